Background: an optimization exercise with open tools, aiming at small area, a short achievable clock period and few clock cycles. Do not read the settings as production practice.
RTL that was checked went through simulation tests only; none was proved equivalent to the original.
The runs stand in the order in which they began. Some may have run side by side, so a run need not build on the results above it, and the first need not be the original design.
Some runs may be left out. An edit can pass the tests and still lose a function that they never use.
Function not checked in runs 2 to 18 and 26: the RTL went through the layout flow alone.

`config.mk`:
```
export PLATFORM = sky130hd
export DESIGN_NAME = usb_audio_unpack_volume
export DESIGN_NICKNAME = usb_audio_unpack_volume
export VERILOG_FILES = /design/flow/design.v
export SDC_FILE = /design/flow/constraint.sdc
export NUM_CORES = 4
export LEC_CHECK = 0
export CAP_MARGIN = 20
export CORE_MARGIN = 2
export CORE_UTILIZATION = 40
export SLEW_MARGIN = 20
```
`constraint.sdc`:
```
create_clock -name core_clock -period 10.0 [get_ports {clk}]
set_input_delay 2.0000 -clock core_clock [delete_from_list [all_inputs] [get_ports {clk}]]
set_output_delay 2.0000 -clock core_clock [all_outputs]
set_load 0.01 [all_outputs]
```
`design.v`:
```
`timescale 1ns / 1ps
`default_nettype none
package uavol_pkg;
  localparam int VOLUME_STEPS = 101;
  localparam int GAIN_IDX_W   = $clog2(VOLUME_STEPS);
  localparam int GAIN_W       = 30;
  localparam int GAIN_SHIFT   = 29;
  localparam logic [1:0] CFG_RESOLUTION   = 2'd0;
  localparam logic [1:0] CFG_LEFT_VOLUME  = 2'd1;
  localparam logic [1:0] CFG_RIGHT_VOLUME = 2'd2;
  localparam logic [1:0] RES_16   = 2'd0;
  localparam logic [1:0] RES_24   = 2'd1;
  localparam logic [1:0] RES_32   = 2'd2;
  localparam logic [1:0] RES_NONE = 2'd3;
  typedef logic [GAIN_W-1:0] gain_t;
  typedef struct packed {
    logic signed [31:0] left_raw;
    logic signed [31:0] right_raw;
    gain_t              left_gain;
    gain_t              right_gain;
    logic               last;
  } frame_t;
  function automatic gain_t gain_table(input logic [GAIN_IDX_W-1:0] idx);
    gain_t g;
    case (idx)
      7'd0: g = 30'h20000000;
      7'd1: g = 30'h1c8520af;
      7'd2: g = 30'h196b230b;
      7'd3: g = 30'h16a77dea;
      7'd4: g = 30'h1430cd74;
      7'd5: g = 30'h11feb33c;
      7'd6: g = 30'h1009b9cf;
      7'd7: g = 30'h0e4b3b63;
      7'd8: g = 30'h0cbd4b3f;
      7'd9: g = 30'h0b5aa19b;
      7'd10: g = 30'h0a1e89b1;
      7'd11: g = 30'h0904d1bd;
      7'd12: g = 30'h0809bcc3;
      7'd13: g = 30'h0729f5d9;
      7'd14: g = 30'h066284d5;
      7'd15: g = 30'h05b0c438;
      7'd16: g = 30'h05125831;
      7'd17: g = 30'h04852697;
      7'd18: g = 30'h04074fcb;
      7'd19: g = 30'h03972853;
      7'd20: g = 30'h03333333;
      7'd21: g = 30'h02da1cde;
      7'd22: g = 30'h028ab6b4;
      7'd23: g = 30'h0243f2fd;
      7'd24: g = 30'h0204e158;
      7'd25: g = 30'h01ccab86;
      7'd26: g = 30'h019a9294;
      7'd27: g = 30'h016dec56;
      7'd28: g = 30'h0146211f;
      7'd29: g = 30'h0122a9c2;
      7'd30: g = 30'h01030dc4;
      7'd31: g = 30'h00e6e1c6;
      7'd32: g = 30'h00cdc613;
      7'd33: g = 30'h00b76562;
      7'd34: g = 30'h00a373ae;
      7'd35: g = 30'h0091ad38;
      7'd36: g = 30'h0081d59e;
      7'd37: g = 30'h0073b70f;
      7'd38: g = 30'h00672194;
      7'd39: g = 30'h005bea6e;
      7'd40: g = 30'h0051eb85;
      7'd41: g = 30'h004902e3;
      7'd42: g = 30'h00411245;
      7'd43: g = 30'h0039feb2;
      7'd44: g = 30'h0033b022;
      7'd45: g = 30'h002e1127;
      7'd46: g = 30'h00290ea8;
      7'd47: g = 30'h002497a2;
      7'd48: g = 30'h00209ce9;
      7'd49: g = 30'h001d10f9;
      7'd50: g = 30'h0019e7c6;
      7'd51: g = 30'h00171693;
      7'd52: g = 30'h001493ce;
      7'd53: g = 30'h001256f0;
      7'd54: g = 30'h0010585e;
      7'd55: g = 30'h000e9152;
      7'd56: g = 30'h000cfbc3;
      7'd57: g = 30'h000b924e;
      7'd58: g = 30'h000a5028;
      7'd59: g = 30'h0009310b;
      7'd60: g = 30'h00083126;
      7'd61: g = 30'h00074d16;
      7'd62: g = 30'h000681d3;
      7'd63: g = 30'h0005ccab;
      7'd64: g = 30'h00052b36;
      7'd65: g = 30'h00049b50;
      7'd66: g = 30'h00041b10;
      7'd67: g = 30'h0003a8c3;
      7'd68: g = 30'h000342e4;
      7'd69: g = 30'h0002e818;
      7'd70: g = 30'h0002972d;
      7'd71: g = 30'h00024f0e;
      7'd72: g = 30'h00020ec7;
      7'd73: g = 30'h0001d57e;
      7'd74: g = 30'h0001a26f;
      7'd75: g = 30'h000174ee;
      7'd76: g = 30'h00014c60;
      7'd77: g = 30'h0001283b;
      7'd78: g = 30'h00010804;
      7'd79: g = 30'h0000eb4d;
      7'd80: g = 30'h0000d1b7;
      7'd81: g = 30'h0000bae8;
      7'd82: g = 30'h0000a695;
      7'd83: g = 30'h00009477;
      7'd84: g = 30'h00008452;
      7'd85: g = 30'h000075ee;
      7'd86: g = 30'h0000691b;
      7'd87: g = 30'h00005dad;
      7'd88: g = 30'h0000537d;
      7'd89: g = 30'h00004a68;
      7'd90: g = 30'h00004251;
      7'd91: g = 30'h00003b1b;
      7'd92: g = 30'h000034ad;
      7'd93: g = 30'h00002ef3;
      7'd94: g = 30'h000029d7;
      7'd95: g = 30'h0000254b;
      7'd96: g = 30'h0000213c;
      7'd97: g = 30'h00001d9f;
      7'd98: g = 30'h00001a66;
      7'd99: g = 30'h00001787;
      7'd100: g = 30'h000014f8;
      default: g = 30'h000014f8;
    endcase
    gain_table = g;
  endfunction
  function automatic gain_t gain_of(input logic signed [15:0] vol);
    logic signed [16:0]    neg;
    logic [7:0]            cand;
    logic [GAIN_IDX_W-1:0] idx;
    neg  = -{vol[15], vol};
    cand = neg[15:8];
    if (neg[16]) begin
      idx = '0;
    end else if ({1'b0, cand} > 9'(VOLUME_STEPS - 1)) begin
      idx = GAIN_IDX_W'(VOLUME_STEPS - 1);
    end else begin
      idx = cand[GAIN_IDX_W-1:0];
    end
    gain_of = gain_table(idx);
  endfunction
endpackage
`default_nettype wire
`timescale 1ns / 1ps
`default_nettype none
module uavol_unpack (
  input  wire logic                 clk,
  input  wire logic                 rst_n,
  input  wire logic                 in_valid,
  output logic                      in_stall,
  input  wire logic [7:0]           in_data_byte,
  input  wire logic                 in_last_byte,
  input  wire logic [1:0]           resolution,
  input  wire logic signed [15:0]   left_volume,
  input  wire logic signed [15:0]   right_volume,
  output logic                      frm_valid,
  input  wire logic                 frm_ready,
  output uavol_pkg::frame_t         frm
);
  logic [2:0]         byte_pos_r, byte_pos_nxt;
  logic [23:0]        partial_r, partial_nxt;
  logic signed [31:0] held_left_r, held_left_nxt;
  logic               frm_valid_r, frm_valid_nxt;
  uavol_pkg::frame_t             frm_r;
  uavol_pkg::frame_t             frm_nxt;
  logic               accept;
  logic               unsupported;
  logic [2:0]         bps;
  logic [3:0]         frame_len;
  logic [2:0]         pos;
  logic               second;
  logic [2:0]         k_full;
  logic [1:0]         k;
  logic               sample_done;
  logic               emit;
  logic [31:0]        w_join;
  logic [31:0]        w_aligned;
  assign in_stall  = frm_valid_r && !frm_ready;
  assign accept    = in_valid && !in_stall;
  assign frm_valid = frm_valid_r;
  assign frm       = frm_r;
  always_comb begin
    unsupported = (resolution == uavol_pkg::RES_NONE);
    bps         = {1'b0, resolution} + 3'd2;
    frame_len   = {bps, 1'b0};
    pos         = ({1'b0, byte_pos_r} >= frame_len) ? 3'd0 : byte_pos_r;
    second      = (pos >= bps);
    k_full      = second ? (pos - bps) : pos;
    k           = k_full[1:0];
    sample_done = !(({1'b0, k} + 3'd1) < bps);
    w_join      = {8'd0, partial_r} | ({24'd0, in_data_byte} << {k, 3'd0});
    case (resolution)
      uavol_pkg::RES_16:  w_aligned = w_join << 16;
      uavol_pkg::RES_24:  w_aligned = w_join << 8;
      default: w_aligned = w_join;
    endcase
    emit = accept && !unsupported && sample_done && second;
  end
  always_comb begin
    byte_pos_nxt  = byte_pos_r;
    partial_nxt   = partial_r;
    held_left_nxt = held_left_r;
    if (accept) begin
      if (unsupported) begin
        byte_pos_nxt = 3'd0;
        partial_nxt  = '0;
      end else if (!sample_done) begin
        if (k == 2'd0) begin
          partial_nxt = {16'd0, in_data_byte};
        end else begin
          partial_nxt = partial_r | ({16'd0, in_data_byte} << {k, 3'd0});
        end
        byte_pos_nxt = pos + 3'd1;
      end else begin
        partial_nxt = '0;
        if (!second) begin
          held_left_nxt = w_aligned;
          byte_pos_nxt  = pos + 3'd1;
        end else begin
          byte_pos_nxt = 3'd0;
        end
      end
      if (in_last_byte) begin
        byte_pos_nxt = 3'd0;
        partial_nxt  = '0;
      end
    end
  end
  always_comb begin
    frm_nxt       = frm_r;
    frm_valid_nxt = frm_valid_r;
    if (emit) begin
      frm_valid_nxt      = 1'b1;
      frm_nxt.left_raw   = held_left_r;
      frm_nxt.right_raw  = w_aligned;
      frm_nxt.left_gain  = uavol_pkg::gain_of(left_volume);
      frm_nxt.right_gain = uavol_pkg::gain_of(right_volume);
      frm_nxt.last       = in_last_byte;
    end else if (frm_ready) begin
      frm_valid_nxt = 1'b0;
    end
  end
  always_ff @(posedge clk) begin
    if (!rst_n) begin
      byte_pos_r  <= '0;
      partial_r   <= '0;
      held_left_r <= '0;
      frm_valid_r <= 1'b0;
    end else begin
      byte_pos_r  <= byte_pos_nxt;
      partial_r   <= partial_nxt;
      held_left_r <= held_left_nxt;
      frm_valid_r <= frm_valid_nxt;
    end
  end
  always_ff @(posedge clk) begin
    frm_r <= frm_nxt;
  end
endmodule
`default_nettype wire
`timescale 1ns / 1ps
`default_nettype none
module uavol_scale (
  input  wire logic               clk,
  input  wire logic               rst_n,
  input  wire logic               frm_valid,
  output logic                    frm_ready,
  input  wire uavol_pkg::frame_t  frm,
  output logic                    out_valid,
  input  wire logic               out_stall,
  output logic signed [31:0]      out_left_sample,
  output logic signed [31:0]      out_right_sample,
  output logic                    out_last_frame
);
  logic               out_valid_r, out_valid_nxt;
  logic signed [31:0] left_r, right_r;
  logic               last_r;
  logic signed [62:0] prod_l;
  logic signed [62:0] prod_r;
  logic               load;
  assign frm_ready = !out_valid_r || !out_stall;
  assign load      = frm_valid && frm_ready;
  assign prod_l = 63'(frm.left_raw) * 63'($signed({1'b0, frm.left_gain}));
  assign prod_r = 63'(frm.right_raw) * 63'($signed({1'b0, frm.right_gain}));
  always_comb begin
    out_valid_nxt = out_valid_r;
    if (load) begin
      out_valid_nxt = 1'b1;
    end else if (!out_stall) begin
      out_valid_nxt = 1'b0;
    end
  end
  always_ff @(posedge clk) begin
    if (!rst_n) begin
      out_valid_r <= 1'b0;
    end else begin
      out_valid_r <= out_valid_nxt;
    end
  end
  always_ff @(posedge clk) begin
    if (load) begin
      left_r  <= prod_l[uavol_pkg::GAIN_SHIFT+31:uavol_pkg::GAIN_SHIFT];
      right_r <= prod_r[uavol_pkg::GAIN_SHIFT+31:uavol_pkg::GAIN_SHIFT];
      last_r  <= frm.last;
    end
  end
  assign out_valid        = out_valid_r;
  assign out_left_sample  = left_r;
  assign out_right_sample = right_r;
  assign out_last_frame   = last_r;
endmodule
`default_nettype wire
`timescale 1ns / 1ps
`default_nettype none
module usb_audio_unpack_volume (
  input  wire logic               clk,
  input  wire logic               rst_n,
  input  wire logic               in_valid,
  output logic                    in_stall,
  input  wire logic [7:0]         in_data_byte,
  input  wire logic               in_last_byte,
  output logic                    out_valid,
  input  wire logic               out_stall,
  output logic signed [31:0]      out_left_sample,
  output logic signed [31:0]      out_right_sample,
  output logic                    out_last_frame,
  input  wire logic               cfg_wr_en,
  input  wire logic [1:0]         cfg_index,
  input  wire logic [15:0]        cfg_data
);
  logic [1:0]         resolution_r;
  logic signed [15:0] left_volume_r;
  logic signed [15:0] right_volume_r;
  logic               frm_valid;
  logic               frm_ready;
  uavol_pkg::frame_t             frm;
  always_ff @(posedge clk) begin
    if (!rst_n) begin
      resolution_r   <= uavol_pkg::RES_16;
      left_volume_r  <= '0;
      right_volume_r <= '0;
    end else if (cfg_wr_en) begin
      unique case (cfg_index)
        uavol_pkg::CFG_RESOLUTION:   resolution_r   <= cfg_data[1:0];
        uavol_pkg::CFG_LEFT_VOLUME:  left_volume_r  <= cfg_data;
        uavol_pkg::CFG_RIGHT_VOLUME: right_volume_r <= cfg_data;
        default: begin
        end
      endcase
    end
  end
  uavol_unpack u_unpack (
    .clk          (clk),
    .rst_n        (rst_n),
    .in_valid     (in_valid),
    .in_stall     (in_stall),
    .in_data_byte (in_data_byte),
    .in_last_byte (in_last_byte),
    .resolution   (resolution_r),
    .left_volume  (left_volume_r),
    .right_volume (right_volume_r),
    .frm_valid    (frm_valid),
    .frm_ready    (frm_ready),
    .frm          (frm)
  );
  uavol_scale u_scale (
    .clk              (clk),
    .rst_n            (rst_n),
    .frm_valid        (frm_valid),
    .frm_ready        (frm_ready),
    .frm              (frm),
    .out_valid        (out_valid),
    .out_stall        (out_stall),
    .out_left_sample  (out_left_sample),
    .out_right_sample (out_right_sample),
    .out_last_frame   (out_last_frame)
  );
endmodule
`default_nettype wire
```
`run.sh`:
```
#!/bin/bash
# synth_recipe.tcl (not shown) runs the flow's synth.tcl, then flattens the netlist and writes it again
# the make line also repeats each setting of config.mk as NAME=value (left out here)
make -C /OpenROAD-flow-scripts/flow DESIGN_CONFIG=/design/flow/config.mk WORK_HOME=/design/flow/orfs CLKGATE_MAP_FILE= SYNTH_SCRIPT=/design/flow/synth_recipe.tcl finish
```
==> results of run 1 <==
layer usage:
| layer | vias up | global-route usage [%] | share of wire [%] |
|---|---|---|---|
| li1 | 26300 | - | - |
| met4 | 0 | 7.78 | 3.4 |
| met5 | - | 0 | 0 |
| met2 | 2416 | 41.1 | 47 |
| met1 | 32000 | 34.7 | 42 |
| met3 | 438 | 4.14 | 7.4 |
critical path: stages (launching register included):
cell and delay [ns]:
edfxtp_1 1.08, buf_4 0.33, and2_1 0.16, fa_1 0.44, fa_1 0.59, inv_1 0.07
fa_1 0.57, fa_1 0.46, fa_1 0.55, inv_1 0.05, fa_1 0.46, fa_1 0.51
fa_1 0.42, ha_1 0.35, and3_1 0.20, and3_1 0.17, a221oi_1 0.27, o21ai_0 0.22
a211oi_1 0.58, nor2_1 0.12, buf_4 0.20, a21bo_2 0.27, a41o_1 0.29, a21oi_1 0.18
xnor2_1 0.08
flip-flops by register name, indices dropped and copies added, names as in the netlist:
name and flops:
right_volume_r 16, resolution_r 2, u_unpack.frm_r 125, u_unpack.partial_r 24
left_volume_r 16, u_unpack.frm_valid_r 1, u_scale.right_r 32, u_scale.left_r 32
u_scale.out_valid_r 1, u_unpack.held_left_r 32, u_unpack.byte_pos_r 3, u_scale.last_r 1
path summary, 6_finish.rpt:
check	startpoint	endpoint	slack, ns
max	u_unpack.frm_r[107]$_DFFE_PP_	u_scale.left_r[25]$_DFFE_PP_	1.09
min	u_unpack.held_left_r[14]$_SDFFE_PN0P_	u_unpack.frm_r[107]$_DFFE_PP_	0.41
max reg2reg	u_unpack.frm_r[107]$_DFFE_PP_	u_scale.left_r[25]$_DFFE_PP_	1.09
min reg2reg	u_unpack.held_left_r[14]$_SDFFE_PN0P_	u_unpack.frm_r[107]$_DFFE_PP_	0.41
stage by stage:
step	hold slack (ns)	util (%)	cell area, µm²	instances	setup slack (ns)
2_1_floorplan	0.400	-	82700	8784	2.22
3_3_place_gp	0.405	42.1	86400	11200	1.20
3_5_place_dp	0.409	42.2	86400	11200	1.09
4_1_cts	0.415	42.8	87800	11300	1.04
5_1_grt	0.422	42.9	87900	11300	0.805
6_report	0.405	42.9	87900	11300	1.09
layout make-up:
cell class / count / share of cell area (%)
inverter: 1619 / 6.91
clock buffer: 52 / 1.30
antenna: 3 / 0.00854
sequential: 285 / 8.65
clock inverter: 24 / 0.307
multi-input combinational: 6326 / 76.1
tap: 2688 / 3.83
timing repair buffer: 296 / 2.90
cell usage in the layout (no fill, tap or decap), types with 41 or more instances in the layout:
cell | netlist | layout
o21ai_0 | 199 | 197
o211ai_1 | 41 | 41
buf_4 | 3 | 190
xnor2_1 | 73 | 73
a21o_1 | 68 | 68
edfxtp_1 | 190 | 190
nor3_1 | 61 | 60
clkbuf_16 | 0 | 43
xor2_1 | 44 | 44
nand2_1 | 1078 | 1078
dfxtp_1 | 95 | 95
nor2_1 | 223 | 223
and2_1 | 1200 | 1199
a21oi_1 | 273 | 273
inv_1 | 1615 | 1615
nand3_1 | 50 | 50
ha_1 | 407 | 407
a21boi_0 | 49 | 48
a31oi_1 | 42 | 42
fa_1 | 1990 | 1990
clkdlybuf4s50_1 | 0 | 97
cells by family (layout without fill, tap and decap cells):
logic type	Yosys count	after routing	synth area share [%]
simple gates	2818	2818	17.4
fa+ha+maj	2397	2397	54.3
buf+inv	2173	1991	9.98
compound gates	968	968	7.55
flops	285	285	9.20
xor+xnor	118	118	1.26
mux	25	25	0.307
other cells	0	3	0
==> impl_metrics.ini, run 1 <==
[routing]
routed_wirelength_um = 258000
firstDrtPassIters = 6
vias = 61100
vias_per_cell = 5.41
drc_errors = 0
drtIter0Drc = 5088
wl_per_cell_um = 22.8
drtAntennaViolNets = 0

[placement]
hpwl_um = 203000
port_buffers = 98
gp_congestion = 0.925

[job]
cap_violations = 0

[layout]
nFillCells = 19900
area_growth_pct = 6.27
drive_gt1_share_pct = 3.62
regArea_mm2 = 0.00761
multi_input_area_mm2 = 0.0669
fin_nets = 11000

[global_routing]
antenna_found_initial = 12
gr-usage-all-layers_pct = 25.3
grt_pass1_wl_um = 410000
grt.overflow.total = 0
grt_max_degree = 96
grt_pass1_vias = 67800

[setup_path]
crit_fanout = 22
cp-end-kind = register
critPathLaunchType = register
r2r_cells = 24
crit_required_ns = 10.42
critPathKind = reg2reg
worst-endpoint-arrival_ns = 9.34

[run_status]
status = no timing/DRC/antenna violations

[synthesis]
async_reset_ff_share_pct = 0
ys_seq_area_share_pct = 9.20
yosys.area.top_type_share_pct = 48.2
netlist_area_mm2 = 0.0827
synth_ff_type = edfxtp_1
yosysTopAreaCell = fa_1
synth_cells = 8784
ys_ff_latch = 285
synth_edf_count = 190
synth_most_common_cell = fa_1
synth_warnings = 3
syn_nets = 11200
synthTopCellsByCount = 1990 x fa_1, 1615 x inv_1, 1200 x and2_1, 1078 x nand2_1, 497 x clkbuf_1
yosysUniqueCellTypes = 92
synth_area_leaders = fa_1 48%, and2_1 9.1%, inv_1 7.3%
syn_area_per_cell_um2 = 9.42

[sta]
worstMarginPinSlew_ns = 1.22
setup-tns-final_ns = 0
finalSetupViolations = 0
clock-skew-final_ns = 0.0814
fin_crit_ns = 8.91
rsz0062_at_grt = no
fmaxAchievable_mhz = 112
hold_violations = 0
max-slew-margin-rel_pct = 17.9
drv_slew = 0
finalCritPeriodShare_pct = 89.1

[clocking]
cts-buffers-inserted = 42
cts_max_level = 2
ctsResizeCount = 0
cts_tree = done
cts_root_buf = clkbuf_16
clk_pin_slew_ns = 0.09
cts_setup_buffers = 0
holdBufCountCts = 0
clock_sinks = 285
clkLatencyLatePin_ns = 0.70
ctsLongestPathBuffers = 3

[min_path]
whs_path_depth = 0
hold_class = reg2reg

[die]
die_h_um = 459
row_count = 166
dieArea_mm2 = 0.210
core_area_mm2 = 0.205
start_util_pct = 40.3
ios = 99
die_w_um = 459
Testbench counts, summed over its fixed seeds: cycles 19,000.
Power of run 1 is not shown: the default activity estimate is doubtful for this run.
==> inputs of run 2 (changes only) <==
--- a/design.v
+++ b/design.v
@@ -14,11 +14,4 @@
   localparam logic [1:0] RES_NONE = 2'd3;
   typedef logic [GAIN_W-1:0] gain_t;
-  typedef struct packed {
-    logic signed [31:0] left_raw;
-    logic signed [31:0] right_raw;
-    gain_t              left_gain;
-    gain_t              right_gain;
-    logic               last;
-  } frame_t;
   function automatic gain_t gain_table(input logic [GAIN_IDX_W-1:0] idx);
     gain_t g;
@@ -129,18 +122,14 @@
     gain_table = g;
   endfunction
-  function automatic gain_t gain_of(input logic signed [15:0] vol);
-    logic signed [16:0]    neg;
-    logic [7:0]            cand;
-    logic [GAIN_IDX_W-1:0] idx;
-    neg  = -{vol[15], vol};
-    cand = neg[15:8];
-    if (neg[16]) begin
-      idx = '0;
-    end else if ({1'b0, cand} > 9'(VOLUME_STEPS - 1)) begin
-      idx = GAIN_IDX_W'(VOLUME_STEPS - 1);
+  function automatic logic [GAIN_IDX_W-1:0] gain_index(input logic [8:0] vc);
+    logic [7:0] cand;
+    cand = {1'b0, ~vc[7:1]} + {7'd0, vc[0]};
+    if (!vc[8]) begin
+      gain_index = '0;
+    end else if (cand > 8'(VOLUME_STEPS - 1)) begin
+      gain_index = GAIN_IDX_W'(VOLUME_STEPS - 1);
     end else begin
-      idx = cand[GAIN_IDX_W-1:0];
+      gain_index = cand[GAIN_IDX_W-1:0];
     end
-    gain_of = gain_table(idx);
   endfunction
 endpackage
@@ -152,39 +141,58 @@
   input  wire logic                 rst_n,
   input  wire logic                 in_valid,
-  output logic                      in_stall,
+  input  wire logic                 in_stall,
   input  wire logic [7:0]           in_data_byte,
   input  wire logic                 in_last_byte,
-  input  wire logic [1:0]           resolution,
-  input  wire logic signed [15:0]   left_volume,
-  input  wire logic signed [15:0]   right_volume,
-  output logic                      frm_valid,
-  input  wire logic                 frm_ready,
-  output uavol_pkg::frame_t         frm
+  input  wire logic                 cfg_wr_en,
+  input  wire logic [1:0]           cfg_index,
+  input  wire logic [15:0]          cfg_data,
+  output logic                      emit,         
+  output logic                      emit_ahead,   
+  output logic [31:0]               frm_left,
+  output logic [31:0]               frm_right,
+  output logic                      frm_last,
+  output logic [1:0]                frm_res_l,    
+  output logic [1:0]                frm_res_r,
+  output uavol_pkg::gain_t          frm_gain_l,
+  output uavol_pkg::gain_t          frm_gain_r
 );
-  logic [2:0]         byte_pos_r, byte_pos_nxt;
-  logic [23:0]        partial_r, partial_nxt;
-  logic signed [31:0] held_left_r, held_left_nxt;
-  logic               frm_valid_r, frm_valid_nxt;
-  uavol_pkg::frame_t             frm_r;
-  uavol_pkg::frame_t             frm_nxt;
-  logic               accept;
-  logic               unsupported;
-  logic [2:0]         bps;
-  logic [3:0]         frame_len;
-  logic [2:0]         pos;
-  logic               second;
-  logic [2:0]         k_full;
-  logic [1:0]         k;
-  logic               sample_done;
-  logic               emit;
-  logic [31:0]        w_join;
-  logic [31:0]        w_aligned;
-  assign in_stall  = frm_valid_r && !frm_ready;
-  assign accept    = in_valid && !in_stall;
-  assign frm_valid = frm_valid_r;
-  assign frm       = frm_r;
+  logic [1:0]  res_r, res_nxt;
+  logic [8:0]  vol_l_r, vol_r_r;
+  logic [2:0]  byte_pos_r, byte_pos_nxt;
+  logic [23:0] partial_r, partial_nxt;
+  logic [31:0] held_left_r, held_left_nxt;
+  logic [1:0]  held_res_r, held_res_nxt;
+  logic        accept;
+  logic        unsupported;
+  logic [2:0]  bps;
+  logic [3:0]  frame_len;
+  logic [2:0]  pos;
+  logic        second;
+  logic [2:0]  k_full;
+  logic [1:0]  k;
+  logic        sample_done;
+  logic [31:0] w_join;
+  logic [31:0] w_sample;
+  assign accept = in_valid && !in_stall;
   always_comb begin
-    unsupported = (resolution == uavol_pkg::RES_NONE);
-    bps         = {1'b0, resolution} + 3'd2;
+    res_nxt = res_r;
+    if (cfg_wr_en && cfg_index == uavol_pkg::CFG_RESOLUTION) res_nxt = cfg_data[1:0];
+  end
+  always_ff @(posedge clk) begin
+    if (!rst_n) begin
+      res_r   <= uavol_pkg::RES_16;
+      vol_l_r <= 9'h001;
+      vol_r_r <= 9'h001;
+    end else begin
+      res_r <= res_nxt;
+      if (cfg_wr_en && cfg_index == uavol_pkg::CFG_LEFT_VOLUME)
+        vol_l_r <= {cfg_data[15:8], cfg_data[7:0] == 8'd0};
+      if (cfg_wr_en && cfg_index == uavol_pkg::CFG_RIGHT_VOLUME)
+        vol_r_r <= {cfg_data[15:8], cfg_data[7:0] == 8'd0};
+    end
+  end
+  always_comb begin
+    unsupported = (res_r == uavol_pkg::RES_NONE);
+    bps         = {1'b0, res_r} + 3'd2;
     frame_len   = {bps, 1'b0};
     pos         = ({1'b0, byte_pos_r} >= frame_len) ? 3'd0 : byte_pos_r;
@@ -194,10 +202,6 @@
     sample_done = !(({1'b0, k} + 3'd1) < bps);
     w_join      = {8'd0, partial_r} | ({24'd0, in_data_byte} << {k, 3'd0});
-    case (resolution)
-      uavol_pkg::RES_16:  w_aligned = w_join << 16;
-      uavol_pkg::RES_24:  w_aligned = w_join << 8;
-      default: w_aligned = w_join;
-    endcase
-    emit = accept && !unsupported && sample_done && second;
+    w_sample    = w_join;
+    emit = accept && !unsupported && byte_pos_r == {res_r, 1'b1} + 3'd2;
   end
   always_comb begin
@@ -205,4 +209,5 @@
     partial_nxt   = partial_r;
     held_left_nxt = held_left_r;
+    held_res_nxt  = held_res_r;
     if (accept) begin
       if (unsupported) begin
@@ -219,5 +224,6 @@
         partial_nxt = '0;
         if (!second) begin
-          held_left_nxt = w_aligned;
+          held_left_nxt = w_sample;
+          held_res_nxt  = res_r;
           byte_pos_nxt  = pos + 3'd1;
         end else begin
@@ -231,18 +237,4 @@
     end
   end
-  always_comb begin
-    frm_nxt       = frm_r;
-    frm_valid_nxt = frm_valid_r;
-    if (emit) begin
-      frm_valid_nxt      = 1'b1;
-      frm_nxt.left_raw   = held_left_r;
-      frm_nxt.right_raw  = w_aligned;
-      frm_nxt.left_gain  = uavol_pkg::gain_of(left_volume);
-      frm_nxt.right_gain = uavol_pkg::gain_of(right_volume);
-      frm_nxt.last       = in_last_byte;
-    end else if (frm_ready) begin
-      frm_valid_nxt = 1'b0;
-    end
-  end
   always_ff @(posedge clk) begin
     if (!rst_n) begin
@@ -250,15 +242,20 @@
       partial_r   <= '0;
       held_left_r <= '0;
-      frm_valid_r <= 1'b0;
+      held_res_r  <= '0;
     end else begin
       byte_pos_r  <= byte_pos_nxt;
       partial_r   <= partial_nxt;
       held_left_r <= held_left_nxt;
-      frm_valid_r <= frm_valid_nxt;
+      held_res_r  <= held_res_nxt;
     end
   end
-  always_ff @(posedge clk) begin
-    frm_r <= frm_nxt;
-  end
+  assign emit_ahead = res_nxt != uavol_pkg::RES_NONE && byte_pos_nxt == {res_nxt, 1'b1} + 3'd2;
+  assign frm_res_l  = held_res_r;
+  assign frm_res_r  = res_r;
+  assign frm_left   = held_left_r;
+  assign frm_right  = w_sample;
+  assign frm_last   = in_last_byte;
+  assign frm_gain_l = uavol_pkg::gain_table(uavol_pkg::gain_index(vol_l_r));
+  assign frm_gain_r = uavol_pkg::gain_table(uavol_pkg::gain_index(vol_r_r));
 endmodule
 `default_nettype wire
@@ -268,7 +265,13 @@
   input  wire logic               clk,
   input  wire logic               rst_n,
-  input  wire logic               frm_valid,
-  output logic                    frm_ready,
-  input  wire uavol_pkg::frame_t  frm,
+  input  wire logic               load,
+  input  wire logic [31:0]        frm_left,
+  input  wire logic [31:0]        frm_right,
+  input  wire logic               frm_last,
+  input  wire logic [1:0]         frm_res_l,
+  input  wire logic [1:0]         frm_res_r,
+  input  wire uavol_pkg::gain_t   frm_gain_l,
+  input  wire uavol_pkg::gain_t   frm_gain_r,
+  output logic                    free_ahead,   
   output logic                    out_valid,
   input  wire logic               out_stall,
@@ -277,40 +280,95 @@
   output logic                    out_last_frame
 );
-  logic               out_valid_r, out_valid_nxt;
-  logic signed [31:0] left_r, right_r;
-  logic               last_r;
-  logic signed [62:0] prod_l;
-  logic signed [62:0] prod_r;
-  logic               load;
-  assign frm_ready = !out_valid_r || !out_stall;
-  assign load      = frm_valid && frm_ready;
-  assign prod_l = 63'(frm.left_raw) * 63'($signed({1'b0, frm.left_gain}));
-  assign prod_r = 63'(frm.right_raw) * 63'($signed({1'b0, frm.right_gain}));
+  logic                  full_r, full_nxt;
+  logic                  first_r;
+  logic [3:0]            rem_l_r, rem_l_nxt;    
+  logic [3:0]            rem_r_r, rem_r_nxt;
+  logic [32:0]           buf_l_r, buf_r_r;      
+  uavol_pkg::gain_t      gain_l_r, gain_r_r;
+  logic                  last_r;
+  logic                  out_valid_r, out_valid_nxt;
+  logic [31:0]           acc_l_r, acc_r_r;
+  logic                  out_last_r;
+  logic                  hold;
+  logic                  step;
+  logic                  step_l, step_r;
+  logic                  done;
+  function automatic logic [2:0] booth(input logic [2:0] b);
+    booth = {b[2], (b[2] & ~b[1] & ~b[0]) | (~b[2] & b[1] & b[0]), b[1] ^ b[0]};
+  endfunction
+  function automatic logic [5:0] booth2(input logic [4:0] w);
+    booth2 = {booth(w[4:2]), booth(w[2:0])};
+  endfunction
+  function automatic logic [31:0] mac(input logic [31:0] acc, input logic first,
+                                      input logic [5:0] d, input uavol_pkg::gain_t g);
+    logic [32:0] sh, r0, r1, r1s, s, c;
+    logic [30:0] m0, m1;
+    logic [33:0] sum;
+    sh  = first ? 33'd0 : {{4{acc[31]}}, acc[31:3]};
+    m0  = ({31{d[0]}} & {1'b0, g}) | ({31{d[1]}} & {g, 1'b0});
+    m1  = ({31{d[3]}} & {1'b0, g}) | ({31{d[4]}} & {g, 1'b0});
+    r0  = {2'b0, m0} ^ {33{d[2]}};
+    r1  = {2'b0, m1} ^ {33{d[5]}};
+    r1s = {r1[30:0], d[5], d[5]};
+    s   = sh ^ r0 ^ r1s;
+    c   = (sh & r0) | (sh & r1s) | (r0 & r1s);
+    sum = {s, 1'b1} + {c[31:0], d[2], d[5]};
+    mac = sum[33:2];
+  endfunction
+  logic [5:0] dig_l_r, dig_r_r;    
+  assign hold   = out_valid_r && out_stall;
+  assign step   = full_r && !hold;
+  assign step_l = step && rem_l_r != 4'd0;
+  assign step_r = step && rem_r_r != 4'd0;
+  assign done   = step && rem_l_r[3:1] == 3'd0 && rem_r_r[3:1] == 3'd0;
   always_comb begin
-    out_valid_nxt = out_valid_r;
-    if (load) begin
-      out_valid_nxt = 1'b1;
-    end else if (!out_stall) begin
-      out_valid_nxt = 1'b0;
-    end
+    full_nxt      = load || (full_r && !done);
+    rem_l_nxt     = load ? {1'b0, frm_res_l, 1'b0} + 4'd4 : (step_l ? rem_l_r - 4'd1 : rem_l_r);
+    rem_r_nxt     = load ? {1'b0, frm_res_r, 1'b0} + 4'd4 : (step_r ? rem_r_r - 4'd1 : rem_r_r);
+    out_valid_nxt = done || hold;
   end
+  assign free_ahead = !full_nxt || (rem_l_nxt[3:1] == 3'd0 && rem_r_nxt[3:1] == 3'd0 && !out_valid_nxt);
   always_ff @(posedge clk) begin
     if (!rst_n) begin
+      full_r      <= 1'b0;
       out_valid_r <= 1'b0;
     end else begin
+      full_r      <= full_nxt;
       out_valid_r <= out_valid_nxt;
     end
   end
   always_ff @(posedge clk) begin
+    rem_l_r <= rem_l_nxt;
+    rem_r_r <= rem_r_nxt;
     if (load) begin
-      left_r  <= prod_l[uavol_pkg::GAIN_SHIFT+31:uavol_pkg::GAIN_SHIFT];
-      right_r <= prod_r[uavol_pkg::GAIN_SHIFT+31:uavol_pkg::GAIN_SHIFT];
-      last_r  <= frm.last;
+      first_r  <= 1'b1;
+      gain_l_r <= frm_gain_l;
+      gain_r_r <= frm_gain_r;
+      last_r   <= frm_last;
+    end else if (step) begin
+      first_r  <= 1'b0;
     end
+    if (load) begin
+      buf_l_r <= {frm_left, 1'b0};
+      dig_l_r <= booth2({frm_left[3:0], 1'b0});
+    end else if (step_l) begin
+      buf_l_r <= {4'd0, buf_l_r[32:4]};
+      dig_l_r <= booth2(buf_l_r[8:4]);
+    end
+    if (step_l) acc_l_r <= mac(acc_l_r, first_r, dig_l_r, gain_l_r);
+    if (load) begin
+      buf_r_r <= {frm_right, 1'b0};
+      dig_r_r <= booth2({frm_right[3:0], 1'b0});
+    end else if (step_r) begin
+      buf_r_r <= {4'd0, buf_r_r[32:4]};
+      dig_r_r <= booth2(buf_r_r[8:4]);
+    end
+    if (step_r) acc_r_r <= mac(acc_r_r, first_r, dig_r_r, gain_r_r);
+    if (done) out_last_r <= last_r;
   end
   assign out_valid        = out_valid_r;
-  assign out_left_sample  = left_r;
-  assign out_right_sample = right_r;
-  assign out_last_frame   = last_r;
+  assign out_left_sample  = acc_l_r;
+  assign out_right_sample = acc_r_r;
+  assign out_last_frame   = out_last_r;
 endmodule
 `default_nettype wire
@@ -333,45 +391,55 @@
   input  wire logic [15:0]        cfg_data
 );
-  logic [1:0]         resolution_r;
-  logic signed [15:0] left_volume_r;
-  logic signed [15:0] right_volume_r;
-  logic               frm_valid;
-  logic               frm_ready;
-  uavol_pkg::frame_t             frm;
+  logic             in_stall_r;
+  logic             emit;
+  logic             emit_ahead;
+  logic             free_ahead;
+  logic [31:0]      frm_left;
+  logic [31:0]      frm_right;
+  logic             frm_last;
+  logic [1:0]       frm_res_l;
+  logic [1:0]       frm_res_r;
+  uavol_pkg::gain_t frm_gain_l;
+  uavol_pkg::gain_t frm_gain_r;
   always_ff @(posedge clk) begin
     if (!rst_n) begin
-      resolution_r   <= uavol_pkg::RES_16;
-      left_volume_r  <= '0;
-      right_volume_r <= '0;
-    end else if (cfg_wr_en) begin
-      unique case (cfg_index)
-        uavol_pkg::CFG_RESOLUTION:   resolution_r   <= cfg_data[1:0];
-        uavol_pkg::CFG_LEFT_VOLUME:  left_volume_r  <= cfg_data;
-        uavol_pkg::CFG_RIGHT_VOLUME: right_volume_r <= cfg_data;
-        default: begin
-        end
-      endcase
+      in_stall_r <= 1'b0;
+    end else begin
+      in_stall_r <= emit_ahead && !free_ahead;
     end
   end
+  assign in_stall = in_stall_r;
   uavol_unpack u_unpack (
     .clk          (clk),
     .rst_n        (rst_n),
     .in_valid     (in_valid),
-    .in_stall     (in_stall),
+    .in_stall     (in_stall_r),
     .in_data_byte (in_data_byte),
     .in_last_byte (in_last_byte),
-    .resolution   (resolution_r),
-    .left_volume  (left_volume_r),
-    .right_volume (right_volume_r),
-    .frm_valid    (frm_valid),
-    .frm_ready    (frm_ready),
-    .frm          (frm)
+    .cfg_wr_en    (cfg_wr_en),
+    .cfg_index    (cfg_index),
+    .cfg_data     (cfg_data),
+    .emit         (emit),
+    .emit_ahead   (emit_ahead),
+    .frm_left     (frm_left),
+    .frm_right    (frm_right),
+    .frm_last     (frm_last),
+    .frm_res_l    (frm_res_l),
+    .frm_res_r    (frm_res_r),
+    .frm_gain_l   (frm_gain_l),
+    .frm_gain_r   (frm_gain_r)
   );
   uavol_scale u_scale (
     .clk              (clk),
     .rst_n            (rst_n),
-    .frm_valid        (frm_valid),
-    .frm_ready        (frm_ready),
-    .frm              (frm),
+    .load             (emit),
+    .frm_left         (frm_left),
+    .frm_right        (frm_right),
+    .frm_last         (frm_last),
+    .frm_res_l        (frm_res_l),
+    .frm_res_r        (frm_res_r),
+    .frm_gain_l       (frm_gain_l),
+    .frm_gain_r       (frm_gain_r),
+    .free_ahead       (free_ahead),
     .out_valid        (out_valid),
     .out_stall        (out_stall),
--- a/config.mk
+++ b/config.mk
@@ -9,3 +9,4 @@
 export CORE_MARGIN = 2
 export CORE_UTILIZATION = 40
+export SETUP_SLACK_MARGIN = 5
 export SLEW_MARGIN = 20
==> run 2 against run 1 <==
  * Routed wire length is 62% lower
  * Sequential share of layout area is 19 points higher
  * First-iteration DRC count is 45% lower
  * Fmax is 80% higher
  * Non-clock buffer count is 135 lower
  * Cell area is 68% lower
  * Critical endpoint is now u_scale.gain_r_r[6]$_DFFE_PP_
==> impl_metrics.ini, run 2 <==
[die]
ios = 99
die_h_um = 256
die_w_um = 256
dieArea_mm2 = 0.0657
row_count = 92
core_area_mm2 = 0.0630
start_util_pct = 40.4

[clocking]
cts_max_level = 2
cts-buffers-inserted = 37
ctsLongestPathBuffers = 3
cts_tree = done
clk_pin_slew_ns = 0.07
clkLatencyLatePin_ns = 0.57
clock_sinks = 289
cts_root_buf = clkbuf_16

[global_routing]
grt_pass1_wl_um = 147000
gr-usage-all-layers_pct = 28.6
grt.overflow.total = 0
grt_pass1_vias = 23600
grt_max_degree = 93
antenna_found_initial = 1

[sta]
worstMarginPinSlew_ns = 1.18
finalCritPeriodShare_pct = 49.5
drv_slew = 0
finalSetupViolations = 0
fmaxAchievable_mhz = 202
max-slew-margin-rel_pct = 21.3
fin_ws_ns = 5.05
rsz0062_at_grt = yes
fin_crit_ns = 4.95
setup-tns-final_ns = 0
clock-skew-final_ns = 0.0267
hold_violations = 0

[routing]
routed_wirelength_um = 96800
firstDrtPassIters = 6
wl_per_cell_um = 25.4
vias_per_cell = 6.41
drc_errors = 0
drtIter0Drc = 2777
vias = 24400
drtAntennaViolNets = 0

[synthesis]
netlist_area_mm2 = 0.0255
yosys.area.top_type_share_pct = 23.4
async_reset_ff_share_pct = 0
syn_nets = 3200
ys_ff_latch = 289
ys_seq_area_share_pct = 30.5
synthTopCellsByCount = 328 x nand2_1, 226 x a21oi_1, 206 x o21ai_0, 198 x edfxtp_1, 180 x xnor2_1
synth_most_common_cell = nand2_1
synth_ff_type = edfxtp_1
synth_warnings = 3
yosysUniqueCellTypes = 105
synth_edf_count = 198
synth_cells = 2974
yosysTopAreaCell = edfxtp_1
syn_area_per_cell_um2 = 8.56
synth_area_leaders = edfxtp_1 23%, dfxtp_1 7.2%, ha_1 6.4%

[setup_path]
path_cells = inv_1 > ha_1 > ha_1 > o211ai_1 > nand2_1 > o31a_2 > o21ai_2 > buf_4 > inv_2 > buf_6 > ha_1 > nor3_1 > a2111oi_0 > nor4_1 > o21a_1 > a211oi_2
ff2ff_setup_slack_ns = 5.05
critPathLaunchType = register
crit_fanout = 60
crit_required_ns = 10.28
reg2reg_from = u_unpack.vol_r_r[1]$_SDFFE_PN0P_
slowest_delay_ns = 0.66
worst_path_most_repeated_cell = ha_1
worstSetupStartpoint = u_unpack.vol_r_r[1]$_SDFFE_PN0P_
r2r_cells = 16
slowest_stage = nor4_1
r2r_end = u_scale.gain_r_r[6]$_DFFE_PP_
critPathKind = reg2reg
worst-endpoint-arrival_ns = 5.24
cp-end-kind = register

[layout]
final_common_cell = nand2_1
nFillCells = 6171
final_cell_mix = 328 x nand2_1, 224 x a21oi_1, 203 x o21ai_0, 198 x edfxtp_1, 179 x xnor2_1
area_growth_pct = 11.4
final_area_mm2 = 0.0283
fin_nets = 3161
drive_gt1_share_pct = 6.98

[job]
cap_violations = 0

[min_path]
whs_path_depth = 0
hold_class = reg2reg
min_to = u_scale.out_last_r$_DFFE_PP_
hp-start = u_scale.last_r$_DFFE_PP_

[placement]
preCtsSetupSlack_ns = 4.09
port_buffers = 98
gp_congestion = 1.02
hpwl_um = 67700
placed_area_mm2 = 0.0269

[run_status]
status = no timing/DRC/antenna violations
-- run 2: changes by cell type in the layout (fill, tap and decap cells not counted), moves of 106 or more --
| cell | previous run | this run |
|---|---|---|
| xnor2_1 | 73 | 179 |
| inv_1 | 1615 | 68 |
| fa_1 | 1990 | 64 |
| ha_1 | 407 | 118 |
| buf_4 | 190 | 61 |
| nand2_1 | 1078 | 328 |
| and2_1 | 1199 | 19 |
| a22oi_1 | 16 | 125 |
-- run 2: repair_timing --
item                                    in CTS  in global routing
hold buffers                                 0                  0
pin swaps                                    1                  2
gates resized for setup                     16                 25
setup buffers                                1                  4
endpoints found under the setup margin     180                 67
endpoints found under the hold margin        0                  0
-- run 2: logic make-up (layout without fill, tap and decap cells) --
family | Yosys count | count (layout) | synth area share, %
adders and majority gates | 194 | 194 | 11.4
DFF | 289 | 289 | 30.5
muxes | 31 | 31 | 1.23
and+or+nand+nor | 907 | 907 | 17.2
other | 0 | 1 | 0
xor gates and xnor gates | 205 | 205 | 7.05
AOI/OAI and AO/OA | 1034 | 1034 | 27.3
buffers and inverters | 314 | 304 | 5.23
-- run 2: stage by stage --
step                      cells  hold WS, ns  utilization (%)
after floorplan            2974        0.400                -
after global placement     3737        0.439             42.8
after detailed placement   3737        0.441             42.8
after CTS                  3806        0.455             44.8
after global routing       3810        0.463             45.0
final                      3811        0.449             45.0
-- run 2: per-layer routing --
metal	wire length (µm)	track usage [%]	vias up
li1	-	-	11000
met1	41900	39.6	11900
met2	42400	43.9	1292
met3	8320	4.89	252
met4	4200	12.1	0
met5	0	0	-
-- run 2: area by class of cell --
| cell class | instances | area, µm² | share of cell area (%) |
|---|---|---|---|
| antenna | 1 | 2.50 | 0.00883 |
| clock buffer | 45 | 997 | 3.52 |
| clock inverter | 23 | 229 | 0.808 |
| inverter | 75 | 294 | 1.04 |
| multi-input combinational | 2371 | 16500 | 58.3 |
| sequential | 289 | 7770 | 27.4 |
| tap | 846 | 1060 | 3.73 |
| timing repair buffer | 161 | 1470 | 5.17 |
-- run 2: how the worst max path moves through the flow --
stage / slack, ns / end
after detailed placement: 4.09 / u_scale.dig_l_r[3]$_DFFE_PP_
after global placement: 4.16 / u_scale.dig_l_r[1]$_DFFE_PP_
after CTS: 5.01 / u_scale.gain_l_r[11]$_DFFE_PP_
final: 5.05 / u_scale.gain_r_r[6]$_DFFE_PP_
after floorplan: 5.24 / u_scale.dig_l_r[4]$_DFFE_PP_
after global routing: 4.96 / u_scale.gain_r_r[6]$_DFFE_PP_
-- run 2: worst max-delay path: cells and delay by family, from the launching register on --
kind,cells,cell delay (ns)
flops,1,0.32
fa+ha+maj,3,1.13
simple gates,3,1.05
compound gates,6,1.24
buf+inv,4,0.86
Power of run 2 is not shown: the default activity estimate is doubtful for this run.
==> inputs of run 3 (changes only) <==
--- a/design.v
+++ b/design.v
@@ -122,8 +122,8 @@
     gain_table = g;
   endfunction
-  function automatic logic [GAIN_IDX_W-1:0] gain_index(input logic [8:0] vc);
+  function automatic logic [GAIN_IDX_W-1:0] gain_index(input logic [15:0] vol);
     logic [7:0] cand;
-    cand = {1'b0, ~vc[7:1]} + {7'd0, vc[0]};
-    if (!vc[8]) begin
+    cand = {1'b0, ~vol[14:8]} + {7'd0, vol[7:0] == 8'd0};
+    if (!vol[15]) begin
       gain_index = '0;
     end else if (cand > 8'(VOLUME_STEPS - 1)) begin
@@ -158,5 +158,6 @@
 );
   logic [1:0]  res_r, res_nxt;
-  logic [8:0]  vol_l_r, vol_r_r;
+  logic [6:0]  idx_l_r, idx_r_r;
+  logic [6:0]  cfg_idx;
   logic [2:0]  byte_pos_r, byte_pos_nxt;
   logic [23:0] partial_r, partial_nxt;
@@ -179,15 +180,14 @@
     if (cfg_wr_en && cfg_index == uavol_pkg::CFG_RESOLUTION) res_nxt = cfg_data[1:0];
   end
+  assign cfg_idx = uavol_pkg::gain_index(cfg_data);
   always_ff @(posedge clk) begin
     if (!rst_n) begin
       res_r   <= uavol_pkg::RES_16;
-      vol_l_r <= 9'h001;
-      vol_r_r <= 9'h001;
+      idx_l_r <= '0;
+      idx_r_r <= '0;
     end else begin
       res_r <= res_nxt;
-      if (cfg_wr_en && cfg_index == uavol_pkg::CFG_LEFT_VOLUME)
-        vol_l_r <= {cfg_data[15:8], cfg_data[7:0] == 8'd0};
-      if (cfg_wr_en && cfg_index == uavol_pkg::CFG_RIGHT_VOLUME)
-        vol_r_r <= {cfg_data[15:8], cfg_data[7:0] == 8'd0};
+      if (cfg_wr_en && cfg_index == uavol_pkg::CFG_LEFT_VOLUME)  idx_l_r <= cfg_idx;
+      if (cfg_wr_en && cfg_index == uavol_pkg::CFG_RIGHT_VOLUME) idx_r_r <= cfg_idx;
     end
   end
@@ -256,6 +256,6 @@
   assign frm_right  = w_sample;
   assign frm_last   = in_last_byte;
-  assign frm_gain_l = uavol_pkg::gain_table(uavol_pkg::gain_index(vol_l_r));
-  assign frm_gain_r = uavol_pkg::gain_table(uavol_pkg::gain_index(vol_r_r));
+  assign frm_gain_l = uavol_pkg::gain_table(idx_l_r);
+  assign frm_gain_r = uavol_pkg::gain_table(idx_r_r);
 endmodule
 `default_nettype wire
==> flow/run.sh (new file) <==
#!/bin/bash
set -euo pipefail
bash standard.sh SETUP_SLACK_MARGIN=7 finish > standard_make.log 2>&1
==> standard.sh (new file) <==
#!/bin/bash
# synth_recipe.tcl (not shown) runs the flow's synth.tcl, then flattens the netlist and writes it again
# the make line also repeats each setting of config.mk as NAME=value (left out here)
make -C /OpenROAD-flow-scripts/flow DESIGN_CONFIG=/design/flow/config.mk WORK_HOME=/design/flow/orfs CLKGATE_MAP_FILE= SYNTH_SCRIPT=/design/flow/synth_recipe.tcl "${@:-finish}"
removed: run.sh
==> run 3 against run 2 <==
  * Global-route usage grew 2.3 points
  * Setup slack gained 0.67 ns
  * Sequential share of layout area shrank 5.3 points
  * Non-clock buffer count grew 246
  * Clock skew shrank 0.0068 ns
  * Register-to-register slack gained 0.85 ns
  * Cell area grew 23%
  * Highest routed layer is now met5
==> impl_metrics.ini, run 3 <==
[routing]
wl_per_cell_um = 26.1
drc_errors = 0
drtIter0Drc = 2921
drtAntennaViolNets = 0
vias = 25700
vias_per_cell = 6.38
firstDrtPassIters = 6
routed_wirelength_um = 105000

[synthesis]
synth_most_common_cell = nand2_1
synth_xor_area_share_pct = 7.26
synth_compound_area_share_pct = 26.1
synth_warnings = 3
synth_fa_ha_area_share_pct = 11.7
synth_edf_count = 198
yosysUniqueCellTypes = 84
yosysTopAreaCell = edfxtp_1
synth_comb_area_leader = compound AO/OA/AOI/OAI gates
synthTopCellsByCount = 383 x nand2_1, 267 x a21oi_1, 200 x o21ai_0, 198 x edfxtp_1, 185 x nor2_1
ys_ff_latch = 285
synth_ff_type = edfxtp_1
synth_cells = 2968
ys_seq_area_share_pct = 31.1
syn_area_per_cell_um2 = 8.33
syn_nets = 3193
async_reset_ff_share_pct = 0
synth_area_leaders = edfxtp_1 24%, dfxtp_1 7.0%, ha_1 6.5%
yosys.area.top_type_share_pct = 24.1
yosys.area_share.simple_pct = 17.6
netlist_area_mm2 = 0.0247
synthMuxAreaShare_pct = 1.22

[setup_path]
cp-end-kind = register
critPathLaunchType = input port
slowest_delay_ns = 0.57
reg2reg_from = u_scale.dig_l_r[4]$_DFFE_PP_
ff2ff_setup_slack_ns = 5.90
crit_fanout = 8
path_cells = buf_6 > or4_4 > nor2_4 > ha_4 > or3b_4 > buf_4 > nor3b_1 > a21oi_1 > o32a_1 > nor2_1 > o21bai_1 > a21oi_4 > nand3_1 > a21boi_1
crit_end = u_unpack.idx_r_r[1]$_SDFFE_PN0P_
crit_required_ns = 10.44
worstSetupStartpoint = cfg_data[1]
critPathKind = in2reg
worst-endpoint-arrival_ns = 4.72
slowest_stage = or4_4
r2r_end = u_scale.acc_l_r[30]$_DFFE_PP_
r2r_cells = 14

[layout]
final_common_cell = nand2_1
final_cell_mix = 295 x nand2_1, 202 x a21oi_1, 198 x edfxtp_1, 164 x nor2_1, 156 x buf_4
drive_gt1_share_pct = 34.1
fin_nets = 3429
area_growth_pct = 41.5

[min_path]
hold_class = reg2reg

[die]
ios = 99
die_w_um = 253
core_area_mm2 = 0.0614
row_count = 91
start_util_pct = 40.3
die_h_um = 253
dieArea_mm2 = 0.0638

[clocking]
ctsLongestPathBuffers = 3
clk_pin_slew_ns = 0.06
cts_tree = done
cts_root_buf = clkbuf_16
clock_sinks = 285
clkLatencyLatePin_ns = 0.56
cts-buffers-inserted = 37
cts_max_level = 2
holdBufCountCts = 0

[sta]
max-slew-margin-rel_pct = 24.5
finalSetupViolations = 0
worstMarginPinSlew_ns = 1.13
hold_violations = 0
fin_crit_ns = 4.28
setup-tns-final_ns = 0
rsz0062_at_grt = yes
fmaxAchievable_mhz = 233
hold_ws_ns = 0.420
finalCritPeriodShare_pct = 42.8
clock-skew-final_ns = 0.0199
drv_slew = 0

[placement]
hpwl_um = 59300
gp_congestion = 0.957
port_buffers = 98

[job]
cap_violations = 0

[global_routing]
antenna_found_initial = 3
grt_pass1_wl_um = 152000
gr-usage-all-layers_pct = 30.9
grt_pass1_vias = 25000
grt_max_degree = 78
grt.overflow.total = 0

[run_status]
status = no timing/DRC/antenna violations
run 3: metal layers:
| layer | up-vias | wire [µm] | track usage (%) |
|---|---|---|---|
| met5 | - | 12 | 0 |
| met4 | 2 | 4980 | 13.7 |
| met3 | 328 | 9020 | 5.62 |
| met2 | 1466 | 48600 | 49.6 |
| met1 | 12500 | 42300 | 40.5 |
| li1 | 11400 | - | - |
run 3: worst min path at each step:
| stage | cells past startpoint | to | slack (ns) | startpoint |
|---|---|---|---|---|
| finish | 0 | u_scale.out_last_r$_DFFE_PP_ | 0.42 | u_scale.last_r$_DFFE_PP_ |
| global route | 0 | u_scale.out_last_r$_DFFE_PP_ | 0.43 | u_scale.last_r$_DFFE_PP_ |
| CTS | 0 | u_scale.out_last_r$_DFFE_PP_ | 0.42 | u_scale.last_r$_DFFE_PP_ |
| detailed placement | 0 | u_scale.out_last_r$_DFFE_PP_ | 0.41 | u_scale.last_r$_DFFE_PP_ |
| global placement | 0 | u_scale.out_last_r$_DFFE_PP_ | 0.41 | u_scale.last_r$_DFFE_PP_ |
| floorplan | 0 | u_scale.out_last_r$_DFFE_PP_ | 0.40 | u_scale.last_r$_DFFE_PP_ |
run 3: logic make-up after synthesis:
logic type / after synthesis
compound gates: 993
simple gates: 951
buf+inv: 320
flops: 285
xor+xnor: 205
fa+ha+maj: 193
mux: 21
run 3: layout make-up:
class,count,area (µm²)
multi-input cells,2372,19700
flip-flops and latches,285,7720
repair buffers,407,4550
inverters,87,392
fillers,5111,26400
diodes,2,5.00
well taps,790,988
clock buffers,49,1080
repair inverters,14,290
clock inverters,19,240
run 3: repair_timing:
action | 4_1_cts | 5_1_grt
gates cloned | 54 | 3
gates resized for setup | 798 | 261
setup endpoints to repair | 521 | 417
pin swaps | 233 | 180
setup buffers | 175 | 58
run 3: critical path: cells and delay by family:
kind                     cells  cell delay [ns]
AO/OA/AOI/OAI                5             0.70
adder cells (fa/ha/maj)      1             0.15
buffers and inverters        2             0.25
AND/OR/NAND/NOR              6             1.61
run 3: stage by stage:
step | cells | worst slack (ns) | area (µm²) | utilization (%)
final | 4025 | 5.72 | 35000 | 57.0
after detailed placement | 3665 | 4.72 | 27500 | 44.9
after global placement | 3665 | 4.76 | 27500 | 44.9
after CTS | 3962 | 5.77 | 33200 | 54.1
after global routing | 4023 | 5.65 | 35000 | 57.0
after floorplan | 2968 | 5.62 | 26700 | -
Power of run 3 is not shown: the default activity estimate is doubtful for this run.
==> inputs of run 4 (changes only) <==
--- a/design.v
+++ b/design.v
@@ -154,6 +154,6 @@
   output logic [1:0]                frm_res_l,    
   output logic [1:0]                frm_res_r,
-  output uavol_pkg::gain_t          frm_gain_l,
-  output uavol_pkg::gain_t          frm_gain_r
+  output logic [6:0]                idx_l,        
+  output logic [6:0]                idx_r
 );
   logic [1:0]  res_r, res_nxt;
@@ -256,6 +256,6 @@
   assign frm_right  = w_sample;
   assign frm_last   = in_last_byte;
-  assign frm_gain_l = uavol_pkg::gain_table(idx_l_r);
-  assign frm_gain_r = uavol_pkg::gain_table(idx_r_r);
+  assign idx_l      = idx_l_r;
+  assign idx_r      = idx_r_r;
 endmodule
 `default_nettype wire
@@ -271,6 +271,6 @@
   input  wire logic [1:0]         frm_res_l,
   input  wire logic [1:0]         frm_res_r,
-  input  wire uavol_pkg::gain_t   frm_gain_l,
-  input  wire uavol_pkg::gain_t   frm_gain_r,
+  input  wire logic [6:0]         idx_l,
+  input  wire logic [6:0]         idx_r,
   output logic                    free_ahead,   
   output logic                    out_valid,
@@ -281,52 +281,65 @@
 );
   logic                  full_r, full_nxt;
-  logic                  first_r;
-  logic [3:0]            rem_l_r, rem_l_nxt;    
-  logic [3:0]            rem_r_r, rem_r_nxt;
-  logic [32:0]           buf_l_r, buf_r_r;      
-  uavol_pkg::gain_t      gain_l_r, gain_r_r;
+  logic                  first_r;               
+  logic [2:0]            rem_l_r, rem_l_nxt;    
+  logic [2:0]            rem_r_r, rem_r_nxt;
+  logic [31:0]           buf_l_r, buf_r_r;
+  logic [6:0]            idx_r_r;               
+  uavol_pkg::gain_t      gain_r;                
+  logic [11:0]           dig_r;                 
   logic                  last_r;
   logic                  out_valid_r, out_valid_nxt;
-  logic [31:0]           acc_l_r, acc_r_r;
+  logic [31:0]           acc_r;
+  logic [31:0]           out_left_r;
   logic                  out_last_r;
   logic                  hold;
   logic                  step;
   logic                  step_l, step_r;
+  logic                  switch;
   logic                  done;
+  uavol_pkg::gain_t      rom_gain;
   function automatic logic [2:0] booth(input logic [2:0] b);
     booth = {b[2], (b[2] & ~b[1] & ~b[0]) | (~b[2] & b[1] & b[0]), b[1] ^ b[0]};
   endfunction
-  function automatic logic [5:0] booth2(input logic [4:0] w);
-    booth2 = {booth(w[4:2]), booth(w[2:0])};
+  function automatic logic [11:0] booth4(input logic [8:0] w);
+    booth4 = {booth(w[8:6]), booth(w[6:4]), booth(w[4:2]), booth(w[2:0])};
+  endfunction
+  function automatic logic [36:0] row(input logic [2:0] d, input uavol_pkg::gain_t g);
+    logic [30:0] m;
+    m   = ({31{d[0]}} & {1'b0, g}) | ({31{d[1]}} & {g, 1'b0});
+    row = {6'b0, m} ^ {37{d[2]}};
   endfunction
   function automatic logic [31:0] mac(input logic [31:0] acc, input logic first,
-                                      input logic [5:0] d, input uavol_pkg::gain_t g);
-    logic [32:0] sh, r0, r1, r1s, s, c;
-    logic [30:0] m0, m1;
-    logic [33:0] sum;
-    sh  = first ? 33'd0 : {{4{acc[31]}}, acc[31:3]};
-    m0  = ({31{d[0]}} & {1'b0, g}) | ({31{d[1]}} & {g, 1'b0});
-    m1  = ({31{d[3]}} & {1'b0, g}) | ({31{d[4]}} & {g, 1'b0});
-    r0  = {2'b0, m0} ^ {33{d[2]}};
-    r1  = {2'b0, m1} ^ {33{d[5]}};
-    r1s = {r1[30:0], d[5], d[5]};
-    s   = sh ^ r0 ^ r1s;
-    c   = (sh & r0) | (sh & r1s) | (r0 & r1s);
-    sum = {s, 1'b1} + {c[31:0], d[2], d[5]};
-    mac = sum[33:2];
+                                      input logic [11:0] d, input uavol_pkg::gain_t g);
+    logic [36:0] sh, r0, r1, r2, r3, s1, c1, s2, c2, s3, c3;
+    logic [37:0] sum;
+    sh  = first ? 37'd0 : {{8{acc[31]}}, acc[31:3]};
+    r0  = row(d[2:0], g);
+    r1  = {row(d[5:3], g), {2{d[5]}}};
+    r2  = {row(d[8:6], g), {4{d[8]}}};
+    r3  = {row(d[11:9], g), {6{d[11]}}};
+    s1  = sh ^ r0 ^ r1;
+    c1  = {(sh & r0 | sh & r1 | r0 & r1), d[2]};
+    s2  = s1 ^ c1 ^ r2;
+    c2  = {(s1 & c1 | s1 & r2 | c1 & r2), d[5]};
+    s3  = s2 ^ c2 ^ r3;
+    c3  = {(s2 & c2 | s2 & r3 | c2 & r3), d[8]};
+    sum = {s3, 1'b1} + {c3, d[11]};
+    mac = sum[37:6];
   endfunction
-  logic [5:0] dig_l_r, dig_r_r;    
   assign hold   = out_valid_r && out_stall;
   assign step   = full_r && !hold;
-  assign step_l = step && rem_l_r != 4'd0;
-  assign step_r = step && rem_r_r != 4'd0;
-  assign done   = step && rem_l_r[3:1] == 3'd0 && rem_r_r[3:1] == 3'd0;
+  assign step_l = step && rem_l_r != 3'd0;
+  assign step_r = step && rem_l_r == 3'd0;
+  assign switch = step_l && rem_l_r == 3'd1;
+  assign done   = step_r && rem_r_r == 3'd1;
   always_comb begin
     full_nxt      = load || (full_r && !done);
-    rem_l_nxt     = load ? {1'b0, frm_res_l, 1'b0} + 4'd4 : (step_l ? rem_l_r - 4'd1 : rem_l_r);
-    rem_r_nxt     = load ? {1'b0, frm_res_r, 1'b0} + 4'd4 : (step_r ? rem_r_r - 4'd1 : rem_r_r);
+    rem_l_nxt     = load ? {1'b0, frm_res_l} + 3'd2 : (step_l ? rem_l_r - 3'd1 : rem_l_r);
+    rem_r_nxt     = load ? {1'b0, frm_res_r} + 3'd2 : (step_r ? rem_r_r - 3'd1 : rem_r_r);
     out_valid_nxt = done || hold;
   end
-  assign free_ahead = !full_nxt || (rem_l_nxt[3:1] == 3'd0 && rem_r_nxt[3:1] == 3'd0 && !out_valid_nxt);
+  assign free_ahead = !full_nxt || (rem_l_nxt == 3'd0 && rem_r_nxt[2:1] == 2'd0 && !out_valid_nxt);
+  assign rom_gain = uavol_pkg::gain_table(load ? idx_l : idx_r_r);
   always_ff @(posedge clk) begin
     if (!rst_n) begin
@@ -342,32 +355,26 @@
     rem_r_r <= rem_r_nxt;
     if (load) begin
-      first_r  <= 1'b1;
-      gain_l_r <= frm_gain_l;
-      gain_r_r <= frm_gain_r;
-      last_r   <= frm_last;
-    end else if (step) begin
-      first_r  <= 1'b0;
-    end
-    if (load) begin
-      buf_l_r <= {frm_left, 1'b0};
-      dig_l_r <= booth2({frm_left[3:0], 1'b0});
-    end else if (step_l) begin
-      buf_l_r <= {4'd0, buf_l_r[32:4]};
-      dig_l_r <= booth2(buf_l_r[8:4]);
-    end
-    if (step_l) acc_l_r <= mac(acc_l_r, first_r, dig_l_r, gain_l_r);
-    if (load) begin
-      buf_r_r <= {frm_right, 1'b0};
-      dig_r_r <= booth2({frm_right[3:0], 1'b0});
-    end else if (step_r) begin
-      buf_r_r <= {4'd0, buf_r_r[32:4]};
-      dig_r_r <= booth2(buf_r_r[8:4]);
+      buf_l_r <= frm_left;
+      buf_r_r <= frm_right;
+      idx_r_r <= idx_r;
+      last_r  <= frm_last;
+    end else begin
+      if (step_l) buf_l_r <= {8'd0, buf_l_r[31:8]};
+      if (step_r) buf_r_r <= {8'd0, buf_r_r[31:8]};
     end
-    if (step_r) acc_r_r <= mac(acc_r_r, first_r, dig_r_r, gain_r_r);
+    if (load || switch) gain_r <= rom_gain;
+    if (load)        dig_r <= booth4({frm_left[7:0], 1'b0});
+    else if (switch) dig_r <= booth4({buf_r_r[7:0], 1'b0});
+    else if (step_l) dig_r <= booth4(buf_l_r[15:7]);
+    else if (step_r) dig_r <= booth4(buf_r_r[15:7]);
+    if (load || switch) first_r <= 1'b1;
+    else if (step)      first_r <= 1'b0;
+    if (step) acc_r <= mac(acc_r, first_r, dig_r, gain_r);
+    if (step_r && first_r) out_left_r <= acc_r;
     if (done) out_last_r <= last_r;
   end
   assign out_valid        = out_valid_r;
-  assign out_left_sample  = acc_l_r;
-  assign out_right_sample = acc_r_r;
+  assign out_left_sample  = out_left_r;
+  assign out_right_sample = acc_r;
   assign out_last_frame   = out_last_r;
 endmodule
@@ -400,6 +407,6 @@
   logic [1:0]       frm_res_l;
   logic [1:0]       frm_res_r;
-  uavol_pkg::gain_t frm_gain_l;
-  uavol_pkg::gain_t frm_gain_r;
+  logic [6:0]       idx_l;
+  logic [6:0]       idx_r;
   always_ff @(posedge clk) begin
     if (!rst_n) begin
@@ -427,6 +434,6 @@
     .frm_res_l    (frm_res_l),
     .frm_res_r    (frm_res_r),
-    .frm_gain_l   (frm_gain_l),
-    .frm_gain_r   (frm_gain_r)
+    .idx_l        (idx_l),
+    .idx_r        (idx_r)
   );
   uavol_scale u_scale (
@@ -439,6 +446,6 @@
     .frm_res_l        (frm_res_l),
     .frm_res_r        (frm_res_r),
-    .frm_gain_l       (frm_gain_l),
-    .frm_gain_r       (frm_gain_r),
+    .idx_l            (idx_l),
+    .idx_r            (idx_r),
     .free_ahead       (free_ahead),
     .out_valid        (out_valid),
==> run.sh (new file) <==
#!/bin/bash
# synth_recipe.tcl (not shown) runs the flow's synth.tcl, then flattens the netlist and writes it again
# the make line also repeats each setting of config.mk as NAME=value (left out here)
make -C /OpenROAD-flow-scripts/flow DESIGN_CONFIG=/design/flow/config.mk WORK_HOME=/design/flow/orfs CLKGATE_MAP_FILE= SYNTH_SCRIPT=/design/flow/synth_recipe.tcl finish
removed: flow/run.sh
removed: standard.sh
==> run 4 against run 3 <==
  * Via count shrank 29%
  * Die area shrank 15%
  * Core utilization shrank 9.9 points
  * Register-to-register slack got worse by 0.80 ns
  * Worst hold slack improved by 0.0099 ns
  * Critical path depth down 2
  * Highest routed layer is now met4
  * Setup slack worse by 0.67 ns
  * Sequential share of layout area increased by 6.4 points
==> impl_metrics.ini, run 4 <==
[sta]
fin_crit_ns = 4.95
finalSetupViolations = 0
rsz0062_at_grt = yes
hold_violations = 0
finalCritPeriodShare_pct = 49.5
clock-skew-final_ns = 0.0124
worstMarginPinSlew_ns = 0.873
fmaxAchievable_mhz = 202
setup-tns-final_ns = 0
max-slew-margin-rel_pct = 41.4
drv_slew = 0

[synthesis]
synth_edf_count = 173
synth_most_common_cell = nand2_1
async_reset_ff_share_pct = 0
synthTopCellsByCount = 276 x nand2_1, 173 x edfxtp_1, 162 x xnor2_1, 149 x o21ai_0, 148 x inv_1
syn_nets = 2560
syn_area_per_cell_um2 = 8.95
yosysTopAreaCell = edfxtp_1
synth_cells = 2346
ys_seq_area_share_pct = 33.0
synth_warnings = 3
synth_ff_type = edfxtp_1
ys_ff_latch = 259
yosysUniqueCellTypes = 89
yosys.area.top_type_share_pct = 24.7
synth_area_leaders = edfxtp_1 25%, fa_1 10%, dfxtp_1 8.2%
netlist_area_mm2 = 0.0210

[die]
core_area_mm2 = 0.0516
die_w_um = 233
ios = 99
dieArea_mm2 = 0.0543
row_count = 83
start_util_pct = 40.7
die_h_um = 233

[clocking]
clk_pin_slew_ns = 0.06
cts_max_level = 1
ctsLongestPathBuffers = 3
cts-buffers-inserted = 30
cts_root_buf = clkbuf_16
cts_tree = done
clock_sinks = 259
clkLatencyLatePin_ns = 0.60

[setup_path]
r2r_end = u_scale.acc_r[31]$_DFFE_PP_
critPathLaunchType = input port
crit_required_ns = 10.35
r2r_cells = 18
cp-end-kind = register
worst-endpoint-arrival_ns = 5.30
critPathKind = in2reg
ff2ff_setup_slack_ns = 5.10
reg2reg_from = u_scale.dig_r[1]$_DFFE_PP_
crit_fanout = 65

[global_routing]
grt_pass1_vias = 17000
antenna_found_initial = 1
grt_pass1_wl_um = 99900
grt_max_degree = 82
gr-usage-all-layers_pct = 23.3
grt.overflow.total = 0

[min_path]
hp-start = u_scale.last_r$_DFFE_PP_
hold_class = reg2reg
whs_path_depth = 0
min_to = u_scale.out_last_r$_DFFE_PP_

[layout]
area_growth_pct = 15.8
num_antenna_cells = 0
fin_nets = 2572
drive_gt1_share_pct = 10.1
nFillCells = 4899
final_common_cell = nand2_1
final_area_mm2 = 0.0243
final_cell_mix = 271 x nand2_1, 173 x edfxtp_1, 159 x xnor2_1, 147 x inv_1, 143 x o21ai_0

[routing]
drc_errors = 0
drtIter0Drc = 1949
vias = 18300
firstDrtPassIters = 5
wl_per_cell_um = 21.6
vias_per_cell = 5.97
drtAntennaViolNets = 0
routed_wirelength_um = 66100

[placement]
port_buffers = 98
hpwl_um = 45000
gp_congestion = 0.991
placed_area_mm2 = 0.0223

[job]
cap_violations = 0

[run_status]
status = no timing/DRC/antenna violations
## run 4: cell types whose count changed after synthesis, moves of 18 or more
| cell | delta |
|---|---|
| o21ai_0 | -51 |
| fa_1 | +42 |
| nor2b_1 | -26 |
| clkbuf_1 | -51 |
| nand3_1 | -84 |
| nand2b_1 | -18 |
| nand2_1 | -107 |
| nor2_1 | -67 |
| ha_1 | -53 |
| a21oi_1 | -129 |
| edfxtp_1 | -25 |
| xnor2_1 | -18 |
| inv_1 | +67 |
## run 4: cells by family (layout without fill, tap and decap cells)
| kind of cell | count (synthesis) | count (layout) | synth area share (%) |
|---|---|---|---|
| flops | 259 | 259 | 33.0 |
| xor+xnor | 181 | 181 | 7.55 |
| buf+inv | 357 | 391 | 6.73 |
| mux | 19 | 19 | 1.06 |
| fa+ha+maj | 182 | 182 | 14.6 |
| simple gates | 630 | 632 | 14.0 |
| compound gates | 718 | 718 | 23.1 |
## run 4: layout make-up
type / count / area, µm² / area share (%)
multi-input combinational: 1732 / 13200 / 54.1
sequential: 259 / 6920 / 28.5
timing repair buffer: 179 / 1760 / 7.25
tap: 680 / 851 / 3.50
clock buffer: 46 / 841 / 3.46
inverter: 156 / 607 / 2.50
clock inverter: 10 / 166 / 0.685
## run 4: through the flow
stage / cells / utilization (%) / setup slack, ns / hold slack, ns
3_3_place_gp: 2967 / 43.3 / 3.68 / 0.408
5_1_grt: 3062 / 47.1 / 4.94 / 0.436
6_report: 3062 / 47.1 / 5.05 / 0.429
2_1_floorplan: 2346 / - / 5.06 / 0.400
4_1_cts: 3035 / 45.7 / 5.01 / 0.426
3_5_place_dp: 2967 / 43.3 / 3.52 / 0.412
## run 4: worst max path at each step
stage | start | to | depth (start not counted)
2_1_floorplan | u_scale.dig_r[5]$_DFFE_PP_ | u_scale.acc_r[31]$_DFFE_PP_ | 17
3_3_place_gp | in_valid | u_scale.gain_r[18]$_DFFE_PP_ | 12
3_5_place_dp | in_valid | u_scale.gain_r[4]$_DFFE_PP_ | 12
4_1_cts | u_scale.dig_r[0]$_DFFE_PP_ | u_scale.acc_r[30]$_DFFE_PP_ | 19
5_1_grt | u_scale.dig_r[1]$_DFFE_PP_ | u_scale.acc_r[25]$_DFFE_PP_ | 18
6_report | in_valid | u_scale.gain_r[14]$_DFFE_PP_ | 12
## run 4: timing repair
item | in CTS | in global routing
setup buffers | 10 | 23
cloned | 2 | 4
hold buffers | 0 | 0
resized for setup | 32 | 91
setup endpoints to repair | 50 | 89
endpoints found under the hold margin | 0 | 0
pin swaps | 2 | 25
## run 4: layer usage
metal	vias up	global-route usage [%]	routed length (µm)
met4	0	9.93	2870
met3	165	3.78	5620
met5	-	0	0
met2	957	36.0	29500
met1	8785	32.4	28100
li1	8359	-	-
## run 4: critical path, cell delays in order
cell and delay, ns:
clkdlybuf4s50_1 0.55, nor3b_4 0.27, buf_4 0.16, buf_4 0.15
and4_1 0.37, nor2_4 0.07, buf_6 0.25, xnor2_1 0.48
o22ai_1 0.17, a2bb2oi_1 0.36, a31oi_1 0.16, a41o_1 0.24
Power of run 4 is not shown: the default activity estimate is doubtful for this run.
==> inputs of run 5 (changes only) <==
--- a/config.mk
+++ b/config.mk
@@ -8,5 +8,5 @@
 export CAP_MARGIN = 20
 export CORE_MARGIN = 2
-export CORE_UTILIZATION = 40
+export CORE_UTILIZATION = 65
 export SETUP_SLACK_MARGIN = 5
 export SLEW_MARGIN = 20
==> run 5 against run 4 <==
  * Still clean on timing, DRC and antenna
  * Cell area is 2.2% lower
  * Sequential share of layout area is 0.63 points higher
  * Register-to-register slack worse by 0.17 ns
  * Final cell count is 9.4% lower
  * Fmax is 2.3% lower
  * Sequential cell count stayed put
  * Setup slack worse by 0.12 ns
  * Worst hold slack worse by 0.0095 ns
  * Via count is 5.7% higher
  * Critical path depth is 6 higher
  * Area after synthesis stayed put
  * Critical endpoint is now u_scale.acc_r[31]$_DFFE_PP_
==> impl_metrics.ini, run 5 <==
[run_status]
status = no timing/DRC/antenna violations

[sta]
drv_slew = 0
finalCritPeriodShare_pct = 50.7
rsz0062_at_grt = yes
max-slew-margin-rel_pct = 32.9
fmaxAchievable_mhz = 197
worstMarginPinSlew_ns = 1.00
fin_crit_ns = 5.07
finalSetupViolations = 0
setup-tns-final_ns = 0
hold_violations = 0
clock-skew-final_ns = 0.0348

[routing]
drtIter0Drc = 2842
vias_per_cell = 6.96
wl_per_cell_um = 24.4
routed_wirelength_um = 67800
drtAntennaViolNets = 0
drc_errors = 0
vias = 19300
firstDrtPassIters = 7

[setup_path]
slowest_stage = fa_1
path_cells = buf_12 > buf_12 > xnor2_1 > fa_1 > fa_1 > inv_1 > fa_1 > inv_1 > ha_1 > nand2_2 > or3_1 > o221ai_4 > o21ai_4 > o41ai_4 > buf_4 > a2111o_1 > a31oi_2 > xnor2_1
crit_buf_inv = 5
crit_required_ns = 10.33
worst_path_most_repeated_cell = fa_1
critPathKind = reg2reg
slowest_delay_ns = 0.51
worst-endpoint-arrival_ns = 5.40
critical_path_cell_count = 18
cp-end-kind = register
crit_fanout = 9
ff2ff_setup_slack_ns = 4.93
critPathLaunchType = register
r2r_cells = 18
crit_family = adder cells

[placement]
placed_area_mm2 = 0.0220
port_buffers = 98
gp_congestion = 1.06
hpwl_um = 43700
place_inst = 2686

[synthesis]
synth_most_common_cell = nand2_1
synth_warnings = 3
syn_nets = 2560
synth_ff_type = edfxtp_1
syn_area_per_cell_um2 = 8.95
yosysTopAreaCell = edfxtp_1
synth_cells = 2346
yosysUniqueCellTypes = 89
ys_seq_area_share_pct = 33.0
async_reset_ff_share_pct = 0
synth_edf_count = 173
yosys.area.top_type_share_pct = 24.7
synth_area_leaders = edfxtp_1 25%, fa_1 10%, dfxtp_1 8.2%
synthTopCellsByCount = 276 x nand2_1, 173 x edfxtp_1, 162 x xnor2_1, 149 x o21ai_0, 148 x inv_1
netlist_area_mm2 = 0.0210
ys_ff_latch = 259

[global_routing]
grt_max_degree = 90
gr-usage-all-layers_pct = 37.9
grt_pass1_vias = 18100
grt.overflow.total = 0
grt_pass1_wl_um = 101000
antenna_found_initial = 0

[die]
dieArea_mm2 = 0.0337
ios = 99
core_area_mm2 = 0.0317
start_util_pct = 66.2
die_w_um = 184
row_count = 65
die_h_um = 184

[layout]
final_cell_mix = 270 x nand2_1, 173 x edfxtp_1, 160 x xnor2_1, 147 x inv_1, 145 x o21ai_0
fin_cells = 2774
num_antenna_cells = 0
nFillCells = 2124
final_area_mm2 = 0.0238
drive_gt1_share_pct = 9.65
final_common_cell = nand2_1
fin_nets = 2565
area_growth_pct = 13.3
final_util_pct = 75.0

[clocking]
clock_sinks = 259
cts-buffers-inserted = 28
cts_tree = done
clk_pin_slew_ns = 0.06
clkLatencyLatePin_ns = 0.59
cts_root_buf = clkbuf_16
cts_max_level = 1
ctsLongestPathBuffers = 3

[min_path]
hold_class = reg2reg
whs_path_depth = 0

[job]
cap_violations = 0
-- run 5: worst reg2reg max path: stages (launching register included) --
cell and delay [ns]:
edfxtp_1 0.47, buf_12 0.20, buf_12 0.15, xnor2_1 0.24, fa_1 0.44, fa_1 0.51
inv_1 0.06, fa_1 0.49, inv_1 0.05, ha_1 0.37, nand2_2 0.13, or3_1 0.44
o221ai_4 0.27, o21ai_4 0.11, o41ai_4 0.25, buf_4 0.21, a2111o_1 0.18, a31oi_2 0.11
xnor2_1 0.14
-- run 5: path summary, 6_finish.rpt --
check,start,end
hold / removal,u_scale.last_r$_DFFE_PP_,u_scale.out_last_r$_DFFE_PP_
hold reg to reg,u_scale.last_r$_DFFE_PP_,u_scale.out_last_r$_DFFE_PP_
setup / recovery,u_scale.dig_r[5]$_DFFE_PP_,u_scale.acc_r[31]$_DFFE_PP_
setup reg to reg,u_scale.dig_r[5]$_DFFE_PP_,u_scale.acc_r[31]$_DFFE_PP_
-- run 5: logic make-up (layout without fill, tap and decap cells) --
logic type	after synthesis	count (layout)	share of synthesized area (%)
adder cells (fa/ha/maj)	182	182	14.6
buffers and inverters	357	380	6.73
XOR/XNOR	181	181	7.55
flip-flops	259	259	33.0
multiplexers	19	19	1.06
AO/OA/AOI/OAI	718	718	23.1
AND/OR/NAND/NOR	630	633	14.0
-- run 5: per-stage QoR --
stage	setup slack [ns]	hold WS, ns
floorplan	5.06	0.400
global placement	3.53	0.404
detailed placement	3.42	0.413
CTS	4.94	0.422
global route	4.83	0.441
finish	4.93	0.420
-- run 5: repair_timing --
| item | 4_1_cts | 5_1_grt |
|---|---|---|
| setup buffers | 16 | 16 |
| pin swaps | 5 | 19 |
| resized for setup | 41 | 72 |
| endpoints found under the setup margin | 74 | 69 |
| hold buffers | 0 | 0 |
| cloned | 2 | 3 |
-- run 5: layout make-up --
type | instances | area [µm²] | share of cell area, %
Clock buffer | 43 | 860 | 3.62
Sequential cell | 259 | 6920 | 29.1
Clock inverter | 8 | 125 | 0.526
Timing Repair Buffer | 173 | 1710 | 7.18
Tap cell | 402 | 503 | 2.12
Multi-Input combinational cell | 1733 | 13100 | 54.9
Inverter | 156 | 601 | 2.53
-- run 5: routing by layer --
layer  track usage [%]  routed length [µm]  vias up
met5                 0                   0        -
met4              17.7                4170        0
met3              6.26                7360      328
met2              62.7               31100     1448
met1              48.8               25200     9168
li1                  -                   -     8363
Power of run 5 is not shown: the default activity estimate is doubtful for this run.
==> inputs of run 6 (changes only) <==
--- a/design.v
+++ b/design.v
@@ -166,13 +166,39 @@
   logic        accept;
   logic        unsupported;
-  logic [2:0]  bps;
-  logic [3:0]  frame_len;
-  logic [2:0]  pos;
-  logic        second;
-  logic [2:0]  k_full;
   logic [1:0]  k;
+  logic        second;
   logic        sample_done;
+  logic [2:0]  pos_inc;
   logic [31:0] w_join;
   logic [31:0] w_sample;
+  function automatic logic [6:0] pos_decode(input logic [1:0] res, input logic [2:0] p);
+    case ({res, p})
+      5'd0 : pos_decode = {2'd0, 1'b0, 1'b0, 3'd1};
+      5'd1 : pos_decode = {2'd1, 1'b0, 1'b1, 3'd2};
+      5'd2 : pos_decode = {2'd0, 1'b1, 1'b0, 3'd3};
+      5'd3 : pos_decode = {2'd1, 1'b1, 1'b1, 3'd0};
+      5'd4 : pos_decode = {2'd0, 1'b0, 1'b0, 3'd1};
+      5'd5 : pos_decode = {2'd0, 1'b0, 1'b0, 3'd1};
+      5'd6 : pos_decode = {2'd0, 1'b0, 1'b0, 3'd1};
+      5'd7 : pos_decode = {2'd0, 1'b0, 1'b0, 3'd1};
+      5'd8 : pos_decode = {2'd0, 1'b0, 1'b0, 3'd1};
+      5'd9 : pos_decode = {2'd1, 1'b0, 1'b0, 3'd2};
+      5'd10: pos_decode = {2'd2, 1'b0, 1'b1, 3'd3};
+      5'd11: pos_decode = {2'd0, 1'b1, 1'b0, 3'd4};
+      5'd12: pos_decode = {2'd1, 1'b1, 1'b0, 3'd5};
+      5'd13: pos_decode = {2'd2, 1'b1, 1'b1, 3'd0};
+      5'd14: pos_decode = {2'd0, 1'b0, 1'b0, 3'd1};
+      5'd15: pos_decode = {2'd0, 1'b0, 1'b0, 3'd1};
+      5'd16: pos_decode = {2'd0, 1'b0, 1'b0, 3'd1};
+      5'd17: pos_decode = {2'd1, 1'b0, 1'b0, 3'd2};
+      5'd18: pos_decode = {2'd2, 1'b0, 1'b0, 3'd3};
+      5'd19: pos_decode = {2'd3, 1'b0, 1'b1, 3'd4};
+      5'd20: pos_decode = {2'd0, 1'b1, 1'b0, 3'd5};
+      5'd21: pos_decode = {2'd1, 1'b1, 1'b0, 3'd6};
+      5'd22: pos_decode = {2'd2, 1'b1, 1'b0, 3'd7};
+      5'd23: pos_decode = {2'd3, 1'b1, 1'b1, 3'd0};
+      default: pos_decode = {2'd0, 1'b0, 1'b0, 3'd0};   
+    endcase
+  endfunction
   assign accept = in_valid && !in_stall;
   always_comb begin
@@ -194,14 +220,8 @@
   always_comb begin
     unsupported = (res_r == uavol_pkg::RES_NONE);
-    bps         = {1'b0, res_r} + 3'd2;
-    frame_len   = {bps, 1'b0};
-    pos         = ({1'b0, byte_pos_r} >= frame_len) ? 3'd0 : byte_pos_r;
-    second      = (pos >= bps);
-    k_full      = second ? (pos - bps) : pos;
-    k           = k_full[1:0];
-    sample_done = !(({1'b0, k} + 3'd1) < bps);
+    {k, second, sample_done, pos_inc} = pos_decode(res_r, byte_pos_r);
     w_join      = {8'd0, partial_r} | ({24'd0, in_data_byte} << {k, 3'd0});
     w_sample    = w_join;
-    emit = accept && !unsupported && byte_pos_r == {res_r, 1'b1} + 3'd2;
+    emit        = accept && !unsupported && sample_done && second;
   end
   always_comb begin
@@ -211,27 +231,18 @@
     held_res_nxt  = held_res_r;
     if (accept) begin
-      if (unsupported) begin
-        byte_pos_nxt = 3'd0;
-        partial_nxt  = '0;
-      end else if (!sample_done) begin
-        if (k == 2'd0) begin
-          partial_nxt = {16'd0, in_data_byte};
-        end else begin
-          partial_nxt = partial_r | ({16'd0, in_data_byte} << {k, 3'd0});
-        end
-        byte_pos_nxt = pos + 3'd1;
-      end else begin
+      byte_pos_nxt = pos_inc;
+      if (unsupported || sample_done || in_last_byte) begin
         partial_nxt = '0;
-        if (!second) begin
-          held_left_nxt = w_sample;
-          held_res_nxt  = res_r;
-          byte_pos_nxt  = pos + 3'd1;
-        end else begin
-          byte_pos_nxt = 3'd0;
-        end
+      end else if (k == 2'd0) begin
+        partial_nxt = {16'd0, in_data_byte};
+      end else begin
+        partial_nxt = partial_r | ({16'd0, in_data_byte} << {k, 3'd0});
+      end
+      if (!unsupported && sample_done && !second) begin
+        held_left_nxt = w_sample;
+        held_res_nxt  = res_r;
       end
       if (in_last_byte) begin
         byte_pos_nxt = 3'd0;
-        partial_nxt  = '0;
       end
     end
@@ -341,5 +352,5 @@
   end
   assign free_ahead = !full_nxt || (rem_l_nxt == 3'd0 && rem_r_nxt[2:1] == 2'd0 && !out_valid_nxt);
-  assign rom_gain = uavol_pkg::gain_table(load ? idx_l : idx_r_r);
+  assign rom_gain = uavol_pkg::gain_table((full_r && rem_l_r == 3'd1) ? idx_r_r : idx_l);
   always_ff @(posedge clk) begin
     if (!rst_n) begin
--- a/config.mk
+++ b/config.mk
@@ -8,5 +8,5 @@
 export CAP_MARGIN = 20
 export CORE_MARGIN = 2
-export CORE_UTILIZATION = 65
+export CORE_UTILIZATION = 40
 export SETUP_SLACK_MARGIN = 5
 export SLEW_MARGIN = 20
==> run 6 against run 5 <==
  * Still clean
  * Global-route usage shrank 14 points
  * Final cell count up 13%
  * Routed wire length grew 2.3%
  * Synthesized cell count rose by 4.1%
  * Critical path type unchanged
  * Highest routed layer unchanged
==> impl_metrics.ini, run 6 <==
[run_status]
status = no timing/DRC/antenna violations

[routing]
vias_per_cell = 5.87
drc_errors = 0
routed.top_layer = met4
routed_wirelength_um = 69400
firstDrtPassIters = 6
wl_per_cell_um = 22.1
wl_met3_um = 4100
drt-met1-wl_um = 30200
vias = 18400
drtIter0Drc = 1653
wl_met2_um = 31600
drtAntennaViolNets = 0

[setup_path]
r2r_cells = 17
ff2ff_setup_slack_ns = 5.15
reg2reg_from = u_scale.dig_r[0]$_DFFE_PP_
worst-endpoint-arrival_ns = 5.20
cp-end-kind = register
crit_fanout = 30
critPathLaunchType = register
critPathKind = reg2reg
crit_required_ns = 10.35
r2r_end = u_scale.acc_r[30]$_DFFE_PP_

[min_path]
min_to = u_scale.out_last_r$_DFFE_PP_
hp-start = u_scale.last_r$_DFFE_PP_
whs_path_depth = 0
hold_class = reg2reg

[clocking]
cts_root_buf = clkbuf_16
ctsLongestPathBuffers = 3
cts_max_level = 1
clock_sinks = 266
clk_pin_slew_ns = 0.06
clkLatencyLatePin_ns = 0.61
cts_tree = done
cts-buffers-inserted = 31

[sta]
worstMarginPinSlew_ns = 1.13
hold_ws_ns = 0.428
max-slew-margin-rel_pct = 23.8
finalCritPeriodShare_pct = 48.5
fin_crit_ns = 4.85
finalSetupViolations = 0
fin_ws_ns = 5.15
rsz0062_at_grt = yes
drv_slew = 0
clock-skew-final_ns = 0.0353
setup-tns-final_ns = 0
hold_violations = 0
fmaxAchievable_mhz = 206

[layout]
final_cell_mix = 284 x nand2_1, 173 x edfxtp_1, 159 x xnor2_1, 157 x inv_1, 154 x a21oi_1
final_common_cell = nand2_1
area_growth_pct = 11.6
num_antenna_cells = 0
final_area_mm2 = 0.0241
drive_gt1_share_pct = 6.31
fin_nets = 2624

[global_routing]
grt_pass1_wl_um = 106000
grt_pass1_vias = 17800
antenna_found_initial = 0
gr-usage-all-layers_pct = 24.0
grt_max_degree = 92
grt.overflow.total = 0

[synthesis]
synth_warnings = 3
synth_comb_area_leader = compound AO/OA/AOI/OAI gates
yosysTopAreaCell = edfxtp_1
ys_seq_area_share_pct = 32.6
synth_fa_ha_area_share_pct = 14.0
netlist_area_mm2 = 0.0216
synth_compound_area_share_pct = 23.0
synth_edf_count = 173
syn_area_per_cell_um2 = 8.85
yosys.area.top_type_share_pct = 24.0
synth_ff_type = edfxtp_1
yosys.area_share.simple_pct = 15.2
async_reset_ff_share_pct = 0
syn_nets = 2653
ys_ff_latch = 266
yosysUniqueCellTypes = 87
synthTopCellsByCount = 286 x nand2_1, 173 x edfxtp_1, 160 x xnor2_1, 157 x a21oi_1, 157 x inv_1
synth_area_leaders = edfxtp_1 24%, fa_1 9.8%, dfxtp_1 8.6%
synth_cells = 2443
synthMuxAreaShare_pct = 0.926
synth_xor_area_share_pct = 7.33
synth_most_common_cell = nand2_1

[placement]
port_buffers = 98
hpwl_um = 50400
preCtsSetupSlack_ns = 4.53
placed_area_mm2 = 0.0229
gp_congestion = 0.946

[die]
die_w_um = 236
die_h_um = 236
ios = 99
core_area_mm2 = 0.0536
dieArea_mm2 = 0.0559
start_util_pct = 40.3
row_count = 85

[job]
cap_violations = 0
## run 6: cell count changes after synthesis, moves of 9 or more
cell       change
inv_1          +9
nand2_1       +10
o21ai_0       -17
a21oi_1       +19
nor2b_1       +20
nand2b_1       +9
nor2_1        +31
a2111oi_0     +11
## run 6: repair_timing
action / CTS / global route
endpoints found under the setup margin: 14 / 43
hold buffers: 0 / 0
gates resized for setup: 13 / 24
setup buffers: 0 / 4
pin swaps: 2 / 4
gates cloned: 0 / 1
## run 6: cell families after synthesis
kind of cell | after synthesis
xor+xnor | 181
compound gates | 733
mux | 15
buf+inv | 366
simple gates | 704
fa+ha+maj | 178
flops | 266
## run 6: how the worst max path moves through the flow
stage                             endpoint                        from  slack [ns]
3_5_place_dp   u_scale.gain_r[4]$_DFFE_PP_                    in_valid        4.53
2_1_floorplan  u_scale.acc_r[27]$_DFFE_PP_  u_scale.dig_r[5]$_DFFE_PP_        4.98
3_3_place_gp   u_scale.acc_r[31]$_DFFE_PP_  u_scale.dig_r[5]$_DFFE_PP_        4.65
5_1_grt        u_scale.acc_r[26]$_DFFE_PP_  u_scale.dig_r[0]$_DFFE_PP_        4.95
4_1_cts        u_scale.acc_r[22]$_DFFE_PP_  u_scale.dig_r[0]$_DFFE_PP_        5.03
6_report       u_scale.acc_r[30]$_DFFE_PP_  u_scale.dig_r[0]$_DFFE_PP_        5.15
## run 6: worst max-delay path, cell delays in order, from the launching register on
cell and delay, ns:
edfxtp_1 0.38, buf_6 0.20, a22oi_1 0.22, xnor2_1 0.17, fa_1 0.47, fa_1 0.50
inv_1 0.06, fa_1 0.47, inv_1 0.04, ha_1 0.38, nand3_1 0.13, o221ai_1 0.35
a211oi_4 0.09, o31ai_4 0.31, a21oi_2 0.15, o31ai_1 0.38, a21oi_1 0.14, xnor2_1 0.14
## run 6: through the flow
step,util [%],std cells
after global routing,45.0,3135
after floorplan,-,2443
after CTS,44.7,3130
after detailed placement,42.7,3072
after global placement,42.7,3072
final,45.0,3135
## run 6: layer usage
layer,global-route usage (%),vias to the layer above
met2,39.3,757
met1,32.2,8885
met5,0,-
li1,-,8573
met3,2.55,182
met4,10.5,0
## run 6: final cells by class
cell class / instances / area [µm²]
repair buffers: 140 / 1350
clock buffers: 46 / 872
flip-flops and latches: 266 / 7060
inverters: 164 / 621
clock inverters: 12 / 130
fillers: 5206 / 29500
multi-input cells: 1811 / 13200
well taps: 696 / 871
Power of run 6 is not shown: the default activity estimate is doubtful for this run.
==> inputs of run 7 (changes only) <==
==> flow/run.sh (new file) <==
#!/bin/bash
set -euo pipefail
bash standard.sh SETUP_SLACK_MARGIN=6 finish > standard_make.log 2>&1
==> standard.sh (new file) <==
#!/bin/bash
# synth_recipe.tcl (not shown) runs the flow's synth.tcl, then flattens the netlist and writes it again
# the make line also repeats each setting of config.mk as NAME=value (left out here)
make -C /OpenROAD-flow-scripts/flow DESIGN_CONFIG=/design/flow/config.mk WORK_HOME=/design/flow/orfs CLKGATE_MAP_FILE= SYNTH_SCRIPT=/design/flow/synth_recipe.tcl "${@:-finish}"
removed: run.sh
==> run 7 against run 6 <==
  * First-iteration DRC count up 4.4%
  * Setup slack better by 0.11 ns
  * Global-route usage increased by 0.21 points
  * Critical path depth increased by 1
  * Die area did not move
  * Worst hold slack got worse by 0.010 ns
  * Core utilization increased by 1.9 points
  * Routed wire length grew 0.22%
  * Area after synthesis did not move
  * Register-to-register slack improved by 0.11 ns
  * Clock-buffer cell count decreased by 8
  * Highest routed layer unchanged
==> impl_metrics.ini, run 7 <==
[setup_path]
crit_required_ns = 10.33
path_cells = buf_12 > a22oi_2 > xnor2_1 > fa_1 > inv_1 > fa_1 > inv_1 > fa_1 > inv_1 > ha_1 > and3_4 > a221oi_4 > o21ai_2 > a211oi_2 > nor3_2 > a211o_1 > a221oi_2 > xnor2_1
crit_end = u_scale.acc_r[25]$_DFFE_PP_
slowest_delay_ns = 0.50
crit_fanout = 30
slowest_stage = fa_1
r2r_cells = 18
worst-endpoint-arrival_ns = 5.07
worstSetupStartpoint = u_scale.dig_r[0]$_DFFE_PP_
r2r_end = u_scale.acc_r[25]$_DFFE_PP_
critPathLaunchType = register
cp-end-kind = register
reg2reg_from = u_scale.dig_r[0]$_DFFE_PP_
critPathKind = reg2reg
ff2ff_setup_slack_ns = 5.26

[clocking]
cts-buffers-inserted = 30
clk_pin_slew_ns = 0.06
cts_root_buf = clkbuf_16
clkLatencyLatePin_ns = 0.59
cts_max_level = 1
ctsLongestPathBuffers = 3
holdBufCountCts = 0
cts_tree = done
clock_sinks = 266

[synthesis]
synth_ff_type = edfxtp_1
synth_area_leaders = edfxtp_1 24%, fa_1 9.8%, dfxtp_1 8.6%
yosysTopAreaCell = edfxtp_1
synth_warnings = 3
yosysUniqueCellTypes = 87
ys_ff_latch = 266
synthMuxAreaShare_pct = 0.926
syn_nets = 2653
synth_cells = 2443
synth_comb_area_leader = compound AO/OA/AOI/OAI gates
synth_xor_area_share_pct = 7.33
synthTopCellsByCount = 286 x nand2_1, 173 x edfxtp_1, 160 x xnor2_1, 157 x a21oi_1, 157 x inv_1
synth_most_common_cell = nand2_1
async_reset_ff_share_pct = 0
netlist_area_mm2 = 0.0216
synth_fa_ha_area_share_pct = 14.0
ys_seq_area_share_pct = 32.6
synth_edf_count = 173
syn_area_per_cell_um2 = 8.85
yosys.area_share.simple_pct = 15.2
synth_compound_area_share_pct = 23.0
yosys.area.top_type_share_pct = 24.0

[layout]
drive_gt1_share_pct = 11.8
final_cell_mix = 282 x nand2_1, 173 x edfxtp_1, 152 x inv_1, 145 x a21oi_1, 144 x nor2_1
final_common_cell = nand2_1
num_antenna_cells = 0
fin_nets = 2653
area_growth_pct = 16.3
nFillCells = 5154

[global_routing]
grt_max_degree = 92
grt_pass1_wl_um = 107000
antenna_found_initial = 0
gr-usage-all-layers_pct = 24.2
grt_pass1_vias = 18100
grt.overflow.total = 0

[die]
die_h_um = 236
start_util_pct = 40.3
row_count = 85
ios = 99
dieArea_mm2 = 0.0559
die_w_um = 236
core_area_mm2 = 0.0536

[sta]
finalCritPeriodShare_pct = 47.4
max-slew-margin-rel_pct = 26.9
drv_slew = 0
rsz0062_at_grt = yes
setup-tns-final_ns = 0
clock-skew-final_ns = 0.0100
fin_ws_ns = 5.26
fmaxAchievable_mhz = 211
finalSetupViolations = 0
hold_violations = 0
fin_crit_ns = 4.74
worstMarginPinSlew_ns = 1.08

[routing]
vias = 18500
wl_per_cell_um = 22.0
drc_errors = 0
drtAntennaViolNets = 0
routed_wirelength_um = 69500
drtIter0Drc = 1725
vias_per_cell = 5.86
firstDrtPassIters = 7

[min_path]
hold_class = reg2reg
hp-start = u_scale.last_r$_DFFE_PP_

[placement]
preCtsSetupSlack_ns = 4.57
hpwl_um = 49800
port_buffers = 98
gp_congestion = 1.01

[run_status]
status = no timing/DRC/antenna violations

[job]
cap_violations = 0
==> run 7: cell counts after synthesis <==
No cell type changed its count.
==> run 7: critical path, delay by kind of cell, from the launching register on <==
family | cells | cell delay [ns]
AO/OA/AOI/OAI | 6 | 1.41
XOR/XNOR | 2 | 0.22
adder cells (fa/ha/maj) | 4 | 1.76
flip-flops | 1 | 0.42
buffers and inverters | 4 | 0.34
AND/OR/NAND/NOR | 2 | 0.31
==> run 7: worst min path at each step <==
| stage | endpoint | depth (start not counted) |
|---|---|---|
| after floorplan | u_scale.out_last_r$_DFFE_PP_ | 0 |
| after global placement | u_scale.out_last_r$_DFFE_PP_ | 0 |
| after detailed placement | u_scale.out_last_r$_DFFE_PP_ | 0 |
| after CTS | u_scale.out_last_r$_DFFE_PP_ | 0 |
| after global routing | u_scale.out_last_r$_DFFE_PP_ | 0 |
| final | u_scale.out_last_r$_DFFE_PP_ | 0 |
==> run 7: layout make-up <==
| type | count | area (µm²) | share of cell area [%] |
|---|---|---|---|
| repair buffers | 168 | 1650 | 6.57 |
| multi-input cells | 1812 | 13900 | 55.3 |
| flip-flops and latches | 266 | 7060 | 28.1 |
| repair inverters | 1 | 5.00 | 0.0199 |
| inverters | 164 | 642 | 2.55 |
| well taps | 696 | 871 | 3.46 |
| clock buffers | 38 | 831 | 3.30 |
| clock inverters | 18 | 173 | 0.687 |
==> run 7: logic make-up after synthesis <==
group | Yosys count
AO/OA/AOI/OAI | 733
XOR/XNOR | 181
adder cells (fa/ha/maj) | 178
buffers and inverters | 366
flip-flops | 266
multiplexers | 15
AND/OR/NAND/NOR | 704
==> run 7: what timing repair did <==
item	in CTS	in global routing
cloned	4	1
pin swaps	21	22
setup buffers	19	8
resized for setup	87	72
endpoints found under the setup margin	224	115
==> run 7: metal layers <==
layer / vias up / share of wire (%) / GRT usage [%] / routed length (µm)
li1: 8628 / - / - / -
met4: 0 / 4.6 / 10.3 / 3160
met1: 8984 / 43 / 32.3 / 29900
met3: 175 / 6.4 / 3.32 / 4480
met2: 742 / 46 / 39.5 / 32000
met5: - / 0 / 0 / 0
==> run 7: through the flow <==
step	instances	cell area, µm²	hold WS, ns	util (%)
after floorplan	2443	22000	0.400	-
after global placement	3075	23200	0.409	43.3
after detailed placement	3075	23200	0.420	43.4
after CTS	3154	24800	0.417	46.3
after global routing	3163	25100	0.429	46.9
final	3163	25100	0.417	46.9
Power of run 7 is not shown: the default activity estimate is doubtful for this run.
==> inputs of run 8 (changes only) <==
--- a/design.v
+++ b/design.v
@@ -149,4 +149,5 @@
   output logic                      emit,         
   output logic                      emit_ahead,   
+  output logic                      left_ahead,   
   output logic [31:0]               frm_left,
   output logic [31:0]               frm_right,
@@ -261,5 +262,13 @@
     end
   end
-  assign emit_ahead = res_nxt != uavol_pkg::RES_NONE && byte_pos_nxt == {res_nxt, 1'b1} + 3'd2;
+  logic [1:0] k_ahead;
+  logic       second_ahead;
+  logic       done_ahead;
+  logic [2:0] pos_ahead;
+  always_comb begin
+    {k_ahead, second_ahead, done_ahead, pos_ahead} = pos_decode(res_nxt, byte_pos_nxt);
+    emit_ahead = done_ahead && second_ahead;
+    left_ahead = done_ahead && !second_ahead;
+  end
   assign frm_res_l  = held_res_r;
   assign frm_res_r  = res_r;
@@ -284,5 +293,6 @@
   input  wire logic [6:0]         idx_l,
   input  wire logic [6:0]         idx_r,
-  output logic                    free_ahead,   
+  output logic                    free_ahead,       
+  output logic                    held_free_ahead,  
   output logic                    out_valid,
   input  wire logic               out_stall,
@@ -291,13 +301,20 @@
   output logic                    out_last_frame
 );
-  logic                  full_r, full_nxt;
-  logic                  first_r;               
   logic [2:0]            rem_l_r, rem_l_nxt;    
   logic [2:0]            rem_r_r, rem_r_nxt;
-  logic [31:0]           buf_l_r, buf_r_r;
+  logic [1:0]            pos_l_r;               
+  logic [8:0]            top_l_r;               
+  logic                  first_r_byte;          
+  logic [32:0]           buf_r_r;               
   logic [6:0]            idx_r_r;               
   uavol_pkg::gain_t      gain_r;                
-  logic [11:0]           dig_r;                 
   logic                  last_r;
+  logic                  pp_valid_r;
+  logic                  pp_first_r;            
+  logic                  pp_switch_r;           
+  logic                  pp_end_r;              
+  logic                  pp_last_r;             
+  logic [36:0]           pp_s_r, pp_c_r;
+  logic [1:0]            pp_cin_r;
   logic                  out_valid_r, out_valid_nxt;
   logic [31:0]           acc_r;
@@ -305,15 +322,16 @@
   logic                  out_last_r;
   logic                  hold;
-  logic                  step;
-  logic                  step_l, step_r;
+  logic                  fetch;
+  logic                  fetch_l;
   logic                  switch;
+  logic                  step;
   logic                  done;
+  logic [8:0]            window;
   uavol_pkg::gain_t      rom_gain;
+  logic [36:0]           pp_s, pp_c;
+  logic [1:0]            pp_cin;
   function automatic logic [2:0] booth(input logic [2:0] b);
     booth = {b[2], (b[2] & ~b[1] & ~b[0]) | (~b[2] & b[1] & b[0]), b[1] ^ b[0]};
   endfunction
-  function automatic logic [11:0] booth4(input logic [8:0] w);
-    booth4 = {booth(w[8:6]), booth(w[6:4]), booth(w[4:2]), booth(w[2:0])};
-  endfunction
   function automatic logic [36:0] row(input logic [2:0] d, input uavol_pkg::gain_t g);
     logic [30:0] m;
@@ -321,67 +339,105 @@
     row = {6'b0, m} ^ {37{d[2]}};
   endfunction
+  assign hold    = out_valid_r && out_stall;
+  assign fetch   = (rem_l_r != 3'd0 || rem_r_r != 3'd0) && !hold;
+  assign fetch_l = fetch && rem_l_r != 3'd0;
+  assign switch  = fetch_l && rem_l_r == 3'd1;
+  assign step    = pp_valid_r && !hold;
+  assign done    = step && pp_end_r;
+  always_comb begin
+    rem_l_nxt     = load ? {1'b0, frm_res_l} + 3'd2 : (fetch_l ? rem_l_r - 3'd1 : rem_l_r);
+    rem_r_nxt     = load ? {1'b0, frm_res_r} + 3'd2 :
+                    ((fetch && !fetch_l) ? rem_r_r - 3'd1 : rem_r_r);
+    out_valid_nxt = done || hold;
+  end
+  assign free_ahead      = rem_l_nxt == 3'd0 && (rem_r_nxt == 3'd0 || rem_r_nxt == 3'd1 && !out_valid_nxt);
+  assign held_free_ahead = rem_l_nxt[2:1] == 2'd0 || rem_l_nxt == 3'd2 && !out_valid_nxt;
+  always_comb begin
+    if (rem_l_r == 3'd1) begin
+      window = top_l_r;
+    end else if (rem_l_r != 3'd0) begin
+      case (pos_l_r)
+        2'd0:    window = {frm_left[7:0], 1'b0};
+        2'd1:    window = frm_left[15:7];
+        default: window = frm_left[23:15];
+      endcase
+    end else begin
+      window = buf_r_r[8:0];
+    end
+  end
+  always_comb begin
+    logic [2:0]  d0, d1, d2, d3;
+    logic [36:0] r0, r1, r2, r3, s1, c1;
+    d0     = booth(window[2:0]);
+    d1     = booth(window[4:2]);
+    d2     = booth(window[6:4]);
+    d3     = booth(window[8:6]);
+    r0     = row(d0, gain_r);
+    r1     = {row(d1, gain_r), {2{d1[2]}}};
+    r2     = {row(d2, gain_r), {4{d2[2]}}};
+    r3     = {row(d3, gain_r), {6{d3[2]}}};
+    s1     = r0 ^ r1 ^ r2;
+    c1     = {(r0 & r1 | r0 & r2 | r1 & r2), d0[2]};
+    pp_s   = s1 ^ c1 ^ r3;
+    pp_c   = {(s1 & c1 | s1 & r3 | c1 & r3), d1[2]};
+    pp_cin = {d3[2], d2[2]};
+  end
+  assign rom_gain = uavol_pkg::gain_table((rem_l_r == 3'd1) ? idx_r_r : idx_l);
   function automatic logic [31:0] mac(input logic [31:0] acc, input logic first,
-                                      input logic [11:0] d, input uavol_pkg::gain_t g);
-    logic [36:0] sh, r0, r1, r2, r3, s1, c1, s2, c2, s3, c3;
+                                      input logic [36:0] ps, input logic [36:0] pc,
+                                      input logic [1:0] cin);
+    logic [36:0] sh, s, c;
     logic [37:0] sum;
     sh  = first ? 37'd0 : {{8{acc[31]}}, acc[31:3]};
-    r0  = row(d[2:0], g);
-    r1  = {row(d[5:3], g), {2{d[5]}}};
-    r2  = {row(d[8:6], g), {4{d[8]}}};
-    r3  = {row(d[11:9], g), {6{d[11]}}};
-    s1  = sh ^ r0 ^ r1;
-    c1  = {(sh & r0 | sh & r1 | r0 & r1), d[2]};
-    s2  = s1 ^ c1 ^ r2;
-    c2  = {(s1 & c1 | s1 & r2 | c1 & r2), d[5]};
-    s3  = s2 ^ c2 ^ r3;
-    c3  = {(s2 & c2 | s2 & r3 | c2 & r3), d[8]};
-    sum = {s3, 1'b1} + {c3, d[11]};
+    s   = sh ^ ps ^ pc;
+    c   = {(sh & ps | sh & pc | ps & pc), cin[0]};
+    sum = {s, 1'b1} + {c, cin[1]};
     mac = sum[37:6];
   endfunction
-  assign hold   = out_valid_r && out_stall;
-  assign step   = full_r && !hold;
-  assign step_l = step && rem_l_r != 3'd0;
-  assign step_r = step && rem_l_r == 3'd0;
-  assign switch = step_l && rem_l_r == 3'd1;
-  assign done   = step_r && rem_r_r == 3'd1;
-  always_comb begin
-    full_nxt      = load || (full_r && !done);
-    rem_l_nxt     = load ? {1'b0, frm_res_l} + 3'd2 : (step_l ? rem_l_r - 3'd1 : rem_l_r);
-    rem_r_nxt     = load ? {1'b0, frm_res_r} + 3'd2 : (step_r ? rem_r_r - 3'd1 : rem_r_r);
-    out_valid_nxt = done || hold;
-  end
-  assign free_ahead = !full_nxt || (rem_l_nxt == 3'd0 && rem_r_nxt[2:1] == 2'd0 && !out_valid_nxt);
-  assign rom_gain = uavol_pkg::gain_table((full_r && rem_l_r == 3'd1) ? idx_r_r : idx_l);
   always_ff @(posedge clk) begin
     if (!rst_n) begin
-      full_r      <= 1'b0;
+      rem_l_r     <= 3'd0;
+      rem_r_r     <= 3'd0;
+      pp_valid_r  <= 1'b0;
       out_valid_r <= 1'b0;
     end else begin
-      full_r      <= full_nxt;
+      rem_l_r     <= rem_l_nxt;
+      rem_r_r     <= rem_r_nxt;
+      if (!hold) pp_valid_r <= fetch;
       out_valid_r <= out_valid_nxt;
     end
   end
   always_ff @(posedge clk) begin
-    rem_l_r <= rem_l_nxt;
-    rem_r_r <= rem_r_nxt;
     if (load) begin
-      buf_l_r <= frm_left;
-      buf_r_r <= frm_right;
+      buf_r_r <= {frm_right, 1'b0};
       idx_r_r <= idx_r;
       last_r  <= frm_last;
-    end else begin
-      if (step_l) buf_l_r <= {8'd0, buf_l_r[31:8]};
-      if (step_r) buf_r_r <= {8'd0, buf_r_r[31:8]};
+    end else if (fetch && !fetch_l) begin
+      buf_r_r <= {8'd0, buf_r_r[32:8]};
     end
+    if (load) begin
+      case (frm_res_l)
+        2'd0:    top_l_r <= frm_left[15:7];
+        2'd1:    top_l_r <= frm_left[23:15];
+        default: top_l_r <= frm_left[31:23];
+      endcase
+    end
+    if (load)         pos_l_r <= 2'd0;
+    else if (fetch_l) pos_l_r <= pos_l_r + 2'd1;
     if (load || switch) gain_r <= rom_gain;
-    if (load)        dig_r <= booth4({frm_left[7:0], 1'b0});
-    else if (switch) dig_r <= booth4({buf_r_r[7:0], 1'b0});
-    else if (step_l) dig_r <= booth4(buf_l_r[15:7]);
-    else if (step_r) dig_r <= booth4(buf_r_r[15:7]);
-    if (load || switch) first_r <= 1'b1;
-    else if (step)      first_r <= 1'b0;
-    if (step) acc_r <= mac(acc_r, first_r, dig_r, gain_r);
-    if (step_r && first_r) out_left_r <= acc_r;
-    if (done) out_last_r <= last_r;
+    if (load || switch) first_r_byte <= 1'b1;
+    else if (fetch)     first_r_byte <= 1'b0;
+    if (fetch) begin
+      pp_s_r      <= pp_s;
+      pp_c_r      <= pp_c;
+      pp_cin_r    <= pp_cin;
+      pp_first_r  <= first_r_byte;
+      pp_switch_r <= first_r_byte && !fetch_l;
+      pp_end_r    <= !fetch_l && rem_r_r == 3'd1;
+      pp_last_r   <= last_r;
+    end
+    if (step) acc_r <= mac(acc_r, pp_first_r, pp_s_r, pp_c_r, pp_cin_r);
+    if (step && pp_switch_r) out_left_r <= acc_r;
+    if (done) out_last_r <= pp_last_r;
   end
   assign out_valid        = out_valid_r;
@@ -412,5 +468,7 @@
   logic             emit;
   logic             emit_ahead;
+  logic             left_ahead;
   logic             free_ahead;
+  logic             held_free_ahead;
   logic [31:0]      frm_left;
   logic [31:0]      frm_right;
@@ -424,5 +482,5 @@
       in_stall_r <= 1'b0;
     end else begin
-      in_stall_r <= emit_ahead && !free_ahead;
+      in_stall_r <= emit_ahead && !free_ahead || left_ahead && !held_free_ahead;
     end
   end
@@ -440,4 +498,5 @@
     .emit         (emit),
     .emit_ahead   (emit_ahead),
+    .left_ahead   (left_ahead),
     .frm_left     (frm_left),
     .frm_right    (frm_right),
@@ -460,4 +519,5 @@
     .idx_r            (idx_r),
     .free_ahead       (free_ahead),
+    .held_free_ahead  (held_free_ahead),
     .out_valid        (out_valid),
     .out_stall        (out_stall),
==> run.sh (new file) <==
#!/bin/bash
# synth_recipe.tcl (not shown) runs the flow's synth.tcl, then flattens the netlist and writes it again
# the make line also repeats each setting of config.mk as NAME=value (left out here)
make -C /OpenROAD-flow-scripts/flow DESIGN_CONFIG=/design/flow/config.mk WORK_HOME=/design/flow/orfs CLKGATE_MAP_FILE= SYNTH_SCRIPT=/design/flow/synth_recipe.tcl finish
removed: flow/run.sh
removed: standard.sh
==> run 8 against run 7 <==
  * Setup slack improved by 0.071 ns
  * Clock-buffer cell count grew 11
  * Routed wire length increased by 6.8%
  * Area after synthesis up 8.9%
  * Critical endpoint is now u_scale.gain_r[3]$_DFFE_PP_
==> impl_metrics.ini, run 8 <==
[synthesis]
yosys.area.top_type_share_pct = 28.6
yosysTopAreaCell = edfxtp_1
synth_edf_count = 224
async_reset_ff_share_pct = 0
ys_ff_latch = 321
synth_ff_type = edfxtp_1
syn_nets = 2936
synth_area_leaders = edfxtp_1 29%, fa_1 8.7%, dfxtp_1 8.2%
synth_warnings = 3
yosysUniqueCellTypes = 85
synth_most_common_cell = nand2_1
synth_cells = 2727
synthTopCellsByCount = 437 x nand2_1, 258 x a21oi_1, 236 x o21ai_0, 224 x edfxtp_1, 180 x clkbuf_1
netlist_area_mm2 = 0.0235
syn_area_per_cell_um2 = 8.63
ys_seq_area_share_pct = 36.8

[setup_path]
r2r_cells = 11
critPathKind = reg2reg
ff2ff_setup_slack_ns = 5.33
slowest_stage = buf_4
worst-endpoint-arrival_ns = 4.94
crit_required_ns = 10.28
crit_fanout = 59
worst_path_most_repeated_cell = a21oi_1
reg2reg_from = u_scale.rem_l_r[1]$_SDFF_PN0_
slowest_delay_ns = 0.63
cp-end-kind = register
critPathLaunchType = register
r2r_end = u_scale.gain_r[3]$_DFFE_PP_
path_cells = inv_1 > ha_2 > nor2b_4 > mux2i_4 > buf_4 > ha_1 > nand3_1 > a21oi_1 > o21ai_0 > a21oi_1 > a31oi_1

[global_routing]
antenna_found_initial = 2
grt_max_degree = 95
grt_pass1_vias = 19700
gr-usage-all-layers_pct = 24.1
grt.overflow.total = 0
grt_pass1_wl_um = 115000

[sta]
rsz0062_at_grt = no
hold_violations = 0
max-slew-margin-rel_pct = 30.6
finalCritPeriodShare_pct = 46.7
clock-skew-final_ns = 0.0632
fin_crit_ns = 4.67
fmaxAchievable_mhz = 214
drv_slew = 0
finalSetupViolations = 0
setup-tns-final_ns = 0
worstMarginPinSlew_ns = 1.04

[die]
ios = 99
dieArea_mm2 = 0.0608
row_count = 88
die_w_um = 247
start_util_pct = 40.7
die_h_um = 247
core_area_mm2 = 0.0579

[layout]
area_growth_pct = 11.5
regArea_mm2 = 0.00867
final_cell_mix = 436 x nand2_1, 258 x a21oi_1, 235 x o21ai_0, 224 x edfxtp_1, 142 x a22oi_1
drive_gt1_share_pct = 6.10
final_common_cell = nand2_1
multi_input_area_mm2 = 0.0135
nFillCells = 5582
fin_nets = 2865

[clocking]
cts-buffers-inserted = 40
cts_max_level = 2
holdBufCountCts = 0
cts_tree = done
clock_sinks = 321
ctsLongestPathBuffers = 3
cts_root_buf = clkbuf_16
clk_pin_slew_ns = 0.06
ctsResizeCount = 0
clkLatencyLatePin_ns = 0.61
cts_setup_buffers = 0

[routing]
drtIter0Drc = 2508
vias = 20600
routed_wirelength_um = 74200
drc_errors = 0
vias_per_cell = 5.97
drtAntennaViolNets = 0
firstDrtPassIters = 6
wl_per_cell_um = 21.5

[placement]
gp_congestion = 0.985
port_buffers = 98
hpwl_um = 51200

[min_path]
min_to = u_scale.out_last_r$_DFFE_PP_
hp-start = u_scale.pp_last_r$_DFFE_PN_
hold_class = reg2reg
whs_path_depth = 0

[run_status]
status = no timing/DRC/antenna violations

[job]
cap_violations = 0
==> run 8: cell types whose count changed after synthesis, sizes merged, moves of 20 or more <==
| cell | before | now |
|---|---|---|
| xnor2 | 160 | 41 |
| nor2b | 72 | 52 |
| edfxtp | 173 | 224 |
| clkbuf | 140 | 180 |
| nand2 | 287 | 437 |
| a21oi | 158 | 260 |
| inv | 163 | 123 |
| o21ai | 136 | 243 |
==> run 8: metrics by stage <==
stage / cells / utilization, % / area [µm²] / worst slack (ns) / hold slack, ns
after floorplan: 2727 / - / 23500 / 5.02 / 0.400
after global placement: 3379 / 43.0 / 24900 / 4.91 / 0.409
after detailed placement: 3379 / 43.0 / 24900 / 4.82 / 0.414
after CTS: 3453 / 45.3 / 26200 / 5.17 / 0.428
after global routing: 3453 / 45.3 / 26200 / 5.10 / 0.440
final: 3454 / 45.3 / 26300 / 5.33 / 0.426
==> run 8: cell families after synthesis <==
| kind of cell | Yosys count | synth area share, % |
|---|---|---|
| flops | 321 | 36.8 |
| mux | 31 | 1.42 |
| fa+ha+maj | 179 | 12.7 |
| xor+xnor | 52 | 1.93 |
| simple gates | 865 | 16.6 |
| compound gates | 902 | 24.1 |
| buf+inv | 377 | 6.36 |
==> run 8: worst max-delay path, delay by kind of cell, from the launching register on <==
family | cells | cell delay (ns)
mux | 1 | 0.60
buf+inv | 2 | 0.75
simple gates | 2 | 0.67
flops | 1 | 0.30
compound gates | 4 | 1.15
fa+ha+maj | 2 | 0.85
==> run 8: how the worst max path moves through the flow <==
stage                                                   to                             from  depth (start not counted)
after floorplan                u_scale.gain_r[0]$_DFFE_PP_                        out_stall                          3
after global placement    u_unpack.idx_l_r[4]$_SDFFE_PN0P_                      cfg_data[0]                         13
after detailed placement  u_unpack.idx_l_r[4]$_SDFFE_PN0P_                      cfg_data[0]                         13
after CTS                      u_scale.gain_r[0]$_DFFE_PP_    u_scale.rem_l_r[1]$_SDFF_PN0_                         13
after global routing          u_scale.pp_s_r[16]$_DFFE_PN_  u_scale.pos_l_r[0]$_SDFFE_PP0N_                         13
final                          u_scale.gain_r[3]$_DFFE_PP_    u_scale.rem_l_r[1]$_SDFF_PN0_                         11
==> run 8: per-layer routing <==
layer | share of wire, % | GRT usage [%] | wire length, µm | vias up
met3 | 8.4 | 4.32 | 6270 | 203
met4 | 4.2 | 10.7 | 3130 | 2
met1 | 42 | 32.1 | 30900 | 9808
met2 | 46 | 38.1 | 33900 | 1063
met5 | 0.018 | 0 | 13 | -
li1 | - | - | - | 9546
==> run 8: area by class of cell <==
cell class                      instances  share of cell area (%)
Multi-Input combinational cell       2029                    51.4
Tap cell                              765                    3.65
Clock buffer                           49                    4.10
Sequential cell                       321                    33.0
Antenna cell                            1                 0.00953
Inverter                              123                    1.77
Timing Repair Buffer                  141                    4.95
Clock inverter                         25                    1.09
Power of run 8 is not shown: default switching activity piles up to over one toggle a cycle in this logic, so the estimate is an artifact.
==> inputs of run 9 (changes only) <==
==> flow/run.sh (new file) <==
#!/bin/bash
set -euo pipefail
bash standard.sh SETUP_SLACK_MARGIN=6.5 finish > standard_make.log 2>&1
==> standard.sh (new file) <==
#!/bin/bash
# synth_recipe.tcl (not shown) runs the flow's synth.tcl, then flattens the netlist and writes it again
# the make line also repeats each setting of config.mk as NAME=value (left out here)
make -C /OpenROAD-flow-scripts/flow DESIGN_CONFIG=/design/flow/config.mk WORK_HOME=/design/flow/orfs CLKGATE_MAP_FILE= SYNTH_SCRIPT=/design/flow/synth_recipe.tcl "${@:-finish}"
removed: run.sh
==> run 9 against run 8 <==
  * Still clean on timing, DRC and antenna
  * Core utilization rose by 8.9 points
  * Synthesized cell count is the same
  * Highest routed layer unchanged
  * Global-route usage increased by 1.9 points
  * Routed wire length up 20%
  * Area after synthesis did not move
  * Final cell count grew 6.5%
  * Critical path depth increased by 2
  * Via count grew 11%
  * Non-clock buffer count is 224 higher
  * Clock-buffer cell count rose by 7
==> impl_metrics.ini, run 9 <==
[layout]
nFillCells = 4960
area_growth_pct = 33.3
drive_gt1_share_pct = 26.3
num_antenna_cells = 0
final_common_cell = nand2_1
final_cell_mix = 416 x nand2_1, 224 x edfxtp_1, 215 x a21oi_1, 148 x buf_4, 141 x o21ai_0
fin_nets = 3093

[die]
row_count = 88
die_h_um = 247
die_w_um = 247
ios = 99
dieArea_mm2 = 0.0608
core_area_mm2 = 0.0579
start_util_pct = 40.7

[synthesis]
ys_ff_latch = 321
ys_seq_area_share_pct = 36.8
synth_edf_count = 224
synthTopCellsByCount = 437 x nand2_1, 258 x a21oi_1, 236 x o21ai_0, 224 x edfxtp_1, 180 x clkbuf_1
synth_ff_type = edfxtp_1
synth_area_leaders = edfxtp_1 29%, fa_1 8.7%, dfxtp_1 8.2%
yosys.area.top_type_share_pct = 28.6
yosysTopAreaCell = edfxtp_1
synth_warnings = 3
synth_cells = 2727
async_reset_ff_share_pct = 0
netlist_area_mm2 = 0.0235
synth_most_common_cell = nand2_1
syn_area_per_cell_um2 = 8.63
syn_nets = 2936
yosysUniqueCellTypes = 85

[sta]
drv_slew = 0
setup-tns-final_ns = 0
finalCritPeriodShare_pct = 39.8
finalSetupViolations = 0
worstMarginPinSlew_ns = 0.943
clock-skew-final_ns = 0.0401
rsz0062_at_grt = yes
max-slew-margin-rel_pct = 36.9
hold_violations = 0
fin_crit_ns = 3.98
fmaxAchievable_mhz = 251

[clocking]
clk_pin_slew_ns = 0.06
ctsLongestPathBuffers = 3
clock_sinks = 321
cts_max_level = 2
clkLatencyLatePin_ns = 0.57
cts-buffers-inserted = 39
cts_tree = done
cts_root_buf = clkbuf_16

[placement]
port_buffers = 98
hpwl_um = 50500
gp_congestion = 0.986

[setup_path]
cp-end-kind = register
crit_required_ns = 10.42
critPathLaunchType = input port
critPathKind = in2reg
r2r_cells = 17
ff2ff_setup_slack_ns = 6.11
crit_fanout = 6
worst-endpoint-arrival_ns = 4.40

[global_routing]
grt_max_degree = 95
grt_pass1_wl_um = 123000
grt_pass1_vias = 20600
grt.overflow.total = 0
gr-usage-all-layers_pct = 26.0
antenna_found_initial = 2

[run_status]
status = no timing/DRC/antenna violations

[routing]
vias_per_cell = 6.21
wl_per_cell_um = 24.1
drc_errors = 0
drtIter0Drc = 2755
routed_wirelength_um = 88700
drtAntennaViolNets = 0
vias = 22800
firstDrtPassIters = 7

[job]
cap_violations = 0

[min_path]
whs_path_depth = 0
hold_class = reg2reg
==> run 9: cell count changes in the layout (fill, tap and decap cells not counted), moves of 31 or more <==
cell,previous run,this run
a21oi_1,258,215
a21oi_2,2,33
a22oi_1,142,85
a22oi_2,1,58
buf_12,0,34
buf_4,43,148
buf_6,0,56
clkdlybuf4s50_1,97,56
ha_1,73,39
ha_4,0,31
o21ai_0,235,141
o21ai_1,7,44
o21ai_2,1,56
==> run 9: what timing repair did <==
action | CTS | global route
cloned | 13 | 23
hold buffers | 0 | 0
setup buffers | 93 | 107
endpoints found under the setup margin | 340 | 298
resized for setup | 295 | 474
pin swaps | 65 | 173
==> run 9: final timing paths <==
| check | start | endpoint |
|---|---|---|
| setup / recovery | cfg_data[3] | u_unpack.idx_r_r[3]$_SDFFE_PN0P_ |
| setup reg to reg | u_scale.pp_first_r$_DFFE_PN_ | u_scale.acc_r[27]$_DFFE_PP_ |
| hold / removal | u_unpack.idx_r_r[2]$_SDFFE_PN0P_ | u_scale.idx_r_r[2]$_DFFE_PP_ |
| hold reg to reg | u_unpack.idx_r_r[2]$_SDFFE_PN0P_ | u_scale.idx_r_r[2]$_DFFE_PP_ |
==> run 9: cell type report <==
| class | instances | area (µm²) | share of cell area, % |
|---|---|---|---|
| Clock buffer | 56 | 1120 | 3.58 |
| Clock inverter | 14 | 158 | 0.502 |
| Inverter | 123 | 499 | 1.59 |
| Multi-Input combinational cell | 2033 | 15800 | 50.5 |
| Sequential cell | 321 | 8680 | 27.6 |
| Tap cell | 765 | 957 | 3.05 |
| Timing Repair Buffer | 365 | 4130 | 13.2 |
| Timing Repair inverter | 1 | 7.51 | 0.0239 |
==> run 9: kinds of logic (layout without fill, tap and decap cells) <==
logic type | count (synthesis) | after routing | synth area share [%]
AND/OR/NAND/NOR | 865 | 869 | 16.6
XOR/XNOR | 52 | 52 | 1.93
AO/OA/AOI/OAI | 902 | 902 | 24.1
flip-flops | 321 | 321 | 36.8
multiplexers | 31 | 31 | 1.42
buffers and inverters | 377 | 559 | 6.36
adder cells (fa/ha/maj) | 179 | 179 | 12.7
==> run 9: through the flow <==
step	worst slack (ns)	cell area, µm²	utilization, %	hold slack (ns)	std cells
after floorplan	5.69	23700	-	0.400	2727
after global placement	4.43	24900	43.0	0.404	3371
after detailed placement	4.31	24900	43.1	0.406	3372
after CTS	6.04	28300	48.9	0.432	3548
after global routing	5.94	31400	54.2	0.440	3678
final	6.02	31400	54.2	0.434	3678
==> run 9: metal layers <==
layer	track usage [%]	vias to the layer above	wire length (µm)
li1	-	10000	-
met3	4.79	401	8670
met5	0	-	23
met4	13.3	4	6020
met1	33.7	10900	33900
met2	41.4	1478	40100
==> run 9: worst max-delay path, cell delays in order <==
cell,delay [ns]
buf_6,0.09
or4_4,0.53
nor2_4,0.14
ha_4,0.16
ha_4,0.14
or4b_4,0.50
nor2_4,0.15
nand3_2,0.08
o31a_1,0.14
o311a_4,0.18
nand2_4,0.09
o21ai_2,0.05
and2_1,0.14
Power of run 9 is left out for the same reason.
==> inputs of run 10 (changes only) <==
--- a/design.v
+++ b/design.v
@@ -293,5 +293,5 @@
   input  wire logic [6:0]         idx_l,
   input  wire logic [6:0]         idx_r,
-  output logic                    free_ahead,       
+  output logic                    free_ahead,   
   output logic                    held_free_ahead,  
   output logic                    out_valid,
@@ -301,20 +301,14 @@
   output logic                    out_last_frame
 );
+  logic                  full_r, full_nxt;
+  logic                  first_r;               
   logic [2:0]            rem_l_r, rem_l_nxt;    
   logic [2:0]            rem_r_r, rem_r_nxt;
   logic [1:0]            pos_l_r;               
-  logic [8:0]            top_l_r;               
-  logic                  first_r_byte;          
-  logic [32:0]           buf_r_r;               
+  logic [31:0]           buf_r_r;
   logic [6:0]            idx_r_r;               
   uavol_pkg::gain_t      gain_r;                
+  logic [11:0]           dig_r;                 
   logic                  last_r;
-  logic                  pp_valid_r;
-  logic                  pp_first_r;            
-  logic                  pp_switch_r;           
-  logic                  pp_end_r;              
-  logic                  pp_last_r;             
-  logic [36:0]           pp_s_r, pp_c_r;
-  logic [1:0]            pp_cin_r;
   logic                  out_valid_r, out_valid_nxt;
   logic [31:0]           acc_r;
@@ -322,16 +316,16 @@
   logic                  out_last_r;
   logic                  hold;
-  logic                  fetch;
-  logic                  fetch_l;
-  logic                  switch;
   logic                  step;
+  logic                  step_l, step_r;
+  logic                  switch;
   logic                  done;
-  logic [8:0]            window;
   uavol_pkg::gain_t      rom_gain;
-  logic [36:0]           pp_s, pp_c;
-  logic [1:0]            pp_cin;
+  logic [8:0]            left_window;
   function automatic logic [2:0] booth(input logic [2:0] b);
     booth = {b[2], (b[2] & ~b[1] & ~b[0]) | (~b[2] & b[1] & b[0]), b[1] ^ b[0]};
   endfunction
+  function automatic logic [11:0] booth4(input logic [8:0] w);
+    booth4 = {booth(w[8:6]), booth(w[6:4]), booth(w[4:2]), booth(w[2:0])};
+  endfunction
   function automatic logic [36:0] row(input logic [2:0] d, input uavol_pkg::gain_t g);
     logic [30:0] m;
@@ -339,105 +333,75 @@
     row = {6'b0, m} ^ {37{d[2]}};
   endfunction
-  assign hold    = out_valid_r && out_stall;
-  assign fetch   = (rem_l_r != 3'd0 || rem_r_r != 3'd0) && !hold;
-  assign fetch_l = fetch && rem_l_r != 3'd0;
-  assign switch  = fetch_l && rem_l_r == 3'd1;
-  assign step    = pp_valid_r && !hold;
-  assign done    = step && pp_end_r;
-  always_comb begin
-    rem_l_nxt     = load ? {1'b0, frm_res_l} + 3'd2 : (fetch_l ? rem_l_r - 3'd1 : rem_l_r);
-    rem_r_nxt     = load ? {1'b0, frm_res_r} + 3'd2 :
-                    ((fetch && !fetch_l) ? rem_r_r - 3'd1 : rem_r_r);
-    out_valid_nxt = done || hold;
-  end
-  assign free_ahead      = rem_l_nxt == 3'd0 && (rem_r_nxt == 3'd0 || rem_r_nxt == 3'd1 && !out_valid_nxt);
-  assign held_free_ahead = rem_l_nxt[2:1] == 2'd0 || rem_l_nxt == 3'd2 && !out_valid_nxt;
-  always_comb begin
-    if (rem_l_r == 3'd1) begin
-      window = top_l_r;
-    end else if (rem_l_r != 3'd0) begin
-      case (pos_l_r)
-        2'd0:    window = {frm_left[7:0], 1'b0};
-        2'd1:    window = frm_left[15:7];
-        default: window = frm_left[23:15];
-      endcase
-    end else begin
-      window = buf_r_r[8:0];
-    end
-  end
-  always_comb begin
-    logic [2:0]  d0, d1, d2, d3;
-    logic [36:0] r0, r1, r2, r3, s1, c1;
-    d0     = booth(window[2:0]);
-    d1     = booth(window[4:2]);
-    d2     = booth(window[6:4]);
-    d3     = booth(window[8:6]);
-    r0     = row(d0, gain_r);
-    r1     = {row(d1, gain_r), {2{d1[2]}}};
-    r2     = {row(d2, gain_r), {4{d2[2]}}};
-    r3     = {row(d3, gain_r), {6{d3[2]}}};
-    s1     = r0 ^ r1 ^ r2;
-    c1     = {(r0 & r1 | r0 & r2 | r1 & r2), d0[2]};
-    pp_s   = s1 ^ c1 ^ r3;
-    pp_c   = {(s1 & c1 | s1 & r3 | c1 & r3), d1[2]};
-    pp_cin = {d3[2], d2[2]};
-  end
-  assign rom_gain = uavol_pkg::gain_table((rem_l_r == 3'd1) ? idx_r_r : idx_l);
   function automatic logic [31:0] mac(input logic [31:0] acc, input logic first,
-                                      input logic [36:0] ps, input logic [36:0] pc,
-                                      input logic [1:0] cin);
-    logic [36:0] sh, s, c;
+                                      input logic [11:0] d, input uavol_pkg::gain_t g);
+    logic [36:0] sh, r0, r1, r2, r3, s1, c1, s2, c2, s3, c3;
     logic [37:0] sum;
     sh  = first ? 37'd0 : {{8{acc[31]}}, acc[31:3]};
-    s   = sh ^ ps ^ pc;
-    c   = {(sh & ps | sh & pc | ps & pc), cin[0]};
-    sum = {s, 1'b1} + {c, cin[1]};
+    r0  = row(d[2:0], g);
+    r1  = {row(d[5:3], g), {2{d[5]}}};
+    r2  = {row(d[8:6], g), {4{d[8]}}};
+    r3  = {row(d[11:9], g), {6{d[11]}}};
+    s1  = sh ^ r0 ^ r1;
+    c1  = {(sh & r0 | sh & r1 | r0 & r1), d[2]};
+    s2  = s1 ^ c1 ^ r2;
+    c2  = {(s1 & c1 | s1 & r2 | c1 & r2), d[5]};
+    s3  = s2 ^ c2 ^ r3;
+    c3  = {(s2 & c2 | s2 & r3 | c2 & r3), d[8]};
+    sum = {s3, 1'b1} + {c3, d[11]};
     mac = sum[37:6];
   endfunction
+  assign hold   = out_valid_r && out_stall;
+  assign step   = full_r && !hold;
+  assign step_l = step && rem_l_r != 3'd0;
+  assign step_r = step && rem_l_r == 3'd0;
+  assign switch = step_l && rem_l_r == 3'd1;
+  assign done   = step_r && rem_r_r == 3'd1;
+  always_comb begin
+    full_nxt      = load || (full_r && !done);
+    rem_l_nxt     = load ? {1'b0, frm_res_l} + 3'd2 : (step_l ? rem_l_r - 3'd1 : rem_l_r);
+    rem_r_nxt     = load ? {1'b0, frm_res_r} + 3'd2 : (step_r ? rem_r_r - 3'd1 : rem_r_r);
+    out_valid_nxt = done || hold;
+  end
+  assign free_ahead      = !full_nxt || (rem_l_nxt == 3'd0 && rem_r_nxt[2:1] == 2'd0 && !out_valid_nxt);
+  assign held_free_ahead = !full_nxt || rem_l_nxt[2:1] == 2'd0 || (rem_l_nxt == 3'd2 && !out_valid_nxt);
+  always_comb begin
+    case (pos_l_r)
+      2'd1:    left_window = frm_left[15:7];
+      2'd2:    left_window = frm_left[23:15];
+      default: left_window = frm_left[31:23];
+    endcase
+  end
+  assign rom_gain = uavol_pkg::gain_table((full_r && rem_l_r == 3'd1) ? idx_r_r : idx_l);
   always_ff @(posedge clk) begin
     if (!rst_n) begin
-      rem_l_r     <= 3'd0;
-      rem_r_r     <= 3'd0;
-      pp_valid_r  <= 1'b0;
+      full_r      <= 1'b0;
       out_valid_r <= 1'b0;
     end else begin
-      rem_l_r     <= rem_l_nxt;
-      rem_r_r     <= rem_r_nxt;
-      if (!hold) pp_valid_r <= fetch;
+      full_r      <= full_nxt;
       out_valid_r <= out_valid_nxt;
     end
   end
   always_ff @(posedge clk) begin
+    rem_l_r <= rem_l_nxt;
+    rem_r_r <= rem_r_nxt;
     if (load) begin
-      buf_r_r <= {frm_right, 1'b0};
+      buf_r_r <= frm_right;
       idx_r_r <= idx_r;
       last_r  <= frm_last;
-    end else if (fetch && !fetch_l) begin
-      buf_r_r <= {8'd0, buf_r_r[32:8]};
+    end else if (step_r) begin
+      buf_r_r <= {8'd0, buf_r_r[31:8]};
     end
-    if (load) begin
-      case (frm_res_l)
-        2'd0:    top_l_r <= frm_left[15:7];
-        2'd1:    top_l_r <= frm_left[23:15];
-        default: top_l_r <= frm_left[31:23];
-      endcase
-    end
-    if (load)         pos_l_r <= 2'd0;
-    else if (fetch_l) pos_l_r <= pos_l_r + 2'd1;
+    if (load)        pos_l_r <= 2'd1;
+    else if (step_l) pos_l_r <= pos_l_r + 2'd1;
     if (load || switch) gain_r <= rom_gain;
-    if (load || switch) first_r_byte <= 1'b1;
-    else if (fetch)     first_r_byte <= 1'b0;
-    if (fetch) begin
-      pp_s_r      <= pp_s;
-      pp_c_r      <= pp_c;
-      pp_cin_r    <= pp_cin;
-      pp_first_r  <= first_r_byte;
-      pp_switch_r <= first_r_byte && !fetch_l;
-      pp_end_r    <= !fetch_l && rem_r_r == 3'd1;
-      pp_last_r   <= last_r;
-    end
-    if (step) acc_r <= mac(acc_r, pp_first_r, pp_s_r, pp_c_r, pp_cin_r);
-    if (step && pp_switch_r) out_left_r <= acc_r;
-    if (done) out_last_r <= pp_last_r;
+    if (load)        dig_r <= booth4({frm_left[7:0], 1'b0});
+    else if (switch) dig_r <= booth4({buf_r_r[7:0], 1'b0});
+    else if (step_l) dig_r <= booth4(left_window);
+    else if (step_r) dig_r <= booth4(buf_r_r[15:7]);
+    if (load || switch) first_r <= 1'b1;
+    else if (step)      first_r <= 1'b0;
+    if (step) acc_r <= mac(acc_r, first_r, dig_r, gain_r);
+    if (step_r && first_r) out_left_r <= acc_r;
+    if (done) out_last_r <= last_r;
   end
   assign out_valid        = out_valid_r;
==> run.sh (new file) <==
#!/bin/bash
# synth_recipe.tcl (not shown) runs the flow's synth.tcl, then flattens the netlist and writes it again
# the make line also repeats each setting of config.mk as NAME=value (left out here)
make -C /OpenROAD-flow-scripts/flow DESIGN_CONFIG=/design/flow/config.mk WORK_HOME=/design/flow/orfs CLKGATE_MAP_FILE= SYNTH_SCRIPT=/design/flow/synth_recipe.tcl finish
--- a/config.mk
+++ b/config.mk
@@ -8,5 +8,6 @@
 export CAP_MARGIN = 20
 export CORE_MARGIN = 2
-export CORE_UTILIZATION = 40
+export CORE_UTILIZATION = 80
+export PLACE_DENSITY = 0.88
 export SETUP_SLACK_MARGIN = 5
 export SLEW_MARGIN = 20
removed: flow/run.sh
removed: standard.sh
==> run 10 against run 9 <==
  * The flow now stops in global routing (5_1_grt)
  * Synthesized cell count down 17%
  * Area after synthesis down 14%
==> impl_metrics.ini, run 10 <==
[run_status]
status = stopped before the end
stop_stage = global routing (5_1_grt)
tool.error = [ERROR GRT-0232] Routing congestion too high. Check the congestion heatmap in the GUI.

[clocking]
ctsLongestPathBuffers = 3
clock_sinks = 243
cts_max_level = 1
cts_root_buf = clkbuf_16
cts-buffers-inserted = 26

[synthesis]
yosys.area.top_type_share_pct = 22.0
syn_area_per_cell_um2 = 8.89
synth_most_common_cell = nand2_1
netlist_area_mm2 = 0.0202
syn_nets = 2485
synth_edf_count = 148
synth_ff_type = edfxtp_1
synth_warnings = 3
synth_area_leaders = edfxtp_1 22%, fa_1 11%, dfxtp_1 9.4%
synthTopCellsByCount = 231 x nand2_1, 158 x xnor2_1, 152 x a22oi_1, 150 x inv_1, 148 x edfxtp_1
synth_cells = 2274
yosysUniqueCellTypes = 91
ys_seq_area_share_pct = 31.4
yosysTopAreaCell = edfxtp_1
ys_ff_latch = 243
async_reset_ff_share_pct = 0

[placement]
port_buffers = 98
hpwl_um = 43300
gp_congestion = 1.13

[die]
ios = 99
start_util_pct = 81.0
die_h_um = 163
die_w_um = 163
row_count = 58

[global_routing]
grt_max_degree = 86
gr-usage-all-layers_pct = 78.3
grt.overflow.total = 48

[sta]
crit_endpoint = u_scale.acc_r[31]$_DFFE_PP_/D
worst-ep-kind = sequential cell input
## run 10: routing by layer
layer,overflow,GRT usage [%]
met3,8,68.6
met4,25,72.8
met1,0,78.4
met5,0,49.4
met2,15,91.1
## run 10: repair_timing
item / in CTS
hold buffers: 0
pin swaps: 5
setup endpoints to repair: 24
setup buffers: 22
gates cloned: 2
gates resized for setup: 25
## run 10: worst max-delay path by stage
stage                                  endpoint  depth (start not counted)  slack (ns)                        from
floorplan           u_scale.acc_r[31]$_DFFE_PP_                         17        5.05  u_scale.dig_r[2]$_DFFE_PP_
global placement    u_scale.acc_r[31]$_DFFE_PP_                         17        4.60  u_scale.dig_r[0]$_DFFE_PP_
detailed placement  u_scale.acc_r[28]$_DFFE_PP_                         15        4.36  u_scale.dig_r[1]$_DFFE_PP_
CTS                 u_scale.acc_r[30]$_DFFE_PP_                         16        4.99  u_scale.dig_r[1]$_DFFE_PP_
## run 10: kinds of logic after synthesis
group | after synthesis | share of synthesized area (%)
compound gates | 686 | 23.1
simple gates | 623 | 14.5
buf+inv | 345 | 6.93
flops | 243 | 31.4
fa+ha+maj | 179 | 15.0
xor+xnor | 172 | 7.49
mux | 26 | 1.55
## run 10: through the flow
step           worst slack, ns  cells  utilization, %  instance area, µm²  hold slack (ns)
3_5_place_dp              4.36   2537            84.1               21000            0.414
4_1_cts                   4.99   2609            88.9               22200            0.428
2_1_floorplan             5.05   2274               -               20200            0.400
3_3_place_gp              4.60   2537            84.1               21000            0.404
==> inputs of run 11 (changes only) <==
--- a/design.v
+++ b/design.v
@@ -342,10 +342,10 @@
     r2  = {row(d[8:6], g), {4{d[8]}}};
     r3  = {row(d[11:9], g), {6{d[11]}}};
-    s1  = sh ^ r0 ^ r1;
-    c1  = {(sh & r0 | sh & r1 | r0 & r1), d[2]};
-    s2  = s1 ^ c1 ^ r2;
-    c2  = {(s1 & c1 | s1 & r2 | c1 & r2), d[5]};
-    s3  = s2 ^ c2 ^ r3;
-    c3  = {(s2 & c2 | s2 & r3 | c2 & r3), d[8]};
+    s1  = r0 ^ r1 ^ r2;
+    c1  = {(r0 & r1 | r0 & r2 | r1 & r2), d[2]};
+    s2  = s1 ^ c1 ^ r3;
+    c2  = {(s1 & c1 | s1 & r3 | c1 & r3), d[5]};
+    s3  = s2 ^ c2 ^ sh;
+    c3  = {(s2 & c2 | s2 & sh | c2 & sh), d[8]};
     sum = {s3, 1'b1} + {c3, d[11]};
     mac = sum[37:6];
--- a/config.mk
+++ b/config.mk
@@ -8,6 +8,5 @@
 export CAP_MARGIN = 20
 export CORE_MARGIN = 2
-export CORE_UTILIZATION = 80
-export PLACE_DENSITY = 0.88
+export CORE_UTILIZATION = 40
 export SETUP_SLACK_MARGIN = 5
 export SLEW_MARGIN = 20
==> run 11 against run 10 <==
  * Now clean on timing, DRC and antenna
  * Synthesized cell count fell by 1.8%
  * Area after synthesis down 1.1%
==> impl_metrics.ini, run 11 <==
[setup_path]
critPathLaunchType = register
worst-endpoint-arrival_ns = 5.28
critPathKind = reg2reg
reg2reg_from = u_scale.gain_r[2]$_DFFE_PP_
crit_required_ns = 10.34
r2r_end = u_scale.acc_r[21]$_DFFE_PP_
crit_fanout = 7
cp-end-kind = register
ff2ff_setup_slack_ns = 5.06
r2r_cells = 16

[sta]
clock-skew-final_ns = 0.0263
worstMarginPinSlew_ns = 1.08
drv_slew = 0
max-slew-margin-rel_pct = 28.0
hold_violations = 0
setup-tns-final_ns = 0
fmaxAchievable_mhz = 202
finalCritPeriodShare_pct = 49.4
finalSetupViolations = 0
fin_crit_ns = 4.94
rsz0062_at_grt = yes

[placement]
port_buffers = 98
gp_congestion = 0.945
hpwl_um = 44800

[routing]
drtIter0Drc = 1698
drtAntennaViolNets = 0
drc_errors = 0
wl_per_cell_um = 21.8
vias = 17300
vias_per_cell = 5.94
routed_wirelength_um = 63500
firstDrtPassIters = 7

[global_routing]
grt_pass1_vias = 16800
grt.overflow.total = 0
grt_pass1_wl_um = 98800
grt_max_degree = 80
antenna_found_initial = 1
gr-usage-all-layers_pct = 24.3

[clocking]
cts-buffers-inserted = 29
clkLatencyLatePin_ns = 0.59
cts_tree = done
cts_root_buf = clkbuf_16
ctsLongestPathBuffers = 3
clk_pin_slew_ns = 0.06
cts_max_level = 1
clock_sinks = 243

[job]
cap_violations = 0

[synthesis]
synth_warnings = 3
synth_ff_type = edfxtp_1
ys_seq_area_share_pct = 31.7
yosysUniqueCellTypes = 78
netlist_area_mm2 = 0.0200
yosysTopAreaCell = edfxtp_1
yosys.area.top_type_share_pct = 22.2
syn_nets = 2446
synth_most_common_cell = nand2_1
synth_edf_count = 148
synth_area_leaders = edfxtp_1 22%, fa_1 11%, dfxtp_1 9.5%
async_reset_ff_share_pct = 0
ys_ff_latch = 243
syn_area_per_cell_um2 = 8.95
synthTopCellsByCount = 237 x nand2_1, 179 x a21oi_1, 154 x a22oi_1, 148 x edfxtp_1, 148 x xnor2_1
synth_cells = 2234

[die]
ios = 99
core_area_mm2 = 0.0492
row_count = 81
die_w_um = 228
dieArea_mm2 = 0.0518
start_util_pct = 40.7
die_h_um = 228

[layout]
final_util_pct = 46.1
drive_gt1_share_pct = 7.40
final_common_cell = nand2_1
area_growth_pct = 13.3
final_cell_mix = 237 x nand2_1, 173 x a21oi_1, 151 x a22oi_1, 148 x xnor2_1, 148 x edfxtp_1
num_antenna_cells = 0
fin_nets = 2432

[min_path]
hold_class = reg2reg
hp-start = u_scale.last_r$_DFFE_PP_
whs_path_depth = 0
min_to = u_scale.out_last_r$_DFFE_PP_

[run_status]
status = no timing/DRC/antenna violations
## run 11: kinds of logic after synthesis
family	count (synthesis)	share of synthesized area, %
compound gates	726	23.9
simple gates	577	13.7
buf+inv	302	5.97
flops	243	31.7
fa+ha+maj	180	15.3
xor+xnor	174	7.62
mux	32	1.71
## run 11: metrics by stage
stage	setup slack [ns]	hold slack, ns	cells	instance area [µm²]
6_report	5.06	0.424	2906	22700
5_1_grt	4.88	0.439	2906	22700
4_1_cts	4.95	0.426	2899	22400
3_5_place_dp	4.36	0.412	2837	21300
3_3_place_gp	4.41	0.408	2837	21300
2_1_floorplan	5.02	0.400	2234	20000
## run 11: how the worst max path moves through the flow
stage,from,endpoint,slack (ns),cells after the start
final,u_scale.gain_r[2]$_DFFE_PP_,u_scale.acc_r[21]$_DFFE_PP_,5.06,16
after floorplan,out_stall,u_scale.out_left_r[0]$_DFFE_PP_,5.02,5
after detailed placement,u_scale.dig_r[4]$_DFFE_PP_,u_scale.acc_r[27]$_DFFE_PP_,4.36,16
after global routing,u_scale.dig_r[4]$_DFFE_PP_,u_scale.acc_r[21]$_DFFE_PP_,4.88,18
after CTS,u_scale.dig_r[2]$_DFFE_PP_,u_scale.acc_r[21]$_DFFE_PP_,4.95,18
after global placement,u_scale.dig_r[0]$_DFFE_PP_,u_scale.acc_r[27]$_DFFE_PP_,4.41,16
## run 11: repair_timing
| item | 4_1_cts | 5_1_grt |
|---|---|---|
| resized for setup | 15 | 44 |
| hold buffers | 0 | 0 |
| setup buffers | 9 | 7 |
| gates cloned | 0 | 0 |
| pin swaps | 1 | 3 |
| endpoints found under the setup margin | 20 | 27 |
## run 11: critical path, cell delays in order (launching register included)
cell and delay [ns]:
edfxtp_1 0.55, a22oi_2 0.26, xnor2_1 0.15, fa_1 0.45, fa_1 0.49, inv_1 0.05
fa_1 0.47, inv_1 0.04, ha_1 0.32, a211o_1 0.31, a31o_2 0.24, a31oi_4 0.26
nor2b_1 0.26, o31ai_2 0.13, a31oi_1 0.44, o21ai_1 0.13, xnor2_1 0.14
## run 11: cell type report
cell class	instances	area (µm²)
Fill cell	4732	26500
Inverter	115	443
Timing Repair Buffer	142	1400
Clock buffer	39	803
Tap cell	664	831
Sequential cell	243	6350
Multi-Input combinational cell	1689	12700
Clock inverter	14	148
## run 11: routing by layer
metal	vias to the layer above	GRT usage, %	routed length, µm
met5	-	0	0
met4	0	8.83	2330
met3	147	3.41	4240
met2	788	40.8	30000
met1	8362	32.1	27000
li1	7966	-	-
Power of run 11 is not shown: the default activity estimate is doubtful for this run.
==> inputs of run 12 (changes only) <==
==> flow/run.sh (new file) <==
#!/bin/bash
# The standard layout; the port buffers are the library's smallest buffer
set -euo pipefail
bash standard.sh "BUFFER_PORTS_ARGS=-buffer_cell sky130_fd_sc_hd__buf_1" finish > standard_make.log 2>&1
==> standard.sh (new file) <==
#!/bin/bash
# synth_recipe.tcl (not shown) runs the flow's synth.tcl, then flattens the netlist and writes it again
# the make line also repeats each setting of config.mk as NAME=value (left out here)
make -C /OpenROAD-flow-scripts/flow DESIGN_CONFIG=/design/flow/config.mk WORK_HOME=/design/flow/orfs CLKGATE_MAP_FILE= SYNTH_SCRIPT=/design/flow/synth_recipe.tcl "${@:-finish}"
removed: run.sh
==> run 12 against run 11 <==
  * Core utilization decreased by 0.87 points
  * Synthesized cell count is the same
  * Setup slack lost 0.090 ns
  * Non-clock buffer count rose by 22
  * Final cell count grew 0.79%
  * Clock skew shrank 0.0095 ns
  * Register-to-register slack worse by 0.09 ns
  * Worst hold slack lost 0.0068 ns
  * Critical endpoint is now u_scale.acc_r[27]$_DFFE_PP_
==> impl_metrics.ini, run 12 <==
[layout]
num_antenna_cells = 0
multi_input_area_mm2 = 0.0127
nFillCells = 4775
final_cell_mix = 237 x nand2_1, 177 x a21oi_1, 152 x a22oi_1, 148 x edfxtp_1, 147 x xnor2_1
area_growth_pct = 11.2
drive_gt1_share_pct = 7.86
final_common_cell = nand2_1
regArea_mm2 = 0.00635
final_util_pct = 45.2
final_area_mm2 = 0.0222
fin_nets = 2454

[clocking]
cts-buffers-inserted = 29
clock_sinks = 243
ctsLongestPathBuffers = 3
cts_tree = done
cts_max_level = 1
cts_root_buf = clkbuf_16
clkLatencyLatePin_ns = 0.58
clk_pin_slew_ns = 0.06
holdBufCountCts = 0

[sta]
rsz0062_at_grt = yes
fin_crit_ns = 5.04
drv_slew = 0
worstMarginPinSlew_ns = 1.08
hold_violations = 0
finalCritPeriodShare_pct = 50.4
finalSetupViolations = 0
clock-skew-final_ns = 0.0167
fmaxAchievable_mhz = 199
max-slew-margin-rel_pct = 27.8
setup-tns-final_ns = 0

[global_routing]
grt_max_degree = 80
grt_pass1_vias = 17000
grt.overflow.total = 0
grt_pass1_wl_um = 99000
antenna_found_initial = 0
gr-usage-all-layers_pct = 24.6

[die]
die_w_um = 228
start_util_pct = 40.7
ios = 99
dieArea_mm2 = 0.0518
row_count = 81
die_h_um = 228
core_area_mm2 = 0.0492

[job]
cap_violations = 0

[setup_path]
worst_path_most_repeated_cell = fa_1
crit_buf_inv = 2
ff2ff_setup_slack_ns = 4.96
slowest_delay_ns = 0.53
r2r_cells = 16
crit_required_ns = 10.32
worst-endpoint-arrival_ns = 5.35
slowest_stage = edfxtp_1
cp-end-kind = register
path_cells = a22oi_1 > xnor2_1 > fa_1 > fa_1 > inv_1 > fa_1 > inv_1 > ha_1 > a211o_1 > a31o_2 > a31oi_4 > nand2b_1 > a311oi_4 > a21oi_2 > a31o_2 > xor2_1
crit_fanout = 6
critPathKind = reg2reg
critPathLaunchType = register
crit_family = compound AO/OA/AOI/OAI gates
reg2reg_from = u_scale.gain_r[2]$_DFFE_PP_
r2r_end = u_scale.acc_r[27]$_DFFE_PP_

[synthesis]
ys_ff_latch = 243
syn_area_per_cell_um2 = 8.95
yosysUniqueCellTypes = 78
yosysTopAreaCell = edfxtp_1
synth_cells = 2234
synth_ff_type = edfxtp_1
syn_nets = 2446
yosys.area.top_type_share_pct = 22.2
synthTopCellsByCount = 237 x nand2_1, 179 x a21oi_1, 154 x a22oi_1, 148 x edfxtp_1, 148 x xnor2_1
synth_most_common_cell = nand2_1
synth_warnings = 3
ys_seq_area_share_pct = 31.7
async_reset_ff_share_pct = 0
netlist_area_mm2 = 0.0200
synth_edf_count = 148
synth_area_leaders = edfxtp_1 22%, fa_1 11%, dfxtp_1 9.5%

[routing]
wl_per_cell_um = 22.0
vias = 17400
routed_wirelength_um = 64400
vias_per_cell = 5.93
firstDrtPassIters = 6
drtIter0Drc = 1928
drc_errors = 0
drtAntennaViolNets = 0

[run_status]
status = no timing/DRC/antenna violations

[min_path]
hold_class = reg2reg
hp-start = u_scale.last_r$_DFFE_PP_
min_to = u_scale.out_last_r$_DFFE_PP_
whs_path_depth = 0

[placement]
port_buffers = 98
gp_congestion = 0.944
placed_area_mm2 = 0.0207
hpwl_um = 45000
[run 12: final cells by class]
type | instances | area share [%]
Multi-Input combinational cell | 1689 | 57.0
Clock inverter | 9 | 0.394
Clock buffer | 45 | 3.85
Timing Repair Buffer | 164 | 4.47
Sequential cell | 243 | 28.5
Tap cell | 664 | 3.74
Inverter | 115 | 1.98
[run 12: per-layer routing]
metal / vias up / wire (µm) / GRT usage (%)
li1: 8011 / - / -
met1: 8383 / 26600 / 31.3
met2: 775 / 30300 / 41.4
met3: 193 / 4470 / 4.10
met4: 0 / 2990 / 10.2
met5: - / 0 / 0
[run 12: worst max path at each step]
stage	slack [ns]	to	from	depth (start not counted)
CTS	4.97	u_scale.acc_r[27]$_DFFE_PP_	u_scale.gain_r[2]$_DFFE_PP_	16
global placement	4.34	u_scale.acc_r[27]$_DFFE_PP_	u_scale.dig_r[6]$_DFFE_PP_	16
floorplan	5.02	u_scale.out_left_r[0]$_DFFE_PP_	out_stall	5
finish	4.96	u_scale.acc_r[27]$_DFFE_PP_	u_scale.gain_r[2]$_DFFE_PP_	16
detailed placement	4.27	u_scale.acc_r[21]$_DFFE_PP_	u_scale.dig_r[6]$_DFFE_PP_	16
global route	4.77	u_scale.acc_r[31]$_DFFE_PP_	u_scale.dig_r[0]$_DFFE_PP_	18
[run 12: cells by family after synthesis]
| family | after synthesis | synth area share (%) |
|---|---|---|
| xor gates and xnor gates | 174 | 7.62 |
| muxes | 32 | 1.71 |
| and+or+nand+nor | 577 | 13.7 |
| adders and majority gates | 180 | 15.3 |
| buffers and inverters | 302 | 5.97 |
| AOI/OAI and AO/OA | 726 | 23.9 |
| DFF | 243 | 31.7 |
[run 12: repair_timing]
item / 4_1_cts / 5_1_grt
resized for setup: 14 / 29
setup buffers: 35 / 6
endpoints found under the setup margin: 22 / 24
pin swaps: 1 / 12
[run 12: per-stage QoR]
step | instances | setup WS, ns | hold slack [ns]
finish | 2929 | 4.96 | 0.417
detailed placement | 2834 | 4.27 | 0.409
CTS | 2923 | 4.97 | 0.420
floorplan | 2234 | 5.02 | 0.400
global placement | 2834 | 4.34 | 0.406
global route | 2929 | 4.77 | 0.439
Power of run 12 is not shown: the default activity estimate is doubtful for this run.
==> inputs of run 13 (changes only) <==
--- a/design.v
+++ b/design.v
@@ -312,5 +312,4 @@
   logic                  last_r;
   logic                  out_valid_r, out_valid_nxt;
-  logic [31:0]           acc_r;
   logic [31:0]           out_left_r;
   logic                  out_last_r;
@@ -328,27 +327,39 @@
     booth4 = {booth(w[8:6]), booth(w[6:4]), booth(w[4:2]), booth(w[2:0])};
   endfunction
-  function automatic logic [36:0] row(input logic [2:0] d, input uavol_pkg::gain_t g);
+  function automatic logic [31:0] urow(input logic [2:0] d, input uavol_pkg::gain_t g);
     logic [30:0] m;
-    m   = ({31{d[0]}} & {1'b0, g}) | ({31{d[1]}} & {g, 1'b0});
-    row = {6'b0, m} ^ {37{d[2]}};
+    m    = ({31{d[0]}} & {1'b0, g}) | ({31{d[1]}} & {g, 1'b0});
+    urow = {~d[2], m ^ {31{d[2]}}};
   endfunction
-  function automatic logic [31:0] mac(input logic [31:0] acc, input logic first,
+  function automatic logic [79:0] mac(input logic [39:0] s, input logic [39:0] c,
+                                      input logic n3, input logic first,
                                       input logic [11:0] d, input uavol_pkg::gain_t g);
-    logic [36:0] sh, r0, r1, r2, r3, s1, c1, s2, c2, s3, c3;
-    logic [37:0] sum;
-    sh  = first ? 37'd0 : {{8{acc[31]}}, acc[31:3]};
-    r0  = row(d[2:0], g);
-    r1  = {row(d[5:3], g), {2{d[5]}}};
-    r2  = {row(d[8:6], g), {4{d[8]}}};
-    r3  = {row(d[11:9], g), {6{d[11]}}};
-    s1  = r0 ^ r1 ^ r2;
-    c1  = {(r0 & r1 | r0 & r2 | r1 & r2), d[2]};
-    s2  = s1 ^ c1 ^ r3;
-    c2  = {(s1 & c1 | s1 & r3 | c1 & r3), d[5]};
-    s3  = s2 ^ c2 ^ sh;
-    c3  = {(s2 & c2 | s2 & sh | c2 & sh), d[8]};
-    sum = {s3, 1'b1} + {c3, d[11]};
-    mac = sum[37:6];
+    logic [39:0] sh, ch, u0, u1, u2, u3, s1a, c1a, s1b, c1b, s2, c2, so, co;
+    logic [9:0]  low;
+    logic [1:0]  c8;
+    low = {2'b0, s[7:0]} + {2'b0, c[7:0]} + {3'b0, n3, 6'b0};
+    c8  = first ? 2'b0 : low[9:8];
+    sh  = first ? 40'h0080000000 : {8'b0, s[39:8]};
+    ch  = first ? 40'h0 : {8'b0, c[39:8]};
+    u0  = {8'b01010101, urow(d[2:0], g)};
+    u1  = {6'b0, urow(d[5:3], g), c8[1], d[2]};
+    u2  = {4'b0, urow(d[8:6], g), 1'b0, d[5], 2'b0};
+    u3  = {2'b0, urow(d[11:9], g), 1'b0, d[8], 4'b0};
+    s1a = u0 ^ u1 ^ u2;
+    c1a = {(u0[38:0] & u1[38:0] | u0[38:0] & u2[38:0] | u1[38:0] & u2[38:0]), c8[0]};
+    s1b = u3 ^ sh ^ ch;
+    c1b = {(u3[38:0] & sh[38:0] | u3[38:0] & ch[38:0] | sh[38:0] & ch[38:0]), 1'b0};
+    s2  = s1a ^ c1a ^ s1b;
+    c2  = {(s1a[38:0] & c1a[38:0] | s1a[38:0] & s1b[38:0] | c1a[38:0] & s1b[38:0]), 1'b0};
+    so  = s2 ^ c2 ^ c1b;
+    co  = {(s2[38:0] & c2[38:0] | s2[38:0] & c1b[38:0] | c2[38:0] & c1b[38:0]), 1'b0};
+    mac = {so, co};
   endfunction
+  logic [39:0] sum_r, car_r;        
+  logic        n3_r;
+  logic        pend_l_r, pend_r_r;   
+  logic [31:0] out_right_r;
+  logic [36:0] result;
+  assign result = sum_r[36:0] + car_r[36:0] + {30'd0, n3_r, 6'd0};
   assign hold   = out_valid_r && out_stall;
   assign step   = full_r && !hold;
@@ -361,5 +372,5 @@
     rem_l_nxt     = load ? {1'b0, frm_res_l} + 3'd2 : (step_l ? rem_l_r - 3'd1 : rem_l_r);
     rem_r_nxt     = load ? {1'b0, frm_res_r} + 3'd2 : (step_r ? rem_r_r - 3'd1 : rem_r_r);
-    out_valid_nxt = done || hold;
+    out_valid_nxt = pend_r_r || hold;
   end
   assign free_ahead      = !full_nxt || (rem_l_nxt == 3'd0 && rem_r_nxt[2:1] == 2'd0 && !out_valid_nxt);
@@ -377,7 +388,13 @@
       full_r      <= 1'b0;
       out_valid_r <= 1'b0;
+      pend_l_r    <= 1'b0;
+      pend_r_r    <= 1'b0;
     end else begin
       full_r      <= full_nxt;
       out_valid_r <= out_valid_nxt;
+      if (!hold) begin
+        pend_l_r <= switch;
+        pend_r_r <= done;
+      end
     end
   end
@@ -401,11 +418,15 @@
     if (load || switch) first_r <= 1'b1;
     else if (step)      first_r <= 1'b0;
-    if (step) acc_r <= mac(acc_r, first_r, dig_r, gain_r);
-    if (step_r && first_r) out_left_r <= acc_r;
+    if (step) begin
+      {sum_r, car_r} <= mac(sum_r, car_r, n3_r, first_r, dig_r, gain_r);
+      n3_r           <= dig_r[11];
+    end
+    if (pend_l_r && !hold) out_left_r  <= result[36:5];
+    if (pend_r_r && !hold) out_right_r <= result[36:5];
     if (done) out_last_r <= last_r;
   end
   assign out_valid        = out_valid_r;
   assign out_left_sample  = out_left_r;
-  assign out_right_sample = acc_r;
+  assign out_right_sample = out_right_r;
   assign out_last_frame   = out_last_r;
 endmodule
==> flow/run.sh (replaced) <==
#!/bin/bash
set -euo pipefail
bash standard.sh SETUP_SLACK_MARGIN=6.5 finish > standard_make.log 2>&1
==> run 13 against run 12 <==
  * Routed wire length increased by 4.4%
  * Final cell count increased by 14%
  * Cell area increased by 24%
  * Worst hold slack improved by 0.0085 ns
  * Area after synthesis increased by 17%
  * Clock skew increased by 0.015 ns
  * Still clean
  * Fmax increased by 28%
  * Setup slack improved by 1.1 ns
  * Synthesized cell count increased by 13%
  * Non-clock buffer count increased by 16
==> impl_metrics.ini, run 13 <==
[synthesis]
synth_fa_ha_area_share_pct = 16.6
yosysTopAreaCell = edfxtp_1
async_reset_ff_share_pct = 0
synth_compound_area_share_pct = 19.7
synth_ff_type = edfxtp_1
synth_cells = 2522
syn_area_per_cell_um2 = 9.31
synth_most_common_cell = nand2_1
synth_edf_count = 222
synthTopCellsByCount = 313 x nand2_1, 222 x edfxtp_1, 169 x inv_1, 166 x a21oi_1, 157 x xnor2_1
synth_xor_area_share_pct = 6.68
synth_warnings = 3
netlist_area_mm2 = 0.0235
ys_seq_area_share_pct = 36.7
yosys.area.top_type_share_pct = 28.4
synth_area_leaders = edfxtp_1 28%, fa_1 10%, dfxtp_1 8.3%
synth_comb_area_leader = compound AO/OA/AOI/OAI gates
syn_nets = 2793
yosys.area_share.simple_pct = 13.3
synthMuxAreaShare_pct = 0.874
yosysUniqueCellTypes = 74
ys_ff_latch = 319

[setup_path]
ff2ff_setup_slack_ns = 6.56
slowest_delay_ns = 0.59
worst-endpoint-arrival_ns = 4.45
worst_path_most_repeated_cell = ha_4
crit_buf_inv = 1
crit_required_ns = 10.51
critical_path_cell_count = 14
r2r_end = u_scale.out_right_r[25]$_DFFE_PP_
worstSetupStartpoint = cfg_data[2]
slowest_stage = or4_4
crit_family = simple AND/OR/NAND/NOR gates
crit_end = u_unpack.idx_r_r[4]$_SDFFE_PN0P_
path_cells = buf_6 > or4_4 > nor2_4 > ha_4 > ha_4 > nor3b_4 > xnor2_2 > o31ai_1 > a21oi_1 > nor2_1 > o21ai_2 > nor2b_4 > nand3_2 > a21boi_1
critPathLaunchType = input port
critPathKind = in2reg
reg2reg_from = u_scale.sum_r[3]$_DFFE_PP_
r2r_cells = 11
crit_fanout = 8
cp-end-kind = register

[sta]
setup-tns-final_ns = 0
rsz0062_at_grt = yes
finalSetupViolations = 0
hold_violations = 0
clock-skew-final_ns = 0.0319
max-slew-margin-rel_pct = 45.0
drv_slew = 0
fmaxAchievable_mhz = 254
fin_ws_ns = 6.06
worstMarginPinSlew_ns = 0.821
fin_crit_ns = 3.94
finalCritPeriodShare_pct = 39.4

[clocking]
cts_tree = done
cts_root_buf = clkbuf_16
clk_pin_slew_ns = 0.06
cts-buffers-inserted = 37
clock_sinks = 319
cts_max_level = 2
ctsLongestPathBuffers = 3
clkLatencyLatePin_ns = 0.58

[layout]
drive_gt1_share_pct = 10.2
multi_input_area_mm2 = 0.0141
nFillCells = 5470
largest_reg_flops = 37
final_area_mm2 = 0.0275
fin_nets = 2812
area_growth_pct = 17.1
final_cell_mix = 303 x nand2_1, 222 x edfxtp_1, 166 x inv_1, 160 x a21oi_1, 153 x xnor2_1
regArea_mm2 = 0.00861
final_util_pct = 47.5
final_common_cell = nand2_1
num_antenna_cells = 0

[routing]
firstDrtPassIters = 8
drc_errors = 0
vias = 19300
vias_per_cell = 5.77
wl_per_cell_um = 20.2
drtAntennaViolNets = 0
routed_wirelength_um = 67300
drtIter0Drc = 2090

[global_routing]
antenna_found_initial = 0
grt.overflow.total = 0
grt_max_degree = 90
gr-usage-all-layers_pct = 21.6
grt_pass1_wl_um = 105000
grt_pass1_vias = 18400

[placement]
port_buffers = 98
gp_congestion = 0.998
placed_area_mm2 = 0.0250
hpwl_um = 45000
preCtsSetupSlack_ns = 4.29

[run_status]
status = no timing/DRC/antenna violations

[die]
start_util_pct = 40.5
die_h_um = 246
row_count = 88
dieArea_mm2 = 0.0607
ios = 99
die_w_um = 246
core_area_mm2 = 0.0579

[job]
cap_violations = 0

[min_path]
hold_class = reg2reg
[run 13: area by class of cell]
class,instances,share of cell area (%)
flip-flops and latches,319,31.3
clock buffers,51,3.78
inverters,173,2.45
clock inverters,17,0.701
multi-input cells,1830,51.3
repair buffers,180,7.02
well taps,765,3.48
[run 13: worst min path at each step]
stage                                         to  cells past startpoint                        startpoint
CTS                 u_scale.out_last_r$_DFFE_PP_                      0          u_scale.last_r$_DFFE_PP_
finish              u_scale.out_last_r$_DFFE_PP_                      0          u_scale.last_r$_DFFE_PP_
global route        u_scale.idx_r_r[5]$_DFFE_PP_                      0  u_unpack.idx_r_r[5]$_SDFFE_PN0P_
floorplan           u_scale.out_last_r$_DFFE_PP_                      0          u_scale.last_r$_DFFE_PP_
detailed placement  u_scale.out_last_r$_DFFE_PP_                      0          u_scale.last_r$_DFFE_PP_
global placement    u_scale.out_last_r$_DFFE_PP_                      0          u_scale.last_r$_DFFE_PP_
[run 13: cell families after synthesis]
logic type                 Yosys count
AOI/OAI and AO/OA                  701
DFF                                319
and+or+nand+nor                    690
buffers and inverters              374
adders and majority gates          240
muxes                               19
xor gates and xnor gates           179
[run 13: layer usage]
layer	track usage [%]	wire (µm)
met5	0	0
met4	8.22	2410
met3	3.19	4680
met2	34.5	31200
met1	29.6	29000
[run 13: metrics by stage]
step                std cells  hold WS [ns]
global placement         3209         0.413
floorplan                2522         0.400
CTS                      3300         0.430
detailed placement       3210         0.416
finish                   3335         0.426
global route             3335         0.437
[run 13: what timing repair did]
item	4_1_cts	5_1_grt
hold buffers	0	0
pin swaps	21	17
setup endpoints to repair	238	112
gates cloned	5	3
resized for setup	112	63
setup buffers	17	27
Power of run 13 is not shown: the default activity estimate is doubtful for this run.
==> inputs of run 14 (changes only) <==
--- a/design.v
+++ b/design.v
@@ -123,12 +123,16 @@
   endfunction
   function automatic logic [GAIN_IDX_W-1:0] gain_index(input logic [15:0] vol);
-    logic [7:0] cand;
-    cand = {1'b0, ~vol[14:8]} + {7'd0, vol[7:0] == 8'd0};
+    logic [6:0] n;
+    logic       z;
+    logic       big;
+    n   = ~vol[14:8];
+    z   = vol[7:0] == 8'd0;
+    big = n[6] & n[5] & (n[4] | n[3] | n[2]) | (n == 7'd99) & z;   
     if (!vol[15]) begin
       gain_index = '0;
-    end else if (cand > 8'(VOLUME_STEPS - 1)) begin
+    end else if (big) begin
       gain_index = GAIN_IDX_W'(VOLUME_STEPS - 1);
     end else begin
-      gain_index = cand[GAIN_IDX_W-1:0];
+      gain_index = n + {6'd0, z};
     end
   endfunction
@@ -148,6 +152,9 @@
   input  wire logic [15:0]          cfg_data,
   output logic                      emit,         
-  output logic                      emit_ahead,   
-  output logic                      left_ahead,   
+  output logic                      emit_here,    
+  output logic                      e_acc,
+  output logic                      l_acc,
+  output logic                      e_no,
+  output logic                      l_no,
   output logic [31:0]               frm_left,
   output logic [31:0]               frm_right,
@@ -224,5 +231,6 @@
     w_join      = {8'd0, partial_r} | ({24'd0, in_data_byte} << {k, 3'd0});
     w_sample    = w_join;
-    emit        = accept && !unsupported && sample_done && second;
+    emit_here   = !unsupported && sample_done && second;
+    emit        = accept && emit_here;
   end
   always_comb begin
@@ -262,12 +270,17 @@
     end
   end
-  logic [1:0] k_ahead;
-  logic       second_ahead;
-  logic       done_ahead;
-  logic [2:0] pos_ahead;
+  function automatic logic ends_frame(input logic [1:0] res, input logic [2:0] p);
+    ends_frame = res != uavol_pkg::RES_NONE && p == {res, 1'b1} + 3'd2;
+  endfunction
+  function automatic logic ends_left(input logic [1:0] res, input logic [2:0] p);
+    ends_left = res != uavol_pkg::RES_NONE && p == {1'b0, res} + 3'd1;
+  endfunction
+  logic res_wr;
   always_comb begin
-    {k_ahead, second_ahead, done_ahead, pos_ahead} = pos_decode(res_nxt, byte_pos_nxt);
-    emit_ahead = done_ahead && second_ahead;
-    left_ahead = done_ahead && !second_ahead;
+    res_wr = cfg_wr_en && cfg_index == uavol_pkg::CFG_RESOLUTION;
+    e_acc  = res_wr ? pos_inc[0] && pos_inc[2:1] != 2'd0       : ends_frame(res_r, pos_inc);
+    l_acc  = res_wr ? pos_inc[2] == 1'b0 && pos_inc[1:0] != 2'd0 : ends_left(res_r, pos_inc);
+    e_no   = res_wr ? byte_pos_r[0] && byte_pos_r[2:1] != 2'd0  : ends_frame(res_r, byte_pos_r);
+    l_no   = res_wr ? byte_pos_r[2] == 1'b0 && byte_pos_r[1:0] != 2'd0 : ends_left(res_r, byte_pos_r);
   end
   assign frm_res_l  = held_res_r;
@@ -293,6 +306,6 @@
   input  wire logic [6:0]         idx_l,
   input  wire logic [6:0]         idx_r,
-  output logic                    free_ahead,   
-  output logic                    held_free_ahead,  
+  output logic                    free_ahead,
+  output logic                    held_free_ahead,
   output logic                    out_valid,
   input  wire logic               out_stall,
@@ -303,6 +316,6 @@
   logic                  full_r, full_nxt;
   logic                  first_r;               
-  logic [2:0]            rem_l_r, rem_l_nxt;    
-  logic [2:0]            rem_r_r, rem_r_nxt;
+  logic [2:0]            rem_l_r;               
+  logic [2:0]            rem_r_r;
   logic [1:0]            pos_l_r;               
   logic [31:0]           buf_r_r;
@@ -362,18 +375,28 @@
   logic [36:0] result;
   assign result = sum_r[36:0] + car_r[36:0] + {30'd0, n3_r, 6'd0};
-  assign hold   = out_valid_r && out_stall;
-  assign step   = full_r && !hold;
-  assign step_l = step && rem_l_r != 3'd0;
-  assign step_r = step && rem_l_r == 3'd0;
-  assign switch = step_l && rem_l_r == 3'd1;
-  assign done   = step_r && rem_r_r == 3'd1;
+  logic last_pos;     
+  logic boundary;     
+  assign last_pos = rem_l_r == 3'd0 && rem_r_r == 3'd1;
+  assign boundary = !full_r || last_pos;
+  assign hold     = out_valid_r && out_stall;
+  assign step     = full_r && !hold;
+  assign step_l   = step && rem_l_r != 3'd0;
+  assign step_r   = step && rem_l_r == 3'd0;
+  assign switch   = step_l && rem_l_r == 3'd1;
+  assign done     = step && last_pos;
   always_comb begin
     full_nxt      = load || (full_r && !done);
-    rem_l_nxt     = load ? {1'b0, frm_res_l} + 3'd2 : (step_l ? rem_l_r - 3'd1 : rem_l_r);
-    rem_r_nxt     = load ? {1'b0, frm_res_r} + 3'd2 : (step_r ? rem_r_r - 3'd1 : rem_r_r);
     out_valid_nxt = pend_r_r || hold;
   end
-  assign free_ahead      = !full_nxt || (rem_l_nxt == 3'd0 && rem_r_nxt[2:1] == 2'd0 && !out_valid_nxt);
-  assign held_free_ahead = !full_nxt || rem_l_nxt[2:1] == 2'd0 || (rem_l_nxt == 3'd2 && !out_valid_nxt);
+  always_comb begin
+    logic fa_h, hfa_h, fa_s, hfa_s;
+    fa_h  = !full_r;
+    hfa_h = !full_r || rem_l_r[2:1] == 2'd0;
+    fa_s  = boundary || (rem_l_r[2:1] == 2'd0 &&
+                         (rem_l_r[0] ? rem_r_r[2:1] == 2'd0 : rem_r_r <= 3'd2) && !pend_r_r);
+    hfa_s = boundary || rem_l_r <= 3'd2 || (rem_l_r == 3'd3 && !pend_r_r);
+    free_ahead      = hold ? fa_h  : fa_s;
+    held_free_ahead = hold ? hfa_h : hfa_s;
+  end
   always_comb begin
     case (pos_l_r)
@@ -400,22 +423,20 @@
   end
   always_ff @(posedge clk) begin
-    rem_l_r <= rem_l_nxt;
-    rem_r_r <= rem_r_nxt;
+    if (load || step_l) rem_l_r <= boundary ? {1'b0, frm_res_l} + 3'd2 : rem_l_r - 3'd1;
+    if (load || step_r) rem_r_r <= boundary ? {1'b0, frm_res_r} + 3'd2 : rem_r_r - 3'd1;
+    if (load || step_l) pos_l_r <= boundary ? 2'd1 : pos_l_r + 2'd1;
+    if (load || step_r) buf_r_r <= boundary ? frm_right : {8'd0, buf_r_r[31:8]};
     if (load) begin
-      buf_r_r <= frm_right;
       idx_r_r <= idx_r;
       last_r  <= frm_last;
-    end else if (step_r) begin
-      buf_r_r <= {8'd0, buf_r_r[31:8]};
     end
-    if (load)        pos_l_r <= 2'd1;
-    else if (step_l) pos_l_r <= pos_l_r + 2'd1;
-    if (load || switch) gain_r <= rom_gain;
-    if (load)        dig_r <= booth4({frm_left[7:0], 1'b0});
-    else if (switch) dig_r <= booth4({buf_r_r[7:0], 1'b0});
-    else if (step_l) dig_r <= booth4(left_window);
-    else if (step_r) dig_r <= booth4(buf_r_r[15:7]);
-    if (load || switch) first_r <= 1'b1;
-    else if (step)      first_r <= 1'b0;
+    if (!full_r || !hold && (rem_l_r == 3'd1 || last_pos)) gain_r <= rom_gain;
+    if (load || step) begin
+      if (boundary)              dig_r <= booth4({frm_left[7:0], 1'b0});
+      else if (rem_l_r == 3'd1)  dig_r <= booth4({buf_r_r[7:0], 1'b0});
+      else if (rem_l_r != 3'd0)  dig_r <= booth4(left_window);
+      else                       dig_r <= booth4(buf_r_r[15:7]);
+      first_r <= boundary || rem_l_r == 3'd1;
+    end
     if (step) begin
       {sum_r, car_r} <= mac(sum_r, car_r, n3_r, first_r, dig_r, gain_r);
@@ -452,8 +473,9 @@
   logic             in_stall_r;
   logic             emit;
-  logic             emit_ahead;
-  logic             left_ahead;
+  logic             emit_here;
+  logic             e_acc, l_acc, e_no, l_no;
   logic             free_ahead;
   logic             held_free_ahead;
+  logic             accept;
   logic [31:0]      frm_left;
   logic [31:0]      frm_right;
@@ -467,8 +489,10 @@
       in_stall_r <= 1'b0;
     end else begin
-      in_stall_r <= emit_ahead && !free_ahead || left_ahead && !held_free_ahead;
+      if (accept) in_stall_r <= !emit_here && (e_acc && !free_ahead || l_acc && !held_free_ahead);
+      else        in_stall_r <= e_no && !free_ahead || l_no && !held_free_ahead;
     end
   end
   assign in_stall = in_stall_r;
+  assign accept   = in_valid && !in_stall_r;
   uavol_unpack u_unpack (
     .clk          (clk),
@@ -482,6 +506,9 @@
     .cfg_data     (cfg_data),
     .emit         (emit),
-    .emit_ahead   (emit_ahead),
-    .left_ahead   (left_ahead),
+    .emit_here    (emit_here),
+    .e_acc        (e_acc),
+    .l_acc        (l_acc),
+    .e_no         (e_no),
+    .l_no         (l_no),
     .frm_left     (frm_left),
     .frm_right    (frm_right),
==> run 14 against run 13 <==
  * Fmax up 14%
  * Global-route usage up 2.7 points
  * First-iteration DRC count down 32%
  * Non-clock buffer count down 24
  * Sequential share of layout area up 0.24 points
  * Clock-buffer cell count up 1
  * Cell area down 1.5%
  * Via count up 0.45%
  * Clock skew down 0.017 ns
  * Register-to-register slack better by 0.03 ns
  * Worst hold slack better by 0.0033 ns
  * Critical path type unchanged
==> impl_metrics.ini, run 14 <==
[global_routing]
gr-usage-all-layers_pct = 24.3
grt.overflow.total = 0
antenna_found_initial = 0
use_met2_pct = 41.3
grt_pass1_wl_um = 114000
top_usage_layer = met2
grt_pass1_vias = 19400
met3_usage_pct = 3.29
met1_usage_pct = 30.6
grt_max_degree = 82

[sta]
drv_slew = 0
clock-skew-final_ns = 0.0148
hold_ws_ns = 0.429
setup-tns-final_ns = 0
hold_violations = 0
fmaxAchievable_mhz = 288
finalSetupViolations = 0
max-slew-margin-rel_pct = 34.2
worstMarginPinSlew_ns = 0.986
fin_crit_ns = 3.47
rsz0062_at_grt = yes
finalCritPeriodShare_pct = 34.7

[die]
row_count = 89
die_h_um = 247
core_area_mm2 = 0.0587
ios = 99
start_util_pct = 40.3
dieArea_mm2 = 0.0610
die_w_um = 247

[setup_path]
path_cells = clkdlybuf4s50_1 > nand2b_2 > or3_1 > o21ai_4 > buf_6
cp-end-kind = register
crit_fanout = 35
reg2reg_from = u_scale.rem_l_r[1]$_DFFE_PP_
r2r_cells = 12
critPathLaunchType = input port
slowest_stage = or3_1
critPathKind = in2reg
worst-endpoint-arrival_ns = 3.69
crit_required_ns = 10.22
crit_buf_inv = 2
crit_family = buffers and inverters
ff2ff_setup_slack_ns = 6.59
r2r_end = u_scale.gain_r[9]$_DFFE_PP_
slowest_delay_ns = 0.56

[synthesis]
synth_fa_ha_area_share_pct = 16.8
synth_area_leaders = edfxtp_1 29%, fa_1 10%, dfxtp_1 6.9%
async_reset_ff_share_pct = 0
synth_ff_type = edfxtp_1
ys_ff_latch = 312
synth_cells = 2524
synth_comb_area_leader = compound AO/OA/AOI/OAI gates
synth_compound_area_share_pct = 19.9
netlist_area_mm2 = 0.0236
synth_most_common_cell = nor2_1
synth_warnings = 3
yosys.area_share.simple_pct = 12.8
yosysTopAreaCell = edfxtp_1
ys_seq_area_share_pct = 36.2
synthMuxAreaShare_pct = 1.20
synth_xor_area_share_pct = 6.86
syn_nets = 2800
synth_edf_count = 230
yosysUniqueCellTypes = 89
yosys.area.top_type_share_pct = 29.2
syn_area_per_cell_um2 = 9.36
synthTopCellsByCount = 237 x nor2_1, 234 x nand2_1, 230 x edfxtp_1, 179 x a21oi_1, 168 x inv_1

[placement]
gp_congestion = 0.997
port_buffers = 98
hpwl_um = 52900

[clocking]
clock_sinks = 312
clk_pin_slew_ns = 0.06
cts_root_buf = clkbuf_16
cts_tree = done
cts-buffers-inserted = 39
ctsLongestPathBuffers = 3
cts_max_level = 2
clkLatencyLatePin_ns = 0.56

[routing]
drc_errors = 0
vias = 19300
wl_per_cell_um = 22.5
drtAntennaViolNets = 0
firstDrtPassIters = 6
routed_wirelength_um = 74900
drtIter0Drc = 1411
vias_per_cell = 5.82

[min_path]
whs_path_depth = 0
min_to = u_scale.out_last_r$_DFFE_PP_
hold_class = reg2reg
hp-start = u_scale.last_r$_DFFE_PP_

[layout]
drive_gt1_share_pct = 8.71
num_antenna_cells = 0
area_growth_pct = 14.7
fin_nets = 2794
largest_reg_flops = 37
final_cell_mix = 230 x edfxtp_1, 226 x nand2_1, 225 x nor2_1, 176 x a21oi_1, 166 x inv_1
final_common_cell = edfxtp_1

[run_status]
status = no timing/DRC/antenna violations

[job]
cap_violations = 0
## run 14: routing by layer
| metal | routed length, µm | share of wire [%] | vias up |
|---|---|---|---|
| met1 | 30800 | 41 | 9393 |
| met2 | 36200 | 48 | 776 |
| met4 | 3500 | 4.7 | 0 |
| met5 | 0 | 0 | - |
| met3 | 4390 | 5.9 | 210 |
| li1 | - | - | 8959 |
## run 14: worst register-to-register path, cell delays in order, from the launching register on
cell and delay, ns:
edfxtp_1 0.46, inv_1 0.20, ha_4 0.20, nand3b_4 0.14, mux2i_1 0.24, buf_6 0.17, buf_4 0.13, clkinvlp_2 0.50
nor2_1 0.59, nor3_1 0.09, o21ai_0 0.20, a21oi_1 0.13, o22ai_1 0.20
## run 14: cells by family after synthesis
| family | count (synthesis) |
|---|---|
| AOI/OAI and AO/OA | 708 |
| and+or+nand+nor | 670 |
| buffers and inverters | 378 |
| DFF | 312 |
| adders and majority gates | 246 |
| xor gates and xnor gates | 185 |
| muxes | 25 |
## run 14: final cells by class
cell class / count / area (µm²)
fill: 5588 / 31600
tap: 773 / 967
sequential: 312 / 8550
inverter: 172 / 661
clock buffer: 52 / 1060
timing repair inverter: 1 / 5.00
timing repair buffer: 156 / 1550
clock inverter: 19 / 244
multi-input combinational: 1836 / 14100
## run 14: how the worst max path moves through the flow
stage / from / to / slack (ns) / depth (start not counted)
floorplan: cfg_data[2] / u_unpack.idx_l_r[5]$_SDFFE_PN0P_ / 6.23 / 8
detailed placement: u_scale.rem_l_r[1]$_DFFE_PP_ / u_scale.gain_r[14]$_DFFE_PP_ / 4.93 / 11
CTS: in_valid / u_scale.buf_r_r[4]$_DFFE_PP_ / 6.50 / 5
global route: u_scale.rem_l_r[1]$_DFFE_PP_ / u_scale.gain_r[12]$_DFFE_PP_ / 6.42 / 12
finish: in_valid / u_scale.buf_r_r[3]$_DFFE_PP_ / 6.53 / 5
global placement: u_scale.rem_l_r[1]$_DFFE_PP_ / u_scale.gain_r[7]$_DFFE_PP_ / 5.11 / 12
## run 14: what timing repair did
action,in CTS,in global routing
gates resized for setup,62,55
hold buffers,0,0
endpoints found under the hold margin,0,0
setup buffers,25,3
cloned,3,0
setup endpoints to repair,147,226
pin swaps,12,10
## run 14: stage by stage
stage               utilization [%]  area [µm²]  instances  setup slack, ns
finish                         46.2       27100       3321             6.53
global route                   46.2       27100       3321             6.42
global placement               42.7       25000       3215             5.11
floorplan                         -       23700       2524             6.23
detailed placement             42.7       25100       3216             4.93
CTS                            45.7       26800       3315             6.50
Power of run 14 is not shown: the default activity estimate is doubtful for this run.
==> inputs of run 15 (changes only) <==
==> flow/run.sh (replaced) <==
#!/bin/bash
set -euo pipefail
bash standard.sh SETUP_SLACK_MARGIN=7 finish > standard_make.log 2>&1
==> run 15 against run 14 <==
  * Still clean on timing, DRC and antenna
  * Register-to-register slack improved by 0.19 ns
  * Fmax increased by 3.5%
  * Die area unchanged
  * Cell area increased by 7.3%
  * Synthesized cell count unchanged
  * Critical path depth increased by 4
  * Critical endpoint is now u_unpack.idx_l_r[5]$_SDFFE_PN0P_
==> impl_metrics.ini, run 15 <==
[run_status]
status = no timing/DRC/antenna violations

[sta]
max-slew-margin-rel_pct = 32.7
drv_slew = 0
worstMarginPinSlew_ns = 1.01
fin_crit_ns = 3.35
finalCritPeriodShare_pct = 33.5
finalSetupViolations = 0
hold_violations = 0
hold_ws_ns = 0.417
fmaxAchievable_mhz = 298
rsz0062_at_grt = yes
setup-tns-final_ns = 0
clock-skew-final_ns = 0.0307

[synthesis]
synth_area_leaders = edfxtp_1 29%, fa_1 10%, dfxtp_1 6.9%
synth_warnings = 3
ys_seq_area_share_pct = 36.2
synth_cells = 2524
yosys.area.top_type_share_pct = 29.2
synth_most_common_cell = nor2_1
synth_ff_type = edfxtp_1
ys_ff_latch = 312
yosysUniqueCellTypes = 89
synth_edf_count = 230
netlist_area_mm2 = 0.0236
syn_area_per_cell_um2 = 9.36
async_reset_ff_share_pct = 0
synthTopCellsByCount = 237 x nor2_1, 234 x nand2_1, 230 x edfxtp_1, 179 x a21oi_1, 168 x inv_1
syn_nets = 2800
yosysTopAreaCell = edfxtp_1

[clocking]
cts_root_buf = clkbuf_16
clock_sinks = 312
cts_max_level = 2
cts-buffers-inserted = 39
cts_tree = done
holdBufCountCts = 0
ctsLongestPathBuffers = 3
clkLatencyLatePin_ns = 0.57
clk_pin_slew_ns = 0.07

[layout]
drive_gt1_share_pct = 20.6
nFillCells = 5429
area_growth_pct = 23.1
final_util_pct = 49.6
final_cell_mix = 230 x edfxtp_1, 215 x nor2_1, 208 x nand2_1, 166 x a21oi_1, 161 x inv_1
largest_reg_flops = 37
fin_nets = 2911
num_antenna_cells = 0
final_area_mm2 = 0.0291
final_common_cell = edfxtp_1

[setup_path]
worst-endpoint-arrival_ns = 3.81
r2r_cells = 11
critPathKind = in2reg
crit_family = simple AND/OR/NAND/NOR gates
slowest_delay_ns = 0.54
slowest_stage = or4_4
path_cells = buf_6 > or4_4 > nor2_4 > ha_4 > nand3_4 > or4b_4 > nand3_2 > o21ai_1 > and2_1
r2r_end = u_scale.sum_r[2]$_DFFE_PP_
reg2reg_from = u_scale.car_r[3]$_DFFE_PP_
critPathLaunchType = input port
ff2ff_setup_slack_ns = 6.78
crit_fanout = 2
cp-end-kind = register
crit_buf_inv = 1
crit_required_ns = 10.46

[global_routing]
grt_pass1_wl_um = 117000
gr-usage-all-layers_pct = 24.8
antenna_found_initial = 0
grt_pass1_vias = 19900
grt_max_degree = 82
grt.overflow.total = 0

[die]
die_w_um = 247
start_util_pct = 40.3
row_count = 89
core_area_mm2 = 0.0587
dieArea_mm2 = 0.0610
die_h_um = 247
ios = 99

[min_path]
hp-start = u_unpack.idx_r_r[0]$_SDFFE_PN0P_
min_to = u_scale.idx_r_r[0]$_DFFE_PP_
whs_path_depth = 0
hold_class = reg2reg

[routing]
wl_per_cell_um = 22.5
vias = 20000
drtAntennaViolNets = 0
firstDrtPassIters = 6
drc_errors = 0
routed_wirelength_um = 77300
drtIter0Drc = 1627
vias_per_cell = 5.83

[placement]
gp_congestion = 0.993
placed_area_mm2 = 0.0252
hpwl_um = 51000
port_buffers = 98

[job]
cap_violations = 0
[run 15: cell types whose count changed in the layout (fill, tap and decap cells not counted), moves of 11 or more]
cell / before / now
buf_4: 40 / 108
o21ai_0: 100 / 80
buf_6: 6 / 34
a22oi_1: 162 / 146
o21ai_1: 9 / 20
clkdlybuf4s50_1: 88 / 17
nor2_4: 2 / 15
a22oi_2: 1 / 17
buf_12: 4 / 23
nand2_1: 226 / 208
buf_2: 0 / 70
nand2_2: 6 / 17
[run 15: cell type report]
type / count / area, µm² / area share (%)
clock inverter: 30 / 353 / 1.21
tap: 773 / 967 / 3.33
timing repair inverter: 1 / 7.51 / 0.0258
multi-input combinational: 1836 / 15000 / 51.5
inverter: 172 / 677 / 2.33
timing repair buffer: 273 / 2540 / 8.75
clock buffer: 42 / 997 / 3.43
sequential: 312 / 8560 / 29.4
[run 15: how the worst max path moves through the flow]
| stage | start | to | slack [ns] | depth (start not counted) |
|---|---|---|---|---|
| 6_report | cfg_data[3] | u_unpack.idx_l_r[5]$_SDFFE_PN0P_ | 6.65 | 9 |
| 5_1_grt | cfg_data[3] | u_unpack.idx_l_r[5]$_SDFFE_PN0P_ | 6.58 | 9 |
| 4_1_cts | cfg_data[6] | u_unpack.idx_l_r[5]$_SDFFE_PN0P_ | 6.65 | 9 |
| 3_5_place_dp | u_scale.rem_l_r[1]$_DFFE_PP_ | u_scale.gain_r[8]$_DFFE_PP_ | 5.38 | 12 |
| 3_3_place_gp | u_scale.rem_l_r[1]$_DFFE_PP_ | u_scale.gain_r[14]$_DFFE_PP_ | 5.46 | 12 |
| 2_1_floorplan | cfg_data[2] | u_unpack.idx_l_r[5]$_SDFFE_PN0P_ | 6.23 | 8 |
[run 15: worst reg2reg max path: cells and delay by family (launching register included)]
| family | cells | cell delay [ns] |
|---|---|---|
| AO/OA/AOI/OAI | 2 | 0.20 |
| adder cells (fa/ha/maj) | 4 | 1.53 |
| buffers and inverters | 1 | 0.04 |
| flip-flops | 1 | 0.43 |
| multiplexers | 1 | 0.28 |
| AND/OR/NAND/NOR | 3 | 0.48 |
[run 15: metal layers]
| metal | GRT usage, % | wire length, µm |
|---|---|---|
| met5 | 0 | 0 |
| met4 | 11.9 | 4050 |
| met3 | 4.33 | 5710 |
| met2 | 41.5 | 36700 |
| met1 | 31.1 | 30800 |
[run 15: kinds of logic after synthesis]
kind of cell	Yosys count	synth area share, %
and+or+nand+nor	670	12.8
AOI/OAI and AO/OA	708	19.9
DFF	312	36.2
xor gates and xnor gates	185	6.86
muxes	25	1.20
buffers and inverters	378	6.25
adders and majority gates	246	16.8
[run 15: per-stage QoR]
stage	setup WS, ns	instances
6_report	6.65	3439
3_3_place_gp	5.46	3215
2_1_floorplan	6.23	2524
5_1_grt	6.58	3439
4_1_cts	6.65	3382
3_5_place_dp	5.38	3216
[run 15: repair_timing]
item                                    4_1_cts  5_1_grt
cloned                                        9        0
endpoints found under the setup margin      493      219
hold endpoints to repair                      0        0
setup buffers                                85       57
pin swaps                                    50       60
gates resized for setup                     455      174
Power of run 15 is not shown: the default activity estimate is doubtful for this run.
==> inputs of run 16 (changes only) <==
==> flow/run.sh (replaced) <==
#!/bin/bash
set -euo pipefail
bash standard.sh SETUP_SLACK_MARGIN=7 "BUFFER_PORTS_ARGS=-buffer_cell sky130_fd_sc_hd__buf_1" finish > standard_make.log 2>&1
==> run 16 against run 15 <==
  * Clock-buffer cell count is 7 higher
  * Clock skew is 0.0029 ns higher
  * Critical path depth stayed put
  * Register-to-register slack hardly changed
  * Highest routed layer unchanged
  * Global-route usage is 0.74 points lower
  * Sequential share of layout area is 0.30 points higher
  * Synthesized cell count stayed put
  * Via count is 0.77% higher
==> impl_metrics.ini, run 16 <==
[clocking]
clock_sinks = 312
cts_tree = done
cts-buffers-inserted = 38
cts_root_buf = clkbuf_16
clk_pin_slew_ns = 0.07
clkLatencyLatePin_ns = 0.56
cts_max_level = 2
ctsLongestPathBuffers = 3

[synthesis]
netlist_area_mm2 = 0.0236
yosys.area.top_type_share_pct = 29.2
synthTopCellsByCount = 237 x nor2_1, 234 x nand2_1, 230 x edfxtp_1, 179 x a21oi_1, 168 x inv_1
yosysUniqueCellTypes = 89
yosysTopAreaCell = edfxtp_1
syn_area_per_cell_um2 = 9.36
synth_most_common_cell = nor2_1
ys_seq_area_share_pct = 36.2
synth_ff_type = edfxtp_1
synth_warnings = 3
synth_edf_count = 230
ys_ff_latch = 312
synth_cells = 2524
syn_nets = 2800
synth_area_leaders = edfxtp_1 29%, fa_1 10%, dfxtp_1 6.9%
async_reset_ff_share_pct = 0

[layout]
largest_reg_flops = 37
drive_gt1_share_pct = 20.0
final_common_cell = edfxtp_1
final_area_mm2 = 0.0288
final_cell_mix = 230 x edfxtp_1, 211 x nor2_1, 210 x nand2_1, 163 x a21oi_1, 159 x inv_1
fin_cells = 3428
area_growth_pct = 21.8
fin_nets = 2902
num_antenna_cells = 0
nFillCells = 5416

[sta]
worstMarginPinSlew_ns = 0.993
clock-skew-final_ns = 0.0336
drv_slew = 0
finalCritPeriodShare_pct = 33.3
fin_crit_ns = 3.33
finalSetupViolations = 0
hold_violations = 0
rsz0062_at_grt = yes
max-slew-margin-rel_pct = 33.8
fmaxAchievable_mhz = 300
setup-tns-final_ns = 0

[die]
ios = 99
row_count = 89
core_area_mm2 = 0.0587
die_h_um = 247
die_w_um = 247
start_util_pct = 40.3
dieArea_mm2 = 0.0610

[routing]
drc_errors = 0
wl_per_cell_um = 22.4
drtAntennaViolNets = 0
drtIter0Drc = 1976
vias_per_cell = 5.89
vias = 20200
routed_wirelength_um = 76600
firstDrtPassIters = 6

[placement]
gp_congestion = 1.03
placed_area_mm2 = 0.0246
port_buffers = 98
hpwl_um = 50200
place_inst = 3215

[min_path]
whs_path_depth = 0
hold_class = reg2reg

[global_routing]
antenna_found_initial = 0
gr-usage-all-layers_pct = 24.1
grt_pass1_vias = 19600
grt.overflow.total = 0
grt_pass1_wl_um = 115000
grt_max_degree = 82

[setup_path]
r2r_cells = 10
critPathKind = in2reg
cp-end-kind = register
critPathLaunchType = input port
worst-endpoint-arrival_ns = 3.78
ff2ff_setup_slack_ns = 6.78
crit_fanout = 3
crit_required_ns = 10.45

[job]
cap_violations = 0

[run_status]
status = no timing/DRC/antenna violations
run 16: cells by family (layout without fill, tap and decap cells):
kind of cell,count (synthesis),in the layout,share of synthesized area [%]
AOI/OAI and AO/OA,708,708,19.9
and+or+nand+nor,670,671,12.8
buffers and inverters,378,508,6.25
DFF,312,312,36.2
adders and majority gates,246,246,16.8
xor gates and xnor gates,185,185,6.86
muxes,25,25,1.20
run 16: layout make-up:
type | instances | area, µm² | area share (%)
clock buffer | 49 | 1060 | 3.69
clock inverter | 20 | 221 | 0.769
inverter | 172 | 677 | 2.35
multi-input combinational | 1835 | 15000 | 52.1
sequential | 312 | 8560 | 29.7
tap | 773 | 967 | 3.36
timing repair buffer | 265 | 2300 | 7.99
timing repair inverter | 2 | 15.0 | 0.0522
run 16: worst paths after layout:
path / startpoint / to
setup / recovery: cfg_data[6] / u_unpack.idx_l_r[5]$_SDFFE_PN0P_
hold reg to reg: u_scale.last_r$_DFFE_PP_ / u_scale.out_last_r$_DFFE_PP_
hold / removal: u_scale.last_r$_DFFE_PP_ / u_scale.out_last_r$_DFFE_PP_
setup reg to reg: u_scale.sum_r[3]$_DFFE_PP_ / u_scale.out_right_r[31]$_DFFE_PP_
run 16: per-stage QoR:
stage	hold WS, ns	util (%)	setup WS, ns
2_1_floorplan	0.400	-	6.23
3_3_place_gp	0.403	41.9	5.53
3_5_place_dp	0.421	41.9	5.64
4_1_cts	0.425	46.4	6.69
5_1_grt	0.432	49.1	6.61
6_report	0.423	49.1	6.67
run 16: timing repair:
action                                  CTS  global route
setup buffers                            64            68
hold buffers                              0             0
pin swaps                                28            71
gates cloned                              4             8
endpoints found under the setup margin  343           208
resized for setup                       152           235
run 16: worst max-delay path, stage by stage:
cell and delay (ns):
buf_1 0.07, or4_4 0.54, nor2_4 0.13, ha_4 0.17
nand3_4 0.07, or4b_4 0.51, nand3_2 0.08, o21ai_1 0.05
and2_1 0.15
run 16: per-layer routing:
layer  up-vias  GRT usage (%)  wire (µm)
met3       271           3.87       5910
met5         -              0          0
met1      9740           30.7      30600
li1       9185              -          -
met2       993           40.3      36400
met4         0           10.6       3790
Power of run 16 is not shown: the default activity estimate is doubtful for this run.
==> inputs of run 17 (changes only) <==
--- a/design.v
+++ b/design.v
@@ -122,12 +122,15 @@
     gain_table = g;
   endfunction
-  function automatic logic [GAIN_IDX_W-1:0] gain_index(input logic [15:0] vol);
+  function automatic logic [8:0] vol_code(input logic [15:0] vol);
+    vol_code = {vol[15], ~vol[14:8], vol[7:0] == 8'd0};
+  endfunction
+  function automatic logic [GAIN_IDX_W-1:0] gain_index(input logic [8:0] code);
     logic [6:0] n;
     logic       z;
     logic       big;
-    n   = ~vol[14:8];
-    z   = vol[7:0] == 8'd0;
+    n   = code[7:1];
+    z   = code[0];
     big = n[6] & n[5] & (n[4] | n[3] | n[2]) | (n == 7'd99) & z;   
-    if (!vol[15]) begin
+    if (!code[8]) begin
       gain_index = '0;
     end else if (big) begin
@@ -153,4 +156,5 @@
   output logic                      emit,         
   output logic                      emit_here,    
+  output logic                      vol_wr,       
   output logic                      e_acc,
   output logic                      l_acc,
@@ -167,5 +171,7 @@
   logic [1:0]  res_r, res_nxt;
   logic [6:0]  idx_l_r, idx_r_r;
-  logic [6:0]  cfg_idx;
+  logic        vol_wr_r;        
+  logic        vol_ch_r;        
+  logic [8:0]  vol_code_r;
   logic [2:0]  byte_pos_r, byte_pos_nxt;
   logic [23:0] partial_r, partial_nxt;
@@ -214,16 +220,23 @@
     if (cfg_wr_en && cfg_index == uavol_pkg::CFG_RESOLUTION) res_nxt = cfg_data[1:0];
   end
-  assign cfg_idx = uavol_pkg::gain_index(cfg_data);
+  assign vol_wr = cfg_wr_en && (cfg_index == uavol_pkg::CFG_LEFT_VOLUME ||
+                                cfg_index == uavol_pkg::CFG_RIGHT_VOLUME);
   always_ff @(posedge clk) begin
     if (!rst_n) begin
-      res_r   <= uavol_pkg::RES_16;
-      idx_l_r <= '0;
-      idx_r_r <= '0;
+      res_r    <= uavol_pkg::RES_16;
+      idx_l_r  <= '0;
+      idx_r_r  <= '0;
+      vol_wr_r <= 1'b0;
     end else begin
-      res_r <= res_nxt;
-      if (cfg_wr_en && cfg_index == uavol_pkg::CFG_LEFT_VOLUME)  idx_l_r <= cfg_idx;
-      if (cfg_wr_en && cfg_index == uavol_pkg::CFG_RIGHT_VOLUME) idx_r_r <= cfg_idx;
+      res_r    <= res_nxt;
+      vol_wr_r <= vol_wr;
+      if (vol_wr_r && !vol_ch_r) idx_l_r <= uavol_pkg::gain_index(vol_code_r);
+      if (vol_wr_r &&  vol_ch_r) idx_r_r <= uavol_pkg::gain_index(vol_code_r);
     end
   end
+  always_ff @(posedge clk) begin
+    vol_ch_r   <= cfg_index == uavol_pkg::CFG_RIGHT_VOLUME;
+    vol_code_r <= uavol_pkg::vol_code(cfg_data);
+  end
   always_comb begin
     unsupported = (res_r == uavol_pkg::RES_NONE);
@@ -474,4 +487,5 @@
   logic             emit;
   logic             emit_here;
+  logic             vol_wr;
   logic             e_acc, l_acc, e_no, l_no;
   logic             free_ahead;
@@ -489,6 +503,6 @@
       in_stall_r <= 1'b0;
     end else begin
-      if (accept) in_stall_r <= !emit_here && (e_acc && !free_ahead || l_acc && !held_free_ahead);
-      else        in_stall_r <= e_no && !free_ahead || l_no && !held_free_ahead;
+      if (accept) in_stall_r <= !emit_here && (e_acc && (!free_ahead || vol_wr) || l_acc && !held_free_ahead);
+      else        in_stall_r <= e_no && (!free_ahead || vol_wr) || l_no && !held_free_ahead;
     end
   end
@@ -507,4 +521,5 @@
     .emit         (emit),
     .emit_here    (emit_here),
+    .vol_wr       (vol_wr),
     .e_acc        (e_acc),
     .l_acc        (l_acc),
==> run 17 against run 16 <==
  * Core utilization is 1.6 points lower
  * Critical path depth is 4 higher
  * Setup slack lost 0.028 ns
  * Global-route usage down 2.0 points
  * Worst hold slack got worse by 0.0033 ns
  * Critical endpoint is now u_scale.sum_r[2]$_DFFE_PP_
==> impl_metrics.ini, run 17 <==
[global_routing]
grt.overflow.total = 0
antenna_found_initial = 1
grt_pass1_wl_um = 110000
gr-usage-all-layers_pct = 22.1
grt_max_degree = 84
grt_pass1_vias = 19500

[synthesis]
synth_most_common_cell = nand2_1
syn_area_per_cell_um2 = 9.50
ys_ff_latch = 323
yosysTopAreaCell = edfxtp_1
netlist_area_mm2 = 0.0240
synth_edf_count = 230
synth_cells = 2523
yosysUniqueCellTypes = 87
synth_ff_type = edfxtp_1
ys_seq_area_share_pct = 36.6
syn_nets = 2802
yosys.area.top_type_share_pct = 28.8
synth_area_leaders = edfxtp_1 29%, fa_1 10%, dfxtp_1 7.8%
async_reset_ff_share_pct = 0
synth_warnings = 3
synthTopCellsByCount = 248 x nand2_1, 230 x edfxtp_1, 188 x inv_1, 174 x a21oi_1, 159 x nor2_1

[sta]
worstMarginPinSlew_ns = 0.985
fin_ws_ns = 6.64
max-slew-margin-rel_pct = 34.3
fmaxAchievable_mhz = 298
clock-skew-final_ns = 0.0213
setup-tns-final_ns = 0
finalSetupViolations = 0
hold_violations = 0
fin_crit_ns = 3.36
drv_slew = 0
rsz0062_at_grt = yes
finalCritPeriodShare_pct = 33.6

[routing]
drc_errors = 0
routed_wirelength_um = 71400
firstDrtPassIters = 6
vias_per_cell = 5.77
vias = 19500
drtIter0Drc = 1627
drtAntennaViolNets = 0
wl_per_cell_um = 21.1

[layout]
final_common_cell = nand2_1
largest_reg_flops = 37
area_growth_pct = 17.1
fin_nets = 2854
nFillCells = 5517
drive_gt1_share_pct = 16.5
final_cell_mix = 231 x nand2_1, 230 x edfxtp_1, 181 x inv_1, 167 x a21oi_1, 154 x xnor2_1

[setup_path]
crit_fanout = 2
cp-end-kind = register
critPathLaunchType = register
worst-endpoint-arrival_ns = 3.66
worstSetupStartpoint = u_scale.sum_r[3]$_DFFE_PP_
reg2reg_from = u_scale.sum_r[3]$_DFFE_PP_
critPathKind = reg2reg
crit_required_ns = 10.30

[min_path]
hold_class = reg2reg
hp-start = u_scale.last_r$_DFFE_PP_

[placement]
gp_congestion = 0.956
port_buffers = 98
hpwl_um = 47500
preCtsSetupSlack_ns = 5.62

[clocking]
cts_root_buf = clkbuf_16
cts_tree = done
clk_pin_slew_ns = 0.06
cts_max_level = 2
clock_sinks = 323
clkLatencyLatePin_ns = 0.58
holdBufCountCts = 0
ctsLongestPathBuffers = 3
cts-buffers-inserted = 41

[job]
cap_violations = 0

[run_status]
status = no timing/DRC/antenna violations

[die]
start_util_pct = 40.5
row_count = 89
ios = 99
die_w_um = 249
core_area_mm2 = 0.0591
die_h_um = 249
dieArea_mm2 = 0.0619
==> run 17: cell types whose count changed after synthesis, moves of 10 or more <==
cell / delta
a211oi_1: -20
o21ai_0: +21
nand2_1: +14
nor3_1: +11
o211a_1: +22
nor2_1: -78
o211ai_1: -10
dfxtp_1: +11
clkbuf_1: -17
inv_1: +20
nor2b_1: +29
==> run 17: worst max-delay path, stage by stage, from the launching register on <==
cell,delay (ns)
edfxtp_1,0.37
ha_2,0.21
fa_2,0.35
a41o_1,0.22
a21oi_2,0.16
nand3_1,0.10
o21a_1,0.11
o21ai_1,0.13
o211ai_1,0.15
nor3_2,0.23
nand2_1,0.12
fa_1,0.44
inv_1,0.08
fa_2,0.42
==> run 17: area by class of cell <==
cell class              count  area [µm²]  area share, %
clock buffers              57        1170           4.17
inverters                 191         753           2.68
clock inverters            19         148          0.526
well taps                 773         967           3.44
multi-input cells        1807       14600           52.0
diodes                      1        2.50        0.00891
flip-flops and latches    323        8770           31.2
repair buffers            211        1660           5.92
==> run 17: repair_timing <==
action	4_1_cts	5_1_grt
hold endpoints to repair	0	0
cloned	1	3
setup endpoints to repair	286	244
gates resized for setup	119	157
setup buffers	54	32
pin swaps	14	23
==> run 17: kinds of logic after synthesis <==
family                   after synthesis  synth area share, %
AO/OA/AOI/OAI                        709                 19.8
XOR/XNOR                             183                 6.69
adder cells (fa/ha/maj)              247                 16.7
buffers and inverters                393                 6.55
flip-flops                           323                 36.6
multiplexers                          22                 1.22
AND/OR/NAND/NOR                      646                 12.5
==> run 17: routing by layer <==
layer / global-route usage [%] / routed length [µm] / part of all wire [%] / up-vias
li1: - / - / - / 9037
met1: 27.4 / 29000 / 41 / 9450
met2: 37.9 / 34000 / 48 / 832
met3: 3.77 / 5160 / 7.2 / 207
met4: 9.75 / 3140 / 4.4 / 0
met5: 0 / 0 / 0 / -
==> run 17: worst paths after layout <==
kind                                   to  slack, ns  depth (start not counted)
max reg2reg    u_scale.sum_r[2]$_DFFE_PP_       6.64                         13
min          u_scale.out_last_r$_DFFE_PP_       0.42                          0
min reg2reg  u_scale.out_last_r$_DFFE_PP_       0.42                          0
max            u_scale.sum_r[2]$_DFFE_PP_       6.64                         13
==> run 17: through the flow <==
| stage | utilization [%] | area (µm²) | hold slack (ns) | cells |
|---|---|---|---|---|
| global route | 47.5 | 28100 | 0.434 | 3381 |
| detailed placement | 42.1 | 24900 | 0.414 | 3215 |
| CTS | 46.1 | 27300 | 0.423 | 3346 |
| floorplan | - | 24300 | 0.400 | 2523 |
| global placement | 42.1 | 24900 | 0.403 | 3215 |
| finish | 47.5 | 28100 | 0.420 | 3382 |
Power of run 17 is not shown: the default activity estimate is doubtful for this run.
==> inputs of run 18 (changes only) <==
--- a/design.v
+++ b/design.v
@@ -122,15 +122,12 @@
     gain_table = g;
   endfunction
-  function automatic logic [8:0] vol_code(input logic [15:0] vol);
-    vol_code = {vol[15], ~vol[14:8], vol[7:0] == 8'd0};
-  endfunction
-  function automatic logic [GAIN_IDX_W-1:0] gain_index(input logic [8:0] code);
+  function automatic logic [GAIN_IDX_W-1:0] gain_index(input logic [15:0] vol);
     logic [6:0] n;
     logic       z;
     logic       big;
-    n   = code[7:1];
-    z   = code[0];
+    n   = ~vol[14:8];
+    z   = vol[7:0] == 8'd0;
     big = n[6] & n[5] & (n[4] | n[3] | n[2]) | (n == 7'd99) & z;   
-    if (!code[8]) begin
+    if (!vol[15]) begin
       gain_index = '0;
     end else if (big) begin
@@ -156,5 +153,4 @@
   output logic                      emit,         
   output logic                      emit_here,    
-  output logic                      vol_wr,       
   output logic                      e_acc,
   output logic                      l_acc,
@@ -171,7 +167,5 @@
   logic [1:0]  res_r, res_nxt;
   logic [6:0]  idx_l_r, idx_r_r;
-  logic        vol_wr_r;        
-  logic        vol_ch_r;        
-  logic [8:0]  vol_code_r;
+  logic [6:0]  cfg_idx;
   logic [2:0]  byte_pos_r, byte_pos_nxt;
   logic [23:0] partial_r, partial_nxt;
@@ -220,23 +214,16 @@
     if (cfg_wr_en && cfg_index == uavol_pkg::CFG_RESOLUTION) res_nxt = cfg_data[1:0];
   end
-  assign vol_wr = cfg_wr_en && (cfg_index == uavol_pkg::CFG_LEFT_VOLUME ||
-                                cfg_index == uavol_pkg::CFG_RIGHT_VOLUME);
+  assign cfg_idx = uavol_pkg::gain_index(cfg_data);
   always_ff @(posedge clk) begin
     if (!rst_n) begin
-      res_r    <= uavol_pkg::RES_16;
-      idx_l_r  <= '0;
-      idx_r_r  <= '0;
-      vol_wr_r <= 1'b0;
+      res_r   <= uavol_pkg::RES_16;
+      idx_l_r <= '0;
+      idx_r_r <= '0;
     end else begin
-      res_r    <= res_nxt;
-      vol_wr_r <= vol_wr;
-      if (vol_wr_r && !vol_ch_r) idx_l_r <= uavol_pkg::gain_index(vol_code_r);
-      if (vol_wr_r &&  vol_ch_r) idx_r_r <= uavol_pkg::gain_index(vol_code_r);
+      res_r <= res_nxt;
+      if (cfg_wr_en && cfg_index == uavol_pkg::CFG_LEFT_VOLUME)  idx_l_r <= cfg_idx;
+      if (cfg_wr_en && cfg_index == uavol_pkg::CFG_RIGHT_VOLUME) idx_r_r <= cfg_idx;
     end
   end
-  always_ff @(posedge clk) begin
-    vol_ch_r   <= cfg_index == uavol_pkg::CFG_RIGHT_VOLUME;
-    vol_code_r <= uavol_pkg::vol_code(cfg_data);
-  end
   always_comb begin
     unsupported = (res_r == uavol_pkg::RES_NONE);
@@ -292,6 +279,8 @@
   always_comb begin
     res_wr = cfg_wr_en && cfg_index == uavol_pkg::CFG_RESOLUTION;
-    e_acc  = res_wr ? pos_inc[0] && pos_inc[2:1] != 2'd0       : ends_frame(res_r, pos_inc);
-    l_acc  = res_wr ? pos_inc[2] == 1'b0 && pos_inc[1:0] != 2'd0 : ends_left(res_r, pos_inc);
+    e_acc  = !in_last_byte && (res_wr ? pos_inc[0] && pos_inc[2:1] != 2'd0
+                                      : ends_frame(res_r, pos_inc));
+    l_acc  = !in_last_byte && (res_wr ? pos_inc[2] == 1'b0 && pos_inc[1:0] != 2'd0
+                                      : ends_left(res_r, pos_inc));
     e_no   = res_wr ? byte_pos_r[0] && byte_pos_r[2:1] != 2'd0  : ends_frame(res_r, byte_pos_r);
     l_no   = res_wr ? byte_pos_r[2] == 1'b0 && byte_pos_r[1:0] != 2'd0 : ends_left(res_r, byte_pos_r);
@@ -332,4 +321,5 @@
   logic [2:0]            rem_r_r;
   logic [1:0]            pos_l_r;               
+  logic [8:0]            top_l_r;               
   logic [31:0]           buf_r_r;
   logic [6:0]            idx_r_r;               
@@ -390,8 +380,11 @@
   logic last_pos;     
   logic boundary;     
+  logic freeze;       
+  logic pend_last_r;  
   assign last_pos = rem_l_r == 3'd0 && rem_r_r == 3'd1;
   assign boundary = !full_r || last_pos;
   assign hold     = out_valid_r && out_stall;
-  assign step     = full_r && !hold;
+  assign freeze   = hold && (pend_l_r || pend_r_r);
+  assign step     = full_r && !freeze;
   assign step_l   = step && rem_l_r != 3'd0;
   assign step_r   = step && rem_l_r == 3'd0;
@@ -403,19 +396,17 @@
   end
   always_comb begin
-    logic fa_h, hfa_h, fa_s, hfa_s;
-    fa_h  = !full_r;
-    hfa_h = !full_r || rem_l_r[2:1] == 2'd0;
-    fa_s  = boundary || (rem_l_r[2:1] == 2'd0 &&
-                         (rem_l_r[0] ? rem_r_r[2:1] == 2'd0 : rem_r_r <= 3'd2) && !pend_r_r);
-    hfa_s = boundary || rem_l_r <= 3'd2 || (rem_l_r == 3'd3 && !pend_r_r);
-    free_ahead      = hold ? fa_h  : fa_s;
-    held_free_ahead = hold ? hfa_h : hfa_s;
+    logic       full_a, pl_a, pr_a, sure;
+    logic [2:0] rl_a, rr_a;
+    full_a = full_r && !done;
+    rl_a   = step_l ? rem_l_r - 3'd1 : rem_l_r;
+    rr_a   = step_r ? rem_r_r - 3'd1 : rem_r_r;
+    pl_a   = freeze ? pend_l_r : switch;
+    pr_a   = freeze ? pend_r_r : done;
+    sure   = !((pl_a || pr_a) && out_valid_nxt);
+    free_ahead      = !full_a || (rl_a == 3'd0 && rr_a == 3'd1 && sure);
+    held_free_ahead = !full_a || rl_a <= 3'd2 || (rl_a == 3'd3 && sure);
   end
   always_comb begin
-    case (pos_l_r)
-      2'd1:    left_window = frm_left[15:7];
-      2'd2:    left_window = frm_left[23:15];
-      default: left_window = frm_left[31:23];
-    endcase
+    left_window = pos_l_r[1] ? frm_left[23:15] : frm_left[15:7];
   end
   assign rom_gain = uavol_pkg::gain_table((full_r && rem_l_r == 3'd1) ? idx_r_r : idx_l);
@@ -429,5 +420,5 @@
       full_r      <= full_nxt;
       out_valid_r <= out_valid_nxt;
-      if (!hold) begin
+      if (!freeze) begin
         pend_l_r <= switch;
         pend_r_r <= done;
@@ -443,9 +434,15 @@
       idx_r_r <= idx_r;
       last_r  <= frm_last;
+      case (frm_res_l)
+        2'd0:    top_l_r <= frm_left[15:7];
+        2'd1:    top_l_r <= frm_left[23:15];
+        default: top_l_r <= frm_left[31:23];
+      endcase
     end
-    if (!full_r || !hold && (rem_l_r == 3'd1 || last_pos)) gain_r <= rom_gain;
+    if (!full_r || !freeze && (rem_l_r == 3'd1 || last_pos)) gain_r <= rom_gain;
     if (load || step) begin
       if (boundary)              dig_r <= booth4({frm_left[7:0], 1'b0});
       else if (rem_l_r == 3'd1)  dig_r <= booth4({buf_r_r[7:0], 1'b0});
+      else if (rem_l_r == 3'd2)  dig_r <= booth4(top_l_r);
       else if (rem_l_r != 3'd0)  dig_r <= booth4(left_window);
       else                       dig_r <= booth4(buf_r_r[15:7]);
@@ -457,6 +454,9 @@
     end
     if (pend_l_r && !hold) out_left_r  <= result[36:5];
-    if (pend_r_r && !hold) out_right_r <= result[36:5];
-    if (done) out_last_r <= last_r;
+    if (pend_r_r && !hold) begin
+      out_right_r <= result[36:5];
+      out_last_r  <= pend_last_r;
+    end
+    if (done) pend_last_r <= last_r;
   end
   assign out_valid        = out_valid_r;
@@ -487,5 +487,4 @@
   logic             emit;
   logic             emit_here;
-  logic             vol_wr;
   logic             e_acc, l_acc, e_no, l_no;
   logic             free_ahead;
@@ -503,6 +502,6 @@
       in_stall_r <= 1'b0;
     end else begin
-      if (accept) in_stall_r <= !emit_here && (e_acc && (!free_ahead || vol_wr) || l_acc && !held_free_ahead);
-      else        in_stall_r <= e_no && (!free_ahead || vol_wr) || l_no && !held_free_ahead;
+      if (accept) in_stall_r <= !emit_here && (e_acc && !free_ahead || l_acc && !held_free_ahead);
+      else        in_stall_r <= e_no && !free_ahead || l_no && !held_free_ahead;
     end
   end
@@ -521,5 +520,4 @@
     .emit         (emit),
     .emit_here    (emit_here),
-    .vol_wr       (vol_wr),
     .e_acc        (e_acc),
     .l_acc        (l_acc),
==> run 18 against run 17 <==
  * Routed wire length rose by 8.8%
  * Highest routed layer unchanged
  * Clock-buffer cell count decreased by 1
  * Final cell count is 3.2% higher
  * Critical path depth is 4 lower
==> impl_metrics.ini, run 18 <==
[run_status]
status = no timing/DRC/antenna violations

[clocking]
cts-buffers-inserted = 40
cts_tree = done
clock_sinks = 322
holdBufCountCts = 0
cts_root_buf = clkbuf_16
cts_max_level = 2
ctsLongestPathBuffers = 3
clkLatencyLatePin_ns = 0.59
clk_pin_slew_ns = 0.06

[global_routing]
grt_pass1_vias = 19700
gr-usage-all-layers_pct = 23.3
grt.overflow.total = 0
grt_max_degree = 75
grt_pass1_wl_um = 115000
antenna_found_initial = 0

[setup_path]
crit_fanout = 2
cp-end-kind = register
ff2ff_setup_slack_ns = 6.82
worstSetupStartpoint = cfg_data[2]
critPathKind = in2reg
crit_required_ns = 10.46
crit_end = u_unpack.idx_l_r[5]$_SDFFE_PN0P_
path_cells = buf_1 > or4_4 > nor2_4 > ha_4 > nand2_2 > or4b_4 > and3_4 > mux2i_1 > nor2b_1
slowest_delay_ns = 0.54
r2r_cells = 11
worst-endpoint-arrival_ns = 3.78
reg2reg_from = u_scale.sum_r[6]$_DFFE_PN_
critPathLaunchType = input port
r2r_end = u_scale.out_left_r[31]$_DFFE_PP_
slowest_stage = or4_4

[layout]
fin_cells = 3489
nFillCells = 5550
final_cell_mix = 244 x nand2_1, 240 x edfxtp_1, 159 x a21oi_1, 149 x inv_1, 140 x nor2_1
largest_reg_flops = 37
final_common_cell = nand2_1
fin_nets = 2951
drive_gt1_share_pct = 22.7
num_antenna_cells = 0
area_growth_pct = 23.7
multi_input_area_mm2 = 0.0156
regArea_mm2 = 0.00885

[die]
ios = 99
die_h_um = 250
core_area_mm2 = 0.0601
die_w_um = 250
start_util_pct = 40.4
dieArea_mm2 = 0.0627
row_count = 90

[synthesis]
netlist_area_mm2 = 0.0243
ys_seq_area_share_pct = 36.5
yosys.area.top_type_share_pct = 29.7
async_reset_ff_share_pct = 0
syn_nets = 2813
synth_ff_type = edfxtp_1
synthTopCellsByCount = 272 x nand2_1, 240 x edfxtp_1, 172 x a21oi_1, 163 x inv_1
synth_most_common_cell = nand2_1
synth_edf_count = 240
syn_area_per_cell_um2 = 9.55
yosysUniqueCellTypes = 94
synth_area_leaders = edfxtp_1 30%, fa_1 10%, dfxtp_1 6.8%
yosysTopAreaCell = edfxtp_1
synth_cells = 2540
synth_warnings = 3
ys_ff_latch = 322

[placement]
gp_congestion = 0.970
port_buffers = 98
place_inst = 3239
hpwl_um = 48800

[routing]
routed_wirelength_um = 77600
vias = 20300
drc_errors = 0
drtAntennaViolNets = 0
vias_per_cell = 5.81
firstDrtPassIters = 6
wl_per_cell_um = 22.3
drtIter0Drc = 1966

[sta]
setup-tns-final_ns = 0
drv_slew = 0
fin_crit_ns = 3.32
max-slew-margin-rel_pct = 29.2
finalCritPeriodShare_pct = 33.2
clock-skew-final_ns = 0.0254
finalSetupViolations = 0
fmaxAchievable_mhz = 301
hold_violations = 0
rsz0062_at_grt = yes
worstMarginPinSlew_ns = 1.06

[min_path]
hold_class = reg2reg

[job]
cap_violations = 0
-- run 18: cell count changes in the layout (fill, tap and decap cells not counted), sizes merged, moves of 10 or more --
| cell | previous run | this run |
|---|---|---|
| buf | 151 | 226 |
| nand2 | 251 | 275 |
| inv | 190 | 167 |
| mux2i | 12 | 28 |
| dfxtp | 93 | 82 |
| nor2b | 59 | 70 |
| a31oi | 23 | 33 |
| edfxtp | 230 | 240 |
| o21ai | 132 | 142 |
-- run 18: layout make-up --
class,instances,area share [%]
clock buffer,56,3.60
clock inverter,15,0.667
inverter,167,2.29
multi-input combinational,1854,51.9
sequential,322,29.5
tap,782,3.26
timing repair buffer,292,8.78
timing repair inverter,1,0.0292
-- run 18: metal layers --
| metal | global-route usage, % | part of all wire, % | vias up |
|---|---|---|---|
| met4 | 9.56 | 4.6 | 0 |
| met5 | 0 | 0 | - |
| met1 | 29.8 | 40 | 9813 |
| met3 | 4.66 | 8.0 | 250 |
| li1 | - | - | 9290 |
| met2 | 38.5 | 47 | 934 |
-- run 18: stage by stage --
stage,hold slack (ns),setup WS [ns],instance area (µm²),util [%]
6_report,0.415,6.68,30000,49.9
5_1_grt,0.436,6.61,30000,49.9
4_1_cts,0.420,6.66,28300,47.0
3_5_place_dp,0.410,5.04,25200,41.9
3_3_place_gp,0.405,5.11,25200,41.9
2_1_floorplan,0.400,5.76,24600,-
-- run 18: repair_timing --
action / 4_1_cts / 5_1_grt
gates cloned: 9 / 13
resized for setup: 161 / 256
setup endpoints to repair: 371 / 365
setup buffers: 88 / 69
pin swaps: 58 / 127
-- run 18: worst min-delay path by stage --
stage	startpoint	endpoint	slack, ns	cells past startpoint
CTS	u_scale.pend_last_r$_DFFE_PP_	u_scale.out_last_r$_DFFE_PP_	0.42	0
detailed placement	u_scale.last_r$_DFFE_PP_	u_scale.pend_last_r$_DFFE_PP_	0.41	0
floorplan	u_scale.pend_last_r$_DFFE_PP_	u_scale.out_last_r$_DFFE_PP_	0.40	0
global placement	u_scale.last_r$_DFFE_PP_	u_scale.pend_last_r$_DFFE_PP_	0.40	0
finish	u_scale.pend_last_r$_DFFE_PP_	u_scale.out_last_r$_DFFE_PP_	0.41	0
global route	u_scale.pend_last_r$_DFFE_PP_	u_scale.out_last_r$_DFFE_PP_	0.44	0
-- run 18: cells by family (layout without fill, tap and decap cells) --
| kind of cell | after synthesis | after routing | synth area share [%] |
|---|---|---|---|
| AO/OA/AOI/OAI | 714 | 714 | 19.7 |
| AND/OR/NAND/NOR | 665 | 670 | 12.6 |
| buffers and inverters | 371 | 531 | 6.20 |
| flip-flops | 322 | 322 | 36.5 |
| adder cells (fa/ha/maj) | 243 | 243 | 16.3 |
| XOR/XNOR | 184 | 184 | 6.64 |
| multiplexers | 41 | 43 | 2.07 |
-- run 18: worst max-delay path, delay by kind of cell --
family	cells	cell delay (ns)
and+or+nand+nor	6	1.43
buffers and inverters	1	0.07
adders and majority gates	1	0.15
muxes	1	0.13
Power of run 18 is not shown: the default activity estimate is doubtful for this run.
==> inputs of run 19 (changes only) <==
--- a/design.v
+++ b/design.v
@@ -382,4 +382,19 @@
   logic freeze;       
   logic pend_last_r;  
+  logic        b_occ_r;
+  logic [31:0] b_right_r;
+  logic [8:0]  b_byte0_r, b_top_r;
+  logic [6:0]  b_idx_l_r, b_idx_r_r;
+  logic        b_last_r;
+  logic [1:0]  b_res_l_r, b_res_r_r;
+  logic        cur_free;     
+  logic        cur_load;     
+  logic        b_write;      
+  logic [31:0] src_right;
+  logic [8:0]  src_byte0, src_top;
+  logic [6:0]  src_idx_r;
+  logic        src_last;
+  logic [1:0]  src_res_l, src_res_r;
+  logic [8:0]  new_top;
   assign last_pos = rem_l_r == 3'd0 && rem_r_r == 3'd1;
   assign boundary = !full_r || last_pos;
@@ -391,24 +406,51 @@
   assign switch   = step_l && rem_l_r == 3'd1;
   assign done     = step && last_pos;
+  assign cur_free = !full_r || done;
+  assign cur_load = cur_free && (b_occ_r || load);
+  assign b_write  = load && (b_occ_r || !cur_free);
   always_comb begin
-    full_nxt      = load || (full_r && !done);
+    case (frm_res_l)
+      2'd0:    new_top = frm_left[15:7];
+      2'd1:    new_top = frm_left[23:15];
+      default: new_top = frm_left[31:23];
+    endcase
+    src_right = b_occ_r ? b_right_r : frm_right;
+    src_byte0 = b_occ_r ? b_byte0_r : {frm_left[7:0], 1'b0};
+    src_top   = b_occ_r ? b_top_r   : new_top;
+    src_idx_r = b_occ_r ? b_idx_r_r : idx_r;
+    src_last  = b_occ_r ? b_last_r  : frm_last;
+    src_res_l = b_occ_r ? b_res_l_r : frm_res_l;
+    src_res_r = b_occ_r ? b_res_r_r : frm_res_r;
+  end
+  always_comb begin
+    full_nxt      = cur_load || (full_r && !done);
     out_valid_nxt = pend_r_r || hold;
   end
   always_comb begin
-    logic       full_a, pl_a, pr_a, sure;
+    logic       full_a, b_a, pl_a, pr_a, sure;
     logic [2:0] rl_a, rr_a;
-    full_a = full_r && !done;
-    rl_a   = step_l ? rem_l_r - 3'd1 : rem_l_r;
-    rr_a   = step_r ? rem_r_r - 3'd1 : rem_r_r;
+    if (cur_free && b_occ_r) begin
+      full_a = 1'b1;
+      b_a    = 1'b0;
+      rl_a   = {1'b0, b_res_l_r} + 3'd2;
+      rr_a   = {1'b0, b_res_r_r} + 3'd2;
+    end else begin
+      full_a = full_r && !done;
+      b_a    = b_occ_r;
+      rl_a   = step_l ? rem_l_r - 3'd1 : rem_l_r;
+      rr_a   = step_r ? rem_r_r - 3'd1 : rem_r_r;
+    end
     pl_a   = freeze ? pend_l_r : switch;
     pr_a   = freeze ? pend_r_r : done;
     sure   = !((pl_a || pr_a) && out_valid_nxt);
-    free_ahead      = !full_a || (rl_a == 3'd0 && rr_a == 3'd1 && sure);
-    held_free_ahead = !full_a || rl_a <= 3'd2 || (rl_a == 3'd3 && sure);
+    free_ahead      = !b_a || (full_a && rl_a == 3'd0 && rr_a == 3'd1 && sure);
+    held_free_ahead = (!full_a || rl_a <= 3'd2 || (rl_a == 3'd3 && sure)) &&
+                      !(b_a && b_res_l_r != 2'd0);
   end
   always_comb begin
     left_window = pos_l_r[1] ? frm_left[23:15] : frm_left[15:7];
   end
-  assign rom_gain = uavol_pkg::gain_table((full_r && rem_l_r == 3'd1) ? idx_r_r : idx_l);
+  assign rom_gain = uavol_pkg::gain_table((full_r && rem_l_r == 3'd1) ? idx_r_r :
+                                          (b_occ_r ? b_idx_l_r : idx_l));
   always_ff @(posedge clk) begin
     if (!rst_n) begin
@@ -417,5 +459,8 @@
       pend_l_r    <= 1'b0;
       pend_r_r    <= 1'b0;
+      b_occ_r     <= 1'b0;
     end else begin
+      if (b_write)                 b_occ_r <= 1'b1;
+      else if (cur_free && b_occ_r) b_occ_r <= 1'b0;
       full_r      <= full_nxt;
       out_valid_r <= out_valid_nxt;
@@ -427,20 +472,26 @@
   end
   always_ff @(posedge clk) begin
-    if (load || step_l) rem_l_r <= boundary ? {1'b0, frm_res_l} + 3'd2 : rem_l_r - 3'd1;
-    if (load || step_r) rem_r_r <= boundary ? {1'b0, frm_res_r} + 3'd2 : rem_r_r - 3'd1;
-    if (load || step_l) pos_l_r <= boundary ? 2'd1 : pos_l_r + 2'd1;
-    if (load || step_r) buf_r_r <= boundary ? frm_right : {8'd0, buf_r_r[31:8]};
-    if (load) begin
-      idx_r_r <= idx_r;
-      last_r  <= frm_last;
-      case (frm_res_l)
-        2'd0:    top_l_r <= frm_left[15:7];
-        2'd1:    top_l_r <= frm_left[23:15];
-        default: top_l_r <= frm_left[31:23];
-      endcase
+    if (cur_load || step_l) rem_l_r <= boundary ? {1'b0, src_res_l} + 3'd2 : rem_l_r - 3'd1;
+    if (cur_load || step_r) rem_r_r <= boundary ? {1'b0, src_res_r} + 3'd2 : rem_r_r - 3'd1;
+    if (cur_load || step_l) pos_l_r <= boundary ? 2'd1 : pos_l_r + 2'd1;
+    if (cur_load || step_r) buf_r_r <= boundary ? src_right : {8'd0, buf_r_r[31:8]};
+    if (cur_load) begin
+      idx_r_r <= src_idx_r;
+      last_r  <= src_last;
+      top_l_r <= src_top;
+    end
+    if (b_write) begin
+      b_right_r <= frm_right;
+      b_byte0_r <= {frm_left[7:0], 1'b0};
+      b_top_r   <= new_top;
+      b_idx_l_r <= idx_l;
+      b_idx_r_r <= idx_r;
+      b_last_r  <= frm_last;
+      b_res_l_r <= frm_res_l;
+      b_res_r_r <= frm_res_r;
     end
     if (!full_r || !freeze && (rem_l_r == 3'd1 || last_pos)) gain_r <= rom_gain;
-    if (load || step) begin
-      if (boundary)              dig_r <= booth4({frm_left[7:0], 1'b0});
+    if (cur_load || step) begin
+      if (boundary)              dig_r <= booth4(src_byte0);
       else if (rem_l_r == 3'd1)  dig_r <= booth4({buf_r_r[7:0], 1'b0});
       else if (rem_l_r == 3'd2)  dig_r <= booth4(top_l_r);
==> run.sh (new file) <==
#!/bin/bash
# synth_recipe.tcl (not shown) runs the flow's synth.tcl, then flattens the netlist and writes it again
# the make line also repeats each setting of config.mk as NAME=value (left out here)
make -C /OpenROAD-flow-scripts/flow DESIGN_CONFIG=/design/flow/config.mk WORK_HOME=/design/flow/orfs CLKGATE_MAP_FILE= SYNTH_SCRIPT=/design/flow/synth_recipe.tcl finish
removed: flow/run.sh
removed: standard.sh
==> run 19 against run 18 <==
  * Setup slack worse by 1.3 ns
  * Area after synthesis up 12%
  * Die area up 12%
  * Final cell count up 4.4%
==> impl_metrics.ini, run 19 <==
[synthesis]
synth_ff_type = edfxtp_1
yosysUniqueCellTypes = 89
yosys.area.top_type_share_pct = 34.0
netlist_area_mm2 = 0.0272
syn_nets = 3038
ys_seq_area_share_pct = 40.1
async_reset_ff_share_pct = 0
synth_cells = 2766
synthTopCellsByCount = 314 x nand2_1, 308 x edfxtp_1, 183 x inv_1, 179 x a21oi_1, 174 x nor2_1
ys_ff_latch = 391
synth_edf_count = 308
synth_area_leaders = edfxtp_1 34%, fa_1 8.8%, dfxtp_1 6.1%
yosysTopAreaCell = edfxtp_1
syn_area_per_cell_um2 = 9.85
synth_most_common_cell = nand2_1
synth_warnings = 3

[die]
start_util_pct = 40.5
ios = 99
die_h_um = 265
row_count = 95
core_area_mm2 = 0.0673
dieArea_mm2 = 0.0702
die_w_um = 265

[sta]
fin_crit_ns = 4.64
finalCritPeriodShare_pct = 46.4
rsz0062_at_grt = no
max-slew-margin-rel_pct = 22.1
clock-skew-final_ns = 0.0364
worstMarginPinSlew_ns = 1.17
setup-tns-final_ns = 0
fmaxAchievable_mhz = 215
finalSetupViolations = 0
fin_ws_ns = 5.36
drv_slew = 0
hold_violations = 0

[clocking]
ctsResizeCount = 0
cts_tree = done
ctsLongestPathBuffers = 3
cts-buffers-inserted = 46
clock_sinks = 391
holdBufCountCts = 0
clk_pin_slew_ns = 0.06
cts_max_level = 2
cts_root_buf = clkbuf_16
clkLatencyLatePin_ns = 0.62
cts_setup_buffers = 0

[setup_path]
crit_fanout = 64
cp-end-kind = register
critPathKind = reg2reg
path_cells = ha_1 > nand3b_4 > mux2i_4 > buf_4 > inv_2 > buf_4 > nor2_1 > nand2_1 > a31oi_1 > a21oi_1 > nor2_1 > a21oi_1
crit_required_ns = 10.34
slowest_delay_ns = 0.60
critPathLaunchType = register
r2r_cells = 12
slowest_stage = buf_4
worst-endpoint-arrival_ns = 4.98

[global_routing]
grt_pass1_vias = 20800
antenna_found_initial = 1
grt_pass1_wl_um = 118000
grt.overflow.total = 0
gr-usage-all-layers_pct = 21.0
grt_max_degree = 78

[run_status]
status = no timing/DRC/antenna violations

[routing]
vias = 20800
firstDrtPassIters = 6
wl_per_cell_um = 20.6
vias_per_cell = 5.71
drtAntennaViolNets = 0
drc_errors = 0
drtIter0Drc = 1914
routed_wirelength_um = 75000

[layout]
largest_reg_flops = 37
final_common_cell = nand2_1
drive_gt1_share_pct = 6.04
final_cell_mix = 313 x nand2_1, 308 x edfxtp_1, 182 x inv_1, 178 x a21oi_1, 173 x nor2_1
nFillCells = 6304
fin_nets = 3003
area_growth_pct = 11.1

[placement]
hpwl_um = 53300
port_buffers = 98
gp_congestion = 0.941
preCtsSetupSlack_ns = 5.07

[job]
cap_violations = 0

[min_path]
hold_class = reg2reg
whs_path_depth = 0
[run 19: through the flow]
step | instances | util (%) | hold slack, ns | instance area, µm²
6_report | 3641 | 45.0 | 0.429 | 30300
3_3_place_gp | 3550 | 42.6 | 0.410 | 28700
3_5_place_dp | 3551 | 42.6 | 0.410 | 28700
4_1_cts | 3635 | 44.9 | 0.429 | 30200
5_1_grt | 3640 | 45.0 | 0.434 | 30300
2_1_floorplan | 2766 | - | 0.400 | 27200
[run 19: routing by layer]
layer	GRT usage (%)	share of wire (%)
met5	0	0
met4	7.18	3.3
met3	3.86	6.2
met2	36.1	48
met1	26.5	42
[run 19: final cells by class]
type	instances	area [µm²]	share of cell area [%]
Tap cell	873	1090	3.61
Clock inverter	16	179	0.591
Clock buffer	68	1320	4.34
Multi-Input combinational cell	1977	14800	48.9
Antenna cell	1	2.50	0.00827
Inverter	186	698	2.31
Timing Repair Buffer	129	1270	4.18
Sequential cell	391	10900	36.1
[run 19: critical path, delay by kind of cell (launching register included)]
family | cells | cell delay, ns
AND/OR/NAND/NOR | 4 | 1.02
buffers and inverters | 3 | 1.53
AO/OA/AOI/OAI | 3 | 0.76
multiplexers | 1 | 0.28
flip-flops | 1 | 0.48
adder cells (fa/ha/maj) | 1 | 0.29
[run 19: kinds of logic after synthesis]
kind of cell               Yosys count  synth area share [%]
muxes                               93                  3.76
and+or+nand+nor                    725                  12.3
DFF                                391                  40.1
adders and majority gates          242                  14.4
buffers and inverters              398                  5.82
AOI/OAI and AO/OA                  726                  17.6
xor gates and xnor gates           191                  6.14
[run 19: final timing paths]
path                                start                       endpoint  slack [ns]
min              u_scale.last_r$_DFFE_PP_  u_scale.pend_last_r$_DFFE_PP_        0.43
max reg2reg  u_scale.rem_l_r[0]$_DFFE_PP_    u_scale.gain_r[4]$_DFFE_PP_        5.36
max          u_scale.rem_l_r[0]$_DFFE_PP_    u_scale.gain_r[4]$_DFFE_PP_        5.36
min reg2reg      u_scale.last_r$_DFFE_PP_  u_scale.pend_last_r$_DFFE_PP_        0.43
Testbench counts for the RTL of run 19, summed over its fixed seeds: cycles 19,044.
Power of run 19 is not shown: the default activity estimate is doubtful for this run.
==> inputs of run 20 (changes only) <==
==> flow/run.sh (new file) <==
#!/bin/bash
set -euo pipefail
bash standard.sh SETUP_SLACK_MARGIN=7 "BUFFER_PORTS_ARGS=-buffer_cell sky130_fd_sc_hd__buf_1" finish > standard_make.log 2>&1
==> standard.sh (new file) <==
#!/bin/bash
# synth_recipe.tcl (not shown) runs the flow's synth.tcl, then flattens the netlist and writes it again
# the make line also repeats each setting of config.mk as NAME=value (left out here)
make -C /OpenROAD-flow-scripts/flow DESIGN_CONFIG=/design/flow/config.mk WORK_HOME=/design/flow/orfs CLKGATE_MAP_FILE= SYNTH_SCRIPT=/design/flow/synth_recipe.tcl "${@:-finish}"
removed: run.sh
==> run 20 against run 19 <==
  * Still clean
  * Setup slack better by 1.3 ns
  * Non-clock buffer count is 171 higher
  * Global-route usage is 2.7 points higher
  * Core utilization is 5.4 points higher
  * Sequential cell count stayed put
  * Via count is 6.9% higher
  * Cell area is 12% higher
  * Final cell count is 5.0% higher
  * Die area stayed put
  * Clock skew is 0.0054 ns lower
  * Critical path type is now in2reg
  * Critical endpoint is now u_unpack.idx_l_r[5]$_SDFFE_PN0P_
  * Highest routed layer unchanged
==> impl_metrics.ini, run 20 <==
[run_status]
status = no timing/DRC/antenna violations

[layout]
fin_nets = 3184
multi_input_area_mm2 = 0.0167
final_cell_mix = 308 x edfxtp_1, 284 x nand2_1, 154 x a21oi_1, 152 x inv_1, 146 x nor2_1
final_common_cell = edfxtp_1
drive_gt1_share_pct = 24.5
largest_reg_flops = 37
num_antenna_cells = 0
area_growth_pct = 24.5
nFillCells = 5987
regArea_mm2 = 0.0109

[die]
start_util_pct = 40.5
die_w_um = 265
dieArea_mm2 = 0.0702
ios = 99
die_h_um = 265
row_count = 95
core_area_mm2 = 0.0673

[setup_path]
worstSetupStartpoint = cfg_data[2]
crit_fanout = 2
reg2reg_from = u_scale.car_r[4]$_DFFE_PN_
crit_end = u_unpack.idx_l_r[5]$_SDFFE_PN0P_
r2r_cells = 10
ff2ff_setup_slack_ns = 6.86
critPathLaunchType = input port
r2r_end = u_scale.sum_r[2]$_DFFE_PN_
critPathKind = in2reg
cp-end-kind = register
worst-endpoint-arrival_ns = 3.81
crit_required_ns = 10.49

[synthesis]
yosys.area.top_type_share_pct = 34.0
yosysUniqueCellTypes = 89
netlist_area_mm2 = 0.0272
synth_ff_type = edfxtp_1
syn_nets = 3038
yosysTopAreaCell = edfxtp_1
ys_ff_latch = 391
synth_warnings = 3
synth_area_leaders = edfxtp_1 34%, fa_1 8.8%, dfxtp_1 6.1%
ys_seq_area_share_pct = 40.1
syn_area_per_cell_um2 = 9.85
synthTopCellsByCount = 314 x nand2_1, 308 x edfxtp_1, 183 x inv_1, 179 x a21oi_1, 174 x nor2_1
synth_most_common_cell = nand2_1
async_reset_ff_share_pct = 0
synth_edf_count = 308
synth_cells = 2766

[sta]
finalCritPeriodShare_pct = 33.2
fin_crit_ns = 3.32
max-slew-margin-rel_pct = 27.5
hold_violations = 0
clock-skew-final_ns = 0.0310
drv_slew = 0
fmaxAchievable_mhz = 301
worstMarginPinSlew_ns = 1.09
setup-tns-final_ns = 0
finalSetupViolations = 0
rsz0062_at_grt = yes

[job]
cap_violations = 0

[routing]
drc_errors = 0
routed_wirelength_um = 87100
drtAntennaViolNets = 0
vias = 22200
wl_per_cell_um = 22.8
vias_per_cell = 5.81
drtIter0Drc = 1931
firstDrtPassIters = 5

[clocking]
cts_tree = done
clk_pin_slew_ns = 0.05
cts_root_buf = clkbuf_16
clock_sinks = 391
clkLatencyLatePin_ns = 0.62
cts_max_level = 2
ctsLongestPathBuffers = 3
cts-buffers-inserted = 48
holdBufCountCts = 0

[placement]
port_buffers = 98
hpwl_um = 53800
gp_congestion = 0.955

[global_routing]
grt_max_degree = 84
gr-usage-all-layers_pct = 23.7
grt_pass1_vias = 22200
grt_pass1_wl_um = 130000
antenna_found_initial = 0
grt.overflow.total = 0

[min_path]
hold_class = reg2reg
[run 20: cell counts after synthesis]
Identical to the previous run, type by type.
[run 20: per-layer routing]
metal	vias to the layer above	track usage, %	part of all wire [%]
met5	-	0	0
met4	0	10.0	5.0
met3	267	3.57	6.2
met2	900	40.6	48
met1	10900	29.7	41
li1	10100	-	-
[run 20: timing repair]
| action | 4_1_cts | 5_1_grt |
|---|---|---|
| setup buffers | 99 | 63 |
| endpoints found under the setup margin | 532 | 419 |
| gates cloned | 13 | 8 |
| pin swaps | 81 | 194 |
| resized for setup | 207 | 331 |
[run 20: logic make-up after synthesis]
kind of cell               synth area share, %
AOI/OAI and AO/OA                         17.6
and+or+nand+nor                           12.3
buffers and inverters                     5.82
DFF                                       40.1
adders and majority gates                 14.4
xor gates and xnor gates                  6.14
muxes                                     3.76
[run 20: final cells by class]
cell class | count | share of cell area (%)
timing repair buffer | 300 | 8.30
multi-input combinational | 1985 | 49.2
clock inverter | 25 | 0.860
sequential | 391 | 32.2
clock buffer | 62 | 4.03
tap | 873 | 3.22
inverter | 186 | 2.20
[run 20: per-stage QoR]
stage | instances | worst slack (ns) | util (%) | instance area, µm² | hold slack (ns)
after floorplan | 2766 | 5.72 | - | 27500 | 0.400
after global placement | 3551 | 5.48 | 41.9 | 28200 | 0.404
after detailed placement | 3552 | 5.45 | 42.0 | 28200 | 0.418
after CTS | 3751 | 6.70 | 47.5 | 31900 | 0.431
after global routing | 3822 | 6.61 | 50.4 | 33900 | 0.431
final | 3822 | 6.68 | 50.4 | 33900 | 0.429
[run 20: worst min-delay path by stage]
stage                                  startpoint                            end  slack (ns)  cells after the start
finish                   u_scale.last_r$_DFFE_PP_  u_scale.pend_last_r$_DFFE_PP_        0.43                      0
global route             u_scale.last_r$_DFFE_PP_  u_scale.pend_last_r$_DFFE_PP_        0.43                      0
CTS                      u_scale.last_r$_DFFE_PP_  u_scale.pend_last_r$_DFFE_PP_        0.43                      0
detailed placement       u_scale.last_r$_DFFE_PP_  u_scale.pend_last_r$_DFFE_PP_        0.42                      0
global placement         u_scale.last_r$_DFFE_PP_  u_scale.pend_last_r$_DFFE_PP_        0.40                      0
floorplan           u_scale.pend_last_r$_DFFE_PP_   u_scale.out_last_r$_DFFE_PP_        0.40                      0
[run 20: worst max-delay path, stage by stage]
cell and delay, ns:
buf_1 0.07, or4_4 0.54, nor2_4 0.16, ha_4 0.17
nand2_4 0.05, or4b_4 0.48, and3_4 0.16, mux2i_1 0.13
nor2b_1 0.06
Power of run 20 is not shown: the default activity estimate is doubtful for this run.
==> inputs of run 21 (changes only) <==
==> flow/run.sh (replaced) <==
#!/bin/bash
set -euo pipefail
bash standard.sh SETUP_SLACK_MARGIN=6.5 "BUFFER_PORTS_ARGS=-buffer_cell sky130_fd_sc_hd__buf_1" finish > standard_make.log 2>&1
==> run 21 against run 20 <==
  * Die area unchanged
  * Via count decreased by 4.2%
  * Synthesized cell count unchanged
  * Critical path type is now reg2reg
  * Non-clock buffer count decreased by 142
  * Cell area decreased by 10%
  * Critical path depth increased by 3
  * Routed wire length decreased by 9.8%
  * Clock-buffer cell count increased by 2
  * Global-route usage decreased by 1.9 points
  * Setup slack got worse by 0.27 ns
  * Critical endpoint is now u_scale.gain_r[2]$_DFFE_PP_
  * Sequential cell count unchanged
  * Core utilization decreased by 5.1 points
==> impl_metrics.ini, run 21 <==
[placement]
hpwl_um = 53300
port_buffers = 98
gp_congestion = 0.961
place_inst = 3557

[die]
ios = 99
die_h_um = 265
start_util_pct = 40.5
dieArea_mm2 = 0.0702
core_area_mm2 = 0.0673
row_count = 95
die_w_um = 265

[synthesis]
synth_edf_count = 308
syn_area_per_cell_um2 = 9.85
yosys.area.top_type_share_pct = 34.0
yosysTopAreaCell = edfxtp_1
ys_seq_area_share_pct = 40.1
syn_nets = 3038
netlist_area_mm2 = 0.0272
synth_most_common_cell = nand2_1
ys_ff_latch = 391
synth_area_leaders = edfxtp_1 34%, fa_1 8.8%, dfxtp_1 6.1%
async_reset_ff_share_pct = 0
synth_cells = 2766
yosysUniqueCellTypes = 89
synth_warnings = 3
synth_ff_type = edfxtp_1
synthTopCellsByCount = 314 x nand2_1, 308 x edfxtp_1, 183 x inv_1, 179 x a21oi_1, 174 x nor2_1

[routing]
firstDrtPassIters = 5
routed_wirelength_um = 78600
drc_errors = 0
wl_per_cell_um = 21.4
drtAntennaViolNets = 0
vias = 21300
drtIter0Drc = 2200
vias_per_cell = 5.79

[global_routing]
gr-usage-all-layers_pct = 21.8
antenna_found_initial = 1
grt_max_degree = 78
grt.overflow.total = 0
grt_pass1_vias = 21000
grt_pass1_wl_um = 121000

[layout]
num_antenna_cells = 0
fin_nets = 3035
largest_reg_flops = 37
final_cell_mix = 308 x edfxtp_1, 306 x nand2_1, 181 x inv_1, 176 x a21oi_1, 169 x nor2_1
fin_cells = 3675
nFillCells = 6399
drive_gt1_share_pct = 8.74
final_common_cell = edfxtp_1
area_growth_pct = 12.0
regArea_mm2 = 0.0109
final_util_pct = 45.3
multi_input_area_mm2 = 0.0151

[setup_path]
critPathLaunchType = register
critPathKind = reg2reg
slowest_delay_ns = 0.44
worst-endpoint-arrival_ns = 3.95
slowest_stage = edfxtp_1
crit_fanout = 66
path_cells = inv_1 > ha_1 > nand3b_4 > buf_12 > mux2i_4 > buf_8 > nand2_2 > nor2_2 > a21oi_1 > a221oi_2 > a32oi_1 > a21o_1
crit_required_ns = 10.36
cp-end-kind = register

[sta]
clock-skew-final_ns = 0.0323
fin_crit_ns = 3.59
rsz0062_at_grt = yes
finalSetupViolations = 0
setup-tns-final_ns = 0
fmaxAchievable_mhz = 279
hold_violations = 0
drv_slew = 0
finalCritPeriodShare_pct = 35.9
max-slew-margin-rel_pct = 33.9
hold_ws_ns = 0.426
worstMarginPinSlew_ns = 0.992

[run_status]
status = no timing/DRC/antenna violations

[clocking]
cts_max_level = 2
cts_tree = done
ctsLongestPathBuffers = 3
clkLatencyLatePin_ns = 0.63
clk_pin_slew_ns = 0.06
cts-buffers-inserted = 48
holdBufCountCts = 0
clock_sinks = 391
cts_root_buf = clkbuf_16

[min_path]
hold_class = reg2reg

[job]
cap_violations = 0
## run 21: cell counts after synthesis
Identical to the previous run, type by type.
## run 21: cell type report
| cell class | count | share of cell area (%) |
|---|---|---|
| Multi-Input combinational cell | 1978 | 49.5 |
| Sequential cell | 391 | 35.8 |
| Clock buffer | 64 | 4.23 |
| Tap cell | 873 | 3.58 |
| Timing Repair Buffer | 158 | 3.35 |
| Inverter | 186 | 2.33 |
| Clock inverter | 25 | 1.20 |
## run 21: kinds of logic after synthesis
| logic type | share of synthesized area (%) |
|---|---|
| AND/OR/NAND/NOR | 12.3 |
| XOR/XNOR | 6.14 |
| multiplexers | 3.76 |
| AO/OA/AOI/OAI | 17.6 |
| flip-flops | 40.1 |
| buffers and inverters | 5.82 |
| adder cells (fa/ha/maj) | 14.4 |
## run 21: timing repair
item	CTS	global route
pin swaps	1	6
endpoints found under the setup margin	249	246
gates resized for setup	31	39
setup buffers	12	13
gates cloned	1	2
## run 21: worst paths after layout
path | from | end | slack [ns] | cells past startpoint
worst max-delay path | u_scale.rem_l_r[1]$_DFFE_PP_ | u_scale.gain_r[2]$_DFFE_PP_ | 6.41 | 12
worst min register to register | u_scale.last_r$_DFFE_PP_ | u_scale.pend_last_r$_DFFE_PP_ | 0.43 | 0
worst max register to register | u_scale.rem_l_r[1]$_DFFE_PP_ | u_scale.gain_r[2]$_DFFE_PP_ | 6.41 | 12
worst min-delay path | u_scale.last_r$_DFFE_PP_ | u_scale.pend_last_r$_DFFE_PP_ | 0.43 | 0
## run 21: routing by layer
| layer | vias to the layer above | GRT usage [%] | wire (µm) |
|---|---|---|---|
| met4 | 0 | 7.97 | 2820 |
| met5 | - | 0 | 0 |
| met3 | 197 | 3.08 | 5080 |
| li1 | 9817 | - | - |
| met1 | 10400 | 28.5 | 33200 |
| met2 | 896 | 36.8 | 37500 |
## run 21: critical path, delay by kind of cell (launching register included)
kind	cells	cell delay, ns
multiplexers	1	0.17
AO/OA/AOI/OAI	4	0.91
adder cells (fa/ha/maj)	1	0.22
AND/OR/NAND/NOR	3	0.80
flip-flops	1	0.44
buffers and inverters	3	0.72
## run 21: stage by stage
stage	cell area (µm²)	setup WS (ns)
finish	30500	6.41
global route	30500	6.40
CTS	30100	6.47
detailed placement	28200	5.58
global placement	28200	5.69
floorplan	27300	5.72
Power of run 21 is not shown: the default activity estimate is doubtful for this run.
==> inputs of run 22 (changes only) <==
==> flow/run.sh (replaced) <==
#!/bin/bash
set -euo pipefail
bash standard.sh SETUP_SLACK_MARGIN=6 "BUFFER_PORTS_ARGS=-buffer_cell sky130_fd_sc_hd__buf_1" finish > standard_make.log 2>&1
==> run 22 against run 21 <==
  * Still clean
  * Core utilization down 0.89 points
  * Global-route usage is 0.46 points lower
  * Clock skew shrank 0.0026 ns
  * Final cell count decreased by 0.65%
  * Area after synthesis is the same
  * Non-clock buffer count down 23
  * Setup slack got worse by 0.32 ns
  * Fmax shrank 8.2%
  * Register-to-register slack got worse by 0.32 ns
  * Via count down 2.1%
==> impl_metrics.ini, run 22 <==
[run_status]
status = no timing/DRC/antenna violations

[clocking]
cts_tree = done
clock_sinks = 391
ctsLongestPathBuffers = 3
cts_max_level = 2
cts_root_buf = clkbuf_16
clkLatencyLatePin_ns = 0.62
clk_pin_slew_ns = 0.06
cts-buffers-inserted = 48

[routing]
drtAntennaViolNets = 0
routed_wirelength_um = 75900
firstDrtPassIters = 6
wl_per_cell_um = 20.8
vias = 20800
vias_per_cell = 5.71
drc_errors = 0
drtIter0Drc = 1824

[layout]
drive_gt1_share_pct = 6.98
final_util_pct = 44.5
num_antenna_cells = 0
area_growth_pct = 9.78
fin_nets = 3011
nFillCells = 6383
largest_reg_flops = 37
final_common_cell = nand2_1
fin_cells = 3651
final_cell_mix = 311 x nand2_1, 308 x edfxtp_1, 181 x inv_1, 178 x a21oi_1, 174 x nor2_1

[synthesis]
synth_warnings = 3
yosysTopAreaCell = edfxtp_1
synth_ff_type = edfxtp_1
ys_seq_area_share_pct = 40.1
netlist_area_mm2 = 0.0272
yosysUniqueCellTypes = 89
syn_area_per_cell_um2 = 9.85
synth_area_leaders = edfxtp_1 34%, fa_1 8.8%, dfxtp_1 6.1%
synthTopCellsByCount = 314 x nand2_1, 308 x edfxtp_1, 183 x inv_1, 179 x a21oi_1, 174 x nor2_1
synth_most_common_cell = nand2_1
syn_nets = 3038
synth_edf_count = 308
synth_cells = 2766
async_reset_ff_share_pct = 0
yosys.area.top_type_share_pct = 34.0
ys_ff_latch = 391

[global_routing]
grt_pass1_vias = 20900
antenna_found_initial = 1
top_usage_layer = met2
use_met2_pct = 36.7
met3_usage_pct = 2.74
grt_pass1_wl_um = 119000
grt.overflow.total = 0
met1_usage_pct = 27.4
gr-usage-all-layers_pct = 21.3
grt_max_degree = 82

[die]
core_area_mm2 = 0.0673
row_count = 95
die_w_um = 265
die_h_um = 265
ios = 99
dieArea_mm2 = 0.0702
start_util_pct = 40.5

[job]
cap_violations = 0

[setup_path]
crit_required_ns = 10.35
crit_fanout = 66
worst-endpoint-arrival_ns = 4.26
cp-end-kind = register
critPathKind = reg2reg
critPathLaunchType = register

[placement]
port_buffers = 98
gp_congestion = 0.955
hpwl_um = 53600
place_inst = 3554

[sta]
fmaxAchievable_mhz = 256
drv_slew = 0
finalSetupViolations = 0
setup-tns-final_ns = 0
rsz0062_at_grt = no
fin_crit_ns = 3.91
clock-skew-final_ns = 0.0297
finalCritPeriodShare_pct = 39.1
max-slew-margin-rel_pct = 22.3
worstMarginPinSlew_ns = 1.17
hold_violations = 0

[min_path]
hold_class = reg2reg
[run 22: changes by cell type in the layout (fill, tap and decap cells not counted), sizes merged]
cell	delta
inv	+3
buf	-20
clkinv	+3
bufinv	-2
mux2	-1
clkbuf	-7
[run 22: worst paths after layout]
kind	startpoint	cells after the start	slack, ns	endpoint
worst max-delay path	u_scale.rem_l_r[0]$_DFFE_PP_	10	6.09	u_scale.gain_r[2]$_DFFE_PP_
worst min-delay path	u_scale.last_r$_DFFE_PP_	0	0.42	u_scale.pend_last_r$_DFFE_PP_
worst max register to register	u_scale.rem_l_r[0]$_DFFE_PP_	10	6.09	u_scale.gain_r[2]$_DFFE_PP_
worst min register to register	u_scale.last_r$_DFFE_PP_	0	0.42	u_scale.pend_last_r$_DFFE_PP_
[run 22: cell type report]
cell class                      count  area [µm²]  share of cell area (%)
Tap cell                          873        1090                    3.65
Inverter                          186         706                    2.36
Timing Repair Buffer              135         706                    2.36
Clock inverter                     29         310                    1.04
Clock buffer                       60        1330                    4.44
Sequential cell                   391       10900                    36.5
Multi-Input combinational cell   1977       14800                    49.7
[run 22: what timing repair did]
item	CTS	global route
resized for setup	5	16
setup buffers	0	3
hold buffers	0	0
setup endpoints to repair	59	149
[run 22: stage by stage]
stage | setup WS [ns] | hold WS, ns | cell area (µm²)
after floorplan | 5.61 | 0.400 | 27300
final | 6.09 | 0.421 | 29900
after global routing | 6.02 | 0.423 | 29900
after CTS | 6.00 | 0.422 | 29800
after global placement | 5.58 | 0.413 | 28100
after detailed placement | 5.54 | 0.408 | 28100
[run 22: critical path: stages (launching register included)]
cell and delay [ns]:
edfxtp_1 0.49, ha_1 0.29, nand3b_4 0.24, mux2i_4 0.28
buf_6 0.47, nand2_1 0.48, nor2_1 0.44, a21oi_1 0.08
a221oi_1 0.52, a32oi_1 0.11, a21o_1 0.24
[run 22: logic make-up after synthesis]
group / Yosys count / share of synthesized area, %
and+or+nand+nor: 725 / 12.3
DFF: 391 / 40.1
adders and majority gates: 242 / 14.4
xor gates and xnor gates: 191 / 6.14
buffers and inverters: 398 / 5.82
AOI/OAI and AO/OA: 726 / 17.6
muxes: 93 / 3.76
[run 22: layer usage]
| metal | vias up | share of wire, % |
|---|---|---|
| met5 | - | 0.024 |
| met1 | 10200 | 43 |
| met2 | 694 | 48 |
| li1 | 9768 | - |
| met4 | 2 | 3.5 |
| met3 | 174 | 5.5 |
Power of run 22 is not shown: the default activity estimate is doubtful for this run.
==> inputs of run 23 (changes only) <==
--- a/design.v
+++ b/design.v
@@ -122,18 +122,528 @@
     gain_table = g;
   endfunction
+  function automatic logic [GAIN_IDX_W-1:0] gain_index_hi(input logic [7:0] hi);
+    case (hi)
+      8'd0: gain_index_hi = 7'd0;
+      8'd1: gain_index_hi = 7'd0;
+      8'd2: gain_index_hi = 7'd0;
+      8'd3: gain_index_hi = 7'd0;
+      8'd4: gain_index_hi = 7'd0;
+      8'd5: gain_index_hi = 7'd0;
+      8'd6: gain_index_hi = 7'd0;
+      8'd7: gain_index_hi = 7'd0;
+      8'd8: gain_index_hi = 7'd0;
+      8'd9: gain_index_hi = 7'd0;
+      8'd10: gain_index_hi = 7'd0;
+      8'd11: gain_index_hi = 7'd0;
+      8'd12: gain_index_hi = 7'd0;
+      8'd13: gain_index_hi = 7'd0;
+      8'd14: gain_index_hi = 7'd0;
+      8'd15: gain_index_hi = 7'd0;
+      8'd16: gain_index_hi = 7'd0;
+      8'd17: gain_index_hi = 7'd0;
+      8'd18: gain_index_hi = 7'd0;
+      8'd19: gain_index_hi = 7'd0;
+      8'd20: gain_index_hi = 7'd0;
+      8'd21: gain_index_hi = 7'd0;
+      8'd22: gain_index_hi = 7'd0;
+      8'd23: gain_index_hi = 7'd0;
+      8'd24: gain_index_hi = 7'd0;
+      8'd25: gain_index_hi = 7'd0;
+      8'd26: gain_index_hi = 7'd0;
+      8'd27: gain_index_hi = 7'd0;
+      8'd28: gain_index_hi = 7'd0;
+      8'd29: gain_index_hi = 7'd0;
+      8'd30: gain_index_hi = 7'd0;
+      8'd31: gain_index_hi = 7'd0;
+      8'd32: gain_index_hi = 7'd0;
+      8'd33: gain_index_hi = 7'd0;
+      8'd34: gain_index_hi = 7'd0;
+      8'd35: gain_index_hi = 7'd0;
+      8'd36: gain_index_hi = 7'd0;
+      8'd37: gain_index_hi = 7'd0;
+      8'd38: gain_index_hi = 7'd0;
+      8'd39: gain_index_hi = 7'd0;
+      8'd40: gain_index_hi = 7'd0;
+      8'd41: gain_index_hi = 7'd0;
+      8'd42: gain_index_hi = 7'd0;
+      8'd43: gain_index_hi = 7'd0;
+      8'd44: gain_index_hi = 7'd0;
+      8'd45: gain_index_hi = 7'd0;
+      8'd46: gain_index_hi = 7'd0;
+      8'd47: gain_index_hi = 7'd0;
+      8'd48: gain_index_hi = 7'd0;
+      8'd49: gain_index_hi = 7'd0;
+      8'd50: gain_index_hi = 7'd0;
+      8'd51: gain_index_hi = 7'd0;
+      8'd52: gain_index_hi = 7'd0;
+      8'd53: gain_index_hi = 7'd0;
+      8'd54: gain_index_hi = 7'd0;
+      8'd55: gain_index_hi = 7'd0;
+      8'd56: gain_index_hi = 7'd0;
+      8'd57: gain_index_hi = 7'd0;
+      8'd58: gain_index_hi = 7'd0;
+      8'd59: gain_index_hi = 7'd0;
+      8'd60: gain_index_hi = 7'd0;
+      8'd61: gain_index_hi = 7'd0;
+      8'd62: gain_index_hi = 7'd0;
+      8'd63: gain_index_hi = 7'd0;
+      8'd64: gain_index_hi = 7'd0;
+      8'd65: gain_index_hi = 7'd0;
+      8'd66: gain_index_hi = 7'd0;
+      8'd67: gain_index_hi = 7'd0;
+      8'd68: gain_index_hi = 7'd0;
+      8'd69: gain_index_hi = 7'd0;
+      8'd70: gain_index_hi = 7'd0;
+      8'd71: gain_index_hi = 7'd0;
+      8'd72: gain_index_hi = 7'd0;
+      8'd73: gain_index_hi = 7'd0;
+      8'd74: gain_index_hi = 7'd0;
+      8'd75: gain_index_hi = 7'd0;
+      8'd76: gain_index_hi = 7'd0;
+      8'd77: gain_index_hi = 7'd0;
+      8'd78: gain_index_hi = 7'd0;
+      8'd79: gain_index_hi = 7'd0;
+      8'd80: gain_index_hi = 7'd0;
+      8'd81: gain_index_hi = 7'd0;
+      8'd82: gain_index_hi = 7'd0;
+      8'd83: gain_index_hi = 7'd0;
+      8'd84: gain_index_hi = 7'd0;
+      8'd85: gain_index_hi = 7'd0;
+      8'd86: gain_index_hi = 7'd0;
+      8'd87: gain_index_hi = 7'd0;
+      8'd88: gain_index_hi = 7'd0;
+      8'd89: gain_index_hi = 7'd0;
+      8'd90: gain_index_hi = 7'd0;
+      8'd91: gain_index_hi = 7'd0;
+      8'd92: gain_index_hi = 7'd0;
+      8'd93: gain_index_hi = 7'd0;
+      8'd94: gain_index_hi = 7'd0;
+      8'd95: gain_index_hi = 7'd0;
+      8'd96: gain_index_hi = 7'd0;
+      8'd97: gain_index_hi = 7'd0;
+      8'd98: gain_index_hi = 7'd0;
+      8'd99: gain_index_hi = 7'd0;
+      8'd100: gain_index_hi = 7'd0;
+      8'd101: gain_index_hi = 7'd0;
+      8'd102: gain_index_hi = 7'd0;
+      8'd103: gain_index_hi = 7'd0;
+      8'd104: gain_index_hi = 7'd0;
+      8'd105: gain_index_hi = 7'd0;
+      8'd106: gain_index_hi = 7'd0;
+      8'd107: gain_index_hi = 7'd0;
+      8'd108: gain_index_hi = 7'd0;
+      8'd109: gain_index_hi = 7'd0;
+      8'd110: gain_index_hi = 7'd0;
+      8'd111: gain_index_hi = 7'd0;
+      8'd112: gain_index_hi = 7'd0;
+      8'd113: gain_index_hi = 7'd0;
+      8'd114: gain_index_hi = 7'd0;
+      8'd115: gain_index_hi = 7'd0;
+      8'd116: gain_index_hi = 7'd0;
+      8'd117: gain_index_hi = 7'd0;
+      8'd118: gain_index_hi = 7'd0;
+      8'd119: gain_index_hi = 7'd0;
+      8'd120: gain_index_hi = 7'd0;
+      8'd121: gain_index_hi = 7'd0;
+      8'd122: gain_index_hi = 7'd0;
+      8'd123: gain_index_hi = 7'd0;
+      8'd124: gain_index_hi = 7'd0;
+      8'd125: gain_index_hi = 7'd0;
+      8'd126: gain_index_hi = 7'd0;
+      8'd127: gain_index_hi = 7'd0;
+      8'd128: gain_index_hi = 7'd100;
+      8'd129: gain_index_hi = 7'd100;
+      8'd130: gain_index_hi = 7'd100;
+      8'd131: gain_index_hi = 7'd100;
+      8'd132: gain_index_hi = 7'd100;
+      8'd133: gain_index_hi = 7'd100;
+      8'd134: gain_index_hi = 7'd100;
+      8'd135: gain_index_hi = 7'd100;
+      8'd136: gain_index_hi = 7'd100;
+      8'd137: gain_index_hi = 7'd100;
+      8'd138: gain_index_hi = 7'd100;
+      8'd139: gain_index_hi = 7'd100;
+      8'd140: gain_index_hi = 7'd100;
+      8'd141: gain_index_hi = 7'd100;
+      8'd142: gain_index_hi = 7'd100;
+      8'd143: gain_index_hi = 7'd100;
+      8'd144: gain_index_hi = 7'd100;
+      8'd145: gain_index_hi = 7'd100;
+      8'd146: gain_index_hi = 7'd100;
+      8'd147: gain_index_hi = 7'd100;
+      8'd148: gain_index_hi = 7'd100;
+      8'd149: gain_index_hi = 7'd100;
+      8'd150: gain_index_hi = 7'd100;
+      8'd151: gain_index_hi = 7'd100;
+      8'd152: gain_index_hi = 7'd100;
+      8'd153: gain_index_hi = 7'd100;
+      8'd154: gain_index_hi = 7'd100;
+      8'd155: gain_index_hi = 7'd100;
+      8'd156: gain_index_hi = 7'd99;
+      8'd157: gain_index_hi = 7'd98;
+      8'd158: gain_index_hi = 7'd97;
+      8'd159: gain_index_hi = 7'd96;
+      8'd160: gain_index_hi = 7'd95;
+      8'd161: gain_index_hi = 7'd94;
+      8'd162: gain_index_hi = 7'd93;
+      8'd163: gain_index_hi = 7'd92;
+      8'd164: gain_index_hi = 7'd91;
+      8'd165: gain_index_hi = 7'd90;
+      8'd166: gain_index_hi = 7'd89;
+      8'd167: gain_index_hi = 7'd88;
+      8'd168: gain_index_hi = 7'd87;
+      8'd169: gain_index_hi = 7'd86;
+      8'd170: gain_index_hi = 7'd85;
+      8'd171: gain_index_hi = 7'd84;
+      8'd172: gain_index_hi = 7'd83;
+      8'd173: gain_index_hi = 7'd82;
+      8'd174: gain_index_hi = 7'd81;
+      8'd175: gain_index_hi = 7'd80;
+      8'd176: gain_index_hi = 7'd79;
+      8'd177: gain_index_hi = 7'd78;
+      8'd178: gain_index_hi = 7'd77;
+      8'd179: gain_index_hi = 7'd76;
+      8'd180: gain_index_hi = 7'd75;
+      8'd181: gain_index_hi = 7'd74;
+      8'd182: gain_index_hi = 7'd73;
+      8'd183: gain_index_hi = 7'd72;
+      8'd184: gain_index_hi = 7'd71;
+      8'd185: gain_index_hi = 7'd70;
+      8'd186: gain_index_hi = 7'd69;
+      8'd187: gain_index_hi = 7'd68;
+      8'd188: gain_index_hi = 7'd67;
+      8'd189: gain_index_hi = 7'd66;
+      8'd190: gain_index_hi = 7'd65;
+      8'd191: gain_index_hi = 7'd64;
+      8'd192: gain_index_hi = 7'd63;
+      8'd193: gain_index_hi = 7'd62;
+      8'd194: gain_index_hi = 7'd61;
+      8'd195: gain_index_hi = 7'd60;
+      8'd196: gain_index_hi = 7'd59;
+      8'd197: gain_index_hi = 7'd58;
+      8'd198: gain_index_hi = 7'd57;
+      8'd199: gain_index_hi = 7'd56;
+      8'd200: gain_index_hi = 7'd55;
+      8'd201: gain_index_hi = 7'd54;
+      8'd202: gain_index_hi = 7'd53;
+      8'd203: gain_index_hi = 7'd52;
+      8'd204: gain_index_hi = 7'd51;
+      8'd205: gain_index_hi = 7'd50;
+      8'd206: gain_index_hi = 7'd49;
+      8'd207: gain_index_hi = 7'd48;
+      8'd208: gain_index_hi = 7'd47;
+      8'd209: gain_index_hi = 7'd46;
+      8'd210: gain_index_hi = 7'd45;
+      8'd211: gain_index_hi = 7'd44;
+      8'd212: gain_index_hi = 7'd43;
+      8'd213: gain_index_hi = 7'd42;
+      8'd214: gain_index_hi = 7'd41;
+      8'd215: gain_index_hi = 7'd40;
+      8'd216: gain_index_hi = 7'd39;
+      8'd217: gain_index_hi = 7'd38;
+      8'd218: gain_index_hi = 7'd37;
+      8'd219: gain_index_hi = 7'd36;
+      8'd220: gain_index_hi = 7'd35;
+      8'd221: gain_index_hi = 7'd34;
+      8'd222: gain_index_hi = 7'd33;
+      8'd223: gain_index_hi = 7'd32;
+      8'd224: gain_index_hi = 7'd31;
+      8'd225: gain_index_hi = 7'd30;
+      8'd226: gain_index_hi = 7'd29;
+      8'd227: gain_index_hi = 7'd28;
+      8'd228: gain_index_hi = 7'd27;
+      8'd229: gain_index_hi = 7'd26;
+      8'd230: gain_index_hi = 7'd25;
+      8'd231: gain_index_hi = 7'd24;
+      8'd232: gain_index_hi = 7'd23;
+      8'd233: gain_index_hi = 7'd22;
+      8'd234: gain_index_hi = 7'd21;
+      8'd235: gain_index_hi = 7'd20;
+      8'd236: gain_index_hi = 7'd19;
+      8'd237: gain_index_hi = 7'd18;
+      8'd238: gain_index_hi = 7'd17;
+      8'd239: gain_index_hi = 7'd16;
+      8'd240: gain_index_hi = 7'd15;
+      8'd241: gain_index_hi = 7'd14;
+      8'd242: gain_index_hi = 7'd13;
+      8'd243: gain_index_hi = 7'd12;
+      8'd244: gain_index_hi = 7'd11;
+      8'd245: gain_index_hi = 7'd10;
+      8'd246: gain_index_hi = 7'd9;
+      8'd247: gain_index_hi = 7'd8;
+      8'd248: gain_index_hi = 7'd7;
+      8'd249: gain_index_hi = 7'd6;
+      8'd250: gain_index_hi = 7'd5;
+      8'd251: gain_index_hi = 7'd4;
+      8'd252: gain_index_hi = 7'd3;
+      8'd253: gain_index_hi = 7'd2;
+      8'd254: gain_index_hi = 7'd1;
+      8'd255: gain_index_hi = 7'd0;
+      default: gain_index_hi = 7'd0;
+    endcase
+  endfunction
+  function automatic logic [GAIN_IDX_W-1:0] gain_index_hi_z(input logic [7:0] hi);
+    case (hi)
+      8'd0: gain_index_hi_z = 7'd0;
+      8'd1: gain_index_hi_z = 7'd0;
+      8'd2: gain_index_hi_z = 7'd0;
+      8'd3: gain_index_hi_z = 7'd0;
+      8'd4: gain_index_hi_z = 7'd0;
+      8'd5: gain_index_hi_z = 7'd0;
+      8'd6: gain_index_hi_z = 7'd0;
+      8'd7: gain_index_hi_z = 7'd0;
+      8'd8: gain_index_hi_z = 7'd0;
+      8'd9: gain_index_hi_z = 7'd0;
+      8'd10: gain_index_hi_z = 7'd0;
+      8'd11: gain_index_hi_z = 7'd0;
+      8'd12: gain_index_hi_z = 7'd0;
+      8'd13: gain_index_hi_z = 7'd0;
+      8'd14: gain_index_hi_z = 7'd0;
+      8'd15: gain_index_hi_z = 7'd0;
+      8'd16: gain_index_hi_z = 7'd0;
+      8'd17: gain_index_hi_z = 7'd0;
+      8'd18: gain_index_hi_z = 7'd0;
+      8'd19: gain_index_hi_z = 7'd0;
+      8'd20: gain_index_hi_z = 7'd0;
+      8'd21: gain_index_hi_z = 7'd0;
+      8'd22: gain_index_hi_z = 7'd0;
+      8'd23: gain_index_hi_z = 7'd0;
+      8'd24: gain_index_hi_z = 7'd0;
+      8'd25: gain_index_hi_z = 7'd0;
+      8'd26: gain_index_hi_z = 7'd0;
+      8'd27: gain_index_hi_z = 7'd0;
+      8'd28: gain_index_hi_z = 7'd0;
+      8'd29: gain_index_hi_z = 7'd0;
+      8'd30: gain_index_hi_z = 7'd0;
+      8'd31: gain_index_hi_z = 7'd0;
+      8'd32: gain_index_hi_z = 7'd0;
+      8'd33: gain_index_hi_z = 7'd0;
+      8'd34: gain_index_hi_z = 7'd0;
+      8'd35: gain_index_hi_z = 7'd0;
+      8'd36: gain_index_hi_z = 7'd0;
+      8'd37: gain_index_hi_z = 7'd0;
+      8'd38: gain_index_hi_z = 7'd0;
+      8'd39: gain_index_hi_z = 7'd0;
+      8'd40: gain_index_hi_z = 7'd0;
+      8'd41: gain_index_hi_z = 7'd0;
+      8'd42: gain_index_hi_z = 7'd0;
+      8'd43: gain_index_hi_z = 7'd0;
+      8'd44: gain_index_hi_z = 7'd0;
+      8'd45: gain_index_hi_z = 7'd0;
+      8'd46: gain_index_hi_z = 7'd0;
+      8'd47: gain_index_hi_z = 7'd0;
+      8'd48: gain_index_hi_z = 7'd0;
+      8'd49: gain_index_hi_z = 7'd0;
+      8'd50: gain_index_hi_z = 7'd0;
+      8'd51: gain_index_hi_z = 7'd0;
+      8'd52: gain_index_hi_z = 7'd0;
+      8'd53: gain_index_hi_z = 7'd0;
+      8'd54: gain_index_hi_z = 7'd0;
+      8'd55: gain_index_hi_z = 7'd0;
+      8'd56: gain_index_hi_z = 7'd0;
+      8'd57: gain_index_hi_z = 7'd0;
+      8'd58: gain_index_hi_z = 7'd0;
+      8'd59: gain_index_hi_z = 7'd0;
+      8'd60: gain_index_hi_z = 7'd0;
+      8'd61: gain_index_hi_z = 7'd0;
+      8'd62: gain_index_hi_z = 7'd0;
+      8'd63: gain_index_hi_z = 7'd0;
+      8'd64: gain_index_hi_z = 7'd0;
+      8'd65: gain_index_hi_z = 7'd0;
+      8'd66: gain_index_hi_z = 7'd0;
+      8'd67: gain_index_hi_z = 7'd0;
+      8'd68: gain_index_hi_z = 7'd0;
+      8'd69: gain_index_hi_z = 7'd0;
+      8'd70: gain_index_hi_z = 7'd0;
+      8'd71: gain_index_hi_z = 7'd0;
+      8'd72: gain_index_hi_z = 7'd0;
+      8'd73: gain_index_hi_z = 7'd0;
+      8'd74: gain_index_hi_z = 7'd0;
+      8'd75: gain_index_hi_z = 7'd0;
+      8'd76: gain_index_hi_z = 7'd0;
+      8'd77: gain_index_hi_z = 7'd0;
+      8'd78: gain_index_hi_z = 7'd0;
+      8'd79: gain_index_hi_z = 7'd0;
+      8'd80: gain_index_hi_z = 7'd0;
+      8'd81: gain_index_hi_z = 7'd0;
+      8'd82: gain_index_hi_z = 7'd0;
+      8'd83: gain_index_hi_z = 7'd0;
+      8'd84: gain_index_hi_z = 7'd0;
+      8'd85: gain_index_hi_z = 7'd0;
+      8'd86: gain_index_hi_z = 7'd0;
+      8'd87: gain_index_hi_z = 7'd0;
+      8'd88: gain_index_hi_z = 7'd0;
+      8'd89: gain_index_hi_z = 7'd0;
+      8'd90: gain_index_hi_z = 7'd0;
+      8'd91: gain_index_hi_z = 7'd0;
+      8'd92: gain_index_hi_z = 7'd0;
+      8'd93: gain_index_hi_z = 7'd0;
+      8'd94: gain_index_hi_z = 7'd0;
+      8'd95: gain_index_hi_z = 7'd0;
+      8'd96: gain_index_hi_z = 7'd0;
+      8'd97: gain_index_hi_z = 7'd0;
+      8'd98: gain_index_hi_z = 7'd0;
+      8'd99: gain_index_hi_z = 7'd0;
+      8'd100: gain_index_hi_z = 7'd0;
+      8'd101: gain_index_hi_z = 7'd0;
+      8'd102: gain_index_hi_z = 7'd0;
+      8'd103: gain_index_hi_z = 7'd0;
+      8'd104: gain_index_hi_z = 7'd0;
+      8'd105: gain_index_hi_z = 7'd0;
+      8'd106: gain_index_hi_z = 7'd0;
+      8'd107: gain_index_hi_z = 7'd0;
+      8'd108: gain_index_hi_z = 7'd0;
+      8'd109: gain_index_hi_z = 7'd0;
+      8'd110: gain_index_hi_z = 7'd0;
+      8'd111: gain_index_hi_z = 7'd0;
+      8'd112: gain_index_hi_z = 7'd0;
+      8'd113: gain_index_hi_z = 7'd0;
+      8'd114: gain_index_hi_z = 7'd0;
+      8'd115: gain_index_hi_z = 7'd0;
+      8'd116: gain_index_hi_z = 7'd0;
+      8'd117: gain_index_hi_z = 7'd0;
+      8'd118: gain_index_hi_z = 7'd0;
+      8'd119: gain_index_hi_z = 7'd0;
+      8'd120: gain_index_hi_z = 7'd0;
+      8'd121: gain_index_hi_z = 7'd0;
+      8'd122: gain_index_hi_z = 7'd0;
+      8'd123: gain_index_hi_z = 7'd0;
+      8'd124: gain_index_hi_z = 7'd0;
+      8'd125: gain_index_hi_z = 7'd0;
+      8'd126: gain_index_hi_z = 7'd0;
+      8'd127: gain_index_hi_z = 7'd0;
+      8'd128: gain_index_hi_z = 7'd100;
+      8'd129: gain_index_hi_z = 7'd100;
+      8'd130: gain_index_hi_z = 7'd100;
+      8'd131: gain_index_hi_z = 7'd100;
+      8'd132: gain_index_hi_z = 7'd100;
+      8'd133: gain_index_hi_z = 7'd100;
+      8'd134: gain_index_hi_z = 7'd100;
+      8'd135: gain_index_hi_z = 7'd100;
+      8'd136: gain_index_hi_z = 7'd100;
+      8'd137: gain_index_hi_z = 7'd100;
+      8'd138: gain_index_hi_z = 7'd100;
+      8'd139: gain_index_hi_z = 7'd100;
+      8'd140: gain_index_hi_z = 7'd100;
+      8'd141: gain_index_hi_z = 7'd100;
+      8'd142: gain_index_hi_z = 7'd100;
+      8'd143: gain_index_hi_z = 7'd100;
+      8'd144: gain_index_hi_z = 7'd100;
+      8'd145: gain_index_hi_z = 7'd100;
+      8'd146: gain_index_hi_z = 7'd100;
+      8'd147: gain_index_hi_z = 7'd100;
+      8'd148: gain_index_hi_z = 7'd100;
+      8'd149: gain_index_hi_z = 7'd100;
+      8'd150: gain_index_hi_z = 7'd100;
+      8'd151: gain_index_hi_z = 7'd100;
+      8'd152: gain_index_hi_z = 7'd100;
+      8'd153: gain_index_hi_z = 7'd100;
+      8'd154: gain_index_hi_z = 7'd100;
+      8'd155: gain_index_hi_z = 7'd100;
+      8'd156: gain_index_hi_z = 7'd100;
+      8'd157: gain_index_hi_z = 7'd99;
+      8'd158: gain_index_hi_z = 7'd98;
+      8'd159: gain_index_hi_z = 7'd97;
+      8'd160: gain_index_hi_z = 7'd96;
+      8'd161: gain_index_hi_z = 7'd95;
+      8'd162: gain_index_hi_z = 7'd94;
+      8'd163: gain_index_hi_z = 7'd93;
+      8'd164: gain_index_hi_z = 7'd92;
+      8'd165: gain_index_hi_z = 7'd91;
+      8'd166: gain_index_hi_z = 7'd90;
+      8'd167: gain_index_hi_z = 7'd89;
+      8'd168: gain_index_hi_z = 7'd88;
+      8'd169: gain_index_hi_z = 7'd87;
+      8'd170: gain_index_hi_z = 7'd86;
+      8'd171: gain_index_hi_z = 7'd85;
+      8'd172: gain_index_hi_z = 7'd84;
+      8'd173: gain_index_hi_z = 7'd83;
+      8'd174: gain_index_hi_z = 7'd82;
+      8'd175: gain_index_hi_z = 7'd81;
+      8'd176: gain_index_hi_z = 7'd80;
+      8'd177: gain_index_hi_z = 7'd79;
+      8'd178: gain_index_hi_z = 7'd78;
+      8'd179: gain_index_hi_z = 7'd77;
+      8'd180: gain_index_hi_z = 7'd76;
+      8'd181: gain_index_hi_z = 7'd75;
+      8'd182: gain_index_hi_z = 7'd74;
+      8'd183: gain_index_hi_z = 7'd73;
+      8'd184: gain_index_hi_z = 7'd72;
+      8'd185: gain_index_hi_z = 7'd71;
+      8'd186: gain_index_hi_z = 7'd70;
+      8'd187: gain_index_hi_z = 7'd69;
+      8'd188: gain_index_hi_z = 7'd68;
+      8'd189: gain_index_hi_z = 7'd67;
+      8'd190: gain_index_hi_z = 7'd66;
+      8'd191: gain_index_hi_z = 7'd65;
+      8'd192: gain_index_hi_z = 7'd64;
+      8'd193: gain_index_hi_z = 7'd63;
+      8'd194: gain_index_hi_z = 7'd62;
+      8'd195: gain_index_hi_z = 7'd61;
+      8'd196: gain_index_hi_z = 7'd60;
+      8'd197: gain_index_hi_z = 7'd59;
+      8'd198: gain_index_hi_z = 7'd58;
+      8'd199: gain_index_hi_z = 7'd57;
+      8'd200: gain_index_hi_z = 7'd56;
+      8'd201: gain_index_hi_z = 7'd55;
+      8'd202: gain_index_hi_z = 7'd54;
+      8'd203: gain_index_hi_z = 7'd53;
+      8'd204: gain_index_hi_z = 7'd52;
+      8'd205: gain_index_hi_z = 7'd51;
+      8'd206: gain_index_hi_z = 7'd50;
+      8'd207: gain_index_hi_z = 7'd49;
+      8'd208: gain_index_hi_z = 7'd48;
+      8'd209: gain_index_hi_z = 7'd47;
+      8'd210: gain_index_hi_z = 7'd46;
+      8'd211: gain_index_hi_z = 7'd45;
+      8'd212: gain_index_hi_z = 7'd44;
+      8'd213: gain_index_hi_z = 7'd43;
+      8'd214: gain_index_hi_z = 7'd42;
+      8'd215: gain_index_hi_z = 7'd41;
+      8'd216: gain_index_hi_z = 7'd40;
+      8'd217: gain_index_hi_z = 7'd39;
+      8'd218: gain_index_hi_z = 7'd38;
+      8'd219: gain_index_hi_z = 7'd37;
+      8'd220: gain_index_hi_z = 7'd36;
+      8'd221: gain_index_hi_z = 7'd35;
+      8'd222: gain_index_hi_z = 7'd34;
+      8'd223: gain_index_hi_z = 7'd33;
+      8'd224: gain_index_hi_z = 7'd32;
+      8'd225: gain_index_hi_z = 7'd31;
+      8'd226: gain_index_hi_z = 7'd30;
+      8'd227: gain_index_hi_z = 7'd29;
+      8'd228: gain_index_hi_z = 7'd28;
+      8'd229: gain_index_hi_z = 7'd27;
+      8'd230: gain_index_hi_z = 7'd26;
+      8'd231: gain_index_hi_z = 7'd25;
+      8'd232: gain_index_hi_z = 7'd24;
+      8'd233: gain_index_hi_z = 7'd23;
+      8'd234: gain_index_hi_z = 7'd22;
+      8'd235: gain_index_hi_z = 7'd21;
+      8'd236: gain_index_hi_z = 7'd20;
+      8'd237: gain_index_hi_z = 7'd19;
+      8'd238: gain_index_hi_z = 7'd18;
+      8'd239: gain_index_hi_z = 7'd17;
+      8'd240: gain_index_hi_z = 7'd16;
+      8'd241: gain_index_hi_z = 7'd15;
+      8'd242: gain_index_hi_z = 7'd14;
+      8'd243: gain_index_hi_z = 7'd13;
+      8'd244: gain_index_hi_z = 7'd12;
+      8'd245: gain_index_hi_z = 7'd11;
+      8'd246: gain_index_hi_z = 7'd10;
+      8'd247: gain_index_hi_z = 7'd9;
+      8'd248: gain_index_hi_z = 7'd8;
+      8'd249: gain_index_hi_z = 7'd7;
+      8'd250: gain_index_hi_z = 7'd6;
+      8'd251: gain_index_hi_z = 7'd5;
+      8'd252: gain_index_hi_z = 7'd4;
+      8'd253: gain_index_hi_z = 7'd3;
+      8'd254: gain_index_hi_z = 7'd2;
+      8'd255: gain_index_hi_z = 7'd1;
+      default: gain_index_hi_z = 7'd0;
+    endcase
+  endfunction
   function automatic logic [GAIN_IDX_W-1:0] gain_index(input logic [15:0] vol);
-    logic [6:0] n;
-    logic       z;
-    logic       big;
-    n   = ~vol[14:8];
-    z   = vol[7:0] == 8'd0;
-    big = n[6] & n[5] & (n[4] | n[3] | n[2]) | (n == 7'd99) & z;   
-    if (!vol[15]) begin
-      gain_index = '0;
-    end else if (big) begin
-      gain_index = GAIN_IDX_W'(VOLUME_STEPS - 1);
-    end else begin
-      gain_index = n + {6'd0, z};
-    end
+    gain_index = (vol[7:0] == 8'd0) ? gain_index_hi_z(vol[15:8]) : gain_index_hi(vol[15:8]);
   endfunction
 endpackage
==> flow/run.sh (replaced) <==
#!/bin/bash
set -euo pipefail
bash standard.sh SETUP_SLACK_MARGIN=6.5 "BUFFER_PORTS_ARGS=-buffer_cell sky130_fd_sc_hd__buf_1" finish > standard_make.log 2>&1
==> run 23 against run 22 <==
  * Via count grew 2.0%
  * Sequential share of layout area shrank 0.24 points
  * Clock skew grew 0.028 ns
  * Register-to-register slack gained 0.45 ns
  * Worst hold slack gained 0.0031 ns
  * Global-route usage grew 0.98 points
  * Critical path depth grew 2
  * Critical endpoint is now u_scale.gain_r[11]$_DFFE_PP_
  * Highest routed layer unchanged
==> impl_metrics.ini, run 23 <==
[run_status]
status = no timing/DRC/antenna violations

[routing]
drtAntennaViolNets = 0
routed_wirelength_um = 79600
wl_per_cell_um = 21.5
firstDrtPassIters = 5
drc_errors = 0
vias = 21200
vias_per_cell = 5.74
drtIter0Drc = 2041

[clocking]
holdBufCountCts = 0
cts_root_buf = clkbuf_16
cts-buffers-inserted = 47
clock_sinks = 391
ctsLongestPathBuffers = 3
clk_pin_slew_ns = 0.06
cts_tree = done
clkLatencyLatePin_ns = 0.64
cts_max_level = 2

[synthesis]
yosysTopAreaCell = edfxtp_1
synth_cells = 2798
syn_area_per_cell_um2 = 9.72
synth_warnings = 3
yosys.area.top_type_share_pct = 34.0
syn_nets = 3069
ys_seq_area_share_pct = 40.1
synth_edf_count = 308
synth_area_leaders = edfxtp_1 34%, fa_1 8.9%, dfxtp_1 6.1%
synth_most_common_cell = edfxtp_1
yosysUniqueCellTypes = 76
netlist_area_mm2 = 0.0272
synthTopCellsByCount = 308 x edfxtp_1, 282 x nand2_1, 235 x nor2_1, 220 x a21oi_1, 183 x inv_1
async_reset_ff_share_pct = 0
synth_ff_type = edfxtp_1
ys_ff_latch = 391

[sta]
clock-skew-final_ns = 0.0582
fin_crit_ns = 3.46
hold_ws_ns = 0.424
worstMarginPinSlew_ns = 1.12
fmaxAchievable_mhz = 289
finalSetupViolations = 0
drv_slew = 0
rsz0062_at_grt = yes
max-slew-margin-rel_pct = 25.5
hold_violations = 0
finalCritPeriodShare_pct = 34.6
setup-tns-final_ns = 0

[global_routing]
grt_pass1_wl_um = 123000
antenna_found_initial = 2
grt.overflow.total = 0
gr-usage-all-layers_pct = 22.3
grt_pass1_vias = 21200
grt_max_degree = 77

[placement]
gp_congestion = 0.926
hpwl_um = 54900
place_inst = 3584
port_buffers = 98

[layout]
final_util_pct = 44.7
fin_cells = 3704
largest_reg_flops = 37
area_growth_pct = 10.7
final_common_cell = edfxtp_1
drive_gt1_share_pct = 8.30
num_antenna_cells = 0
fin_nets = 3068
final_cell_mix = 308 x edfxtp_1, 276 x nand2_1, 233 x nor2_1, 218 x a21oi_1, 180 x inv_1

[die]
row_count = 95
core_area_mm2 = 0.0673
dieArea_mm2 = 0.0701
start_util_pct = 40.4
ios = 99
die_w_um = 265
die_h_um = 265

[setup_path]
cp-end-kind = register
critPathLaunchType = register
critPathKind = reg2reg
crit_fanout = 9
worst-endpoint-arrival_ns = 3.81
crit_required_ns = 10.35

[min_path]
hold_class = reg2reg

[job]
cap_violations = 0
==> run 23: changes by cell type after synthesis, sizes merged, moves of 7 or more <==
| cell | change |
|---|---|
| nor2 | +58 |
| a21oi | +41 |
| nand2 | -32 |
| a21boi | -22 |
| and2 | -21 |
| o211a | -15 |
| nor3b | -14 |
| a21o | +12 |
| mux2i | +12 |
| nor3 | +8 |
| nor2b | -7 |
==> run 23: repair_timing <==
action                                  4_1_cts  5_1_grt
pin swaps                                     1        4
cloned                                        2        0
endpoints found under the setup margin      107      165
gates resized for setup                      26       31
setup buffers                                18       17
==> run 23: worst paths after layout <==
path,startpoint,end,slack (ns),cells after the start
max,u_scale.rem_l_r[1]$_DFFE_PP_,u_scale.gain_r[11]$_DFFE_PP_,6.54,12
min,u_scale.last_r$_DFFE_PP_,u_scale.pend_last_r$_DFFE_PP_,0.42,0
max reg2reg,u_scale.rem_l_r[1]$_DFFE_PP_,u_scale.gain_r[11]$_DFFE_PP_,6.54,12
min reg2reg,u_scale.last_r$_DFFE_PP_,u_scale.pend_last_r$_DFFE_PP_,0.42,0
==> run 23: cells by family (layout without fill, tap and decap cells) <==
logic type | Yosys count | in the layout | share of synthesized area, %
buffers and inverters | 405 | 436 | 5.91
XOR/XNOR | 195 | 195 | 6.28
AO/OA/AOI/OAI | 741 | 741 | 17.4
adder cells (fa/ha/maj) | 239 | 239 | 14.3
flip-flops | 391 | 391 | 40.1
AND/OR/NAND/NOR | 725 | 725 | 11.9
multiplexers | 102 | 104 | 4.06
==> run 23: worst max-delay path: stages (launching register included) <==
cell and delay [ns]:
edfxtp_1 0.44, inv_2 0.13, ha_4 0.17, nand3b_4 0.18
mux2i_4 0.29, buf_4 0.19, ha_1 0.23, nor2_1 0.46
a311oi_2 0.17, a21o_1 0.20, a221o_1 0.35, a211o_1 0.23
o211a_1 0.13
==> run 23: cell type report <==
class / count / area [µm²]
clock buffer: 59 / 1260
tap: 873 / 1090
multi-input combinational: 2004 / 14900
fill: 6436 / 37200
clock inverter: 24 / 208
sequential: 391 / 10900
timing repair buffer: 166 / 976
inverter: 187 / 719
==> run 23: metal layers <==
metal	routed length, µm	track usage, %
met4	2540	6.95
met2	38500	38.4
met3	4930	3.43
met5	13	0
met1	33700	28.9
==> run 23: through the flow <==
| stage | area [µm²] | setup slack (ns) |
|---|---|---|
| after global placement | 28100 | 5.77 |
| after CTS | 29800 | 6.51 |
| after floorplan | 27200 | 6.19 |
| final | 30100 | 6.54 |
| after global routing | 30100 | 6.39 |
| after detailed placement | 28100 | 5.70 |
Testbench counts for the RTL of run 23, summed over its fixed seeds: cycles 19,044.
Power of run 23 is not shown: the default activity estimate is doubtful for this run.
==> inputs of run 24 (changes only) <==
==> flow/run.sh (replaced) <==
#!/bin/bash
set -euo pipefail
bash standard.sh SETUP_SLACK_MARGIN=7 "BUFFER_PORTS_ARGS=-buffer_cell sky130_fd_sc_hd__buf_1" finish > standard_make.log 2>&1
==> run 24 against run 23 <==
  * Cell area up 13%
  * Critical path depth fell by 11
  * Still clean
  * Non-clock buffer count rose by 158
  * Register-to-register slack improved by 0.37 ns
  * Critical endpoint is now out_last_frame
==> impl_metrics.ini, run 24 <==
[layout]
drive_gt1_share_pct = 23.6
area_growth_pct = 25.2
largest_reg_flops = 37
final_common_cell = edfxtp_1
final_util_pct = 50.6
num_antenna_cells = 0
fin_nets = 3232
final_cell_mix = 308 x edfxtp_1, 253 x nand2_1, 216 x nor2_1, 193 x a21oi_1, 160 x inv_1

[clocking]
ctsLongestPathBuffers = 3
clock_sinks = 391
clkLatencyLatePin_ns = 0.61
cts_root_buf = clkbuf_16
cts_max_level = 2
cts-buffers-inserted = 46
holdBufCountCts = 0
clk_pin_slew_ns = 0.06
cts_tree = done

[setup_path]
critPathLaunchType = register
worstSetupStartpoint = u_scale.out_last_r$_DFFE_PP_
crit_family = flip-flops
path_cells = clkbuf_2
crit_fanout = 1
slowest_stage = edfxtp_1
critPathKind = reg2out
worst-endpoint-arrival_ns = 1.10
slowest_delay_ns = 0.37
crit_buf_inv = 1
cp-end-kind = output port
crit_required_ns = 8.00
reg2reg_from = u_scale.car_r[16]$_DFFE_PN_

[sta]
clock-skew-final_ns = 0.0245
worstMarginPinSlew_ns = 0.932
fin_ws_ns = 6.90
finalSetupViolations = 0
drv_slew = 0
fin_crit_ns = 3.10
fmaxAchievable_mhz = 322
hold_violations = 0
max-slew-margin-rel_pct = 37.9
finalCritPeriodShare_pct = 31.0
rsz0062_at_grt = yes
setup-tns-final_ns = 0

[synthesis]
synth_most_common_cell = edfxtp_1
synth_edf_count = 308
async_reset_ff_share_pct = 0
synth_cells = 2798
netlist_area_mm2 = 0.0272
ys_seq_area_share_pct = 40.1
ys_ff_latch = 391
yosysUniqueCellTypes = 76
synth_area_leaders = edfxtp_1 34%, fa_1 8.9%, dfxtp_1 6.1%
yosysTopAreaCell = edfxtp_1
synthTopCellsByCount = 308 x edfxtp_1, 282 x nand2_1, 235 x nor2_1, 220 x a21oi_1, 183 x inv_1
syn_area_per_cell_um2 = 9.72
yosys.area.top_type_share_pct = 34.0
synth_ff_type = edfxtp_1
synth_warnings = 3
syn_nets = 3069

[global_routing]
grt.overflow.total = 0
met1_usage_pct = 29.1
use_met2_pct = 40.8
antenna_found_initial = 1
met3_usage_pct = 3.41
grt_pass1_vias = 22000
gr-usage-all-layers_pct = 23.4
grt_max_degree = 78
top_usage_layer = met2
grt_pass1_wl_um = 129000

[die]
core_area_mm2 = 0.0673
dieArea_mm2 = 0.0701
ios = 99
row_count = 95
die_h_um = 265
start_util_pct = 40.4
die_w_um = 265

[routing]
drtAntennaViolNets = 0
vias_per_cell = 5.83
vias = 22600
wl_per_cell_um = 22.9
drtIter0Drc = 2265
drc_errors = 0
firstDrtPassIters = 7
routed_wirelength_um = 88700

[placement]
port_buffers = 98
preCtsSetupSlack_ns = 5.91
gp_congestion = 1.01
hpwl_um = 54800

[job]
cap_violations = 0

[min_path]
hold_class = reg2reg
hp-start = u_scale.last_r$_DFFE_PP_

[run_status]
status = no timing/DRC/antenna violations
-- run 24: cell counts after synthesis --
Identical to the previous run, type by type.
-- run 24: cell families (layout without fill, tap and decap cells) --
group	Yosys count	count (layout)	synth area share (%)
AO/OA/AOI/OAI	741	745	17.4
XOR/XNOR	195	195	6.28
adder cells (fa/ha/maj)	239	239	14.3
buffers and inverters	405	597	5.91
flip-flops	391	391	40.1
multiplexers	102	102	4.06
AND/OR/NAND/NOR	725	730	11.9
-- run 24: cell type report --
class	instances	area, µm²
timing repair buffer	324	3130
inverter	187	734
tap	873	1090
fill	6026	33200
multi-input combinational	2011	16500
sequential	391	10900
clock buffer	62	1240
clock inverter	24	399
-- run 24: final timing paths --
check	to	slack, ns	cells after the start
worst max register to register	u_scale.out_left_r[31]$_DFFE_PP_	6.91	12
worst min-delay path	u_scale.pend_last_r$_DFFE_PP_	0.44	0
worst min register to register	u_scale.pend_last_r$_DFFE_PP_	0.44	0
worst max-delay path	out_last_frame	6.90	1
-- run 24: worst register-to-register path: stages (launching register included) --
cell and delay, ns:
edfxtp_1 0.42, ha_1 0.32, ha_1 0.33, or3_1 0.40, a31oi_2 0.28, a311oi_2 0.08, o21ai_2 0.09, buf_6 0.15
o211ai_1 0.09, buf_4 0.18, a31o_4 0.25, a21oi_4 0.16, xnor2_2 0.08
-- run 24: per-layer routing --
layer | share of wire, % | routed length, µm | vias to the layer above
met4 | 4.5 | 3970 | 2
li1 | - | - | 10300
met5 | 0.010 | 9 | -
met2 | 49 | 43300 | 1004
met3 | 7.3 | 6500 | 233
met1 | 39 | 35000 | 11100
-- run 24: stage by stage --
| stage | instances | hold slack, ns | cell area [µm²] |
|---|---|---|---|
| final | 3872 | 0.436 | 34000 |
| after detailed placement | 3582 | 0.428 | 28200 |
| after floorplan | 2798 | 0.400 | 27500 |
| after global routing | 3872 | 0.440 | 34000 |
| after global placement | 3581 | 0.417 | 28200 |
| after CTS | 3776 | 0.444 | 31800 |
-- run 24: repair_timing --
| action | in CTS | in global routing |
|---|---|---|
| pin swaps | 54 | 144 |
| setup endpoints to repair | 457 | 387 |
| cloned | 10 | 20 |
| resized for setup | 197 | 292 |
| setup buffers | 98 | 76 |
Power of run 24 is not shown: the default activity estimate is doubtful for this run.
==> inputs of run 25 (changes only) <==
==> flow/run.sh (replaced) <==
#!/bin/bash
set -euo pipefail
bash standard.sh SETUP_SLACK_MARGIN=6.5 "BUFFER_PORTS_ARGS=-buffer_cell sky130_fd_sc_hd__buf_1" finish > standard_make.log 2>&1
--- a/config.mk
+++ b/config.mk
@@ -9,4 +9,6 @@
 export CORE_MARGIN = 2
 export CORE_UTILIZATION = 40
+export CTS_BUF_LIST = sky130_fd_sc_hd__clkbuf_8
+export CTS_CLUSTER_SIZE = 30
 export SETUP_SLACK_MARGIN = 5
 export SLEW_MARGIN = 20
==> run 25 against run 24 <==
  * Still clean on timing, DRC and antenna
  * Final cell count decreased by 3.2%
  * Core utilization fell by 5.9 points
  * Clock skew up 0.015 ns
  * Clock-buffer cell count is 15 higher
  * Sequential cell count stayed put
  * Setup slack worse by 0.31 ns
  * Register-to-register slack got worse by 0.28 ns
  * Non-clock buffer count down 165
  * Sequential share of layout area grew 4.2 points
  * Critical path depth grew 5
  * Fmax is 9.0% lower
  * Area after synthesis unchanged
  * Largest cell class unchanged
  * Highest routed layer is now met4
==> impl_metrics.ini, run 25 <==
[routing]
drtIter0Drc = 1942
drc_errors = 0
vias = 21400
vias_per_cell = 5.71
drtAntennaViolNets = 0
wl_per_cell_um = 21.3
routed_wirelength_um = 80000
firstDrtPassIters = 8

[synthesis]
synth_cells = 2798
yosysUniqueCellTypes = 76
synth_edf_count = 308
synthTopCellsByCount = 308 x edfxtp_1, 282 x nand2_1, 235 x nor2_1, 220 x a21oi_1, 183 x inv_1
async_reset_ff_share_pct = 0
synth_ff_type = edfxtp_1
yosys.area.top_type_share_pct = 34.0
syn_nets = 3069
ys_seq_area_share_pct = 40.1
yosysTopAreaCell = edfxtp_1
synth_most_common_cell = edfxtp_1
ys_ff_latch = 391
synth_area_leaders = edfxtp_1 34%, fa_1 8.9%, dfxtp_1 6.1%
syn_area_per_cell_um2 = 9.72
synth_warnings = 3
netlist_area_mm2 = 0.0272

[sta]
max-slew-margin-rel_pct = 24.9
finalCritPeriodShare_pct = 34.1
finalSetupViolations = 0
fin_crit_ns = 3.41
drv_slew = 0
setup-tns-final_ns = 0
rsz0062_at_grt = yes
hold_violations = 0
fmaxAchievable_mhz = 293
clock-skew-final_ns = 0.0399
worstMarginPinSlew_ns = 1.13

[run_status]
status = no timing/DRC/antenna violations

[die]
dieArea_mm2 = 0.0701
core_area_mm2 = 0.0673
ios = 99
die_h_um = 265
die_w_um = 265
row_count = 95
start_util_pct = 40.4

[setup_path]
critPathKind = in2reg
crit_required_ns = 10.28
worstSetupStartpoint = in_valid
crit_fanout = 34
worst-endpoint-arrival_ns = 3.70
crit_end = u_scale.top_l_r[0]$_DFFE_PP_
ff2ff_setup_slack_ns = 6.63
r2r_end = u_scale.gain_r[11]$_DFFE_PP_
critPathLaunchType = input port
slowest_delay_ns = 0.70
r2r_cells = 12
reg2reg_from = u_scale.rem_l_r[1]$_DFFE_PP_
path_cells = buf_1 > nand2b_1 > buf_4 > nor3_2 > o21bai_1 > inv_1
cp-end-kind = register
slowest_stage = inv_1

[layout]
largest_reg_flops = 37
drive_gt1_share_pct = 9.04
area_growth_pct = 10.5
final_cell_mix = 308 x edfxtp_1, 275 x nand2_1, 231 x nor2_1, 218 x a21oi_1, 215 x inv_1
fin_nets = 3088
num_antenna_cells = 0
final_common_cell = edfxtp_1

[global_routing]
grt_pass1_wl_um = 124000
gr-usage-all-layers_pct = 22.5
antenna_found_initial = 0
grt_max_degree = 77
grt.overflow.total = 0
grt_pass1_vias = 21500

[clocking]
clkLatencyLatePin_ns = 0.69
ctsLongestPathBuffers = 3
cts_max_level = 3
cts_tree = done
holdBufCountCts = 0
clock_sinks = 391
clk_pin_slew_ns = 0.06
cts-buffers-inserted = 74
cts_root_buf = clkbuf_8

[min_path]
hold_class = reg2reg

[placement]
gp_congestion = 0.926
hpwl_um = 54900
port_buffers = 98

[job]
cap_violations = 0
run 25: through the flow:
stage	cells	utilization (%)	hold WS, ns	setup WS [ns]	area, µm²
final	3750	44.7	0.422	6.59	30000
after global routing	3750	44.7	0.442	6.46	30000
after CTS	3739	44.3	0.426	6.51	29800
after detailed placement	3584	41.7	0.410	5.70	28100
after global placement	3584	41.7	0.410	5.77	28100
after floorplan	2798	-	0.400	6.19	27200
run 25: what timing repair did:
item / 4_1_cts / 5_1_grt
resized for setup: 27 / 35
pin swaps: 1 / 6
endpoints found under the setup margin: 98 / 71
setup buffers: 17 / 11
cloned: 2 / 0
run 25: final cells by class:
| class | count | area, µm² |
|---|---|---|
| Clock buffer | 77 | 1060 |
| Timing Repair Buffer | 159 | 936 |
| Multi-Input combinational cell | 2004 | 15000 |
| Fill cell | 6469 | 37200 |
| Inverter | 187 | 717 |
| Clock inverter | 59 | 364 |
| Sequential cell | 391 | 10900 |
| Tap cell | 873 | 1090 |
run 25: kinds of logic (layout without fill, tap and decap cells):
kind of cell	after synthesis	count (layout)	synth area share, %
AOI/OAI and AO/OA	741	741	17.4
and+or+nand+nor	725	725	11.9
muxes	102	104	4.06
adders and majority gates	239	239	14.3
xor gates and xnor gates	195	195	6.28
buffers and inverters	405	482	5.91
DFF	391	391	40.1
run 25: worst min-delay path by stage:
stage                                             start                             to  slack [ns]  cells after the start
final                          u_scale.last_r$_DFFE_PP_  u_scale.pend_last_r$_DFFE_PP_        0.42                      0
after global routing           u_scale.last_r$_DFFE_PP_  u_scale.pend_last_r$_DFFE_PP_        0.44                      0
after CTS                      u_scale.last_r$_DFFE_PP_  u_scale.pend_last_r$_DFFE_PP_        0.43                      0
after detailed placement       u_scale.last_r$_DFFE_PP_  u_scale.pend_last_r$_DFFE_PP_        0.41                      0
after global placement         u_scale.last_r$_DFFE_PP_  u_scale.pend_last_r$_DFFE_PP_        0.41                      0
after floorplan           u_scale.pend_last_r$_DFFE_PP_   u_scale.out_last_r$_DFFE_PP_        0.40                      0
run 25: worst max-delay path: cells and delay by family:
| family | cells | cell delay, ns |
|---|---|---|
| compound gates | 1 | 0.27 |
| buf+inv | 3 | 1.00 |
| simple gates | 2 | 0.41 |
run 25: layer usage:
metal / vias to the layer above / global-route usage, % / part of all wire, %
met2: 792 / 37.9 / 48
met5: - / 0 / 0
met4: 0 / 8.78 / 3.5
li1: 9989 / - / -
met1: 10400 / 28.7 / 42
met3: 193 / 4.08 / 6.1
Power of run 25 is not shown: the default activity estimate is doubtful for this run.
==> inputs of run 26 (changes only) <==
--- a/design.v
+++ b/design.v
@@ -869,15 +869,15 @@
     ch  = first ? 40'h0 : {8'b0, c[39:8]};
     u0  = {8'b01010101, urow(d[2:0], g)};
-    u1  = {6'b0, urow(d[5:3], g), c8[1], d[2]};
+    u1  = {6'b0, urow(d[5:3], g), 1'b0, d[2]};
     u2  = {4'b0, urow(d[8:6], g), 1'b0, d[5], 2'b0};
     u3  = {2'b0, urow(d[11:9], g), 1'b0, d[8], 4'b0};
     s1a = u0 ^ u1 ^ u2;
-    c1a = {(u0[38:0] & u1[38:0] | u0[38:0] & u2[38:0] | u1[38:0] & u2[38:0]), c8[0]};
+    c1a = {(u0[38:0] & u1[38:0] | u0[38:0] & u2[38:0] | u1[38:0] & u2[38:0]), 1'b0};
     s1b = u3 ^ sh ^ ch;
-    c1b = {(u3[38:0] & sh[38:0] | u3[38:0] & ch[38:0] | sh[38:0] & ch[38:0]), 1'b0};
+    c1b = {(u3[38:0] & sh[38:0] | u3[38:0] & ch[38:0] | sh[38:0] & ch[38:0]), c8[0]};
     s2  = s1a ^ c1a ^ s1b;
-    c2  = {(s1a[38:0] & c1a[38:0] | s1a[38:0] & s1b[38:0] | c1a[38:0] & s1b[38:0]), 1'b0};
+    c2  = {(s1a[38:0] & c1a[38:0] | s1a[38:0] & s1b[38:0] | c1a[38:0] & s1b[38:0]), c8[1]};
     so  = s2 ^ c2 ^ c1b;
-    co  = {(s2[38:0] & c2[38:0] | s2[38:0] & c1b[38:0] | c2[38:0] & c1b[38:0]), 1'b0};
+    co  = {(s2[38:0] & c2[38:0] | s2[38:0] & c1b[38:0] | c2[38:0] & c1b[38:0]), c8[1]};
     mac = {so, co};
   endfunction
==> run 26 against run 25 <==
  * Critical path depth is 5 higher
  * Critical path type is now reg2reg
  * Global-route usage shrank 0.60 points
  * Largest cell class unchanged
  * Final cell count rose by 2.2%
  * Sequential share of layout area decreased by 0.59 points
  * Still clean on timing, DRC and antenna
  * Non-clock buffer count is 3 lower
  * Core utilization increased by 0.36 points
  * Routed wire length decreased by 0.57%
  * First-iteration DRC count rose by 23%
  * Setup slack improved by 0.0093 ns
  * Critical endpoint is now u_scale.out_right_r[22]$_DFFE_PP_
  * Sequential cell count up 4
  * Worst hold slack worse by 0.0021 ns
  * Synthesized cell count increased by 1.0%
==> impl_metrics.ini, run 26 <==
[routing]
drtIter0Drc = 2388
vias_per_cell = 5.64
firstDrtPassIters = 6
routed_wirelength_um = 79600
drtAntennaViolNets = 0
drc_errors = 0
vias = 21600
wl_per_cell_um = 20.8

[setup_path]
r2r_cells = 11
path_cells = buf_4 > fa_1 > ha_1 > nand4_1 > a2111oi_4 > nor3_2 > a21o_1 > a211oi_4 > nand2b_4 > a31oi_1 > xnor2_1
critPathKind = reg2reg
critPathLaunchType = register
reg2reg_from = u_scale.n3_r$_DFFE_PN_
cp-end-kind = register
slowest_stage = fa_1
slowest_delay_ns = 0.43
crit_fanout = 6
crit_required_ns = 10.40
r2r_end = u_scale.out_right_r[22]$_DFFE_PP_
ff2ff_setup_slack_ns = 6.60
worst-endpoint-arrival_ns = 3.80

[synthesis]
netlist_area_mm2 = 0.0277
yosysUniqueCellTypes = 84
ys_seq_area_share_pct = 39.8
synthTopCellsByCount = 312 x edfxtp_1, 304 x nand2_1, 199 x inv_1, 186 x a21oi_1, 184 x nor2_1
synth_most_common_cell = edfxtp_1
syn_area_per_cell_um2 = 9.81
yosysTopAreaCell = edfxtp_1
synth_ff_type = edfxtp_1
synth_warnings = 3
synth_cells = 2827
synth_area_leaders = edfxtp_1 34%, fa_1 8.9%, dfxtp_1 6.0%
yosys.area.top_type_share_pct = 33.8
syn_nets = 3108
ys_ff_latch = 395
async_reset_ff_share_pct = 0
synth_edf_count = 312

[sta]
setup-tns-final_ns = 0
fmaxAchievable_mhz = 294
finalCritPeriodShare_pct = 34.0
rsz0062_at_grt = yes
worstMarginPinSlew_ns = 1.13
clock-skew-final_ns = 0.0517
drv_slew = 0
max-slew-margin-rel_pct = 24.3
fin_ws_ns = 6.60
finalSetupViolations = 0
hold_violations = 0
fin_crit_ns = 3.40

[placement]
gp_congestion = 0.976
preCtsSetupSlack_ns = 5.52
place_inst = 3660
hpwl_um = 54500
port_buffers = 98

[min_path]
min_to = u_scale.pend_last_r$_DFFE_PP_
hp-start = u_scale.last_r$_DFFE_PP_
hold_class = reg2reg
whs_path_depth = 0

[clocking]
cts-buffers-inserted = 73
clock_sinks = 395
cts_tree = done
holdBufCountCts = 0
cts_root_buf = clkbuf_8
clkLatencyLatePin_ns = 0.70
ctsLongestPathBuffers = 3
clk_pin_slew_ns = 0.06
cts_max_level = 3

[global_routing]
grt.overflow.total = 0
grt_pass1_vias = 21400
gr-usage-all-layers_pct = 21.9
grt_max_degree = 85
antenna_found_initial = 1
grt_pass1_wl_um = 123000

[layout]
nFillCells = 6525
fin_cells = 3831
regArea_mm2 = 0.0110
final_cell_mix = 312 x edfxtp_1, 299 x nand2_1, 217 x inv_1, 186 x a21oi_1, 179 x nor2_1
fin_nets = 3120
drive_gt1_share_pct = 9.24
largest_reg_flops = 39
final_common_cell = edfxtp_1
multi_input_area_mm2 = 0.0154
area_growth_pct = 11.3

[job]
cap_violations = 0

[die]
row_count = 96
die_h_um = 267
dieArea_mm2 = 0.0715
start_util_pct = 40.5
ios = 99
die_w_um = 267
core_area_mm2 = 0.0686

[run_status]
status = no timing/DRC/antenna violations
-- run 26: cell families after synthesis --
kind of cell,share of synthesized area (%)
xor+xnor,6.00
mux,3.70
simple gates,12.1
buf+inv,6.19
flops,39.8
compound gates,17.6
fa+ha+maj,14.6
-- run 26: worst max-delay path by stage --
stage	from	endpoint	slack, ns	depth (start not counted)
after floorplan	out_stall	in_stall_r$_SDFF_PN0_	5.64	8
after global placement	u_scale.rem_l_r[1]$_DFFE_PP_	u_scale.gain_r[17]$_DFFE_PP_	5.64	13
after detailed placement	u_scale.rem_l_r[1]$_DFFE_PP_	u_scale.gain_r[17]$_DFFE_PP_	5.52	13
after CTS	u_scale.rem_l_r[1]$_DFFE_PP_	u_scale.gain_r[17]$_DFFE_PP_	6.42	13
after global routing	u_scale.rem_l_r[1]$_DFFE_PP_	u_scale.gain_r[5]$_DFFE_PP_	6.47	13
final	u_scale.n3_r$_DFFE_PN_	u_scale.out_right_r[22]$_DFFE_PP_	6.60	11
-- run 26: critical path: cells and delay by family, from the launching register on --
family	cells	cell delay [ns]
buf+inv	1	0.19
simple gates	3	0.51
flops	1	0.38
xor+xnor	1	0.16
fa+ha+maj	2	0.82
compound gates	4	1.05
-- run 26: cell type report --
| cell class | count | share of cell area [%] |
|---|---|---|
| tap | 931 | 3.77 |
| clock inverter | 61 | 1.80 |
| sequential | 395 | 35.7 |
| antenna | 1 | 0.00811 |
| timing repair buffer | 156 | 3.06 |
| clock buffer | 74 | 3.30 |
| inverter | 204 | 2.54 |
| multi-input combinational | 2009 | 49.8 |
-- run 26: metal layers --
layer	GRT usage, %	vias up	share of wire [%]
li1	-	10100	-
met1	28.2	10500	42
met2	36.3	855	47
met3	3.75	231	6.6
met4	9.19	0	4.2
met5	0	-	0
-- run 26: per-stage QoR --
| stage | cell area (µm²) | util (%) | hold slack, ns |
|---|---|---|---|
| 2_1_floorplan | 27800 | - | 0.400 |
| 3_5_place_dp | 28700 | 41.8 | 0.405 |
| 4_1_cts | 30500 | 44.5 | 0.423 |
| 6_report | 30900 | 45.0 | 0.420 |
| 3_3_place_gp | 28600 | 41.7 | 0.404 |
| 5_1_grt | 30900 | 45.0 | 0.427 |
-- run 26: what timing repair did --
action,in CTS,in global routing
setup buffers,9,23
setup endpoints to repair,255,193
resized for setup,32,39
gates cloned,2,1
pin swaps,0,4
Power of run 26 is not shown: the default activity estimate is doubtful for this run.
==> inputs of run 27 (changes only) <==
--- a/design.v
+++ b/design.v
@@ -832,5 +832,7 @@
   logic [1:0]            pos_l_r;               
   logic [8:0]            top_l_r;               
-  logic [31:0]           buf_r_r;
+  logic [31:0]           buf_r_r;               
+  logic [1:0]            pos_r_r;               
+  logic [8:0]            top_r_r;               
   logic [6:0]            idx_r_r;               
   uavol_pkg::gain_t      gain_r;                
@@ -893,5 +895,4 @@
   logic pend_last_r;  
   logic        b_occ_r;
-  logic [31:0] b_right_r;
   logic [8:0]  b_byte0_r, b_top_r;
   logic [6:0]  b_idx_l_r, b_idx_r_r;
@@ -901,5 +902,7 @@
   logic        cur_load;     
   logic        b_write;      
-  logic [31:0] src_right;
+  logic [8:0]  src_top_r;
+  logic [1:0]  top_r_res;
+  logic [31:0] top_r_from;
   logic [8:0]  src_byte0, src_top;
   logic [6:0]  src_idx_r;
@@ -925,5 +928,11 @@
       default: new_top = frm_left[31:23];
     endcase
-    src_right = b_occ_r ? b_right_r : frm_right;
+    top_r_from = b_occ_r ? buf_r_r : frm_right;
+    top_r_res  = b_occ_r ? b_res_r_r : frm_res_r;
+    case (top_r_res)
+      2'd0:    src_top_r = top_r_from[15:7];
+      2'd1:    src_top_r = top_r_from[23:15];
+      default: src_top_r = top_r_from[31:23];
+    endcase
     src_byte0 = b_occ_r ? b_byte0_r : {frm_left[7:0], 1'b0};
     src_top   = b_occ_r ? b_top_r   : new_top;
@@ -954,5 +963,6 @@
     pr_a   = freeze ? pend_r_r : done;
     sure   = !((pl_a || pr_a) && out_valid_nxt);
-    free_ahead      = !b_a || (full_a && rl_a == 3'd0 && rr_a == 3'd1 && sure);
+    free_ahead      = !b_a && (!full_a || rl_a == 3'd0 && (rr_a <= 3'd2 || rr_a == 3'd3 && sure) ||
+                               rl_a == 3'd1 && rr_a == 3'd2 && sure);
     held_free_ahead = (!full_a || rl_a <= 3'd2 || (rl_a == 3'd3 && sure)) &&
                       !(b_a && b_res_l_r != 2'd0);
@@ -985,12 +995,13 @@
     if (cur_load || step_r) rem_r_r <= boundary ? {1'b0, src_res_r} + 3'd2 : rem_r_r - 3'd1;
     if (cur_load || step_l) pos_l_r <= boundary ? 2'd1 : pos_l_r + 2'd1;
-    if (cur_load || step_r) buf_r_r <= boundary ? src_right : {8'd0, buf_r_r[31:8]};
+    if (load) buf_r_r <= frm_right;
+    if (switch || step_r) pos_r_r <= switch ? 2'd1 : pos_r_r + 2'd1;
     if (cur_load) begin
       idx_r_r <= src_idx_r;
       last_r  <= src_last;
       top_l_r <= src_top;
+      top_r_r <= src_top_r;
     end
     if (b_write) begin
-      b_right_r <= frm_right;
       b_byte0_r <= {frm_left[7:0], 1'b0};
       b_top_r   <= new_top;
@@ -1005,7 +1016,8 @@
       if (boundary)              dig_r <= booth4(src_byte0);
       else if (rem_l_r == 3'd1)  dig_r <= booth4({buf_r_r[7:0], 1'b0});
+      else if (rem_l_r == 3'd0 && rem_r_r == 3'd2) dig_r <= booth4(top_r_r);
       else if (rem_l_r == 3'd2)  dig_r <= booth4(top_l_r);
       else if (rem_l_r != 3'd0)  dig_r <= booth4(left_window);
-      else                       dig_r <= booth4(buf_r_r[15:7]);
+      else                       dig_r <= booth4(pos_r_r[1] ? buf_r_r[23:15] : buf_r_r[15:7]);
       first_r <= boundary || rem_l_r == 3'd1;
     end
==> run 27 against run 26 <==
  * Still clean on timing, DRC and antenna
  * Critical path depth is 2 higher
  * Cell area fell by 2.0%
  * Final cell count fell by 3.0%
  * Synthesized cell count down 3.1%
  * Critical path type unchanged
  * Critical endpoint is now u_scale.gain_r[16]$_DFFE_PP_
  * Largest cell class unchanged
==> impl_metrics.ini, run 27 <==
[synthesis]
ys_seq_area_share_pct = 38.6
synthTopCellsByCount = 330 x nand2_1, 291 x edfxtp_1, 190 x inv_1, 170 x xnor2_1, 148 x a22oi_1
synth_warnings = 3
syn_nets = 3021
async_reset_ff_share_pct = 0
yosysTopAreaCell = edfxtp_1
synth_edf_count = 291
syn_area_per_cell_um2 = 9.83
synth_compound_area_share_pct = 18.8
ys_ff_latch = 374
synth_most_common_cell = nand2_1
yosys.area.top_type_share_pct = 32.5
netlist_area_mm2 = 0.0269
synth_xor_area_share_pct = 6.28
synth_comb_area_leader = compound AO/OA/AOI/OAI gates
synth_ff_type = edfxtp_1
synth_cells = 2739
synth_area_leaders = edfxtp_1 32%, fa_1 9.2%, dfxtp_1 6.2%
synth_fa_ha_area_share_pct = 15.1
synthMuxAreaShare_pct = 3.20
yosysUniqueCellTypes = 84
yosys.area_share.simple_pct = 12.0

[die]
start_util_pct = 40.2
die_h_um = 263
row_count = 95
dieArea_mm2 = 0.0694
core_area_mm2 = 0.0669
ios = 99
die_w_um = 263

[layout]
area_growth_pct = 12.4
largest_reg_flops = 39
drive_gt1_share_pct = 10.7
fin_nets = 3068
final_common_cell = nand2_1
nFillCells = 6375
final_cell_mix = 325 x nand2_1, 291 x edfxtp_1, 208 x inv_1, 170 x xnor2_1, 147 x a22oi_1

[clocking]
clock_sinks = 374
clkLatencyLatePin_ns = 0.68
clk_pin_slew_ns = 0.06
cts_tree = done
holdBufCountCts = 0
ctsLongestPathBuffers = 3
cts_root_buf = clkbuf_8
cts-buffers-inserted = 70
cts_max_level = 3

[sta]
fmaxAchievable_mhz = 292
finalCritPeriodShare_pct = 34.2
max-slew-margin-rel_pct = 28.5
finalSetupViolations = 0
clock-skew-final_ns = 0.0555
fin_ws_ns = 6.58
setup-tns-final_ns = 0
drv_slew = 0
rsz0062_at_grt = yes
fin_crit_ns = 3.42
hold_violations = 0
worstMarginPinSlew_ns = 1.07

[setup_path]
critical_path_cell_count = 13
crit_required_ns = 10.37
worst-endpoint-arrival_ns = 3.79
r2r_cells = 13
crit_family = simple AND/OR/NAND/NOR gates
slowest_stage = edfxtp_1
slowest_delay_ns = 0.42
crit_buf_inv = 3
critPathLaunchType = register
crit_fanout = 19
critPathKind = reg2reg
cp-end-kind = register
path_cells = inv_1 > ha_2 > nand3b_4 > buf_4 > mux2i_4 > ha_4 > buf_8 > nor2_2 > a21oi_2 > nor2_1 > or3_1 > a31oi_2 > o32ai_1

[routing]
drtAntennaViolNets = 0
firstDrtPassIters = 6
wl_per_cell_um = 22.0
vias = 21600
drc_errors = 0
routed_wirelength_um = 81900
drtIter0Drc = 2195
vias_per_cell = 5.82

[job]
cap_violations = 0

[global_routing]
grt_max_degree = 71
top_usage_layer = met2
gr-usage-all-layers_pct = 23.0
met3_usage_pct = 4.40
grt.overflow.total = 0
met1_usage_pct = 30.1
antenna_found_initial = 0
use_met2_pct = 37.7
grt_pass1_vias = 21400
grt_pass1_wl_um = 126000

[placement]
hpwl_um = 56700
gp_congestion = 0.950
port_buffers = 98
preCtsSetupSlack_ns = 5.86

[run_status]
status = no timing/DRC/antenna violations

[min_path]
whs_path_depth = 0
hold_class = reg2reg
run 27: cell types whose count changed after synthesis, moves of 21 or more:
cell and delta:
nor2_1 -66, a21oi_1 -39, a22oi_1 +26, mux2i_1 -26, nand2_1 +26, edfxtp_1 -21
o21ai_0 +21
run 27: logic make-up (layout without fill, tap and decap cells):
family,after synthesis,count (layout)
compound gates,753,754
xor+xnor,193,193
fa+ha+maj,250,250
buf+inv,401,504
flops,374,374
mux,75,75
other cells,0,1
simple gates,693,693
run 27: repair_timing:
item / in CTS / in global routing
gates cloned: 1 / 0
pin swaps: 2 / 3
setup buffers: 21 / 32
resized for setup: 39 / 33
endpoints found under the setup margin: 98 / 82
run 27: routing by layer:
metal / routed length [µm] / up-vias
met5: 0 / -
met4: 2430 / 0
met3: 5950 / 153
met2: 38600 / 907
met1: 34900 / 10700
li1: - / 9890
run 27: layout make-up:
cell class | instances | area (µm²) | share of cell area [%]
flip-flops and latches | 374 | 10400 | 34.4
multi-input cells | 1965 | 15300 | 50.6
diodes | 1 | 2.50 | 0.00827
inverters | 195 | 762 | 2.52
repair buffers | 180 | 1150 | 3.82
clock inverters | 52 | 492 | 1.62
clock buffers | 77 | 1060 | 3.50
well taps | 873 | 1090 | 3.61
run 27: path summary, 6_finish.rpt:
kind	startpoint	end	slack, ns
max	u_scale.rem_l_r[1]$_DFFE_PP_	u_scale.gain_r[16]$_DFFE_PP_	6.58
min	u_scale.last_r$_DFFE_PP_	u_scale.pend_last_r$_DFFE_PP_	0.45
max reg2reg	u_scale.rem_l_r[1]$_DFFE_PP_	u_scale.gain_r[16]$_DFFE_PP_	6.58
min reg2reg	u_scale.last_r$_DFFE_PP_	u_scale.pend_last_r$_DFFE_PP_	0.45
run 27: through the flow:
stage          util (%)  area, µm²  hold slack (ns)  std cells
2_1_floorplan         -      27100            0.400       2739
3_3_place_gp       41.6      27900            0.428       3530
3_5_place_dp       41.7      27900            0.437       3532
4_1_cts            44.6      29800            0.459       3683
5_1_grt            45.2      30300            0.464       3716
6_report           45.2      30300            0.448       3717
run 27: worst reg2reg max path: cells and delay by family (launching register included):
| family | cells | cell delay [ns] |
|---|---|---|
| adder cells (fa/ha/maj) | 2 | 0.58 |
| AND/OR/NAND/NOR | 4 | 0.78 |
| multiplexers | 1 | 0.21 |
| AO/OA/AOI/OAI | 3 | 0.60 |
| buffers and inverters | 3 | 0.53 |
| flip-flops | 1 | 0.42 |
Testbench counts for the RTL of run 27, summed over its fixed seeds: cycles 19,044.
Power of run 27 is not shown: the default activity estimate is doubtful for this run.
==> inputs of run 28 (changes only) <==
==> flow/run.sh (replaced) <==
#!/bin/bash
set -euo pipefail
bash standard.sh SETUP_SLACK_MARGIN=6.25 "BUFFER_PORTS_ARGS=-buffer_cell sky130_fd_sc_hd__buf_1" finish > standard_make.log 2>&1
==> run 28 against run 27 <==
  * Die area is the same
  * Largest cell class unchanged
  * Global-route usage shrank 0.93 points
  * Non-clock buffer count is 33 lower
  * Sequential cell count did not move
==> impl_metrics.ini, run 28 <==
[clocking]
ctsLongestPathBuffers = 3
clkLatencyLatePin_ns = 0.67
clk_pin_slew_ns = 0.06
holdBufCountCts = 0
cts_root_buf = clkbuf_8
cts_max_level = 3
cts_tree = done
cts-buffers-inserted = 71
clock_sinks = 374

[sta]
worstMarginPinSlew_ns = 1.11
setup-tns-final_ns = 0
clock-skew-final_ns = 0.0487
max-slew-margin-rel_pct = 26.3
fin_ws_ns = 6.38
drv_slew = 0
finalSetupViolations = 0
rsz0062_at_grt = yes
fmaxAchievable_mhz = 276
hold_violations = 0
fin_crit_ns = 3.62
hold_ws_ns = 0.431
finalCritPeriodShare_pct = 36.2

[routing]
drtAntennaViolNets = 0
firstDrtPassIters = 8
drc_errors = 0
vias = 21200
drtIter0Drc = 2211
routed_wirelength_um = 77700
vias_per_cell = 5.75
wl_per_cell_um = 21.1

[global_routing]
top_usage_layer = met2
grt.overflow.total = 0
gr-usage-all-layers_pct = 22.1
grt_max_degree = 71
met1_usage_pct = 29.1
grt_pass1_wl_um = 122000
antenna_found_initial = 0
grt_pass1_vias = 21200
met3_usage_pct = 4.07
use_met2_pct = 36.1

[layout]
num_antenna_cells = 0
regArea_mm2 = 0.0104
multi_input_area_mm2 = 0.0151
drive_gt1_share_pct = 8.76
largest_reg_flops = 39
area_growth_pct = 10.0
final_common_cell = nand2_1
final_cell_mix = 327 x nand2_1, 291 x edfxtp_1, 210 x inv_1, 170 x xnor2_1
final_area_mm2 = 0.0296
nFillCells = 6447
fin_nets = 3035

[synthesis]
synth_comb_area_leader = compound AO/OA/AOI/OAI gates
synth_xor_area_share_pct = 6.28
ys_seq_area_share_pct = 38.6
synthMuxAreaShare_pct = 3.20
ys_ff_latch = 374
syn_nets = 3021
synth_edf_count = 291
synthTopCellsByCount = 330 x nand2_1, 291 x edfxtp_1, 190 x inv_1, 170 x xnor2_1, 148 x a22oi_1
synth_fa_ha_area_share_pct = 15.1
async_reset_ff_share_pct = 0
synth_most_common_cell = nand2_1
synth_compound_area_share_pct = 18.8
syn_area_per_cell_um2 = 9.83
netlist_area_mm2 = 0.0269
synth_area_leaders = edfxtp_1 32%, fa_1 9.2%, dfxtp_1 6.2%
yosysUniqueCellTypes = 84
synth_warnings = 3
yosysTopAreaCell = edfxtp_1
synth_ff_type = edfxtp_1
yosys.area_share.simple_pct = 12.0
yosys.area.top_type_share_pct = 32.5
synth_cells = 2739

[job]
cap_violations = 0

[setup_path]
slowest_delay_ns = 0.78
critPathKind = reg2reg
worst-endpoint-arrival_ns = 4.13
crit_required_ns = 10.51
crit_buf_inv = 0
slowest_stage = mux2i_4
crit_fanout = 18
cp-end-kind = register
crit_family = simple AND/OR/NAND/NOR gates
path_cells = ha_1 > nand3b_4 > mux2i_4 > nand2_1 > a221oi_1 > or4_4 > a2111oi_4 > nor3_1
critPathLaunchType = register

[die]
ios = 99
core_area_mm2 = 0.0669
row_count = 95
dieArea_mm2 = 0.0694
start_util_pct = 40.2
die_w_um = 263
die_h_um = 263

[min_path]
hold_class = reg2reg

[placement]
port_buffers = 98
gp_congestion = 0.980
preCtsSetupSlack_ns = 5.79
placed_area_mm2 = 0.0279
hpwl_um = 55200

[run_status]
status = no timing/DRC/antenna violations
run 28: worst paths after layout:
check	start	to	slack, ns	depth (start not counted)
worst max-delay path	u_scale.rem_l_r[0]$_DFFE_PP_	u_scale.gain_r[11]$_DFFE_PP_	6.38	8
worst min register to register	u_scale.last_r$_DFFE_PP_	u_scale.pend_last_r$_DFFE_PP_	0.43	0
worst min-delay path	u_scale.last_r$_DFFE_PP_	u_scale.pend_last_r$_DFFE_PP_	0.43	0
worst max register to register	u_scale.rem_l_r[0]$_DFFE_PP_	u_scale.gain_r[11]$_DFFE_PP_	6.38	8
run 28: area by class of cell:
class                   instances  share of cell area [%]
repair buffers                147                    2.86
inverters                     195                    2.55
clock buffers                  74                    3.44
multi-input cells            1964                    50.9
clock inverters                55                    1.46
flip-flops and latches        374                    35.1
well taps                     873                    3.69
run 28: metal layers:
| layer | part of all wire, % | vias to the layer above |
|---|---|---|
| li1 | - | 9826 |
| met1 | 42 | 10300 |
| met2 | 47 | 888 |
| met3 | 7.4 | 193 |
| met4 | 3.6 | 0 |
| met5 | 0 | - |
run 28: worst register-to-register path: stages, from the launching register on:
cell and delay, ns:
edfxtp_1 0.48, ha_1 0.31, nand3b_4 0.23, mux2i_4 0.78, nand2_1 0.55, a221oi_1 0.63
or4_4 0.26, a2111oi_4 0.03, nor3_1 0.21
run 28: cell families after synthesis:
| family | after synthesis |
|---|---|
| fa+ha+maj | 250 |
| xor+xnor | 193 |
| flops | 374 |
| buf+inv | 401 |
| simple gates | 693 |
| mux | 75 |
| compound gates | 753 |
run 28: timing repair:
action	CTS	global route
pin swaps	1	0
resized for setup	15	20
setup buffers	4	11
setup endpoints to repair	31	56
endpoints found under the hold margin	0	0
run 28: per-stage QoR:
stage / std cells / utilization, %
after floorplan: 2739 / -
after global placement: 3531 / 41.6
after detailed placement: 3533 / 41.6
after CTS: 3666 / 43.9
after global routing: 3682 / 44.3
final: 3682 / 44.3
Power of run 28 is not shown: the default activity estimate is doubtful for this run.
==> inputs of run 29 (changes only) <==
==> flow/run.sh (replaced) <==
#!/bin/bash
set -euo pipefail
bash standard.sh SETUP_SLACK_MARGIN=6.9 "BUFFER_PORTS_ARGS=-buffer_cell sky130_fd_sc_hd__buf_1" finish > standard_make.log 2>&1
==> run 29 against run 28 <==
  * First-iteration DRC count is 2.9% higher
  * Still clean on timing, DRC and antenna
  * Non-clock buffer count is 71 higher
  * Area after synthesis unchanged
  * Critical path depth decreased by 7
  * Highest routed layer unchanged
  * Sequential share of layout area is 1.7 points lower
  * Critical path type is now reg2out
==> impl_metrics.ini, run 29 <==
[run_status]
status = no timing/DRC/antenna violations

[synthesis]
syn_area_per_cell_um2 = 9.83
syn_nets = 3021
synth_area_leaders = edfxtp_1 32%, fa_1 9.2%, dfxtp_1 6.2%
netlist_area_mm2 = 0.0269
ys_seq_area_share_pct = 38.6
yosys.area.top_type_share_pct = 32.5
synth_most_common_cell = nand2_1
yosysUniqueCellTypes = 84
ys_ff_latch = 374
synth_cells = 2739
async_reset_ff_share_pct = 0
synth_warnings = 3
synth_ff_type = edfxtp_1
synthTopCellsByCount = 330 x nand2_1, 291 x edfxtp_1, 190 x inv_1, 170 x xnor2_1, 148 x a22oi_1
yosysTopAreaCell = edfxtp_1
synth_edf_count = 291

[job]
cap_violations = 0

[setup_path]
crit_required_ns = 8.00
worst-endpoint-arrival_ns = 1.25
path_cells = buf_1
cp-end-kind = output port
critPathLaunchType = register
crit_buf_inv = 1
slowest_stage = edfxtp_1
crit_fanout = 1
critPathKind = reg2out
slowest_delay_ns = 0.45
crit_family = flip-flops

[sta]
clock-skew-final_ns = 0.0355
fmaxAchievable_mhz = 308
finalCritPeriodShare_pct = 32.5
fin_ws_ns = 6.75
finalSetupViolations = 0
fin_crit_ns = 3.25
max-slew-margin-rel_pct = 38.7
rsz0062_at_grt = yes
setup-tns-final_ns = 0
hold_violations = 0
worstMarginPinSlew_ns = 0.920
drv_slew = 0

[clocking]
cts_root_buf = clkbuf_8
ctsLongestPathBuffers = 3
clk_pin_slew_ns = 0.06
cts_max_level = 3
clkLatencyLatePin_ns = 0.67
cts_tree = done
cts-buffers-inserted = 68
holdBufCountCts = 0
clock_sinks = 374

[layout]
largest_reg_flops = 39
nFillCells = 6339
final_area_mm2 = 0.0312
drive_gt1_share_pct = 16.5
num_antenna_cells = 0
final_common_cell = nand2_1
fin_cells = 3749
final_cell_mix = 318 x nand2_1, 291 x edfxtp_1, 203 x inv_1, 166 x xnor2_1, 138 x a22oi_1
area_growth_pct = 15.8
fin_nets = 3106

[die]
ios = 99
dieArea_mm2 = 0.0694
die_h_um = 263
die_w_um = 263
core_area_mm2 = 0.0669
row_count = 95
start_util_pct = 40.2

[placement]
gp_congestion = 0.954
place_inst = 3534
hpwl_um = 56100
port_buffers = 98
preCtsSetupSlack_ns = 5.85
placed_area_mm2 = 0.0280

[routing]
vias = 21700
vias_per_cell = 5.78
firstDrtPassIters = 7
drtIter0Drc = 2276
routed_wirelength_um = 82100
drtAntennaViolNets = 0
wl_per_cell_um = 21.9
drc_errors = 0

[global_routing]
gr-usage-all-layers_pct = 23.0
grt_pass1_vias = 21400
antenna_found_initial = 0
grt_pass1_wl_um = 126000
grt.overflow.total = 0
grt_max_degree = 84

[min_path]
hold_class = reg2reg
[run 29: cell types whose count changed in the layout (fill, tap and decap cells not counted), moves of 10 or more]
cell	delta
a21oi_2	+10
ha_4	+10
a21oi_1	-12
buf_6	+22
a21boi_1	+13
a21boi_0	-13
buf_1	-56
buf_4	+43
o21ai_0	-17
nor2_1	-12
clkbuf_2	+53
buf_12	+14
[run 29: final timing paths]
| check | from | cells past startpoint | slack, ns | to |
|---|---|---|---|---|
| hold / removal | u_scale.last_r$_DFFE_PP_ | 0 | 0.44 | u_scale.pend_last_r$_DFFE_PP_ |
| setup reg to reg | u_scale.rem_l_r[1]$_DFFE_PP_ | 13 | 6.78 | u_scale.gain_r[11]$_DFFE_PP_ |
| setup / recovery | u_scale.out_last_r$_DFFE_PP_ | 1 | 6.75 | out_last_frame |
| hold reg to reg | u_scale.last_r$_DFFE_PP_ | 0 | 0.44 | u_scale.pend_last_r$_DFFE_PP_ |
[run 29: per-stage QoR]
step | utilization, % | hold slack [ns]
after floorplan | - | 0.400
after global placement | 41.8 | 0.411
after detailed placement | 41.8 | 0.422
after CTS | 45.6 | 0.447
after global routing | 46.6 | 0.449
final | 46.6 | 0.441
[run 29: timing repair]
| item | CTS | global route |
|---|---|---|
| setup buffers | 60 | 27 |
| setup endpoints to repair | 394 | 307 |
| gates cloned | 3 | 3 |
| hold endpoints to repair | 0 | 0 |
| pin swaps | 25 | 36 |
| gates resized for setup | 125 | 145 |
[run 29: cell families (layout without fill, tap and decap cells)]
kind of cell | after synthesis | count (layout) | share of synthesized area, %
AO/OA/AOI/OAI | 753 | 754 | 18.8
AND/OR/NAND/NOR | 693 | 693 | 12.0
buffers and inverters | 401 | 537 | 5.97
flip-flops | 374 | 374 | 38.6
adder cells (fa/ha/maj) | 250 | 250 | 15.1
XOR/XNOR | 193 | 193 | 6.28
multiplexers | 75 | 75 | 3.20
[run 29: layout make-up]
type | instances | area [µm²] | share of cell area, %
Multi-Input combinational cell | 1965 | 15800 | 50.7
Sequential cell | 374 | 10400 | 33.4
Timing Repair Buffer | 218 | 1720 | 5.52
Tap cell | 873 | 1090 | 3.50
Clock buffer | 74 | 1020 | 3.27
Inverter | 195 | 782 | 2.51
Clock inverter | 48 | 335 | 1.08
Timing Repair inverter | 2 | 15.0 | 0.0482
[run 29: routing by layer]
metal,vias to the layer above,GRT usage (%),part of all wire (%)
li1,9957,-,-
met1,10500,30.1,42
met2,970,37.7,47
met3,225,3.73,6.7
met4,0,10.1,4.3
met5,-,0,0
Power of run 29 is not shown: the default activity estimate is doubtful for this run.
==> inputs of run 30 (changes only) <==
==> flow/run.sh (replaced) <==
#!/bin/bash
set -euo pipefail
bash standard.sh SETUP_SLACK_MARGIN=7 "BUFFER_PORTS_ARGS=-buffer_cell sky130_fd_sc_hd__buf_1" finish > standard_make.log 2>&1
==> run 30 against run 29 <==
  * Core utilization rose by 2.2 points
  * Setup slack improved by 0.037 ns
  * Clock skew fell by 0.012 ns
  * Via count rose by 3.8%
  * Still clean
==> impl_metrics.ini, run 30 <==
[clocking]
cts_root_buf = clkbuf_8
clk_pin_slew_ns = 0.05
clock_sinks = 374
cts_tree = done
clkLatencyLatePin_ns = 0.67
cts_max_level = 3
ctsLongestPathBuffers = 3
holdBufCountCts = 0
cts-buffers-inserted = 70

[synthesis]
synth_most_common_cell = nand2_1
netlist_area_mm2 = 0.0269
yosys.area.top_type_share_pct = 32.5
synthTopCellsByCount = 330 x nand2_1, 291 x edfxtp_1, 190 x inv_1, 170 x xnor2_1, 148 x a22oi_1
synth_cells = 2739
yosysUniqueCellTypes = 84
syn_nets = 3021
ys_ff_latch = 374
yosysTopAreaCell = edfxtp_1
synth_area_leaders = edfxtp_1 32%, fa_1 9.2%, dfxtp_1 6.2%
async_reset_ff_share_pct = 0
ys_seq_area_share_pct = 38.6
synth_ff_type = edfxtp_1
synth_warnings = 3
syn_area_per_cell_um2 = 9.83
synth_edf_count = 291

[layout]
drive_gt1_share_pct = 22.4
final_common_cell = nand2_1
nFillCells = 6152
largest_reg_flops = 39
final_cell_mix = 312 x nand2_1, 291 x edfxtp_1, 193 x inv_1, 146 x xnor2_1, 125 x a21oi_1
num_antenna_cells = 0
area_growth_pct = 21.2
fin_cells = 3826
fin_nets = 3183

[sta]
rsz0062_at_grt = yes
max-slew-margin-rel_pct = 26.7
fmaxAchievable_mhz = 311
setup-tns-final_ns = 0
hold_ws_ns = 0.421
clock-skew-final_ns = 0.0234
worstMarginPinSlew_ns = 1.10
drv_slew = 0
finalSetupViolations = 0
fin_crit_ns = 3.21
finalCritPeriodShare_pct = 32.1
hold_violations = 0

[job]
cap_violations = 0

[global_routing]
antenna_found_initial = 1
grt_pass1_vias = 22200
grt.overflow.total = 0
grt_max_degree = 84
met3_usage_pct = 4.39
gr-usage-all-layers_pct = 23.9
top_usage_layer = met2
grt_pass1_wl_um = 131000
met1_usage_pct = 30.4
use_met2_pct = 39.7

[routing]
wl_per_cell_um = 22.7
vias = 22500
drtIter0Drc = 2485
drtAntennaViolNets = 0
firstDrtPassIters = 6
vias_per_cell = 5.87
routed_wirelength_um = 86900
drc_errors = 0

[setup_path]
crit_family = compound AO/OA/AOI/OAI gates
worst-endpoint-arrival_ns = 3.61
crit_required_ns = 10.39
crit_buf_inv = 2
critPathKind = reg2reg
crit_fanout = 4
critPathLaunchType = register
cp-end-kind = register
slowest_stage = fa_2
slowest_delay_ns = 0.55
path_cells = buf_6 > fa_2 > nand4_1 > a211oi_4 > o211ai_1 > buf_4 > o211ai_4 > a41oi_4 > o21ai_4 > nor2_2 > xnor2_2

[run_status]
status = no timing/DRC/antenna violations

[die]
start_util_pct = 40.2
die_h_um = 263
core_area_mm2 = 0.0669
row_count = 95
dieArea_mm2 = 0.0694
die_w_um = 263
ios = 99

[placement]
hpwl_um = 56100
place_inst = 3538
gp_congestion = 0.939
port_buffers = 98

[min_path]
hold_class = reg2reg
run 30: cell types whose count changed in the layout (fill, tap and decap cells not counted), sizes merged, moves of 4 or more:
cell | before | now
bufbuf | 1 | 6
buf | 162 | 223
clkbuf | 129 | 133
inv | 215 | 225
clkinv | 25 | 20
run 30: worst reg2reg max path, cell delays in order, from the launching register on:
cell and delay (ns):
edfxtp_1 0.43, buf_6 0.15, fa_2 0.55, nand4_1 0.19, a211oi_4 0.35, o211ai_1 0.12
buf_4 0.17, o211ai_4 0.30, a41oi_4 0.21, o21ai_4 0.25, nor2_2 0.08, xnor2_2 0.14
run 30: path summary, 6_finish.rpt:
path                                   start                               end  slack [ns]  cells after the start
hold reg to reg     u_scale.last_r$_DFFE_PP_     u_scale.pend_last_r$_DFFE_PP_        0.42                      0
setup reg to reg  u_scale.sum_r[2]$_DFFE_PN_  u_scale.out_left_r[31]$_DFFE_PP_        6.79                     11
hold / removal      u_scale.last_r$_DFFE_PP_     u_scale.pend_last_r$_DFFE_PP_        0.42                      0
setup / recovery  u_scale.sum_r[2]$_DFFE_PN_  u_scale.out_left_r[31]$_DFFE_PP_        6.79                     11
run 30: cells by family (layout without fill, tap and decap cells):
group | Yosys count | after routing | share of synthesized area (%)
AND/OR/NAND/NOR | 693 | 694 | 12.0
XOR/XNOR | 193 | 193 | 6.28
multiplexers | 75 | 75 | 3.20
adder cells (fa/ha/maj) | 250 | 250 | 15.1
flip-flops | 374 | 374 | 38.6
buffers and inverters | 401 | 613 | 5.97
AO/OA/AOI/OAI | 753 | 754 | 18.8
run 30: final cells by class:
class / instances / area [µm²] / area share (%)
Multi-Input combinational cell: 1966 / 16300 / 50.1
Tap cell: 873 / 1090 / 3.35
Sequential cell: 374 / 10400 / 31.9
Clock buffer: 70 / 963 / 2.95
Inverter: 195 / 791 / 2.42
Timing Repair inverter: 2 / 12.5 / 0.0383
Clock inverter: 54 / 369 / 1.13
Timing Repair Buffer: 292 / 2650 / 8.13
run 30: repair_timing:
item	in CTS	in global routing
gates resized for setup	170	275
pin swaps	50	140
gates cloned	10	9
endpoints found under the setup margin	402	290
setup buffers	95	50
run 30: per-stage QoR:
stage                     setup slack [ns]  utilization (%)  instance area (µm²)
after floorplan                       5.50                -                27200
after global placement                5.90             41.8                28000
after detailed placement              5.84             41.9                28000
after CTS                             6.75             46.6                31200
after global routing                  6.67             48.8                32600
final                                 6.79             48.8                32600
run 30: routing by layer:
metal	wire length (µm)	part of all wire, %
met1	35100	40
met2	41200	47
met3	6620	7.6
met4	3940	4.5
met5	13	0.015
Power of run 30 is not shown: the default activity estimate is doubtful for this run.
==> inputs of run 31 (changes only) <==
==> flow/run.sh (replaced) <==
#!/bin/bash
set -euo pipefail
bash standard.sh SETUP_SLACK_MARGIN=6.75 "BUFFER_PORTS_ARGS=-buffer_cell sky130_fd_sc_hd__buf_1" finish > standard_make.log 2>&1
==> run 31 against run 30 <==
  * Critical path depth is 10 lower
  * Fmax rose by 0.14%
  * Global-route usage down 1.1 points
  * Area after synthesis unchanged
  * Core utilization down 2.8 points
  * Non-clock buffer count shrank 79
  * Synthesized cell count unchanged
  * First-iteration DRC count is 8.0% lower
  * Clock skew rose by 0.034 ns
  * Via count fell by 2.9%
==> impl_metrics.ini, run 31 <==
[sta]
fmaxAchievable_mhz = 312
clock-skew-final_ns = 0.0577
drv_slew = 0
max-slew-margin-rel_pct = 32.6
worstMarginPinSlew_ns = 1.00
rsz0062_at_grt = yes
finalSetupViolations = 0
fin_crit_ns = 3.21
finalCritPeriodShare_pct = 32.1
hold_violations = 0
setup-tns-final_ns = 0

[die]
ios = 99
start_util_pct = 40.2
dieArea_mm2 = 0.0694
core_area_mm2 = 0.0669
row_count = 95
die_h_um = 263
die_w_um = 263

[min_path]
hold_class = reg2reg

[setup_path]
crit_buf_inv = 1
cp-end-kind = output port
crit_required_ns = 8.00
slowest_stage = dfxtp_2
path_cells = buf_1
crit_fanout = 2
critPathKind = reg2out
worst-endpoint-arrival_ns = 1.21
crit_family = flip-flops
critPathLaunchType = register
slowest_delay_ns = 0.37

[routing]
vias = 21800
drtAntennaViolNets = 0
drtIter0Drc = 2287
drc_errors = 0
wl_per_cell_um = 21.7
firstDrtPassIters = 7
routed_wirelength_um = 81600
vias_per_cell = 5.81

[run_status]
status = no timing/DRC/antenna violations

[global_routing]
gr-usage-all-layers_pct = 22.9
antenna_found_initial = 0
grt_max_degree = 84
grt_pass1_vias = 21500
grt_pass1_wl_um = 125000
grt.overflow.total = 0

[placement]
gp_congestion = 0.972
hpwl_um = 55200
port_buffers = 98

[synthesis]
synth_warnings = 3
synth_edf_count = 291
syn_area_per_cell_um2 = 9.83
netlist_area_mm2 = 0.0269
ys_seq_area_share_pct = 38.6
synth_cells = 2739
yosysTopAreaCell = edfxtp_1
async_reset_ff_share_pct = 0
syn_nets = 3021
yosys.area.top_type_share_pct = 32.5
synth_most_common_cell = nand2_1
synth_area_leaders = edfxtp_1 32%, fa_1 9.2%, dfxtp_1 6.2%
synth_ff_type = edfxtp_1
yosysUniqueCellTypes = 84
synthTopCellsByCount = 330 x nand2_1, 291 x edfxtp_1, 190 x inv_1, 170 x xnor2_1, 148 x a22oi_1
ys_ff_latch = 374

[layout]
fin_nets = 3105
final_cell_mix = 320 x nand2_1, 291 x edfxtp_1, 219 x inv_1, 169 x xnor2_1, 142 x a21oi_1
largest_reg_flops = 39
nFillCells = 6357
final_common_cell = nand2_1
drive_gt1_share_pct = 12.8
area_growth_pct = 14.3

[clocking]
holdBufCountCts = 0
cts_tree = done
cts_root_buf = clkbuf_8
clkLatencyLatePin_ns = 0.70
cts-buffers-inserted = 70
clock_sinks = 374
clk_pin_slew_ns = 0.06
ctsLongestPathBuffers = 3
cts_max_level = 3

[job]
cap_violations = 0
==> run 31: cell counts after synthesis <==
Identical to the previous run, type by type.
==> run 31: path summary, 6_finish.rpt <==
kind                                                    from                            end  slack (ns)  depth (start not counted)
worst min-delay path                u_scale.last_r$_DFFE_PP_  u_scale.pend_last_r$_DFFE_PP_        0.43                          0
worst min register to register      u_scale.last_r$_DFFE_PP_  u_scale.pend_last_r$_DFFE_PP_        0.43                          0
worst max register to register  u_scale.rem_l_r[1]$_DFFE_PP_    u_scale.gain_r[5]$_DFFE_PP_        6.81                         11
worst max-delay path                   in_stall_r$_SDFF_PN0_                       in_stall        6.79                          1
==> run 31: per-stage QoR <==
| stage | cell area, µm² | hold slack (ns) | worst slack [ns] | std cells | utilization, % |
|---|---|---|---|---|---|
| after floorplan | 27100 | 0.400 | 5.50 | 2739 | - |
| after global placement | 27900 | 0.417 | 5.80 | 3531 | 41.7 |
| after detailed placement | 28000 | 0.419 | 5.66 | 3533 | 41.8 |
| after CTS | 30100 | 0.434 | 6.67 | 3717 | 45.0 |
| after global routing | 30800 | 0.446 | 6.69 | 3753 | 46.0 |
| final | 30800 | 0.431 | 6.79 | 3754 | 46.0 |
==> run 31: layout make-up <==
| cell class | instances | area, µm² | share of cell area [%] |
|---|---|---|---|
| Sequential cell | 374 | 10400 | 33.8 |
| Tap cell | 873 | 1090 | 3.55 |
| Timing Repair inverter | 3 | 22.5 | 0.0732 |
| Multi-Input combinational cell | 1966 | 15600 | 50.6 |
| Clock buffer | 72 | 991 | 3.22 |
| Clock inverter | 57 | 337 | 1.09 |
| Timing Repair Buffer | 213 | 1580 | 5.14 |
| Antenna cell | 1 | 2.50 | 0.00813 |
| Inverter | 195 | 767 | 2.49 |
==> run 31: kinds of logic after synthesis <==
| group | after synthesis | share of synthesized area, % |
|---|---|---|
| AO/OA/AOI/OAI | 753 | 18.8 |
| buffers and inverters | 401 | 5.97 |
| AND/OR/NAND/NOR | 693 | 12.0 |
| multiplexers | 75 | 3.20 |
| flip-flops | 374 | 38.6 |
| XOR/XNOR | 193 | 6.28 |
| adder cells (fa/ha/maj) | 250 | 15.1 |
==> run 31: metal layers <==
layer  part of all wire, %  track usage (%)  up-vias
met3                   7.4             4.29      269
met1                    41             29.4    10600
li1                      -                -     9976
met4                   4.6             9.87        0
met5                     0                0        -
met2                    47             37.7     1001
==> run 31: what timing repair did <==
| action | in CTS | in global routing |
|---|---|---|
| setup endpoints to repair | 249 | 181 |
| setup buffers | 50 | 33 |
| pin swaps | 11 | 22 |
| gates cloned | 5 | 3 |
| resized for setup | 69 | 65 |
Power of run 31 is not shown: the default activity estimate is doubtful for this run.
==> inputs of run 32 (changes only) <==
--- a/config.mk
+++ b/config.mk
@@ -8,7 +8,8 @@
 export CAP_MARGIN = 20
 export CORE_MARGIN = 2
-export CORE_UTILIZATION = 40
+export CORE_UTILIZATION = 55
 export CTS_BUF_LIST = sky130_fd_sc_hd__clkbuf_8
 export CTS_CLUSTER_SIZE = 30
+export PLACE_DENSITY = 0.7
 export SETUP_SLACK_MARGIN = 5
 export SLEW_MARGIN = 20
==> run 32 against run 31 <==
  * Register-to-register slack got worse by 0.09 ns
  * Worst hold slack got worse by 0.011 ns
  * Setup slack got worse by 0.090 ns
  * First-iteration DRC count decreased by 3.8%
  * Cell area decreased by 1.5%
  * Final cell count decreased by 7.4%
  * Die area decreased by 27%
  * Critical path depth unchanged
  * Routed wire length decreased by 5.0%
  * Sequential cell count unchanged
  * Critical path type unchanged
  * Highest routed layer unchanged
==> impl_metrics.ini, run 32 <==
[min_path]
min_to = u_scale.out_last_r$_DFFE_PP_
hp-start = u_scale.pend_last_r$_DFFE_PP_
whs_path_depth = 0
hold_class = reg2reg

[die]
ios = 99
start_util_pct = 55.3
die_h_um = 225
dieArea_mm2 = 0.0507
die_w_um = 225
core_area_mm2 = 0.0486
row_count = 81

[synthesis]
synth_area_leaders = edfxtp_1 32%, fa_1 9.2%, dfxtp_1 6.2%
ys_seq_area_share_pct = 38.6
synthTopCellsByCount = 330 x nand2_1, 291 x edfxtp_1, 190 x inv_1, 170 x xnor2_1, 148 x a22oi_1
yosysUniqueCellTypes = 84
netlist_area_mm2 = 0.0269
synth_edf_count = 291
synth_warnings = 3
ys_ff_latch = 374
synth_cells = 2739
synth_ff_type = edfxtp_1
syn_area_per_cell_um2 = 9.83
yosysTopAreaCell = edfxtp_1
synth_most_common_cell = nand2_1
syn_nets = 3021
async_reset_ff_share_pct = 0
yosys.area.top_type_share_pct = 32.5

[setup_path]
cp-end-kind = output port
crit_required_ns = 8.00
crit_fanout = 1
worstSetupStartpoint = u_scale.out_last_r$_DFFE_PP_
slowest_stage = edfxtp_1
critPathKind = reg2out
reg2reg_from = u_scale.rem_l_r[1]$_DFFE_PP_
r2r_end = u_scale.gain_r[11]$_DFFE_PP_
crit_family = flip-flops
worst-endpoint-arrival_ns = 1.30
ff2ff_setup_slack_ns = 6.72
critPathLaunchType = register
path_cells = clkbuf_2
crit_buf_inv = 1
slowest_delay_ns = 0.47
r2r_cells = 15

[layout]
nFillCells = 4026
fin_nets = 3086
final_cell_mix = 322 x nand2_1, 291 x edfxtp_1, 205 x inv_1, 170 x xnor2_1, 141 x a21oi_1
area_growth_pct = 12.6
drive_gt1_share_pct = 12.3
largest_reg_flops = 39
multi_input_area_mm2 = 0.0155
fin_cells = 3478
final_common_cell = nand2_1
regArea_mm2 = 0.0104

[clocking]
cts_root_buf = clkbuf_8
cts_max_level = 3
cts_tree = done
clock_sinks = 374
clkLatencyLatePin_ns = 0.65
ctsLongestPathBuffers = 3
holdBufCountCts = 0
clk_pin_slew_ns = 0.06
cts-buffers-inserted = 66

[global_routing]
gr-usage-all-layers_pct = 30.3
grt_pass1_wl_um = 119000
grt_max_degree = 84
grt_pass1_vias = 21200
grt.overflow.total = 0
antenna_found_initial = 0

[routing]
drtAntennaViolNets = 0
drc_errors = 0
drtIter0Drc = 2200
vias_per_cell = 6.24
wl_per_cell_um = 22.3
firstDrtPassIters = 6
vias = 21700
routed_wirelength_um = 77600

[sta]
hold_violations = 0
fin_ws_ns = 6.70
worstMarginPinSlew_ns = 1.06
max-slew-margin-rel_pct = 29.5
finalSetupViolations = 0
finalCritPeriodShare_pct = 33.0
hold_ws_ns = 0.420
setup-tns-final_ns = 0
clock-skew-final_ns = 0.0377
drv_slew = 0
fmaxAchievable_mhz = 303
fin_crit_ns = 3.30
rsz0062_at_grt = yes

[placement]
port_buffers = 98
preCtsSetupSlack_ns = 5.37
place_inst = 3279
hpwl_um = 52400
gp_congestion = 1.00

[run_status]
status = no timing/DRC/antenna violations

[job]
cap_violations = 0
==> run 32: cell families after synthesis <==
| kind of cell | synth area share, % |
|---|---|
| adder cells (fa/ha/maj) | 15.1 |
| multiplexers | 3.20 |
| XOR/XNOR | 6.28 |
| buffers and inverters | 5.97 |
| AND/OR/NAND/NOR | 12.0 |
| AO/OA/AOI/OAI | 18.8 |
| flip-flops | 38.6 |
==> run 32: worst max path at each step <==
stage                                              end  slack (ns)  depth (start not counted)
after floorplan                  in_stall_r$_SDFF_PN0_        5.50                          8
after global placement           in_stall_r$_SDFF_PN0_        5.45                         11
after detailed placement         in_stall_r$_SDFF_PN0_        5.37                         11
after CTS                               out_last_frame        6.67                          1
after global routing      u_scale.gain_r[11]$_DFFE_PP_        6.62                         15
final                                   out_last_frame        6.70                          1
==> run 32: timing repair <==
| item | in CTS | in global routing |
|---|---|---|
| gates resized for setup | 72 | 66 |
| setup buffers | 34 | 38 |
| pin swaps | 11 | 28 |
| setup endpoints to repair | 190 | 202 |
| gates cloned | 4 | 2 |
==> run 32: final cells by class <==
class | instances | area share [%]
Timing Repair Buffer | 201 | 4.96
Inverter | 195 | 2.55
Antenna cell | 1 | 0.00825
Tap cell | 622 | 2.57
Sequential cell | 374 | 34.3
Clock buffer | 74 | 3.36
Multi-Input combinational cell | 1966 | 51.3
Clock inverter | 45 | 1.00
==> run 32: per-layer routing <==
layer	up-vias	routed length, µm	global-route usage, %	part of all wire (%)
met1	10500	31600	40.2	41
met2	1074	36700	49.3	47
met4	0	2950	13.0	3.8
met3	205	6310	4.99	8.1
li1	9924	-	-	-
met5	-	0	0	0
==> run 32: per-stage QoR <==
step,instance area [µm²],util [%]
2_1_floorplan,27100,-
3_3_place_gp,27600,56.7
3_5_place_dp,27600,56.7
4_1_cts,29600,60.9
5_1_grt,30300,62.3
6_report,30300,62.3
Power of run 32 is not shown: the default activity estimate is doubtful for this run.
==> inputs of run 33 (changes only) <==
--- a/config.mk
+++ b/config.mk
@@ -6,10 +6,10 @@
 export NUM_CORES = 4
 export LEC_CHECK = 0
+export ABC_AREA = 1
 export CAP_MARGIN = 20
 export CORE_MARGIN = 2
-export CORE_UTILIZATION = 55
+export CORE_UTILIZATION = 40
 export CTS_BUF_LIST = sky130_fd_sc_hd__clkbuf_8
 export CTS_CLUSTER_SIZE = 30
-export PLACE_DENSITY = 0.7
 export SETUP_SLACK_MARGIN = 5
 export SLEW_MARGIN = 20
==> run 33 against run 32 <==
  * Via count is 8.7% higher
  * Setup slack lost 0.011 ns
  * Worst hold slack worse by 0.0024 ns
  * Highest routed layer unchanged
  * Global-route usage is 6.3 points lower
  * Critical endpoint unchanged
  * Area after synthesis increased by 1.2%
  * Critical path depth is the same
  * Die area is 38% higher
  * Core utilization is 16 points lower
  * Clock skew is 0.010 ns lower
==> impl_metrics.ini, run 33 <==
[run_status]
status = no timing/DRC/antenna violations

[setup_path]
crit_required_ns = 8.00
critPathLaunchType = register
crit_buf_inv = 1
crit_family = flip-flops
crit_fanout = 1
slowest_stage = edfxtp_1
r2r_cells = 6
worst-endpoint-arrival_ns = 1.31
path_cells = clkbuf_2
critPathKind = reg2out
cp-end-kind = output port
critical_path_cell_count = 1
slowest_delay_ns = 0.49

[synthesis]
synth_most_common_cell = nand2_1
netlist_area_mm2 = 0.0273
synth_cells = 3309
syn_area_per_cell_um2 = 8.24
syn_nets = 3591
synth_warnings = 3
yosysUniqueCellTypes = 54
synthTopCellsByCount = 786 x nand2_1, 436 x inv_1, 291 x edfxtp_1, 232 x nor2_1, 213 x o21ai_0
ys_ff_latch = 374
yosysTopAreaCell = edfxtp_1
synth_ff_type = edfxtp_1
synth_area_leaders = edfxtp_1 32%, nand2_1 11%, fa_1 9.1%
ys_seq_area_share_pct = 38.2
synth_edf_count = 291
async_reset_ff_share_pct = 0
yosys.area.top_type_share_pct = 32.1

[sta]
drv_slew = 0
hold_violations = 0
rsz0062_at_grt = yes
fmaxAchievable_mhz = 302
clock-skew-final_ns = 0.0273
max-slew-margin-rel_pct = 26.6
fin_crit_ns = 3.31
finalCritPeriodShare_pct = 33.1
finalSetupViolations = 0
worstMarginPinSlew_ns = 1.10
setup-tns-final_ns = 0

[placement]
hpwl_um = 60900
port_buffers = 98
gp_congestion = 1.01

[layout]
multi_input_area_mm2 = 0.0149
nFillCells = 6746
fin_nets = 3730
final_common_cell = nand2_1
regArea_mm2 = 0.0104
final_cell_mix = 769 x nand2_1, 438 x inv_1, 291 x edfxtp_1, 220 x nor2_1, 208 x o21ai_0
drive_gt1_share_pct = 9.26
area_growth_pct = 13.3
largest_reg_flops = 39
final_util_pct = 45.9

[routing]
vias_per_cell = 5.39
wl_per_cell_um = 19.5
firstDrtPassIters = 6
drtIter0Drc = 2347
drc_errors = 0
routed_wirelength_um = 85300
vias = 23600
drtAntennaViolNets = 0

[die]
dieArea_mm2 = 0.0702
core_area_mm2 = 0.0673
ios = 99
die_w_um = 265
die_h_um = 265
row_count = 95
start_util_pct = 40.5

[clocking]
cts_max_level = 3
holdBufCountCts = 0
ctsLongestPathBuffers = 3
cts-buffers-inserted = 69
cts_root_buf = clkbuf_8
clkLatencyLatePin_ns = 0.66
cts_tree = done
clk_pin_slew_ns = 0.06
clock_sinks = 374

[global_routing]
grt_pass1_wl_um = 131000
antenna_found_initial = 1
grt_pass1_vias = 22700
grt.overflow.total = 0
gr-usage-all-layers_pct = 24.0
grt_max_degree = 81

[job]
cap_violations = 0

[min_path]
hold_class = reg2reg
whs_path_depth = 0
[run 33: changes by cell type after synthesis, moves of 30 or more]
cell	change
nand2_1	+456
nand3_1	+127
a22oi_1	-146
o22ai_1	+102
xor2_1	+127
o21ai_0	+71
xnor2_1	-158
mux2i_1	-39
nor2b_1	-54
clkbuf_1	-57
a211oi_1	-35
nor2_1	+114
nand2b_1	-30
inv_1	+246
[run 33: final timing paths]
check                                    start                             to  slack, ns
setup / recovery  u_scale.out_last_r$_DFFE_PP_                 out_last_frame       6.69
hold / removal        u_scale.last_r$_DFFE_PP_  u_scale.pend_last_r$_DFFE_PP_       0.42
setup reg to reg   u_scale.dig_r[11]$_DFFE_PP_    u_scale.sum_r[16]$_DFFE_PN_       6.82
hold reg to reg       u_scale.last_r$_DFFE_PP_  u_scale.pend_last_r$_DFFE_PP_       0.42
[run 33: per-stage QoR]
| stage | cells | setup slack [ns] | hold WS, ns | cell area (µm²) |
|---|---|---|---|---|
| after global placement | 4163 | 5.60 | 0.402 | 28400 |
| after global routing | 4373 | 6.65 | 0.442 | 30900 |
| after detailed placement | 4163 | 5.59 | 0.406 | 28400 |
| after CTS | 4339 | 6.65 | 0.419 | 30300 |
| final | 4373 | 6.69 | 0.417 | 30900 |
| after floorplan | 3309 | 6.20 | 0.400 | 27400 |
[run 33: worst register-to-register path, delay by kind of cell, from the launching register on]
family     cells  cell delay (ns)
xor+xnor       1             0.33
buf+inv        2             0.65
fa+ha+maj      3             1.52
flops          1             0.44
[run 33: final cells by class]
type / instances / area share [%]
Sequential cell: 374 / 33.7
Tap cell: 873 / 3.54
Antenna cell: 1 / 0.00810
Inverter: 456 / 5.84
Clock inverter: 45 / 0.879
Timing Repair Buffer: 188 / 4.08
Clock buffer: 77 / 3.43
Multi-Input combinational cell: 2348 / 48.3
Timing Repair inverter: 11 / 0.255
[run 33: cells by family after synthesis]
group | synth area share [%]
buffers and inverters | 8.55
AO/OA/AOI/OAI | 14.1
adder cells (fa/ha/maj) | 14.9
flip-flops | 38.2
AND/OR/NAND/NOR | 19.0
XOR/XNOR | 5.21
multiplexers | 0.110
[run 33: timing repair]
item,in CTS,in global routing
setup endpoints to repair,204,159
pin swaps,6,8
setup buffers,43,31
resized for setup,53,54
cloned,11,0
[run 33: routing by layer]
metal | vias up | part of all wire (%) | global-route usage [%]
met1 | 11100 | 44 | 33.5
met5 | - | 0 | 0
met3 | 233 | 7.2 | 3.68
met2 | 996 | 44 | 36.8
li1 | 11300 | - | -
met4 | 0 | 4.7 | 11.0
Power of run 33 is not shown: the default activity estimate is doubtful for this run.
==> inputs of run 34 (changes only) <==
--- a/config.mk
+++ b/config.mk
@@ -6,5 +6,4 @@
 export NUM_CORES = 4
 export LEC_CHECK = 0
-export ABC_AREA = 1
 export CAP_MARGIN = 20
 export CORE_MARGIN = 2
@@ -14,2 +13,3 @@
 export SETUP_SLACK_MARGIN = 5
 export SLEW_MARGIN = 20
+export TNS_END_PERCENT = 10
==> run 34 against run 33 <==
  * Cell area fell by 1.5%
  * Die area fell by 1.2%
  * Register-to-register slack got worse by 0.11 ns
  * Fmax rose by 0.51%
  * Setup slack improved by 0.017 ns
  * Final cell count fell by 15%
  * Non-clock buffer count fell by 1
  * Synthesized cell count fell by 17%
  * Sequential share of layout area rose by 0.50 points
  * Clock skew rose by 0.025 ns
  * Critical path type is now reg2reg
  * Critical endpoint is now u_scale.gain_r[2]$_DFFE_PP_
  * Highest routed layer unchanged
==> impl_metrics.ini, run 34 <==
[setup_path]
critPathLaunchType = register
r2r_end = u_scale.gain_r[2]$_DFFE_PP_
worst-endpoint-arrival_ns = 3.69
crit_fanout = 26
critPathKind = reg2reg
reg2reg_from = u_scale.rem_l_r[0]$_DFFE_PP_
crit_buf_inv = 1
ff2ff_setup_slack_ns = 6.71
crit_end = u_scale.gain_r[2]$_DFFE_PP_
critical_path_cell_count = 10
crit_family = simple AND/OR/NAND/NOR gates
crit_required_ns = 10.39
slowest_stage = nor2_1
path_cells = ha_4 > nand3b_4 > mux2i_4 > inv_6 > nor2_1 > a21oi_1 > o221ai_1 > nor2_1 > a311oi_1 > a41oi_1
worstSetupStartpoint = u_scale.rem_l_r[0]$_DFFE_PP_
r2r_cells = 10
worst_path_most_repeated_cell = nor2_1
cp-end-kind = register
slowest_delay_ns = 0.71

[placement]
hpwl_um = 56000
gp_congestion = 0.930
preCtsSetupSlack_ns = 5.83
port_buffers = 98

[synthesis]
netlist_area_mm2 = 0.0269
synth_ff_type = edfxtp_1
ys_seq_area_share_pct = 38.6
async_reset_ff_share_pct = 0
syn_area_per_cell_um2 = 9.83
syn_nets = 3021
synthTopCellsByCount = 330 x nand2_1, 291 x edfxtp_1, 190 x inv_1, 170 x xnor2_1, 148 x a22oi_1
synth_area_leaders = edfxtp_1 32%, fa_1 9.2%, dfxtp_1 6.2%
yosysUniqueCellTypes = 84
synth_edf_count = 291
yosysTopAreaCell = edfxtp_1
synth_most_common_cell = nand2_1
ys_ff_latch = 374
yosys.area.top_type_share_pct = 32.5
synth_cells = 2739
synth_warnings = 3

[die]
row_count = 95
start_util_pct = 40.2
dieArea_mm2 = 0.0694
die_h_um = 263
core_area_mm2 = 0.0669
ios = 99
die_w_um = 263

[sta]
fin_ws_ns = 6.71
finalSetupViolations = 0
max-slew-margin-rel_pct = 29.4
hold_violations = 0
fin_crit_ns = 3.29
worstMarginPinSlew_ns = 1.06
drv_slew = 0
fmaxAchievable_mhz = 304
finalCritPeriodShare_pct = 32.9
clock-skew-final_ns = 0.0519
setup-tns-final_ns = 0
rsz0062_at_grt = yes

[global_routing]
antenna_found_initial = 0
gr-usage-all-layers_pct = 22.9
grt_max_degree = 71
grt_pass1_wl_um = 126000
grt_pass1_vias = 21400
grt.overflow.total = 0

[layout]
final_common_cell = nand2_1
final_cell_mix = 323 x nand2_1, 291 x edfxtp_1, 212 x inv_1, 169 x xnor2_1, 147 x a22oi_1
area_growth_pct = 13.0
largest_reg_flops = 39
drive_gt1_share_pct = 11.3
nFillCells = 6384
fin_nets = 3076
num_antenna_cells = 0

[routing]
drtIter0Drc = 2113
vias = 21600
routed_wirelength_um = 82000
drtAntennaViolNets = 0
vias_per_cell = 5.79
drc_errors = 0
wl_per_cell_um = 22.0
firstDrtPassIters = 5

[min_path]
hp-start = u_scale.last_r$_DFFE_PP_
hold_class = reg2reg

[clocking]
cts_root_buf = clkbuf_8
cts_max_level = 3
ctsLongestPathBuffers = 3
clock_sinks = 374
cts-buffers-inserted = 69
cts_tree = done
clkLatencyLatePin_ns = 0.69
clk_pin_slew_ns = 0.06

[run_status]
status = no timing/DRC/antenna violations

[job]
cap_violations = 0
[run 34: worst min-delay path by stage]
stage                               endpoint  cells past startpoint
2_1_floorplan   u_scale.out_last_r$_DFFE_PP_                      0
3_3_place_gp   u_scale.pend_last_r$_DFFE_PP_                      0
3_5_place_dp   u_scale.pend_last_r$_DFFE_PP_                      0
4_1_cts        u_scale.pend_last_r$_DFFE_PP_                      0
5_1_grt        u_scale.pend_last_r$_DFFE_PP_                      0
6_report       u_scale.pend_last_r$_DFFE_PP_                      0
[run 34: through the flow]
stage / hold WS, ns / instance area, µm² / std cells / util, %
after floorplan: 0.400 / 27000 / 2739 / -
after global placement: 0.424 / 27800 / 3534 / 41.6
after detailed placement: 0.424 / 27900 / 3536 / 41.7
after CTS: 0.438 / 29800 / 3691 / 44.6
after global routing: 0.456 / 30400 / 3723 / 45.5
final: 0.440 / 30400 / 3723 / 45.5
[run 34: cell type report]
| type | instances | area [µm²] | share of cell area [%] |
|---|---|---|---|
| well taps | 873 | 1090 | 3.59 |
| clock buffers | 72 | 991 | 3.26 |
| clock inverters | 55 | 428 | 1.41 |
| repair inverters | 1 | 5.00 | 0.0165 |
| inverters | 195 | 764 | 2.51 |
| repair buffers | 187 | 1290 | 4.26 |
| flip-flops and latches | 374 | 10400 | 34.2 |
| multi-input cells | 1966 | 15400 | 50.8 |
[run 34: repair_timing]
item                                    4_1_cts  5_1_grt
hold buffers                                  0        0
pin swaps                                     8       25
gates resized for setup                      59       61
gates cloned                                  1        3
endpoints found under the setup margin      236      307
setup buffers                                27       29
[run 34: layer usage]
layer / up-vias / share of wire (%) / GRT usage (%)
li1: 9896 / - / -
met1: 10600 / 43 / 30.3
met2: 855 / 47 / 38.1
met3: 199 / 6.5 / 3.33
met4: 0 / 3.4 / 8.76
met5: - / 0 / 0
[run 34: logic make-up after synthesis]
logic type | share of synthesized area (%)
compound gates | 18.8
simple gates | 12.0
buf+inv | 5.97
flops | 38.6
fa+ha+maj | 15.1
xor+xnor | 6.28
mux | 3.20
Power of run 34 is not shown: the default activity estimate is doubtful for this run.

## what the ideal ports hide
Ports are ideal in the flow. The routed layouts listed here were re-timed in OpenROAD.
Step 1: set_driving_cell puts a clkbuf_16 on clk and a buf_2 on each other input, an assumption about the parent block.
Step 2, shift: input delay + t, output delay - t, t = (earliest + latest rising clock arrival at the registers) / 2. This alone moves slack from input paths to output paths.
Slacks: no drivers / after step 1 / after step 2; pairs: no drivers / after step 1.
run	t (ns)	slack for setup (ns)	worst setup path at the end	slew at the worst register clock pin (ns)	worst data-port slew with drivers (ns)
run 1	0.742	1.087 / 1.087 / 1.087	register to register	0.09 / 0.09	0.16
run 2	0.625	5.048 / 5.048 / 4.646	input to register	0.07 / 0.07	0.04
run 3	0.610	5.717 / 5.747 / 5.137	input to register	0.07 / 0.07	0.15
run 4	0.657	5.049 / 5.084 / 4.428	input to register	0.06 / 0.06	0.04
run 5	0.629	4.932 / 4.932 / 4.388	input to register	0.07 / 0.07	0.05
run 6	0.650	5.151 / 5.151 / 4.785	input to register	0.06 / 0.06	0.04
run 7	0.646	5.264 / 5.264 / 5.264	register to register	0.06 / 0.06	0.04
run 8	0.634	5.335 / 5.335 / 4.814	input to register	0.06 / 0.06	0.09
run 9	0.605	6.023 / 6.045 / 5.440	input to register	0.06 / 0.06	0.09
run 11	0.632	5.055 / 5.055 / 4.663	input to register	0.06 / 0.06	0.04
run 12	0.631	4.965 / 4.965 / 4.834	input to register	0.06 / 0.06	0.04
run 13	0.625	6.057 / 6.085 / 5.460	input to register	0.06 / 0.06	0.04
run 14	0.615	6.528 / 6.493 / 5.949	input to register	0.06 / 0.06	0.06
run 15	0.611	6.645 / 6.668 / 6.056	input to register	0.07 / 0.07	0.04
run 16	0.601	6.671 / 6.708 / 6.107	input to register	0.07 / 0.07	0.06
run 17	0.623	6.643 / 6.643 / 6.422	input to register	0.07 / 0.07	0.05
run 18	0.635	6.683 / 6.723 / 6.088	input to register	0.08 / 0.08	0.04
run 19	0.661	5.358 / 5.358 / 5.044	input to register	0.07 / 0.07	0.07
run 20	0.667	6.679 / 6.719 / 6.052	input to register	0.07 / 0.07	0.08
run 21	0.671	6.411 / 6.411 / 5.918	input to register	0.07 / 0.07	0.07
run 22	0.667	6.091 / 6.091 / 5.540	input to register	0.06 / 0.06	0.07
run 23	0.673	6.543 / 6.543 / 5.910	input to register	0.07 / 0.07	0.08
run 24	0.665	6.895 / 6.832 / 6.228	input to register	0.06 / 0.06	0.09
run 25	0.729	6.588 / 6.622 / 5.893	input to register	0.07 / 0.07	0.08
run 26	0.730	6.598 / 6.598 / 6.044	input to register	0.06 / 0.06	0.07
run 27	0.714	6.577 / 6.577 / 5.933	input to register	0.08 / 0.08	0.07
run 28	0.708	6.376 / 6.376 / 5.731	input to register	0.06 / 0.06	0.05
run 29	0.713	6.750 / 6.691 / 6.203	input to register	0.07 / 0.07	0.07
run 30	0.718	6.787 / 6.732 / 6.176	input to register	0.07 / 0.07	0.05
run 31	0.736	6.792 / 6.730 / 6.120	input to register	0.06 / 0.06	0.07
run 32	0.690	6.702 / 6.645 / 6.091	input to register	0.06 / 0.06	0.07
run 33	0.705	6.691 / 6.635 / 6.152	input to register	0.06 / 0.06	0.04
run 34	0.723	6.708 / 6.708 / 6.040	input to register	0.07 / 0.07	0.05
After both steps setup and hold are still met in every run listed. The setup slack of run 25, which loses most, moves by +0.034 ns with the drivers and by -0.695 ns with both steps.
